Background: an optimization exercise with open tools, aiming at small area, a short achievable clock period and few clock cycles per item. Do not read the settings as production practice.
Where RTL was checked, it was by simulation tests only, not by an equivalence proof against the original.
The runs stand in the order in which they began. Some may have run side by side, so a run need not build on the results above it, and the first need not be the original design.
Not every run is shown, and edits may drop behaviour that the tests do not exercise.
The RTL of runs 2 to 7, 12 to 23, 30, 31, 35 and 36 was laid out without a check of its function. No driver is modelled on the clock port, so clocking that relies on it looks cheaper here than on a real chip.

==> design.v <==
`timescale 1ns/100ps
package pool_pkg;
	typedef logic [16-1:0] word_t;
	typedef logic [16*16-1:0] atom_t;
	typedef logic [16+4-1:0] sum_t;
	typedef enum logic {
		POOL_MAX = 1'b0,	 
		POOL_AVE = 1'b1	 
	} pool_op_e;
	typedef struct packed {
		pool_op_e    op;
		logic [2:0]  win_shift;	 
		logic [15:0] n_windows;	 
	} pool_cfg_t;
endpackage
`timescale 1ns/100ps
module credit_fifo #(
	parameter int W     = 16,	 
	parameter int DEPTH = 4	 
) (
	input  logic clk,
	input  logic rst,
	input  logic i_valid,	 
	input  logic [W-1:0] i_data,
	output logic o_ready,	 
	output logic o_valid,	 
	output logic [W-1:0] o_data,
	input  logic i_ready	 
);
	localparam int PTR_W = (DEPTH > 1) ? $clog2(DEPTH) : 1;
	localparam int CNT_W = $clog2(DEPTH + 1);
	logic [W-1:0]     mem [DEPTH];	 
	logic [PTR_W-1:0] wr_ptr;
	logic [PTR_W-1:0] rd_ptr;
	logic [CNT_W-1:0] count;	 
	logic             wr_en;
	logic             rd_en;
	function automatic logic [PTR_W-1:0] ptr_inc(input logic [PTR_W-1:0] p);
		ptr_inc = (p == PTR_W'(DEPTH - 1)) ? '0 : p + 1'b1;
	endfunction
	assign o_ready = (count != CNT_W'(DEPTH));
	assign o_valid = (count != '0);
	assign o_data  = mem[rd_ptr];	 
	assign wr_en   = i_valid && o_ready;
	assign rd_en   = o_valid && i_ready;	 
	always_ff @(posedge clk) begin
		if (wr_en) begin
			mem[wr_ptr] <= i_data;
		end
	end
	always_ff @(posedge clk or posedge rst) begin
		if (rst) begin
			wr_ptr <= '0;
			rd_ptr <= '0;
			count  <= '0;
		end else begin
			if (wr_en) begin
				wr_ptr <= ptr_inc(wr_ptr);
			end
			if (rd_en) begin
				rd_ptr <= ptr_inc(rd_ptr);
			end
			case ({wr_en, rd_en})
				2'b10:   count <= count + 1'b1;
				2'b01:   count <= count - 1'b1;
				default: ;	 
			endcase
		end
	end
endmodule
`timescale 1ns/100ps
module atom_deserializer (
	input  logic            clk,
	input  logic            rst,
	input  logic            i_valid,	 
	input  pool_pkg::word_t i_data,
	output logic            o_ready,
	output logic            o_valid,	 
	output pool_pkg::atom_t o_atom,
	input  logic            i_ready	 
);
	localparam int CNT_W = $clog2(16);
	logic [CNT_W-1:0] word_cnt;	 
	logic             full_q;	 
	logic             take;
	pool_pkg::atom_t  atom_q;	 
	assign o_ready = !full_q;	 
	assign o_valid = full_q;
	assign o_atom  = atom_q;
	assign take    = i_valid && o_ready;
	always_ff @(posedge clk) begin
		if (take) begin
			atom_q <= {i_data, atom_q[16*16-1:16]};
		end
	end
	always_ff @(posedge clk or posedge rst) begin
		if (rst) begin
			word_cnt <= '0;
			full_q   <= 1'b0;
		end else if (take) begin
			if (word_cnt == CNT_W'(16 - 1)) begin
				word_cnt <= '0;
				full_q   <= 1'b1;	 
			end else begin
				word_cnt <= word_cnt + 1'b1;
			end
		end else if (full_q && i_ready) begin
			full_q <= 1'b0;	 
		end
	end
endmodule
`timescale 1ns/100ps
module pool_lane_array (
	input  logic                clk,
	input  logic                rst,
	input  pool_pkg::pool_cfg_t i_cfg,	 
	input  logic                i_busy,	 
	input  logic                i_valid,	 
	input  pool_pkg::atom_t     i_atom,
	output logic                o_ready,
	output logic                o_valid,	 
	output pool_pkg::atom_t     o_atom,
	input  logic                i_ready
);
	localparam int CNT_W = 4 + 1;
	logic [CNT_W-1:0] win_cnt;	 
	logic [CNT_W-1:0] win_last_idx;
	logic             win_first;
	logic             win_last;
	logic             is_max;
	logic             take;
	assign win_last_idx = (CNT_W'(1) << i_cfg.win_shift) - 1'b1;
	assign win_first    = (win_cnt == '0);
	assign win_last     = (win_cnt == win_last_idx);
	assign is_max       = (i_cfg.op == pool_pkg::POOL_MAX);
	assign o_ready      = i_busy && (!win_last || !o_valid || i_ready);
	assign take         = i_valid && o_ready;
	for (genvar g = 0; g < 16; g++) begin : g_lane
		pool_pkg::sum_t in_ext;	 
		pool_pkg::sum_t acc_next;
		pool_pkg::sum_t acc_shr;	 
		pool_pkg::sum_t acc_q;	 
		pool_pkg::word_t res_q;	 
		assign in_ext  = pool_pkg::sum_t'(i_atom[g*16 +: 16]);
		assign acc_shr = acc_next >> i_cfg.win_shift;
		always_comb begin
			if (win_first) begin
				acc_next = in_ext;	 
			end else if (is_max) begin
				acc_next = (in_ext > acc_q) ? in_ext : acc_q;
			end else begin
				acc_next = acc_q + in_ext;	 
			end
		end
		always_ff @(posedge clk) begin
			if (take) begin
				acc_q <= acc_next;
				if (win_last) begin
					res_q <= is_max ? acc_next[16-1:0] : acc_shr[16-1:0];
				end
			end
		end
		assign o_atom[g*16 +: 16] = res_q;	 
	end
	always_ff @(posedge clk or posedge rst) begin
		if (rst) begin
			win_cnt <= '0;
			o_valid <= 1'b0;
		end else begin
			if (take) begin
				win_cnt <= win_last ? '0 : win_cnt + 1'b1;
			end
			if (take && win_last) begin
				o_valid <= 1'b1;	 
			end else if (i_ready) begin
				o_valid <= 1'b0;
			end
		end
	end
endmodule
`timescale 1ns/100ps
module atom_serializer (
	input  logic            clk,
	input  logic            rst,
	input  logic            i_valid,	 
	input  pool_pkg::atom_t i_atom,
	output logic            o_ready,
	output logic            o_out_valid,	 
	output pool_pkg::word_t o_out_data,
	input  logic            i_out_credit,	 
	output logic            o_atom_sent	 
);
	localparam int CRD_W = $clog2(4 + 1);
	localparam int IDX_W = $clog2(16);
	logic [CRD_W-1:0] credits;	 
	logic [IDX_W-1:0] word_idx;	 
	logic             busy_q;	 
	logic             send;
	logic             last_word;
	logic             take;
	pool_pkg::atom_t  atom_q;
	assign send      = busy_q && (credits != '0);
	assign last_word = (word_idx == IDX_W'(16 - 1));
	assign o_ready   = !busy_q || (send && last_word);	 
	assign take      = i_valid && o_ready;
	always_ff @(posedge clk) begin
		if (take) begin
			atom_q <= i_atom;
		end
		if (send) begin
			o_out_data <= atom_q[word_idx*16 +: 16];
		end
	end
	always_ff @(posedge clk or posedge rst) begin
		if (rst) begin
			credits     <= CRD_W'(4);
			word_idx    <= '0;
			busy_q      <= 1'b0;
			o_out_valid <= 1'b0;
			o_atom_sent <= 1'b0;
		end else begin
			o_out_valid <= send;
			o_atom_sent <= send && last_word;
			case ({i_out_credit, send})	 
				2'b10:   credits <= credits + 1'b1;
				2'b01:   credits <= credits - 1'b1;
				default: ;
			endcase
			if (send) begin
				word_idx <= last_word ? '0 : word_idx + 1'b1;
			end
			if (take) begin
				busy_q <= 1'b1;
			end else if (send && last_word) begin
				busy_q <= 1'b0;
			end
		end
	end
endmodule
`timescale 1ns/100ps
module pool_ctrl (
	input  logic                clk,
	input  logic                rst,
	input  logic                i_start,	 
	input  pool_pkg::pool_cfg_t i_cfg,
	input  logic                i_atom_sent,	 
	output pool_pkg::pool_cfg_t o_cfg,	 
	output logic                o_busy,
	output logic                o_done	 
);
	logic [15:0] win_done;	 
	always_ff @(posedge clk or posedge rst) begin
		if (rst) begin
			o_cfg    <= '0;
			o_busy   <= 1'b0;
			o_done   <= 1'b0;
			win_done <= '0;
		end else begin
			o_done <= 1'b0;
			if (i_start && !o_busy) begin
				o_cfg    <= i_cfg;
				o_busy   <= 1'b1;
				win_done <= '0;
			end else if (o_busy && i_atom_sent) begin
				if (win_done == o_cfg.n_windows - 16'd1) begin
					o_busy   <= 1'b0;	 
					o_done   <= 1'b1;
					win_done <= '0;
				end else begin
					win_done <= win_done + 16'd1;
				end
			end
		end
	end
endmodule
`timescale 1ns/100ps
module pool_engine (
	input  logic                clk,
	input  logic                rst,
	input  logic                i_start,
	input  logic [19:0]         i_cfg,	 
	input  logic                i_in_valid,	 
	input  logic [15:0]         i_in_data,
	output logic                o_in_credit,	 
	output logic                o_out_valid,	 
	output logic [15:0]         o_out_data,
	input  logic                i_out_credit,
	output logic                o_busy,
	output logic                o_done
);
	logic                in_valid;	 
	pool_pkg::word_t     in_word;
	logic                deser_ready;
	logic                atom_valid;	 
	pool_pkg::atom_t     atom;
	logic                lane_ready;
	logic                res_valid;	 
	pool_pkg::atom_t     res_atom;
	logic                res_ready;
	logic                out_valid;	 
	pool_pkg::atom_t     out_atom;
	logic                ser_ready;
	logic                atom_sent;
	pool_pkg::pool_cfg_t cfg;
	assign o_in_credit = in_valid && deser_ready;	 
	credit_fifo #(.W(16), .DEPTH(4)) u_in_fifo (
		.clk(clk), .rst(rst),
		.i_valid(i_in_valid), .i_data(i_in_data), .o_ready(),
		.o_valid(in_valid), .o_data(in_word), .i_ready(deser_ready)
	);
	atom_deserializer u_deser (
		.clk(clk), .rst(rst),
		.i_valid(in_valid), .i_data(in_word), .o_ready(deser_ready),
		.o_valid(atom_valid), .o_atom(atom), .i_ready(lane_ready)
	);
	pool_lane_array u_lanes (
		.clk(clk), .rst(rst), .i_cfg(cfg), .i_busy(o_busy),
		.i_valid(atom_valid), .i_atom(atom), .o_ready(lane_ready),
		.o_valid(res_valid), .o_atom(res_atom), .i_ready(res_ready)
	);
	credit_fifo #(.W(16*16), .DEPTH(2)) u_res_fifo (
		.clk(clk), .rst(rst),
		.i_valid(res_valid), .i_data(res_atom), .o_ready(res_ready),
		.o_valid(out_valid), .o_data(out_atom), .i_ready(ser_ready)
	);
	atom_serializer u_ser (
		.clk(clk), .rst(rst),
		.i_valid(out_valid), .i_atom(out_atom), .o_ready(ser_ready),
		.o_out_valid(o_out_valid), .o_out_data(o_out_data),
		.i_out_credit(i_out_credit), .o_atom_sent(atom_sent)
	);
	pool_ctrl u_ctrl (
		.clk(clk), .rst(rst), .i_start(i_start), .i_cfg(i_cfg),
		.i_atom_sent(atom_sent), .o_cfg(cfg), .o_busy(o_busy), .o_done(o_done)
	);
endmodule
==> run.sh <==
#!/bin/bash
# synth_recipe.tcl (not shown) runs the flow's synth.tcl, then flattens the netlist and writes it again
# the make line also repeats each setting of config.mk as NAME=value (left out here)
make -C /OpenROAD-flow-scripts/flow DESIGN_CONFIG=/design/flow/config.mk WORK_HOME=/design/flow/orfs CLKGATE_MAP_FILE= SYNTH_SCRIPT=/design/flow/synth_recipe.tcl finish
==> config.mk <==
export PLATFORM = sky130hd
export DESIGN_NAME = pool_engine
export DESIGN_NICKNAME = pool_engine
export VERILOG_FILES = /design/flow/design.v
export SDC_FILE = /design/flow/constraint.sdc
export NUM_CORES = 4
export LEC_CHECK = 0
export CAP_MARGIN = 20
export CORE_MARGIN = 2
export CORE_UTILIZATION = 40
export SLEW_MARGIN = 20
==> constraint.sdc <==
create_clock -name core_clock -period 6.0 [get_ports {clk}]
set_input_delay 1.2000 -clock core_clock [delete_from_list [all_inputs] [get_ports {clk}]]
set_output_delay 1.2000 -clock core_clock [all_outputs]
set_load 0.01 [all_outputs]
==> run_results.csv, run 1 <==
group,metric,value,unit
yosys,syn_inst,8885,
timing,setup_viol,0,
global_routing,grt.overflow.total,0,
clock_network,cts_resized,0,
run,maxCapViolations,0,
yosys,ys_top_cells_by_count,"edfxtp_1, inv_1, nor2_1",
global_routing,grt_busiest_layer,"met2",
route,via_count,78100,
timing,rsz0062_at_grt,"false",
clock_network,clkSinkCount,1750,
timing,post-route-period-util,84.4,%
yosys,synth-seq-cells,1750,
yosys,synth_fp_nets,9471,
route,ant_nets,0,
timing,setup_ws,0.934,ns
global_routing,grt_util_met2,40.9,%
critical_path,end_kind,"flip-flop",
timing,period_needed,5.07,ns
outcome,status,"timing/DRC/antenna clean",
global_routing,use_met3,4.97,%
timing,hold_violations,0,
yosys,seq_area_frac_synth,51.4,%
timing,fin_skew,0.0465,ns
floorplan,dieWidth,508,µm
yosys,ys_types,103,
floorplan,dieArea,258000,µm²
floorplan,die_y,508,µm
route,drc_errors,0,
clock_network,cts_buffer_depth,3,
global_routing,grt_pass1_wl,513,mm
global_routing,antenna_found_initial,17,
yosys,synth.cell_area,102000,µm²
layout,syn_to_final_growth,11.5,%
timing,slew_viol_final,0,
clock_network,postCtsSetupBuffers,0,
place,post-dp-hpwl,249,mm
clock_network,ctsRootBufferMaster,"clkbuf_16",
yosys,yosys_warnings,6,
clock_network,cts_buffers,190,
global_routing,grt.total_usage,26.7,%
global_routing,grt_pass1_vias,73800,
critical_path,critPathKind,"reg2reg",
route,vias_per_cell,6.31,
clock_network,clkLatencyLatePin,0.88,ns
clock_network,cts_tree,"done",
clock_network,cts_htree_levels,4,
yosys,synth-main-ff-cell,"edfxtp_1",
layout,drive_above_1_share,12.7,%
route,drt-total-wl,355,mm
route,dr.pass1.iters,8,
floorplan,core,253000,µm²
critical_path,cp.arrival,5.65,ns
timing,max_freq,0.197,GHz
critical_path,start_kind,"flip-flop",
timing,slew_headroom,16.6,%
yosys,yosysTopAreaCell,"edfxtp_1",
yosys,synthMostInstantiatedCell,"edfxtp_1",
floorplan,io_pins,61,
place,place_congestion,0.962,
route,initialDrtViolationCount,10600,
hold_path,hold_path_class,"reg2reg",
timing,worst_pin_slew,1.25,ns
global_routing,grt_use_met1,37.8,%
place,dpl_worst_slack,1.06,ns
route,post_drt_wl_per_cell,28.6,µm
yosys,avgSynthCellArea,11.4,µm²
floorplan,rows,185,
critical_path,crit_fanout,16,
floorplan,start_util,40.1,%
yosys,async_reset_ff_share,4.00,%
critical_path,cp.required,6.59,ns
yosys,synth_edf_count,1680,
clock_network,clk_pin_slew,0.06,ns
clock_network,ctsHoldBuffers,0,
layout,final_nets,9425,
global_routing,grt_max_degree,135,
yosys,yosysTopAreaCellShare,49.7,%
yosys,synthTopCellsByArea,"edfxtp_1, ha_1, mux2_2",
place,io_buffers,60,
[worst max-delay path: stages, from the launching register on]
cell      delay, ns
edfxtp_1       0.46
ha_1           0.53
nand4_1        0.23
or4_1          0.57
a21oi_1        0.30
o31a_1         0.85
a21oi_1        0.46
o21ai_0        0.57
mux2i_1        0.19
mux4_2         0.48
nand2_1        0.07
o21ai_0        0.09
[final cells by class]
class | instances | area (µm²)
repair buffers | 260 | 2510
fillers | 23000 | 140000
clock inverters | 142 | 1680
well taps | 3366 | 4210
flip-flops and latches | 1750 | 52200
inverters | 659 | 2510
clock buffers | 215 | 4870
diodes | 10 | 25.0
multi-input cells | 5978 | 45300
[layout by cell type, fill, tap and decap left out, types with 45 or more instances in the layout]
| master | Yosys | final |
|---|---|---|
| clkdlybuf4s50_1 | 0 | 60 |
| o21ai_0 | 333 | 331 |
| o22ai_1 | 123 | 123 |
| edfxtp_1 | 1680 | 1680 |
| nor2b_1 | 100 | 98 |
| or3_1 | 55 | 55 |
| ha_1 | 527 | 526 |
| o21a_1 | 45 | 45 |
| o31ai_1 | 74 | 74 |
| mux2_2 | 335 | 335 |
| nand2b_1 | 109 | 109 |
| xnor2_1 | 142 | 142 |
| a22oi_1 | 72 | 72 |
| dfrtp_1 | 69 | 61 |
| nand2_1 | 548 | 537 |
| o211ai_1 | 115 | 115 |
| mux4_2 | 133 | 133 |
| a211oi_1 | 109 | 109 |
| nor3_1 | 222 | 222 |
| mux2i_1 | 227 | 227 |
| a221o_1 | 75 | 75 |
| nand4_1 | 90 | 90 |
| o2111ai_1 | 51 | 51 |
| o221ai_1 | 96 | 96 |
| nor2_1 | 577 | 557 |
| a31oi_1 | 76 | 76 |
| nand3_1 | 139 | 139 |
| a21oi_1 | 524 | 523 |
| clkbuf_16 | 0 | 190 |
| a221oi_1 | 80 | 80 |
| and3_1 | 57 | 56 |
| inv_1 | 655 | 651 |
| nor4_1 | 72 | 70 |
| xor2_1 | 63 | 62 |
| buf_4 | 1 | 167 |
| and2_1 | 47 | 47 |
| a21o_1 | 65 | 65 |
[state kept, by name, summed over array words and instances, names as in the netlist, 2 cells and up]
signal and count:
u_res_fifo.count 2, u_in_fifo.count 3, u_ser.credits 3, u_lanes.g_lane.acc_q 320, u_deser.word_cnt 4, u_ser.atom_q 256, u_ctrl.o_cfg 20, u_deser.atom_q 256
u_ser.word_idx 4, u_ctrl.win_done 16, u_res_fifo.mem 512, u_in_fifo.rd_ptr 2, u_lanes.g_lane.res_q 256, u_ser.o_out_data 16, u_in_fifo.wr_ptr 2, u_in_fifo.mem 64
u_lanes.win_cnt 5
[per-stage QoR]
step	instances	area (µm²)	TNS, ns	utilization, %	hold WS (ns)
floorplan	8885	102000	-986.57	-	0.421
global placement	12000	107000	0	42.1	0.424
detailed placement	12000	107000	0	42.1	0.429
CTS	12400	113000	0	44.7	0.415
global route	12400	113000	0	44.7	0.429
finish	12400	113000	0	44.7	0.432
[final timing paths]
kind,startpoint,end,slack (ns),cells past startpoint
max,u_deser.atom_q[95],u_lanes.g_lane[5].res_q[2],0.93,11
min,u_lanes.g_lane[8].res_q[5],u_res_fifo.mem[0][133],0.43,0
max reg2reg,u_deser.atom_q[95],u_lanes.g_lane[5].res_q[2],0.93,11
min reg2reg,u_lanes.g_lane[8].res_q[5],u_res_fifo.mem[0][133],0.43,0
max in group asynchronous,rst,u_ctrl.o_cfg[10],4.13,3
min in group asynchronous,rst,u_deser.word_cnt[1],0.85,2
[metal layers]
| layer | vias to the layer above | share of wire, % |
|---|---|---|
| met3 | 727 | 9.5 |
| li1 | 34100 | - |
| met4 | 10 | 3.8 |
| met2 | 4316 | 44 |
| met1 | 39000 | 42 |
| met5 | - | 0.019 |
[cells by family after synthesis]
logic type      share of synthesized area, %
compound gates                          16.2
simple gates                            10.5
buf+inv                                 4.32
flops                                   51.4
fa+ha+maj                               6.85
xor+xnor                                1.77
mux                                     8.90
Testbench counts, summed over its fixed seeds: cycles 45,927, words 40,688.
Power of run 1 is not shown: the default activity estimate is doubtful for this run.
==> inputs of run 2 (changes only) <==
==> design.v (replaced) <==
`timescale 1ns/100ps
package pool_pkg;
	typedef logic [16-1:0] word_t;
	typedef logic [16*16-1:0] atom_t;
	typedef logic [16+4-1:0] sum_t;
	typedef enum logic {
		POOL_MAX = 1'b0,	 
		POOL_AVE = 1'b1	 
	} pool_op_e;
	typedef struct packed {
		pool_op_e    op;
		logic [2:0]  win_shift;	 
		logic [15:0] n_windows;	 
	} pool_cfg_t;
endpackage
`timescale 1ns/100ps
module pool_engine (
	input  logic        clk,
	input  logic        rst,
	input  logic        i_start,
	input  logic [19:0] i_cfg,	 
	input  logic        i_in_valid,
	input  logic [15:0] i_in_data,
	output logic        o_in_credit,
	output logic        o_out_valid,
	output logic [15:0] o_out_data,
	input  logic        i_out_credit,
	output logic        o_busy,
	output logic        o_done
);
	logic        op_q;	 
	logic [2:0]  sh_q;	 
	logic [3:0]  mask_q;	 
	logic [15:0] rem_q;	 
	logic        rem1_q;	 
	logic [15:0] fifo_mem [4];
	logic [2:0]  wr_ptr;
	logic [2:0]  rd_ptr;
	logic        full;
	logic [3:0]  atom_q;	 
	logic        first_q;	 
	logic        last_q;	 
	logic        word0_q;	 
	logic [3:0]  chan_q;	 
	logic        ch15_q;	 
	logic [3:0]  since_q;	 
	logic        aligned_q;	 
	logic [2:0]  oc_q;	 
	logic        pop, win_end;
	logic [3:0]  atom_nx;
	logic [15:0] w_data;	 
	logic        w_last, w_final;
	logic [19:0] ring [16];
	logic [19:0] nxt;
	logic [15:0] mx;
	logic        s2_v, s2_final;
	assign full    = (wr_ptr[2] != rd_ptr[2]) && (wr_ptr[1:0] == rd_ptr[1:0]);
	assign pop     = (wr_ptr != rd_ptr) && (word0_q || aligned_q) && (!last_q || (oc_q != 3'd0));
	assign win_end = last_q && ch15_q;
	assign atom_nx = last_q ? 4'd0 : atom_q + 4'd1;
	always_ff @(posedge clk) begin
		for (int k = 0; k < 4; k++) begin
			if (!full && (wr_ptr[1:0] == 2'(k))) begin
				fifo_mem[k] <= i_in_data;
			end
		end
	end
	always_ff @(posedge clk or posedge rst) begin
		if (rst) begin
			op_q        <= 1'b0;
			sh_q        <= 3'd0;
			mask_q      <= 4'd0;
			rem_q       <= 16'd0;
			rem1_q      <= 1'b0;
			wr_ptr      <= 3'd0;
			rd_ptr      <= 3'd0;
			atom_q      <= 4'd0;
			first_q     <= 1'b1;
			last_q      <= 1'b1;
			word0_q     <= 1'b1;
			chan_q      <= 4'd0;
			ch15_q      <= 1'b0;
			aligned_q   <= 1'b0;
			oc_q        <= 3'd4;
			o_in_credit <= 1'b0;
			w_last      <= 1'b0;
			w_final     <= 1'b0;
			s2_v        <= 1'b0;
			s2_final    <= 1'b0;
			o_out_valid <= 1'b0;
			o_done      <= 1'b0;
			o_busy      <= 1'b0;
		end else begin
			if (i_in_valid) begin
				wr_ptr <= wr_ptr + 3'd1;
			end
			if (i_start && !o_busy) begin
				op_q   <= i_cfg[19];
				sh_q   <= i_cfg[19] ? i_cfg[18:16] : 3'd0;
				mask_q <= 4'((5'd1 << i_cfg[18:16]) - 5'd1);
				last_q <= (i_cfg[18:16] == 3'd0);
				rem_q  <= i_cfg[15:0];
				rem1_q <= (i_cfg[15:0] == 16'd1);
			end else if (pop && win_end) begin
				rem_q  <= rem_q - 16'd1;
				rem1_q <= (rem_q == 16'd2);
			end
			if (pop) begin
				rd_ptr  <= rd_ptr + 3'd1;
				chan_q  <= chan_q + 4'd1;
				ch15_q  <= (chan_q == 4'd14);
				word0_q <= win_end;
				if (ch15_q) begin
					atom_q  <= atom_nx;
					first_q <= last_q;
					last_q  <= (atom_nx == mask_q);
				end
			end
			aligned_q   <= pop || (since_q == 4'd15);
			oc_q        <= oc_q + {2'd0, i_out_credit} - {2'd0, pop && last_q};
			o_in_credit <= pop;
			w_last      <= pop && last_q;
			w_final     <= pop && win_end && rem1_q;
			s2_v        <= w_last;
			s2_final    <= w_final;
			o_out_valid <= s2_v;
			o_done      <= s2_final;
			if (i_start && !o_busy) begin
				o_busy <= 1'b1;
			end else if (s2_final) begin
				o_busy <= 1'b0;
			end
		end
	end
	assign mx  = (w_data > ring[15][15:0]) ? w_data : ring[15][15:0];
	assign nxt = op_q ? (ring[15] + {4'd0, w_data}) : {4'd0, mx};
	always_ff @(posedge clk) begin
		since_q  <= pop ? 4'd0 : since_q + 4'd1;
		w_data   <= pop ? fifo_mem[rd_ptr[1:0]] : 16'd0;
		ring[0]  <= nxt;
		for (int i = 1; i < 15; i++) begin
			ring[i] <= ring[i-1];
		end
		ring[15] <= (pop && first_q) ? 20'd0 : ring[14];
		o_out_data <= 16'(ring[0] >> sh_q);
	end
endmodule
--- a/config.mk
+++ b/config.mk
@@ -5,7 +5,9 @@
 export SDC_FILE = /design/flow/constraint.sdc
 export NUM_CORES = 4
 export LEC_CHECK = 0
+export ABC_CLOCK_PERIOD_IN_PS = 2000
 export CAP_MARGIN = 20
 export CORE_MARGIN = 2
 export CORE_UTILIZATION = 40
+export SETUP_SLACK_MARGIN = 4.0
 export SLEW_MARGIN = 20
==> run_results.csv, run 2 <==
group,metric,value,unit
place,place_congestion,0.829,
clock_network,clkLatencyLatePin,0.55,ns
global_routing,grt_pass1_wl,43.6,mm
yosys,yosys_warnings,3,
hold_path,min_from,"ring[10][16]",
clock_network,clk_pin_slew,0.07,ns
critical_path,critPathKind,"reg2reg",
route,drt-total-wl,29.0,mm
timing,max_freq,0.404,GHz
floorplan,io_pins,61,
yosys,synth_fp_nets,1220,
clock_network,cts_buffers,46,
timing,hold_violations,0,
yosys,synthTopCellsByArea,"dfxtp_1, edfxtp_1, dfrtp_1",
timing,setup_viol,0,
critical_path,crit_fanout,2,
route,ant_nets,0,
route,post_drt_wl_per_cell,16.1,µm
route,dr.pass1.iters,5,
layout,final_cell_mix,"dfxtp_1, nand2_1, edfxtp_1",
global_routing,grt.overflow.total,0,
clock_network,cts_buffer_depth,3,
yosys,async_reset_ff_share,11.6,%
run,maxCapViolations,0,
timing,slew_viol_final,0,
place,post-dp-hpwl,16.2,mm
floorplan,dieWidth,195,µm
floorplan,core,36300,µm²
critical_path,start_kind,"flip-flop",
critical_path,r2r_end,"w_final",
clock_network,ctsHoldBuffers,0,
layout,final_nets,1388,
critical_path,r2r-start,"last_q",
layout,largest_register,"ring",
layout,top_regs,"ring: 320 flops, fifo_mem: 64 flops",
yosys,synth-seq-cells,475,
yosys,ys_top_cells_by_count,"dfxtp_1, nand2_1, nor2_1",
outcome,status,"timing/DRC/antenna clean",
yosys,synth.cell_area,14600,µm²
timing,worst_pin_slew,0.993,ns
layout,diodes,0,
route,drc_errors,0,
floorplan,die_y,195,µm
layout,drive_above_1_share,28.9,%
critical_path,rr_worst_depth,13,
critical_path,cp.required,6.44,ns
timing,slew_headroom,33.8,%
timing,timing.setup.tns,0,ns
layout,final_common_cell,"dfxtp_1",
timing,fin_skew,0.0288,ns
layout,syn_to_final_growth,30.7,%
clock_network,clkSinkCount,475,
timing,post-route-period-util,41.2,%
yosys,yosysTopAreaCellShare,48.7,%
critical_path,cp.arrival,2.92,ns
global_routing,grt.total_usage,14.3,%
yosys,synthMostInstantiatedCell,"dfxtp_1",
timing,period_needed,2.47,ns
hold_path,hold_path_end,"ring[11][16]",
layout,fill_cells,2991,
global_routing,grt_pass1_vias,8484,
clock_network,cts_tree,"done",
yosys,yosysTopAreaCell,"dfxtp_1",
global_routing,antenna_found_initial,0,
yosys,avgSynthCellArea,13.0,µm²
yosys,seq_area_frac_synth,71.3,%
yosys,syn_inst,1128,
layout,largest_register_ffs,320,
yosys,synth-main-ff-cell,"dfxtp_1",
hold_path,hold_depth,0,
route,vias_per_cell,4.81,
clock_network,cts_htree_levels,2,
floorplan,rows,70,
place,io_buffers,60,
clock_network,ctsRootBufferMaster,"clkbuf_16",
route,initialDrtViolationCount,432,
critical_path,regToRegSetupSlack,3.53,ns
hold_path,hold_path_class,"reg2reg",
critical_path,end_kind,"flip-flop",
route,via_count,8661,
floorplan,start_util,40.3,%
floorplan,dieArea,38100,µm²
yosys,synth_edf_count,64,
timing,rsz0062_at_grt,"true",
yosys,ys_types,62,
global_routing,grt_max_degree,56,
run 2: kinds of logic (layout without fill, tap and decap cells):
| group | count (synthesis) | count (layout) | synth area share [%] |
|---|---|---|---|
| AOI/OAI and AO/OA | 161 | 162 | 7.00 |
| adders and majority gates | 51 | 51 | 4.46 |
| and+or+nand+nor | 257 | 260 | 8.42 |
| xor gates and xnor gates | 47 | 47 | 2.86 |
| buffers and inverters | 85 | 286 | 2.22 |
| DFF | 475 | 475 | 71.3 |
| muxes | 52 | 52 | 3.73 |
run 2: cell type report:
cell class	instances	area, µm²	area share (%)
clock inverter	23	322	1.68
sequential	475	10500	54.9
tap	468	586	3.06
multi-input combinational	572	4800	25.1
clock buffer	62	1350	7.04
timing repair buffer	149	1370	7.14
inverter	52	216	1.13
run 2: repair_timing:
action,CTS,global route
endpoints found under the setup margin,132,158
pin swaps,36,61
hold endpoints to repair,0,0
gates resized for setup,206,135
setup buffers,54,30
gates cloned,3,3
run 2: layer usage:
| metal | GRT usage [%] | vias up | wire (µm) |
|---|---|---|---|
| li1 | - | 4188 | - |
| met1 | 18.6 | 4214 | 12700 |
| met5 | 0 | - | 0 |
| met3 | 2.52 | 71 | 1140 |
| met2 | 24.1 | 188 | 14200 |
| met4 | 5.09 | 0 | 864 |
run 2: worst max path at each step:
stage | slack (ns) | start | end
final | 3.53 | last_q | w_final
after global routing | 3.41 | last_q | oc_q[2]
after CTS | 3.57 | last_q | oc_q[2]
after detailed placement | 2.82 | rd_ptr[1] | rem_q[14]
after global placement | 2.87 | rd_ptr[1] | rem_q[14]
after floorplan | 3.54 | last_q | oc_q[2]
run 2: stage by stage:
| step | worst slack, ns | cell area, µm² | utilization, % | cells | hold slack, ns |
|---|---|---|---|---|---|
| after floorplan | 3.54 | 14800 | - | 1128 | 0.310 |
| after global placement | 2.87 | 15800 | 43.6 | 1626 | 0.310 |
| after detailed placement | 2.82 | 15800 | 43.6 | 1626 | 0.312 |
| after CTS | 3.57 | 18400 | 50.5 | 1768 | 0.309 |
| after global routing | 3.41 | 19100 | 52.6 | 1801 | 0.316 |
| final | 3.53 | 19100 | 52.6 | 1801 | 0.309 |
run 2: worst max-delay path, cell delays in order (launching register included):
cell and delay [ns]:
dfstp_2 0.56, or4b_4 0.48, o311ai_4 0.09, nor2_2 0.09, buf_4 0.14, buf_6 0.10, buf_6 0.10, buf_6 0.10
buf_6 0.10, buf_6 0.10, buf_6 0.10, buf_6 0.10, buf_6 0.10, and3_4 0.17
Power of run 2 is not shown: the default activity estimate is doubtful for this run.
==> inputs of run 3 (changes only) <==
--- a/config.mk
+++ b/config.mk
@@ -8,6 +8,9 @@
 export ABC_CLOCK_PERIOD_IN_PS = 2000
 export CAP_MARGIN = 20
 export CORE_MARGIN = 2
-export CORE_UTILIZATION = 40
+export CORE_UTILIZATION = 65
+export CTS_BUF_LIST = sky130_fd_sc_hd__clkbuf_8 sky130_fd_sc_hd__clkbuf_16
+export CTS_CLUSTER_DIAMETER = 40
+export CTS_CLUSTER_SIZE = 20
 export SETUP_SLACK_MARGIN = 4.0
 export SLEW_MARGIN = 20
==> run_results.csv, run 3 <==
group,metric,value,unit
hold_path,min_from,"ring[1][17]",
clock_network,clkSinkCount,475,
place,place_congestion,0.875,
yosys,synthTopCellsByArea,"dfxtp_1, edfxtp_1, dfrtp_1",
clock_network,ctsRootBufferMaster,"clkbuf_16",
critical_path,cp.required,6.47,ns
global_routing,grt_max_degree,56,
route,via_count,8862,
clock_network,cts_tree,"done",
run,maxCapViolations,0,
global_routing,antenna_found_initial,0,
layout,regArea,10500,µm²
route,initialDrtViolationCount,552,
yosys,seq_area_frac_synth,71.3,%
timing,period_needed,2.52,ns
timing,max_freq,0.397,GHz
timing,setup_viol,0,
layout,top_regs,"ring: 320 flops, fifo_mem: 64 flops",
route,ant_nets,0,
critical_path,critPathLaunch,"last_q",
yosys,ys_types,62,
floorplan,core,22000,µm²
clock_network,cts_buffer_depth,3,
outcome,status,"timing/DRC/antenna clean",
global_routing,grt_pass1_wl,44.8,mm
place,io_buffers,60,
yosys,synthMostInstantiatedCell,"dfxtp_1",
clock_network,ctsHoldBuffers,0,
yosys,synth-main-ff-cell,"dfxtp_1",
floorplan,dieArea,23700,µm²
layout,syn_to_final_growth,28.3,%
critical_path,r2r-start,"last_q",
clock_network,clk_pin_slew,0.07,ns
yosys,synth_fp_nets,1220,
yosys,yosysTopAreaCell,"dfxtp_1",
route,drt-total-wl,31.1,mm
layout,final_nets,1382,
critical_path,start_kind,"flip-flop",
yosys,synth.cell_area,14600,µm²
yosys,ys_top_cells_by_count,"dfxtp_1, nand2_1, nor2_1",
layout,multiInputGateArea,4870,µm²
layout,final_common_cell,"dfxtp_1",
floorplan,io_pins,61,
timing,hold_violations,0,
layout,final_cell_mix,"dfxtp_1, nand2_1, edfxtp_1",
yosys,synth_edf_count,64,
floorplan,start_util,66.6,%
yosys,avgSynthCellArea,13.0,µm²
clock_network,cts_buffers,41,
hold_path,hold_path_class,"reg2reg",
critical_path,end_kind,"flip-flop",
layout,largest_register,"ring",
yosys,async_reset_ff_share,11.6,%
timing,fin_skew,0.0186,ns
global_routing,grt.overflow.total,0,
route,post_drt_wl_per_cell,19.4,µm
global_routing,grt.total_usage,24.0,%
critical_path,critPathKind,"reg2reg",
yosys,yosys_warnings,3,
timing,rsz0062_at_grt,"true",
timing,slew_viol_final,0,
layout,diodes,0,
timing,timing.setup.tns,0,ns
clock_network,clkLatencyLatePin,0.55,ns
timing,worst_pin_slew,1.09,ns
route,dr.pass1.iters,5,
timing,post-route-period-util,41.9,%
route,vias_per_cell,5.54,
critical_path,cp.arrival,2.99,ns
global_routing,grt_pass1_vias,8708,
layout,drive_above_1_share,29.5,%
layout,fill_cells,976,
layout,largest_register_ffs,320,
yosys,syn_inst,1128,
timing,slew_headroom,27.2,%
route,drc_errors,0,
yosys,yosysTopAreaCellShare,48.7,%
critical_path,crit_fanout,3,
clock_network,cts_htree_levels,2,
floorplan,dieWidth,154,µm
floorplan,die_y,154,µm
floorplan,rows,54,
yosys,synth-seq-cells,475,
place,post-dp-hpwl,15.9,mm
==> run 3: cell counts after synthesis <==
No cell type changed its count.
==> run 3: logic make-up (layout without fill, tap and decap cells) <==
| group | after synthesis | count (layout) | synth area share [%] |
|---|---|---|---|
| AND/OR/NAND/NOR | 257 | 260 | 8.42 |
| adder cells (fa/ha/maj) | 51 | 51 | 4.46 |
| flip-flops | 475 | 475 | 71.3 |
| multiplexers | 52 | 52 | 3.73 |
| AO/OA/AOI/OAI | 161 | 162 | 7.00 |
| buffers and inverters | 85 | 274 | 2.22 |
| XOR/XNOR | 47 | 47 | 2.86 |
==> run 3: per-stage QoR <==
step	utilization, %	instances	worst slack, ns	hold WS [ns]	cell area [µm²]
2_1_floorplan	-	1128	3.54	0.310	14800
3_3_place_gp	71.1	1438	2.85	0.310	15600
3_5_place_dp	71.1	1438	2.80	0.312	15600
4_1_cts	82.3	1576	3.57	0.319	18100
5_1_grt	85.5	1601	3.41	0.317	18800
6_report	85.5	1601	3.48	0.317	18800
==> run 3: worst max-delay path, cell delays in order (launching register included) <==
cell	delay, ns
dfstp_2	0.56
or4b_4	0.49
o311ai_4	0.09
nor2_2	0.08
ha_1	0.28
inv_1	0.07
ha_2	0.17
inv_2	0.04
fa_2	0.35
xnor2_2	0.15
xnor2_1	0.15
==> run 3: cell type report <==
type | instances | area share (%)
Clock inverter | 29 | 1.85
Timing Repair Buffer | 148 | 7.52
Clock buffer | 45 | 5.82
Sequential cell | 475 | 55.8
Inverter | 52 | 1.19
Tap cell | 280 | 1.87
Multi-Input combinational cell | 572 | 25.9
==> run 3: repair_timing <==
item / 4_1_cts / 5_1_grt
cloned: 2 / 3
setup buffers: 62 / 22
pin swaps: 67 / 63
resized for setup: 241 / 120
setup endpoints to repair: 116 / 175
==> run 3: final timing paths <==
kind | slack [ns] | end | cells after the start
worst max register to register | 3.48 | oc_q[2] | 10
worst min-delay path | 0.32 | ring[2][17] | 0
worst min register to register | 0.32 | ring[2][17] | 0
worst max-delay path | 3.48 | oc_q[2] | 10
max in group asynchronous | 4.26 | sh_q[1] | 3
min in group asynchronous | 1.23 | rem_q[10] | 3
==> run 3: metal layers <==
metal  track usage, %  up-vias  part of all wire, %
li1                 -     4178                    -
met1             30.8     4314                   41
met2             40.6      276                   50
met3             3.95       94                  4.8
met4             10.1        0                  4.8
met5                0        -                    0
Power of run 3 is not shown: the default activity estimate is doubtful for this run.
==> inputs of run 4 (changes only) <==
--- a/config.mk
+++ b/config.mk
@@ -9,8 +9,5 @@
 export CAP_MARGIN = 20
 export CORE_MARGIN = 2
 export CORE_UTILIZATION = 65
-export CTS_BUF_LIST = sky130_fd_sc_hd__clkbuf_8 sky130_fd_sc_hd__clkbuf_16
-export CTS_CLUSTER_DIAMETER = 40
-export CTS_CLUSTER_SIZE = 20
 export SETUP_SLACK_MARGIN = 4.0
 export SLEW_MARGIN = 20
==> run_results.csv, run 4 <==
group,metric,value,unit
critical_path,critPathCapture,"oc_q[2]",
yosys,synth-main-ff-cell,"dfxtp_1",
critical_path,worstPathCellList,"or4b_4, o311ai_4, nor2_2, ha_1, inv_1, ha_2, inv_2, fa_2, xnor2_2, xnor2_1",
floorplan,core,22000,µm²
yosys,synth.cell_area,14600,µm²
layout,syn_to_final_growth,24.5,%
timing,slew_headroom,29.9,%
clock_network,cts_htree_levels,2,
clock_network,cts_tree,"done",
yosys,avgSynthCellArea,13.0,µm²
yosys,yosys_warnings,3,
timing,hold_violations,0,
critical_path,cp_slowest_cell,"dfstp_2",
yosys,synth-seq-cells,475,
critical_path,r2r-start,"last_q",
timing,setup_viol,0,
timing,slew_viol_final,0,
place,place_congestion,0.875,
layout,final_cell_mix,"dfxtp_1, nand2_1, nor2_1",
floorplan,start_util,66.6,%
critical_path,critPathLaunch,"last_q",
yosys,yosysTopAreaCell,"dfxtp_1",
place,post-dp-hpwl,15.9,mm
floorplan,io_pins,61,
timing,timing.setup.tns,0,ns
layout,largest_register_ffs,320,
yosys,yosysTopAreaCellShare,48.7,%
global_routing,grt_pass1_vias,8330,
floorplan,rows,54,
critical_path,cp.depth,10,
route,ant_nets,0,
yosys,async_reset_ff_share,11.6,%
yosys,ys_top_cells_by_count,"dfxtp_1, nand2_1, nor2_1",
critical_path,cp.arrival,2.94,ns
timing,rsz0062_at_grt,"true",
clock_network,clkSinkCount,475,
place,io_buffers,60,
route,via_count,8518,
route,dr.pass1.iters,5,
global_routing,grt.total_usage,23.2,%
global_routing,grt_pass1_wl,43.3,mm
route,drt-total-wl,28.4,mm
yosys,synthTopCellsByArea,"dfxtp_1, edfxtp_1, dfrtp_1",
place,dpl_worst_slack,2.80,ns
critical_path,crit_fanout,3,
timing,max_freq,0.405,GHz
floorplan,die_y,154,µm
hold_path,hold_depth,0,
critical_path,rr_worst_depth,10,
clock_network,clkLatencyLatePin,0.55,ns
route,initialDrtViolationCount,445,
critical_path,start_kind,"flip-flop",
yosys,syn_inst,1128,
clock_network,cts_buffer_depth,3,
clock_network,clk_pin_slew,0.07,ns
yosys,synthMostInstantiatedCell,"dfxtp_1",
clock_network,cts_buffers,43,
layout,top_regs,"ring: 320 flops, fifo_mem: 64 flops",
yosys,synth_edf_count,64,
layout,final_common_cell,"dfxtp_1",
run,maxCapViolations,0,
timing,fin_skew,0.0165,ns
critical_path,r2r_end,"oc_q[2]",
yosys,seq_area_frac_synth,71.3,%
clock_network,ctsHoldBuffers,0,
timing,post-route-period-util,41.1,%
route,post_drt_wl_per_cell,17.9,µm
global_routing,grt_max_degree,56,
route,vias_per_cell,5.37,
layout,diodes,0,
layout,final_nets,1364,
clock_network,ctsRootBufferMaster,"clkbuf_16",
global_routing,antenna_found_initial,0,
critical_path,cp.required,6.47,ns
route,drc_errors,0,
hold_path,hold_path_class,"reg2reg",
critical_path,critPathKind,"reg2reg",
critical_path,path_buf_inv,2,
yosys,synth_fp_nets,1220,
yosys,ys_types,62,
floorplan,dieArea,23700,µm²
timing,period_needed,2.47,ns
critical_path,crit_family,"adder cells",
timing,setup_ws,3.53,ns
critical_path,regToRegSetupSlack,3.53,ns
floorplan,dieWidth,154,µm
critical_path,end_kind,"flip-flop",
outcome,status,"timing/DRC/antenna clean",
layout,drive_above_1_share,24.3,%
critical_path,slowest_delay,0.55,ns
global_routing,grt.overflow.total,0,
timing,worst_pin_slew,1.05,ns
layout,largest_register,"ring",
run 4: changes by cell type in the layout (fill, tap and decap cells not counted), sizes merged:
cell / delta
buf: -17
clkbuf: +16
clkinv: -5
inv: -5
nand2: -3
bufinv: +2
clkinvlp: -2
run 4: worst min-delay path by stage:
stage / startpoint / end / slack [ns]
after CTS: ring[13][4] / ring[14][4] / 0.32
final: ring[3][2] / ring[4][2] / 0.32
after global placement: ring[5][10] / ring[6][10] / 0.31
after detailed placement: ring[9][2] / ring[10][2] / 0.31
after global routing: ring[2][14] / ring[3][14] / 0.33
after floorplan: ring[9][0] / ring[10][0] / 0.31
run 4: logic make-up (layout without fill, tap and decap cells):
kind of cell               count (synthesis)  in the layout  share of synthesized area, %
DFF                                      475            475                          71.3
AOI/OAI and AO/OA                        161            162                          7.00
muxes                                     52             52                          3.73
and+or+nand+nor                          257            257                          8.42
adders and majority gates                 51             51                          4.46
buffers and inverters                     85            263                          2.22
xor gates and xnor gates                  47             47                          2.86
run 4: cell type report:
class / count / area [µm²]
clock buffer: 61 / 1270
fill: 1107 / 3740
timing repair buffer: 131 / 1120
inverter: 52 / 216
clock inverter: 19 / 228
multi-input combinational: 569 / 4550
sequential: 475 / 10500
tap: 280 / 350
run 4: worst reg2reg max path: cells and delay by family (launching register included):
family	cells	cell delay, ns
AO/OA/AOI/OAI	1	0.10
flip-flops	1	0.55
adder cells (fa/ha/maj)	3	0.80
XOR/XNOR	2	0.29
buffers and inverters	2	0.10
AND/OR/NAND/NOR	2	0.57
run 4: stage by stage:
step                instances  hold slack, ns  cell area (µm²)  utilization (%)
global placement         1438           0.310            15600             71.1
detailed placement       1438           0.312            15600             71.1
finish                   1587           0.319            18200             83.0
global route             1587           0.328            18200             83.0
floorplan                1128           0.310            14800                -
CTS                      1559           0.323            17700             80.8
run 4: routing by layer:
layer,up-vias,track usage (%),share of wire (%)
li1,4140,-,-
met1,4094,30.5,43
met2,216,38.7,49
met3,68,4.71,4.8
met4,0,8.19,3.8
met5,-,0,0
run 4: timing repair:
item | 4_1_cts | 5_1_grt
setup endpoints to repair | 113 | 162
pin swaps | 34 | 37
resized for setup | 179 | 63
gates cloned | 2 | 0
setup buffers | 39 | 28
Power of run 4 is not shown: the default activity estimate is doubtful for this run.
==> inputs of run 5 (changes only) <==
==> design.v (replaced) <==
`timescale 1ns/100ps
package pool_pkg;
	typedef logic [16-1:0] word_t;
	typedef logic [16*16-1:0] atom_t;
	typedef logic [16+4-1:0] sum_t;
	typedef enum logic {
		POOL_MAX = 1'b0,	 
		POOL_AVE = 1'b1	 
	} pool_op_e;
	typedef struct packed {
		pool_op_e    op;
		logic [2:0]  win_shift;	 
		logic [15:0] n_windows;	 
	} pool_cfg_t;
endpackage
`timescale 1ns/100ps
module pool_engine (
	input  logic        clk,
	input  logic        rst,
	input  logic        i_start,
	input  logic [19:0] i_cfg,	 
	input  logic        i_in_valid,
	input  logic [15:0] i_in_data,
	output logic        o_in_credit,
	output logic        o_out_valid,
	output logic [15:0] o_out_data,
	input  logic        i_out_credit,
	output logic        o_busy,
	output logic        o_done
);
	logic        op_q;	 
	logic [2:0]  sh_q;	 
	logic [3:0]  mask_q;	 
	logic [15:0] rem_q;	 
	logic        rem1_q;	 
	logic [15:0] fifo_mem [4];
	logic [2:0]  wr_ptr;
	logic [2:0]  rd_ptr;
	logic        full;
	logic [15:0] head;
	logic [3:0]  atom_q;	 
	logic        nfirst_q;	 
	logic        nlast_q;	 
	logic        nword0_q;	 
	logic [3:0]  chan_q;	 
	logic        ch15_q;	 
	logic [3:0]  since_q;	 
	logic        aligned_q;	 
	logic [3:0]  used_q;	 
	logic        pop, win_end;
	logic [3:0]  atom_nx;
	logic [15:0] rem_dec;
	logic [15:0] acc_lo;	 
	logic [15:0] w_data;	 
	logic        w_gt;	 
	logic        w_last, w_final;
	logic [19:0] ring [16];
	logic        s2_v, s2_final;
	assign full    = (wr_ptr[2] != rd_ptr[2]) && (wr_ptr[1:0] == rd_ptr[1:0]);
	assign pop     = (wr_ptr != rd_ptr) && (!nword0_q || aligned_q) && (nlast_q || !used_q[3]);
	assign win_end = !nlast_q && ch15_q;
	assign atom_nx = nlast_q ? atom_q + 4'd1 : 4'd0;
	assign head    = fifo_mem[rd_ptr[1:0]];
	assign acc_lo  = nfirst_q ? ring[14][15:0] : 16'd0;
	always_comb begin
		for (int i = 0; i < 16; i++) begin
			rem_dec[i] = rem_q[i] ^ ~|(rem_q & ((16'd1 << i) - 16'd1));
		end
	end
	always_ff @(posedge clk) begin
		for (int k = 0; k < 4; k++) begin
			if (!full && (wr_ptr[1:0] == 2'(k))) begin
				fifo_mem[k] <= i_in_data;
			end
		end
	end
	always_ff @(posedge clk or posedge rst) begin
		if (rst) begin
			op_q        <= 1'b0;
			sh_q        <= 3'd0;
			mask_q      <= 4'd0;
			rem_q       <= 16'd0;
			rem1_q      <= 1'b0;
			wr_ptr      <= 3'd0;
			rd_ptr      <= 3'd0;
			atom_q      <= 4'd0;
			nfirst_q    <= 1'b0;
			nlast_q     <= 1'b0;
			nword0_q    <= 1'b0;
			chan_q      <= 4'd0;
			ch15_q      <= 1'b0;
			aligned_q   <= 1'b0;
			used_q      <= 4'd0;
			o_in_credit <= 1'b0;
			w_last      <= 1'b0;
			w_final     <= 1'b0;
			s2_v        <= 1'b0;
			s2_final    <= 1'b0;
			o_out_valid <= 1'b0;
			o_done      <= 1'b0;
			o_busy      <= 1'b0;
		end else begin
			if (i_in_valid) begin
				wr_ptr <= wr_ptr + 3'd1;
			end
			if (i_start && !o_busy) begin
				op_q    <= i_cfg[19];
				sh_q    <= i_cfg[19] ? i_cfg[18:16] : 3'd0;
				mask_q  <= 4'((5'd1 << i_cfg[18:16]) - 5'd1);
				nlast_q <= (i_cfg[18:16] != 3'd0);
				rem_q   <= i_cfg[15:0];
				rem1_q  <= (i_cfg[15:0] == 16'd1);
			end else if (pop && win_end) begin
				rem_q   <= rem_dec;
				rem1_q  <= (rem_q == 16'd2);
			end
			if (pop) begin
				rd_ptr   <= rd_ptr + 3'd1;
				chan_q   <= chan_q + 4'd1;
				ch15_q   <= (chan_q == 4'd14);
				nword0_q <= !win_end;
				if (ch15_q) begin
					atom_q   <= atom_nx;
					nfirst_q <= nlast_q;
					nlast_q  <= (atom_nx != mask_q);
				end
			end
			aligned_q <= pop || (since_q == 4'd15);
			case ({pop && !nlast_q, i_out_credit})
				2'b10:   used_q <= {used_q[2:0], 1'b1};
				2'b01:   used_q <= {1'b0, used_q[3:1]};
				default: ;
			endcase
			o_in_credit <= pop;
			w_last      <= pop && !nlast_q;
			w_final     <= pop && win_end && rem1_q;
			s2_v        <= w_last;
			s2_final    <= w_final;
			o_out_valid <= s2_v;
			o_done      <= s2_final;
			if (i_start && !o_busy) begin
				o_busy <= 1'b1;
			end else if (s2_final) begin
				o_busy <= 1'b0;
			end
		end
	end
	always_ff @(posedge clk) begin
		since_q  <= pop ? 4'd0 : since_q + 4'd1;
		w_data   <= pop ? head : 16'd0;
		w_gt     <= pop && (head > acc_lo);
		ring[0]  <= op_q ? (ring[15] + {4'd0, w_data}) : {4'd0, w_gt ? w_data : ring[15][15:0]};
		for (int i = 1; i < 15; i++) begin
			ring[i] <= ring[i-1];
		end
		ring[15] <= (pop && !nfirst_q) ? 20'd0 : ring[14];
		o_out_data <= 16'(ring[0] >> sh_q);
	end
endmodule
==> run_results.csv, run 5 <==
group,metric,value,unit
outcome,status,"timing/DRC/antenna clean",
layout,drive_above_1_share,20.4,%
layout,top_regs,"ring: 320 flops, fifo_mem: 64 flops",
yosys,synthMostInstantiatedCell,"dfxtp_1",
timing,timing.setup.tns,0,ns
timing,slew_headroom,48.7,%
route,post_drt_wl_per_cell,18.2,µm
route,vias_per_cell,5.57,
floorplan,dieArea,24300,µm²
yosys,synth_edf_count,64,
critical_path,cp.required,6.41,ns
yosys,avgSynthCellArea,12.8,µm²
clock_network,ctsHoldBuffers,0,
clock_network,cts_tree,"done",
layout,diodes,0,
yosys,synth.cell_area,15000,µm²
global_routing,antenna_found_initial,2,
floorplan,dieWidth,156,µm
clock_network,ctsRootBufferMaster,"clkbuf_16",
place,placed_area,15900,µm²
clock_network,cts_buffer_depth,3,
critical_path,end_kind,"flip-flop",
run,maxCapViolations,0,
timing,worst_pin_slew,0.770,ns
yosys,synth-main-ff-cell,"dfxtp_1",
place,place_congestion,0.806,
yosys,yosysTopAreaCellShare,47.6,%
route,drc_errors,0,
route,dr.pass1.iters,6,
yosys,seq_area_frac_synth,69.7,%
layout,final_cell_mix,"dfxtp_1, nand2_1, edfxtp_1",
yosys,async_reset_ff_share,11.7,%
floorplan,io_pins,61,
layout,final_nets,1389,
critical_path,critPathKind,"reg2reg",
floorplan,core,22600,µm²
route,drt-total-wl,29.4,mm
route,via_count,8982,
clock_network,clkLatencyLatePin,0.54,ns
yosys,ys_top_cells_by_count,"dfxtp_1, nand2_1, edfxtp_1",
floorplan,rows,55,
timing,post-route-period-util,41.8,%
global_routing,grt.total_usage,24.1,%
yosys,synthTopCellsByArea,"dfxtp_1, edfxtp_1, dfrtp_1",
timing,fin_skew,0.0161,ns
layout,largest_register_ffs,320,
yosys,yosys_warnings,3,
layout,syn_to_final_growth,22.0,%
timing,rsz0062_at_grt,"true",
timing,max_freq,0.399,GHz
timing,period_needed,2.51,ns
clock_network,clkSinkCount,477,
yosys,syn_inst,1172,
route,initialDrtViolationCount,505,
place,post-dp-hpwl,17.1,mm
yosys,synth-seq-cells,477,
route,ant_nets,0,
floorplan,start_util,66.3,%
timing,hold_violations,0,
clock_network,clk_pin_slew,0.06,ns
layout,final_common_cell,"dfxtp_1",
clock_network,cts_buffers,44,
place,io_buffers,60,
timing,slew_viol_final,0,
hold_path,hold_path_class,"reg2reg",
layout,largest_register,"ring",
global_routing,grt.overflow.total,0,
global_routing,grt_pass1_wl,46.3,mm
yosys,ys_types,71,
critical_path,crit_fanout,8,
yosys,yosysTopAreaCell,"dfxtp_1",
layout,fin_area,18300,µm²
clock_network,cts_htree_levels,2,
floorplan,die_y,156,µm
critical_path,start_kind,"flip-flop",
global_routing,grt_pass1_vias,8874,
critical_path,cp.arrival,2.92,ns
timing,setup_viol,0,
global_routing,grt_max_degree,57,
yosys,synth_fp_nets,1265,
run 5: cell count changes in the layout (fill, tap and decap cells not counted), sizes merged, moves of 7 or more:
| cell | change |
|---|---|
| xnor2 | -14 |
| inv | -36 |
| nor2 | -21 |
| nand3 | +12 |
| nor2b | +32 |
| a211oi | +15 |
| mux2i | -14 |
| a21o | +7 |
| buf | -17 |
| nand2 | +7 |
run 5: logic make-up (layout without fill, tap and decap cells):
| logic type | Yosys count | in the layout | share of synthesized area [%] |
|---|---|---|---|
| fa+ha+maj | 52 | 52 | 4.38 |
| xor+xnor | 29 | 29 | 1.79 |
| buf+inv | 62 | 216 | 1.59 |
| mux | 44 | 44 | 3.15 |
| flops | 477 | 477 | 69.7 |
| compound gates | 199 | 199 | 8.76 |
| simple gates | 309 | 312 | 10.6 |
run 5: repair_timing:
item                                    4_1_cts  5_1_grt
endpoints found under the setup margin      154      105
gates resized for setup                     154       54
gates cloned                                  4        1
setup buffers                                36       15
pin swaps                                    34       29
run 5: area by class of cell:
class                           instances  area, µm²
Sequential cell                       477      10500
Multi-Input combinational cell        636       4880
Fill cell                            1274       4320
Clock buffer                           67       1320
Timing Repair Buffer                  114       1020
Tap cell                              285        357
Clock inverter                         12        150
Inverter                               21       90.1
Timing Repair inverter                  2       15.0
run 5: worst paths after layout:
kind                         endpoint  cells past startpoint  startpoint  slack, ns
max                              w_gt                     10   rd_ptr[1]       3.49
min                        ring[7][2]                      0  ring[6][2]       0.32
min reg2reg                ring[7][2]                      0  ring[6][2]       0.32
min in group asynchronous        s2_v                      3         rst       1.23
max in group asynchronous     sh_q[1]                      3         rst       4.26
max reg2reg                      w_gt                     10   rd_ptr[1]       3.49
run 5: metal layers:
| layer | part of all wire [%] | global-route usage [%] |
|---|---|---|
| met5 | 0 | 0 |
| met4 | 2.3 | 7.30 |
| met3 | 5.4 | 4.94 |
| met2 | 46 | 39.2 |
| met1 | 46 | 32.9 |
run 5: stage by stage:
| step | setup WS [ns] | utilization [%] | hold slack (ns) | instances |
|---|---|---|---|---|
| after global routing | 3.38 | 80.9 | 0.329 | 1614 |
| after CTS | 3.51 | 79.5 | 0.320 | 1598 |
| after detailed placement | 2.87 | 70.4 | 0.312 | 1479 |
| final | 3.49 | 80.9 | 0.321 | 1614 |
| after floorplan | 3.64 | - | 0.310 | 1172 |
| after global placement | 2.98 | 70.4 | 0.310 | 1479 |
run 5: critical path, cell delays in order (launching register included):
cell and delay, ns:
dfrtp_2 0.47, ha_4 0.22, buf_4 0.18, a222oi_1 0.43, a21oi_2 0.15, ha_1 0.32
a21o_1 0.19, nand3_1 0.08, a21oi_1 0.06, nor4_1 0.18, a21oi_1 0.10
Power of run 5 is not shown: the default activity estimate is doubtful for this run.
==> inputs of run 6 (changes only) <==
--- a/config.mk
+++ b/config.mk
@@ -9,5 +9,8 @@
 export CAP_MARGIN = 20
 export CORE_MARGIN = 2
 export CORE_UTILIZATION = 65
+export CTS_BUF_LIST = sky130_fd_sc_hd__clkbuf_8
+export CTS_CLUSTER_DIAMETER = 40
+export CTS_CLUSTER_SIZE = 16
 export SETUP_SLACK_MARGIN = 4.0
 export SLEW_MARGIN = 20
==> run_results.csv, run 6 <==
group,metric,value,unit
timing,max_freq,0.381,GHz
yosys,synth-seq-cells,477,
hold_path,hold_path_class,"reg2reg",
layout,syn_to_final_growth,16.9,%
layout,regArea,10500,µm²
place,dpl_worst_slack,2.87,ns
global_routing,grt_max_degree,57,
layout,fill_cells,1416,
yosys,syn_inst,1172,
layout,instances_no_fill,1597,
place,io_buffers,60,
global_routing,grt_pass1_vias,8596,
global_routing,grt_pass1_wl,44.4,mm
layout,drive_above_1_share,18.9,%
yosys,synth_mux_area_share,3.15,%
clock_network,cts_buffers,45,
yosys,synth_edf_count,64,
yosys,yosysTopAreaCell,"dfxtp_1",
layout,multiInputGateArea,4740,µm²
floorplan,dieWidth,156,µm
timing,slew_viol_final,0,
floorplan,dieArea,24300,µm²
place,dpl.cell_count,1479,
critical_path,worstPathCellList,"inv_4, ha_4, buf_4, a222oi_1, a21oi_1, ha_1, nor2b_1, o211ai_1, a211oi_1, nor4_1, a21oi_1",
critical_path,cpMostUsedCell,"a21oi_1",
yosys,yosysTopAreaCellShare,47.6,%
outcome,status,"timing/DRC/antenna clean",
floorplan,core,22600,µm²
critical_path,cp_slowest_cell,"dfrtp_2",
clock_network,ctsHoldBuffers,0,
timing,hold_violations,0,
timing,setup_ws,3.37,ns
yosys,async_reset_ff_share,11.7,%
layout,final_common_cell,"dfxtp_1",
timing,slew_headroom,50.7,%
place,post-dp-hpwl,17.1,mm
critical_path,critPathLaunch,"rd_ptr[0]",
route,initialDrtViolationCount,489,
clock_network,clkLatencyLatePin,0.59,ns
clock_network,clk_pin_slew,0.09,ns
route,vias_per_cell,5.58,
layout,diodes,0,
clock_network,ctsRootBufferMaster,"clkbuf_8",
global_routing,grt_use_met1,32.3,%
floorplan,rows,55,
timing,setup_viol,0,
timing,rsz0062_at_grt,"true",
yosys,synth-main-ff-cell,"dfxtp_1",
clock_network,clkSinkCount,477,
floorplan,start_util,66.3,%
yosys,synthMostInstantiatedCell,"dfxtp_1",
clock_network,cts_htree_levels,2,
critical_path,start_kind,"flip-flop",
critical_path,end_kind,"flip-flop",
yosys,seq_area_frac_synth,69.7,%
yosys,synth_simple_gate_area_share,10.6,%
layout,final_nets,1378,
yosys,synthAdderAreaFrac,4.38,%
yosys,synth-xor-area-share,1.79,%
place,place_congestion,0.806,
route,drt-total-wl,27.6,mm
clock_network,cts_tree,"done",
clock_network,cts_buffer_depth,3,
timing,whs,0.323,ns
critical_path,critPathKind,"reg2reg",
global_routing,grt_busiest_layer,"met2",
hold_path,min_from,"ring[12][9]",
floorplan,die_y,156,µm
global_routing,grt.total_usage,23.1,%
global_routing,use_met3,4.83,%
yosys,yosys_warnings,3,
route,via_count,8908,
yosys,synthTopCellsByArea,"dfxtp_1, edfxtp_1, dfrtp_1",
critical_path,crit_fanout,6,
route,dr.pass1.iters,5,
yosys,synth_fp_nets,1265,
yosys,synth_comb_area_leader,"simple AND/OR/NAND/NOR gates",
yosys,ys_types,71,
global_routing,antenna_found_initial,1,
global_routing,grt_util_met2,36.6,%
critical_path,cp.arrival,3.08,ns
floorplan,io_pins,61,
critical_path,slowest_delay,0.45,ns
route,drc_errors,0,
layout,largest_register,"ring",
global_routing,grt.overflow.total,0,
route,ant_nets,0,
timing,period_needed,2.63,ns
timing,fin_skew,0.0304,ns
run,maxCapViolations,0,
layout,final_cell_mix,"dfxtp_1, nand2_1, edfxtp_1",
yosys,ys_top_cells_by_count,"dfxtp_1, nand2_1, edfxtp_1",
yosys,synth_compound_gate_area_share,8.76,%
layout,largest_register_ffs,320,
timing,post-route-period-util,43.8,%
yosys,synth.cell_area,15000,µm²
timing,worst_pin_slew,0.739,ns
yosys,avgSynthCellArea,12.8,µm²
critical_path,r2r-start,"rd_ptr[0]",
critical_path,cp.required,6.45,ns
layout,top_regs,"ring: 320 flops, fifo_mem: 64 flops",
timing,timing.setup.tns,0,ns
route,post_drt_wl_per_cell,17.3,µm
run 6: cell counts after synthesis:
Identical to the previous run, type by type.
run 6: critical path, delay by kind of cell (launching register included):
| family | cells | cell delay [ns] |
|---|---|---|
| compound gates | 5 | 0.87 |
| simple gates | 2 | 0.44 |
| buf+inv | 2 | 0.23 |
| fa+ha+maj | 2 | 0.50 |
| flops | 1 | 0.45 |
run 6: stage by stage:
stage	utilization [%]	instance area [µm²]
2_1_floorplan	-	15200
6_report	77.5	17600
3_3_place_gp	70.4	15900
5_1_grt	77.5	17600
4_1_cts	76.5	17300
3_5_place_dp	70.4	15900
run 6: metal layers:
layer / share of wire (%) / vias to the layer above / routed length, µm
met4: 2.4 / 0 / 673
li1: - / 4356 / -
met5: 0 / - / 0
met2: 46 / 230 / 12700
met1: 46 / 4259 / 12700
met3: 5.5 / 63 / 1520
run 6: what timing repair did:
item / 4_1_cts / 5_1_grt
resized for setup: 136 / 40
setup endpoints to repair: 142 / 102
setup buffers: 27 / 13
pin swaps: 21 / 37
gates cloned: 4 / 0
run 6: path summary, 6_finish.rpt:
path	endpoint	cells after the start	slack, ns
setup reg to reg	w_gt	11	3.37
hold / removal	ring[13][9]	0	0.32
hold reg to reg	ring[13][9]	0	0.32
min in group asynchronous	s2_v	3	1.19
setup / recovery	w_gt	11	3.37
max in group asynchronous	rd_ptr[1]	3	4.30
run 6: cells by family (layout without fill, tap and decap cells):
logic type / after synthesis / after routing
compound gates: 199 / 199
xor+xnor: 29 / 29
fa+ha+maj: 52 / 52
buf+inv: 62 / 200
flops: 477 / 477
mux: 44 / 44
simple gates: 309 / 311
run 6: cell type report:
class	instances	area share [%]
Inverter	21	0.527
Sequential cell	477	59.8
Timing Repair Buffer	103	5.15
Clock buffer	47	3.68
Timing Repair inverter	2	0.0855
Multi-Input combinational cell	635	27.0
Clock inverter	27	1.75
Tap cell	285	2.03
Power of run 6 is not shown: the default activity estimate is doubtful for this run.
==> inputs of run 7 (changes only) <==
--- a/config.mk
+++ b/config.mk
@@ -9,8 +9,8 @@
 export CAP_MARGIN = 20
 export CORE_MARGIN = 2
 export CORE_UTILIZATION = 65
-export CTS_BUF_LIST = sky130_fd_sc_hd__clkbuf_8
-export CTS_CLUSTER_DIAMETER = 40
-export CTS_CLUSTER_SIZE = 16
+export CTS_BUF_LIST = sky130_fd_sc_hd__clkbuf_4 sky130_fd_sc_hd__clkbuf_8
+export CTS_CLUSTER_DIAMETER = 30
+export CTS_CLUSTER_SIZE = 12
 export SETUP_SLACK_MARGIN = 4.0
 export SLEW_MARGIN = 20
==> run_results.csv, run 7 <==
group,metric,value,unit
layout,final_cell_mix,"dfxtp_1, nand2_1, clkbuf_8",
timing,period_needed,2.65,ns
timing,slew_viol_final,0,
floorplan,rows,55,
layout,top_regs,"ring: 320 flops, fifo_mem: 64 flops",
critical_path,crit_fanout,9,
place,post-dp-hpwl,17.1,mm
clock_network,clkLatencyLatePin,0.60,ns
yosys,async_reset_ff_share,11.7,%
layout,diodes,0,
yosys,synth_edf_count,64,
floorplan,die_y,156,µm
timing,post-route-period-util,44.2,%
timing,rsz0062_at_grt,"true",
yosys,synthTopCellsByArea,"dfxtp_1, edfxtp_1, dfrtp_1",
critical_path,worstPathCellList,"buf_4, ha_4, buf_6, buf_4, a222oi_1, a21oi_2, ha_1, nand4_1, a211oi_2, nor4_1, a21oi_1",
timing,setup_viol,0,
layout,drive_above_1_share,21.6,%
timing,setup_ws,3.35,ns
route,post_drt_wl_per_cell,17.6,µm
clock_network,cts_buffer_depth,3,
floorplan,dieWidth,156,µm
layout,final_common_cell,"dfxtp_1",
yosys,seq_area_frac_synth,69.7,%
route,via_count,9115,
route,dr.pass1.iters,5,
timing,timing.setup.tns,0,ns
yosys,yosysTopAreaCellShare,47.6,%
global_routing,grt.total_usage,24.7,%
route,drt-total-wl,29.1,mm
timing,slew_headroom,47.4,%
timing,hold_violations,0,
global_routing,grt_pass1_wl,46.6,mm
floorplan,core,22600,µm²
yosys,ys_top_cells_by_count,"dfxtp_1, nand2_1, edfxtp_1",
global_routing,grt_pass1_vias,9044,
place,io_buffers,60,
clock_network,clk_pin_slew,0.07,ns
place,place_congestion,0.806,
critical_path,cpMostUsedCell,"buf_4",
layout,largest_register,"ring",
critical_path,critPathKind,"reg2reg",
clock_network,ctsHoldBuffers,0,
yosys,synth.cell_area,15000,µm²
floorplan,io_pins,61,
timing,max_freq,0.377,GHz
timing,worst_pin_slew,0.789,ns
layout,fill_cells,1331,
yosys,synthMostInstantiatedCell,"dfxtp_1",
critical_path,cp.arrival,3.16,ns
critical_path,cp.required,6.51,ns
yosys,yosysTopAreaCell,"dfxtp_1",
route,ant_nets,0,
critical_path,start_kind,"flip-flop",
global_routing,grt_max_degree,57,
yosys,synth-seq-cells,477,
layout,multiInputGateArea,4710,µm²
clock_network,cts_buffers,72,
critical_path,end_kind,"flip-flop",
timing,fin_skew,0.0410,ns
clock_network,ctsRootBufferMaster,"clkbuf_8",
layout,regArea,10500,µm²
yosys,yosys_warnings,3,
layout,final_nets,1401,
yosys,synth_fp_nets,1265,
floorplan,start_util,66.3,%
outcome,status,"timing/DRC/antenna clean",
yosys,synth-main-ff-cell,"dfxtp_1",
layout,fin_util,80.1,%
route,initialDrtViolationCount,508,
place,dpl_worst_slack,2.87,ns
yosys,ys_types,71,
yosys,avgSynthCellArea,12.8,µm²
floorplan,dieArea,24300,µm²
global_routing,grt.overflow.total,0,
critical_path,slowest_delay,0.45,ns
clock_network,cts_tree,"done",
yosys,syn_inst,1172,
hold_path,hold_path_class,"reg2reg",
layout,syn_to_final_growth,20.8,%
route,drc_errors,0,
run,maxCapViolations,0,
layout,largest_register_ffs,320,
clock_network,clkSinkCount,477,
critical_path,cp_slowest_cell,"dfrtp_2",
global_routing,antenna_found_initial,0,
clock_network,cts_htree_levels,3,
route,vias_per_cell,5.53,
run 7: cell counts after synthesis:
Identical to the previous run, type by type.
run 7: path summary, 6_finish.rpt:
kind	from	to	cells after the start	slack (ns)
min	ring[13][17]	ring[14][17]	0	0.32
min in group asynchronous	rst	rem_q[5]	3	1.17
min reg2reg	ring[13][17]	ring[14][17]	0	0.32
max	rd_ptr[0]	w_gt	11	3.35
max in group asynchronous	rst	sh_q[1]	3	4.31
max reg2reg	rd_ptr[0]	w_gt	11	3.35
run 7: layout make-up:
cell class | count | area share, %
clock inverters | 44 | 2.74
flip-flops and latches | 477 | 57.8
clock buffers | 84 | 6.23
repair inverters | 2 | 0.0827
inverters | 21 | 0.510
repair buffers | 98 | 4.70
multi-input cells | 636 | 26.0
well taps | 285 | 1.97
run 7: metal layers:
| metal | vias to the layer above | GRT usage (%) | part of all wire, % |
|---|---|---|---|
| li1 | 4435 | - | - |
| met1 | 4375 | 33.5 | 46 |
| met2 | 231 | 38.7 | 46 |
| met3 | 74 | 5.11 | 4.8 |
| met4 | 0 | 11.1 | 3.5 |
| met5 | - | 0 | 0 |
run 7: kinds of logic (layout without fill, tap and decap cells):
| family | count (synthesis) | count (layout) | share of synthesized area [%] |
|---|---|---|---|
| flops | 477 | 477 | 69.7 |
| simple gates | 309 | 312 | 10.6 |
| compound gates | 199 | 199 | 8.76 |
| buf+inv | 62 | 249 | 1.59 |
| fa+ha+maj | 52 | 52 | 4.38 |
| mux | 44 | 44 | 3.15 |
| xor+xnor | 29 | 29 | 1.79 |
run 7: critical path, delay by kind of cell (launching register included):
kind	cells	cell delay, ns
AOI/OAI and AO/OA	4	0.86
adders and majority gates	2	0.56
and+or+nand+nor	2	0.25
DFF	1	0.45
buffers and inverters	3	0.45
run 7: through the flow:
stage / hold WS (ns) / instances / cell area [µm²]
after floorplan: 0.310 / 1172 / 15200
after global placement: 0.310 / 1479 / 15900
after detailed placement: 0.312 / 1479 / 15900
after CTS: 0.317 / 1644 / 18000
after global routing: 0.315 / 1647 / 18100
final: 0.318 / 1647 / 18100
run 7: timing repair:
action,4_1_cts,5_1_grt
setup buffers,32,3
gates resized for setup,140,24
endpoints found under the setup margin,153,67
pin swaps,33,11
cloned,5,0
Power of run 7 is not shown: the default activity estimate is doubtful for this run.
==> inputs of run 8 (changes only) <==
--- a/design.v
+++ b/design.v
@@ -34,9 +34,9 @@
 	logic [15:0] rem_q;	 
 	logic        rem1_q;	 
 	logic [15:0] fifo_mem [4];
-	logic [2:0]  wr_ptr;
-	logic [2:0]  rd_ptr;
-	logic        full;
+	logic [1:0]  wr_ptr;
+	logic [3:0]  rd_sel;	 
+	logic [3:0]  occ;	 
 	logic [15:0] head;
 	logic [3:0]  atom_q;	 
 	logic        nfirst_q;	 
@@ -50,18 +50,25 @@
 	logic        pop, win_end;
 	logic [3:0]  atom_nx;
 	logic [15:0] rem_dec;
-	logic [15:0] acc_lo;	 
-	logic [15:0] w_data;	 
-	logic        w_gt;	 
+	logic [19:0] acc;	 
+	logic [8:0]  lo_sum;
+	logic        w_v;
+	logic [7:0]  w_lo;
+	logic [7:0]  w_hi;	 
+	logic        w_c8;	 
+	logic        w_gtlo;	 
+	logic        gt;	 
 	logic        w_last, w_final;
 	logic [19:0] ring [16];
 	logic        s2_v, s2_final;
-	assign full    = (wr_ptr[2] != rd_ptr[2]) && (wr_ptr[1:0] == rd_ptr[1:0]);
-	assign pop     = (wr_ptr != rd_ptr) && (!nword0_q || aligned_q) && (nlast_q || !used_q[3]);
+	assign pop     = occ[0] && (!nword0_q || aligned_q) && (nlast_q || !used_q[3]);
 	assign win_end = !nlast_q && ch15_q;
 	assign atom_nx = nlast_q ? atom_q + 4'd1 : 4'd0;
-	assign head    = fifo_mem[rd_ptr[1:0]];
-	assign acc_lo  = nfirst_q ? ring[14][15:0] : 16'd0;
+	assign head    = ({16{rd_sel[0]}} & fifo_mem[0]) | ({16{rd_sel[1]}} & fifo_mem[1]) |
+	                 ({16{rd_sel[2]}} & fifo_mem[2]) | ({16{rd_sel[3]}} & fifo_mem[3]);
+	assign acc     = nfirst_q ? ring[14] : 20'd0;
+	assign lo_sum  = {1'b0, acc[7:0]} + {1'b0, head[7:0]};
+	assign gt      = w_v && ((w_hi > ring[15][15:8]) || ((w_hi == ring[15][15:8]) && w_gtlo));
 	always_comb begin
 		for (int i = 0; i < 16; i++) begin
 			rem_dec[i] = rem_q[i] ^ ~|(rem_q & ((16'd1 << i) - 16'd1));
@@ -69,7 +76,7 @@
 	end
 	always_ff @(posedge clk) begin
 		for (int k = 0; k < 4; k++) begin
-			if (!full && (wr_ptr[1:0] == 2'(k))) begin
+			if (!occ[3] && (wr_ptr == 2'(k))) begin
 				fifo_mem[k] <= i_in_data;
 			end
 		end
@@ -81,8 +88,10 @@
 			mask_q      <= 4'd0;
 			rem_q       <= 16'd0;
 			rem1_q      <= 1'b0;
-			wr_ptr      <= 3'd0;
-			rd_ptr      <= 3'd0;
+			wr_ptr      <= 2'd0;
+			rd_sel      <= 4'd1;
+			occ         <= 4'd0;
+			w_v         <= 1'b0;
 			atom_q      <= 4'd0;
 			nfirst_q    <= 1'b0;
 			nlast_q     <= 1'b0;
@@ -101,8 +110,14 @@
 			o_busy      <= 1'b0;
 		end else begin
 			if (i_in_valid) begin
-				wr_ptr <= wr_ptr + 3'd1;
+				wr_ptr <= wr_ptr + 2'd1;
 			end
+			case ({i_in_valid, pop})
+				2'b10:   occ <= {occ[2:0], 1'b1};
+				2'b01:   occ <= {1'b0, occ[3:1]};
+				default: ;
+			endcase
+			w_v <= pop;
 			if (i_start && !o_busy) begin
 				op_q    <= i_cfg[19];
 				sh_q    <= i_cfg[19] ? i_cfg[18:16] : 3'd0;
@@ -115,7 +130,7 @@
 				rem1_q  <= (rem_q == 16'd2);
 			end
 			if (pop) begin
-				rd_ptr   <= rd_ptr + 3'd1;
+				rd_sel   <= {rd_sel[2:0], rd_sel[3]};
 				chan_q   <= chan_q + 4'd1;
 				ch15_q   <= (chan_q == 4'd14);
 				nword0_q <= !win_end;
@@ -147,13 +162,16 @@
 	end
 	always_ff @(posedge clk) begin
 		since_q  <= pop ? 4'd0 : since_q + 4'd1;
-		w_data   <= pop ? head : 16'd0;
-		w_gt     <= pop && (head > acc_lo);
-		ring[0]  <= op_q ? (ring[15] + {4'd0, w_data}) : {4'd0, w_gt ? w_data : ring[15][15:0]};
+		w_lo     <= head[7:0];
+		w_hi     <= pop ? head[15:8] : 8'd0;
+		w_c8     <= pop && op_q && lo_sum[8];
+		w_gtlo   <= (head[7:0] > acc[7:0]);
+		ring[0]  <= op_q ? {ring[15][19:8] + {4'd0, w_hi} + {11'd0, w_c8}, ring[15][7:0]}
+		                 : {4'd0, gt ? {w_hi, w_lo} : ring[15][15:0]};
 		for (int i = 1; i < 15; i++) begin
 			ring[i] <= ring[i-1];
 		end
-		ring[15] <= (pop && !nfirst_q) ? 20'd0 : ring[14];
+		ring[15] <= !pop ? ring[14] : op_q ? {acc[19:8], lo_sum[7:0]} : acc;
 		o_out_data <= 16'(ring[0] >> sh_q);
 	end
 endmodule
==> config.mk (replaced) <==
export PLATFORM = sky130hd
export DESIGN_NAME = pool_engine
export DESIGN_NICKNAME = pool_engine
export VERILOG_FILES = /design/flow/design.v
export SDC_FILE = /design/flow/constraint.sdc
export NUM_CORES = 4
export LEC_CHECK = 0
export ABC_CLOCK_PERIOD_IN_PS = 1600
export CAP_MARGIN = 20
export CORE_MARGIN = 2
export CORE_UTILIZATION = 65
export CTS_BUF_LIST = sky130_fd_sc_hd__clkbuf_8
export CTS_CLUSTER_DIAMETER = 40
export CTS_CLUSTER_SIZE = 16
export SETUP_SLACK_MARGIN = 4.4
export SLEW_MARGIN = 20
==> run_results.csv, run 8 <==
group,metric,value,unit
critical_path,rr_worst_depth,10,
floorplan,dieArea,24300,µm²
critical_path,end_kind,"flip-flop",
global_routing,antenna_found_initial,0,
timing,max_freq,0.424,GHz
route,via_count,9179,
yosys,synth-xor-area-share,1.52,%
timing,slew_viol_final,0,
floorplan,io_pins,61,
hold_path,hold_path_class,"reg2reg",
global_routing,grt.overflow.total,0,
global_routing,grt.total_usage,24.6,%
route,post_drt_wl_per_cell,18.5,µm
clock_network,clkSinkCount,482,
timing,timing.setup.tns,0,ns
yosys,yosysTopAreaCellShare,47.8,%
route,drc_errors,0,
layout,final_nets,1434,
yosys,avgSynthCellArea,12.8,µm²
layout,final_common_cell,"dfxtp_1",
floorplan,dieWidth,156,µm
yosys,synth_comb_area_leader,"simple AND/OR/NAND/NOR gates",
clock_network,cts_htree_levels,2,
yosys,async_reset_ff_share,12.4,%
route,dr.pass1.iters,6,
yosys,synth-main-ff-cell,"dfxtp_1",
yosys,synthMostInstantiatedCell,"dfxtp_1",
layout,largest_register,"ring",
layout,syn_to_final_growth,24.8,%
clock_network,ctsRootBufferMaster,"clkbuf_8",
clock_network,cts_buffers,46,
clock_network,clk_pin_slew,0.09,ns
hold_path,hold_depth,0,
timing,whs,0.316,ns
yosys,synth_edf_count,64,
yosys,yosysTopAreaCell,"dfxtp_1",
floorplan,rows,55,
critical_path,critPathKind,"reg2reg",
yosys,synth.cell_area,15000,µm²
yosys,synthTopCellsByArea,"dfxtp_1, edfxtp_1, dfrtp_1",
hold_path,min_from,"ring[4][7]",
critical_path,r2r-start,"rd_sel[1]",
hold_path,hold_path_end,"ring[5][7]",
yosys,synth_fp_nets,1258,
critical_path,start_kind,"flip-flop",
clock_network,cts_tree,"done",
critical_path,regToRegSetupSlack,3.64,ns
timing,slew_headroom,61.8,%
clock_network,clkLatencyLatePin,0.60,ns
route,ant_nets,0,
place,post-dp-hpwl,16.9,mm
critical_path,crit_fanout,3,
critical_path,r2r_end,"w_c8",
yosys,yosys_warnings,3,
yosys,synth-seq-cells,482,
yosys,seq_area_frac_synth,70.7,%
layout,top_regs,"ring: 320 flops, fifo_mem: 64 flops",
timing,fin_skew,0.0215,ns
yosys,synthAdderAreaFrac,4.33,%
layout,drive_above_1_share,29.3,%
timing,setup_viol,0,
clock_network,ctsHoldBuffers,0,
timing,period_needed,2.36,ns
place,place_congestion,0.817,
critical_path,cp.arrival,2.83,ns
critical_path,slowest_delay,0.50,ns
place,io_buffers,60,
critical_path,critPathLaunch,"rd_sel[1]",
global_routing,grt_pass1_vias,9090,
layout,diodes,0,
run,maxCapViolations,0,
clock_network,cts_buffer_depth,3,
yosys,synth_mux_area_share,3.10,%
critical_path,cp.required,6.47,ns
layout,final_cell_mix,"dfxtp_1, nand2_1, buf_4",
outcome,status,"timing/DRC/antenna clean",
route,vias_per_cell,5.54,
route,drt-total-wl,30.6,mm
yosys,ys_types,75,
yosys,synth_compound_gate_area_share,7.90,%
yosys,synth_simple_gate_area_share,10.4,%
yosys,ys_top_cells_by_count,"dfxtp_1, nand2_1, edfxtp_1",
global_routing,grt_max_degree,61,
route,initialDrtViolationCount,591,
timing,hold_violations,0,
critical_path,worstPathCellList,"a22oi_2, and2_4, inv_4, ha_4, fa_2, nor2b_4, o21ai_2, a211o_1, a21oi_2, o311a_1",
layout,largest_register_ffs,320,
timing,worst_pin_slew,0.572,ns
critical_path,cp_slowest_cell,"dfrtp_4",
floorplan,die_y,156,µm
yosys,syn_inst,1167,
floorplan,core,22600,µm²
global_routing,grt_pass1_wl,46.8,mm
floorplan,start_util,66.2,%
timing,rsz0062_at_grt,"true",
timing,post-route-period-util,39.3,%
==> run 8: cell count changes after synthesis, moves of 20 or more <==
| cell | delta |
|---|---|
| a22oi_1 | +33 |
| o21ai_1 | +30 |
| nor2b_1 | -23 |
| nand2_1 | +22 |
| inv_1 | +21 |
| a21oi_1 | -20 |
==> run 8: logic make-up (layout without fill, tap and decap cells) <==
| logic type | after synthesis | in the layout |
|---|---|---|
| DFF | 482 | 482 |
| AOI/OAI and AO/OA | 184 | 184 |
| muxes | 43 | 43 |
| buffers and inverters | 80 | 280 |
| adders and majority gates | 50 | 50 |
| and+or+nand+nor | 302 | 307 |
| xor gates and xnor gates | 26 | 26 |
==> run 8: worst max-delay path by stage <==
| stage | to | slack (ns) | depth (start not counted) |
|---|---|---|---|
| after floorplan | w_c8 | 3.73 | 11 |
| after global placement | nlast_q | 3.12 | 6 |
| after detailed placement | nlast_q | 3.07 | 6 |
| after CTS | o_in_credit | 3.64 | 1 |
| after global routing | ring[15][6] | 3.61 | 8 |
| final | w_c8 | 3.64 | 10 |
==> run 8: area by class of cell <==
cell class                      count  area, µm²
Clock inverter                     31        302
Sequential cell                   482      10600
Fill cell                        1185       3950
Inverter                           44        196
Clock buffer                       46        633
Multi-Input combinational cell    610       5100
Tap cell                          285        357
Timing Repair Buffer              159       1450
==> run 8: timing repair <==
action | CTS | global route
setup buffers | 65 | 32
pin swaps | 55 | 50
gates cloned | 5 | 0
endpoints found under the setup margin | 265 | 167
gates resized for setup | 235 | 65
hold endpoints to repair | 0 | 0
==> run 8: layer usage <==
metal	up-vias	global-route usage [%]	part of all wire, %
li1	4389	-	-
met1	4415	32.8	43
met2	302	40.6	49
met3	73	4.00	5.1
met4	0	10.2	3.1
met5	-	0	0
==> run 8: critical path: cells and delay by family (launching register included) <==
family,cells,cell delay (ns)
flip-flops,1,0.50
buffers and inverters,1,0.04
AO/OA/AOI/OAI,5,0.88
AND/OR/NAND/NOR,2,0.33
adder cells (fa/ha/maj),2,0.49
==> run 8: metrics by stage <==
step                util, %  std cells  cell area (µm²)  setup WS (ns)
floorplan                 -       1167            15500           3.73
global placement       71.6       1478            16200           3.12
detailed placement     71.6       1478            16200           3.07
CTS                    80.3       1625            18200           3.64
global route           82.6       1657            18700           3.61
finish                 82.6       1657            18700           3.64
Testbench counts for the RTL of run 8, summed over its fixed seeds: cycles 41,208, words 40,688.
Power of run 8 is not shown: the default activity estimate is doubtful for this run.
==> inputs of run 9 (changes only) <==
--- a/config.mk
+++ b/config.mk
@@ -5,12 +5,12 @@
 export SDC_FILE = /design/flow/constraint.sdc
 export NUM_CORES = 4
 export LEC_CHECK = 0
-export ABC_CLOCK_PERIOD_IN_PS = 1600
+export ABC_CLOCK_PERIOD_IN_PS = 2000
 export CAP_MARGIN = 20
 export CORE_MARGIN = 2
 export CORE_UTILIZATION = 65
 export CTS_BUF_LIST = sky130_fd_sc_hd__clkbuf_8
 export CTS_CLUSTER_DIAMETER = 40
 export CTS_CLUSTER_SIZE = 16
-export SETUP_SLACK_MARGIN = 4.4
+export SETUP_SLACK_MARGIN = 4.0
 export SLEW_MARGIN = 20
==> run_results.csv, run 9 <==
group,metric,value,unit
outcome,status,"timing/DRC/antenna clean",
floorplan,dieArea,24300,µm²
floorplan,dieWidth,156,µm
timing,timing.setup.tns,0,ns
floorplan,io_pins,61,
timing,post-route-period-util,39.4,%
yosys,synth_edf_count,64,
yosys,avgSynthCellArea,12.8,µm²
yosys,synth_fp_nets,1258,
timing,max_freq,0.424,GHz
run,maxCapViolations,0,
yosys,yosysTopAreaCellShare,47.8,%
timing,period_needed,2.36,ns
yosys,synth-main-ff-cell,"dfxtp_1",
timing,hold_violations,0,
route,ant_nets,0,
timing,slew_headroom,30.8,%
layout,fin_util,80.2,%
global_routing,grt_util_met2,42.2,%
critical_path,cp.required,4.80,ns
global_routing,grt_busiest_layer,"met2",
global_routing,grt_pass1_vias,9197,
global_routing,antenna_found_initial,0,
timing,setup_viol,0,
clock_network,clkSinkCount,482,
global_routing,grt_pass1_wl,45.7,mm
place,post-dp-hpwl,16.7,mm
yosys,ys_top_cells_by_count,"dfxtp_1, nand2_1, edfxtp_1",
yosys,synthMostInstantiatedCell,"dfxtp_1",
hold_path,hold_path_class,"reg2reg",
clock_network,ctsHoldBuffers,0,
floorplan,start_util,66.2,%
route,post_drt_wl_per_cell,18.1,µm
yosys,synthTopCellsByArea,"dfxtp_1, edfxtp_1, dfrtp_1",
place,place_congestion,0.844,
global_routing,grt_max_degree,61,
global_routing,grt_use_met1,29.9,%
route,drt-total-wl,29.4,mm
place,io_buffers,60,
yosys,synth.cell_area,15000,µm²
timing,rsz0062_at_grt,"true",
layout,final_common_cell,"dfxtp_1",
route,vias_per_cell,5.56,
layout,largest_register_ffs,320,
yosys,syn_inst,1167,
critical_path,end_kind,"primary output",
global_routing,grt.overflow.total,0,
yosys,seq_area_frac_synth,70.7,%
layout,fin_area,18200,µm²
clock_network,clkLatencyLatePin,0.60,ns
route,drc_errors,0,
place,placed_area,15900,µm²
layout,final_cell_mix,"dfxtp_1, nand2_1, edfxtp_1",
layout,final_nets,1402,
yosys,yosysTopAreaCell,"dfxtp_1",
timing,worst_pin_slew,1.03,ns
clock_network,cts_buffers,45,
layout,diodes,0,
yosys,yosys_warnings,3,
clock_network,cts_tree,"done",
critical_path,start_kind,"flip-flop",
critical_path,path_buf_inv,1,
critical_path,worstPathCellList,"buf_6",
global_routing,use_met3,4.42,%
route,initialDrtViolationCount,497,
layout,largest_register,"ring",
critical_path,slowest_delay,0.44,ns
layout,top_regs,"ring: 320 flops, fifo_mem: 64 flops",
layout,syn_to_final_growth,21.2,%
critical_path,cp.arrival,1.16,ns
route,dr.pass1.iters,5,
floorplan,die_y,156,µm
critical_path,crit_fanout,2,
floorplan,rows,55,
route,via_count,9027,
critical_path,crit_family,"flip-flops",
clock_network,clk_pin_slew,0.10,ns
clock_network,cts_htree_levels,2,
floorplan,core,22600,µm²
yosys,async_reset_ff_share,12.4,%
critical_path,cp_slowest_cell,"dfrtp_2",
timing,slew_viol_final,0,
timing,fin_skew,0.0352,ns
global_routing,grt.total_usage,23.9,%
yosys,ys_types,75,
critical_path,critPathKind,"reg2out",
yosys,synth-seq-cells,482,
clock_network,cts_buffer_depth,3,
layout,drive_above_1_share,23.7,%
clock_network,ctsRootBufferMaster,"clkbuf_8",
==> run 9: kinds of logic (layout without fill, tap and decap cells) <==
logic type               Yosys count  after routing  synth area share, %
AND/OR/NAND/NOR                  302            305                 10.4
XOR/XNOR                          26             26                 1.52
flip-flops                       482            482                 70.7
buffers and inverters             80            250                 2.05
AO/OA/AOI/OAI                    184            184                 7.90
multiplexers                      43             43                 3.10
adder cells (fa/ha/maj)           50             50                 4.33
==> run 9: worst paths after layout <==
| kind | start | endpoint | slack (ns) | cells past startpoint |
|---|---|---|---|---|
| max | o_in_credit | o_in_credit | 3.64 | 1 |
| min | ring[1][6] | ring[2][6] | 0.31 | 0 |
| min in group asynchronous | rst | rd_sel[2] | 1.19 | 3 |
| min reg2reg | ring[1][6] | ring[2][6] | 0.31 | 0 |
| max in group asynchronous | rst | nlast_q | 4.24 | 3 |
| max reg2reg | rd_sel[0] | ring[15][6] | 3.64 | 10 |
==> run 9: routing by layer <==
layer / vias up / part of all wire [%] / wire length (µm)
li1: 4318 / - / -
met1: 4381 / 42 / 12300
met2: 262 / 51 / 14900
met3: 66 / 4.7 / 1390
met4: 0 / 2.8 / 813
met5: - / 0 / 0
==> run 9: stage by stage <==
stage               hold WS (ns)  setup slack (ns)  instances
CTS                        0.318              3.60       1602
finish                     0.313              3.64       1625
global placement           0.310              3.20       1478
global route               0.316              3.55       1625
floorplan                  0.310              3.73       1167
detailed placement         0.312              3.09       1478
==> run 9: final cells by class <==
cell class | instances | area (µm²)
Tap cell | 285 | 357
Inverter | 44 | 193
Sequential cell | 482 | 10600
Fill cell | 1361 | 4490
Clock buffer | 49 | 674
Clock inverter | 27 | 333
Multi-Input combinational cell | 608 | 4810
Timing Repair Buffer | 130 | 1150
==> run 9: timing repair <==
| action | CTS | global route |
|---|---|---|
| pin swaps | 42 | 43 |
| gates cloned | 3 | 0 |
| gates resized for setup | 204 | 65 |
| endpoints found under the setup margin | 115 | 74 |
| setup buffers | 45 | 23 |
Power of run 9 is not shown: the default activity estimate is doubtful for this run.
==> inputs of run 10 (changes only) <==
--- a/config.mk
+++ b/config.mk
@@ -5,6 +5,7 @@
 export SDC_FILE = /design/flow/constraint.sdc
 export NUM_CORES = 4
 export LEC_CHECK = 0
+export ABC_AREA = 1
 export ABC_CLOCK_PERIOD_IN_PS = 2000
 export CAP_MARGIN = 20
 export CORE_MARGIN = 2
@@ -12,5 +13,5 @@
 export CTS_BUF_LIST = sky130_fd_sc_hd__clkbuf_8
 export CTS_CLUSTER_DIAMETER = 40
 export CTS_CLUSTER_SIZE = 16
-export SETUP_SLACK_MARGIN = 4.0
+export SETUP_SLACK_MARGIN = 3.7
 export SLEW_MARGIN = 20
==> run_results.csv, run 10 <==
group,metric,value,unit
critical_path,cp.required,4.80,ns
clock_network,ctsRootBufferMaster,"clkbuf_8",
global_routing,grt_pass1_wl,43.4,mm
run,maxCapViolations,0,
route,drc_errors,0,
critical_path,path_buf_inv,1,
global_routing,grt.overflow.total,0,
floorplan,core,22800,µm²
timing,period_needed,2.37,ns
route,highest_layer,"met4",
route,met3_length,1.16,mm
layout,final_nets,1587,
route,via_count,9214,
place,post-dp-hpwl,17.0,mm
clock_network,ctsHoldBuffers,0,
layout,largest_register_ffs,320,
clock_network,clk_pin_slew,0.09,ns
layout,final_cell_mix,"dfxtp_1, nand2_1, inv_1",
timing,post-route-period-util,39.4,%
route,drt-met1-wl,12.3,mm
place,io_buffers,60,
layout,syn_to_final_growth,13.4,%
timing,setup_viol,0,
global_routing,grt_max_degree,61,
floorplan,dieArea,24600,µm²
critical_path,worstPathCellList,"buf_2",
yosys,async_reset_ff_share,12.4,%
hold_path,hold_path_class,"reg2reg",
layout,multiInputGateArea,3920,µm²
timing,worst_pin_slew,1.03,ns
floorplan,rows,55,
layout,fill_cells,1583,
clock_network,clkLatencyLatePin,0.59,ns
critical_path,crit_fanout,2,
yosys,syn_inst,1393,
global_routing,antenna_found_initial,0,
yosys,synth_fp_nets,1484,
clock_network,cts_htree_levels,2,
layout,largest_register,"ring",
layout,final_common_cell,"dfxtp_1",
critical_path,end_kind,"primary output",
critical_path,critPathKind,"reg2out",
timing,slew_viol_final,0,
timing,hold_violations,0,
outcome,status,"timing/DRC/antenna clean",
layout,top_regs,"ring: 320 flops, fifo_mem: 64 flops",
yosys,synthTopCellsByArea,"dfxtp_1, edfxtp_1, dfrtp_1",
timing,fin_skew,0.0315,ns
yosys,ys_types,42,
layout,regArea,10600,µm²
critical_path,start_kind,"flip-flop",
route,drt-total-wl,26.7,mm
yosys,yosysTopAreaCellShare,47.3,%
floorplan,io_pins,61,
route,ant_nets,0,
timing,slew_headroom,31.1,%
clock_network,cts_tree,"done",
critical_path,cp.arrival,1.17,ns
route,vias_per_cell,5.02,
yosys,seq_area_frac_synth,69.9,%
yosys,ys_top_cells_by_count,"dfxtp_1, nand2_1, inv_1",
global_routing,grt_pass1_vias,9035,
critical_path,slowest_delay,0.44,ns
timing,rsz0062_at_grt,"true",
floorplan,dieWidth,157,µm
route,wl_met2,12.8,mm
yosys,yosys_warnings,3,
yosys,synth-seq-cells,482,
global_routing,grt.total_usage,22.4,%
critical_path,crit_family,"flip-flops",
yosys,synth.cell_area,15200,µm²
yosys,synth-main-ff-cell,"dfxtp_1",
timing,timing.setup.tns,0,ns
yosys,synthMostInstantiatedCell,"dfxtp_1",
layout,diodes,0,
route,post_drt_wl_per_cell,14.5,µm
timing,max_freq,0.423,GHz
route,initialDrtViolationCount,627,
critical_path,cp_slowest_cell,"dfrtp_1",
clock_network,cts_buffer_depth,3,
floorplan,start_util,66.6,%
floorplan,die_y,157,µm
yosys,synth_edf_count,64,
place,place_congestion,0.865,
clock_network,cts_buffers,44,
clock_network,clkSinkCount,482,
route,dr.pass1.iters,5,
yosys,avgSynthCellArea,10.9,µm²
layout,drive_above_1_share,11.3,%
yosys,yosysTopAreaCell,"dfxtp_1",
## run 10: through the flow
stage | worst slack, ns | util (%) | std cells | instance area, µm² | hold WS, ns
after floorplan | 3.83 | - | 1393 | 15200 | 0.310
after global placement | 2.93 | 70.4 | 1735 | 16000 | 0.310
after detailed placement | 2.86 | 70.4 | 1735 | 16000 | 0.312
after CTS | 3.62 | 74.7 | 1823 | 17000 | 0.308
after global routing | 3.61 | 75.4 | 1836 | 17200 | 0.321
final | 3.63 | 75.4 | 1836 | 17200 | 0.312
## run 10: worst paths after layout
kind,cells past startpoint,slack (ns),end,from
min in group asynchronous,3,1.21,o_done,rst
min reg2reg,0,0.31,ring[13][4],ring[12][4]
max in group asynchronous,3,4.18,rd_sel[1],rst
max reg2reg,13,3.79,ring[15][7],rd_sel[1]
min,0,0.31,ring[13][4],ring[12][4]
max,1,3.63,o_in_credit,o_in_credit
## run 10: cell families after synthesis
kind of cell,count (synthesis),synth area share [%]
AOI/OAI and AO/OA,160,6.07
xor gates and xnor gates,11,0.636
adders and majority gates,50,4.27
buffers and inverters,189,4.87
DFF,482,69.9
muxes,3,0.198
and+or+nand+nor,498,14.1
## run 10: cell type report
cell class | instances | share of cell area [%]
timing repair buffer | 87 | 4.09
tap | 313 | 2.28
clock buffer | 50 | 4.00
multi-input combinational | 723 | 22.8
sequential | 482 | 61.7
inverter | 157 | 3.55
timing repair inverter | 1 | 0.0291
clock inverter | 23 | 1.52
## run 10: per-layer routing
metal,vias up,GRT usage [%]
li1,4689,-
met4,0,7.25
met3,38,4.24
met5,-,0
met1,4305,29.4
met2,182,37.6
## run 10: what timing repair did
item / 4_1_cts / 5_1_grt
cloned: 1 / 1
pin swaps: 0 / 10
setup buffers: 14 / 12
setup endpoints to repair: 54 / 36
resized for setup: 93 / 13
Power of run 10 is not shown: the default activity estimate is doubtful for this run.
==> inputs of run 11 (changes only) <==
--- a/config.mk
+++ b/config.mk
@@ -5,7 +5,6 @@
 export SDC_FILE = /design/flow/constraint.sdc
 export NUM_CORES = 4
 export LEC_CHECK = 0
-export ABC_AREA = 1
 export ABC_CLOCK_PERIOD_IN_PS = 2000
 export CAP_MARGIN = 20
 export CORE_MARGIN = 2
==> run_results.csv, run 11 <==
group,metric,value,unit
timing,setup_ws,3.65,ns
layout,largest_register,"ring",
clock_network,clkSinkCount,482,
clock_network,cts_htree_levels,2,
timing,slew_viol_final,0,
yosys,seq_area_frac_synth,70.7,%
critical_path,critPathLaunch,"o_in_credit",
yosys,async_reset_ff_share,12.4,%
timing,period_needed,2.35,ns
critical_path,r2r-start,"rd_sel[0]",
critical_path,critPathCapture,"o_in_credit",
critical_path,cp.arrival,1.15,ns
global_routing,grt.overflow.total,0,
critical_path,cp_slowest_cell,"dfrtp_2",
clock_network,ctsRootBufferMaster,"clkbuf_8",
layout,final_cell_mix,"dfxtp_1, nand2_1, edfxtp_1",
yosys,ys_types,75,
route,dr.pass1.iters,5,
yosys,avgSynthCellArea,12.8,µm²
yosys,yosysTopAreaCell,"dfxtp_1",
global_routing,grt.total_usage,22.1,%
layout,diodes,0,
yosys,yosysTopAreaCellShare,47.8,%
timing,setup_viol,0,
timing,max_freq,0.426,GHz
critical_path,crit_family,"flip-flops",
route,drt-total-wl,26.6,mm
critical_path,regToRegSetupSlack,3.67,ns
timing,rsz0062_at_grt,"true",
floorplan,start_util,66.2,%
clock_network,cts_buffer_depth,3,
layout,instances_no_fill,1572,
layout,final_common_cell,"dfxtp_1",
timing,worst_pin_slew,1.02,ns
yosys,yosys_warnings,3,
clock_network,cts_buffers,44,
outcome,status,"timing/DRC/antenna clean",
yosys,synthMostInstantiatedCell,"dfxtp_1",
floorplan,rows,55,
run,maxCapViolations,0,
clock_network,clk_pin_slew,0.09,ns
floorplan,dieWidth,156,µm
critical_path,end_kind,"primary output",
place,io_buffers,60,
yosys,synth-main-ff-cell,"dfxtp_1",
critical_path,worstPathCellList,"buf_6",
route,initialDrtViolationCount,422,
layout,syn_to_final_growth,13.8,%
place,dpl_worst_slack,3.03,ns
critical_path,start_kind,"flip-flop",
place,place_congestion,0.818,
floorplan,die_y,156,µm
route,ant_nets,0,
clock_network,cts_tree,"done",
floorplan,core,22600,µm²
global_routing,antenna_found_initial,0,
timing,hold_violations,0,
timing,slew_headroom,32.0,%
global_routing,grt_max_degree,61,
critical_path,slowest_delay,0.44,ns
layout,drive_above_1_share,14.7,%
critical_path,path_buf_inv,1,
yosys,synth.cell_area,15000,µm²
layout,final_nets,1351,
hold_path,hold_path_class,"reg2reg",
timing,timing.setup.tns,0,ns
yosys,syn_inst,1167,
yosys,synth_fp_nets,1258,
place,dpl.cell_count,1481,
critical_path,critPathKind,"reg2out",
critical_path,cp.required,4.80,ns
critical_path,rr_worst_depth,10,
critical_path,cp.depth,1,
critical_path,r2r_end,"w_c8",
timing,fin_skew,0.0219,ns
global_routing,grt_pass1_vias,8406,
floorplan,dieArea,24300,µm²
route,via_count,8527,
yosys,synth_edf_count,64,
yosys,ys_top_cells_by_count,"dfxtp_1, nand2_1, edfxtp_1",
clock_network,clkLatencyLatePin,0.59,ns
yosys,synthTopCellsByArea,"dfxtp_1, edfxtp_1, dfrtp_1",
place,post-dp-hpwl,16.7,mm
layout,top_regs,"ring: 320 flops, fifo_mem: 64 flops",
route,post_drt_wl_per_cell,16.9,µm
yosys,synth-seq-cells,482,
timing,post-route-period-util,39.1,%
route,drc_errors,0,
critical_path,crit_fanout,2,
global_routing,grt_pass1_wl,42.2,mm
floorplan,io_pins,61,
route,vias_per_cell,5.42,
layout,largest_register_ffs,320,
[run 11: kinds of logic (layout without fill, tap and decap cells)]
family	after synthesis	after routing	share of synthesized area, %
AO/OA/AOI/OAI	184	184	7.90
buffers and inverters	80	198	2.05
flip-flops	482	482	70.7
AND/OR/NAND/NOR	302	304	10.4
multiplexers	43	43	3.10
XOR/XNOR	26	26	1.52
adder cells (fa/ha/maj)	50	50	4.33
[run 11: worst min-delay path by stage]
stage                            from           to  cells past startpoint
after global placement     ring[3][8]   ring[4][8]                      0
after global routing       ring[2][4]   ring[3][4]                      0
after CTS                 ring[13][1]  ring[14][1]                      0
final                     ring[13][1]  ring[14][1]                      0
after floorplan            ring[9][0]  ring[10][0]                      0
after detailed placement  ring[13][1]  ring[14][1]                      0
[run 11: metal layers]
metal / share of wire, % / vias up / wire (µm) / global-route usage (%)
met1: 45 / 4070 / 11900 / 29.2
met5: 0 / - / 0 / 0
li1: - / 4208 / - / -
met2: 48 / 189 / 12800 / 37.2
met4: 3.0 / 0 / 802 / 8.43
met3: 4.1 / 60 / 1090 / 3.44
[run 11: through the flow]
step / instance area (µm²) / util [%] / hold slack (ns)
2_1_floorplan: 15000 / - / 0.310
3_3_place_gp: 15800 / 70.0 / 0.310
3_5_place_dp: 15800 / 70.0 / 0.312
4_1_cts: 16900 / 74.6 / 0.322
5_1_grt: 17000 / 75.3 / 0.328
6_report: 17000 / 75.3 / 0.324
[run 11: repair_timing]
action | CTS | global route
cloned | 0 | 2
setup endpoints to repair | 77 | 45
gates resized for setup | 115 | 30
setup buffers | 13 | 3
pin swaps | 8 | 11
hold buffers | 0 | 0
[run 11: final cells by class]
class	instances	area (µm²)
inverter	44	174
timing repair buffer	81	691
clock buffer	46	633
multi-input combinational	607	4320
fill	1441	5600
sequential	482	10600
tap	285	357
clock inverter	27	255
Power of run 11 is not shown: the default activity estimate is doubtful for this run.
==> inputs of run 12 (changes only) <==
--- a/design.v
+++ b/design.v
@@ -28,6 +28,7 @@
 	output logic        o_busy,
 	output logic        o_done
 );
+	logic        busy_q;	 
 	logic        op_q;	 
 	logic [2:0]  sh_q;	 
 	logic [3:0]  mask_q;	 
@@ -51,11 +52,11 @@
 	logic [3:0]  atom_nx;
 	logic [15:0] rem_dec;
 	logic [19:0] acc;	 
-	logic [8:0]  lo_sum;
+	logic [6:0]  lo_sum;
 	logic        w_v;
-	logic [7:0]  w_lo;
-	logic [7:0]  w_hi;	 
-	logic        w_c8;	 
+	logic [5:0]  w_lo;
+	logic [9:0]  w_hi;	 
+	logic        w_c6;	 
 	logic        w_gtlo;	 
 	logic        gt;	 
 	logic        w_last, w_final;
@@ -67,8 +68,8 @@
 	assign head    = ({16{rd_sel[0]}} & fifo_mem[0]) | ({16{rd_sel[1]}} & fifo_mem[1]) |
 	                 ({16{rd_sel[2]}} & fifo_mem[2]) | ({16{rd_sel[3]}} & fifo_mem[3]);
 	assign acc     = nfirst_q ? ring[14] : 20'd0;
-	assign lo_sum  = {1'b0, acc[7:0]} + {1'b0, head[7:0]};
-	assign gt      = w_v && ((w_hi > ring[15][15:8]) || ((w_hi == ring[15][15:8]) && w_gtlo));
+	assign lo_sum  = {1'b0, acc[5:0]} + {1'b0, head[5:0]};
+	assign gt      = w_v && ((w_hi > ring[15][15:6]) || ((w_hi == ring[15][15:6]) && w_gtlo));
 	always_comb begin
 		for (int i = 0; i < 16; i++) begin
 			rem_dec[i] = rem_q[i] ^ ~|(rem_q & ((16'd1 << i) - 16'd1));
@@ -100,14 +101,11 @@
 			ch15_q      <= 1'b0;
 			aligned_q   <= 1'b0;
 			used_q      <= 4'd0;
-			o_in_credit <= 1'b0;
 			w_last      <= 1'b0;
 			w_final     <= 1'b0;
 			s2_v        <= 1'b0;
 			s2_final    <= 1'b0;
-			o_out_valid <= 1'b0;
-			o_done      <= 1'b0;
-			o_busy      <= 1'b0;
+			busy_q      <= 1'b0;
 		end else begin
 			if (i_in_valid) begin
 				wr_ptr <= wr_ptr + 2'd1;
@@ -118,7 +116,7 @@
 				default: ;
 			endcase
 			w_v <= pop;
-			if (i_start && !o_busy) begin
+			if (!busy_q) begin
 				op_q    <= i_cfg[19];
 				sh_q    <= i_cfg[19] ? i_cfg[18:16] : 3'd0;
 				mask_q  <= 4'((5'd1 << i_cfg[18:16]) - 5'd1);
@@ -146,32 +144,31 @@
 				2'b01:   used_q <= {1'b0, used_q[3:1]};
 				default: ;
 			endcase
-			o_in_credit <= pop;
 			w_last      <= pop && !nlast_q;
 			w_final     <= pop && win_end && rem1_q;
 			s2_v        <= w_last;
 			s2_final    <= w_final;
-			o_out_valid <= s2_v;
-			o_done      <= s2_final;
-			if (i_start && !o_busy) begin
-				o_busy <= 1'b1;
-			end else if (s2_final) begin
-				o_busy <= 1'b0;
-			end
+			busy_q      <= busy_q ? !s2_final : i_start;
 		end
 	end
 	always_ff @(posedge clk) begin
+		o_in_credit <= pop;
+		o_out_valid <= s2_v;
+		o_done      <= s2_final;
+		o_busy      <= busy_q ? !s2_final : i_start;
+	end
+	always_ff @(posedge clk) begin
 		since_q  <= pop ? 4'd0 : since_q + 4'd1;
-		w_lo     <= head[7:0];
-		w_hi     <= pop ? head[15:8] : 8'd0;
-		w_c8     <= pop && op_q && lo_sum[8];
-		w_gtlo   <= (head[7:0] > acc[7:0]);
-		ring[0]  <= op_q ? {ring[15][19:8] + {4'd0, w_hi} + {11'd0, w_c8}, ring[15][7:0]}
+		w_lo     <= head[5:0];
+		w_hi     <= pop ? head[15:6] : 10'd0;
+		w_c6     <= pop && op_q && lo_sum[6];
+		w_gtlo   <= (head[5:0] > acc[5:0]);
+		ring[0]  <= op_q ? {ring[15][19:6] + {4'd0, w_hi} + {13'd0, w_c6}, ring[15][5:0]}
 		                 : {4'd0, gt ? {w_hi, w_lo} : ring[15][15:0]};
 		for (int i = 1; i < 15; i++) begin
 			ring[i] <= ring[i-1];
 		end
-		ring[15] <= !pop ? ring[14] : op_q ? {acc[19:8], lo_sum[7:0]} : acc;
+		ring[15] <= !pop ? ring[14] : op_q ? {acc[19:6], lo_sum[5:0]} : acc;
 		o_out_data <= 16'(ring[0] >> sh_q);
 	end
 endmodule
==> run_results.csv, run 12 <==
group,metric,value,unit
layout,final_nets,1300,
critical_path,critPathKind,"reg2reg",
critical_path,r2r-start,"w_hi[0]",
global_routing,grt_pass1_wl,38.6,mm
yosys,synth_compound_gate_area_share,6.96,%
critical_path,slowest_delay,0.39,ns
critical_path,critPathCapture,"ring[0][17]",
hold_path,hold_path_class,"reg2reg",
critical_path,rr_worst_depth,8,
clock_network,cts_htree_levels,2,
floorplan,dieArea,23900,µm²
layout,final_common_cell,"dfxtp_1",
clock_network,ctsRootBufferMaster,"clkbuf_8",
place,place_congestion,0.828,
timing,whs,0.312,ns
place,io_buffers,60,
clock_network,clkLatencyLatePin,0.59,ns
yosys,synth-seq-cells,484,
critical_path,crit_fanout,3,
yosys,synthTopCellsByArea,"dfxtp_1, edfxtp_1, dfrtp_1",
timing,rsz0062_at_grt,"true",
global_routing,grt.overflow.total,0,
critical_path,worstPathCellList,"inv_2, fa_2, or2_2, a221oi_4, o211ai_4, a21oi_4, nor4bb_1, or3_1",
critical_path,critPathLaunch,"w_hi[0]",
clock_network,cts_buffer_depth,3,
route,drt-total-wl,24.3,mm
yosys,synth-xor-area-share,2.02,%
hold_path,hold_depth,0,
critical_path,cp.required,6.47,ns
yosys,synth_comb_area_leader,"simple AND/OR/NAND/NOR gates",
place,dpl_worst_slack,2.72,ns
critical_path,start_kind,"flip-flop",
route,ant_nets,0,
timing,timing.setup.tns,0,ns
global_routing,grt.total_usage,20.3,%
critical_path,cp.depth,8,
route,vias_per_cell,5.19,
floorplan,core,22400,µm²
timing,hold_violations,0,
yosys,yosysTopAreaCellShare,49.3,%
timing,setup_viol,0,
floorplan,die_y,154,µm
yosys,synth.cell_area,14700,µm²
yosys,ys_top_cells_by_count,"dfxtp_1, nand2_1, edfxtp_1",
outcome,status,"timing/DRC/antenna clean",
yosys,synth-main-ff-cell,"dfxtp_1",
layout,drive_above_1_share,15.5,%
layout,diodes,0,
layout,syn_to_final_growth,14.2,%
yosys,avgSynthCellArea,13.2,µm²
run,maxCapViolations,0,
timing,period_needed,2.25,ns
critical_path,end_kind,"flip-flop",
place,dpl.cell_count,1428,
yosys,ys_types,61,
critical_path,path_buf_inv,1,
clock_network,clk_pin_slew,0.09,ns
timing,slew_headroom,35.2,%
timing,worst_pin_slew,0.968,ns
yosys,synthAdderAreaFrac,4.35,%
global_routing,grt_max_degree,59,
yosys,synth_simple_gate_area_share,8.03,%
floorplan,start_util,65.6,%
yosys,yosys_warnings,3,
floorplan,dieWidth,154,µm
critical_path,cp_slowest_cell,"fa_2",
yosys,async_reset_ff_share,12.0,%
route,via_count,7909,
route,initialDrtViolationCount,406,
clock_network,clkSinkCount,484,
layout,largest_register,"ring",
global_routing,antenna_found_initial,0,
timing,max_freq,0.444,GHz
timing,post-route-period-util,37.5,%
yosys,seq_area_frac_synth,72.2,%
clock_network,cts_buffers,47,
timing,slew_viol_final,0,
critical_path,cp.arrival,2.72,ns
critical_path,r2r_end,"ring[0][17]",
yosys,yosysTopAreaCell,"dfxtp_1",
layout,top_regs,"ring: 320 flops, fifo_mem: 64 flops",
clock_network,cts_tree,"done",
layout,instances_no_fill,1525,
yosys,synthMostInstantiatedCell,"dfxtp_1",
timing,setup_ws,3.75,ns
layout,largest_register_ffs,320,
critical_path,regToRegSetupSlack,3.75,ns
route,post_drt_wl_per_cell,16.0,µm
yosys,synth_edf_count,64,
timing,fin_skew,0.0333,ns
floorplan,io_pins,61,
layout,final_cell_mix,"dfxtp_1, nand2_1, edfxtp_1",
clock_network,ctsHoldBuffers,0,
place,post-dp-hpwl,15.2,mm
global_routing,grt_pass1_vias,7720,
yosys,syn_inst,1113,
route,dr.pass1.iters,5,
yosys,synth_fp_nets,1204,
layout,fill_cells,1483,
route,drc_errors,0,
floorplan,rows,55,
yosys,synth_mux_area_share,4.34,%
critical_path,crit_family,"simple AND/OR/NAND/NOR gates",
run 12: cell count changes in the layout (fill, tap and decap cells not counted), sizes merged, moves of 5 or more:
cell | previous run | this run
a21oi | 33 | 52
o21bai | 2 | 7
mux2i | 25 | 39
nor3 | 12 | 7
nor2 | 43 | 48
nand3 | 27 | 17
nand2b | 18 | 13
nor3b | 8 | 2
a211oi | 5 | 0
o21ai | 63 | 43
xnor2 | 15 | 22
and3 | 8 | 1
nand2 | 118 | 93
clkinv | 7 | 15
run 12: repair_timing:
| action | in CTS | in global routing |
|---|---|---|
| resized for setup | 110 | 25 |
| gates cloned | 0 | 1 |
| pin swaps | 8 | 7 |
| endpoints found under the setup margin | 89 | 20 |
| setup buffers | 12 | 4 |
run 12: logic make-up after synthesis:
logic type	after synthesis
XOR/XNOR	34
multiplexers	60
AO/OA/AOI/OAI	163
adder cells (fa/ha/maj)	50
buffers and inverters	80
flip-flops	484
AND/OR/NAND/NOR	242
run 12: worst register-to-register path, stage by stage, from the launching register on:
cell and delay [ns]:
dfxtp_2 0.35, inv_2 0.05, fa_2 0.39, or2_2 0.32, a221oi_4 0.31, o211ai_4 0.12, a21oi_4 0.17, nor4bb_1 0.07
or3_1 0.36
run 12: layout make-up:
class / instances / area [µm²] / share of cell area [%]
flip-flops and latches: 484 / 10700 / 63.4
multi-input cells: 550 / 3960 / 23.6
clock buffers: 47 / 647 / 3.85
repair buffers: 79 / 643 / 3.83
clock inverters: 33 / 359 / 2.14
well taps: 285 / 357 / 2.12
inverters: 47 / 185 / 1.10
run 12: routing by layer:
metal	vias up	GRT usage [%]	part of all wire, %
met3	48	4.09	4.6
met5	-	0	0
met2	170	33.0	46
li1	3984	-	-
met1	3707	27.6	46
met4	0	7.05	2.7
run 12: worst min path at each step:
| stage | start | end | slack [ns] |
|---|---|---|---|
| global placement | ring[6][7] | ring[7][7] | 0.31 |
| CTS | ring[5][5] | ring[6][5] | 0.32 |
| global route | ring[2][6] | ring[3][6] | 0.33 |
| detailed placement | ring[12][0] | ring[13][0] | 0.31 |
| floorplan | ring[9][0] | ring[10][0] | 0.31 |
| finish | ring[5][5] | ring[6][5] | 0.31 |
run 12: per-stage QoR:
step	utilization (%)	area, µm²
final	74.9	16800
after global routing	74.9	16800
after CTS	74.2	16700
after detailed placement	69.4	15600
after global placement	69.4	15600
after floorplan	-	14700
Power of run 12 is not shown: the default activity estimate is doubtful for this run.
==> inputs of run 13 (changes only) <==
--- a/config.mk
+++ b/config.mk
@@ -12,5 +12,5 @@
 export CTS_BUF_LIST = sky130_fd_sc_hd__clkbuf_8
 export CTS_CLUSTER_DIAMETER = 40
 export CTS_CLUSTER_SIZE = 16
-export SETUP_SLACK_MARGIN = 3.7
+export SETUP_SLACK_MARGIN = 3.85
 export SLEW_MARGIN = 20
==> run_results.csv, run 13 <==
group,metric,value,unit
outcome,status,"timing/DRC/antenna clean",
layout,final_common_cell,"dfxtp_1",
route,via_count,8026,
yosys,synth-seq-cells,484,
yosys,yosysTopAreaCell,"dfxtp_1",
layout,largest_register_ffs,320,
clock_network,cts_htree_levels,2,
yosys,synth_edf_count,64,
critical_path,cp.arrival,2.73,ns
floorplan,rows,55,
yosys,yosys_warnings,3,
yosys,synth-main-ff-cell,"dfxtp_1",
global_routing,grt_max_degree,59,
floorplan,start_util,65.6,%
floorplan,dieArea,23900,µm²
layout,syn_to_final_growth,16.4,%
timing,whs,0.326,ns
layout,diodes,0,
critical_path,critPathKind,"reg2reg",
route,vias_per_cell,5.23,
clock_network,cts_buffers,45,
critical_path,cp.depth,10,
layout,final_nets,1312,
yosys,seq_area_frac_synth,72.2,%
floorplan,dieWidth,154,µm
critical_path,crit_fanout,2,
critical_path,rr_worst_depth,10,
timing,setup_viol,0,
critical_path,start_kind,"flip-flop",
timing,slew_headroom,33.2,%
floorplan,io_pins,61,
critical_path,cp.required,6.47,ns
global_routing,antenna_found_initial,0,
timing,fin_skew,0.0152,ns
yosys,syn_inst,1113,
floorplan,die_y,154,µm
global_routing,grt_pass1_wl,39.8,mm
global_routing,grt.overflow.total,0,
yosys,synthMostInstantiatedCell,"dfxtp_1",
clock_network,cts_tree,"done",
floorplan,core,22400,µm²
clock_network,clkSinkCount,484,
route,post_drt_wl_per_cell,16.3,µm
timing,post-route-period-util,37.7,%
clock_network,clk_pin_slew,0.09,ns
timing,timing.setup.tns,0,ns
yosys,synth.cell_area,14700,µm²
place,place_congestion,0.847,
yosys,avgSynthCellArea,13.2,µm²
layout,largest_register,"ring",
critical_path,worstPathCellList,"inv_2, fa_2, inv_2, fa_2, nor2b_4, nor3_2, o211ai_1, a311o_1, xor2_1, and2_1",
route,drc_errors,0,
route,initialDrtViolationCount,460,
timing,max_freq,0.442,GHz
critical_path,path_buf_inv,2,
layout,top_regs,"ring: 320 flops, fifo_mem: 64 flops",
hold_path,hold_path_class,"reg2reg",
yosys,ys_types,61,
timing,worst_pin_slew,0.997,ns
route,dr.pass1.iters,6,
layout,drive_above_1_share,18.7,%
yosys,ys_top_cells_by_count,"dfxtp_1, nand2_1, edfxtp_1",
clock_network,cts_buffer_depth,3,
critical_path,cp_slowest_cell,"a311o_1",
route,ant_nets,0,
yosys,synth_fp_nets,1204,
global_routing,grt_pass1_vias,7930,
yosys,async_reset_ff_share,12.0,%
clock_network,ctsRootBufferMaster,"clkbuf_8",
critical_path,end_kind,"flip-flop",
timing,hold_violations,0,
run,maxCapViolations,0,
timing,period_needed,2.26,ns
critical_path,crit_family,"adder cells",
yosys,yosysTopAreaCellShare,49.3,%
place,io_buffers,60,
layout,final_cell_mix,"dfxtp_1, nand2_1, edfxtp_1",
yosys,synthTopCellsByArea,"dfxtp_1, edfxtp_1, dfrtp_1",
critical_path,slowest_delay,0.42,ns
place,post-dp-hpwl,15.4,mm
clock_network,clkLatencyLatePin,0.57,ns
timing,slew_viol_final,0,
hold_path,hold_depth,0,
timing,rsz0062_at_grt,"true",
global_routing,grt.total_usage,21.1,%
route,drt-total-wl,25.0,mm
run 13: cell counts after synthesis:
Identical to the previous run, type by type.
run 13: repair_timing:
| item | 4_1_cts | 5_1_grt |
|---|---|---|
| hold buffers | 0 | 0 |
| hold endpoints to repair | 0 | 0 |
| gates resized for setup | 142 | 51 |
| pin swaps | 19 | 19 |
| setup buffers | 24 | 6 |
| cloned | 0 | 1 |
| endpoints found under the setup margin | 92 | 60 |
run 13: final cells by class:
class | count | area, µm²
clock buffer | 52 | 716
clock inverter | 23 | 248
fill | 1389 | 5300
inverter | 47 | 194
multi-input combinational | 550 | 4160
sequential | 484 | 10700
tap | 285 | 357
timing repair buffer | 93 | 801
run 13: cell families after synthesis:
family,count (synthesis),share of synthesized area (%)
simple gates,242,8.03
xor+xnor,34,2.02
fa+ha+maj,50,4.35
flops,484,72.2
compound gates,163,6.96
buf+inv,80,2.11
mux,60,4.34
run 13: path summary, 6_finish.rpt:
kind | startpoint | end | slack (ns)
worst max-delay path | w_hi[0] | ring[0][16] | 3.74
worst min-delay path | ring[1][10] | ring[2][10] | 0.33
worst max register to register | w_hi[0] | ring[0][16] | 3.74
worst min register to register | ring[1][10] | ring[2][10] | 0.33
max in group asynchronous | rst | rd_sel[1] | 4.21
min in group asynchronous | rst | occ[2] | 1.22
run 13: through the flow:
stage	cells	setup slack (ns)	area [µm²]	utilization, %
after global placement	1428	2.87	15600	69.5
final	1534	3.74	17100	76.4
after global routing	1534	3.68	17100	76.4
after detailed placement	1428	2.76	15600	69.5
after floorplan	1113	3.84	14700	-
after CTS	1527	3.73	16800	75.1
run 13: per-layer routing:
metal / vias up / global-route usage, % / part of all wire [%]
met1: 3814 / 28.1 / 46
li1: 3997 / - / -
met5: - / 0 / 0
met4: 0 / 7.45 / 2.7
met3: 53 / 3.73 / 3.9
met2: 162 / 35.4 / 47
Power of run 13 is not shown: the default activity estimate is doubtful for this run.
==> inputs of run 14 (changes only) <==
==> flow/run.sh (new file) <==
#!/bin/bash
# The standard layout (standard.sh), with port buffers and clock tree options set here.
set -euo pipefail
export BUFFER_PORTS_ARGS="-buffer_cell sky130_fd_sc_hd__buf_2"
export CTS_ARGS="-sink_clustering_enable -repair_clock_nets -sink_clustering_size 16 -sink_clustering_max_diameter 40 -buf_list sky130_fd_sc_hd__clkbuf_8 -root_buf sky130_fd_sc_hd__clkbuf_16 -dont_use_dummy_load"
bash standard.sh > standard.log 2>&1
==> standard.sh (new file) <==
#!/bin/bash
# synth_recipe.tcl (not shown) runs the flow's synth.tcl, then flattens the netlist and writes it again
# the make line also repeats each setting of config.mk as NAME=value (left out here)
make -C /OpenROAD-flow-scripts/flow DESIGN_CONFIG=/design/flow/config.mk WORK_HOME=/design/flow/orfs CLKGATE_MAP_FILE= SYNTH_SCRIPT=/design/flow/synth_recipe.tcl "${@:-finish}"
--- a/config.mk
+++ b/config.mk
@@ -12,5 +12,5 @@
 export CTS_BUF_LIST = sky130_fd_sc_hd__clkbuf_8
 export CTS_CLUSTER_DIAMETER = 40
 export CTS_CLUSTER_SIZE = 16
-export SETUP_SLACK_MARGIN = 3.85
+export SETUP_SLACK_MARGIN = 3.7
 export SLEW_MARGIN = 20
removed: run.sh
==> run_results.csv, run 14 <==
group,metric,value,unit
timing,setup_viol,0,
floorplan,io_pins,61,
floorplan,start_util,65.6,%
critical_path,slowest_delay,0.45,ns
yosys,synth.cell_area,14700,µm²
yosys,yosysTopAreaCellShare,49.3,%
layout,final_nets,1307,
yosys,synth-main-ff-cell,"dfxtp_1",
critical_path,start_kind,"flip-flop",
yosys,yosysTopAreaCell,"dfxtp_1",
timing,timing.setup.tns,0,ns
route,via_count,7863,
yosys,async_reset_ff_share,12.0,%
run,maxCapViolations,0,
timing,worst_pin_slew,0.981,ns
layout,largest_register_ffs,320,
layout,fill_cells,1505,
yosys,synth_edf_count,64,
route,drc_errors,0,
yosys,seq_area_frac_synth,72.2,%
critical_path,cp_slowest_cell,"a311o_1",
route,dr.pass1.iters,4,
layout,syn_to_final_growth,11.0,%
place,place_congestion,0.825,
route,drt-total-wl,24.7,mm
critical_path,crit_family,"compound AO/OA/AOI/OAI gates",
layout,drive_above_1_share,16.7,%
yosys,yosys_warnings,3,
clock_network,cts_htree_levels,2,
layout,final_cell_mix,"dfxtp_1, nand2_1, edfxtp_1",
global_routing,grt_pass1_vias,7788,
global_routing,grt.total_usage,20.9,%
place,io_buffers,60,
critical_path,crit_fanout,3,
critical_path,worstPathCellList,"inv_2, fa_2, inv_2, fa_2, nor2b_4, nor3_2, o211ai_1, a311o_1, xor2_1, and2_1",
yosys,syn_inst,1113,
route,vias_per_cell,5.25,
floorplan,core,22400,µm²
yosys,avgSynthCellArea,13.2,µm²
yosys,synthTopCellsByArea,"dfxtp_1, edfxtp_1, dfrtp_1",
global_routing,antenna_found_initial,0,
clock_network,ctsRootBufferMaster,"clkbuf_16",
layout,diodes,0,
critical_path,cp.required,6.42,ns
route,ant_nets,0,
yosys,synthMostInstantiatedCell,"dfxtp_1",
hold_path,hold_path_class,"reg2reg",
critical_path,critPathKind,"reg2reg",
global_routing,grt.overflow.total,0,
timing,period_needed,2.37,ns
global_routing,grt_pass1_wl,39.5,mm
layout,largest_register,"ring",
timing,post-route-period-util,39.6,%
timing,max_freq,0.421,GHz
route,post_drt_wl_per_cell,16.5,µm
yosys,synth_fp_nets,1204,
floorplan,die_y,154,µm
timing,slew_headroom,34.3,%
yosys,synth-seq-cells,484,
outcome,status,"timing/DRC/antenna clean",
floorplan,rows,55,
critical_path,path_buf_inv,2,
yosys,ys_top_cells_by_count,"dfxtp_1, nand2_1, edfxtp_1",
floorplan,dieArea,23900,µm²
clock_network,cts_tree,"done",
critical_path,end_kind,"flip-flop",
timing,hold_violations,0,
critical_path,cp.arrival,2.79,ns
timing,fin_skew,0.0593,ns
layout,multiInputGateArea,3940,µm²
place,post-dp-hpwl,15.5,mm
timing,rsz0062_at_grt,"true",
global_routing,grt_max_degree,59,
layout,top_regs,"ring: 320 flops, fifo_mem: 64 flops",
timing,slew_viol_final,0,
clock_network,ctsHoldBuffers,0,
layout,final_common_cell,"dfxtp_1",
clock_network,cts_buffers,45,
clock_network,clkSinkCount,484,
route,initialDrtViolationCount,368,
clock_network,clk_pin_slew,0.09,ns
clock_network,clkLatencyLatePin,0.51,ns
floorplan,dieWidth,154,µm
layout,regArea,10600,µm²
clock_network,cts_buffer_depth,3,
yosys,ys_types,61,
## run 14: cell counts after synthesis
No cell type changed its count.
## run 14: metal layers
layer	share of wire [%]	track usage [%]
met4	2.8	7.32
met1	46	28.2
met2	47	33.7
met3	4.1	4.60
met5	0	0
## run 14: final cells by class
cell class / count / share of cell area (%)
clock buffers: 45 / 4.14
multi-input cells: 549 / 24.1
inverters: 47 / 1.13
repair buffers: 89 / 3.26
flip-flops and latches: 484 / 65.2
well taps: 285 / 2.18
## run 14: path summary, 6_finish.rpt
path,from,to,slack (ns),depth (start not counted)
worst min-delay path,ring[4][7],ring[5][7],0.29,0
min in group asynchronous,rst,occ[1],0.94,3
worst max register to register,ring[15][6],ring[0][16],3.63,10
worst min register to register,ring[4][7],ring[5][7],0.29,0
worst max-delay path,ring[15][6],ring[0][16],3.63,10
max in group asynchronous,rst,nlast_q,4.48,3
## run 14: repair_timing
item,4_1_cts,5_1_grt
setup buffers,14,12
endpoints found under the setup margin,68,25
gates resized for setup,20,28
pin swaps,4,14
## run 14: metrics by stage
stage                     hold slack, ns  setup WS, ns  cells  cell area (µm²)  utilization (%)
after floorplan                    0.310          3.75   1113            14700                -
after global placement             0.310          2.88   1428            15300             68.1
after detailed placement           0.312          2.85   1428            15300             68.1
after CTS                          0.294          3.63   1487            16200             72.0
after global routing               0.299          3.57   1499            16300             72.8
final                              0.292          3.63   1499            16300             72.8
## run 14: cells by family after synthesis
group                      after synthesis  share of synthesized area, %
xor gates and xnor gates                34                          2.02
buffers and inverters                   80                          2.11
adders and majority gates               50                          4.35
AOI/OAI and AO/OA                      163                          6.96
DFF                                    484                          72.2
and+or+nand+nor                        242                          8.03
muxes                                   60                          4.34
## run 14: worst register-to-register path, delay by kind of cell, from the launching register on
family / cells / cell delay [ns]
compound gates: 2 / 0.60
xor+xnor: 1 / 0.16
fa+ha+maj: 2 / 0.58
buf+inv: 2 / 0.10
flops: 1 / 0.34
simple gates: 3 / 0.51
Power of run 14 is not shown: the default activity estimate is doubtful for this run.
==> inputs of run 15 (changes only) <==
==> flow/run.sh (replaced) <==
#!/bin/bash
# The standard layout (standard.sh), with port buffers and clock tree options set here.
set -euo pipefail
export BUFFER_PORTS_ARGS="-buffer_cell sky130_fd_sc_hd__buf_2"
export CTS_ARGS="-sink_clustering_enable -repair_clock_nets -sink_clustering_size 24 -sink_clustering_max_diameter 60 -buf_list sky130_fd_sc_hd__clkbuf_16 -root_buf sky130_fd_sc_hd__clkbuf_16 -dont_use_dummy_load"
bash standard.sh > standard.log 2>&1
==> run_results.csv, run 15 <==
group,metric,value,unit
layout,instances_no_fill,1477,
route,dr.pass1.iters,4,
critical_path,end_kind,"flip-flop",
floorplan,die_y,154,µm
yosys,synth.cell_area,14700,µm²
timing,rsz0062_at_grt,"true",
place,io_buffers,60,
critical_path,cp.required,6.46,ns
floorplan,dieWidth,154,µm
route,initialDrtViolationCount,449,
layout,fin_area,16300,µm²
layout,drive_above_1_share,15.3,%
timing,whs,0.320,ns
layout,final_common_cell,"dfxtp_1",
clock_network,ctsRootBufferMaster,"clkbuf_16",
critical_path,cp.arrival,2.75,ns
global_routing,grt.total_usage,20.8,%
yosys,synth-seq-cells,484,
clock_network,clkSinkCount,484,
hold_path,hold_path_class,"reg2reg",
yosys,synth_fp_nets,1204,
layout,diodes,0,
critical_path,start_kind,"flip-flop",
layout,largest_register,"ring",
floorplan,core,22400,µm²
timing,post-route-period-util,38.1,%
yosys,yosysTopAreaCellShare,49.3,%
clock_network,clkLatencyLatePin,0.56,ns
clock_network,cts_tree,"done",
critical_path,critPathKind,"reg2reg",
layout,final_cell_mix,"dfxtp_1, nand2_1, edfxtp_1",
global_routing,grt_pass1_wl,39.5,mm
yosys,synth_edf_count,64,
yosys,synthTopCellsByArea,"dfxtp_1, edfxtp_1, dfrtp_1",
place,placed_area,15300,µm²
route,drt-total-wl,24.6,mm
clock_network,cts_buffer_depth,3,
floorplan,rows,55,
timing,hold_violations,0,
global_routing,grt_pass1_vias,7737,
place,place_congestion,0.825,
timing,timing.setup.tns,0,ns
route,vias_per_cell,5.30,
timing,worst_pin_slew,0.977,ns
yosys,yosysTopAreaCell,"dfxtp_1",
clock_network,cts_buffers,28,
yosys,ys_top_cells_by_count,"dfxtp_1, nand2_1, edfxtp_1",
route,ant_nets,0,
timing,slew_viol_final,0,
timing,slew_headroom,34.6,%
yosys,ys_types,61,
timing,fin_skew,0.0482,ns
critical_path,crit_fanout,2,
layout,top_regs,"ring: 320 flops, fifo_mem: 64 flops",
timing,period_needed,2.29,ns
timing,setup_viol,0,
yosys,yosys_warnings,3,
place,post-dp-hpwl,15.5,mm
yosys,seq_area_frac_synth,72.2,%
run,maxCapViolations,0,
global_routing,antenna_found_initial,0,
yosys,avgSynthCellArea,13.2,µm²
route,via_count,7827,
layout,final_nets,1285,
clock_network,cts_htree_levels,1,
global_routing,grt.overflow.total,0,
layout,syn_to_final_growth,11.0,%
outcome,status,"timing/DRC/antenna clean",
yosys,syn_inst,1113,
clock_network,clk_pin_slew,0.09,ns
layout,largest_register_ffs,320,
route,post_drt_wl_per_cell,16.7,µm
yosys,synth-main-ff-cell,"dfxtp_1",
yosys,synthMostInstantiatedCell,"dfxtp_1",
route,drc_errors,0,
place,dpl.cell_count,1428,
floorplan,io_pins,61,
floorplan,dieArea,23900,µm²
yosys,async_reset_ff_share,12.0,%
timing,max_freq,0.437,GHz
floorplan,start_util,65.6,%
global_routing,grt_max_degree,59,
-- run 15: cell counts after synthesis --
No cell type changed its count.
-- run 15: cell type report --
| cell class | count | area [µm²] |
|---|---|---|
| tap | 285 | 357 |
| multi-input combinational | 549 | 3940 |
| inverter | 47 | 185 |
| clock buffer | 28 | 701 |
| timing repair buffer | 84 | 497 |
| sequential | 484 | 10600 |
| fill | 1521 | 6110 |
-- run 15: metal layers --
layer	global-route usage (%)	vias up	routed length [µm]
met5	0	-	0
met4	7.01	0	789
met2	33.7	150	11300
met1	28.7	3721	11500
li1	-	3912	-
met3	3.61	44	1100
-- run 15: cells by family (layout without fill, tap and decap cells) --
| kind of cell | after synthesis | count (layout) | share of synthesized area [%] |
|---|---|---|---|
| flops | 484 | 484 | 72.2 |
| buf+inv | 80 | 159 | 2.11 |
| compound gates | 163 | 163 | 6.96 |
| fa+ha+maj | 50 | 50 | 4.35 |
| mux | 60 | 60 | 4.34 |
| xor+xnor | 34 | 34 | 2.02 |
| simple gates | 242 | 242 | 8.03 |
-- run 15: worst max-delay path, stage by stage (launching register included) --
cell and delay (ns):
dfxtp_2 0.33, inv_2 0.06, fa_2 0.22, inv_2 0.04
fa_2 0.37, nor2b_4 0.15, nor3_2 0.15, o211ai_1 0.17
a311o_1 0.42, xor2_1 0.16, and2_1 0.15
-- run 15: worst paths after layout --
check | startpoint | depth (start not counted) | to | slack (ns)
max in group asynchronous | rst | 3 | rd_sel[3] | 4.50
worst max register to register | w_hi[0] | 10 | ring[0][16] | 3.71
worst min register to register | ring[10][14] | 0 | ring[11][14] | 0.32
worst min-delay path | ring[10][14] | 0 | ring[11][14] | 0.32
min in group asynchronous | rst | 3 | occ[2] | 0.89
worst max-delay path | w_hi[0] | 10 | ring[0][16] | 3.71
-- run 15: metrics by stage --
stage,util (%),worst slack (ns)
after CTS,72.3,3.69
after floorplan,-,3.75
final,72.8,3.71
after global routing,72.8,3.58
after global placement,68.1,2.88
after detailed placement,68.1,2.85
-- run 15: repair_timing --
item | CTS | global route
setup buffers | 17 | 4
hold buffers | 0 | 0
gates resized for setup | 30 | 20
pin swaps | 7 | 10
hold endpoints to repair | 0 | 0
setup endpoints to repair | 68 | 25
Power of run 15 is not shown: the default activity estimate is doubtful for this run.
==> inputs of run 16 (changes only) <==
--- a/design.v
+++ b/design.v
@@ -52,13 +52,12 @@
 	logic [3:0]  atom_nx;
 	logic [15:0] rem_dec;
 	logic [19:0] acc;	 
-	logic [6:0]  lo_sum;
+	logic [10:0] lo_sum;
 	logic        w_v;
-	logic [5:0]  w_lo;
-	logic [9:0]  w_hi;	 
-	logic        w_c6;	 
-	logic        w_gtlo;	 
-	logic        gt;	 
+	logic [9:0]  w_lo;
+	logic [5:0]  w_hi;	 
+	logic        w_c10;	 
+	logic        w_gt;	 
 	logic        w_last, w_final;
 	logic [19:0] ring [16];
 	logic        s2_v, s2_final;
@@ -68,8 +67,7 @@
 	assign head    = ({16{rd_sel[0]}} & fifo_mem[0]) | ({16{rd_sel[1]}} & fifo_mem[1]) |
 	                 ({16{rd_sel[2]}} & fifo_mem[2]) | ({16{rd_sel[3]}} & fifo_mem[3]);
 	assign acc     = nfirst_q ? ring[14] : 20'd0;
-	assign lo_sum  = {1'b0, acc[5:0]} + {1'b0, head[5:0]};
-	assign gt      = w_v && ((w_hi > ring[15][15:6]) || ((w_hi == ring[15][15:6]) && w_gtlo));
+	assign lo_sum  = {1'b0, acc[9:0]} + {1'b0, head[9:0]};
 	always_comb begin
 		for (int i = 0; i < 16; i++) begin
 			rem_dec[i] = rem_q[i] ^ ~|(rem_q & ((16'd1 << i) - 16'd1));
@@ -159,16 +157,16 @@
 	end
 	always_ff @(posedge clk) begin
 		since_q  <= pop ? 4'd0 : since_q + 4'd1;
-		w_lo     <= head[5:0];
-		w_hi     <= pop ? head[15:6] : 10'd0;
-		w_c6     <= pop && op_q && lo_sum[6];
-		w_gtlo   <= (head[5:0] > acc[5:0]);
-		ring[0]  <= op_q ? {ring[15][19:6] + {4'd0, w_hi} + {13'd0, w_c6}, ring[15][5:0]}
-		                 : {4'd0, gt ? {w_hi, w_lo} : ring[15][15:0]};
+		w_lo     <= head[9:0];
+		w_hi     <= pop ? head[15:10] : 6'd0;
+		w_c10    <= pop && op_q && lo_sum[10];
+		w_gt     <= pop && (head > acc[15:0]);
+		ring[0]  <= op_q ? {ring[15][19:10] + {4'd0, w_hi} + {9'd0, w_c10}, ring[15][9:0]}
+		                 : {4'd0, w_gt ? {w_hi, w_lo} : ring[15][15:0]};
 		for (int i = 1; i < 15; i++) begin
 			ring[i] <= ring[i-1];
 		end
-		ring[15] <= !pop ? ring[14] : op_q ? {acc[19:6], lo_sum[5:0]} : acc;
+		ring[15] <= !pop ? ring[14] : op_q ? {acc[19:10], lo_sum[9:0]} : acc;
 		o_out_data <= 16'(ring[0] >> sh_q);
 	end
 endmodule
==> flow/run.sh (replaced) <==
#!/bin/bash
# The standard layout (standard.sh), with port buffers and clock tree options set here.
set -euo pipefail
export BUFFER_PORTS_ARGS="-buffer_cell sky130_fd_sc_hd__buf_2"
export CTS_ARGS="-sink_clustering_enable -repair_clock_nets -sink_clustering_size 16 -sink_clustering_max_diameter 40 -buf_list sky130_fd_sc_hd__clkbuf_8 -root_buf sky130_fd_sc_hd__clkbuf_16 -dont_use_dummy_load"
bash standard.sh > standard.log 2>&1
==> run_results.csv, run 16 <==
group,metric,value,unit
layout,diodes,0,
yosys,async_reset_ff_share,11.8,%
floorplan,rows,55,
clock_network,cts_buffer_depth,3,
global_routing,grt_pass1_wl,39.2,mm
place,place_congestion,0.837,
hold_path,hold_path_end,"ring[2][10]",
yosys,synth-seq-cells,483,
timing,slew_headroom,32.6,%
critical_path,r2r_end,"ring[15][6]",
layout,largest_register,"ring",
route,ant_nets,0,
clock_network,ctsHoldBuffers,0,
timing,slew_viol_final,0,
critical_path,critPathKind,"reg2reg",
global_routing,antenna_found_initial,0,
global_routing,grt.total_usage,20.6,%
route,dr.pass1.iters,6,
yosys,synthTopCellsByArea,"dfxtp_1, edfxtp_1, dfrtp_1",
outcome,status,"timing/DRC/antenna clean",
layout,top_regs,"ring: 320 flops, fifo_mem: 64 flops",
hold_path,hold_depth,0,
route,vias_per_cell,5.35,
timing,period_needed,2.41,ns
yosys,syn_inst,1117,
timing,max_freq,0.415,GHz
critical_path,cp.arrival,2.79,ns
layout,syn_to_final_growth,13.1,%
timing,worst_pin_slew,1.01,ns
critical_path,crit_fanout,3,
floorplan,dieArea,23900,µm²
critical_path,regToRegSetupSlack,3.59,ns
floorplan,core,22400,µm²
yosys,seq_area_frac_synth,71.9,%
clock_network,clk_pin_slew,0.09,ns
layout,drive_above_1_share,20.9,%
global_routing,grt_pass1_vias,8013,
critical_path,rr_worst_depth,11,
clock_network,ctsRootBufferMaster,"clkbuf_16",
timing,hold_violations,0,
yosys,synth.cell_area,14700,µm²
timing,fin_skew,0.0580,ns
route,post_drt_wl_per_cell,16.4,µm
clock_network,clkSinkCount,483,
route,initialDrtViolationCount,412,
yosys,yosysTopAreaCellShare,49.2,%
clock_network,clkLatencyLatePin,0.51,ns
clock_network,cts_htree_levels,2,
floorplan,start_util,65.7,%
global_routing,grt.overflow.total,0,
run,maxCapViolations,0,
yosys,yosys_warnings,3,
critical_path,end_kind,"flip-flop",
clock_network,cts_tree,"done",
yosys,avgSynthCellArea,13.2,µm²
critical_path,start_kind,"flip-flop",
layout,final_nets,1318,
route,drt-total-wl,24.8,mm
route,drc_errors,0,
global_routing,grt_max_degree,58,
timing,post-route-period-util,40.1,%
timing,rsz0062_at_grt,"true",
timing,timing.setup.tns,0,ns
place,io_buffers,60,
yosys,synth_fp_nets,1208,
clock_network,cts_buffers,47,
hold_path,min_from,"ring[1][10]",
critical_path,cp.required,6.38,ns
layout,final_cell_mix,"dfxtp_1, nand2_1, edfxtp_1",
yosys,ys_types,68,
floorplan,die_y,155,µm
yosys,synth-main-ff-cell,"dfxtp_1",
floorplan,io_pins,61,
layout,final_common_cell,"dfxtp_1",
hold_path,hold_path_class,"reg2reg",
yosys,ys_top_cells_by_count,"dfxtp_1, nand2_1, edfxtp_1",
layout,fill_cells,1499,
place,post-dp-hpwl,15.6,mm
yosys,synth_edf_count,64,
floorplan,dieWidth,155,µm
yosys,synthMostInstantiatedCell,"dfxtp_1",
timing,setup_viol,0,
critical_path,r2r-start,"rd_sel[0]",
route,via_count,8078,
layout,largest_register_ffs,320,
yosys,yosysTopAreaCell,"dfxtp_1",
## run 16: changes by cell type after synthesis, sizes merged, moves of 5 or more
cell / before / now
nand2: 93 / 112
and2: 21 / 9
nor2b: 13 / 25
mux2i: 39 / 28
a21oi: 52 / 47
nor4: 6 / 11
## run 16: through the flow
stage	util [%]	worst slack [ns]	instance area, µm²	hold slack, ns	std cells
floorplan	-	3.66	14800	0.310	1117
global placement	68.1	3.28	15300	0.310	1431
detailed placement	68.1	3.23	15300	0.312	1431
CTS	72.3	3.60	16200	0.274	1490
global route	74.2	3.51	16700	0.269	1510
finish	74.2	3.59	16700	0.274	1510
## run 16: worst max-delay path, cell delays in order, from the launching register on
cell and delay (ns):
dfstp_4 0.65, a22oi_2 0.07, and2_4 0.15, inv_4 0.05, ha_4 0.13, inv_2 0.03
fa_2 0.35, o21bai_2 0.16, a21oi_4 0.10, o31ai_2 0.28, xnor2_1 0.19, o21ai_1 0.12
## run 16: kinds of logic (layout without fill, tap and decap cells)
logic type / Yosys count / in the layout / share of synthesized area (%)
AO/OA/AOI/OAI: 169 / 169 / 7.30
adder cells (fa/ha/maj): 50 / 50 / 4.40
flip-flops: 483 / 483 / 71.9
buffers and inverters: 76 / 184 / 2.12
AND/OR/NAND/NOR: 255 / 255 / 8.51
multiplexers: 53 / 53 / 3.89
XOR/XNOR: 31 / 31 / 1.84
## run 16: worst max path at each step
stage,startpoint,to,cells after the start
final,rd_sel[0],ring[15][6],11
after global routing,rd_sel[0],ring[15][6],11
after CTS,rd_sel[0],w_c10,11
after detailed placement,rd_sel[2],w_c10,11
after global placement,rd_sel[2],w_c10,11
after floorplan,rd_sel[1],ring[15][9],11
## run 16: final cells by class
class                   count  area [µm²]  area share [%]
flip-flops and latches    483       10600            63.7
multi-input cells         558        4220            25.4
clock buffers              47         703            4.22
repair buffers             94         596            3.58
well taps                 285         357            2.14
inverters                  43         173            1.04
## run 16: what timing repair did
action                                  4_1_cts  5_1_grt
gates resized for setup                      29       61
endpoints found under the setup margin       13        9
pin swaps                                     5       28
setup buffers                                12       20
## run 16: per-layer routing
metal,part of all wire (%),up-vias,track usage [%],wire length (µm)
li1,-,4004,-,-
met1,44,3816,26.2,10900
met2,48,184,34.2,11900
met3,4.5,74,4.40,1120
met4,3.6,0,8.82,890
met5,0,-,0,0
Power of run 16 is not shown: the default activity estimate is doubtful for this run.
==> inputs of run 17 (changes only) <==
==> flow/run.sh (replaced) <==
#!/bin/bash
# The standard layout (standard.sh), with port buffers and clock tree options set here.
set -euo pipefail
export BUFFER_PORTS_ARGS="-buffer_cell sky130_fd_sc_hd__buf_2"
export CTS_ARGS="-sink_clustering_enable -repair_clock_nets -sink_clustering_size 24 -sink_clustering_max_diameter 60 -buf_list sky130_fd_sc_hd__clkbuf_16 -root_buf sky130_fd_sc_hd__clkbuf_16 -dont_use_dummy_load"
bash standard.sh > standard.log 2>&1
==> run_results.csv, run 17 <==
group,metric,value,unit
outcome,status,"timing/DRC/antenna clean",
yosys,synthTopCellsByArea,"dfxtp_1, edfxtp_1, dfrtp_1",
timing,timing.setup.tns,0,ns
timing,max_freq,0.421,GHz
yosys,yosys_warnings,3,
timing,slew_viol_final,0,
layout,diodes,0,
timing,fin_skew,0.0410,ns
clock_network,cts_tree,"done",
yosys,syn_inst,1117,
yosys,synth-main-ff-cell,"dfxtp_1",
clock_network,cts_buffer_depth,3,
global_routing,antenna_found_initial,0,
critical_path,end_kind,"flip-flop",
critical_path,cp.arrival,2.83,ns
global_routing,grt.total_usage,20.4,%
layout,fin_util,73.0,%
timing,rsz0062_at_grt,"true",
timing,setup_viol,0,
floorplan,start_util,65.7,%
yosys,ys_top_cells_by_count,"dfxtp_1, nand2_1, edfxtp_1",
timing,worst_pin_slew,1.01,ns
yosys,synth-seq-cells,483,
layout,largest_register_ffs,320,
clock_network,clkSinkCount,483,
layout,largest_register,"ring",
global_routing,grt_pass1_wl,39.1,mm
timing,post-route-period-util,39.6,%
global_routing,grt.overflow.total,0,
global_routing,grt_use_met1,26.8,%
clock_network,clkLatencyLatePin,0.55,ns
run,maxCapViolations,0,
floorplan,dieArea,23900,µm²
critical_path,crit_fanout,9,
layout,final_nets,1281,
place,place_congestion,0.837,
global_routing,use_met3,3.50,%
place,post-dp-hpwl,15.6,mm
hold_path,hold_path_class,"reg2reg",
yosys,async_reset_ff_share,11.8,%
layout,final_cell_mix,"dfxtp_1, nand2_1, edfxtp_1",
layout,fill_cells,1514,
yosys,avgSynthCellArea,13.2,µm²
timing,slew_headroom,32.9,%
route,post_drt_wl_per_cell,16.4,µm
yosys,synth_fp_nets,1208,
global_routing,grt_max_degree,58,
layout,top_regs,"ring: 320 flops, fifo_mem: 64 flops",
floorplan,dieWidth,155,µm
critical_path,start_kind,"flip-flop",
yosys,yosysTopAreaCellShare,49.2,%
global_routing,grt_util_met2,34.8,%
route,initialDrtViolationCount,445,
floorplan,rows,55,
place,io_buffers,60,
clock_network,ctsRootBufferMaster,"clkbuf_16",
critical_path,cp.required,6.45,ns
yosys,synthMostInstantiatedCell,"dfxtp_1",
layout,drive_above_1_share,16.8,%
route,ant_nets,0,
yosys,synth_edf_count,64,
global_routing,grt_busiest_layer,"met2",
yosys,ys_types,68,
floorplan,die_y,155,µm
critical_path,critPathKind,"reg2reg",
layout,final_common_cell,"dfxtp_1",
clock_network,ctsHoldBuffers,0,
yosys,yosysTopAreaCell,"dfxtp_1",
clock_network,cts_htree_levels,1,
yosys,synth.cell_area,14700,µm²
timing,period_needed,2.38,ns
route,vias_per_cell,5.34,
timing,hold_violations,0,
global_routing,grt_pass1_vias,7848,
route,dr.pass1.iters,5,
route,drt-total-wl,24.2,mm
floorplan,core,22400,µm²
route,via_count,7869,
layout,syn_to_final_growth,11.1,%
yosys,seq_area_frac_synth,71.9,%
route,drc_errors,0,
clock_network,cts_buffers,27,
floorplan,io_pins,61,
clock_network,clk_pin_slew,0.09,ns
[run 17: cell count changes in the layout (fill, tap and decap cells not counted), moves of 2 or more]
cell and delta:
clkbuf_8 -42, clkbuf_16 +23, buf_4 -15, a22oi_1 +12, a22oi_2 -12, ha_1 +5, ha_4 -5, a21oi_1 +3
a21oi_2 -2, buf_6 -2, fa_1 -2, fa_2 +2, o31ai_2 -2
[run 17: kinds of logic (layout without fill, tap and decap cells)]
family / after synthesis / in the layout / synth area share (%)
flops: 483 / 483 / 71.9
simple gates: 255 / 255 / 8.51
compound gates: 169 / 169 / 7.30
buf+inv: 76 / 147 / 2.12
mux: 53 / 53 / 3.89
fa+ha+maj: 50 / 50 / 4.40
xor+xnor: 31 / 31 / 1.84
[run 17: path summary, 6_finish.rpt]
check | start | end | slack [ns] | cells past startpoint
worst min-delay path | ring[10][1] | ring[11][1] | 0.31 | 0
worst max-delay path | rd_sel[0] | ring[15][9] | 3.62 | 10
worst min register to register | ring[10][1] | ring[11][1] | 0.31 | 0
min in group asynchronous | rst | used_q[0] | 0.89 | 3
max in group asynchronous | rst | rd_sel[3] | 4.57 | 3
worst max register to register | rd_sel[0] | ring[15][9] | 3.62 | 10
[run 17: layer usage]
layer	vias to the layer above	wire length, µm
met1	3728	10900
met4	0	784
li1	3927	-
met2	161	11500
met5	-	0
met3	53	963
[run 17: worst max-delay path, stage by stage, from the launching register on]
cell     delay [ns]
dfstp_4        0.50
buf_12         0.15
a22oi_1        0.22
nand2_2        0.13
ha_4           0.28
nor3b_1        0.27
nor3_2         0.07
buf_4          0.15
a21oi_2        0.15
nor4_1         0.08
a211o_1        0.29
[run 17: cell type report]
type | count | area [µm²] | share of cell area, %
Sequential cell | 483 | 10600 | 64.8
Timing Repair Buffer | 77 | 470 | 2.87
Clock buffer | 27 | 676 | 4.13
Tap cell | 285 | 357 | 2.18
Multi-Input combinational cell | 558 | 4090 | 25.0
Inverter | 43 | 173 | 1.05
[run 17: stage by stage]
step                      setup WS (ns)  cell area, µm²  instances  hold slack (ns)
after global routing               3.54           16400       1473            0.314
final                              3.62           16400       1473            0.308
after floorplan                    3.66           14800       1117            0.310
after CTS                          3.66           16200       1469            0.311
after detailed placement           3.23           15300       1431            0.312
after global placement             3.28           15300       1431            0.310
[run 17: repair_timing]
item                       in CTS  in global routing
setup endpoints to repair      16                 11
gates resized for setup        30                 29
setup buffers                  11                  3
hold endpoints to repair        0                  0
pin swaps                       2                  5
cloned                          0                  1
Power of run 17 is not shown: the default activity estimate is doubtful for this run.
==> inputs of run 18 (changes only) <==
==> design.v (replaced) <==
`timescale 1ns/100ps
package pool_pkg;
	typedef logic [16-1:0] word_t;
	typedef logic [16*16-1:0] atom_t;
	typedef logic [16+4-1:0] sum_t;
	typedef enum logic {
		POOL_MAX = 1'b0,	 
		POOL_AVE = 1'b1	 
	} pool_op_e;
	typedef struct packed {
		pool_op_e    op;
		logic [2:0]  win_shift;	 
		logic [15:0] n_windows;	 
	} pool_cfg_t;
endpackage
`timescale 1ns/100ps
module pool_engine (
	input  logic        clk,
	input  logic        rst,
	input  logic        i_start,
	input  logic [19:0] i_cfg,	 
	input  logic        i_in_valid,
	input  logic [15:0] i_in_data,
	output logic        o_in_credit,
	output logic        o_out_valid,
	output logic [15:0] o_out_data,
	input  logic        i_out_credit,
	output logic        o_busy,
	output logic        o_done
);
	logic        busy_q;	 
	logic        op_q;	 
	logic [2:0]  ws_q;	 
	logic [15:0] rem_q;	 
	logic [3:0]  mask;	 
	logic [2:0]  sh;	 
	logic [15:0] head_q;
	logic        hv_q;	 
	logic [15:0] mem [3];
	logic [2:0]  wr_sel;	 
	logic [2:0]  rd_sel;	 
	logic [2:0]  mocc;	 
	logic [15:0] mem_rd;
	logic        load_head, from_mem, to_mem;
	logic [3:0]  atom_q;	 
	logic        nfirst_q;	 
	logic        nlast_q;	 
	logic        nword0_q;	 
	logic [3:0]  chan_q;	 
	logic        ch15_q;	 
	logic [3:0]  since_q;	 
	logic        aligned_q;	 
	logic [3:0]  used_q;	 
	logic        pop, win_end;
	logic [3:0]  atom_nx;
	logic [15:0] rem_dec;
	logic [19:0] acc;	 
	logic [10:0] lo_sum;
	logic        gt;
	logic [5:0]  w_hi;	 
	logic        w_c;	 
	logic        w_last, w_final;
	logic [19:0] ring [16];
	logic        s2_v, s2_final;
	assign mask    = 4'((5'd1 << ws_q) - 5'd1);
	assign sh      = op_q ? ws_q : 3'd0;
	assign pop     = hv_q && (!nword0_q || aligned_q) && (nlast_q || !used_q[3]);
	assign win_end = !nlast_q && ch15_q;
	assign atom_nx = nlast_q ? atom_q + 4'd1 : 4'd0;
	assign load_head = !hv_q || pop;
	assign from_mem  = load_head && mocc[0];
	assign to_mem    = i_in_valid && !(load_head && !mocc[0]);
	assign mem_rd    = ({16{rd_sel[0]}} & mem[0]) | ({16{rd_sel[1]}} & mem[1]) |
	                   ({16{rd_sel[2]}} & mem[2]);
	assign acc     = nfirst_q ? ring[14] : 20'd0;
	assign lo_sum  = {1'b0, acc[9:0]} + {1'b0, head_q[9:0]};
	assign gt      = (head_q > acc[15:0]);
	always_comb begin
		for (int i = 0; i < 16; i++) begin
			rem_dec[i] = rem_q[i] ^ ~|(rem_q & ((16'd1 << i) - 16'd1));
		end
	end
	always_ff @(posedge clk) begin
		for (int k = 0; k < 3; k++) begin
			if (!mocc[2] && wr_sel[k]) begin
				mem[k] <= i_in_data;
			end
		end
		if (load_head) begin
			head_q <= from_mem ? mem_rd : i_in_data;
		end
	end
	always_ff @(posedge clk or posedge rst) begin
		if (rst) begin
			hv_q     <= 1'b0;
			wr_sel   <= 3'd1;
			rd_sel   <= 3'd1;
			mocc     <= 3'd0;
			atom_q   <= 4'd0;
			nfirst_q <= 1'b0;
			nword0_q <= 1'b0;
			chan_q   <= 4'd0;
			ch15_q   <= 1'b0;
			used_q   <= 4'd0;
			w_last   <= 1'b0;
			w_final  <= 1'b0;
			s2_v     <= 1'b0;
			s2_final <= 1'b0;
			busy_q   <= 1'b0;
		end else begin
			if (load_head) begin
				hv_q <= mocc[0] || i_in_valid;
			end
			if (to_mem) begin
				wr_sel <= {wr_sel[1:0], wr_sel[2]};
			end
			if (from_mem) begin
				rd_sel <= {rd_sel[1:0], rd_sel[2]};
			end
			case ({to_mem, from_mem})
				2'b10:   mocc <= {mocc[1:0], 1'b1};
				2'b01:   mocc <= {1'b0, mocc[2:1]};
				default: ;
			endcase
			if (pop) begin
				chan_q   <= chan_q + 4'd1;
				ch15_q   <= (chan_q == 4'd14);
				nword0_q <= !win_end;
				if (ch15_q) begin
					atom_q   <= atom_nx;
					nfirst_q <= nlast_q;
				end
			end
			case ({pop && !nlast_q, i_out_credit})
				2'b10:   used_q <= {used_q[2:0], 1'b1};
				2'b01:   used_q <= {1'b0, used_q[3:1]};
				default: ;
			endcase
			w_last   <= pop && !nlast_q;
			w_final  <= pop && win_end && (rem_q == 16'd1);
			s2_v     <= w_last;
			s2_final <= w_final;
			busy_q   <= busy_q ? !s2_final : i_start;
		end
	end
	always_ff @(posedge clk) begin
		if (!busy_q) begin
			op_q    <= i_cfg[19];
			ws_q    <= i_cfg[18:16];
			rem_q   <= i_cfg[15:0];
			nlast_q <= (i_cfg[18:16] != 3'd0);
		end else begin
			if (pop && win_end) begin
				rem_q <= rem_dec;
			end
			if (pop && ch15_q) begin
				nlast_q <= (atom_nx != mask);
			end
		end
	end
	always_ff @(posedge clk) begin
		o_in_credit <= pop;
		o_out_valid <= s2_v;
		o_done      <= s2_final;
		o_busy      <= busy_q ? !s2_final : i_start;
	end
	always_ff @(posedge clk) begin
		since_q   <= pop ? 4'd0 : since_q + 4'd1;
		aligned_q <= pop || (since_q == 4'd15);
		w_hi      <= (pop && op_q) ? head_q[15:10] : 6'd0;
		w_c       <= pop && op_q && lo_sum[10];
		ring[15]  <= !pop ? ring[14] :
		             op_q ? {acc[19:10], lo_sum[9:0]} : {4'd0, gt ? head_q : acc[15:0]};
		ring[0]   <= {ring[15][19:10] + {4'd0, w_hi} + {9'd0, w_c}, ring[15][9:0]};
		for (int i = 1; i < 15; i++) begin
			ring[i] <= ring[i-1];
		end
		o_out_data <= 16'(ring[0] >> sh);
	end
endmodule
==> run_results.csv, run 18 <==
group,metric,value,unit
global_routing,grt_pass1_vias,7239,
floorplan,rows,54,
global_routing,grt.overflow.total,0,
clock_network,clkSinkCount,467,
clock_network,ctsRootBufferMaster,"clkbuf_16",
layout,final_nets,1224,
clock_network,cts_htree_levels,1,
hold_path,hold_path_class,"reg2reg",
yosys,synthMostInstantiatedCell,"dfxtp_1",
yosys,synth.cell_area,14200,µm²
place,place_congestion,0.779,
yosys,synth_fp_nets,1136,
layout,diodes,0,
yosys,synth-seq-cells,467,
timing,fin_skew,0.0949,ns
clock_network,ctsHoldBuffers,0,
route,drt-total-wl,22.9,mm
critical_path,critPathKind,"reg2reg",
critical_path,critPathLaunch,"nfirst_q",
route,ant_nets,0,
timing,hold_violations,0,
critical_path,start_kind,"flip-flop",
yosys,syn_inst,1049,
global_routing,grt_max_degree,37,
place,io_buffers,60,
critical_path,rr_worst_depth,11,
yosys,seq_area_frac_synth,72.6,%
yosys,synth_edf_count,85,
floorplan,core,21700,µm²
global_routing,grt_pass1_wl,36.8,mm
layout,largest_register,"ring",
critical_path,cp.arrival,2.97,ns
place,post-dp-hpwl,14.6,mm
clock_network,cts_tree,"done",
clock_network,cts_buffer_depth,3,
layout,largest_register_ffs,320,
critical_path,path_buf_inv,3,
clock_network,cts_buffers,29,
yosys,synth-main-ff-cell,"dfxtp_1",
yosys,ys_top_cells_by_count,"dfxtp_1, nand2_1, edfxtp_1",
timing,setup_ws,3.46,ns
critical_path,cp.depth,11,
timing,timing.setup.tns,0,ns
run,maxCapViolations,0,
route,via_count,7463,
yosys,ys_types,65,
floorplan,dieArea,23100,µm²
floorplan,io_pins,61,
timing,slew_headroom,42.4,%
timing,slew_viol_final,0,
timing,rsz0062_at_grt,"true",
layout,syn_to_final_growth,13.0,%
critical_path,cp.required,6.43,ns
yosys,yosys_warnings,3,
hold_path,min_from,"ring[15][9]",
yosys,avgSynthCellArea,13.6,µm²
critical_path,worstPathCellList,"buf_8, buf_6, nand2_4, ha_4, and3_4, a221oi_2, a21oi_2, o31ai_4, buf_4, mux2i_1, o22a_1",
route,post_drt_wl_per_cell,16.2,µm
global_routing,antenna_found_initial,0,
route,initialDrtViolationCount,395,
timing,max_freq,0.394,GHz
global_routing,grt.total_usage,19.6,%
clock_network,clk_pin_slew,0.09,ns
floorplan,start_util,65.7,%
yosys,async_reset_ff_share,6.42,%
outcome,status,"timing/DRC/antenna clean",
critical_path,crit_fanout,8,
timing,worst_pin_slew,0.860,ns
critical_path,cp_slowest_cell,"dfrtp_4",
layout,fill_cells,1412,
hold_path,hold_depth,0,
layout,top_regs,"ring: 320 flops, mem: 48 flops",
critical_path,r2r-start,"nfirst_q",
layout,final_cell_mix,"dfxtp_1, edfxtp_1, nand2_1",
layout,regArea,10400,µm²
critical_path,crit_family,"compound AO/OA/AOI/OAI gates",
timing,period_needed,2.54,ns
layout,multiInputGateArea,3970,µm²
clock_network,clkLatencyLatePin,0.58,ns
route,dr.pass1.iters,5,
yosys,yosysTopAreaCellShare,49.5,%
timing,setup_viol,0,
route,drc_errors,0,
route,vias_per_cell,5.27,
place,dpl_worst_slack,2.30,ns
layout,final_common_cell,"dfxtp_1",
timing,post-route-period-util,42.3,%
critical_path,slowest_delay,0.52,ns
yosys,yosysTopAreaCell,"dfxtp_1",
floorplan,dieWidth,152,µm
critical_path,end_kind,"flip-flop",
floorplan,die_y,152,µm
layout,drive_above_1_share,18.3,%
yosys,synthTopCellsByArea,"dfxtp_1, edfxtp_1, dfrtp_1",
==> run 18: cell count changes after synthesis, moves of 5 or more <==
cell / previous run / this run
a222oi_1: 0 / 16
a22oi_1: 32 / 0
and3_1: 1 / 11
dfrtp_1: 56 / 28
dfxtp_1: 362 / 352
edfxtp_1: 64 / 85
mux2_2: 24 / 30
nand2_1: 112 / 87
nand2b_1: 8 / 15
nor2b_1: 25 / 19
o31ai_1: 7 / 1
or3_1: 6 / 1
==> run 18: routing by layer <==
layer | GRT usage, % | up-vias | part of all wire, %
met5 | 0 | - | 0
met4 | 4.98 | 0 | 1.9
met3 | 2.99 | 33 | 3.7
met2 | 30.7 | 133 | 45
met1 | 29.0 | 3526 | 49
li1 | - | 3771 | -
==> run 18: timing repair <==
action,in CTS,in global routing
gates cloned,0,1
setup buffers,16,8
pin swaps,20,17
gates resized for setup,43,18
hold endpoints to repair,0,0
endpoints found under the setup margin,116,39
==> run 18: logic make-up after synthesis <==
kind of cell	Yosys count	share of synthesized area, %
muxes	60	4.83
buffers and inverters	71	1.99
xor gates and xnor gates	32	1.97
adders and majority gates	46	4.20
DFF	467	72.6
and+or+nand+nor	223	7.55
AOI/OAI and AO/OA	150	6.81
==> run 18: final cells by class <==
class	count	area share, %
sequential	467	64.3
multi-input combinational	512	24.6
clock buffer	29	4.51
timing repair buffer	89	3.43
tap	280	2.17
inverter	38	0.963
==> run 18: worst reg2reg max path: cells and delay by family, from the launching register on <==
family | cells | cell delay, ns
compound gates | 4 | 0.88
fa+ha+maj | 1 | 0.20
buf+inv | 3 | 0.46
flops | 1 | 0.52
mux | 1 | 0.18
simple gates | 2 | 0.21
==> run 18: final timing paths <==
kind,to,slack [ns]
max,ring[15][9],3.46
min,ring[0][9],0.23
max reg2reg,ring[15][9],3.46
min reg2reg,ring[0][9],0.23
max in group asynchronous,rd_sel[0],4.93
min in group asynchronous,ch15_q,0.71
==> run 18: stage by stage <==
step	area (µm²)	util (%)	hold WS, ns	std cells
after floorplan	14400	-	0.310	1049
after global routing	16100	74.3	0.219	1415
final	16100	74.3	0.225	1415
after global placement	14900	68.6	0.310	1361
after detailed placement	14900	68.6	0.312	1361
after CTS	15900	73.5	0.220	1406
Power of run 18 is not shown: the default activity estimate is doubtful for this run.
==> inputs of run 19 (changes only) <==
==> flow/run.sh (replaced) <==
#!/bin/bash
# The standard layout (standard.sh), with port buffers and clock tree options set here.
set -euo pipefail
export BUFFER_PORTS_ARGS="-buffer_cell sky130_fd_sc_hd__buf_2"
export CTS_ARGS="-sink_clustering_enable -repair_clock_nets -sink_clustering_size 16 -sink_clustering_max_diameter 40 -buf_list sky130_fd_sc_hd__clkbuf_8 -root_buf sky130_fd_sc_hd__clkbuf_16 -dont_use_dummy_load"
bash standard.sh > standard.log 2>&1
==> run_results.csv, run 19 <==
group,metric,value,unit
outcome,status,"timing/DRC/antenna clean",
yosys,synth-main-ff-cell,"dfxtp_1",
route,drc_errors,0,
timing,timing.setup.tns,0,ns
floorplan,core,21700,µm²
global_routing,grt_max_degree,37,
yosys,synth-seq-cells,467,
yosys,synth_fp_nets,1136,
layout,largest_register,"ring",
yosys,yosysTopAreaCellShare,49.5,%
timing,worst_pin_slew,0.889,ns
timing,max_freq,0.397,GHz
global_routing,grt_busiest_layer,"met2",
place,post-dp-hpwl,14.6,mm
clock_network,clkSinkCount,467,
yosys,synthTopCellsByArea,"dfxtp_1, edfxtp_1, dfrtp_1",
route,drt-total-wl,22.9,mm
route,post_drt_wl_per_cell,16.0,µm
yosys,avgSynthCellArea,13.6,µm²
global_routing,grt_use_met1,29.1,%
yosys,yosysTopAreaCell,"dfxtp_1",
yosys,yosys_warnings,3,
clock_network,clk_pin_slew,0.09,ns
global_routing,grt_pass1_wl,37.1,mm
critical_path,cp.arrival,2.89,ns
floorplan,dieWidth,152,µm
critical_path,start_kind,"flip-flop",
layout,syn_to_final_growth,13.1,%
timing,period_needed,2.52,ns
layout,largest_register_ffs,320,
layout,drive_above_1_share,19.7,%
global_routing,grt_util_met2,30.1,%
run,maxCapViolations,0,
route,ant_nets,0,
place,dpl.cell_count,1361,
yosys,ys_top_cells_by_count,"dfxtp_1, nand2_1, edfxtp_1",
timing,setup_viol,0,
global_routing,grt_pass1_vias,7388,
timing,slew_viol_final,0,
yosys,synthMostInstantiatedCell,"dfxtp_1",
global_routing,use_met3,3.94,%
clock_network,clkLatencyLatePin,0.52,ns
layout,final_cell_mix,"dfxtp_1, edfxtp_1, nand2_1",
timing,whs,0.267,ns
layout,top_regs,"ring: 320 flops, mem: 48 flops",
yosys,ys_types,65,
timing,fin_skew,0.0706,ns
route,initialDrtViolationCount,478,
clock_network,ctsHoldBuffers,0,
route,vias_per_cell,5.26,
clock_network,cts_tree,"done",
layout,final_common_cell,"dfxtp_1",
critical_path,critPathKind,"reg2reg",
floorplan,dieArea,23100,µm²
critical_path,rr_worst_depth,9,
floorplan,start_util,65.7,%
global_routing,antenna_found_initial,0,
timing,slew_headroom,40.5,%
clock_network,ctsRootBufferMaster,"clkbuf_16",
global_routing,grt.overflow.total,0,
floorplan,rows,54,
critical_path,cp.required,6.37,ns
route,via_count,7526,
hold_path,hold_depth,0,
clock_network,cts_buffers,42,
clock_network,cts_htree_levels,2,
layout,instances_no_fill,1431,
clock_network,cts_buffer_depth,3,
layout,diodes,0,
floorplan,die_y,152,µm
layout,fin_util,74.3,%
yosys,synth_edf_count,85,
timing,post-route-period-util,42.0,%
yosys,seq_area_frac_synth,72.6,%
yosys,synth.cell_area,14200,µm²
yosys,syn_inst,1049,
floorplan,io_pins,61,
global_routing,grt.total_usage,19.8,%
critical_path,regToRegSetupSlack,3.48,ns
route,dr.pass1.iters,4,
layout,final_nets,1240,
place,io_buffers,60,
timing,hold_violations,0,
critical_path,end_kind,"flip-flop",
hold_path,hold_path_class,"reg2reg",
yosys,async_reset_ff_share,6.42,%
timing,rsz0062_at_grt,"true",
critical_path,crit_fanout,6,
place,place_congestion,0.779,
## run 19: cells by family after synthesis
group,after synthesis,share of synthesized area [%]
buffers and inverters,71,1.99
AO/OA/AOI/OAI,150,6.81
multiplexers,60,4.83
AND/OR/NAND/NOR,223,7.55
adder cells (fa/ha/maj),46,4.20
flip-flops,467,72.6
XOR/XNOR,32,1.97
## run 19: per-stage QoR
| stage | setup WS [ns] | cell area (µm²) |
|---|---|---|
| 3_5_place_dp | 2.30 | 14900 |
| 5_1_grt | 3.35 | 16100 |
| 2_1_floorplan | 3.68 | 14400 |
| 3_3_place_gp | 2.41 | 14900 |
| 4_1_cts | 3.50 | 15900 |
| 6_report | 3.48 | 16100 |
## run 19: cell type report
type                       count  area [µm²]
fill                        1395        5570
timing repair buffer          92         576
sequential                   467       10400
tap                          280         350
clock buffer                  42         634
inverter                      38         155
multi-input combinational    512        4050
## run 19: worst paths after layout
check,to,start
max,ring[15][15],nfirst_q
min,ring[14][0],ring[13][0]
max reg2reg,ring[15][15],nfirst_q
min reg2reg,ring[14][0],ring[13][0]
max in group asynchronous,wr_sel[0],rst
min in group asynchronous,atom_q[1],rst
## run 19: routing by layer
| layer | wire, µm | vias to the layer above |
|---|---|---|
| li1 | - | 3799 |
| met4 | 447 | 0 |
| met1 | 11200 | 3538 |
| met2 | 10200 | 152 |
| met3 | 988 | 37 |
| met5 | 0 | - |
## run 19: timing repair
| action | in CTS | in global routing |
|---|---|---|
| setup endpoints to repair | 118 | 38 |
| setup buffers | 17 | 10 |
| cloned | 0 | 1 |
| pin swaps | 21 | 19 |
| resized for setup | 61 | 19 |
## run 19: critical path: stages, from the launching register on
cell and delay (ns):
dfrtp_4 0.55, buf_12 0.18, nand2_4 0.06, ha_4 0.20, and4_4 0.19, a221o_1 0.39, o31ai_4 0.30, buf_6 0.15
nor2_4 0.07, mux2_4 0.31
Power of run 19 is not shown: the default activity estimate is doubtful for this run.
==> inputs of run 20 (changes only) <==
--- a/design.v
+++ b/design.v
@@ -54,7 +54,7 @@
 	logic        pop, win_end;
 	logic [3:0]  atom_nx;
 	logic [15:0] rem_dec;
-	logic [19:0] acc;	 
+	logic        premask;	 
 	logic [10:0] lo_sum;
 	logic        gt;
 	logic [5:0]  w_hi;	 
@@ -72,9 +72,10 @@
 	assign to_mem    = i_in_valid && !(load_head && !mocc[0]);
 	assign mem_rd    = ({16{rd_sel[0]}} & mem[0]) | ({16{rd_sel[1]}} & mem[1]) |
 	                   ({16{rd_sel[2]}} & mem[2]);
-	assign acc     = nfirst_q ? ring[14] : 20'd0;
-	assign lo_sum  = {1'b0, acc[9:0]} + {1'b0, head_q[9:0]};
-	assign gt      = (head_q > acc[15:0]);
+	assign lo_sum  = {1'b0, ring[14][9:0]} + {1'b0, head_q[9:0]};
+	assign gt      = (head_q > ring[14][15:0]);
+	assign premask = !((pop && ch15_q) ? nlast_q : nfirst_q) &&
+	                 (!(pop ? !win_end : nword0_q) || pop || (since_q == 4'd15));
 	always_comb begin
 		for (int i = 0; i < 16; i++) begin
 			rem_dec[i] = rem_q[i] ^ ~|(rem_q & ((16'd1 << i) - 16'd1));
@@ -170,11 +171,12 @@
 		w_hi      <= (pop && op_q) ? head_q[15:10] : 6'd0;
 		w_c       <= pop && op_q && lo_sum[10];
 		ring[15]  <= !pop ? ring[14] :
-		             op_q ? {acc[19:10], lo_sum[9:0]} : {4'd0, gt ? head_q : acc[15:0]};
+		             op_q ? {ring[14][19:10], lo_sum[9:0]} : {4'd0, gt ? head_q : ring[14][15:0]};
 		ring[0]   <= {ring[15][19:10] + {4'd0, w_hi} + {9'd0, w_c}, ring[15][9:0]};
-		for (int i = 1; i < 15; i++) begin
+		for (int i = 1; i < 14; i++) begin
 			ring[i] <= ring[i-1];
 		end
+		ring[14]  <= premask ? 20'd0 : ring[13];
 		o_out_data <= 16'(ring[0] >> sh);
 	end
 endmodule
==> flow/run.sh (replaced) <==
#!/bin/bash
# The standard layout (standard.sh), with port buffers and clock tree options set here.
set -euo pipefail
export BUFFER_PORTS_ARGS="-buffer_cell sky130_fd_sc_hd__buf_2"
export CTS_ARGS="-sink_clustering_enable -repair_clock_nets -sink_clustering_size 24 -sink_clustering_max_diameter 60 -buf_list sky130_fd_sc_hd__clkbuf_16 -root_buf sky130_fd_sc_hd__clkbuf_16 -dont_use_dummy_load"
bash standard.sh > standard.log 2>&1
==> run_results.csv, run 20 <==
group,metric,value,unit
timing,slew_viol_final,0,
yosys,async_reset_ff_share,6.42,%
yosys,synth_fp_nets,1118,
hold_path,min_from,"ring[2][1]",
critical_path,regToRegSetupSlack,3.72,ns
place,dpl_worst_slack,2.59,ns
floorplan,rows,53,
yosys,yosysTopAreaCell,"dfxtp_1",
place,place_congestion,0.787,
layout,drive_above_1_share,18.2,%
timing,hold_violations,0,
timing,worst_pin_slew,0.881,ns
layout,largest_register_ffs,320,
timing,slew_headroom,41.0,%
global_routing,grt_pass1_wl,35.7,mm
clock_network,cts_buffers,29,
layout,final_common_cell,"dfxtp_1",
global_routing,antenna_found_initial,0,
timing,max_freq,0.438,GHz
yosys,syn_inst,1031,
floorplan,dieArea,22900,µm²
clock_network,cts_buffer_depth,3,
route,ant_nets,0,
hold_path,hold_path_end,"ring[3][1]",
hold_path,hold_depth,0,
route,drc_errors,0,
timing,period_needed,2.28,ns
critical_path,r2r_end,"ring[15][2]",
layout,final_nets,1212,
layout,syn_to_final_growth,12.7,%
yosys,avgSynthCellArea,13.7,µm²
global_routing,grt.total_usage,20.0,%
critical_path,rr_worst_depth,9,
yosys,synth-seq-cells,467,
floorplan,dieWidth,151,µm
timing,setup_ws,3.72,ns
floorplan,core,21200,µm²
clock_network,clk_pin_slew,0.08,ns
yosys,seq_area_frac_synth,73.3,%
hold_path,hold_path_class,"reg2reg",
clock_network,clkSinkCount,467,
route,via_count,7387,
yosys,ys_top_cells_by_count,"dfxtp_1, edfxtp_1, nand2_1",
timing,rsz0062_at_grt,"true",
run,maxCapViolations,0,
critical_path,start_kind,"flip-flop",
timing,timing.setup.tns,0,ns
floorplan,die_y,151,µm
yosys,synth.cell_area,14100,µm²
yosys,ys_types,65,
layout,final_cell_mix,"dfxtp_1, edfxtp_1, nand2_1",
timing,post-route-period-util,38.0,%
yosys,synthTopCellsByArea,"dfxtp_1, edfxtp_1, dfrtp_1",
layout,diodes,0,
clock_network,ctsRootBufferMaster,"clkbuf_16",
clock_network,ctsHoldBuffers,0,
timing,fin_skew,0.0720,ns
yosys,yosys_warnings,3,
timing,setup_viol,0,
route,post_drt_wl_per_cell,16.3,µm
global_routing,grt_max_degree,37,
route,drt-total-wl,22.8,mm
route,dr.pass1.iters,5,
global_routing,grt.overflow.total,0,
yosys,synth_edf_count,85,
outcome,status,"timing/DRC/antenna clean",
yosys,synthMostInstantiatedCell,"dfxtp_1",
critical_path,r2r-start,"head_q[15]",
clock_network,cts_tree,"done",
route,initialDrtViolationCount,417,
critical_path,crit_fanout,7,
critical_path,critPathKind,"reg2reg",
layout,regArea,10400,µm²
critical_path,cp.required,6.44,ns
place,post-dp-hpwl,14.3,mm
critical_path,end_kind,"flip-flop",
layout,largest_register,"ring",
route,vias_per_cell,5.28,
floorplan,io_pins,61,
yosys,synth-main-ff-cell,"dfxtp_1",
timing,whs,0.279,ns
layout,fill_cells,1346,
layout,multiInputGateArea,3720,µm²
clock_network,cts_htree_levels,1,
floorplan,start_util,66.8,%
clock_network,clkLatencyLatePin,0.57,ns
place,io_buffers,60,
critical_path,cp.arrival,2.72,ns
yosys,yosysTopAreaCellShare,49.9,%
layout,top_regs,"ring: 320 flops, mem: 48 flops",
global_routing,grt_pass1_vias,7051,
run 20: cell count changes in the layout (fill, tap and decap cells not counted), sizes merged, moves of 4 or more:
cell,before,now
a21oi,44,39
and2,7,3
clkbuf,42,29
inv,37,48
mux2,30,22
mux2i,26,21
nand2,87,72
nand2b,15,8
nor2,43,49
nor2b,19,34
o21ai,48,52
o22ai,3,14
xnor2,19,24
run 20: timing repair:
| item | 4_1_cts | 5_1_grt |
|---|---|---|
| setup buffers | 13 | 16 |
| cloned | 1 | 0 |
| resized for setup | 22 | 26 |
| endpoints found under the setup margin | 100 | 53 |
| pin swaps | 2 | 15 |
run 20: cells by family after synthesis:
group / after synthesis / synth area share, %
buf+inv: 79 / 2.21
xor+xnor: 34 / 2.11
fa+ha+maj: 46 / 4.23
compound gates: 149 / 6.95
simple gates: 209 / 7.32
mux: 47 / 3.88
flops: 467 / 73.3
run 20: worst max-delay path by stage:
stage / slack, ns / from / cells after the start / end
2_1_floorplan: 3.75 / nlast_q / 9 / mocc[2]
3_3_place_gp: 2.68 / nlast_q / 8 / ring[14][6]
3_5_place_dp: 2.59 / nlast_q / 8 / ring[14][4]
4_1_cts: 3.70 / ring[14][3] / 7 / ring[15][9]
5_1_grt: 3.64 / head_q[15] / 9 / ring[15][2]
6_report: 3.72 / head_q[15] / 9 / ring[15][2]
run 20: per-stage QoR:
step	std cells	util [%]	cell area, µm²
4_1_cts	1382	74.0	15700
6_report	1398	75.3	15900
2_1_floorplan	1031	-	14100
3_5_place_dp	1339	69.4	14700
5_1_grt	1398	75.3	15900
3_3_place_gp	1339	69.4	14700
run 20: worst max-delay path: stages, from the launching register on:
cell      delay (ns)
edfxtp_1        0.46
ha_1            0.34
nand4_1         0.14
nor2_1          0.06
a221o_1         0.32
a211o_1         0.29
and2_4          0.20
buf_12          0.14
o22ai_1         0.15
a21oi_1         0.09
run 20: final cells by class:
cell class	instances	area share, %
inverters	49	1.23
multi-input cells	486	23.4
repair buffers	92	3.55
well taps	275	2.16
flip-flops and latches	467	65.1
clock buffers	29	4.56
run 20: metal layers:
| metal | up-vias | GRT usage (%) | share of wire (%) | wire length [µm] |
|---|---|---|---|---|
| met2 | 139 | 30.9 | 45 | 10200 |
| met5 | - | 0 | 0 | 0 |
| met3 | 40 | 2.89 | 4.3 | 983 |
| met4 | 0 | 5.00 | 2.3 | 516 |
| li1 | 3711 | - | - | - |
| met1 | 3497 | 30.0 | 49 | 11100 |
Power of run 20 is not shown: the default activity estimate is doubtful for this run.
==> inputs of run 21 (changes only) <==
==> flow/run.sh (replaced) <==
#!/bin/bash
# The standard layout (standard.sh), with port buffers and clock tree options set here.
set -euo pipefail
export BUFFER_PORTS_ARGS="-buffer_cell sky130_fd_sc_hd__buf_2"
export CTS_ARGS="-sink_clustering_enable -repair_clock_nets -sink_clustering_size 16 -sink_clustering_max_diameter 40 -buf_list sky130_fd_sc_hd__clkbuf_8 -root_buf sky130_fd_sc_hd__clkbuf_16 -dont_use_dummy_load"
bash standard.sh > standard.log 2>&1
==> run_results.csv, run 21 <==
group,metric,value,unit
timing,setup_viol,0,
route,via_count,7404,
yosys,synthTopCellsByArea,"dfxtp_1, edfxtp_1, dfrtp_1",
yosys,synth_mux_area_share,3.88,%
yosys,yosysTopAreaCellShare,49.9,%
layout,drive_above_1_share,20.4,%
critical_path,r2r-start,"head_q[15]",
timing,fin_skew,0.0672,ns
critical_path,crit_fanout,6,
critical_path,cp.required,6.37,ns
yosys,synth-main-ff-cell,"dfxtp_1",
floorplan,die_y,151,µm
route,drc_errors,0,
floorplan,io_pins,61,
clock_network,clkSinkCount,467,
place,post-dp-hpwl,14.3,mm
floorplan,rows,53,
place,placed_area,14700,µm²
global_routing,grt.total_usage,20.0,%
yosys,synth_fp_nets,1118,
hold_path,hold_depth,0,
clock_network,clkLatencyLatePin,0.50,ns
layout,diodes,0,
layout,final_nets,1232,
layout,top_regs,"ring: 320 flops, mem: 48 flops",
route,vias_per_cell,5.22,
clock_network,ctsHoldBuffers,0,
route,initialDrtViolationCount,341,
global_routing,antenna_found_initial,0,
timing,post-route-period-util,39.2,%
yosys,synthMostInstantiatedCell,"dfxtp_1",
hold_path,hold_path_class,"reg2reg",
yosys,synth_simple_gate_area_share,7.32,%
yosys,avgSynthCellArea,13.7,µm²
yosys,synth_edf_count,85,
global_routing,grt.overflow.total,0,
route,post_drt_wl_per_cell,16.1,µm
yosys,ys_top_cells_by_count,"dfxtp_1, edfxtp_1, nand2_1",
yosys,synth-xor-area-share,2.11,%
yosys,synth_comb_area_leader,"simple AND/OR/NAND/NOR gates",
critical_path,cp.arrival,2.72,ns
place,io_buffers,60,
floorplan,core,21200,µm²
clock_network,ctsRootBufferMaster,"clkbuf_16",
place,place_congestion,0.787,
route,drt-total-wl,22.8,mm
run,maxCapViolations,0,
yosys,syn_inst,1031,
hold_path,min_from,"ring[2][11]",
critical_path,end_kind,"flip-flop",
floorplan,dieWidth,151,µm
timing,period_needed,2.35,ns
yosys,synth-seq-cells,467,
timing,timing.setup.tns,0,ns
layout,largest_register,"ring",
timing,max_freq,0.425,GHz
clock_network,clk_pin_slew,0.09,ns
clock_network,cts_buffer_depth,3,
floorplan,start_util,66.8,%
floorplan,dieArea,22900,µm²
layout,final_cell_mix,"dfxtp_1, edfxtp_1, nand2_1",
outcome,status,"timing/DRC/antenna clean",
layout,final_common_cell,"dfxtp_1",
layout,largest_register_ffs,320,
layout,fin_area,15900,µm²
hold_path,hold_path_end,"ring[3][11]",
global_routing,grt_max_degree,37,
yosys,ys_types,65,
yosys,synth.cell_area,14100,µm²
timing,hold_violations,0,
critical_path,start_kind,"flip-flop",
timing,slew_viol_final,0,
critical_path,rr_worst_depth,7,
yosys,synthAdderAreaFrac,4.23,%
timing,rsz0062_at_grt,"true",
clock_network,cts_buffers,42,
layout,syn_to_final_growth,12.9,%
clock_network,cts_tree,"done",
yosys,async_reset_ff_share,6.42,%
global_routing,grt_pass1_wl,35.4,mm
critical_path,regToRegSetupSlack,3.65,ns
critical_path,r2r_end,"ring[15][9]",
timing,worst_pin_slew,0.856,ns
route,ant_nets,0,
route,dr.pass1.iters,5,
clock_network,cts_htree_levels,2,
critical_path,critPathKind,"reg2reg",
yosys,yosys_warnings,3,
timing,slew_headroom,42.7,%
global_routing,grt_pass1_vias,7121,
yosys,synth_compound_gate_area_share,6.95,%
yosys,yosysTopAreaCell,"dfxtp_1",
yosys,seq_area_frac_synth,73.3,%
==> run 21: cell types whose count changed in the layout (fill, tap and decap cells not counted), moves of 3 or more <==
cell       change
clkbuf_16     -24
buf_6          +3
clkbuf_8      +37
buf_4          +4
==> run 21: through the flow <==
| step | hold WS, ns | std cells | setup slack [ns] | utilization [%] |
|---|---|---|---|---|
| global placement | 0.310 | 1339 | 2.68 | 69.4 |
| finish | 0.282 | 1418 | 3.65 | 75.4 |
| floorplan | 0.310 | 1031 | 3.75 | - |
| global route | 0.282 | 1418 | 3.56 | 75.4 |
| detailed placement | 0.312 | 1339 | 2.59 | 69.4 |
| CTS | 0.277 | 1396 | 3.67 | 73.7 |
==> run 21: final cells by class <==
class,count,area [µm²]
Multi-Input combinational cell,487,3790
Fill cell,1364,5210
Timing Repair Buffer,98,609
Clock buffer,42,634
Inverter,49,196
Sequential cell,467,10400
Tap cell,275,344
==> run 21: cells by family (layout without fill, tap and decap cells) <==
logic type                 Yosys count  in the layout
and+or+nand+nor                    209            210
xor gates and xnor gates            34             34
buffers and inverters               79            189
DFF                                467            467
AOI/OAI and AO/OA                  149            150
adders and majority gates           46             46
muxes                               47             47
==> run 21: worst max path at each step <==
stage	endpoint	start	cells past startpoint	slack (ns)
finish	ring[15][9]	head_q[15]	7	3.65
global route	ring[15][9]	head_q[15]	7	3.56
CTS	ring[14][1]	flip-flop	9	3.67
detailed placement	ring[14][4]	nlast_q	8	2.59
global placement	ring[14][6]	nlast_q	8	2.68
floorplan	mocc[2]	nlast_q	9	3.75
==> run 21: critical path, cell delays in order, from the launching register on <==
cell and delay (ns):
edfxtp_1 0.49, ha_4 0.31, nand4_1 0.18, nor4_2 0.41, a211o_1 0.25, and2_4 0.21
o22ai_1 0.08, a222oi_1 0.32
==> run 21: metal layers <==
layer,vias up,track usage [%],wire (µm),part of all wire (%)
met3,44,4.10,1080,4.7
li1,3740,-,-,-
met2,143,30.5,10100,44
met5,-,0,0,0
met4,0,5.98,470,2.1
met1,3477,29.0,11100,49
==> run 21: repair_timing <==
item / in CTS / in global routing
setup buffers: 13 / 22
cloned: 2 / 0
resized for setup: 25 / 37
setup endpoints to repair: 100 / 58
pin swaps: 3 / 21
Power of run 21 is not shown: the default activity estimate is doubtful for this run.
==> inputs of run 22 (changes only) <==
--- a/design.v
+++ b/design.v
@@ -73,9 +73,21 @@
 	assign mem_rd    = ({16{rd_sel[0]}} & mem[0]) | ({16{rd_sel[1]}} & mem[1]) |
 	                   ({16{rd_sel[2]}} & mem[2]);
 	assign lo_sum  = {1'b0, ring[14][9:0]} + {1'b0, head_q[9:0]};
-	assign gt      = (head_q > ring[14][15:0]);
+	assign gt      = word_gt(head_q, ring[14][15:0]);
 	assign premask = !((pop && ch15_q) ? nlast_q : nfirst_q) &&
 	                 (!(pop ? !win_end : nword0_q) || pop || (since_q == 4'd15));
+	function automatic logic word_gt(input logic [15:0] a, input logic [15:0] b);
+		logic [15:0] g, l;
+		g = a & ~b;
+		l = ~a & b;
+		for (int w = 1; w < 16; w = w * 2) begin
+			for (int i = 0; i + w < 16; i = i + 2 * w) begin
+				g[i] = g[i + w] | (!l[i + w] && g[i]);
+				l[i] = l[i + w] | (!g[i + w] && l[i]);
+			end
+		end
+		word_gt = g[0];
+	endfunction
 	always_comb begin
 		for (int i = 0; i < 16; i++) begin
 			rem_dec[i] = rem_q[i] ^ ~|(rem_q & ((16'd1 << i) - 16'd1));
==> flow/run.sh (replaced) <==
#!/bin/bash
# The standard layout (standard.sh), with port buffers and clock tree options set here.
set -euo pipefail
export BUFFER_PORTS_ARGS="-buffer_cell sky130_fd_sc_hd__buf_2"
export CTS_ARGS="-sink_clustering_enable -repair_clock_nets -sink_clustering_size 24 -sink_clustering_max_diameter 60 -buf_list sky130_fd_sc_hd__clkbuf_16 -root_buf sky130_fd_sc_hd__clkbuf_16 -dont_use_dummy_load"
bash standard.sh > standard.log 2>&1
--- a/config.mk
+++ b/config.mk
@@ -5,7 +5,7 @@
 export SDC_FILE = /design/flow/constraint.sdc
 export NUM_CORES = 4
 export LEC_CHECK = 0
-export ABC_CLOCK_PERIOD_IN_PS = 2000
+export ABC_CLOCK_PERIOD_IN_PS = 1200
 export CAP_MARGIN = 20
 export CORE_MARGIN = 2
 export CORE_UTILIZATION = 65
==> run_results.csv, run 22 <==
group,metric,value,unit
yosys,synth_fp_nets,1145,
clock_network,clk_pin_slew,0.09,ns
yosys,synth-seq-cells,467,
route,drt-total-wl,23.3,mm
critical_path,start_kind,"flip-flop",
layout,regArea,10400,µm²
hold_path,hold_path_class,"reg2reg",
yosys,synth-main-ff-cell,"dfxtp_1",
layout,final_common_cell,"dfxtp_1",
route,via_count,7506,
outcome,status,"timing/DRC/antenna clean",
yosys,avgSynthCellArea,13.6,µm²
yosys,synthMostInstantiatedCell,"dfxtp_1",
global_routing,grt.total_usage,19.9,%
yosys,synthTopCellsByArea,"dfxtp_1, edfxtp_1, dfrtp_1",
layout,drive_above_1_share,19.4,%
layout,largest_register_ffs,320,
yosys,yosysTopAreaCellShare,49.3,%
yosys,ys_types,59,
clock_network,ctsHoldBuffers,0,
critical_path,cp.required,6.44,ns
floorplan,start_util,65.9,%
layout,final_cell_mix,"dfxtp_1, edfxtp_1, nand2_1",
critical_path,critPathKind,"reg2reg",
global_routing,antenna_found_initial,1,
timing,whs,0.287,ns
floorplan,rows,54,
timing,setup_ws,3.67,ns
timing,rsz0062_at_grt,"true",
timing,hold_violations,0,
yosys,syn_inst,1055,
timing,timing.setup.tns,0,ns
floorplan,core,21700,µm²
layout,fin_util,74.8,%
route,ant_nets,0,
yosys,ys_top_cells_by_count,"dfxtp_1, edfxtp_1, nand2_1",
global_routing,grt_pass1_vias,7336,
timing,post-route-period-util,38.8,%
yosys,synth_edf_count,85,
timing,fin_skew,0.0553,ns
clock_network,ctsRootBufferMaster,"clkbuf_16",
clock_network,cts_htree_levels,1,
clock_network,clkSinkCount,467,
floorplan,die_y,152,µm
route,dr.pass1.iters,5,
route,initialDrtViolationCount,392,
critical_path,end_kind,"flip-flop",
floorplan,dieArea,23200,µm²
global_routing,grt.overflow.total,0,
timing,worst_pin_slew,0.889,ns
layout,largest_register,"ring",
critical_path,cp.arrival,2.77,ns
layout,final_nets,1241,
clock_network,cts_buffers,29,
route,post_drt_wl_per_cell,16.3,µm
global_routing,grt_pass1_wl,37.6,mm
place,dpl_worst_slack,2.21,ns
clock_network,cts_buffer_depth,3,
yosys,async_reset_ff_share,6.42,%
floorplan,dieWidth,152,µm
yosys,yosysTopAreaCell,"dfxtp_1",
timing,slew_viol_final,0,
route,vias_per_cell,5.25,
layout,multiInputGateArea,3980,µm²
timing,slew_headroom,40.5,%
layout,syn_to_final_growth,13.5,%
place,post-dp-hpwl,14.1,mm
critical_path,crit_fanout,6,
yosys,yosys_warnings,3,
yosys,seq_area_frac_synth,72.4,%
route,drc_errors,0,
place,place_congestion,0.852,
layout,fill_cells,1405,
clock_network,cts_tree,"done",
layout,top_regs,"ring: 320 flops, mem: 48 flops",
layout,diodes,0,
run,maxCapViolations,0,
global_routing,grt_max_degree,37,
floorplan,io_pins,61,
place,io_buffers,60,
timing,max_freq,0.429,GHz
timing,period_needed,2.33,ns
timing,setup_viol,0,
clock_network,clkLatencyLatePin,0.55,ns
yosys,synth.cell_area,14300,µm²
==> run 22: cell count changes in the layout (fill, tap and decap cells not counted), sizes merged, moves of 4 or more <==
cell    previous run  this run
clkbuf            42        29
nand2b             8        16
mux2              22        29
o22ai             14         7
nand2             72        66
inv               48        53
mux2i             21        26
nand4              7         3
nor2b             34        38
==> run 22: area by class of cell <==
| type | instances | share of cell area, % |
|---|---|---|
| tap | 280 | 2.16 |
| multi-input combinational | 504 | 24.5 |
| clock buffer | 29 | 4.47 |
| inverter | 54 | 1.33 |
| sequential | 467 | 63.8 |
| timing repair buffer | 95 | 3.72 |
==> run 22: per-layer routing <==
layer / GRT usage (%) / wire length (µm)
met3: 2.84 / 1040
met1: 30.1 / 11400
met4: 5.34 / 616
met5: 0 / 0
met2: 30.5 / 10200
==> run 22: worst max-delay path: stages, from the launching register on <==
cell and delay (ns):
edfxtp_1 0.39, buf_4 0.13, inv_1 0.04, ha_1 0.20, a21o_1 0.17, a311o_1 0.27, a211oi_2 0.25, a211oi_4 0.08
buf_12 0.14, a21o_1 0.20, a221o_1 0.33
==> run 22: metrics by stage <==
step | instances | instance area, µm²
finish | 1429 | 16200
global route | 1429 | 16200
CTS | 1419 | 15900
detailed placement | 1364 | 14900
global placement | 1364 | 14800
floorplan | 1055 | 14300
==> run 22: worst paths after layout <==
check | from | end | slack (ns) | cells after the start
worst max-delay path | head_q[8] | ring[15][7] | 3.67 | 10
min in group asynchronous | rst | mocc[2] | 0.71 | 2
max in group asynchronous | rst | w_final | 4.85 | 2
worst max register to register | head_q[8] | ring[15][7] | 3.67 | 10
worst min register to register | ring[2][0] | ring[3][0] | 0.29 | 0
worst min-delay path | ring[2][0] | ring[3][0] | 0.29 | 0
==> run 22: what timing repair did <==
| action | in CTS | in global routing |
|---|---|---|
| setup buffers | 24 | 10 |
| gates cloned | 2 | 0 |
| gates resized for setup | 23 | 56 |
| setup endpoints to repair | 134 | 35 |
| pin swaps | 8 | 22 |
==> run 22: logic make-up (layout without fill, tap and decap cells) <==
kind of cell               after synthesis  after routing  synth area share (%)
adders and majority gates               51             51                  4.58
DFF                                    467            467                  72.4
xor gates and xnor gates                34             34                  2.08
muxes                                   59             59                  4.73
buffers and inverters                   86            178                  2.32
AOI/OAI and AO/OA                      143            144                  6.42
and+or+nand+nor                        215            216                  7.46
Power of run 22 is not shown: the default activity estimate is doubtful for this run.
==> inputs of run 23 (changes only) <==
--- a/config.mk
+++ b/config.mk
@@ -5,7 +5,7 @@
 export SDC_FILE = /design/flow/constraint.sdc
 export NUM_CORES = 4
 export LEC_CHECK = 0
-export ABC_CLOCK_PERIOD_IN_PS = 1200
+export ABC_CLOCK_PERIOD_IN_PS = 2000
 export CAP_MARGIN = 20
 export CORE_MARGIN = 2
 export CORE_UTILIZATION = 65
==> run_results.csv, run 23 <==
group,metric,value,unit
floorplan,io_pins,61,
floorplan,dieWidth,152,µm
clock_network,ctsRootBufferMaster,"clkbuf_16",
global_routing,grt_max_degree,37,
floorplan,core,21700,µm²
layout,final_common_cell,"dfxtp_1",
clock_network,cts_htree_levels,1,
route,drt-total-wl,23.3,mm
critical_path,rr_worst_depth,10,
layout,largest_register_ffs,320,
critical_path,regToRegSetupSlack,3.67,ns
yosys,avgSynthCellArea,13.6,µm²
layout,instances_no_fill,1429,
timing,max_freq,0.429,GHz
timing,slew_headroom,40.5,%
yosys,ys_types,59,
yosys,yosysTopAreaCellShare,49.3,%
critical_path,critPathLaunch,"head_q[8]",
timing,rsz0062_at_grt,"true",
route,drt-met1-wl,11.4,mm
yosys,synth_comb_area_leader,"simple AND/OR/NAND/NOR gates",
yosys,synth_simple_gate_area_share,7.46,%
layout,final_cell_mix,"dfxtp_1, edfxtp_1, nand2_1",
yosys,synth-xor-area-share,2.08,%
timing,hold_violations,0,
yosys,synth_edf_count,85,
route,ant_nets,0,
yosys,synth-seq-cells,467,
yosys,synthTopCellsByArea,"dfxtp_1, edfxtp_1, dfrtp_1",
yosys,synth_mux_area_share,4.73,%
critical_path,cp.arrival,2.77,ns
timing,whs,0.287,ns
layout,largest_register,"ring",
critical_path,start_kind,"flip-flop",
critical_path,critPathKind,"reg2reg",
yosys,synth-main-ff-cell,"dfxtp_1",
clock_network,clk_pin_slew,0.09,ns
timing,slew_viol_final,0,
route,vias_per_cell,5.25,
clock_network,cts_buffer_depth,3,
critical_path,end_kind,"flip-flop",
route,via_count,7506,
timing,post-route-period-util,38.8,%
yosys,syn_inst,1055,
route,met3_length,1.04,mm
layout,final_nets,1241,
global_routing,antenna_found_initial,1,
floorplan,start_util,65.9,%
yosys,synth_fp_nets,1145,
run,maxCapViolations,0,
critical_path,crit_fanout,6,
critical_path,r2r-start,"head_q[8]",
yosys,yosys_warnings,3,
route,wl_met2,10.2,mm
global_routing,grt_pass1_vias,7336,
clock_network,clkLatencyLatePin,0.55,ns
floorplan,die_y,152,µm
hold_path,min_from,"ring[2][0]",
timing,setup_viol,0,
timing,timing.setup.tns,0,ns
layout,diodes,0,
floorplan,rows,54,
timing,period_needed,2.33,ns
hold_path,hold_path_class,"reg2reg",
clock_network,cts_buffers,29,
route,post_drt_wl_per_cell,16.3,µm
clock_network,clkSinkCount,467,
place,dpl.cell_count,1364,
clock_network,cts_tree,"done",
yosys,yosysTopAreaCell,"dfxtp_1",
yosys,synth.cell_area,14300,µm²
critical_path,critPathCapture,"ring[15][7]",
place,placed_area,14900,µm²
layout,top_regs,"ring: 320 flops, mem: 48 flops",
critical_path,r2r_end,"ring[15][7]",
route,dr.pass1.iters,5,
route,highest_layer,"met4",
route,initialDrtViolationCount,392,
place,post-dp-hpwl,14.1,mm
global_routing,grt.overflow.total,0,
layout,drive_above_1_share,19.4,%
timing,worst_pin_slew,0.889,ns
yosys,ys_top_cells_by_count,"dfxtp_1, edfxtp_1, nand2_1",
global_routing,grt_pass1_wl,37.6,mm
global_routing,grt.total_usage,19.9,%
clock_network,ctsHoldBuffers,0,
layout,syn_to_final_growth,13.5,%
critical_path,cp.required,6.44,ns
outcome,status,"timing/DRC/antenna clean",
place,io_buffers,60,
place,place_congestion,0.852,
layout,fin_area,16200,µm²
yosys,synth_compound_gate_area_share,6.42,%
route,drc_errors,0,
yosys,seq_area_frac_synth,72.4,%
yosys,synthAdderAreaFrac,4.58,%
floorplan,dieArea,23200,µm²
timing,fin_skew,0.0553,ns
yosys,synthMostInstantiatedCell,"dfxtp_1",
yosys,async_reset_ff_share,6.42,%
run 23: logic make-up (layout without fill, tap and decap cells):
family | Yosys count | count (layout)
AO/OA/AOI/OAI | 143 | 144
XOR/XNOR | 34 | 34
adder cells (fa/ha/maj) | 51 | 51
buffers and inverters | 86 | 178
flip-flops | 467 | 467
multiplexers | 59 | 59
AND/OR/NAND/NOR | 215 | 216
run 23: critical path, cell delays in order, from the launching register on:
cell and delay, ns:
edfxtp_1 0.39, buf_4 0.13, inv_1 0.04, ha_1 0.20
a21o_1 0.17, a311o_1 0.27, a211oi_2 0.25, a211oi_4 0.08
buf_12 0.14, a21o_1 0.20, a221o_1 0.33
run 23: worst min-delay path by stage:
stage	to	slack [ns]	cells after the start
6_report	ring[3][0]	0.29	0
5_1_grt	ring[9][13]	0.30	0
4_1_cts	ring[3][0]	0.29	0
3_5_place_dp	ring[9][2]	0.31	0
3_3_place_gp	ring[5][0]	0.31	0
2_1_floorplan	ring[0][0]	0.31	0
run 23: what timing repair did:
action	in CTS	in global routing
setup endpoints to repair	134	35
cloned	2	0
setup buffers	24	10
pin swaps	8	22
resized for setup	23	56
run 23: final cells by class:
| type | instances | area (µm²) |
|---|---|---|
| Clock buffer | 29 | 726 |
| Fill cell | 1405 | 5460 |
| Inverter | 54 | 215 |
| Multi-Input combinational cell | 504 | 3980 |
| Sequential cell | 467 | 10400 |
| Tap cell | 280 | 350 |
| Timing Repair Buffer | 95 | 603 |
run 23: through the flow:
step	setup WS, ns	utilization [%]
final	3.67	74.8
after global routing	3.55	74.8
after CTS	3.58	73.4
after detailed placement	2.21	68.5
after global placement	2.16	68.4
after floorplan	3.72	-
run 23: layer usage:
layer | up-vias | global-route usage (%)
met5 | - | 0
met4 | 0 | 5.34
met3 | 43 | 2.84
met2 | 159 | 30.5
met1 | 3530 | 30.1
li1 | 3774 | -
Power of run 23 is not shown: the default activity estimate is doubtful for this run.
==> inputs of run 24 (changes only) <==
--- a/design.v
+++ b/design.v
@@ -57,8 +57,10 @@
 	logic        premask;	 
 	logic [10:0] lo_sum;
 	logic        gt;
+	logic [9:0]  w_lo;
 	logic [5:0]  w_hi;	 
 	logic        w_c;	 
+	logic        w_gt;	 
 	logic        w_last, w_final;
 	logic [19:0] ring [16];
 	logic        s2_v, s2_final;
@@ -73,21 +75,9 @@
 	assign mem_rd    = ({16{rd_sel[0]}} & mem[0]) | ({16{rd_sel[1]}} & mem[1]) |
 	                   ({16{rd_sel[2]}} & mem[2]);
 	assign lo_sum  = {1'b0, ring[14][9:0]} + {1'b0, head_q[9:0]};
-	assign gt      = word_gt(head_q, ring[14][15:0]);
+	assign gt      = (head_q > ring[14][15:0]);
 	assign premask = !((pop && ch15_q) ? nlast_q : nfirst_q) &&
 	                 (!(pop ? !win_end : nword0_q) || pop || (since_q == 4'd15));
-	function automatic logic word_gt(input logic [15:0] a, input logic [15:0] b);
-		logic [15:0] g, l;
-		g = a & ~b;
-		l = ~a & b;
-		for (int w = 1; w < 16; w = w * 2) begin
-			for (int i = 0; i + w < 16; i = i + 2 * w) begin
-				g[i] = g[i + w] | (!l[i + w] && g[i]);
-				l[i] = l[i + w] | (!g[i + w] && l[i]);
-			end
-		end
-		word_gt = g[0];
-	endfunction
 	always_comb begin
 		for (int i = 0; i < 16; i++) begin
 			rem_dec[i] = rem_q[i] ^ ~|(rem_q & ((16'd1 << i) - 16'd1));
@@ -180,11 +170,13 @@
 	always_ff @(posedge clk) begin
 		since_q   <= pop ? 4'd0 : since_q + 4'd1;
 		aligned_q <= pop || (since_q == 4'd15);
-		w_hi      <= (pop && op_q) ? head_q[15:10] : 6'd0;
+		w_lo      <= head_q[9:0];
+		w_hi      <= pop ? head_q[15:10] : 6'd0;
 		w_c       <= pop && op_q && lo_sum[10];
-		ring[15]  <= !pop ? ring[14] :
-		             op_q ? {ring[14][19:10], lo_sum[9:0]} : {4'd0, gt ? head_q : ring[14][15:0]};
-		ring[0]   <= {ring[15][19:10] + {4'd0, w_hi} + {9'd0, w_c}, ring[15][9:0]};
+		w_gt      <= pop && !op_q && gt;
+		ring[15]  <= {ring[14][19:10], (pop && op_q) ? lo_sum[9:0] : ring[14][9:0]};
+		ring[0]   <= op_q ? {ring[15][19:10] + {4'd0, w_hi} + {9'd0, w_c}, ring[15][9:0]}
+		                  : {4'd0, w_gt ? {w_hi, w_lo} : ring[15][15:0]};
 		for (int i = 1; i < 14; i++) begin
 			ring[i] <= ring[i-1];
 		end
==> run_results.csv, run 24 <==
group,metric,value,unit
route,drc_errors,0,
hold_path,min_from,"ring[5][12]",
yosys,async_reset_ff_share,6.28,%
timing,fin_skew,0.0551,ns
timing,rsz0062_at_grt,"false",
yosys,synthTopCellsByArea,"dfxtp_1, edfxtp_1, dfrtp_1",
timing,period_needed,2.26,ns
critical_path,crit_family,"flip-flops",
critical_path,crit_fanout,1,
critical_path,path_buf_inv,1,
timing,setup_viol,0,
clock_network,cts_tree,"done",
yosys,yosysTopAreaCellShare,50.1,%
global_routing,grt_max_degree,37,
route,initialDrtViolationCount,509,
yosys,synth-main-ff-cell,"dfxtp_1",
floorplan,io_pins,61,
yosys,avgSynthCellArea,13.8,µm²
place,place_congestion,0.863,
route,ant_nets,0,
clock_network,clkLatencyLatePin,0.55,ns
floorplan,dieWidth,153,µm
hold_path,hold_path_end,"ring[6][12]",
global_routing,grt.overflow.total,0,
clock_network,cts_buffer_depth,3,
layout,diodes,0,
yosys,synth.cell_area,14500,µm²
timing,worst_pin_slew,0.970,ns
clock_network,cts_buffers,27,
clock_network,clkSinkCount,478,
critical_path,critPathKind,"reg2out",
yosys,synthMostInstantiatedCell,"dfxtp_1",
timing,slew_headroom,35.2,%
hold_path,hold_path_class,"reg2reg",
yosys,ys_types,64,
layout,top_regs,"ring: 320 flops, mem: 48 flops",
timing,timing.setup.tns,0,ns
floorplan,dieArea,23500,µm²
critical_path,rr_worst_depth,9,
hold_path,hold_depth,0,
route,via_count,7413,
layout,final_cell_mix,"dfxtp_1, edfxtp_1, nand2_1",
route,drt-total-wl,22.7,mm
clock_network,clk_pin_slew,0.08,ns
place,post-dp-hpwl,14.8,mm
route,dr.pass1.iters,4,
layout,syn_to_final_growth,8.91,%
critical_path,start_kind,"flip-flop",
floorplan,die_y,153,µm
floorplan,rows,54,
yosys,synth_edf_count,85,
layout,largest_register_ffs,320,
clock_network,ctsRootBufferMaster,"clkbuf_16",
yosys,synth-seq-cells,478,
timing,slew_viol_final,0,
floorplan,core,21900,µm²
layout,largest_register,"ring",
global_routing,antenna_found_initial,1,
global_routing,grt.total_usage,19.2,%
yosys,yosys_warnings,3,
timing,max_freq,0.443,GHz
floorplan,start_util,66.3,%
critical_path,r2r_end,"ring[0][18]",
route,vias_per_cell,5.31,
yosys,synth_fp_nets,1138,
critical_path,slowest_delay,0.37,ns
run,maxCapViolations,0,
timing,hold_violations,0,
yosys,seq_area_frac_synth,72.8,%
critical_path,critPathLaunch,"o_out_data[11]",
layout,fill_cells,1553,
critical_path,end_kind,"primary output",
critical_path,r2r-start,"w_hi[0]",
layout,final_common_cell,"dfxtp_1",
route,post_drt_wl_per_cell,16.3,µm
global_routing,grt_pass1_wl,36.2,mm
global_routing,grt_pass1_vias,7065,
layout,final_nets,1204,
layout,drive_above_1_share,14.1,%
timing,post-route-period-util,37.6,%
critical_path,cp.required,4.80,ns
clock_network,cts_htree_levels,1,
yosys,yosysTopAreaCell,"dfxtp_1",
yosys,syn_inst,1051,
critical_path,cp_slowest_cell,"dfxtp_1",
critical_path,regToRegSetupSlack,3.80,ns
critical_path,cp.arrival,1.06,ns
yosys,ys_top_cells_by_count,"dfxtp_1, edfxtp_1, nand2_1",
outcome,status,"timing/DRC/antenna clean",
place,io_buffers,60,
critical_path,worstPathCellList,"buf_2",
## run 24: logic make-up after synthesis
kind of cell | after synthesis | synth area share [%]
xor gates and xnor gates | 28 | 1.69
buffers and inverters | 78 | 2.19
and+or+nand+nor | 215 | 7.52
adders and majority gates | 46 | 4.12
AOI/OAI and AO/OA | 144 | 6.40
muxes | 62 | 5.24
DFF | 478 | 72.8
## run 24: worst max path at each step
stage / depth (start not counted) / endpoint / slack [ns]
global placement: 3 / o_out_data[8] / 3.31
floorplan: 7 / nlast_q / 3.74
global route: 1 / o_out_data[3] / 3.71
detailed placement: 3 / o_out_data[4] / 3.26
CTS: 1 / o_out_data[3] / 3.74
finish: 1 / o_out_data[11] / 3.74
## run 24: layout make-up
cell class / instances / area (µm²) / area share [%]
Clock buffer: 27 / 676 / 4.27
Timing Repair Buffer: 69 / 375 / 2.37
Multi-Input combinational cell: 495 / 3660 / 23.1
Inverter: 46 / 175 / 1.11
Sequential cell: 478 / 10600 / 66.9
Tap cell: 280 / 350 / 2.22
## run 24: routing by layer
| metal | global-route usage, % | part of all wire, % | up-vias | wire length (µm) |
|---|---|---|---|---|
| met1 | 29.4 | 50 | 3496 | 11400 |
| met5 | 0 | 0 | - | 0 |
| met3 | 2.69 | 4.0 | 31 | 904 |
| met2 | 29.4 | 44 | 149 | 9920 |
| li1 | - | - | 3737 | - |
| met4 | 4.37 | 2.0 | 0 | 459 |
## run 24: metrics by stage
step / cells / setup slack, ns / hold slack (ns) / utilization (%) / cell area (µm²)
final: 1395 / 3.74 / 0.302 / 72.2 / 15800
after floorplan: 1051 / 3.74 / 0.310 / - / 14500
after global routing: 1395 / 3.71 / 0.303 / 72.2 / 15800
after global placement: 1363 / 3.31 / 0.310 / 68.8 / 15100
after CTS: 1395 / 3.74 / 0.298 / 72.1 / 15800
after detailed placement: 1363 / 3.26 / 0.312 / 68.8 / 15100
## run 24: timing repair
action                     4_1_cts  5_1_grt
gates resized for setup          4        6
setup endpoints to repair       54       45
hold buffers                     0        0
setup buffers                    5        0
Testbench counts for the RTL of run 24, summed over its fixed seeds: cycles 41,208, words 40,688.
Power of run 24 is not shown: the default activity estimate is doubtful for this run.
==> inputs of run 25 (changes only) <==
==> flow/run.sh (replaced) <==
#!/bin/bash
# The standard layout (standard.sh), with port buffers and clock tree options set here.
set -euo pipefail
export BUFFER_PORTS_ARGS="-buffer_cell sky130_fd_sc_hd__buf_2"
export CTS_ARGS="-sink_clustering_enable -repair_clock_nets -sink_clustering_size 16 -sink_clustering_max_diameter 40 -buf_list sky130_fd_sc_hd__clkbuf_8 -root_buf sky130_fd_sc_hd__clkbuf_16 -dont_use_dummy_load"
bash standard.sh > standard.log 2>&1
==> run_results.csv, run 25 <==
group,metric,value,unit
clock_network,cts_htree_levels,2,
layout,largest_register_ffs,320,
floorplan,rows,54,
clock_network,ctsHoldBuffers,0,
global_routing,grt.total_usage,19.5,%
global_routing,grt_max_degree,37,
global_routing,antenna_found_initial,0,
yosys,avgSynthCellArea,13.8,µm²
critical_path,end_kind,"primary output",
timing,slew_headroom,31.5,%
critical_path,cp.arrival,1.01,ns
hold_path,hold_path_class,"reg2reg",
route,ant_nets,0,
critical_path,cp.depth,1,
critical_path,crit_family,"flip-flops",
critical_path,critPathKind,"reg2out",
place,io_buffers,60,
global_routing,grt_pass1_vias,7198,
yosys,synth_comb_area_leader,"simple AND/OR/NAND/NOR gates",
yosys,synthAdderAreaFrac,4.12,%
critical_path,start_kind,"flip-flop",
timing,fin_skew,0.0786,ns
floorplan,core,21900,µm²
route,drt-total-wl,22.7,mm
layout,diodes,0,
route,vias_per_cell,5.31,
clock_network,ctsRootBufferMaster,"clkbuf_16",
clock_network,clkSinkCount,478,
critical_path,crit_fanout,1,
yosys,synth-seq-cells,478,
route,dr.pass1.iters,6,
layout,drive_above_1_share,15.4,%
timing,max_freq,0.453,GHz
critical_path,slowest_delay,0.35,ns
yosys,synth_compound_gate_area_share,6.40,%
yosys,synthTopCellsByArea,"dfxtp_1, edfxtp_1, dfrtp_1",
yosys,synth-main-ff-cell,"dfxtp_1",
route,initialDrtViolationCount,487,
layout,top_regs,"ring: 320 flops, mem: 48 flops",
layout,final_cell_mix,"dfxtp_1, edfxtp_1, nand2_1",
critical_path,cp.required,4.80,ns
floorplan,io_pins,61,
place,dpl_worst_slack,3.26,ns
timing,whs,0.292,ns
timing,post-route-period-util,36.8,%
yosys,synth_simple_gate_area_share,7.52,%
clock_network,clk_pin_slew,0.09,ns
timing,worst_pin_slew,1.03,ns
route,drc_errors,0,
yosys,synth_fp_nets,1138,
critical_path,path_buf_inv,1,
critical_path,cp_slowest_cell,"dfxtp_1",
layout,syn_to_final_growth,8.91,%
yosys,synth.cell_area,14500,µm²
floorplan,die_y,153,µm
floorplan,dieArea,23500,µm²
run,maxCapViolations,0,
timing,timing.setup.tns,0,ns
critical_path,rr_worst_depth,3,
clock_network,cts_buffers,45,
yosys,synthMostInstantiatedCell,"dfxtp_1",
critical_path,worstPathCellList,"buf_2",
global_routing,grt_pass1_wl,36.4,mm
global_routing,grt.overflow.total,0,
yosys,yosys_warnings,3,
floorplan,start_util,66.3,%
yosys,async_reset_ff_share,6.28,%
layout,largest_register,"ring",
yosys,synth_mux_area_share,5.24,%
layout,final_nets,1222,
hold_path,hold_depth,0,
timing,hold_violations,0,
yosys,seq_area_frac_synth,72.8,%
timing,rsz0062_at_grt,"false",
yosys,yosysTopAreaCell,"dfxtp_1",
yosys,synth_edf_count,85,
layout,fill_cells,1557,
yosys,synth-xor-area-share,1.69,%
clock_network,clkLatencyLatePin,0.52,ns
place,place_congestion,0.863,
yosys,syn_inst,1051,
yosys,ys_top_cells_by_count,"dfxtp_1, edfxtp_1, nand2_1",
timing,slew_viol_final,0,
yosys,ys_types,64,
route,post_drt_wl_per_cell,16.1,µm
yosys,yosysTopAreaCellShare,50.1,%
place,post-dp-hpwl,14.8,mm
floorplan,dieWidth,153,µm
clock_network,cts_buffer_depth,3,
timing,setup_ws,3.79,ns
outcome,status,"timing/DRC/antenna clean",
clock_network,cts_tree,"done",
layout,final_common_cell,"dfxtp_1",
timing,setup_viol,0,
route,via_count,7505,
timing,period_needed,2.21,ns
-- run 25: kinds of logic (layout without fill, tap and decap cells) --
family	Yosys count	in the layout
AOI/OAI and AO/OA	144	144
xor gates and xnor gates	28	28
adders and majority gates	46	46
buffers and inverters	78	160
DFF	478	478
muxes	62	62
and+or+nand+nor	215	215
-- run 25: per-layer routing --
metal  global-route usage, %  up-vias  wire [µm]
met2                    29.3      172       9820
li1                        -     3773          -
met5                       0        -          0
met3                    3.52       46       1060
met4                    6.07        0        489
met1                    29.1     3514      11400
-- run 25: timing repair --
action / 4_1_cts / 5_1_grt
endpoints found under the setup margin: 54 / 46
setup buffers: 5 / 0
pin swaps: 0 / 0
hold endpoints to repair: 0 / 0
resized for setup: 4 / 6
-- run 25: stage by stage --
step                      cell area [µm²]  utilization, %  instances
after detailed placement            15100            68.8       1363
after floorplan                     14500               -       1051
final                               15800            72.2       1413
after global routing                15800            72.2       1413
after global placement              15100            68.8       1363
after CTS                           15800            72.1       1413
-- run 25: final cells by class --
class | count | area [µm²] | share of cell area (%)
Tap cell | 280 | 350 | 2.22
Timing Repair Buffer | 69 | 375 | 2.37
Multi-Input combinational cell | 495 | 3660 | 23.1
Sequential cell | 478 | 10600 | 66.9
Inverter | 46 | 175 | 1.11
Clock buffer | 45 | 676 | 4.27
-- run 25: path summary, 6_finish.rpt --
kind	startpoint	endpoint	slack (ns)
setup / recovery	o_out_data[0]	o_out_data[0]	3.79
hold / removal	ring[2][0]	ring[3][0]	0.29
setup reg to reg	op_q	o_out_data[9]	3.85
hold reg to reg	ring[2][0]	ring[3][0]	0.29
max in group asynchronous	rst	busy_q	4.77
min in group asynchronous	rst	chan_q[0]	0.79
Power of run 25 is not shown: the default activity estimate is doubtful for this run.
==> inputs of run 26 (changes only) <==
--- a/config.mk
+++ b/config.mk
@@ -12,5 +12,5 @@
 export CTS_BUF_LIST = sky130_fd_sc_hd__clkbuf_8
 export CTS_CLUSTER_DIAMETER = 40
 export CTS_CLUSTER_SIZE = 16
-export SETUP_SLACK_MARGIN = 3.7
+export SETUP_SLACK_MARGIN = 4.1
 export SLEW_MARGIN = 20
==> run_results.csv, run 26 <==
group,metric,value,unit
outcome,status,"timing/DRC/antenna clean",
yosys,syn_inst,1051,
critical_path,start_kind,"flip-flop",
layout,largest_register,"ring",
layout,fill_cells,1448,
place,place_congestion,0.790,
layout,multiInputGateArea,3970,µm²
timing,fin_skew,0.0722,ns
timing,worst_pin_slew,0.863,ns
layout,largest_register_ffs,320,
layout,diodes,0,
place,post-dp-hpwl,14.6,mm
place,io_buffers,60,
floorplan,die_y,153,µm
timing,timing.setup.tns,0,ns
floorplan,io_pins,61,
place,placed_area,15100,µm²
global_routing,antenna_found_initial,0,
route,drt-total-wl,23.3,mm
clock_network,cts_buffer_depth,3,
yosys,ys_top_cells_by_count,"dfxtp_1, edfxtp_1, nand2_1",
clock_network,clkLatencyLatePin,0.51,ns
critical_path,cp.required,4.80,ns
run,maxCapViolations,0,
global_routing,grt.overflow.total,0,
yosys,synth-seq-cells,478,
layout,drive_above_1_share,22.7,%
route,dr.pass1.iters,6,
global_routing,grt.total_usage,19.8,%
layout,final_cell_mix,"dfxtp_1, edfxtp_1, nand2_1",
layout,top_regs,"ring: 320 flops, mem: 48 flops",
timing,max_freq,0.463,GHz
yosys,synth.cell_area,14500,µm²
yosys,synth_fp_nets,1138,
timing,period_needed,2.16,ns
route,ant_nets,0,
timing,slew_headroom,42.2,%
yosys,yosys_warnings,3,
global_routing,grt_pass1_wl,37.3,mm
layout,final_common_cell,"dfxtp_1",
floorplan,dieWidth,153,µm
clock_network,ctsHoldBuffers,0,
yosys,yosysTopAreaCell,"dfxtp_1",
timing,setup_viol,0,
clock_network,cts_htree_levels,2,
layout,fin_area,16500,µm²
clock_network,cts_buffers,43,
yosys,avgSynthCellArea,13.8,µm²
global_routing,grt_max_degree,31,
route,initialDrtViolationCount,368,
clock_network,ctsRootBufferMaster,"clkbuf_16",
yosys,synthMostInstantiatedCell,"dfxtp_1",
timing,slew_viol_final,0,
yosys,yosysTopAreaCellShare,50.1,%
floorplan,dieArea,23500,µm²
yosys,ys_types,64,
critical_path,crit_fanout,1,
clock_network,clk_pin_slew,0.10,ns
floorplan,start_util,66.3,%
route,vias_per_cell,5.32,
timing,hold_violations,0,
yosys,synthTopCellsByArea,"dfxtp_1, edfxtp_1, dfrtp_1",
floorplan,rows,54,
layout,syn_to_final_growth,13.4,%
hold_path,hold_path_class,"reg2reg",
yosys,synth_edf_count,85,
critical_path,worstPathCellList,"buf_6",
critical_path,path_buf_inv,1,
critical_path,cp_slowest_cell,"dfxtp_2",
critical_path,crit_family,"flip-flops",
route,drc_errors,0,
critical_path,cp.arrival,0.96,ns
critical_path,slowest_delay,0.36,ns
yosys,seq_area_frac_synth,72.8,%
timing,post-route-period-util,36.0,%
route,via_count,7651,
layout,final_nets,1247,
route,post_drt_wl_per_cell,16.2,µm
critical_path,end_kind,"primary output",
global_routing,grt_pass1_vias,7313,
yosys,synth-main-ff-cell,"dfxtp_1",
critical_path,critPathKind,"reg2out",
clock_network,clkSinkCount,478,
floorplan,core,21900,µm²
timing,rsz0062_at_grt,"true",
layout,regArea,10600,µm²
clock_network,cts_tree,"done",
yosys,async_reset_ff_share,6.28,%
[run 26: cell types whose count changed in the layout (fill, tap and decap cells not counted), sizes merged]
cell / previous run / this run
buf: 69 / 93
clkbuf: 45 / 44
clkinvlp: 0 / 1
inv: 45 / 44
nand3: 13 / 14
o21ai: 52 / 53
[run 26: per-layer routing]
metal	global-route usage, %	part of all wire (%)	up-vias
li1	-	-	3829
met1	29.4	49	3603
met2	30.2	44	174
met3	3.80	4.3	45
met4	5.72	2.1	0
met5	0	0	-
[run 26: final cells by class]
type	instances	area share, %
Clock buffer	43	3.94
Inverter	46	1.15
Multi-Input combinational cell	497	24.1
Sequential cell	478	64.4
Tap cell	280	2.13
Timing Repair Buffer	94	4.28
[run 26: worst paths after layout]
kind                          startpoint            end  depth (start not counted)  slack (ns)
max                        o_out_data[1]  o_out_data[1]                          1        3.84
min                          ring[1][14]    ring[2][14]                          0        0.30
max reg2reg                      ws_q[1]        nlast_q                          6        3.93
min reg2reg                  ring[1][14]    ring[2][14]                          0        0.30
max in group asynchronous            rst      wr_sel[0]                          3        4.90
min in group asynchronous            rst        mocc[2]                          3        0.77
[run 26: kinds of logic (layout without fill, tap and decap cells)]
family | after synthesis | in the layout | synth area share [%]
flip-flops | 478 | 478 | 72.8
multiplexers | 62 | 62 | 5.24
AND/OR/NAND/NOR | 215 | 216 | 7.52
buffers and inverters | 78 | 183 | 2.19
AO/OA/AOI/OAI | 144 | 145 | 6.40
adder cells (fa/ha/maj) | 46 | 46 | 4.12
XOR/XNOR | 28 | 28 | 1.69
[run 26: through the flow]
step                setup WS [ns]  std cells  utilization (%)  hold WS [ns]
floorplan                    3.94       1051                -         0.310
global placement             3.46       1365             69.1         0.309
detailed placement           3.40       1365             69.1         0.312
CTS                          3.82       1427             73.8         0.308
global route                 3.80       1438             75.2         0.306
finish                       3.84       1438             75.2         0.304
[run 26: timing repair]
action                     CTS  global route
pin swaps                   16            18
gates resized for setup     58            48
setup buffers               18             9
cloned                       1             2
hold endpoints to repair     0             0
setup endpoints to repair  131            92
Power of run 26 is not shown: the default activity estimate is doubtful for this run.
==> inputs of run 27 (changes only) <==
--- a/config.mk
+++ b/config.mk
@@ -12,5 +12,5 @@
 export CTS_BUF_LIST = sky130_fd_sc_hd__clkbuf_8
 export CTS_CLUSTER_DIAMETER = 40
 export CTS_CLUSTER_SIZE = 16
-export SETUP_SLACK_MARGIN = 4.1
+export SETUP_SLACK_MARGIN = 3.5
 export SLEW_MARGIN = 20
==> run_results.csv, run 27 <==
group,metric,value,unit
yosys,ys_types,64,
timing,slew_headroom,31.6,%
yosys,synth_fp_nets,1138,
run,maxCapViolations,0,
route,post_drt_wl_per_cell,16.0,µm
yosys,yosys_warnings,3,
clock_network,ctsRootBufferMaster,"clkbuf_16",
layout,instances_no_fill,1413,
timing,post-route-period-util,39.2,%
yosys,ys_top_cells_by_count,"dfxtp_1, edfxtp_1, nand2_1",
yosys,synth-seq-cells,478,
layout,diodes,0,
floorplan,die_y,153,µm
clock_network,clk_pin_slew,0.07,ns
route,dr.pass1.iters,5,
yosys,yosysTopAreaCellShare,50.1,%
global_routing,grt_pass1_vias,7171,
layout,largest_register,"ring",
clock_network,cts_buffer_depth,3,
route,drc_errors,0,
layout,top_regs,"ring: 320 flops, mem: 48 flops",
critical_path,cpMostUsedCell,"or3_1",
yosys,avgSynthCellArea,13.8,µm²
critical_path,start_kind,"flip-flop",
route,vias_per_cell,5.29,
hold_path,hold_path_class,"reg2reg",
critical_path,critPathKind,"reg2reg",
clock_network,cts_tree,"done",
layout,fill_cells,1555,
timing,setup_viol,0,
critical_path,path_buf_inv,0,
critical_path,end_kind,"flip-flop",
place,io_buffers,60,
layout,final_cell_mix,"dfxtp_1, edfxtp_1, nand2_1",
route,via_count,7480,
critical_path,slowest_delay,0.47,ns
timing,fin_skew,0.0803,ns
global_routing,grt.overflow.total,0,
global_routing,grt.total_usage,19.3,%
global_routing,grt_busiest_layer,"met1",
global_routing,grt_max_degree,37,
route,initialDrtViolationCount,492,
global_routing,grt_use_met1,29.2,%
floorplan,rows,54,
timing,hold_violations,0,
layout,final_common_cell,"dfxtp_1",
yosys,synthTopCellsByArea,"dfxtp_1, edfxtp_1, dfrtp_1",
layout,largest_register_ffs,320,
place,dpl.cell_count,1363,
critical_path,crit_family,"simple AND/OR/NAND/NOR gates",
outcome,status,"timing/DRC/antenna clean",
layout,fin_util,72.1,%
timing,whs,0.289,ns
clock_network,cts_buffers,45,
global_routing,antenna_found_initial,0,
timing,worst_pin_slew,1.02,ns
floorplan,start_util,66.3,%
critical_path,cp_slowest_cell,"edfxtp_1",
floorplan,dieArea,23500,µm²
timing,rsz0062_at_grt,"true",
yosys,seq_area_frac_synth,72.8,%
critical_path,worstPathCellList,"or3_1, ha_1, xnor2_1, or3_1, a211oi_1, a31oi_1",
critical_path,cp.required,6.19,ns
clock_network,clkLatencyLatePin,0.52,ns
route,ant_nets,0,
timing,max_freq,0.425,GHz
yosys,synth-main-ff-cell,"dfxtp_1",
global_routing,grt_pass1_wl,36.2,mm
global_routing,grt_util_met2,28.9,%
yosys,async_reset_ff_share,6.28,%
floorplan,dieWidth,153,µm
place,post-dp-hpwl,14.8,mm
critical_path,crit_fanout,5,
route,drt-total-wl,22.7,mm
yosys,synthMostInstantiatedCell,"dfxtp_1",
timing,timing.setup.tns,0,ns
place,place_congestion,0.863,
yosys,yosysTopAreaCell,"dfxtp_1",
timing,period_needed,2.35,ns
layout,drive_above_1_share,15.1,%
floorplan,core,21900,µm²
yosys,synth_edf_count,85,
clock_network,clkSinkCount,478,
critical_path,cp.arrival,2.54,ns
layout,final_nets,1222,
yosys,syn_inst,1051,
yosys,synth.cell_area,14500,µm²
layout,syn_to_final_growth,8.71,%
clock_network,cts_htree_levels,2,
timing,slew_viol_final,0,
floorplan,io_pins,61,
global_routing,use_met3,3.52,%
==> run 27: kinds of logic (layout without fill, tap and decap cells) <==
group                      Yosys count  after routing  synth area share (%)
AOI/OAI and AO/OA                  144            144                  6.40
xor gates and xnor gates            28             28                  1.69
adders and majority gates           46             46                  4.12
buffers and inverters               78            160                  2.19
DFF                                478            478                  72.8
muxes                               62             62                  5.24
and+or+nand+nor                    215            215                  7.52
==> run 27: path summary, 6_finish.rpt <==
check / startpoint / end / slack (ns) / depth (start not counted)
setup / recovery: ws_q[2] / nlast_q / 3.65 / 6
setup reg to reg: ws_q[2] / nlast_q / 3.65 / 6
hold / removal: ring[2][0] / ring[3][0] / 0.29 / 0
min in group asynchronous: rst / chan_q[0] / 0.79 / 2
max in group asynchronous: rst / chan_q[1] / 4.80 / 2
hold reg to reg: ring[2][0] / ring[3][0] / 0.29 / 0
==> run 27: repair_timing <==
action | 4_1_cts | 5_1_grt
resized for setup | 2 | 1
hold endpoints to repair | 0 | 0
setup buffers | 1 | 4
hold buffers | 0 | 0
endpoints found under the setup margin | 16 | 45
==> run 27: cell type report <==
class                      instances  area [µm²]  share of cell area, %
clock buffer                      45         676                   4.28
inverter                          46         173                   1.09
multi-input combinational        495        3640                   23.0
sequential                       478       10600                   67.0
tap                              280         350                   2.22
timing repair buffer              69         372                   2.35
==> run 27: routing by layer <==
metal	share of wire (%)	vias up	wire, µm
li1	-	3766	-
met1	50	3492	11300
met2	43	176	9780
met3	4.9	46	1120
met4	2.1	0	483
met5	0	-	0
==> run 27: stage by stage <==
step	setup slack (ns)	area, µm²
after CTS	3.56	15700
final	3.65	15800
after global placement	3.31	15100
after detailed placement	3.26	15100
after floorplan	3.74	14500
after global routing	3.48	15800
Power of run 27 is not shown: the default activity estimate is doubtful for this run.
==> inputs of run 28 (changes only) <==
==> flow/run.sh (replaced) <==
#!/bin/bash
# The standard layout (standard.sh), with port buffers and clock tree options set here.
set -euo pipefail
export BUFFER_PORTS_ARGS="-buffer_cell sky130_fd_sc_hd__buf_2"
export CTS_ARGS="-sink_clustering_enable -repair_clock_nets -sink_clustering_size 30 -sink_clustering_max_diameter 100 -buf_list sky130_fd_sc_hd__clkbuf_16 -root_buf sky130_fd_sc_hd__clkbuf_16 -dont_use_dummy_load"
bash standard.sh > standard.log 2>&1
--- a/config.mk
+++ b/config.mk
@@ -12,5 +12,5 @@
 export CTS_BUF_LIST = sky130_fd_sc_hd__clkbuf_8
 export CTS_CLUSTER_DIAMETER = 40
 export CTS_CLUSTER_SIZE = 16
-export SETUP_SLACK_MARGIN = 3.5
+export SETUP_SLACK_MARGIN = 3.9
 export SLEW_MARGIN = 20
==> run_results.csv, run 28 <==
group,metric,value,unit
yosys,avgSynthCellArea,13.8,µm²
yosys,synth_edf_count,85,
timing,slew_headroom,36.4,%
yosys,ys_types,64,
hold_path,hold_path_class,"reg2reg",
place,io_buffers,60,
floorplan,io_pins,61,
critical_path,cp.required,4.80,ns
layout,drive_above_1_share,17.7,%
yosys,synthMostInstantiatedCell,"dfxtp_1",
timing,post-route-period-util,36.6,%
timing,rsz0062_at_grt,"true",
clock_network,cts_htree_levels,1,
place,dpl_worst_slack,3.25,ns
timing,setup_viol,0,
layout,final_common_cell,"dfxtp_1",
floorplan,dieArea,23500,µm²
critical_path,start_kind,"flip-flop",
global_routing,grt_pass1_vias,7059,
global_routing,grt_max_degree,37,
route,drt-met1-wl,11.5,mm
timing,period_needed,2.20,ns
yosys,yosys_warnings,3,
yosys,synth.cell_area,14500,µm²
yosys,synthTopCellsByArea,"dfxtp_1, edfxtp_1, dfrtp_1",
critical_path,worstPathCellList,"buf_6",
critical_path,cp.arrival,1.00,ns
floorplan,die_y,153,µm
route,ant_nets,0,
critical_path,end_kind,"primary output",
route,highest_layer,"met4",
layout,final_cell_mix,"dfxtp_1, edfxtp_1, nand2_1",
route,wl_met2,10.1,mm
clock_network,cts_buffer_depth,3,
clock_network,clk_pin_slew,0.11,ns
clock_network,clkSinkCount,478,
global_routing,grt.total_usage,19.4,%
timing,timing.setup.tns,0,ns
yosys,yosysTopAreaCell,"dfxtp_1",
floorplan,start_util,66.3,%
clock_network,cts_buffers,19,
floorplan,dieWidth,153,µm
place,post-dp-hpwl,14.6,mm
critical_path,cp_slowest_cell,"dfxtp_2",
global_routing,grt.overflow.total,0,
yosys,syn_inst,1051,
route,drc_errors,0,
layout,diodes,0,
critical_path,critPathKind,"reg2out",
yosys,seq_area_frac_synth,72.8,%
global_routing,grt_pass1_wl,36.5,mm
floorplan,core,21900,µm²
layout,largest_register_ffs,320,
route,drt-total-wl,23.1,mm
critical_path,slowest_delay,0.37,ns
timing,max_freq,0.455,GHz
outcome,status,"timing/DRC/antenna clean",
critical_path,crit_family,"flip-flops",
timing,slew_viol_final,0,
layout,syn_to_final_growth,9.98,%
global_routing,antenna_found_initial,0,
route,vias_per_cell,5.31,
clock_network,ctsRootBufferMaster,"clkbuf_16",
yosys,synth_fp_nets,1138,
route,dr.pass1.iters,5,
critical_path,path_buf_inv,1,
yosys,synth-main-ff-cell,"dfxtp_1",
timing,worst_pin_slew,0.952,ns
run,maxCapViolations,0,
route,post_drt_wl_per_cell,16.5,µm
route,met3_length,971,µm
clock_network,clkLatencyLatePin,0.53,ns
floorplan,rows,54,
yosys,yosysTopAreaCellShare,50.1,%
timing,setup_ws,3.80,ns
yosys,ys_top_cells_by_count,"dfxtp_1, edfxtp_1, nand2_1",
route,via_count,7432,
yosys,synth-seq-cells,478,
timing,hold_violations,0,
layout,top_regs,"ring: 320 flops, mem: 48 flops",
timing,fin_skew,0.0153,ns
layout,largest_register,"ring",
layout,final_nets,1209,
critical_path,crit_fanout,1,
place,place_congestion,0.826,
clock_network,cts_tree,"done",
route,initialDrtViolationCount,397,
yosys,async_reset_ff_share,6.28,%
[run 28: cell counts after synthesis]
No cell type changed its count.
[run 28: final timing paths]
| path | cells past startpoint | slack (ns) | to | start |
|---|---|---|---|---|
| setup reg to reg | 6 | 3.91 | nlast_q | ws_q[1] |
| hold / removal | 0 | 0.32 | ring[8][0] | ring[7][0] |
| min in group asynchronous | 3 | 0.73 | used_q[1] | rst |
| hold reg to reg | 0 | 0.32 | ring[8][0] | ring[7][0] |
| setup / recovery | 1 | 3.80 | o_out_data[3] | o_out_data[3] |
| max in group asynchronous | 3 | 4.96 | rd_sel[0] | rst |
[run 28: logic make-up (layout without fill, tap and decap cells)]
kind of cell / after synthesis / in the layout / share of synthesized area [%]
AOI/OAI and AO/OA: 144 / 144 / 6.40
xor gates and xnor gates: 28 / 28 / 1.69
adders and majority gates: 46 / 46 / 4.12
buffers and inverters: 78 / 147 / 2.19
DFF: 478 / 478 / 72.8
muxes: 62 / 62 / 5.24
and+or+nand+nor: 215 / 215 / 7.52
[run 28: cell type report]
cell class              count  area (µm²)
repair buffers             82         627
inverters                  46         175
well taps                 280         350
clock buffers              19         475
multi-input cells         495        3740
fillers                  1481        5930
flip-flops and latches    478       10600
[run 28: through the flow]
| stage | utilization (%) | area, µm² | hold slack, ns | cells |
|---|---|---|---|---|
| after floorplan | - | 14500 | 0.310 | 1051 |
| after detailed placement | 68.9 | 15100 | 0.312 | 1363 |
| final | 72.9 | 16000 | 0.321 | 1400 |
| after global placement | 68.9 | 15100 | 0.310 | 1363 |
| after global routing | 72.9 | 16000 | 0.332 | 1400 |
| after CTS | 72.2 | 15800 | 0.322 | 1391 |
[run 28: layer usage]
layer	global-route usage, %	vias to the layer above
li1	-	3753
met1	29.4	3503
met2	29.7	143
met3	2.89	33
met4	4.81	0
met5	0	-
[run 28: what timing repair did]
action,4_1_cts,5_1_grt
setup endpoints to repair,84,55
hold buffers,0,0
pin swaps,3,9
gates resized for setup,44,23
cloned,0,1
setup buffers,9,8
Power of run 28 is not shown: the default activity estimate is doubtful for this run.
==> inputs of run 29 (changes only) <==
==> flow/run.sh (replaced) <==
#!/bin/bash
# The standard layout (standard.sh), with port buffers and clock tree options set here.
set -euo pipefail
export BUFFER_PORTS_ARGS="-buffer_cell sky130_fd_sc_hd__buf_2"
export CTS_ARGS="-sink_clustering_enable -repair_clock_nets -buf_list {sky130_fd_sc_hd__clkbuf_8 sky130_fd_sc_hd__clkbuf_16} -root_buf sky130_fd_sc_hd__clkbuf_16 -dont_use_dummy_load"
bash standard.sh > standard.log 2>&1
==> run_results.csv, run 29 <==
group,metric,value,unit
outcome,status,"timing/DRC/antenna clean",
route,vias_per_cell,5.35,
hold_path,min_from,"ring[1][10]",
place,post-dp-hpwl,14.6,mm
critical_path,cp_slowest_cell,"dfxtp_2",
yosys,synth_edf_count,85,
yosys,ys_types,64,
yosys,yosysTopAreaCell,"dfxtp_1",
clock_network,cts_buffers,44,
layout,final_common_cell,"dfxtp_1",
critical_path,crit_family,"flip-flops",
global_routing,grt_pass1_vias,7420,
clock_network,ctsRootBufferMaster,"clkbuf_16",
critical_path,critPathLaunch,"o_out_data[3]",
layout,diodes,0,
critical_path,cp.depth,1,
layout,final_nets,1233,
yosys,synthMostInstantiatedCell,"dfxtp_1",
timing,worst_pin_slew,0.969,ns
route,drc_errors,0,
floorplan,rows,54,
place,io_buffers,60,
critical_path,critPathKind,"reg2out",
global_routing,grt_max_degree,31,
critical_path,crit_fanout,1,
route,post_drt_wl_per_cell,17.0,µm
timing,rsz0062_at_grt,"true",
route,ant_nets,0,
place,place_congestion,0.826,
floorplan,io_pins,61,
yosys,syn_inst,1051,
timing,slew_headroom,35.3,%
floorplan,dieArea,23500,µm²
yosys,yosysTopAreaCellShare,50.1,%
layout,final_cell_mix,"dfxtp_1, edfxtp_1, nand2_1",
critical_path,start_kind,"flip-flop",
critical_path,end_kind,"primary output",
route,drt-total-wl,24.2,mm
layout,syn_to_final_growth,14.3,%
global_routing,grt.overflow.total,0,
critical_path,rr_worst_depth,6,
layout,top_regs,"ring: 320 flops, mem: 48 flops",
critical_path,cp.arrival,1.01,ns
critical_path,slowest_delay,0.35,ns
yosys,yosys_warnings,3,
global_routing,grt.total_usage,20.6,%
clock_network,cts_buffer_depth,3,
floorplan,core,21900,µm²
yosys,synth.cell_area,14500,µm²
clock_network,cts_tree,"done",
layout,largest_register,"ring",
yosys,async_reset_ff_share,6.28,%
route,dr.pass1.iters,5,
clock_network,ctsHoldBuffers,0,
timing,fin_skew,0.0541,ns
floorplan,die_y,153,µm
yosys,seq_area_frac_synth,72.8,%
global_routing,antenna_found_initial,0,
critical_path,path_buf_inv,1,
yosys,synth-main-ff-cell,"dfxtp_1",
clock_network,clkLatencyLatePin,0.55,ns
hold_path,hold_depth,0,
timing,post-route-period-util,36.8,%
timing,timing.setup.tns,0,ns
yosys,synth_fp_nets,1138,
route,initialDrtViolationCount,376,
yosys,ys_top_cells_by_count,"dfxtp_1, edfxtp_1, nand2_1",
timing,hold_violations,0,
clock_network,cts_htree_levels,2,
hold_path,hold_path_class,"reg2reg",
yosys,synthTopCellsByArea,"dfxtp_1, edfxtp_1, dfrtp_1",
timing,setup_viol,0,
run,maxCapViolations,0,
critical_path,worstPathCellList,"buf_6",
floorplan,dieWidth,153,µm
critical_path,r2r-start,"ws_q[0]",
timing,max_freq,0.453,GHz
layout,drive_above_1_share,19.4,%
clock_network,clkSinkCount,478,
layout,largest_register_ffs,320,
clock_network,clk_pin_slew,0.06,ns
yosys,avgSynthCellArea,13.8,µm²
floorplan,start_util,66.3,%
route,via_count,7614,
timing,slew_viol_final,0,
global_routing,grt_pass1_wl,38.5,mm
yosys,synth-seq-cells,478,
critical_path,cp.required,4.80,ns
timing,period_needed,2.21,ns
[run 29: what timing repair did]
action,CTS,global route
setup endpoints to repair,80,62
setup buffers,8,8
pin swaps,3,9
resized for setup,47,19
gates cloned,1,0
[run 29: cells by family after synthesis]
family | synth area share [%]
AO/OA/AOI/OAI | 6.40
AND/OR/NAND/NOR | 7.52
XOR/XNOR | 1.69
adder cells (fa/ha/maj) | 4.12
flip-flops | 72.8
buffers and inverters | 2.19
multiplexers | 5.24
[run 29: path summary, 6_finish.rpt]
kind | slack (ns) | to
max reg2reg | 3.91 | nlast_q
min reg2reg | 0.31 | ring[2][10]
min in group asynchronous | 0.76 | wr_sel[2]
min | 0.31 | ring[2][10]
max in group asynchronous | 4.93 | rd_sel[0]
max | 3.79 | o_out_data[3]
[run 29: routing by layer]
metal  routed length, µm  vias to the layer above  global-route usage [%]
li1                    -                     3795                       -
met1               11700                     3622                    30.1
met4                 435                        0                    6.16
met5                   0                        -                       0
met3                1050                       42                    3.86
met2               11000                      155                    31.8
[run 29: through the flow]
stage	util (%)	setup WS, ns	area [µm²]	hold slack [ns]	instances
finish	75.8	3.79	16600	0.307	1424
global route	75.8	3.76	16600	0.309	1424
CTS	75.2	3.78	16500	0.293	1416
detailed placement	68.9	3.25	15100	0.312	1363
global placement	68.9	3.26	15100	0.310	1363
floorplan	-	3.91	14500	0.310	1051
[run 29: cell type report]
type	instances	area, µm²
repair buffers	81	624
flip-flops and latches	478	10600
multi-input cells	495	3740
fillers	1400	5300
well taps	280	350
inverters	46	175
clock buffers	44	1100
Power of run 29 is not shown: the default activity estimate is doubtful for this run.
==> inputs of run 30 (changes only) <==
--- a/design.v
+++ b/design.v
@@ -63,8 +63,10 @@
 	logic        w_gt;	 
 	logic        w_last, w_final;
 	logic [19:0] ring [16];
-	logic        s2_v, s2_final;
+	logic [19:0] nxt;	 
 	assign mask    = 4'((5'd1 << ws_q) - 5'd1);
+	assign nxt     = op_q ? {ring[15][19:10] + {4'd0, w_hi} + {9'd0, w_c}, ring[15][9:0]}
+	                      : {4'd0, w_gt ? {w_hi, w_lo} : ring[15][15:0]};
 	assign sh      = op_q ? ws_q : 3'd0;
 	assign pop     = hv_q && (!nword0_q || aligned_q) && (nlast_q || !used_q[3]);
 	assign win_end = !nlast_q && ch15_q;
@@ -107,8 +109,6 @@
 			used_q   <= 4'd0;
 			w_last   <= 1'b0;
 			w_final  <= 1'b0;
-			s2_v     <= 1'b0;
-			s2_final <= 1'b0;
 			busy_q   <= 1'b0;
 		end else begin
 			if (load_head) begin
@@ -141,9 +141,7 @@
 			endcase
 			w_last   <= pop && !nlast_q;
 			w_final  <= pop && win_end && (rem_q == 16'd1);
-			s2_v     <= w_last;
-			s2_final <= w_final;
-			busy_q   <= busy_q ? !s2_final : i_start;
+			busy_q   <= busy_q ? !w_final : i_start;
 		end
 	end
 	always_ff @(posedge clk) begin
@@ -163,9 +161,9 @@
 	end
 	always_ff @(posedge clk) begin
 		o_in_credit <= pop;
-		o_out_valid <= s2_v;
-		o_done      <= s2_final;
-		o_busy      <= busy_q ? !s2_final : i_start;
+		o_out_valid <= w_last;
+		o_done      <= w_final;
+		o_busy      <= busy_q ? !w_final : i_start;
 	end
 	always_ff @(posedge clk) begin
 		since_q   <= pop ? 4'd0 : since_q + 4'd1;
@@ -175,12 +173,11 @@
 		w_c       <= pop && op_q && lo_sum[10];
 		w_gt      <= pop && !op_q && gt;
 		ring[15]  <= {ring[14][19:10], (pop && op_q) ? lo_sum[9:0] : ring[14][9:0]};
-		ring[0]   <= op_q ? {ring[15][19:10] + {4'd0, w_hi} + {9'd0, w_c}, ring[15][9:0]}
-		                  : {4'd0, w_gt ? {w_hi, w_lo} : ring[15][15:0]};
+		ring[0]   <= nxt;
 		for (int i = 1; i < 14; i++) begin
 			ring[i] <= ring[i-1];
 		end
 		ring[14]  <= premask ? 20'd0 : ring[13];
-		o_out_data <= 16'(ring[0] >> sh);
+		o_out_data <= 16'(nxt >> sh);
 	end
 endmodule
==> flow/run.sh (replaced) <==
#!/bin/bash
# The standard layout (standard.sh), with port buffers and clock tree options set here.
set -euo pipefail
export BUFFER_PORTS_ARGS="-buffer_cell sky130_fd_sc_hd__buf_2"
export CTS_ARGS="-sink_clustering_enable -repair_clock_nets -sink_clustering_size 16 -sink_clustering_max_diameter 40 -buf_list sky130_fd_sc_hd__clkbuf_8 -root_buf sky130_fd_sc_hd__clkbuf_16 -dont_use_dummy_load"
bash standard.sh > standard.log 2>&1
--- a/config.mk
+++ b/config.mk
@@ -12,5 +12,5 @@
 export CTS_BUF_LIST = sky130_fd_sc_hd__clkbuf_8
 export CTS_CLUSTER_DIAMETER = 40
 export CTS_CLUSTER_SIZE = 16
-export SETUP_SLACK_MARGIN = 3.9
+export SETUP_SLACK_MARGIN = 3.8
 export SLEW_MARGIN = 20
==> run_results.csv, run 30 <==
group,metric,value,unit
route,ant_nets,0,
critical_path,end_kind,"flip-flop",
timing,hold_violations,0,
timing,post-route-period-util,42.7,%
layout,largest_register,"ring",
timing,whs,0.275,ns
yosys,synth_edf_count,85,
timing,setup_ws,3.44,ns
place,dpl_worst_slack,2.96,ns
yosys,synth_simple_gate_area_share,8.24,%
floorplan,start_util,66.5,%
route,drt-total-wl,23.8,mm
critical_path,start_kind,"flip-flop",
route,post_drt_wl_per_cell,16.1,µm
clock_network,cts_buffers,44,
layout,multiInputGateArea,3890,µm²
layout,syn_to_final_growth,10.8,%
critical_path,slowest_delay,0.48,ns
yosys,syn_inst,1103,
global_routing,grt.total_usage,20.6,%
layout,final_common_cell,"dfxtp_1",
clock_network,clkLatencyLatePin,0.51,ns
layout,largest_register_ffs,320,
clock_network,ctsRootBufferMaster,"clkbuf_16",
critical_path,cp.required,6.36,ns
timing,max_freq,0.390,GHz
layout,drive_above_1_share,16.5,%
yosys,avgSynthCellArea,13.2,µm²
timing,period_needed,2.56,ns
critical_path,worstPathCellList,"fa_2, fa_2, a21o_1, a21oi_2, xnor2_2, a21o_1, mux4_2, nor2_1, a21oi_1",
floorplan,dieArea,23600,µm²
yosys,synth_fp_nets,1190,
timing,fin_skew,0.0592,ns
timing,setup_viol,0,
yosys,synth-seq-cells,476,
yosys,yosys_warnings,3,
outcome,status,"timing/DRC/antenna clean",
yosys,synthTopCellsByArea,"dfxtp_1, edfxtp_1, dfrtp_1",
hold_path,hold_path_class,"reg2reg",
global_routing,antenna_found_initial,1,
yosys,synth.cell_area,14600,µm²
clock_network,clkSinkCount,476,
run,maxCapViolations,0,
layout,final_nets,1290,
clock_network,cts_tree,"done",
timing,worst_pin_slew,0.899,ns
place,post-dp-hpwl,15.6,mm
layout,top_regs,"ring: 320 flops, mem: 48 flops",
layout,final_cell_mix,"dfxtp_1, nand2_1, edfxtp_1",
critical_path,cp_slowest_cell,"mux4_2",
critical_path,cp.arrival,2.92,ns
place,placed_area,15100,µm²
floorplan,io_pins,61,
critical_path,crit_fanout,3,
place,io_buffers,60,
yosys,yosysTopAreaCellShare,49.9,%
clock_network,clk_pin_slew,0.09,ns
clock_network,cts_buffer_depth,3,
layout,fin_area,16100,µm²
floorplan,die_y,154,µm
timing,timing.setup.tns,0,ns
route,initialDrtViolationCount,461,
global_routing,grt_pass1_wl,39.0,mm
yosys,seq_area_frac_synth,72.3,%
layout,fill_cells,1492,
place,place_congestion,0.863,
yosys,ys_top_cells_by_count,"dfxtp_1, nand2_1, edfxtp_1",
floorplan,rows,54,
yosys,synthAdderAreaFrac,4.11,%
route,drc_errors,0,
timing,slew_headroom,39.8,%
floorplan,dieWidth,154,µm
yosys,synth_comb_area_leader,"simple AND/OR/NAND/NOR gates",
global_routing,grt_max_degree,37,
route,dr.pass1.iters,5,
yosys,synth_mux_area_share,3.40,%
yosys,ys_types,70,
global_routing,grt_pass1_vias,7792,
yosys,yosysTopAreaCell,"dfxtp_1",
yosys,async_reset_ff_share,5.88,%
critical_path,critPathKind,"reg2reg",
clock_network,cts_htree_levels,2,
route,vias_per_cell,5.29,
floorplan,core,21900,µm²
yosys,synth-xor-area-share,1.93,%
yosys,synth_compound_gate_area_share,7.71,%
route,via_count,7832,
yosys,synthMostInstantiatedCell,"dfxtp_1",
yosys,synth-main-ff-cell,"dfxtp_1",
layout,regArea,10500,µm²
timing,slew_viol_final,0,
layout,diodes,0,
timing,rsz0062_at_grt,"true",
global_routing,grt.overflow.total,0,
[run 30: cell count changes after synthesis, sizes merged, moves of 7 or more]
cell    previous run  this run
and2              29        13
nor2b             10        35
mux4               8         1
nor2              43        51
o21ai             52        71
mux2i             22        31
mux2              32        14
clkbuf            16        23
nand2             68       101
[run 30: logic make-up after synthesis]
group                    count (synthesis)
buffers and inverters                   75
AO/OA/AOI/OAI                          175
AND/OR/NAND/NOR                        253
adder cells (fa/ha/maj)                 46
XOR/XNOR                                32
flip-flops                             476
multiplexers                            46
[run 30: cell type report]
class / instances / area share (%)
tap: 280 / 2.17
clock buffer: 44 / 4.10
sequential: 476 / 65.3
multi-input combinational: 552 / 24.1
inverter: 42 / 1.01
timing repair buffer: 87 / 3.30
[run 30: per-layer routing]
layer  share of wire, %  global-route usage, %  wire length, µm
met1                 50                   30.5            11900
met3                4.4                   3.78             1040
met4                2.2                   6.25              528
met2                 43                   31.3            10300
met5                  0                      0                0
[run 30: final timing paths]
check                      depth (start not counted)    startpoint              to  slack (ns)
hold / removal                                     0    ring[4][2]      ring[5][2]        0.28
setup / recovery                                   9  ring[15][10]  o_out_data[13]        3.44
max in group asynchronous                          3           rst       rd_sel[0]        4.69
min in group asynchronous                          2           rst       used_q[3]        0.73
hold reg to reg                                    0    ring[4][2]      ring[5][2]        0.28
setup reg to reg                                   9  ring[15][10]  o_out_data[13]        3.44
[run 30: per-stage QoR]
| stage | instances | utilization, % |
|---|---|---|
| after floorplan | 1103 | - |
| after detailed placement | 1414 | 69.0 |
| final | 1481 | 73.7 |
| after global placement | 1413 | 68.9 |
| after CTS | 1470 | 72.8 |
| after global routing | 1481 | 73.7 |
[run 30: what timing repair did]
item	4_1_cts	5_1_grt
resized for setup	17	30
pin swaps	8	18
hold endpoints to repair	0	0
hold buffers	0	0
setup buffers	12	11
setup endpoints to repair	89	64
[run 30: critical path, delay by kind of cell, from the launching register on]
kind / cells / cell delay [ns]
xor gates and xnor gates: 1 / 0.08
AOI/OAI and AO/OA: 4 / 0.59
and+or+nand+nor: 1 / 0.11
DFF: 1 / 0.33
adders and majority gates: 2 / 0.84
muxes: 1 / 0.48
Power of run 30 is not shown: the default activity estimate is doubtful for this run.
==> inputs of run 31 (changes only) <==
--- a/config.mk
+++ b/config.mk
@@ -12,5 +12,5 @@
 export CTS_BUF_LIST = sky130_fd_sc_hd__clkbuf_8
 export CTS_CLUSTER_DIAMETER = 40
 export CTS_CLUSTER_SIZE = 16
-export SETUP_SLACK_MARGIN = 3.8
+export SETUP_SLACK_MARGIN = 3.9
 export SLEW_MARGIN = 20
==> run_results.csv, run 31 <==
group,metric,value,unit
clock_network,clkSinkCount,476,
hold_path,min_from,"ring[10][5]",
critical_path,r2r-start,"w_c",
critical_path,r2r_end,"o_out_data[13]",
clock_network,ctsHoldBuffers,0,
place,io_buffers,60,
timing,post-route-period-util,42.1,%
layout,syn_to_final_growth,11.7,%
yosys,ys_top_cells_by_count,"dfxtp_1, nand2_1, edfxtp_1",
layout,fill_cells,1467,
clock_network,cts_buffer_depth,3,
yosys,synth-main-ff-cell,"dfxtp_1",
timing,rsz0062_at_grt,"true",
timing,slew_headroom,43.4,%
timing,fin_skew,0.0801,ns
clock_network,cts_htree_levels,2,
route,post_drt_wl_per_cell,16.3,µm
critical_path,crit_family,"adder cells",
layout,drive_above_1_share,17.7,%
layout,instances_no_fill,1475,
place,dpl_worst_slack,3.22,ns
global_routing,grt.total_usage,20.2,%
place,post-dp-hpwl,15.6,mm
critical_path,slowest_delay,0.48,ns
hold_path,hold_path_class,"reg2reg",
layout,diodes,0,
global_routing,grt.overflow.total,0,
timing,hold_violations,0,
layout,final_nets,1284,
route,initialDrtViolationCount,500,
yosys,synth_fp_nets,1190,
critical_path,crit_fanout,3,
clock_network,cts_tree,"done",
route,vias_per_cell,5.32,
critical_path,path_buf_inv,0,
route,via_count,7847,
place,placed_area,15100,µm²
floorplan,io_pins,61,
route,dr.pass1.iters,5,
clock_network,clkLatencyLatePin,0.52,ns
global_routing,grt_max_degree,37,
floorplan,start_util,66.5,%
place,dpl.cell_count,1413,
yosys,seq_area_frac_synth,72.3,%
critical_path,critPathKind,"reg2reg",
yosys,synth_edf_count,85,
clock_network,cts_buffers,44,
layout,largest_register_ffs,320,
layout,largest_register,"ring",
yosys,yosys_warnings,3,
floorplan,rows,54,
outcome,status,"timing/DRC/antenna clean",
critical_path,worstPathCellList,"fa_2, fa_2, a21o_1, a21oi_2, xnor2_2, a21o_1, mux4_2, nor2_1, a21oi_1",
yosys,async_reset_ff_share,5.88,%
route,ant_nets,0,
yosys,avgSynthCellArea,13.2,µm²
route,drt-total-wl,24.1,mm
layout,final_cell_mix,"dfxtp_1, nand2_1, edfxtp_1",
yosys,syn_inst,1103,
yosys,ys_types,70,
clock_network,clk_pin_slew,0.09,ns
critical_path,cp.depth,9,
floorplan,core,21900,µm²
place,place_congestion,0.856,
timing,worst_pin_slew,0.846,ns
floorplan,die_y,154,µm
timing,slew_viol_final,0,
critical_path,cp_slowest_cell,"mux4_2",
layout,final_common_cell,"dfxtp_1",
critical_path,start_kind,"flip-flop",
clock_network,ctsRootBufferMaster,"clkbuf_16",
timing,setup_ws,3.47,ns
floorplan,dieArea,23600,µm²
layout,fin_area,16300,µm²
floorplan,dieWidth,154,µm
run,maxCapViolations,0,
yosys,synth-seq-cells,476,
route,drc_errors,0,
critical_path,end_kind,"flip-flop",
critical_path,cp.required,6.35,ns
critical_path,cp.arrival,2.87,ns
global_routing,grt_pass1_wl,38.7,mm
layout,top_regs,"ring: 320 flops, mem: 48 flops",
critical_path,regToRegSetupSlack,3.47,ns
timing,timing.setup.tns,0,ns
hold_path,hold_path_end,"ring[11][5]",
yosys,synthMostInstantiatedCell,"dfxtp_1",
timing,setup_viol,0,
yosys,yosysTopAreaCell,"dfxtp_1",
yosys,synth.cell_area,14600,µm²
global_routing,grt_pass1_vias,7748,
global_routing,antenna_found_initial,0,
yosys,synthTopCellsByArea,"dfxtp_1, edfxtp_1, dfrtp_1",
timing,period_needed,2.53,ns
yosys,yosysTopAreaCellShare,49.9,%
timing,max_freq,0.396,GHz
critical_path,rr_worst_depth,9,
hold_path,hold_depth,0,
-- run 31: changes by cell type in the layout (fill, tap and decap cells not counted), sizes merged --
| cell | before | now |
|---|---|---|
| buf | 87 | 81 |
| clkinv | 1 | 0 |
| inv | 41 | 42 |
-- run 31: logic make-up after synthesis --
| family | after synthesis | share of synthesized area [%] |
|---|---|---|
| compound gates | 175 | 7.71 |
| xor+xnor | 32 | 1.93 |
| fa+ha+maj | 46 | 4.11 |
| buf+inv | 75 | 2.33 |
| flops | 476 | 72.3 |
| mux | 46 | 3.40 |
| simple gates | 253 | 8.24 |
-- run 31: through the flow --
| step | utilization [%] | hold slack (ns) |
|---|---|---|
| 2_1_floorplan | - | 0.310 |
| 3_3_place_gp | 69.0 | 0.310 |
| 3_5_place_dp | 69.0 | 0.312 |
| 4_1_cts | 73.0 | 0.299 |
| 5_1_grt | 74.3 | 0.311 |
| 6_report | 74.3 | 0.297 |
-- run 31: final cells by class --
cell class / count / area, µm² / share of cell area (%)
Clock buffer: 44 / 662 / 4.07
Inverter: 42 / 163 / 1.00
Multi-Input combinational cell: 552 / 4000 / 24.6
Timing Repair Buffer: 81 / 548 / 3.37
Tap cell: 280 / 350 / 2.16
Sequential cell: 476 / 10500 / 64.8
-- run 31: worst max path at each step --
stage                 start              to
3_5_place_dp        nlast_q         mocc[2]
2_1_floorplan  ring[15][10]  o_out_data[13]
5_1_grt        ring[15][10]  o_out_data[13]
6_report                w_c  o_out_data[13]
4_1_cts        ring[15][10]  o_out_data[13]
3_3_place_gp        nlast_q         mocc[2]
-- run 31: worst register-to-register path, stage by stage (launching register included) --
cell     delay [ns]
dfxtp_1        0.31
fa_2           0.42
fa_2           0.41
a21o_1         0.19
a21oi_2        0.16
xnor2_2        0.09
a21o_1         0.18
mux4_2         0.48
nor2_1         0.10
a21oi_1        0.05
-- run 31: routing by layer --
| metal | GRT usage [%] | up-vias | wire length [µm] |
|---|---|---|---|
| met1 | 30.3 | 3680 | 11900 |
| li1 | - | 3935 | - |
| met2 | 30.7 | 183 | 10500 |
| met5 | 0 | - | 0 |
| met4 | 5.94 | 0 | 626 |
| met3 | 3.52 | 49 | 1080 |
-- run 31: timing repair --
action | CTS | global route
pin swaps | 12 | 20
setup endpoints to repair | 106 | 73
endpoints found under the hold margin | 0 | 0
setup buffers | 11 | 7
gates resized for setup | 33 | 47
Power of run 31 is not shown: the default activity estimate is doubtful for this run.
==> inputs of run 32 (changes only) <==
--- a/design.v
+++ b/design.v
@@ -63,10 +63,8 @@
 	logic        w_gt;	 
 	logic        w_last, w_final;
 	logic [19:0] ring [16];
-	logic [19:0] nxt;	 
+	logic        s2_v, s2_final;
 	assign mask    = 4'((5'd1 << ws_q) - 5'd1);
-	assign nxt     = op_q ? {ring[15][19:10] + {4'd0, w_hi} + {9'd0, w_c}, ring[15][9:0]}
-	                      : {4'd0, w_gt ? {w_hi, w_lo} : ring[15][15:0]};
 	assign sh      = op_q ? ws_q : 3'd0;
 	assign pop     = hv_q && (!nword0_q || aligned_q) && (nlast_q || !used_q[3]);
 	assign win_end = !nlast_q && ch15_q;
@@ -109,6 +107,8 @@
 			used_q   <= 4'd0;
 			w_last   <= 1'b0;
 			w_final  <= 1'b0;
+			s2_v     <= 1'b0;
+			s2_final <= 1'b0;
 			busy_q   <= 1'b0;
 		end else begin
 			if (load_head) begin
@@ -141,7 +141,9 @@
 			endcase
 			w_last   <= pop && !nlast_q;
 			w_final  <= pop && win_end && (rem_q == 16'd1);
-			busy_q   <= busy_q ? !w_final : i_start;
+			s2_v     <= w_last;
+			s2_final <= w_final;
+			busy_q   <= busy_q ? !s2_final : i_start;
 		end
 	end
 	always_ff @(posedge clk) begin
@@ -161,9 +163,9 @@
 	end
 	always_ff @(posedge clk) begin
 		o_in_credit <= pop;
-		o_out_valid <= w_last;
-		o_done      <= w_final;
-		o_busy      <= busy_q ? !w_final : i_start;
+		o_out_valid <= s2_v;
+		o_done      <= s2_final;
+		o_busy      <= busy_q ? !s2_final : i_start;
 	end
 	always_ff @(posedge clk) begin
 		since_q   <= pop ? 4'd0 : since_q + 4'd1;
@@ -173,11 +175,12 @@
 		w_c       <= pop && op_q && lo_sum[10];
 		w_gt      <= pop && !op_q && gt;
 		ring[15]  <= {ring[14][19:10], (pop && op_q) ? lo_sum[9:0] : ring[14][9:0]};
-		ring[0]   <= nxt;
+		ring[0]   <= op_q ? {ring[15][19:10] + {4'd0, w_hi} + {9'd0, w_c}, ring[15][9:0]}
+		                  : {4'd0, w_gt ? {w_hi, w_lo} : ring[15][15:0]};
 		for (int i = 1; i < 14; i++) begin
 			ring[i] <= ring[i-1];
 		end
 		ring[14]  <= premask ? 20'd0 : ring[13];
-		o_out_data <= 16'(nxt >> sh);
+		o_out_data <= 16'(ring[0] >> sh);
 	end
 endmodule
--- a/config.mk
+++ b/config.mk
@@ -8,7 +8,7 @@
 export ABC_CLOCK_PERIOD_IN_PS = 2000
 export CAP_MARGIN = 20
 export CORE_MARGIN = 2
-export CORE_UTILIZATION = 65
+export CORE_UTILIZATION = 75
 export CTS_BUF_LIST = sky130_fd_sc_hd__clkbuf_8
 export CTS_CLUSTER_DIAMETER = 40
 export CTS_CLUSTER_SIZE = 16
==> run_results.csv, run 32 <==
group,metric,value,unit
critical_path,worstPathCellList,"buf_6",
floorplan,rows,50,
route,initialDrtViolationCount,540,
critical_path,end_kind,"primary output",
critical_path,critPathKind,"reg2out",
yosys,yosys_warnings,3,
yosys,synthAdderAreaFrac,4.12,%
layout,final_cell_mix,"dfxtp_1, edfxtp_1, nand2_1",
layout,fin_util,85.8,%
global_routing,grt_pass1_vias,7981,
critical_path,cp.depth,1,
clock_network,cts_buffers,43,
clock_network,cts_tree,"done",
layout,largest_register_ffs,320,
timing,rsz0062_at_grt,"true",
critical_path,start_kind,"flip-flop",
yosys,ys_top_cells_by_count,"dfxtp_1, edfxtp_1, nand2_1",
floorplan,start_util,77.1,%
yosys,synth-seq-cells,478,
clock_network,clkSinkCount,478,
floorplan,die_y,143,µm
timing,slew_headroom,40.1,%
floorplan,dieWidth,143,µm
yosys,yosysTopAreaCell,"dfxtp_1",
critical_path,crit_family,"flip-flops",
hold_path,hold_path_class,"reg2reg",
timing,slew_viol_final,0,
yosys,synthTopCellsByArea,"dfxtp_1, edfxtp_1, dfrtp_1",
timing,setup_viol,0,
yosys,synth_comb_area_leader,"simple AND/OR/NAND/NOR gates",
global_routing,antenna_found_initial,0,
yosys,seq_area_frac_synth,72.8,%
timing,fin_skew,0.0559,ns
clock_network,cts_htree_levels,2,
clock_network,ctsRootBufferMaster,"clkbuf_16",
yosys,synth_simple_gate_area_share,7.52,%
layout,final_common_cell,"dfxtp_1",
global_routing,grt.overflow.total,0,
timing,worst_pin_slew,0.896,ns
yosys,synth_edf_count,85,
yosys,synth-xor-area-share,1.69,%
timing,timing.setup.tns,0,ns
layout,largest_register,"ring",
layout,regArea,10600,µm²
yosys,synth.cell_area,14500,µm²
critical_path,crit_fanout,1,
floorplan,dieArea,20500,µm²
yosys,syn_inst,1051,
yosys,ys_types,64,
timing,post-route-period-util,36.6,%
yosys,synth_mux_area_share,5.24,%
route,via_count,7925,
yosys,synth-main-ff-cell,"dfxtp_1",
timing,max_freq,0.456,GHz
yosys,synth_fp_nets,1138,
layout,multiInputGateArea,3760,µm²
route,drc_errors,0,
route,drt-total-wl,27.0,mm
route,dr.pass1.iters,5,
timing,period_needed,2.19,ns
global_routing,grt.total_usage,26.7,%
timing,hold_violations,0,
clock_network,clk_pin_slew,0.09,ns
yosys,synthMostInstantiatedCell,"dfxtp_1",
clock_network,ctsHoldBuffers,0,
layout,final_nets,1233,
place,io_buffers,60,
layout,fill_cells,882,
clock_network,clkLatencyLatePin,0.52,ns
critical_path,slowest_delay,0.36,ns
global_routing,grt_pass1_wl,41.4,mm
route,ant_nets,0,
yosys,avgSynthCellArea,13.8,µm²
run,maxCapViolations,0,
route,post_drt_wl_per_cell,19.3,µm
critical_path,rr_worst_depth,6,
layout,drive_above_1_share,19.5,%
place,place_congestion,0.842,
yosys,synth_compound_gate_area_share,6.40,%
hold_path,hold_depth,0,
yosys,async_reset_ff_share,6.28,%
layout,top_regs,"ring: 320 flops, mem: 48 flops",
global_routing,grt_max_degree,31,
critical_path,cp.arrival,0.99,ns
floorplan,io_pins,61,
yosys,yosysTopAreaCellShare,50.1,%
layout,diodes,0,
critical_path,cp_slowest_cell,"dfxtp_2",
layout,syn_to_final_growth,11.3,%
critical_path,path_buf_inv,1,
outcome,status,"timing/DRC/antenna clean",
route,vias_per_cell,5.64,
place,post-dp-hpwl,15.6,mm
clock_network,cts_buffer_depth,3,
critical_path,cp.required,4.80,ns
floorplan,core,18800,µm²
## run 32: changes by cell type after synthesis, moves of 6 or more
cell | previous run | this run
buf_2 | 5 | 11
nor2_1 | 51 | 43
and2_1 | 13 | 29
mux4_2 | 1 | 8
mux2_2 | 11 | 32
o21ai_0 | 66 | 48
nor2b_1 | 35 | 10
mux2i_1 | 31 | 22
nand2_1 | 99 | 68
## run 32: through the flow
stage               instances  instance area, µm²  setup WS [ns]  hold WS (ns)
finish                   1404               16200           3.81         0.302
floorplan                1051               14500           3.91         0.310
global placement         1341               15000           3.34         0.310
global route             1404               16200           3.75         0.302
detailed placement       1341               15000           3.24         0.312
CTS                      1398               16000           3.80         0.293
## run 32: path summary, 6_finish.rpt
kind | from | end | slack (ns)
max in group asynchronous | rst | busy_q | 4.76
setup / recovery | o_out_data[3] | o_out_data[3] | 3.81
hold reg to reg | ring[2][0] | ring[3][0] | 0.30
setup reg to reg | ws_q[2] | nlast_q | 3.84
hold / removal | ring[2][0] | ring[3][0] | 0.30
min in group asynchronous | rst | w_last | 0.79
## run 32: per-layer routing
metal  global-route usage (%)  part of all wire [%]  vias up
li1                         -                     -     3794
met1                     34.6                    43     3798
met2                     44.5                    49      268
met3                     5.06                   5.4       65
met4                     10.9                   3.2        0
met5                        0                     0        -
## run 32: layout make-up
| cell class | instances | share of cell area (%) |
|---|---|---|
| Sequential cell | 478 | 65.6 |
| Timing Repair Buffer | 81 | 3.98 |
| Tap cell | 260 | 2.01 |
| Multi-Input combinational cell | 496 | 23.3 |
| Clock buffer | 43 | 4.01 |
| Inverter | 46 | 1.08 |
## run 32: cell families after synthesis
logic type      after synthesis
simple gates                215
mux                          62
xor+xnor                     28
fa+ha+maj                    46
flops                       478
buf+inv                      78
compound gates              144
## run 32: what timing repair did
item                       in CTS  in global routing
resized for setup              43                 28
setup endpoints to repair     100                 57
pin swaps                       4                  7
setup buffers                  12                  6
gates cloned                    2                  0
## run 32: worst register-to-register path, stage by stage (launching register included)
cell and delay, ns:
edfxtp_1 0.41, or3_4 0.42, ha_4 0.26, xnor2_1 0.12, or3_1 0.33, a211oi_2 0.19, a31oi_1 0.13
Testbench counts for the RTL of run 32, summed over its fixed seeds: cycles 41,208, words 40,688.
Power of run 32 is not shown: the default activity estimate is doubtful for this run.
==> inputs of run 33 (changes only) <==
==> flow/run.sh (replaced) <==
#!/bin/bash
# The standard layout (standard.sh), with port buffers and clock tree options set here.
set -euo pipefail
export BUFFER_PORTS_ARGS="-buffer_cell sky130_fd_sc_hd__buf_1"
export CTS_ARGS="-sink_clustering_enable -repair_clock_nets -sink_clustering_size 16 -sink_clustering_max_diameter 40 -buf_list sky130_fd_sc_hd__clkbuf_8 -root_buf sky130_fd_sc_hd__clkbuf_16 -dont_use_dummy_load"
bash standard.sh > standard.log 2>&1
--- a/config.mk
+++ b/config.mk
@@ -8,7 +8,7 @@
 export ABC_CLOCK_PERIOD_IN_PS = 2000
 export CAP_MARGIN = 20
 export CORE_MARGIN = 2
-export CORE_UTILIZATION = 75
+export CORE_UTILIZATION = 65
 export CTS_BUF_LIST = sky130_fd_sc_hd__clkbuf_8
 export CTS_CLUSTER_DIAMETER = 40
 export CTS_CLUSTER_SIZE = 16
==> run_results.csv, run 33 <==
group,metric,value,unit
timing,slew_headroom,37.6,%
yosys,synthAdderAreaFrac,4.12,%
layout,drive_above_1_share,16.2,%
yosys,synth-seq-cells,478,
floorplan,die_y,153,µm
layout,final_common_cell,"dfxtp_1",
global_routing,grt_pass1_wl,37.7,mm
critical_path,cp.arrival,0.96,ns
timing,setup_viol,0,
hold_path,hold_path_class,"reg2reg",
floorplan,rows,54,
critical_path,end_kind,"primary output",
place,dpl.cell_count,1363,
global_routing,antenna_found_initial,0,
place,post-dp-hpwl,14.8,mm
clock_network,clkLatencyLatePin,0.51,ns
place,dpl_worst_slack,3.17,ns
clock_network,ctsHoldBuffers,0,
layout,largest_register_ffs,320,
timing,hold_violations,0,
yosys,synth_comb_area_leader,"simple AND/OR/NAND/NOR gates",
layout,diodes,0,
layout,syn_to_final_growth,11.0,%
route,initialDrtViolationCount,438,
clock_network,clk_pin_slew,0.09,ns
clock_network,cts_buffer_depth,3,
route,drt-total-wl,23.5,mm
critical_path,rr_worst_depth,6,
yosys,synth_fp_nets,1138,
yosys,avgSynthCellArea,13.8,µm²
route,ant_nets,0,
yosys,synthMostInstantiatedCell,"dfxtp_1",
global_routing,grt.overflow.total,0,
timing,setup_ws,3.84,ns
yosys,yosysTopAreaCellShare,50.1,%
route,post_drt_wl_per_cell,16.4,µm
clock_network,cts_htree_levels,2,
critical_path,cp.required,4.80,ns
floorplan,dieWidth,153,µm
timing,max_freq,0.464,GHz
floorplan,core,21900,µm²
yosys,synth.cell_area,14500,µm²
floorplan,dieArea,23500,µm²
route,vias_per_cell,5.40,
run,maxCapViolations,0,
layout,final_nets,1239,
yosys,seq_area_frac_synth,72.8,%
global_routing,grt_pass1_vias,7401,
clock_network,cts_tree,"done",
yosys,synth-xor-area-share,1.69,%
timing,worst_pin_slew,0.934,ns
timing,period_needed,2.16,ns
layout,instances_no_fill,1430,
global_routing,grt.total_usage,20.0,%
critical_path,start_kind,"flip-flop",
outcome,status,"timing/DRC/antenna clean",
layout,final_cell_mix,"dfxtp_1, edfxtp_1, nand2_1",
critical_path,path_buf_inv,1,
timing,timing.setup.tns,0,ns
timing,post-route-period-util,36.0,%
yosys,syn_inst,1051,
hold_path,hold_depth,0,
yosys,ys_types,64,
place,place_congestion,0.824,
yosys,yosysTopAreaCell,"dfxtp_1",
clock_network,cts_buffers,44,
critical_path,critPathKind,"reg2out",
yosys,async_reset_ff_share,6.28,%
timing,fin_skew,0.0559,ns
critical_path,cp_slowest_cell,"dfxtp_2",
critical_path,slowest_delay,0.36,ns
floorplan,start_util,66.3,%
yosys,synth_simple_gate_area_share,7.52,%
yosys,synth_compound_gate_area_share,6.40,%
yosys,synth-main-ff-cell,"dfxtp_1",
route,drc_errors,0,
clock_network,ctsRootBufferMaster,"clkbuf_16",
yosys,synthTopCellsByArea,"dfxtp_1, edfxtp_1, dfrtp_1",
floorplan,io_pins,61,
clock_network,clkSinkCount,478,
global_routing,grt_max_degree,37,
layout,fin_util,73.6,%
yosys,yosys_warnings,3,
yosys,synth_edf_count,85,
place,io_buffers,60,
layout,largest_register,"ring",
layout,top_regs,"ring: 320 flops, mem: 48 flops",
route,via_count,7718,
timing,rsz0062_at_grt,"true",
route,dr.pass1.iters,5,
critical_path,crit_family,"flip-flops",
timing,slew_viol_final,0,
yosys,ys_top_cells_by_count,"dfxtp_1, edfxtp_1, nand2_1",
critical_path,worstPathCellList,"buf_6",
yosys,synth_mux_area_share,5.24,%
critical_path,cp.depth,1,
critical_path,crit_fanout,1,
run 33: final timing paths:
| kind | slack [ns] | endpoint | startpoint |
|---|---|---|---|
| min | 0.30 | ring[2][10] | ring[1][10] |
| max reg2reg | 3.92 | nlast_q | ws_q[1] |
| max | 3.84 | o_out_data[15] | o_out_data[15] |
| min reg2reg | 0.30 | ring[2][10] | ring[1][10] |
| min in group asynchronous | 0.74 | used_q[2] | rst |
| max in group asynchronous | 4.94 | rd_sel[0] | rst |
run 33: through the flow:
| step | hold slack [ns] | area, µm² |
|---|---|---|
| floorplan | 0.310 | 14500 |
| global placement | 0.310 | 15000 |
| detailed placement | 0.312 | 15000 |
| CTS | 0.302 | 16000 |
| global route | 0.301 | 16100 |
| finish | 0.300 | 16100 |
run 33: cell families after synthesis:
logic type | count (synthesis)
flops | 478
simple gates | 215
compound gates | 144
buf+inv | 78
mux | 62
fa+ha+maj | 46
xor+xnor | 28
run 33: layout make-up:
type                            count  area, µm²
Timing Repair Buffer               87        583
Clock buffer                       44        662
Sequential cell                   478      10600
Tap cell                          280        350
Multi-Input combinational cell    495       3740
Inverter                           46        175
Fill cell                        1481       5780
run 33: routing by layer:
metal | wire [µm] | track usage, % | vias up
met5 | 0 | 0 | -
li1 | - | - | 3802
met3 | 1170 | 3.46 | 41
met2 | 10300 | 30.1 | 195
met4 | 538 | 6.82 | 0
met1 | 11500 | 29.8 | 3680
run 33: timing repair:
action | CTS | global route
pin swaps | 4 | 11
gates cloned | 0 | 1
setup endpoints to repair | 85 | 52
gates resized for setup | 60 | 20
setup buffers | 14 | 8
Power of run 33 is not shown: the default activity estimate is doubtful for this run.
==> inputs of run 34 (changes only) <==
==> flow/run.sh (replaced) <==
#!/bin/bash
# The standard layout (standard.sh), with port buffers and clock tree options set here.
set -euo pipefail
export BUFFER_PORTS_ARGS="-buffer_cell sky130_fd_sc_hd__buf_2"
export CTS_ARGS="-sink_clustering_enable -repair_clock_nets -sink_clustering_size 16 -sink_clustering_max_diameter 40 -buf_list sky130_fd_sc_hd__clkbuf_8 -root_buf sky130_fd_sc_hd__clkbuf_16 -dont_use_dummy_load"
bash standard.sh > standard.log 2>&1
==> run_results.csv, run 34 <==
group,metric,value,unit
outcome,status,"timing/DRC/antenna clean",
place,place_congestion,0.826,
route,dr.pass1.iters,7,
global_routing,use_met3,4.05,%
place,dpl.cell_count,1363,
timing,setup_viol,0,
critical_path,crit_fanout,1,
timing,period_needed,2.14,ns
run,maxCapViolations,0,
layout,largest_register,"ring",
place,io_buffers,60,
timing,hold_violations,0,
critical_path,worstPathCellList,"buf_6",
yosys,syn_inst,1051,
route,initialDrtViolationCount,321,
clock_network,cts_buffer_depth,3,
critical_path,cp.required,4.80,ns
critical_path,slowest_delay,0.35,ns
global_routing,grt.total_usage,19.4,%
yosys,avgSynthCellArea,13.8,µm²
timing,slew_viol_final,0,
layout,diodes,0,
layout,final_common_cell,"dfxtp_1",
timing,max_freq,0.466,GHz
floorplan,die_y,153,µm
clock_network,cts_buffers,43,
route,ant_nets,0,
clock_network,cts_tree,"done",
timing,timing.setup.tns,0,ns
critical_path,cp.arrival,0.94,ns
global_routing,grt_busiest_layer,"met1",
critical_path,cp_slowest_cell,"dfxtp_2",
floorplan,core,21900,µm²
hold_path,hold_path_end,"ring[2][16]",
timing,fin_skew,0.0546,ns
place,placed_area,15100,µm²
global_routing,grt_pass1_wl,36.6,mm
yosys,yosysTopAreaCell,"dfxtp_1",
layout,final_cell_mix,"dfxtp_1, edfxtp_1, nand2_1",
yosys,synth-main-ff-cell,"dfxtp_1",
critical_path,critPathKind,"reg2out",
clock_network,cts_htree_levels,2,
timing,rsz0062_at_grt,"true",
clock_network,ctsHoldBuffers,0,
layout,multiInputGateArea,3750,µm²
layout,fill_cells,1467,
clock_network,ctsRootBufferMaster,"clkbuf_16",
critical_path,r2r-start,"ws_q[1]",
timing,worst_pin_slew,0.957,ns
layout,top_regs,"ring: 320 flops, mem: 48 flops",
yosys,synth.cell_area,14500,µm²
hold_path,hold_depth,0,
global_routing,grt.overflow.total,0,
global_routing,grt_pass1_vias,7222,
layout,syn_to_final_growth,11.0,%
clock_network,clkSinkCount,478,
critical_path,path_buf_inv,1,
yosys,yosysTopAreaCellShare,50.1,%
floorplan,rows,54,
global_routing,grt_use_met1,29.0,%
yosys,synthTopCellsByArea,"dfxtp_1, edfxtp_1, dfrtp_1",
critical_path,regToRegSetupSlack,3.91,ns
route,via_count,7529,
clock_network,clk_pin_slew,0.09,ns
floorplan,dieWidth,153,µm
route,drc_errors,0,
critical_path,rr_worst_depth,6,
hold_path,hold_path_class,"reg2reg",
yosys,synth_edf_count,85,
hold_path,min_from,"ring[1][16]",
layout,final_nets,1229,
yosys,ys_top_cells_by_count,"dfxtp_1, edfxtp_1, nand2_1",
layout,largest_register_ffs,320,
route,post_drt_wl_per_cell,16.2,µm
layout,drive_above_1_share,19.2,%
clock_network,clkLatencyLatePin,0.49,ns
yosys,seq_area_frac_synth,72.8,%
floorplan,io_pins,61,
floorplan,start_util,66.3,%
route,vias_per_cell,5.30,
yosys,yosys_warnings,3,
critical_path,crit_family,"flip-flops",
yosys,synth_fp_nets,1138,
critical_path,end_kind,"primary output",
global_routing,antenna_found_initial,0,
critical_path,r2r_end,"nlast_q",
global_routing,grt_util_met2,28.9,%
layout,regArea,10600,µm²
critical_path,start_kind,"flip-flop",
route,drt-total-wl,22.9,mm
yosys,synthMostInstantiatedCell,"dfxtp_1",
timing,post-route-period-util,35.7,%
global_routing,grt_max_degree,37,
place,post-dp-hpwl,14.6,mm
yosys,async_reset_ff_share,6.28,%
floorplan,dieArea,23500,µm²
layout,fin_area,16100,µm²
yosys,synth-seq-cells,478,
layout,instances_no_fill,1420,
yosys,ys_types,64,
timing,whs,0.296,ns
timing,slew_headroom,36.0,%
## run 34: cell types whose count changed in the layout (fill, tap and decap cells not counted), sizes merged
cell    before  now
buf         86   77
clkbuf      45   44
## run 34: timing repair
| item | CTS | global route |
|---|---|---|
| cloned | 0 | 1 |
| endpoints found under the hold margin | 0 | 0 |
| setup buffers | 8 | 5 |
| setup endpoints to repair | 80 | 51 |
| pin swaps | 3 | 9 |
| gates resized for setup | 43 | 24 |
## run 34: layout make-up
class | instances | area share [%]
multi-input combinational | 495 | 23.2
inverter | 46 | 1.09
tap | 280 | 2.17
clock buffer | 43 | 4.02
timing repair buffer | 78 | 3.69
sequential | 478 | 65.8
## run 34: worst max-delay path by stage
stage,slack (ns),cells after the start,startpoint,to
global route,3.79,6,ws_q[1],nlast_q
detailed placement,3.25,3,op_q,o_out_data[2]
floorplan,3.91,7,ws_q[1],nlast_q
CTS,3.83,1,o_out_data[3],o_out_data[3]
global placement,3.26,3,op_q,o_out_data[4]
finish,3.86,1,o_out_data[3],o_out_data[3]
## run 34: per-layer routing
layer	share of wire [%]	wire length (µm)	vias to the layer above
met4	2.2	500	0
met3	5.5	1260	44
li1	-	-	3794
met1	49	11300	3524
met2	43	9870	167
met5	0	0	-
## run 34: cell families (layout without fill, tap and decap cells)
family	count (synthesis)	count (layout)	share of synthesized area, %
DFF	478	478	72.8
xor gates and xnor gates	28	28	1.69
AOI/OAI and AO/OA	144	144	6.40
muxes	62	62	5.24
adders and majority gates	46	46	4.12
and+or+nand+nor	215	215	7.52
buffers and inverters	78	167	2.19
## run 34: through the flow
stage / util (%) / setup WS (ns)
detailed placement: 68.9 / 3.25
finish: 73.6 / 3.86
global placement: 68.9 / 3.26
CTS: 72.9 / 3.83
global route: 73.6 / 3.79
floorplan: - / 3.91
Power of run 34 is not shown: the default activity estimate is doubtful for this run.
==> inputs of run 35 (changes only) <==
--- a/design.v
+++ b/design.v
@@ -33,7 +33,6 @@
 	logic [2:0]  ws_q;	 
 	logic [15:0] rem_q;	 
 	logic [3:0]  mask;	 
-	logic [2:0]  sh;	 
 	logic [15:0] head_q;
 	logic        hv_q;	 
 	logic [15:0] mem [3];
@@ -55,17 +54,17 @@
 	logic [3:0]  atom_nx;
 	logic [15:0] rem_dec;
 	logic        premask;	 
-	logic [10:0] lo_sum;
+	logic [12:0] lo_sum;
 	logic        gt;
-	logic [9:0]  w_lo;
-	logic [5:0]  w_hi;	 
+	logic [11:0] w_lo;
+	logic [3:0]  w_hi;	 
 	logic        w_c;	 
 	logic        w_gt;	 
+	logic [2:0]  w_sh;	 
 	logic        w_last, w_final;
 	logic [19:0] ring [16];
-	logic        s2_v, s2_final;
+	logic [19:0] nxt;	 
 	assign mask    = 4'((5'd1 << ws_q) - 5'd1);
-	assign sh      = op_q ? ws_q : 3'd0;
 	assign pop     = hv_q && (!nword0_q || aligned_q) && (nlast_q || !used_q[3]);
 	assign win_end = !nlast_q && ch15_q;
 	assign atom_nx = nlast_q ? atom_q + 4'd1 : 4'd0;
@@ -74,7 +73,10 @@
 	assign to_mem    = i_in_valid && !(load_head && !mocc[0]);
 	assign mem_rd    = ({16{rd_sel[0]}} & mem[0]) | ({16{rd_sel[1]}} & mem[1]) |
 	                   ({16{rd_sel[2]}} & mem[2]);
-	assign lo_sum  = {1'b0, ring[14][9:0]} + {1'b0, head_q[9:0]};
+	assign lo_sum  = {1'b0, ring[14][11:0]} + {1'b0, head_q[11:0]};
+	assign nxt     = op_q ? {ring[15][19:12] + {4'd0, w_hi} + {7'd0, w_c}, ring[15][11:0]}
+	                      : {4'd0, w_gt ? {w_hi, w_lo} : ring[15][15:0]};
+	assign o_out_data = ring[0][15:0];
 	assign gt      = (head_q > ring[14][15:0]);
 	assign premask = !((pop && ch15_q) ? nlast_q : nfirst_q) &&
 	                 (!(pop ? !win_end : nword0_q) || pop || (since_q == 4'd15));
@@ -107,8 +109,6 @@
 			used_q   <= 4'd0;
 			w_last   <= 1'b0;
 			w_final  <= 1'b0;
-			s2_v     <= 1'b0;
-			s2_final <= 1'b0;
 			busy_q   <= 1'b0;
 		end else begin
 			if (load_head) begin
@@ -141,9 +141,7 @@
 			endcase
 			w_last   <= pop && !nlast_q;
 			w_final  <= pop && win_end && (rem_q == 16'd1);
-			s2_v     <= w_last;
-			s2_final <= w_final;
-			busy_q   <= busy_q ? !s2_final : i_start;
+			busy_q   <= busy_q ? !w_final : i_start;
 		end
 	end
 	always_ff @(posedge clk) begin
@@ -163,24 +161,23 @@
 	end
 	always_ff @(posedge clk) begin
 		o_in_credit <= pop;
-		o_out_valid <= s2_v;
-		o_done      <= s2_final;
-		o_busy      <= busy_q ? !s2_final : i_start;
+		o_out_valid <= w_last;
+		o_done      <= w_final;
+		o_busy      <= busy_q ? !w_final : i_start;
 	end
 	always_ff @(posedge clk) begin
 		since_q   <= pop ? 4'd0 : since_q + 4'd1;
 		aligned_q <= pop || (since_q == 4'd15);
-		w_lo      <= head_q[9:0];
-		w_hi      <= pop ? head_q[15:10] : 6'd0;
-		w_c       <= pop && op_q && lo_sum[10];
+		w_lo      <= head_q[11:0];
+		w_hi      <= pop ? head_q[15:12] : 4'd0;
+		w_c       <= pop && op_q && lo_sum[12];
 		w_gt      <= pop && !op_q && gt;
-		ring[15]  <= {ring[14][19:10], (pop && op_q) ? lo_sum[9:0] : ring[14][9:0]};
-		ring[0]   <= op_q ? {ring[15][19:10] + {4'd0, w_hi} + {9'd0, w_c}, ring[15][9:0]}
-		                  : {4'd0, w_gt ? {w_hi, w_lo} : ring[15][15:0]};
+		w_sh      <= (pop && op_q && !nlast_q) ? ws_q : 3'd0;
+		ring[15]  <= {ring[14][19:12], (pop && op_q) ? lo_sum[11:0] : ring[14][11:0]};
+		ring[0]   <= nxt >> w_sh;
 		for (int i = 1; i < 14; i++) begin
 			ring[i] <= ring[i-1];
 		end
 		ring[14]  <= premask ? 20'd0 : ring[13];
-		o_out_data <= 16'(ring[0] >> sh);
 	end
 endmodule
==> run_results.csv, run 35 <==
group,metric,value,unit
outcome,status,"timing/DRC/antenna clean",
yosys,ys_top_cells_by_count,"dfxtp_1, edfxtp_1, nand2_1",
layout,final_common_cell,"dfxtp_1",
critical_path,cp_slowest_cell,"mux4_2",
floorplan,dieWidth,153,µm
critical_path,end_kind,"flip-flop",
clock_network,ctsRootBufferMaster,"clkbuf_16",
yosys,synthTopCellsByArea,"dfxtp_1, edfxtp_1, dfrtp_1",
global_routing,grt.total_usage,19.6,%
yosys,syn_inst,1081,
yosys,yosysTopAreaCellShare,48.6,%
layout,top_regs,"ring: 320 flops, mem: 48 flops",
critical_path,critPathKind,"reg2reg",
yosys,async_reset_ff_share,6.05,%
route,drt-total-wl,23.5,mm
run,maxCapViolations,0,
hold_path,hold_depth,0,
floorplan,dieArea,23400,µm²
timing,slew_viol_final,0,
clock_network,cts_htree_levels,2,
place,post-dp-hpwl,14.7,mm
critical_path,rr_worst_depth,7,
layout,final_nets,1269,
clock_network,cts_buffer_depth,3,
clock_network,clkLatencyLatePin,0.51,ns
route,post_drt_wl_per_cell,16.1,µm
clock_network,ctsHoldBuffers,0,
timing,slew_headroom,42.4,%
yosys,synth-seq-cells,463,
timing,setup_viol,0,
layout,fin_area,16400,µm²
timing,max_freq,0.442,GHz
global_routing,grt_pass1_vias,7522,
clock_network,cts_tree,"done",
place,placed_area,14900,µm²
global_routing,antenna_found_initial,0,
global_routing,grt_max_degree,37,
place,dpl.cell_count,1374,
layout,syn_to_final_growth,13.6,%
floorplan,io_pins,61,
timing,rsz0062_at_grt,"true",
layout,largest_register_ffs,320,
timing,post-route-period-util,37.7,%
global_routing,grt.overflow.total,0,
layout,largest_register,"ring",
critical_path,start_kind,"flip-flop",
route,drc_errors,0,
floorplan,rows,54,
timing,hold_violations,0,
timing,period_needed,2.26,ns
layout,final_cell_mix,"dfxtp_1, edfxtp_1, nand2_1",
hold_path,hold_path_class,"reg2reg",
yosys,synth.cell_area,14400,µm²
yosys,synth_edf_count,85,
timing,setup_ws,3.74,ns
critical_path,cp.arrival,2.63,ns
place,place_congestion,0.825,
yosys,yosysTopAreaCell,"dfxtp_1",
yosys,ys_types,69,
critical_path,slowest_delay,0.53,ns
clock_network,clkSinkCount,463,
yosys,synth_fp_nets,1168,
yosys,synthMostInstantiatedCell,"dfxtp_1",
yosys,yosys_warnings,3,
route,dr.pass1.iters,6,
critical_path,cp.required,6.37,ns
clock_network,clk_pin_slew,0.09,ns
critical_path,crit_fanout,4,
layout,instances_no_fill,1461,
timing,worst_pin_slew,0.859,ns
layout,fill_cells,1427,
yosys,avgSynthCellArea,13.3,µm²
layout,drive_above_1_share,23.2,%
yosys,synth-main-ff-cell,"dfxtp_1",
clock_network,cts_buffers,44,
route,via_count,7745,
route,initialDrtViolationCount,422,
route,ant_nets,0,
floorplan,start_util,66.1,%
timing,timing.setup.tns,0,ns
place,io_buffers,60,
critical_path,worstPathCellList,"fa_2, a211o_1, a21oi_2, nor2_1, mux4_2, mux2i_2, mux2i_1",
yosys,seq_area_frac_synth,71.1,%
place,dpl_worst_slack,3.09,ns
floorplan,core,21800,µm²
timing,fin_skew,0.0630,ns
route,vias_per_cell,5.30,
global_routing,grt_pass1_wl,37.0,mm
floorplan,die_y,153,µm
[run 35: cell count changes in the layout (fill, tap and decap cells not counted), sizes merged, moves of 6 or more]
cell / change
and2: -21
mux4: -7
a211oi: +6
buf: +28
mux2: -17
nand2b: +6
nor2b: +27
mux2i: +28
dfxtp: -13
[run 35: final cells by class]
cell class | count | area [µm²] | share of cell area [%]
sequential | 463 | 10300 | 63.0
multi-input combinational | 528 | 4120 | 25.1
timing repair buffer | 105 | 777 | 4.74
clock buffer | 44 | 662 | 4.04
tap | 280 | 350 | 2.14
inverter | 40 | 153 | 0.932
antenna | 1 | 2.50 | 0.0153
[run 35: metrics by stage]
stage	utilization (%)	hold slack, ns
floorplan	-	0.310
finish	75.1	0.280
CTS	73.6	0.273
global placement	68.2	0.310
detailed placement	68.2	0.312
global route	75.1	0.269
[run 35: final timing paths]
| kind | start | to | slack, ns |
|---|---|---|---|
| min | ring[3][10] | ring[4][10] | 0.28 |
| max | w_hi[0] | ring[0][12] | 3.74 |
| max in group asynchronous | rst | chan_q[0] | 4.80 |
| min in group asynchronous | rst | used_q[1] | 0.76 |
| min reg2reg | ring[3][10] | ring[4][10] | 0.28 |
| max reg2reg | w_hi[0] | ring[0][12] | 3.74 |
[run 35: critical path: cells and delay by family, from the launching register on]
family / cells / cell delay, ns
simple gates: 1 / 0.06
flops: 1 / 0.32
mux: 3 / 0.86
fa+ha+maj: 1 / 0.45
compound gates: 2 / 0.50
[run 35: logic make-up after synthesis]
kind of cell / after synthesis / synth area share (%)
AOI/OAI and AO/OA: 157 / 7.12
xor gates and xnor gates: 30 / 1.82
adders and majority gates: 46 / 4.14
buffers and inverters: 91 / 2.90
DFF: 463 / 71.1
muxes: 66 / 4.79
and+or+nand+nor: 228 / 8.11
[run 35: what timing repair did]
item                                    CTS  global route
setup buffers                            24            17
resized for setup                        82            41
gates cloned                              0             1
endpoints found under the setup margin  122            85
pin swaps                                16            23
[run 35: per-layer routing]
layer	GRT usage, %	vias to the layer above	wire length, µm
li1	-	3881	-
met1	28.3	3629	11500
met2	29.7	174	10300
met3	3.46	61	973
met4	7.94	0	766
met5	0	-	0
Power of run 35 is not shown: the default activity estimate is doubtful for this run.
==> inputs of run 36 (changes only) <==
--- a/config.mk
+++ b/config.mk
@@ -12,5 +12,5 @@
 export CTS_BUF_LIST = sky130_fd_sc_hd__clkbuf_8
 export CTS_CLUSTER_DIAMETER = 40
 export CTS_CLUSTER_SIZE = 16
-export SETUP_SLACK_MARGIN = 3.9
+export SETUP_SLACK_MARGIN = 3.8
 export SLEW_MARGIN = 20
==> run_results.csv, run 36 <==
group,metric,value,unit
outcome,status,"timing/DRC/antenna clean",
critical_path,slowest_delay,0.44,ns
timing,hold_violations,0,
yosys,synth-seq-cells,463,
critical_path,end_kind,"flip-flop",
clock_network,cts_buffer_depth,3,
floorplan,rows,54,
yosys,yosysTopAreaCell,"dfxtp_1",
route,drc_errors,0,
global_routing,grt_pass1_wl,36.5,mm
route,dr.pass1.iters,5,
floorplan,start_util,66.1,%
floorplan,io_pins,61,
place,io_buffers,60,
critical_path,crit_fanout,4,
critical_path,cp_slowest_cell,"fa_2",
timing,fin_skew,0.0416,ns
timing,slew_headroom,40.4,%
critical_path,start_kind,"flip-flop",
route,post_drt_wl_per_cell,16.2,µm
global_routing,grt_use_met1,28.6,%
yosys,ys_types,69,
timing,period_needed,2.37,ns
yosys,yosysTopAreaCellShare,48.6,%
layout,largest_register_ffs,320,
yosys,ys_top_cells_by_count,"dfxtp_1, edfxtp_1, nand2_1",
clock_network,clk_pin_slew,0.07,ns
clock_network,clkSinkCount,463,
route,via_count,7675,
clock_network,cts_htree_levels,2,
floorplan,die_y,153,µm
timing,post-route-period-util,39.4,%
global_routing,grt_max_degree,37,
yosys,yosys_warnings,3,
global_routing,grt_util_met2,29.4,%
route,drt-total-wl,23.4,mm
hold_path,hold_path_class,"reg2reg",
critical_path,critPathLaunch,"w_c",
yosys,syn_inst,1081,
floorplan,dieWidth,153,µm
yosys,seq_area_frac_synth,71.1,%
route,initialDrtViolationCount,406,
layout,final_nets,1255,
route,vias_per_cell,5.31,
timing,setup_viol,0,
global_routing,grt_busiest_layer,"met2",
place,place_congestion,0.802,
layout,final_cell_mix,"dfxtp_1, edfxtp_1, nand2_1",
timing,worst_pin_slew,0.890,ns
critical_path,critPathKind,"reg2reg",
critical_path,worstPathCellList,"fa_2, fa_2, nand3_4, nand2_4, and3_4, o31a_1, mux2i_1, mux2i_1",
yosys,synth_edf_count,85,
timing,rsz0062_at_grt,"true",
layout,diodes,0,
floorplan,dieArea,23400,µm²
timing,timing.setup.tns,0,ns
place,post-dp-hpwl,15.0,mm
yosys,synth.cell_area,14400,µm²
run,maxCapViolations,0,
critical_path,cp.required,6.35,ns
clock_network,cts_buffers,43,
critical_path,crit_family,"adder cells",
global_routing,antenna_found_initial,0,
critical_path,path_buf_inv,0,
global_routing,grt.total_usage,19.4,%
global_routing,use_met3,3.54,%
layout,syn_to_final_growth,11.8,%
yosys,synthMostInstantiatedCell,"dfxtp_1",
critical_path,r2r-start,"w_c",
layout,final_common_cell,"dfxtp_1",
timing,slew_viol_final,0,
hold_path,min_from,"ring[11][12]",
critical_path,cp.arrival,2.72,ns
yosys,async_reset_ff_share,6.05,%
clock_network,cts_tree,"done",
layout,top_regs,"ring: 320 flops, mem: 48 flops",
yosys,synth-main-ff-cell,"dfxtp_1",
yosys,synthTopCellsByArea,"dfxtp_1, edfxtp_1, dfrtp_1",
clock_network,clkLatencyLatePin,0.50,ns
timing,max_freq,0.423,GHz
clock_network,ctsRootBufferMaster,"clkbuf_16",
route,ant_nets,0,
yosys,synth_fp_nets,1168,
layout,drive_above_1_share,20.8,%
global_routing,grt.overflow.total,0,
yosys,avgSynthCellArea,13.3,µm²
global_routing,grt_pass1_vias,7389,
floorplan,core,21800,µm²
layout,largest_register,"ring",
## run 36: cell counts after synthesis
Identical to the previous run, type by type.
## run 36: layout make-up
cell class,count,area [µm²]
Multi-Input combinational cell,528,4090
Tap cell,280,350
Inverter,40,153
Clock buffer,43,648
Timing Repair Buffer,92,583
Sequential cell,463,10300
Fill cell,1487,5700
## run 36: stage by stage
step / hold WS [ns] / setup WS [ns] / util (%) / std cells / cell area (µm²)
after floorplan: 0.310 / 3.78 / - / 1081 / 14400
after global placement: 0.310 / 3.23 / 68.2 / 1375 / 14900
after detailed placement: 0.312 / 3.07 / 68.3 / 1376 / 14900
after CTS: 0.302 / 3.73 / 72.3 / 1427 / 15800
after global routing: 0.310 / 3.58 / 73.9 / 1446 / 16100
final: 0.299 / 3.63 / 73.9 / 1446 / 16100
## run 36: final timing paths
kind / slack (ns) / cells past startpoint / end
min in group asynchronous: 0.74 / 2 / wr_sel[1]
hold / removal: 0.30 / 0 / ring[12][12]
max in group asynchronous: 4.78 / 3 / hv_q
hold reg to reg: 0.30 / 0 / ring[12][12]
setup / recovery: 3.63 / 8 / ring[0][11]
setup reg to reg: 3.63 / 8 / ring[0][11]
## run 36: cells by family (layout without fill, tap and decap cells)
family	count (synthesis)	count (layout)	synth area share, %
buffers and inverters	91	175	2.90
multiplexers	66	66	4.79
AND/OR/NAND/NOR	228	229	8.11
AO/OA/AOI/OAI	157	157	7.12
flip-flops	463	463	71.1
adder cells (fa/ha/maj)	46	46	4.14
XOR/XNOR	30	30	1.82
## run 36: what timing repair did
item / in CTS / in global routing
gates resized for setup: 41 / 52
setup buffers: 8 / 18
pin swaps: 6 / 16
endpoints found under the setup margin: 98 / 58
hold buffers: 0 / 0
gates cloned: 0 / 1
## run 36: per-layer routing
| metal | wire length [µm] | share of wire, % | up-vias |
|---|---|---|---|
| met1 | 11400 | 49 | 3607 |
| met5 | 0 | 0 | - |
| met4 | 549 | 2.3 | 0 |
| met3 | 1060 | 4.5 | 38 |
| li1 | - | - | 3853 |
| met2 | 10400 | 44 | 177 |
Power of run 36 is not shown: the default activity estimate is doubtful for this run.
==> inputs of run 37 (changes only) <==
==> design.v: back to that of run 24 <==
--- a/config.mk
+++ b/config.mk
@@ -12,5 +12,6 @@
 export CTS_BUF_LIST = sky130_fd_sc_hd__clkbuf_8
 export CTS_CLUSTER_DIAMETER = 40
 export CTS_CLUSTER_SIZE = 16
-export SETUP_SLACK_MARGIN = 3.8
+export PLACE_DENSITY = 0.75
+export SETUP_SLACK_MARGIN = 3.9
 export SLEW_MARGIN = 20
==> run_results.csv, run 37 <==
group,metric,value,unit
outcome,status,"timing/DRC/antenna clean",
route,drt-total-wl,24.3,mm
clock_network,cts_buffers,46,
critical_path,slowest_delay,0.37,ns
floorplan,io_pins,61,
yosys,syn_inst,1051,
critical_path,crit_family,"flip-flops",
critical_path,critPathKind,"reg2out",
clock_network,cts_tree,"done",
critical_path,worstPathCellList,"buf_6",
layout,largest_register,"ring",
critical_path,cp_slowest_cell,"dfxtp_2",
yosys,synth_fp_nets,1138,
critical_path,crit_fanout,1,
timing,rsz0062_at_grt,"true",
critical_path,rr_worst_depth,6,
clock_network,cts_htree_levels,2,
yosys,yosys_warnings,3,
route,ant_nets,0,
yosys,synth.cell_area,14500,µm²
floorplan,start_util,66.3,%
place,post-dp-hpwl,15.1,mm
critical_path,path_buf_inv,1,
critical_path,end_kind,"primary output",
clock_network,cts_buffer_depth,3,
layout,syn_to_final_growth,11.6,%
yosys,yosysTopAreaCell,"dfxtp_1",
timing,max_freq,0.457,GHz
global_routing,antenna_found_initial,1,
run,maxCapViolations,0,
route,vias_per_cell,5.43,
global_routing,grt_pass1_wl,38.8,mm
timing,whs,0.301,ns
critical_path,cp.arrival,0.99,ns
hold_path,hold_path_end,"ring[5][16]",
layout,final_common_cell,"dfxtp_1",
critical_path,r2r_end,"nlast_q",
global_routing,grt_max_degree,31,
floorplan,core,21900,µm²
clock_network,ctsRootBufferMaster,"clkbuf_16",
yosys,ys_top_cells_by_count,"dfxtp_1, edfxtp_1, nand2_1",
layout,final_cell_mix,"dfxtp_1, edfxtp_1, nand2_1",
yosys,avgSynthCellArea,13.8,µm²
yosys,synthMostInstantiatedCell,"dfxtp_1",
timing,post-route-period-util,36.5,%
timing,hold_violations,0,
route,dr.pass1.iters,5,
clock_network,clk_pin_slew,0.10,ns
floorplan,dieArea,23500,µm²
layout,top_regs,"ring: 320 flops, mem: 48 flops",
place,place_congestion,0.842,
floorplan,die_y,153,µm
global_routing,grt.overflow.total,0,
critical_path,cp.required,4.80,ns
critical_path,start_kind,"flip-flop",
clock_network,clkLatencyLatePin,0.51,ns
route,drc_errors,0,
yosys,ys_types,64,
yosys,synth-main-ff-cell,"dfxtp_1",
critical_path,r2r-start,"ws_q[2]",
yosys,async_reset_ff_share,6.28,%
route,via_count,7736,
timing,worst_pin_slew,0.926,ns
timing,fin_skew,0.0755,ns
yosys,synthTopCellsByArea,"dfxtp_1, edfxtp_1, dfrtp_1",
hold_path,min_from,"ring[4][16]",
timing,timing.setup.tns,0,ns
yosys,seq_area_frac_synth,72.8,%
layout,largest_register_ffs,320,
floorplan,rows,54,
global_routing,grt.total_usage,20.6,%
hold_path,hold_depth,0,
layout,final_nets,1233,
layout,diodes,0,
yosys,synth_edf_count,85,
route,post_drt_wl_per_cell,17.0,µm
hold_path,hold_path_class,"reg2reg",
yosys,yosysTopAreaCellShare,50.1,%
route,initialDrtViolationCount,358,
layout,drive_above_1_share,19.4,%
global_routing,grt_pass1_vias,7757,
yosys,synth-seq-cells,478,
clock_network,ctsHoldBuffers,0,
timing,slew_viol_final,0,
timing,setup_viol,0,
timing,slew_headroom,38.1,%
place,io_buffers,60,
clock_network,clkSinkCount,478,
floorplan,dieWidth,153,µm
timing,period_needed,2.19,ns
critical_path,regToRegSetupSlack,3.88,ns
-- run 37: stage by stage --
step	area, µm²	cells	util, %	worst slack [ns]
after global placement	15100	1361	68.8	3.36
after CTS	16100	1421	73.5	3.80
after global routing	16200	1424	74.0	3.77
final	16200	1424	74.0	3.81
after detailed placement	15100	1361	68.8	3.29
after floorplan	14500	1051	-	3.91
-- run 37: kinds of logic (layout without fill, tap and decap cells) --
family	after synthesis	count (layout)	synth area share (%)
flip-flops	478	478	72.8
multiplexers	62	62	5.24
AO/OA/AOI/OAI	144	144	6.40
buffers and inverters	78	170	2.19
adder cells (fa/ha/maj)	46	46	4.12
XOR/XNOR	28	28	1.69
AND/OR/NAND/NOR	215	216	7.52
-- run 37: timing repair --
item / 4_1_cts / 5_1_grt
gates resized for setup: 46 / 24
setup buffers: 12 / 2
pin swaps: 4 / 5
gates cloned: 2 / 1
endpoints found under the setup margin: 95 / 51
-- run 37: worst max path at each step --
stage                  startpoint       endpoint  slack, ns  cells past startpoint
floorplan                 ws_q[1]        nlast_q       3.91                      7
global placement             op_q  o_out_data[4]       3.36                      3
detailed placement           op_q  o_out_data[4]       3.29                      3
CTS                 o_out_data[4]  o_out_data[4]       3.80                      1
global route        o_out_data[1]  o_out_data[1]       3.77                      1
finish              o_out_data[0]  o_out_data[0]       3.81                      1
-- run 37: cell type report --
cell class	instances	area (µm²)
flip-flops and latches	478	10600
fillers	1426	5700
inverters	46	178
repair buffers	78	611
clock buffers	46	689
well taps	280	350
multi-input cells	496	3770
-- run 37: layer usage --
metal | GRT usage [%] | part of all wire (%)
met1 | 29.4 | 47
met3 | 4.20 | 5.1
met5 | 0 | 0
met2 | 31.7 | 45
met4 | 7.56 | 2.9
Testbench counts for the RTL of run 37, summed over its fixed seeds: cycles 41,208, words 40,688.
Power of run 37 is not shown: the default activity estimate is doubtful for this run.
==> inputs of run 38 (changes only) <==
==> flow/run.sh (replaced) <==
#!/bin/bash
# The standard layout (standard.sh), with port buffers and clock tree options set here.
set -euo pipefail
export BUFFER_PORTS_ARGS="-buffer_cell sky130_fd_sc_hd__buf_2"
export CTS_ARGS="-sink_clustering_enable -repair_clock_nets -sink_clustering_size 22 -sink_clustering_max_diameter 50 -buf_list sky130_fd_sc_hd__clkbuf_8 -root_buf sky130_fd_sc_hd__clkbuf_16 -dont_use_dummy_load"
bash standard.sh > standard.log 2>&1
--- a/config.mk
+++ b/config.mk
@@ -12,6 +12,5 @@
 export CTS_BUF_LIST = sky130_fd_sc_hd__clkbuf_8
 export CTS_CLUSTER_DIAMETER = 40
 export CTS_CLUSTER_SIZE = 16
-export PLACE_DENSITY = 0.75
 export SETUP_SLACK_MARGIN = 3.9
 export SLEW_MARGIN = 20
==> run_results.csv, run 38 <==
group,metric,value,unit
outcome,status,"timing/DRC/antenna clean",
critical_path,crit_family,"flip-flops",
critical_path,cp.depth,1,
place,io_buffers,60,
global_routing,grt_pass1_vias,7176,
timing,fin_skew,0.0555,ns
clock_network,cts_htree_levels,2,
hold_path,hold_depth,0,
layout,top_regs,"ring: 320 flops, mem: 48 flops",
global_routing,grt.total_usage,19.6,%
layout,final_cell_mix,"dfxtp_1, edfxtp_1, nand2_1",
critical_path,crit_fanout,1,
timing,period_needed,2.17,ns
timing,rsz0062_at_grt,"true",
critical_path,end_kind,"primary output",
layout,fin_area,16000,µm²
route,drt-met1-wl,11.7,mm
yosys,synth.cell_area,14500,µm²
yosys,synthMostInstantiatedCell,"dfxtp_1",
route,vias_per_cell,5.28,
layout,diodes,0,
timing,whs,0.297,ns
global_routing,grt_pass1_wl,36.8,mm
place,post-dp-hpwl,14.6,mm
floorplan,dieArea,23500,µm²
route,initialDrtViolationCount,377,
clock_network,cts_buffers,36,
timing,slew_headroom,39.8,%
yosys,yosysTopAreaCell,"dfxtp_1",
route,met3_length,989,µm
clock_network,cts_tree,"done",
yosys,syn_inst,1051,
global_routing,antenna_found_initial,0,
clock_network,clk_pin_slew,0.11,ns
yosys,yosysTopAreaCellShare,50.1,%
timing,post-route-period-util,36.1,%
route,ant_nets,0,
layout,final_nets,1226,
route,via_count,7475,
critical_path,cp_slowest_cell,"dfxtp_2",
critical_path,cp.arrival,0.97,ns
run,maxCapViolations,0,
yosys,avgSynthCellArea,13.8,µm²
route,drt-total-wl,23.0,mm
critical_path,cp.required,4.80,ns
yosys,yosys_warnings,3,
layout,syn_to_final_growth,10.6,%
layout,largest_register_ffs,320,
critical_path,rr_worst_depth,6,
clock_network,clkLatencyLatePin,0.51,ns
route,wl_met2,9.89,mm
floorplan,start_util,66.3,%
yosys,synth_edf_count,85,
layout,drive_above_1_share,18.7,%
critical_path,path_buf_inv,1,
timing,worst_pin_slew,0.899,ns
critical_path,start_kind,"flip-flop",
floorplan,core,21900,µm²
timing,timing.setup.tns,0,ns
timing,max_freq,0.462,GHz
floorplan,io_pins,61,
floorplan,dieWidth,153,µm
yosys,async_reset_ff_share,6.28,%
timing,slew_viol_final,0,
clock_network,clkSinkCount,478,
place,dpl.cell_count,1363,
clock_network,cts_buffer_depth,3,
critical_path,worstPathCellList,"buf_6",
yosys,ys_types,64,
clock_network,ctsHoldBuffers,0,
critical_path,critPathKind,"reg2out",
yosys,ys_top_cells_by_count,"dfxtp_1, edfxtp_1, nand2_1",
timing,hold_violations,0,
route,highest_layer,"met4",
timing,setup_viol,0,
floorplan,die_y,153,µm
yosys,seq_area_frac_synth,72.8,%
route,post_drt_wl_per_cell,16.2,µm
place,place_congestion,0.826,
yosys,synth-seq-cells,478,
clock_network,ctsRootBufferMaster,"clkbuf_16",
layout,final_common_cell,"dfxtp_1",
place,placed_area,15100,µm²
layout,largest_register,"ring",
global_routing,grt.overflow.total,0,
floorplan,rows,54,
global_routing,grt_max_degree,31,
route,dr.pass1.iters,5,
yosys,synthTopCellsByArea,"dfxtp_1, edfxtp_1, dfrtp_1",
route,drc_errors,0,
yosys,synth-main-ff-cell,"dfxtp_1",
hold_path,hold_path_class,"reg2reg",
layout,instances_no_fill,1417,
critical_path,slowest_delay,0.35,ns
yosys,synth_fp_nets,1138,
[run 38: changes by cell type in the layout (fill, tap and decap cells not counted), moves of 2 or more]
cell,before,now
buf_4,12,18
buf_6,17,19
clkbuf_8,42,31
dfxtp_1,345,343
dfxtp_2,18,20
[run 38: path summary, 6_finish.rpt]
check | start | endpoint | slack (ns)
worst min-delay path | ring[4][14] | ring[5][14] | 0.30
worst min register to register | ring[4][14] | ring[5][14] | 0.30
worst max-delay path | o_out_data[15] | o_out_data[15] | 3.83
max in group asynchronous | rst | rd_sel[0] | 4.93
min in group asynchronous | rst | wr_sel[2] | 0.76
worst max register to register | ws_q[1] | nlast_q | 3.87
[run 38: what timing repair did]
item,4_1_cts,5_1_grt
setup endpoints to repair,90,61
resized for setup,44,21
gates cloned,1,0
setup buffers,9,8
pin swaps,3,7
hold endpoints to repair,0,0
[run 38: through the flow]
| stage | setup WS [ns] | utilization (%) |
|---|---|---|
| after CTS | 3.82 | 72.7 |
| after detailed placement | 3.25 | 68.9 |
| after global placement | 3.26 | 68.9 |
| after global routing | 3.74 | 73.3 |
| final | 3.83 | 73.3 |
| after floorplan | 3.91 | - |
[run 38: layout make-up]
class	count	area, µm²
timing repair buffer	82	632
fill	1488	5840
clock buffer	36	552
inverter	46	175
tap	280	350
sequential	478	10600
multi-input combinational	495	3740
[run 38: kinds of logic after synthesis]
kind of cell               synth area share, %
xor gates and xnor gates                  1.69
muxes                                     5.24
and+or+nand+nor                           7.52
adders and majority gates                 4.12
AOI/OAI and AO/OA                         6.40
DFF                                       72.8
buffers and inverters                     2.19
[run 38: layer usage]
layer  GRT usage, %  vias up
met3           3.83       33
met5              0        -
met1           29.7     3536
li1               -     3781
met4           5.85        0
met2           29.2      125
Power of run 38 is not shown: the default activity estimate is doubtful for this run.
==> inputs of run 39 (changes only) <==
==> flow/run.sh (replaced) <==
#!/bin/bash
# The standard layout (standard.sh), with port buffers and clock tree options set here.
set -euo pipefail
export BUFFER_PORTS_ARGS="-buffer_cell sky130_fd_sc_hd__buf_2"
export CTS_ARGS="-sink_clustering_enable -repair_clock_nets -sink_clustering_size 16 -sink_clustering_max_diameter 40 -buf_list sky130_fd_sc_hd__clkbuf_8 -root_buf sky130_fd_sc_hd__clkbuf_16 -dont_use_dummy_load"
bash standard.sh > standard.log 2>&1
--- a/config.mk
+++ b/config.mk
@@ -5,6 +5,7 @@
 export SDC_FILE = /design/flow/constraint.sdc
 export NUM_CORES = 4
 export LEC_CHECK = 0
+export ABC_AREA = 1
 export ABC_CLOCK_PERIOD_IN_PS = 2000
 export CAP_MARGIN = 20
 export CORE_MARGIN = 2
@@ -12,5 +13,5 @@
 export CTS_BUF_LIST = sky130_fd_sc_hd__clkbuf_8
 export CTS_CLUSTER_DIAMETER = 40
 export CTS_CLUSTER_SIZE = 16
-export SETUP_SLACK_MARGIN = 3.9
+export SETUP_SLACK_MARGIN = 4.0
 export SLEW_MARGIN = 20
==> run_results.csv, run 39 <==
group,metric,value,unit
outcome,status,"timing/DRC/antenna clean",
critical_path,critPathKind,"reg2out",
route,via_count,8392,
yosys,synth-seq-cells,478,
layout,final_common_cell,"dfxtp_1",
timing,fin_skew,0.0549,ns
yosys,synth-main-ff-cell,"dfxtp_1",
floorplan,dieWidth,154,µm
clock_network,cts_buffer_depth,3,
critical_path,start_kind,"flip-flop",
floorplan,start_util,66.7,%
yosys,synth_fp_nets,1352,
yosys,ys_top_cells_by_count,"dfxtp_1, nand2_1, inv_1",
timing,rsz0062_at_grt,"true",
route,drc_errors,0,
clock_network,clk_pin_slew,0.08,ns
yosys,synth_compound_gate_area_share,5.75,%
layout,diodes,0,
yosys,synthMostInstantiatedCell,"dfxtp_1",
critical_path,end_kind,"primary output",
route,post_drt_wl_per_cell,14.8,µm
yosys,syn_inst,1265,
yosys,synth.cell_area,14700,µm²
route,initialDrtViolationCount,433,
clock_network,clkLatencyLatePin,0.51,ns
critical_path,worstPathCellList,"buf_2",
clock_network,ctsRootBufferMaster,"clkbuf_16",
yosys,synth-xor-area-share,0.777,%
yosys,yosys_warnings,3,
yosys,synthTopCellsByArea,"dfxtp_1, edfxtp_1, nand2_1",
timing,max_freq,0.465,GHz
yosys,synth_mux_area_share,1.59,%
yosys,yosysTopAreaCell,"dfxtp_1",
floorplan,dieArea,23800,µm²
timing,period_needed,2.15,ns
timing,post-route-period-util,35.8,%
layout,largest_register,"ring",
timing,worst_pin_slew,0.712,ns
global_routing,grt.overflow.total,0,
route,dr.pass1.iters,6,
layout,drive_above_1_share,13.4,%
route,drt-total-wl,24.4,mm
route,ant_nets,0,
critical_path,cp_slowest_cell,"dfxtp_1",
timing,slew_viol_final,0,
clock_network,clkSinkCount,478,
yosys,synth_simple_gate_area_share,11.6,%
critical_path,cp.arrival,0.95,ns
layout,largest_register_ffs,320,
layout,final_nets,1458,
hold_path,hold_path_class,"reg2reg",
clock_network,cts_buffers,44,
critical_path,path_buf_inv,1,
yosys,synth_comb_area_leader,"simple AND/OR/NAND/NOR gates",
critical_path,slowest_delay,0.32,ns
global_routing,grt_pass1_vias,8092,
yosys,avgSynthCellArea,11.6,µm²
timing,slew_headroom,52.4,%
global_routing,antenna_found_initial,0,
floorplan,io_pins,61,
layout,final_cell_mix,"dfxtp_1, nand2_1, inv_1",
route,vias_per_cell,5.09,
yosys,synthAdderAreaFrac,4.08,%
run,maxCapViolations,0,
yosys,async_reset_ff_share,6.28,%
place,post-dp-hpwl,15.5,mm
place,io_buffers,60,
yosys,seq_area_frac_synth,72.1,%
yosys,yosysTopAreaCellShare,49.6,%
global_routing,grt.total_usage,20.7,%
timing,setup_viol,0,
floorplan,core,22000,µm²
critical_path,crit_fanout,1,
floorplan,die_y,154,µm
clock_network,cts_tree,"done",
timing,hold_violations,0,
clock_network,cts_htree_levels,2,
layout,top_regs,"ring: 320 flops, mem: 48 flops",
layout,syn_to_final_growth,10.9,%
timing,timing.setup.tns,0,ns
critical_path,crit_family,"flip-flops",
place,place_congestion,0.917,
critical_path,cp.required,4.80,ns
floorplan,rows,54,
global_routing,grt_pass1_wl,39.4,mm
yosys,synth_edf_count,85,
yosys,ys_types,40,
global_routing,grt_max_degree,37,
-- run 39: cell types whose count changed after synthesis, moves of 22 or more --
cell     previous run  this run
nand2_1            68       235
and2_1             29         0
inv_1              44       121
nor2_1             43        88
o21ai_0            48        79
mux2_2             32        10
-- run 39: final timing paths --
check / startpoint / endpoint / slack (ns) / depth (start not counted)
max in group asynchronous: rst / atom_q[3] / 4.79 / 2
min in group asynchronous: rst / wr_sel[1] / 0.78 / 2
setup reg to reg: op_q / ring[0][5] / 4.07 / 4
hold / removal: ring[2][11] / ring[3][11] / 0.28 / 0
hold reg to reg: ring[2][11] / ring[3][11] / 0.28 / 0
setup / recovery: o_out_data[3] / o_out_data[3] / 3.85 / 1
-- run 39: through the flow --
| step | cell area (µm²) | cells | util, % | hold slack, ns | setup slack (ns) |
|---|---|---|---|---|---|
| after CTS | 16000 | 1639 | 73.1 | 0.288 | 3.83 |
| after global routing | 16300 | 1649 | 74.0 | 0.283 | 3.80 |
| final | 16300 | 1649 | 74.0 | 0.284 | 3.85 |
| after floorplan | 14700 | 1265 | - | 0.310 | 4.03 |
| after detailed placement | 15200 | 1582 | 69.2 | 0.312 | 3.40 |
| after global placement | 15200 | 1582 | 69.2 | 0.310 | 3.58 |
-- run 39: cell type report --
cell class                      count  area, µm²
Sequential cell                   478      10600
Fill cell                        1520       5700
Multi-Input combinational cell    636       3610
Clock buffer                       44        662
Timing Repair Buffer               85        563
Inverter                          126        487
Tap cell                          280        350
-- run 39: repair_timing --
item,in CTS,in global routing
gates cloned,1,0
setup endpoints to repair,118,61
hold buffers,0,0
setup buffers,12,10
gates resized for setup,18,32
pin swaps,2,4
-- run 39: cell families after synthesis --
| logic type | count (synthesis) |
|---|---|
| buffers and inverters | 152 |
| flip-flops | 478 |
| AND/OR/NAND/NOR | 402 |
| AO/OA/AOI/OAI | 152 |
| multiplexers | 22 |
| adder cells (fa/ha/maj) | 46 |
| XOR/XNOR | 13 |
-- run 39: per-layer routing --
layer | vias up | GRT usage [%] | part of all wire, %
li1 | 4288 | - | -
met1 | 3869 | 30.0 | 49
met2 | 174 | 31.8 | 44
met3 | 61 | 3.80 | 4.2
met4 | 0 | 7.34 | 2.7
met5 | - | 0 | 0
Power of run 39 is not shown: the default activity estimate is doubtful for this run.
==> inputs of run 40 (changes only) <==
--- a/config.mk
+++ b/config.mk
@@ -13,5 +13,5 @@
 export CTS_BUF_LIST = sky130_fd_sc_hd__clkbuf_8
 export CTS_CLUSTER_DIAMETER = 40
 export CTS_CLUSTER_SIZE = 16
-export SETUP_SLACK_MARGIN = 4.0
+export SETUP_SLACK_MARGIN = 3.9
 export SLEW_MARGIN = 20
==> run_results.csv, run 40 <==
group,metric,value,unit
critical_path,crit_fanout,1,
hold_path,hold_path_class,"reg2reg",
yosys,synth-seq-cells,478,
yosys,ys_types,40,
yosys,syn_inst,1265,
yosys,ys_top_cells_by_count,"dfxtp_1, nand2_1, inv_1",
outcome,status,"timing/DRC/antenna clean",
place,post-dp-hpwl,15.4,mm
timing,fin_skew,0.0638,ns
global_routing,grt.total_usage,20.3,%
route,met3_length,1.20,mm
yosys,avgSynthCellArea,11.6,µm²
layout,top_regs,"ring: 320 flops, mem: 48 flops",
clock_network,cts_buffers,45,
critical_path,cp.required,4.80,ns
timing,rsz0062_at_grt,"true",
critical_path,slowest_delay,0.34,ns
layout,largest_register_ffs,320,
global_routing,grt.overflow.total,0,
timing,timing.setup.tns,0,ns
route,via_count,8327,
timing,period_needed,2.15,ns
route,drt-total-wl,23.9,mm
layout,drive_above_1_share,12.6,%
timing,post-route-period-util,35.8,%
timing,worst_pin_slew,0.863,ns
yosys,synth_edf_count,85,
global_routing,antenna_found_initial,0,
yosys,synth_fp_nets,1352,
yosys,seq_area_frac_synth,72.1,%
place,place_congestion,0.896,
run,maxCapViolations,0,
clock_network,ctsHoldBuffers,0,
layout,final_common_cell,"dfxtp_1",
clock_network,cts_tree,"done",
timing,hold_violations,0,
floorplan,start_util,66.7,%
clock_network,clkSinkCount,478,
critical_path,cp.arrival,0.95,ns
route,drc_errors,0,
yosys,synthMostInstantiatedCell,"dfxtp_1",
clock_network,clkLatencyLatePin,0.51,ns
clock_network,cts_htree_levels,2,
timing,max_freq,0.465,GHz
floorplan,core,22000,µm²
critical_path,end_kind,"primary output",
route,ant_nets,0,
layout,diodes,0,
place,io_buffers,60,
layout,largest_register,"ring",
yosys,synth.cell_area,14700,µm²
global_routing,grt_pass1_vias,7962,
critical_path,cp_slowest_cell,"dfxtp_2",
yosys,synth-main-ff-cell,"dfxtp_1",
critical_path,start_kind,"flip-flop",
floorplan,die_y,154,µm
timing,slew_headroom,42.4,%
floorplan,dieWidth,154,µm
clock_network,cts_buffer_depth,3,
route,vias_per_cell,5.07,
yosys,synthTopCellsByArea,"dfxtp_1, edfxtp_1, nand2_1",
yosys,yosys_warnings,3,
timing,setup_viol,0,
timing,slew_viol_final,0,
layout,final_nets,1451,
critical_path,worstPathCellList,"buf_6",
floorplan,rows,54,
critical_path,path_buf_inv,1,
route,highest_layer,"met4",
clock_network,ctsRootBufferMaster,"clkbuf_16",
yosys,async_reset_ff_share,6.28,%
layout,syn_to_final_growth,10.3,%
global_routing,grt_max_degree,37,
route,wl_met2,10.4,mm
clock_network,clk_pin_slew,0.09,ns
floorplan,dieArea,23800,µm²
global_routing,grt_pass1_wl,38.7,mm
route,post_drt_wl_per_cell,14.5,µm
yosys,yosysTopAreaCell,"dfxtp_1",
yosys,yosysTopAreaCellShare,49.6,%
route,dr.pass1.iters,6,
floorplan,io_pins,61,
route,initialDrtViolationCount,519,
critical_path,critPathKind,"reg2out",
route,drt-met1-wl,11.8,mm
critical_path,crit_family,"flip-flops",
layout,final_cell_mix,"dfxtp_1, nand2_1, inv_1",
[run 40: cell counts after synthesis]
No cell type changed its count.
[run 40: per-stage QoR]
step	setup slack (ns)	area [µm²]	utilization [%]	std cells	hold WS [ns]
after floorplan	3.98	14700	-	1265	0.310
after global placement	3.56	15200	69.2	1581	0.310
after detailed placement	3.43	15200	69.3	1582	0.312
after CTS	3.81	16000	72.9	1632	0.283
after global routing	3.80	16200	73.7	1642	0.285
final	3.85	16200	73.7	1642	0.283
[run 40: cell families (layout without fill, tap and decap cells)]
family,count (synthesis),in the layout,synth area share (%)
xor gates and xnor gates,13,13,0.777
DFF,478,478,72.1
and+or+nand+nor,402,404,11.6
AOI/OAI and AO/OA,152,152,5.75
buffers and inverters,152,247,4.11
muxes,22,22,1.59
adders and majority gates,46,46,4.08
[run 40: worst register-to-register path, cell delays in order (launching register included)]
cell and delay [ns]:
edfxtp_1 0.39, inv_2 0.08, nand2_2 0.08, nand3_4 0.18, nor2_4 0.19, nand2_1 0.12
o21ai_1 0.11, inv_2 0.12, nor2_4 0.42, nor2_1 0.08
[run 40: what timing repair did]
item / 4_1_cts / 5_1_grt
cloned: 1 / 1
hold endpoints to repair: 0 / 0
setup buffers: 4 / 9
setup endpoints to repair: 77 / 69
resized for setup: 19 / 29
pin swaps: 2 / 2
[run 40: metal layers]
metal  vias to the layer above  global-route usage (%)
met2                       186                    31.3
met5                         -                       0
met4                         0                    6.10
met3                        42                    4.06
li1                       4288                       -
met1                      3811                    29.6
[run 40: cell type report]
type / instances / area, µm²
Tap cell: 280 / 350
Multi-Input combinational cell: 637 / 3560
Clock buffer: 45 / 676
Inverter: 126 / 484
Timing Repair Buffer: 76 / 515
Sequential cell: 478 / 10600
Fill cell: 1537 / 5790
[run 40: final timing paths]
path | to | slack, ns | depth (start not counted) | startpoint
worst min register to register | ring[3][11] | 0.28 | 0 | ring[2][11]
max in group asynchronous | wr_sel[0] | 4.60 | 3 | rst
worst min-delay path | ring[3][11] | 0.28 | 0 | ring[2][11]
worst max register to register | ring[14][11] | 4.06 | 9 | nlast_q
min in group asynchronous | atom_q[2] | 0.78 | 2 | rst
worst max-delay path | o_in_credit | 3.85 | 1 | o_in_credit
Power of run 40 is not shown: the default activity estimate is doubtful for this run.
==> inputs of run 41 (changes only) <==
==> flow/run.sh (replaced) <==
#!/bin/bash
# The standard layout (standard.sh), with port buffers and clock tree options set here.
set -euo pipefail
export BUFFER_PORTS_ARGS="-buffer_cell sky130_fd_sc_hd__buf_2"
export CTS_ARGS="-sink_clustering_enable -repair_clock_nets -sink_clustering_size 12 -sink_clustering_max_diameter 35 -buf_list sky130_fd_sc_hd__clkbuf_4 -root_buf sky130_fd_sc_hd__clkbuf_16 -dont_use_dummy_load"
bash standard.sh > standard.log 2>&1
--- a/config.mk
+++ b/config.mk
@@ -5,7 +5,6 @@
 export SDC_FILE = /design/flow/constraint.sdc
 export NUM_CORES = 4
 export LEC_CHECK = 0
-export ABC_AREA = 1
 export ABC_CLOCK_PERIOD_IN_PS = 2000
 export CAP_MARGIN = 20
 export CORE_MARGIN = 2
==> run_results.csv, run 41 <==
group,metric,value,unit
yosys,synth_fp_nets,1138,
global_routing,grt.total_usage,19.8,%
route,post_drt_wl_per_cell,16.2,µm
place,io_buffers,60,
global_routing,grt.overflow.total,0,
layout,largest_register_ffs,320,
yosys,ys_types,64,
critical_path,slowest_delay,0.37,ns
global_routing,grt_max_degree,31,
place,placed_area,15100,µm²
yosys,synth_edf_count,85,
yosys,yosys_warnings,3,
critical_path,cp.arrival,0.99,ns
place,place_congestion,0.826,
timing,worst_pin_slew,0.944,ns
clock_network,clkSinkCount,478,
floorplan,core,21900,µm²
route,ant_nets,0,
yosys,synth-main-ff-cell,"dfxtp_1",
route,drt-total-wl,23.3,mm
critical_path,cp.required,4.80,ns
clock_network,clk_pin_slew,0.11,ns
yosys,seq_area_frac_synth,72.8,%
timing,period_needed,2.19,ns
clock_network,cts_htree_levels,2,
critical_path,cp_slowest_cell,"dfxtp_2",
layout,final_nets,1247,
yosys,ys_top_cells_by_count,"dfxtp_1, edfxtp_1, nand2_1",
layout,largest_register,"ring",
floorplan,dieArea,23500,µm²
yosys,yosysTopAreaCell,"dfxtp_1",
hold_path,hold_path_class,"reg2reg",
yosys,syn_inst,1051,
outcome,status,"timing/DRC/antenna clean",
layout,syn_to_final_growth,10.5,%
yosys,async_reset_ff_share,6.28,%
route,initialDrtViolationCount,353,
timing,slew_headroom,37.0,%
global_routing,grt_pass1_wl,37.4,mm
timing,rsz0062_at_grt,"true",
clock_network,cts_buffers,55,
timing,hold_violations,0,
layout,drive_above_1_share,20.6,%
run,maxCapViolations,0,
timing,timing.setup.tns,0,ns
floorplan,start_util,66.3,%
yosys,synth.cell_area,14500,µm²
floorplan,die_y,153,µm
floorplan,dieWidth,153,µm
global_routing,grt_pass1_vias,7386,
route,dr.pass1.iters,5,
critical_path,worstPathCellList,"buf_6",
place,post-dp-hpwl,14.6,mm
layout,diodes,0,
timing,post-route-period-util,36.6,%
layout,final_cell_mix,"dfxtp_1, edfxtp_1, nand2_1",
timing,setup_viol,0,
global_routing,antenna_found_initial,0,
critical_path,path_buf_inv,1,
critical_path,start_kind,"flip-flop",
critical_path,crit_fanout,1,
route,via_count,7594,
route,drc_errors,0,
layout,fin_area,16000,µm²
yosys,yosysTopAreaCellShare,50.1,%
yosys,avgSynthCellArea,13.8,µm²
critical_path,end_kind,"primary output",
layout,final_common_cell,"dfxtp_1",
critical_path,crit_family,"flip-flops",
layout,top_regs,"ring: 320 flops, mem: 48 flops",
yosys,synth-seq-cells,478,
floorplan,rows,54,
yosys,synthTopCellsByArea,"dfxtp_1, edfxtp_1, dfrtp_1",
critical_path,critPathKind,"reg2out",
floorplan,io_pins,61,
timing,max_freq,0.456,GHz
clock_network,ctsRootBufferMaster,"clkbuf_16",
clock_network,cts_buffer_depth,3,
timing,fin_skew,0.0666,ns
yosys,synthMostInstantiatedCell,"dfxtp_1",
timing,slew_viol_final,0,
clock_network,clkLatencyLatePin,0.53,ns
route,vias_per_cell,5.28,
clock_network,cts_tree,"done",
==> run 41: changes by cell type after synthesis, sizes merged, moves of 12 or more <==
cell	delta
inv	-79
o21ai	-30
nand4	-18
nor2	-47
o21a	-14
and2	+29
nand3	-21
nand2	-170
mux2	+22
xnor2	+12
a222oi	+16
==> run 41: layer usage <==
layer | routed length [µm] | track usage (%) | vias to the layer above
met5 | 0 | 0 | -
met4 | 388 | 6.20 | 0
met1 | 11600 | 29.5 | 3568
met2 | 10300 | 29.7 | 144
li1 | - | - | 3845
met3 | 980 | 4.11 | 37
==> run 41: logic make-up (layout without fill, tap and decap cells) <==
logic type	Yosys count	after routing	synth area share, %
flip-flops	478	478	72.8
AND/OR/NAND/NOR	215	215	7.52
buffers and inverters	78	185	2.19
multiplexers	62	62	5.24
XOR/XNOR	28	28	1.69
adder cells (fa/ha/maj)	46	46	4.12
AO/OA/AOI/OAI	144	144	6.40
==> run 41: cell type report <==
cell class,instances,area (µm²)
Fill cell,1485,5850
Timing Repair Buffer,84,647
Clock buffer,55,500
Inverter,46,175
Tap cell,280,350
Sequential cell,478,10600
Multi-Input combinational cell,495,3770
==> run 41: stage by stage <==
stage / instances / utilization, % / worst slack [ns] / hold WS, ns
after floorplan: 1051 / - / 3.91 / 0.310
after global placement: 1363 / 68.9 / 3.26 / 0.310
after detailed placement: 1363 / 68.9 / 3.25 / 0.312
after CTS: 1428 / 72.5 / 3.78 / 0.305
after global routing: 1438 / 73.3 / 3.76 / 0.309
final: 1438 / 73.3 / 3.81 / 0.300
==> run 41: final timing paths <==
kind	slack, ns	cells after the start	end	startpoint
max in group asynchronous	4.93	3	busy_q	rst
setup / recovery	3.81	1	o_out_data[3]	o_out_data[3]
min in group asynchronous	0.74	3	wr_sel[2]	rst
setup reg to reg	3.90	6	nlast_q	ws_q[1]
hold / removal	0.30	0	ring[8][0]	ring[7][0]
hold reg to reg	0.30	0	ring[8][0]	ring[7][0]
==> run 41: what timing repair did <==
item,in CTS,in global routing
hold buffers,0,0
endpoints found under the setup margin,81,57
pin swaps,3,14
cloned,1,0
setup buffers,9,10
resized for setup,44,25
Power of run 41 is not shown: the default activity estimate is doubtful for this run.
==> inputs of run 42 (changes only) <==
==> flow/run.sh (replaced) <==
#!/bin/bash
# The standard layout (standard.sh), with port buffers and clock tree options set here.
set -euo pipefail
export BUFFER_PORTS_ARGS="-buffer_cell sky130_fd_sc_hd__buf_2"
export CTS_ARGS="-sink_clustering_enable -repair_clock_nets -sink_clustering_size 16 -sink_clustering_max_diameter 40 -buf_list sky130_fd_sc_hd__clkbuf_8 -root_buf sky130_fd_sc_hd__clkbuf_16 -balance_levels -sink_clustering_levels 1 -dont_use_dummy_load"
bash standard.sh > standard.log 2>&1
==> run_results.csv, run 42 <==
group,metric,value,unit
timing,setup_viol,0,
layout,final_cell_mix,"dfxtp_1, edfxtp_1, nand2_1",
run,maxCapViolations,0,
global_routing,grt_util_met2,28.9,%
yosys,synth-seq-cells,478,
critical_path,cp.arrival,0.94,ns
layout,largest_register,"ring",
global_routing,grt_busiest_layer,"met1",
global_routing,grt_max_degree,37,
layout,final_common_cell,"dfxtp_1",
layout,instances_no_fill,1420,
global_routing,grt.overflow.total,0,
layout,diodes,0,
floorplan,core,21900,µm²
yosys,yosysTopAreaCellShare,50.1,%
timing,rsz0062_at_grt,"true",
yosys,synthTopCellsByArea,"dfxtp_1, edfxtp_1, dfrtp_1",
global_routing,grt.total_usage,19.4,%
clock_network,cts_buffers,43,
yosys,yosys_warnings,3,
yosys,synth.cell_area,14500,µm²
timing,worst_pin_slew,0.957,ns
yosys,ys_top_cells_by_count,"dfxtp_1, edfxtp_1, nand2_1",
hold_path,hold_path_class,"reg2reg",
clock_network,cts_buffer_depth,3,
place,place_congestion,0.826,
layout,syn_to_final_growth,11.0,%
clock_network,clkSinkCount,478,
yosys,synthMostInstantiatedCell,"dfxtp_1",
layout,fin_util,73.6,%
critical_path,slowest_delay,0.35,ns
route,post_drt_wl_per_cell,16.2,µm
floorplan,start_util,66.3,%
route,drt-total-wl,22.9,mm
global_routing,antenna_found_initial,0,
timing,timing.setup.tns,0,ns
yosys,synth_fp_nets,1138,
layout,drive_above_1_share,19.2,%
critical_path,crit_family,"flip-flops",
critical_path,start_kind,"flip-flop",
yosys,synth_edf_count,85,
route,via_count,7529,
critical_path,cp.required,4.80,ns
global_routing,grt_pass1_vias,7222,
place,post-dp-hpwl,14.6,mm
clock_network,clk_pin_slew,0.09,ns
critical_path,worstPathCellList,"buf_6",
clock_network,ctsRootBufferMaster,"clkbuf_16",
yosys,yosysTopAreaCell,"dfxtp_1",
floorplan,dieArea,23500,µm²
route,ant_nets,0,
critical_path,crit_fanout,1,
timing,slew_headroom,36.0,%
critical_path,path_buf_inv,1,
yosys,synth-main-ff-cell,"dfxtp_1",
route,drc_errors,0,
critical_path,end_kind,"primary output",
yosys,syn_inst,1051,
global_routing,use_met3,4.05,%
route,dr.pass1.iters,7,
floorplan,io_pins,61,
layout,top_regs,"ring: 320 flops, mem: 48 flops",
clock_network,clkLatencyLatePin,0.49,ns
critical_path,critPathLaunch,"o_out_data[3]",
clock_network,cts_tree,"done",
route,vias_per_cell,5.30,
layout,final_nets,1229,
place,dpl.cell_count,1363,
yosys,avgSynthCellArea,13.8,µm²
critical_path,cp_slowest_cell,"dfxtp_2",
floorplan,rows,54,
timing,max_freq,0.466,GHz
timing,post-route-period-util,35.7,%
floorplan,die_y,153,µm
place,io_buffers,60,
floorplan,dieWidth,153,µm
hold_path,min_from,"ring[1][16]",
global_routing,grt_use_met1,29.0,%
timing,fin_skew,0.0546,ns
critical_path,r2r-start,"ws_q[1]",
critical_path,critPathKind,"reg2out",
route,initialDrtViolationCount,321,
layout,largest_register_ffs,320,
yosys,async_reset_ff_share,6.28,%
timing,hold_violations,0,
timing,period_needed,2.14,ns
yosys,seq_area_frac_synth,72.8,%
timing,slew_viol_final,0,
yosys,ys_types,64,
global_routing,grt_pass1_wl,36.6,mm
clock_network,cts_htree_levels,2,
outcome,status,"timing/DRC/antenna clean",
==> run 42: cell counts after synthesis <==
Identical to the previous run, type by type.
==> run 42: logic make-up after synthesis <==
family | count (synthesis) | share of synthesized area (%)
buffers and inverters | 78 | 2.19
DFF | 478 | 72.8
muxes | 62 | 5.24
xor gates and xnor gates | 28 | 1.69
adders and majority gates | 46 | 4.12
and+or+nand+nor | 215 | 7.52
AOI/OAI and AO/OA | 144 | 6.40
==> run 42: metrics by stage <==
step	setup slack [ns]	cell area, µm²	hold slack (ns)
global placement	3.26	15100	0.310
global route	3.79	16100	0.300
detailed placement	3.25	15100	0.312
CTS	3.83	16000	0.299
floorplan	3.91	14500	0.310
finish	3.86	16100	0.296
==> run 42: final timing paths <==
check	end	slack, ns	cells past startpoint
setup reg to reg	nlast_q	3.91	6
max in group asynchronous	wr_sel[0]	4.91	3
min in group asynchronous	chan_q[0]	0.77	3
hold reg to reg	ring[2][16]	0.30	0
setup / recovery	o_out_data[3]	3.86	1
hold / removal	ring[2][16]	0.30	0
==> run 42: cell type report <==
class | count | area, µm²
Sequential cell | 478 | 10600
Fill cell | 1467 | 5780
Multi-Input combinational cell | 495 | 3750
Clock buffer | 43 | 648
Timing Repair Buffer | 78 | 594
Tap cell | 280 | 350
Inverter | 46 | 175
==> run 42: repair_timing <==
item                                    4_1_cts  5_1_grt
setup buffers                                 8        5
resized for setup                            43       24
pin swaps                                     3        9
cloned                                        0        1
endpoints found under the setup margin       80       51
hold buffers                                  0        0
==> run 42: metal layers <==
metal,wire length (µm),vias to the layer above
met5,0,-
met4,500,0
met3,1260,44
met2,9870,167
met1,11300,3524
li1,-,3794
Power of run 42 is not shown: the default activity estimate is doubtful for this run.
==> inputs of run 43 (changes only) <==
==> flow/run.sh (replaced) <==
#!/bin/bash
# The standard layout (standard.sh), with port buffers and clock tree options set here.
set -euo pipefail
export BUFFER_PORTS_ARGS="-buffer_cell sky130_fd_sc_hd__buf_2"
export CTS_ARGS="-sink_clustering_enable -repair_clock_nets -sink_clustering_size 16 -sink_clustering_max_diameter 40 -buf_list sky130_fd_sc_hd__clkbuf_8 -root_buf sky130_fd_sc_hd__clkbuf_16 -dont_use_dummy_load"
bash standard.sh > standard.log 2>&1
--- a/config.mk
+++ b/config.mk
@@ -8,7 +8,7 @@
 export ABC_CLOCK_PERIOD_IN_PS = 2000
 export CAP_MARGIN = 20
 export CORE_MARGIN = 2
-export CORE_UTILIZATION = 65
+export CORE_UTILIZATION = 60
 export CTS_BUF_LIST = sky130_fd_sc_hd__clkbuf_8
 export CTS_CLUSTER_DIAMETER = 40
 export CTS_CLUSTER_SIZE = 16
==> run_results.csv, run 43 <==
group,metric,value,unit
critical_path,slowest_delay,0.35,ns
timing,slew_viol_final,0,
yosys,synth_comb_area_leader,"simple AND/OR/NAND/NOR gates",
route,via_count,7610,
outcome,status,"timing/DRC/antenna clean",
global_routing,grt_pass1_vias,7363,
clock_network,cts_tree,"done",
route,post_drt_wl_per_cell,16.0,µm
floorplan,start_util,61.5,%
yosys,synth-main-ff-cell,"dfxtp_1",
place,place_congestion,0.818,
yosys,seq_area_frac_synth,72.8,%
layout,syn_to_final_growth,12.1,%
clock_network,clkSinkCount,478,
critical_path,path_buf_inv,1,
timing,whs,0.267,ns
yosys,synth_compound_gate_area_share,6.40,%
layout,fin_util,68.9,%
critical_path,cp.arrival,0.96,ns
floorplan,rows,56,
clock_network,cts_buffer_depth,3,
timing,fin_skew,0.0499,ns
yosys,ys_top_cells_by_count,"dfxtp_1, edfxtp_1, nand2_1",
run,maxCapViolations,0,
timing,rsz0062_at_grt,"true",
clock_network,ctsHoldBuffers,0,
critical_path,crit_family,"flip-flops",
route,drt-total-wl,23.5,mm
global_routing,grt_max_degree,37,
floorplan,io_pins,61,
clock_network,clk_pin_slew,0.09,ns
yosys,yosysTopAreaCell,"dfxtp_1",
yosys,synth_simple_gate_area_share,7.52,%
layout,drive_above_1_share,19.7,%
yosys,synth-seq-cells,478,
place,post-dp-hpwl,14.9,mm
timing,timing.setup.tns,0,ns
route,initialDrtViolationCount,429,
yosys,synth_edf_count,85,
clock_network,cts_buffers,48,
critical_path,cp_slowest_cell,"dfxtp_2",
floorplan,die_y,160,µm
yosys,ys_types,64,
floorplan,dieWidth,160,µm
global_routing,antenna_found_initial,0,
critical_path,critPathKind,"reg2out",
global_routing,grt.overflow.total,0,
yosys,synth_fp_nets,1138,
layout,final_nets,1238,
timing,slew_headroom,38.6,%
clock_network,ctsRootBufferMaster,"clkbuf_16",
floorplan,core,23600,µm²
yosys,async_reset_ff_share,6.28,%
global_routing,grt.total_usage,18.7,%
place,io_buffers,60,
layout,instances_no_fill,1468,
hold_path,hold_path_class,"reg2reg",
timing,worst_pin_slew,0.916,ns
layout,top_regs,"ring: 320 flops, mem: 48 flops",
route,drc_errors,0,
layout,largest_register_ffs,320,
yosys,yosysTopAreaCellShare,50.1,%
global_routing,grt_use_met1,28.3,%
layout,fill_cells,1699,
timing,period_needed,2.16,ns
timing,max_freq,0.463,GHz
critical_path,end_kind,"primary output",
timing,post-route-period-util,36.0,%
layout,diodes,0,
route,dr.pass1.iters,6,
global_routing,grt_util_met2,27.1,%
yosys,synthTopCellsByArea,"dfxtp_1, edfxtp_1, dfrtp_1",
floorplan,dieArea,25500,µm²
yosys,yosys_warnings,3,
yosys,synth.cell_area,14500,µm²
layout,final_cell_mix,"dfxtp_1, edfxtp_1, nand2_1",
clock_network,clkLatencyLatePin,0.50,ns
route,vias_per_cell,5.18,
yosys,synth_mux_area_share,5.24,%
route,ant_nets,0,
yosys,synthAdderAreaFrac,4.12,%
critical_path,start_kind,"flip-flop",
global_routing,use_met3,3.91,%
global_routing,grt_pass1_wl,38.1,mm
critical_path,crit_fanout,1,
layout,largest_register,"ring",
yosys,syn_inst,1051,
timing,setup_viol,0,
critical_path,worstPathCellList,"buf_6",
place,dpl.cell_count,1402,
clock_network,cts_htree_levels,2,
global_routing,grt_busiest_layer,"met1",
timing,hold_violations,0,
layout,final_common_cell,"dfxtp_1",
yosys,avgSynthCellArea,13.8,µm²
critical_path,cp.required,4.80,ns
yosys,synthMostInstantiatedCell,"dfxtp_1",
yosys,synth-xor-area-share,1.69,%
## run 43: path summary, 6_finish.rpt
path	start	endpoint	slack, ns	cells after the start
min in group asynchronous	rst	mocc[0]	0.76	3
hold / removal	ring[2][16]	ring[3][16]	0.27	0
hold reg to reg	ring[2][16]	ring[3][16]	0.27	0
setup / recovery	o_out_data[7]	o_out_data[7]	3.84	1
max in group asynchronous	rst	wr_sel[0]	4.91	3
setup reg to reg	ws_q[0]	nlast_q	3.91	6
## run 43: cell type report
| type | instances | area [µm²] | share of cell area (%) |
|---|---|---|---|
| flip-flops and latches | 478 | 10600 | 65.2 |
| clock buffers | 48 | 717 | 4.41 |
| inverters | 46 | 175 | 1.08 |
| well taps | 319 | 399 | 2.45 |
| repair buffers | 82 | 637 | 3.91 |
| multi-input cells | 495 | 3740 | 23.0 |
## run 43: layer usage
| metal | vias up | share of wire, % |
|---|---|---|
| met4 | 0 | 2.2 |
| met3 | 51 | 5.0 |
| li1 | 3806 | - |
| met5 | - | 0 |
| met1 | 3573 | 50 |
| met2 | 180 | 42 |
## run 43: kinds of logic after synthesis
kind of cell / Yosys count
simple gates: 215
mux: 62
flops: 478
buf+inv: 78
compound gates: 144
xor+xnor: 28
fa+ha+maj: 46
## run 43: through the flow
stage	instance area, µm²	setup slack (ns)
2_1_floorplan	14500	3.91
3_3_place_gp	15100	3.24
3_5_place_dp	15100	3.23
4_1_cts	16100	3.82
5_1_grt	16300	3.80
6_report	16300	3.84
## run 43: repair_timing
action	4_1_cts	5_1_grt
resized for setup	42	24
setup buffers	10	7
pin swaps	4	16
gates cloned	0	1
endpoints found under the setup margin	85	89
Power of run 43 is not shown: the default activity estimate is doubtful for this run.
==> inputs of run 44 (changes only) <==
--- a/config.mk
+++ b/config.mk
@@ -8,7 +8,7 @@
 export ABC_CLOCK_PERIOD_IN_PS = 2000
 export CAP_MARGIN = 20
 export CORE_MARGIN = 2
-export CORE_UTILIZATION = 60
+export CORE_UTILIZATION = 55
 export CTS_BUF_LIST = sky130_fd_sc_hd__clkbuf_8
 export CTS_CLUSTER_DIAMETER = 40
 export CTS_CLUSTER_SIZE = 16
==> run_results.csv, run 44 <==
group,metric,value,unit
outcome,status,"timing/DRC/antenna clean",
global_routing,grt.overflow.total,0,
yosys,synth-seq-cells,478,
yosys,synth.cell_area,14500,µm²
yosys,yosysTopAreaCellShare,50.1,%
place,place_congestion,0.801,
timing,fin_skew,0.0621,ns
timing,timing.setup.tns,0,ns
critical_path,rr_worst_depth,6,
run,maxCapViolations,0,
layout,syn_to_final_growth,12.3,%
layout,regArea,10600,µm²
critical_path,cp_slowest_cell,"dfxtp_2",
route,ant_nets,0,
floorplan,rows,59,
layout,final_common_cell,"dfxtp_1",
yosys,synthTopCellsByArea,"dfxtp_1, edfxtp_1, dfrtp_1",
global_routing,antenna_found_initial,0,
clock_network,cts_htree_levels,2,
route,drt-total-wl,24.1,mm
floorplan,die_y,166,µm
clock_network,cts_buffer_depth,3,
layout,final_cell_mix,"dfxtp_1, edfxtp_1, nand2_1",
global_routing,grt_busiest_layer,"met1",
layout,final_nets,1238,
clock_network,ctsRootBufferMaster,"clkbuf_16",
critical_path,path_buf_inv,1,
global_routing,grt_max_degree,37,
route,dr.pass1.iters,5,
timing,rsz0062_at_grt,"true",
timing,slew_viol_final,0,
critical_path,start_kind,"flip-flop",
timing,period_needed,2.16,ns
yosys,async_reset_ff_share,6.28,%
route,initialDrtViolationCount,464,
yosys,ys_types,64,
yosys,synth-main-ff-cell,"dfxtp_1",
yosys,yosysTopAreaCell,"dfxtp_1",
layout,largest_register,"ring",
layout,fill_cells,2037,
route,via_count,7553,
critical_path,worstPathCellList,"buf_6",
hold_path,hold_path_class,"reg2reg",
critical_path,crit_fanout,1,
floorplan,io_pins,61,
global_routing,grt_util_met2,25.5,%
clock_network,ctsHoldBuffers,0,
clock_network,clkSinkCount,478,
yosys,synthMostInstantiatedCell,"dfxtp_1",
global_routing,grt_pass1_vias,7543,
timing,max_freq,0.463,GHz
yosys,syn_inst,1051,
floorplan,dieWidth,166,µm
layout,multiInputGateArea,3770,µm²
global_routing,grt.total_usage,17.3,%
critical_path,cp.depth,1,
critical_path,cp.required,4.80,ns
layout,diodes,0,
global_routing,grt_use_met1,25.8,%
floorplan,dieArea,27700,µm²
layout,drive_above_1_share,19.9,%
place,post-dp-hpwl,15.1,mm
route,drc_errors,0,
timing,post-route-period-util,36.0,%
timing,worst_pin_slew,0.962,ns
hold_path,hold_depth,0,
critical_path,end_kind,"primary output",
floorplan,core,26000,µm²
place,io_buffers,60,
layout,top_regs,"ring: 320 flops, mem: 48 flops",
yosys,seq_area_frac_synth,72.8,%
clock_network,clkLatencyLatePin,0.51,ns
critical_path,crit_family,"flip-flops",
clock_network,cts_buffers,48,
timing,hold_violations,0,
route,post_drt_wl_per_cell,16.2,µm
yosys,synth_fp_nets,1138,
clock_network,cts_tree,"done",
critical_path,slowest_delay,0.34,ns
yosys,avgSynthCellArea,13.8,µm²
yosys,yosys_warnings,3,
clock_network,clk_pin_slew,0.09,ns
timing,whs,0.291,ns
yosys,synth_edf_count,85,
layout,largest_register_ffs,320,
timing,setup_viol,0,
critical_path,critPathKind,"reg2out",
route,vias_per_cell,5.09,
global_routing,grt_pass1_wl,38.9,mm
timing,slew_headroom,35.7,%
yosys,ys_top_cells_by_count,"dfxtp_1, edfxtp_1, nand2_1",
critical_path,cp.arrival,0.96,ns
floorplan,start_util,55.9,%
global_routing,use_met3,3.59,%
-- run 44: cell counts after synthesis --
Identical to the previous run, type by type.
-- run 44: what timing repair did --
item                                    4_1_cts  5_1_grt
resized for setup                            42       27
endpoints found under the hold margin         0        0
endpoints found under the setup margin       95       57
pin swaps                                     3       10
cloned                                        0        1
setup buffers                                11        6
-- run 44: worst paths after layout --
check,start,to,slack [ns]
worst max-delay path,o_out_data[0],o_out_data[0],3.84
worst min-delay path,ring[1][18],ring[2][18],0.29
worst max register to register,ws_q[0],nlast_q,3.93
worst min register to register,ring[1][18],ring[2][18],0.29
max in group asynchronous,rst,rd_sel[0],4.89
min in group asynchronous,rst,wr_sel[2],0.76
-- run 44: cell families (layout without fill, tap and decap cells) --
group / Yosys count / in the layout / share of synthesized area, %
buffers and inverters: 78 / 176 / 2.19
xor gates and xnor gates: 28 / 28 / 1.69
DFF: 478 / 478 / 72.8
muxes: 62 / 62 / 5.24
and+or+nand+nor: 215 / 215 / 7.52
AOI/OAI and AO/OA: 144 / 144 / 6.40
adders and majority gates: 46 / 46 / 4.12
-- run 44: layout make-up --
| class | count | share of cell area [%] |
|---|---|---|
| sequential | 478 | 65.0 |
| multi-input combinational | 495 | 23.1 |
| clock buffer | 48 | 4.40 |
| timing repair buffer | 82 | 3.81 |
| tap | 335 | 2.57 |
| inverter | 46 | 1.07 |
-- run 44: stage by stage --
stage	cells	cell area, µm²	setup slack [ns]	utilization [%]
2_1_floorplan	1051	14500	3.91	-
3_3_place_gp	1418	15200	3.22	58.3
3_5_place_dp	1418	15200	3.21	58.3
4_1_cts	1477	16100	3.81	62.0
5_1_grt	1484	16300	3.80	62.7
6_report	1484	16300	3.84	62.7
-- run 44: per-layer routing --
layer / routed length [µm] / vias up
li1: - / 3813
met1: 12300 / 3537
met2: 10100 / 149
met3: 1120 / 54
met4: 635 / 0
met5: 0 / -
Power of run 44 is not shown: the default activity estimate is doubtful for this run.

[port drivers added, routing unchanged]
In the flow no input, the clock included, has a driving cell. The finished layouts below were timed again as built, in two steps.
Step 1, drivers: a clkbuf_16 drives clk and a buf_2 each remaining input, both assumed.
Step 2 times the ports against the registers' clock, not the clock port: input delays grow and output delays shrink by t, the midpoint of the rising clock arrivals with the driver on.
a / b / c = ideal ports / drivers / drivers and shift; a / b = the first two.
run	t (ns)	slack for setup (ns)	hold WS [ns]	slew at the worst register clock pin (ns)	pins driven straight from the clock port
run 1	0.947	0.934 / 0.934 / 0.934	0.432 / 0.432 / 0.432	0.08 / 0.08	1
run 2	0.593	3.526 / 3.526 / 3.417	0.309 / 0.309 / 0.309	0.07 / 0.07	1
run 3	0.594	3.483 / 3.483 / 3.344	0.317 / 0.317 / 0.317	0.08 / 0.08	1
run 4	0.594	3.533 / 3.533 / 3.353	0.319 / 0.319 / 0.319	0.07 / 0.07	1
run 5	0.579	3.494 / 3.494 / 3.494	0.321 / 0.321 / 0.321	0.07 / 0.07	1
run 6	0.617	3.373 / 3.373 / 3.373	0.323 / 0.323 / 0.323	0.10 / 0.10	1
run 7	0.627	3.347 / 3.347 / 3.347	0.318 / 0.318 / 0.318	0.07 / 0.07	1
run 8	0.627	3.640 / 3.613 / 3.553	0.316 / 0.316 / 0.316	0.10 / 0.10	1
run 9	0.616	3.639 / 3.599 / 3.441	0.313 / 0.313 / 0.313	0.10 / 0.10	1
run 10	0.620	3.633 / 3.586 / 3.280	0.312 / 0.312 / 0.312	0.10 / 0.10	1
run 11	0.626	3.654 / 3.608 / 3.150	0.324 / 0.324 / 0.324	0.09 / 0.09	1
run 12	0.613	3.750 / 3.721 / 3.191	0.312 / 0.312 / 0.312	0.10 / 0.10	1
run 13	0.603	3.737 / 3.737 / 3.309	0.326 / 0.326 / 0.326	0.09 / 0.09	1
run 14	0.523	3.625 / 3.625 / 3.338	0.292 / 0.292 / 0.292	0.09 / 0.09	1
run 15	0.583	3.712 / 3.712 / 3.356	0.320 / 0.320 / 0.320	0.09 / 0.09	1
run 16	0.530	3.593 / 3.593 / 3.593	0.274 / 0.274 / 0.274	0.09 / 0.09	1
run 17	0.583	3.624 / 3.624 / 3.598	0.308 / 0.308 / 0.308	0.09 / 0.09	1
run 18	0.581	3.460 / 3.460 / 3.460	0.225 / 0.225 / 0.225	0.09 / 0.09	1
run 19	0.531	3.480 / 3.480 / 3.480	0.267 / 0.267 / 0.267	0.09 / 0.09	1
run 20	0.583	3.718 / 3.708 / 3.718	0.279 / 0.279 / 0.279	0.09 / 0.09	1
run 21	0.523	3.649 / 3.649 / 3.649	0.282 / 0.282 / 0.282	0.09 / 0.09	1
run 22	0.579	3.670 / 3.670 / 3.670	0.287 / 0.287 / 0.287	0.09 / 0.09	1
run 23	0.579	3.670 / 3.670 / 3.670	0.287 / 0.287 / 0.287	0.09 / 0.09	1
run 24	0.566	3.743 / 3.697 / 3.800	0.302 / 0.302 / 0.302	0.09 / 0.09	1
run 25	0.527	3.792 / 3.745 / 3.808	0.292 / 0.292 / 0.292	0.09 / 0.09	1
run 26	0.520	3.840 / 3.793 / 3.926	0.304 / 0.304 / 0.304	0.10 / 0.10	1
run 27	0.527	3.649 / 3.649 / 3.649	0.289 / 0.289 / 0.289	0.09 / 0.09	1
run 28	0.565	3.802 / 3.755 / 3.803	0.321 / 0.321 / 0.321	0.11 / 0.11	1
run 29	0.571	3.793 / 3.745 / 3.773	0.307 / 0.307 / 0.307	0.06 / 0.06	1
run 30	0.533	3.438 / 3.438 / 3.438	0.275 / 0.275 / 0.275	0.09 / 0.09	1
run 31	0.523	3.472 / 3.472 / 3.472	0.297 / 0.297 / 0.297	0.09 / 0.09	1
run 32	0.531	3.806 / 3.762 / 3.782	0.302 / 0.302 / 0.302	0.10 / 0.10	1
run 33	0.527	3.843 / 3.794 / 3.775	0.300 / 0.300 / 0.300	0.09 / 0.09	1
run 34	0.522	3.855 / 3.809 / 3.871	0.296 / 0.296 / 0.296	0.09 / 0.09	1
run 35	0.531	3.737 / 3.737 / 3.737	0.280 / 0.280 / 0.280	0.09 / 0.09	1
run 36	0.521	3.635 / 3.635 / 3.635	0.299 / 0.299 / 0.299	0.09 / 0.09	1
run 37	0.523	3.810 / 3.765 / 3.877	0.301 / 0.301 / 0.301	0.10 / 0.10	1
run 38	0.524	3.833 / 3.786 / 3.786	0.297 / 0.297 / 0.297	0.12 / 0.12	1
run 39	0.522	3.851 / 3.806 / 3.847	0.284 / 0.284 / 0.284	0.10 / 0.10	1
run 40	0.527	3.851 / 3.803 / 3.816	0.283 / 0.283 / 0.283	0.10 / 0.10	1
run 41	0.532	3.806 / 3.759 / 3.795	0.300 / 0.300 / 0.300	0.11 / 0.11	1
run 42	0.522	3.855 / 3.809 / 3.871	0.296 / 0.296 / 0.296	0.09 / 0.09	1
run 43	0.533	3.841 / 3.793 / 3.796	0.267 / 0.267 / 0.267	0.09 / 0.09	1
run 44	0.530	3.842 / 3.793 / 3.890	0.291 / 0.291 / 0.291	0.09 / 0.09	1
After both steps setup and hold are still met in every run listed. For run 12, which loses most, drivers alone change the setup slack by -0.029 ns; drivers and shift together by -0.559 ns.
